Context: an optimization exercise on an open-source flow, tuned for a short achievable clock period and few clock cycles. The choices shown serve that exercise and are no tape-out recipe.
At most, simulation tests tie the RTL to the original design; equivalence was not proved.
Runs are listed by start time; runs that overlapped did not see each other's results, and the first one shown may already differ from the original design.
Some runs may be left out. An edit can pass the tests and still lose a function that they never use.
For runs 2 to 5, 7 to 10 and 12 to 15, only the layout was checked, not whether the RTL still works.
Power and IR drop assume default switching activity.

<file path="design/flow/design.v">
`default_nettype none
package memif_pkg;
  typedef logic [31:0] u32_t;        
  typedef logic [63:0] u64_t;        
  typedef logic [39:0] axi_addr_t;   
  localparam u32_t       REG_BLOCK = 32'hffff0180;
  localparam u32_t       REG_MASK  = 32'hffffffe0;   
  localparam logic [2:0] REG_CTRL  = 3'd0;           
  localparam logic [2:0] REG_BASE  = 3'd1;           
  localparam int         CLR_BIT   = 24;             
  localparam int         BEAT_BYTES = 8;
  localparam int         BURST_LEN  = 4;             
  localparam int         LINE_BYTES = 32;
  localparam logic [7:0] ARLEN_VAL  = 8'(BURST_LEN - 1);
  typedef enum logic [1:0] {
    bs_idle,    
    bs_addr,    
    bs_data     
  } burst_state_t;
  typedef enum logic [1:0] {
    cs_idle,    
    cs_lookup,  
    cs_fill     
  } cache_state_t;
endpackage
`default_nettype wire
`timescale 1ns/1ps
`default_nettype none
import memif_pkg::*;
module memif_regs (
  input  wire        cclk,
  input  wire        reset,
  input  wire [31:0] adr,    
  input  wire [3:0]  we,     
  input  wire        re,
  input  wire [31:0] dw,
  output logic [31:0] dr,
  output logic       rdy,
  output logic [31:0] base,   
  output logic       clr     
);
  logic       cs;     
  logic [2:0] sel;    
  assign cs  = (adr & REG_MASK) == REG_BLOCK;
  assign sel = adr[4:2];
  assign clr = cs && (sel == REG_CTRL) && we[3] && dw[CLR_BIT];
  always_ff @(posedge cclk) begin
    if (reset) begin
      base <= '0;
    end else if (cs && (sel == REG_BASE)) begin
      for (int i = 0; i < 4; i++) begin
        if (we[i]) base[8*i +: 8] <= dw[8*i +: 8];   
      end
    end
  end
  always_ff @(posedge cclk) begin
    if (reset) begin
      rdy <= 1'b0;
    end else begin
      rdy <= re | (|we);   
    end
  end
  always_ff @(posedge cclk) begin
    if (re && cs && (sel == REG_BASE)) begin
      dr <= base;
    end else begin
      dr <= '0;          
    end
  end
endmodule
`default_nettype wire
`timescale 1ns/1ps
`default_nettype none
import memif_pkg::*;
module rd_cache #(
  parameter int NK = 8               
) (
  input  wire        cclk,
  input  wire        reset,
  input  wire [31:0] c_adr,          
  input  wire        c_re,
  output logic       c_rdy,
  output logic [31:0] c_dr,
  input  wire [31:0] base,
  input  wire        clr,            
  output logic        fill_req,         
  output logic [39:0] fill_line_adr,    
  input  wire         fill_beat_valid,  
  input  wire  [63:0] fill_beat_data,   
  input  wire         fill_beat_last
);
  localparam int BEAT_LSB = $clog2(BEAT_BYTES);   
  localparam int LINE_LSB = $clog2(LINE_BYTES);   
  localparam int BCNT_W   = $clog2(BURST_LEN);    
  localparam int IDX_W    = $clog2(NK);
  localparam int TAG_W    = 32 - LINE_LSB - IDX_W;
  memif_pkg::cache_state_t state;
  logic [31:0]       r_adr;          
  logic [BCNT_W-1:0] beat_cnt;       
  logic              clr_seen;       
  logic              fill_done;      
  logic [NK-1:0]     valid;
  logic [TAG_W-1:0]  tag_mem  [NK];
  logic [63:0]       data_mem [NK][BURST_LEN];
  logic [IDX_W-1:0]  r_idx;
  logic [TAG_W-1:0]  r_tag;
  logic [BCNT_W-1:0] r_beat;
  logic [63:0]       rd_beat;
  logic              hit;
  logic              hit_rdy;
  logic              accept;         
  logic              last_beat;
  assign r_idx  = r_adr[LINE_LSB +: IDX_W];
  assign r_tag  = r_adr[31 -: TAG_W];
  assign r_beat = r_adr[BEAT_LSB +: BCNT_W];
  assign hit     = valid[r_idx] && (tag_mem[r_idx] == r_tag);
  assign hit_rdy = (state == cs_lookup) && hit;
  assign accept  = c_re && ((state == cs_idle) || hit_rdy);
  assign last_beat = (state == cs_fill) && fill_beat_valid && fill_beat_last;
  assign rd_beat = data_mem[r_idx][r_beat];
  assign c_dr    = r_adr[BEAT_LSB-1] ? rd_beat[63:32] : rd_beat[31:0];
  assign c_rdy   = hit_rdy | fill_done;
  always_ff @(posedge cclk) begin
    if (accept) r_adr <= c_adr;
  end
  always_ff @(posedge cclk) begin
    if (reset) begin
      state     <= cs_idle;
      fill_req  <= 1'b0;
      fill_done <= 1'b0;
      clr_seen  <= 1'b0;
      beat_cnt  <= '0;
    end else begin
      fill_req  <= 1'b0;             
      fill_done <= 1'b0;
      case (state)
        cs_idle: begin
          if (c_re) state <= cs_lookup;
        end
        cs_lookup: begin
          if (!hit) begin            
            fill_req <= 1'b1;
            beat_cnt <= '0;
            clr_seen <= 1'b0;
            state    <= cs_fill;
          end else if (!c_re) begin
            state <= cs_idle;        
          end
        end
        cs_fill: begin
          if (clr) clr_seen <= 1'b1;
          if (fill_beat_valid) begin
            beat_cnt <= beat_cnt + 1'b1;
            if (fill_beat_last) begin
              fill_done <= 1'b1;     
              state     <= cs_idle;
            end
          end
        end
        default: state <= cs_idle;
      endcase
    end
  end
  always_ff @(posedge cclk) begin
    if (state == cs_lookup && !hit) begin
      fill_line_adr <= 40'(base + {r_adr[31:LINE_LSB], {LINE_LSB{1'b0}}});
    end
  end
  always_ff @(posedge cclk) begin
    if (state == cs_fill && fill_beat_valid) begin
      data_mem[r_idx][beat_cnt] <= fill_beat_data;
    end
    if (last_beat) tag_mem[r_idx] <= r_tag;
  end
  always_ff @(posedge cclk) begin
    if (reset) begin
      valid <= '0;
    end else if (clr) begin
      valid <= '0;
    end else if (last_beat && !clr_seen) begin
      valid[r_idx] <= 1'b1;
    end
  end
endmodule
`default_nettype wire
`timescale 1ns/1ps
`default_nettype none
import memif_pkg::*;
module axi_burst_reader (
  input  wire         cclk,
  input  wire         reset,
  input  wire         fill_req,         
  input  wire  [39:0] fill_line_adr,
  output logic        fill_beat_valid,
  output logic [63:0] fill_beat_data,
  output logic        fill_beat_last,
  output logic [39:0] araddr,    
  output logic [7:0]  arlen,
  output logic        arvalid,
  input  wire         arready,
  input  wire  [63:0] rdata,     
  input  wire         rlast,
  input  wire         rvalid,
  output logic        rready
);
  memif_pkg::burst_state_t state;
  logic         take;            
  assign arlen   = ARLEN_VAL;    
  assign arvalid = (state == bs_addr);
  assign rready  = (state == bs_data);
  assign take    = rready && rvalid;
  always_ff @(posedge cclk) begin
    if (reset) begin
      state <= bs_idle;
    end else begin
      case (state)
        bs_idle: begin
          if (fill_req) state <= bs_addr;
        end
        bs_addr: begin
          if (arready) state <= bs_data;    
        end
        bs_data: begin
          if (take && rlast) state <= bs_idle;
        end
        default: state <= bs_idle;
      endcase
    end
  end
  always_ff @(posedge cclk) begin
    if (state == bs_idle && fill_req) araddr <= fill_line_adr;
  end
  always_ff @(posedge cclk) begin
    if (reset) begin
      fill_beat_valid <= 1'b0;
      fill_beat_last  <= 1'b0;
    end else begin
      fill_beat_valid <= take;
      fill_beat_last  <= take && rlast;
    end
  end
  always_ff @(posedge cclk) begin
    if (take) fill_beat_data <= rdata;
  end
endmodule
`default_nettype wire
`timescale 1ns/1ps
`default_nettype none
import memif_pkg::*;
module tfacc_memif #(
  parameter int NK = 8             
) (
  input  wire         cclk,
  input  wire         reset,
  input  wire [31:0]  adr,         
  input  wire [3:0]   we,
  input  wire         re,
  input  wire [31:0]  dw,
  output logic [31:0] dr,
  output logic        rdy,
  input  wire [31:0]  c_adr,       
  input  wire         c_re,
  output logic        c_rdy,
  output logic [31:0] c_dr,
  output logic [39:0] araddr,      
  output logic [7:0]  arlen,
  output logic        arvalid,
  input  wire         arready,
  input  wire [63:0]  rdata,
  input  wire         rlast,
  input  wire         rvalid,
  output logic        rready
);
  logic [31:0] base; 
  logic clr;     
  logic        fill_req;          
  logic [39:0] fill_line_adr;
  logic        fill_beat_valid;
  logic [63:0] fill_beat_data;
  logic        fill_beat_last;
  memif_regs u_regs (
    .cclk  (cclk),
    .reset (reset),
    .adr   (adr),
    .we    (we),
    .re    (re),
    .dw    (dw),
    .dr    (dr),
    .rdy   (rdy),
    .base  (base),
    .clr   (clr)
  );
  rd_cache #(
    .NK (NK)
  ) u_cache (
    .cclk  (cclk),
    .reset (reset),
    .c_adr (c_adr),
    .c_re  (c_re),
    .c_rdy (c_rdy),
    .c_dr  (c_dr),
    .base  (base),
    .clr   (clr),
    .fill_req        (fill_req),
    .fill_line_adr   (fill_line_adr),
    .fill_beat_valid (fill_beat_valid),
    .fill_beat_data  (fill_beat_data),
    .fill_beat_last  (fill_beat_last)
  );
  axi_burst_reader u_reader (
    .cclk    (cclk),
    .reset   (reset),
    .fill_req        (fill_req),
    .fill_line_adr   (fill_line_adr),
    .fill_beat_valid (fill_beat_valid),
    .fill_beat_data  (fill_beat_data),
    .fill_beat_last  (fill_beat_last),
    .araddr  (araddr),
    .arlen   (arlen),
    .arvalid (arvalid),
    .arready (arready),
    .rdata   (rdata),
    .rlast   (rlast),
    .rvalid  (rvalid),
    .rready  (rready)
  );
endmodule
`default_nettype wire
</file>
<file path="design/flow/run.sh">
#!/bin/bash
# synth_recipe.tcl (not shown) runs the flow's synth.tcl, then flattens the netlist and writes it again
# the make line also repeats each setting of config.mk as NAME=value (left out here)
make -C /OpenROAD-flow-scripts/flow DESIGN_CONFIG=/design/flow/config.mk WORK_HOME=/design/flow/orfs CLKGATE_MAP_FILE= SYNTH_SCRIPT=/design/flow/synth_recipe.tcl finish
</file>
<file path="design/flow/config.mk">
export PLATFORM = sky130hd
export DESIGN_NAME = tfacc_memif
export DESIGN_NICKNAME = tfacc_memif
export VERILOG_FILES = /design/flow/design.v
export SDC_FILE = /design/flow/constraint.sdc
export NUM_CORES = 4
export LEC_CHECK = 0
export CAP_MARGIN = 20
export CORE_MARGIN = 2
export CORE_UTILIZATION = 40
export SLEW_MARGIN = 20
</file>
<file path="design/flow/constraint.sdc">
create_clock -name core_clock -period 5.5 [get_ports {cclk}]
set_input_delay 1.1000 -clock core_clock [delete_from_list [all_inputs] [get_ports {cclk}]]
set_output_delay 1.1000 -clock core_clock [all_outputs]
set_load 0.01 [all_outputs]
</file>
==> impl_summary.txt, run 1 <==
----------------------------------------------------
[Logic synthesis]
  Number of synthesized flops with an enable pin ... 2400
  Synthesized area ... 0.0943 mm2
  Largest area contributor in the synthesized netlist ... sky130_fd_sc_hd__edfxtp_1
  Share of async-settable or async-resettable flops after synthesis ... 0%
  Register bit count reported by yosys ... around 2500
  Mean cell area of the mapped netlist ... about 22 um2
  Number of distinct library cells after synthesis ... 58
  Share of Yosys cell area claimed by the top area cell type ... roughly three quarters
  Yosys synthesis warning count ... 3
  Post-synthesis sequential area ratio ... roughly four fifths
  Most frequently used flop master after synthesis ... sky130_fd_sc_hd__edfxtp_1
  Post-synthesis instance total ... 4344
  Cell types occupying the most area after synthesis ... sky130_fd_sc_hd__edfxtp_1 (76%), sky130_fd_sc_hd__mux4_2 (14%), sky130_fd_sc_hd__dfxtp_1 (1.8%), sky130_fd_sc_hd__mux2i_1 (1.0%), sky130_fd_sc_hd__nand2_1 (0.87%)

[Global route]
  Pin count of the biggest net entering global routing ... between 60 and 70
  Met2 routing resource usage after global routing ... 33.6%
  First-pass GRT wire length ... ~350000 um
  Vias in the first global route ... roughly 47000
  Global-route usage over all layers ... approximately 20%
  Most utilized layer in the global route result ... met2
  Number of antenna violations at the first check in global routing ... 12
  Grt ovf ... 0
  Met3 Usage GRT ... under 10%
  Met1 usage in global routing ... 28.3%

[Power]
  Switching share of power ... 23.2%
  Power per cell area ... a little under 400 mW/mm2
  Combinational group share of total power ... about an eighth
  Proportion of power drawn by the clock network ... about 40%
  Net switching power of the design ... 0.0102 W
  Sequential share of power ... between 40% and 50%
  Static leakage ... about 36 nW
  Peak VDD IR ... ~0.31 mV
  Cell-internal power ... approximately 0.034 W

[Final layout]
  Net count, final ... a little over 5000
  Area added between synthesis and finish ... 18.0%
  Fraction of final layout cells with drive strength greater than 1 ... 24.0%
  Total of fill cells in the finished design ... 19303
  Most common cell after layout, fill and taps aside ... sky130_fd_sc_hd__edfxtp_1
  Top library cells by usage in the layout, fill and taps aside ... sky130_fd_sc_hd__edfxtp_1 (2400), sky130_fd_sc_hd__mux4_2 (579), sky130_fd_sc_hd__clkbuf_16 (287)

[Floorplanning]
  Chip height ... around 490 um
  Area of the core ... around 0.23 mm2
  Floorplan die width ... between 400 and 500 um
  Number of top-level pins ... between 200 and 300
  Total Die Area ... approximately 0.24 mm2
  Rows ... ~180
  Initial core utilization ... between 40% and 50%

[Job]
  Maximum Capacitance Violations ... 0

[Setup path]
  Largest fanout on the critical path ... 34
  Slowest stage cell, crit path ... sky130_fd_sc_hd__clkdlybuf4s50_1
  Required arrival time at the worst endpoint ... ~4.4 ns
  Category of the most critical setup path ... flip-flop to primary output
  Worst path cell trace ... buf_12 > nor3_2 > buf_12 > buf_4 > nand2_1 > a31oi_1 > clkdlybuf4s50_1
  Most used cell, CP ... sky130_fd_sc_hd__buf_12
  CP Launch Type ... flip-flop
  Data arrival time at the worst-slack endpoint ... 4.24 ns
  Largest stage delay, worst path ... 0.66 ns
  Type of destination of the critical path ... primary output

[Drt]
  ANT nets after route ... 0
  Routed len/inst ... slightly above 30 um
  Detailed router's first-iteration violation count ... between 5000 and 6000
  DR vias/cell ... about 5.7
  Drt first pass iters ... 5
  Post-route DRC violation count ... 0
  Total wire length ... ~250000 um
  Via count ... between 40000 and 50000

[STA]
  Min cycle time layout ... approximately 5.3 ns
  Worst rel slew slack ... 22.9%
  Endpoints failing hold ... 0
  Slew at the pin with the worst max-slew slack ... roughly 1.2 ns
  Final setup skew ... ~0.076 ns
  Pins over their slew limit ... 0
  Worst hold slack after final layout ... a little over 0.4 ns
  Setup TNS Final ... 0 ns
  Highest attainable clock frequency ... around 0.19 GHz
  Setup violation total in the final timing report ... 0
  Period utilisation layout ... ~97%

[Clock network]
  Hold_buf cts ... 0
  Number of CTS-inserted buffers ... about 280
  CTS tree ... done
  Count of H-tree levels built during CTS ... 5
  CTS clk-pin slew, worst paths ... roughly 0.060 ns
  Longest Clk Path Bufs ... 4
  TritonCTS sink count ... approximately 2500
  CTS root buffer ... sky130_fd_sc_hd__clkbuf_16
  Insertion delay to the later sink of the worst-skew pair ... about 0.90 ns

[Placed design]
  # port buffers ... roughly 270
  Final weighted congestion in routability-driven placement ... slightly below 0.8
  Detailed Place HPWL ... 133000 um

[Status]
  Status ... complete, no violations

[Hold path]
  Worst min-delay path category ... flip-flop to flip-flop

----------------------------------------------------
==> worst paths after layout <==
kind	slack, ns	startpoint	depth (start not counted)	end
max reg2reg	1.24	u_cache.r_adr[6]	11	u_cache.fill_line_adr[32]
min reg2reg	0.40	u_cache.fill_line_adr[23]	0	u_reader.araddr[23]
min	0.40	u_cache.fill_line_adr[23]	0	u_reader.araddr[23]
max	0.16	u_cache.r_adr[5]	7	c_dr[13]
==> timing repair <==
item | CTS | global route
gates cloned | 3 | 4
resized for setup | 18 | 4
pin swaps | 0 | 0
setup endpoints to repair | 17 | 22
endpoints found under the hold margin | 0 | 0
setup buffers | 0 | 8
==> flip-flops by register name, summed over array words and instances (netlist names), 8 cells and up, named ones only <==
signal	count
u_reader.araddr	33
u_cache.data_mem	2048
u_cache.tag_mem	192
u_cache.valid	8
u_regs.dr	32
u_reader.fill_beat_data	64
u_regs.base	32
u_cache.fill_line_adr	33
u_cache.r_adr	30
==> stage by stage <==
stage / setup slack, ns / utilization [%] / instances / area, um2 / power (W)
2_1_floorplan: 0.191 / - / 4357 / 94400 / 0.0245
3_3_place_gp: 0.636 / 43.6 / 7726 / 102000 / 0.0266
3_5_place_dp: 0.591 / 43.7 / 7728 / 102000 / 0.0267
4_1_cts: -0.0304 / 47.3 / 8195 / 111000 / 0.0441
5_1_grt: -0.00638 / 47.4 / 8209 / 111000 / 0.0451
6_report: 0.160 / 47.4 / 8212 / 111000 / 0.0437
==> cell families after synthesis <==
logic type	share of synthesized area (%)
compound gates	2.26
xor+xnor	0.464
fa+ha+maj	0.525
buf+inv	1.07
flops	78.3
mux	15.1
other cells	0.00796
simple gates	2.31
==> Yosys cell counts (all sizes together) (3+ instances only) <==
cell / instances
edfxtp: 2400
mux4: 579
nand2: 219
nor2: 135
clkbuf: 126
buf: 104
a21oi: 98
mux2i: 98
dfxtp: 87
a22oi: 66
o21ai: 45
and3: 39
ha: 38
nand3: 38
a221oi: 35
xnor2: 35
a31oi: 32
mux2: 19
inv: 17
xor2: 15
nand4: 12
nor2b: 12
nor3: 12
a21o: 10
and2: 8
nand2b: 6
o22ai: 6
nor4: 4
o21a: 4
a211oi: 3
a311oi: 3
a41oi: 3
o211ai: 3
o21bai: 3
o311ai: 3
or3: 3
==> critical path: cells and delay by family, from the launching register on <==
kind | cells | cell delay [ns]
compound gates | 1 | 0.46
buf+inv | 4 | 1.53
flops | 1 | 0.62
simple gates | 2 | 0.63
==> power by group through the flow <==
stage / clock [W] / combinational, W / sequential, W
floorplan: 0 / 0.00308 / 0.0215
global placement: 0 / 0.00508 / 0.0216
detailed placement: 0 / 0.00508 / 0.0216
CTS: 0.0177 / 0.00516 / 0.0212
global route: 0.0185 / 0.00544 / 0.0212
finish: 0.0174 / 0.00513 / 0.0212
==> final cells by class <==
class / instances / area, um2 / area share (%)
flip-flops and latches: 2487 / 73800 / 66.4
clock buffers: 360 / 7410 / 6.66
well taps: 3150 / 3940 / 3.54
clock inverters: 104 / 955 / 0.858
multi-input cells: 1623 / 19900 / 17.9
repair buffers: 468 / 5180 / 4.65
diodes: 3 / 7.51 / 0.00675
inverters: 17 / 65.1 / 0.0585
==> per-layer routing <==
| metal | wire length (um) | vias up |
|---|---|---|
| li1 | - | 19143 |
| met1 | 101000 | 25223 |
| met2 | 121000 | 1972 |
| met3 | 18400 | 371 |
| met4 | 6320 | 6 |
| met5 | 38 | - |
Testbench counts, summed over its fixed seeds: cycles 171,886.
==> run 2: changes to the inputs <==
==> design/flow/design.v (replaced) <==
`default_nettype none
package memif_pkg;
  typedef logic [31:0] u32_t;        
  typedef logic [63:0] u64_t;        
  typedef logic [39:0] axi_addr_t;   
  localparam u32_t       REG_BLOCK = 32'hffff0180;
  localparam u32_t       REG_MASK  = 32'hffffffe0;   
  localparam logic [2:0] REG_CTRL  = 3'd0;           
  localparam logic [2:0] REG_BASE  = 3'd1;           
  localparam int         CLR_BIT   = 24;             
  localparam int         BEAT_BYTES = 8;
  localparam int         BURST_LEN  = 4;             
  localparam int         LINE_BYTES = 32;
  localparam logic [7:0] ARLEN_VAL  = 8'(BURST_LEN - 1);
  typedef enum logic [1:0] {
    bs_idle,    
    bs_addr,    
    bs_data     
  } burst_state_t;
  typedef enum logic [1:0] {
    cs_idle,    
    cs_lookup,  
    cs_fill     
  } cache_state_t;
endpackage
`default_nettype wire
`timescale 1ns/1ps
`default_nettype none
import memif_pkg::*;
module memif_regs (
  input  wire        cclk,
  input  wire        reset,
  input  wire [31:0] adr,    
  input  wire [3:0]  we,     
  input  wire        re,
  input  wire [31:0] dw,
  output logic [31:0] dr,
  output logic       rdy,
  output logic [31:0] base,   
  output logic       clr     
);
  logic       cs;     
  logic [2:0] sel;    
  assign cs  = (adr & REG_MASK) == REG_BLOCK;
  assign sel = adr[4:2];
  assign clr = cs && (sel == REG_CTRL) && we[3] && dw[CLR_BIT];
  always_ff @(posedge cclk) begin
    if (reset) begin
      base <= '0;
    end else if (cs && (sel == REG_BASE)) begin
      for (int i = 0; i < 4; i++) begin
        if (we[i]) base[8*i +: 8] <= dw[8*i +: 8];   
      end
    end
  end
  always_ff @(posedge cclk) begin
    if (reset) begin
      rdy <= 1'b0;
    end else begin
      rdy <= re | (|we);   
    end
  end
  always_ff @(posedge cclk) begin
    if (re && cs && (sel == REG_BASE)) begin
      dr <= base;
    end else begin
      dr <= '0;          
    end
  end
endmodule
`default_nettype wire
`timescale 1ns/1ps
`default_nettype none
import memif_pkg::*;
module rd_cache (
  input  wire         cclk,
  input  wire         reset,
  input  wire  [31:0] c_adr,          
  input  wire         c_re,
  output logic        c_rdy,
  output logic [31:0] c_dr,
  input  wire  [31:0] base,
  input  wire         clr,            
  output logic [39:0] araddr,         
  output logic [7:0]  arlen,
  output logic        arvalid,
  input  wire         arready,
  input  wire  [63:0] rdata,          
  input  wire         rlast,
  input  wire         rvalid,
  output logic        rready
);
  localparam int NK = 8;
  logic [NK-1:0] valid;               
  logic [23:0]   tag_mem  [NK];
  logic [3:0]    bv       [NK];       
  logic [63:0]   data_mem [NK][4];
  logic [1:0]    f_v;
  logic [2:0]    f_idx [2];
  logic [1:0]    f_cnt;               
  logic          st_beat;             
  logic          st_issue;            
  logic [31:0]   r_adr;
  logic [32:0]   ar_q;
  assign arlen  = ARLEN_VAL;
  assign rready = 1'b1;               
  assign araddr = {7'd0, ar_q};
  wire beat_in = rvalid && f_v[0];
  wire pop     = beat_in && (f_cnt == 2'd3);
  wire push    = arvalid && arready;
  wire [2:0]  q_idx = c_adr[7:5];
  wire [1:0]  q_k   = c_adr[4:3];
  wire        q_w   = c_adr[2];
  wire        q_tagm = valid[q_idx] && (tag_mem[q_idx] == c_adr[31:8]);
  wire        q_bv   = bv[q_idx][q_k];
  wire        q_now  = beat_in && (f_idx[0] == q_idx) && (f_cnt == q_k);
  wire        q_rdy  = q_tagm && (q_bv || q_now);
  wire [63:0] q_line = data_mem[q_idx][q_k];
  wire [31:0] q_word = q_bv ? (q_w ? q_line[63:32] : q_line[31:0])
                            : (q_w ? rdata[63:32]  : rdata[31:0]);
  wire        q_busy = (f_v[0] && (f_idx[0] == q_idx)) ||
                       (f_v[1] && (f_idx[1] == q_idx));
  wire        idle   = !st_beat && !st_issue;
  wire        accept = c_re && idle;
  wire [2:0]  r_idx = r_adr[7:5];
  wire [1:0]  r_k   = r_adr[4:3];
  wire        r_w   = r_adr[2];
  wire        r_bv  = bv[r_idx][r_k];
  wire        r_now = beat_in && (f_idx[0] == r_idx) && (f_cnt == r_k);
  wire        r_rdy = st_beat && (r_bv || r_now);
  wire [63:0] r_line = data_mem[r_idx][r_k];
  wire [31:0] r_word = r_bv ? (r_w ? r_line[63:32] : r_line[31:0])
                            : (r_w ? rdata[63:32]  : rdata[31:0]);
  wire        r_busy = (f_v[0] && (f_idx[0] == r_idx)) ||
                       (f_v[1] && (f_idx[1] == r_idx));
  wire        alloc_q = accept && !q_tagm && !q_busy;
  wire        alloc_r = st_issue && !r_busy;
  wire [2:0]  a_idx   = alloc_q ? q_idx : r_idx;
  always_ff @(posedge cclk) begin
    if (accept) r_adr <= c_adr;
    if (accept && !q_tagm) ar_q <= {1'b0, base} + {1'b0, c_adr[31:5], 5'd0};
    if (accept && q_rdy) c_dr <= q_word;
    else if (r_rdy)      c_dr <= r_word;
  end
  always_ff @(posedge cclk) begin
    if (reset) begin
      st_beat  <= 1'b0;
      st_issue <= 1'b0;
      c_rdy    <= 1'b0;
      arvalid  <= 1'b0;
      f_v      <= 2'b00;
      f_cnt    <= 2'd0;
    end else begin
      c_rdy <= (accept && q_rdy) || r_rdy;
      if (accept) begin
        st_beat  <= !q_rdy && (q_tagm || !q_busy);
        st_issue <= !q_tagm && q_busy;
      end else begin
        if (r_rdy)   st_beat  <= 1'b0;
        if (alloc_r) begin
          st_issue <= 1'b0;
          st_beat  <= 1'b1;
        end
      end
      if (alloc_q || alloc_r) arvalid <= 1'b1;
      else if (arready)       arvalid <= 1'b0;
      begin
        logic [1:0] nv;
        logic [2:0] n0, n1;
        nv = f_v; n0 = f_idx[0]; n1 = f_idx[1];
        if (pop) begin
          nv = {1'b0, f_v[1]};
          n0 = f_idx[1];
        end
        if (push) begin
          if (!nv[0]) begin nv[0] = 1'b1; n0 = r_idx; end
          else        begin nv[1] = 1'b1; n1 = r_idx; end
        end
        f_v      <= nv;
        f_idx[0] <= n0;
        f_idx[1] <= n1;
      end
      if (beat_in) f_cnt <= f_cnt + 2'd1;
    end
  end
  always_ff @(posedge cclk) begin
    if (alloc_q || alloc_r) begin
      tag_mem[a_idx] <= alloc_q ? c_adr[31:8] : r_adr[31:8];
      bv[a_idx]      <= 4'b0000;
    end
    if (beat_in) begin
      data_mem[f_idx[0]][f_cnt] <= rdata;
      bv[f_idx[0]][f_cnt]       <= 1'b1;
    end
  end
  always_ff @(posedge cclk) begin
    if (reset || clr) begin
      valid <= '0;
    end else if (alloc_q || alloc_r) begin
      valid[a_idx] <= 1'b1;
    end
  end
endmodule
`default_nettype wire
`timescale 1ns/1ps
`default_nettype none
import memif_pkg::*;
module tfacc_memif #(
  parameter int NK = 8             
) (
  input  wire         cclk,
  input  wire         reset,
  input  wire [31:0]  adr,         
  input  wire [3:0]   we,
  input  wire         re,
  input  wire [31:0]  dw,
  output logic [31:0] dr,
  output logic        rdy,
  input  wire [31:0]  c_adr,       
  input  wire         c_re,
  output logic        c_rdy,
  output logic [31:0] c_dr,
  output logic [39:0] araddr,      
  output logic [7:0]  arlen,
  output logic        arvalid,
  input  wire         arready,
  input  wire [63:0]  rdata,
  input  wire         rlast,
  input  wire         rvalid,
  output logic        rready
);
  logic [31:0] base;   
  logic        clr;    
  memif_regs u_regs (
    .cclk  (cclk),
    .reset (reset),
    .adr   (adr),
    .we    (we),
    .re    (re),
    .dw    (dw),
    .dr    (dr),
    .rdy   (rdy),
    .base  (base),
    .clr   (clr)
  );
  rd_cache u_cache (
    .cclk    (cclk),
    .reset   (reset),
    .c_adr   (c_adr),
    .c_re    (c_re),
    .c_rdy   (c_rdy),
    .c_dr    (c_dr),
    .base    (base),
    .clr     (clr),
    .araddr  (araddr),
    .arlen   (arlen),
    .arvalid (arvalid),
    .arready (arready),
    .rdata   (rdata),
    .rlast   (rlast),
    .rvalid  (rvalid),
    .rready  (rready)
  );
endmodule
`default_nettype wire
--- a/design/flow/config.mk
+++ b/design/flow/config.mk
@@ -5,7 +5,9 @@
 export SDC_FILE = /design/flow/constraint.sdc
 export NUM_CORES = 4
 export LEC_CHECK = 0
+export ABC_CLOCK_PERIOD_IN_PS = 2700
 export CAP_MARGIN = 20
 export CORE_MARGIN = 2
 export CORE_UTILIZATION = 40
+export SETUP_SLACK_MARGIN = 2.8
 export SLEW_MARGIN = 20
==> run 2 against run 1 <==
Still clean on timing, DRC and antenna. Combinational power decreased by 18%. Cell area rose by 22%. Register-to-register slack improved by 0.92 ns. First-iteration DRC count increased by 50%. Core utilization up 1.0 points. Clock power is essentially flat. Worst hold slack better by 0.056 ns. Critical path depth up 6. Wire length rose by 40%. Critical path type is now flip-flop to flip-flop. Largest cell class unchanged.
==> impl_summary.txt, run 2 <==
----------------------------------------------------
[Power]
  Peak VDD IR ... 0.203 mV (was 0.312 mV)
  Design Power ... 0.0427 W (was 0.0437 W)
  Power per cell area ... 316 mW/mm2 (was 393 mW/mm2)
  Static leakage ... 43.8 nW (was 35.5 nW)

[STA]
  Setup violation total in the final timing report ... 0 (unchanged)
  Worst rel slew slack ... 29.6% (was 22.9%)
  Period utilisation layout ... 60.7% (was 97.1%)
  Highest attainable clock frequency ... 0.300 GHz (was 0.187 GHz)
  Endpoints failing hold ... 0 (unchanged)
  Final setup skew ... 0.0661 ns (was 0.0763 ns)
  Min cycle time layout ... 3.34 ns (was 5.34 ns)
  Unrepaired setup endpoints after global routing ... true
  Setup TNS Final ... 0 ns (unchanged)
  Pins over their slew limit ... 0 (unchanged)
  Slew at the pin with the worst max-slew slack ... 1.05 ns (was 1.16 ns)

[Floorplanning]
  Area of the core ... 0.279 mm2 (was 0.235 mm2)
  Initial core utilization ... 40.2% (about the same)
  Number of top-level pins ... 287 (unchanged)
  Rows ... 194 (was 178)
  Chip height ... 534 um (was 490 um)
  Floorplan die width ... 534 um (was 490 um)
  Total Die Area ... 0.285 mm2 (was 0.240 mm2)

[Logic synthesis]
  Largest area contributor in the synthesized netlist ... sky130_fd_sc_hd__edfxtp_1 (unchanged)
  Synthesized area ... 0.112 mm2 (was 0.0943 mm2)
  Post-synthesis instance total ... 5296 (was 4344)
  Share of async-settable or async-resettable flops after synthesis ... 0% (unchanged)
  Most frequently used flop master after synthesis ... sky130_fd_sc_hd__edfxtp_1 (unchanged)
  Basic-gate share of the synthesized area counting and, or, nand and nor cells ... 1.80% (was 2.31%)
  Area fraction in compound gates after synthesis ... 1.77% (was 2.26%)
  Dominant combinational cell family by area after synthesis ... multiplexers (unchanged)
  Fraction of synthesized cell area in xor and xnor cells ... 0.428% (was 0.464%)
  Multiplexer area fraction after synthesis ... 29.1% (was 15.1%)
  Register bit count reported by yosys ... 2457 (was 2487)
  Yosys synthesis warning count ... 3 (unchanged)
  Number of distinct library cells after synthesis ... 65 (was 58)
  Ranking of synthesized cells by instance count ... sky130_fd_sc_hd__edfxtp_1 (2373), sky130_fd_sc_hd__mux4_2 (1368), sky130_fd_sc_hd__clkbuf_1 (252) (was sky130_fd_sc_hd__edfxtp_1 (2400), sky130_fd_sc_hd__mux4_2 (579), sky130_fd_sc_hd__nand2_1 (219))
  Area share of fa/ha/maj cells after synthesis ... 0.374% (was 0.525%)
  Number of synthesized flops with an enable pin ... 2373 (was 2400)
  Post-synthesis sequential area ratio ... 64.9% (was 78.3%)
  Share of Yosys cell area claimed by the top area cell type ... 63.4% (was 76.4%)
  Cell types occupying the most area after synthesis ... sky130_fd_sc_hd__edfxtp_1 (63%), sky130_fd_sc_hd__mux4_2 (27%), sky130_fd_sc_hd__dfxtp_1 (1.5%), sky130_fd_sc_hd__mux2i_1 (1.4%), sky130_fd_sc_hd__clkbuf_1 (0.84%) (was sky130_fd_sc_hd__edfxtp_1 (76%), sky130_fd_sc_hd__mux4_2 (14%), sky130_fd_sc_hd__dfxtp_1 (1.8%), sky130_fd_sc_hd__mux2i_1 (1.0%), sky130_fd_sc_hd__nand2_1 (0.87%))
  Mean cell area of the mapped netlist ... 21.2 um2 (was 21.7 um2)
  Leading cell type by number of instances after synthesis ... sky130_fd_sc_hd__edfxtp_1 (unchanged)

[Final layout]
  Fraction of final layout cells with drive strength greater than 1 ... 41.2% (was 24.0%)
  Most common cell after layout, fill and taps aside ... sky130_fd_sc_hd__edfxtp_1 (unchanged)
  Area of all sequential standard cells ... 0.0730 mm2 (was 0.0738 mm2)
  Non-filler cells, final ... 9896 (was 8212)
  Area of all placed cells without fillers ... 0.135 mm2 (was 0.111 mm2)
  Area added between synthesis and finish ... 20.4% (was 18.0%)
  Top library cells by usage in the layout, fill and taps aside ... sky130_fd_sc_hd__edfxtp_1 (2373), sky130_fd_sc_hd__mux4_2 (1368), sky130_fd_sc_hd__clkbuf_16 (305) (was sky130_fd_sc_hd__edfxtp_1 (2400), sky130_fd_sc_hd__mux4_2 (579), sky130_fd_sc_hd__clkbuf_16 (287))
  Total of fill cells in the finished design ... 22391 (was 19303)
  Max reg flops ... 2048 (unchanged)
  Net count, final ... 6165 (was 5084)
  Share of the core filled with cells ... 48.4% (was 47.4%)
  Multi-input gate area ... 0.0389 mm2 (was 0.0199 mm2)

[Global route]
  Grt ovf ... 0 (unchanged)
  Number of antenna violations at the first check in global routing ... 27 (was 12)
  Pin count of the biggest net entering global routing ... 107 (was 65)
  First-pass GRT wire length ... 483000 um (was 348000 um)
  Global-route usage over all layers ... 23.8% (was 20.4%)
  Vias in the first global route ... 63588 (was 46801)

[Clock network]
  Longest Clk Path Bufs ... 4 (unchanged)
  CTS root buffer ... sky130_fd_sc_hd__clkbuf_16 (unchanged)
  CTS clk-pin slew, worst paths ... 0.06 ns (about the same)
  Count of H-tree levels built during CTS ... 5 (unchanged)
  Insertion delay to the later sink of the worst-skew pair ... 0.87 ns (was 0.90 ns)
  CTS tree ... done (unchanged)
  TritonCTS sink count ... 2457 (was 2487)
  Number of CTS-inserted buffers ... 278 (was 277)
  Hold_buf cts ... 0 (unchanged)

[Drt]
  Total wire length ... 347000 um (was 248000 um)
  Post-route DRC violation count ... 0 (unchanged)
  ANT nets after route ... 0 (unchanged)
  Drt first pass iters ... 5 (unchanged)
  DR vias/cell ... 6.31 (was 5.69)
  Via count ... 62423 (was 46715)
  Routed len/inst ... 35.1 um (was 30.2 um)
  Detailed router's first-iteration violation count ... 7813 (was 5195)

[Setup path]
  CP Launch Type ... flip-flop (unchanged)
  Data arrival time at the worst-slack endpoint ... 3.94 ns (was 4.24 ns)
  Required arrival time at the worst endpoint ... 6.10 ns (was 4.40 ns)
  Largest fanout on the critical path ... 12 (was 34)
  Type of destination of the critical path ... flip-flop (was primary output)
  Internal reg-to-reg setup slack ... 2.16 ns (was 1.24 ns)
  Category of the most critical setup path ... flip-flop to flip-flop (was flip-flop to primary output)

[Placed design]
  # port buffers ... 265 (was 267)
  Placed cell count ... 9141 (was 7728)
  Placed standard-cell area ... 0.122 mm2 (was 0.102 mm2)
  Final weighted congestion in routability-driven placement ... 0.775 (was 0.794)
  Detailed Place HPWL ... 177000 um (was 133000 um)

[Hold path]
  Worst min-delay path category ... flip-flop to flip-flop (unchanged)

[Job]
  Maximum Capacitance Violations ... 0 (unchanged)

[Status]
  Status ... complete, no violations (unchanged)

----------------------------------------------------
-- run 2: changes by cell type after synthesis, moves of 27 or more --
| cell | delta |
|---|---|
| sky130_fd_sc_hd__a21oi_1 | -61 |
| sky130_fd_sc_hd__a22oi_1 | -51 |
| sky130_fd_sc_hd__o21ai_0 | +51 |
| sky130_fd_sc_hd__edfxtp_1 | -27 |
| sky130_fd_sc_hd__clkbuf_1 | +126 |
| sky130_fd_sc_hd__a221oi_1 | -33 |
| sky130_fd_sc_hd__o211ai_1 | +31 |
| sky130_fd_sc_hd__mux4_2 | +789 |
| sky130_fd_sc_hd__nand2_1 | -57 |
| sky130_fd_sc_hd__buf_1 | +43 |
| sky130_fd_sc_hd__mux2i_1 | +59 |
-- run 2: final timing paths --
path | end | cells past startpoint | from
worst max-delay path | u_cache.tag_mem[6][12] | 13 | u_cache.tag_mem[0][15]
worst min-delay path | u_cache.ar_q[1] | 0 | u_regs.base[1]
worst max register to register | u_cache.tag_mem[6][12] | 13 | u_cache.tag_mem[0][15]
worst min register to register | u_cache.ar_q[1] | 0 | u_regs.base[1]
-- run 2: where the power goes --
group | switching (W) | total, W | internal [W]
combinational | 0.00218 | 0.00423 | 0.00205
clock | 0.00746 | 0.0177 | 0.0102
sequential | 0.0000859 | 0.0208 | 0.0207
total | 0.00972 | 0.0427 | 0.0330
-- run 2: kinds of logic after synthesis --
kind of cell             after synthesis
multiplexers                        1556
other                                  2
buffers and inverters                442
AND/OR/NAND/NOR                      442
AO/OA/AOI/OAI                        309
XOR/XNOR                              55
adder cells (fa/ha/maj)               33
flip-flops                          2457
-- run 2: routing by layer --
layer	up-vias	wire (um)	global-route usage, %
met1	34328	136000	32.2
met2	3009	172000	39.2
met3	568	28600	4.57
met4	20	10400	7.16
met5	-	145	0
li1	24498	-	-
-- run 2: per-stage QoR --
step | hold WS [ns] | worst slack [ns]
5_1_grt | 0.475 | 2.12
2_1_floorplan | 0.414 | 1.26
3_5_place_dp | 0.439 | 0.469
4_1_cts | 0.452 | 2.25
3_3_place_gp | 0.435 | 0.463
6_report | 0.459 | 2.16
-- run 2: worst max-delay path, stage by stage (launching register included) --
cell and delay, ns:
sky130_fd_sc_hd__edfxtp_1 0.40, sky130_fd_sc_hd__mux4_2 0.48, sky130_fd_sc_hd__mux2i_1 0.20, sky130_fd_sc_hd__xnor2_1 0.13, sky130_fd_sc_hd__a21oi_1 0.19, sky130_fd_sc_hd__nand4_1 0.20
sky130_fd_sc_hd__nor4_4 0.33, sky130_fd_sc_hd__buf_6 0.19, sky130_fd_sc_hd__nor2_2 0.10, sky130_fd_sc_hd__a32oi_4 0.31, sky130_fd_sc_hd__buf_12 0.15, sky130_fd_sc_hd__nor2_4 0.04
sky130_fd_sc_hd__buf_12 0.15, sky130_fd_sc_hd__clkbuf_16 0.18
-- run 2: timing repair --
item / in CTS / in global routing
setup endpoints to repair: 1792 / 615
pin swaps: 58 / 34
cloned: 62 / 22
endpoints found under the hold margin: 0 / 0
setup buffers: 136 / 44
gates resized for setup: 530 / 93
-- run 2: final cells by class --
cell class / instances / share of cell area (%)
flip-flops and latches: 2457 / 53.9
multi-input cells: 2413 / 28.8
repair buffers: 786 / 7.49
clock buffers: 357 / 5.50
well taps: 3724 / 3.44
clock inverters: 123 / 0.753
inverters: 22 / 0.0952
repair inverters: 3 / 0.0213
diodes: 11 / 0.0203
==> run 3: changes to the inputs <==
--- a/design/flow/design.v
+++ b/design/flow/design.v
@@ -106,12 +106,17 @@
   assign rready = 1'b1;               
   assign araddr = {7'd0, ar_q};
   wire beat_in = rvalid && f_v[0];
+  logic want_q;                       
+  wire  take    = want_q && rvalid;   
   wire pop     = beat_in && (f_cnt == 2'd3);
   wire push    = arvalid && arready;
   wire [2:0]  q_idx = c_adr[7:5];
   wire [1:0]  q_k   = c_adr[4:3];
   wire        q_w   = c_adr[2];
-  wire        q_tagm = valid[q_idx] && (tag_mem[q_idx] == c_adr[31:8]);
+  logic [NK-1:0] q_eq;                
+  always_comb
+    for (int i = 0; i < NK; i++) q_eq[i] = valid[i] && (tag_mem[i] == c_adr[31:8]);
+  wire        q_tagm = q_eq[q_idx];
   wire        q_bv   = bv[q_idx][q_k];
   wire        q_now  = beat_in && (f_idx[0] == q_idx) && (f_cnt == q_k);
   wire        q_rdy  = q_tagm && (q_bv || q_now);
@@ -120,67 +125,71 @@
                             : (q_w ? rdata[63:32]  : rdata[31:0]);
   wire        q_busy = (f_v[0] && (f_idx[0] == q_idx)) ||
                        (f_v[1] && (f_idx[1] == q_idx));
-  wire        idle   = !st_beat && !st_issue;
+  wire        idle   = (!st_beat || take) && !st_issue;
   wire        accept = c_re && idle;
   wire [2:0]  r_idx = r_adr[7:5];
   wire [1:0]  r_k   = r_adr[4:3];
-  wire        r_w   = r_adr[2];
-  wire        r_bv  = bv[r_idx][r_k];
-  wire        r_now = beat_in && (f_idx[0] == r_idx) && (f_cnt == r_k);
-  wire        r_rdy = st_beat && (r_bv || r_now);
-  wire [63:0] r_line = data_mem[r_idx][r_k];
-  wire [31:0] r_word = r_bv ? (r_w ? r_line[63:32] : r_line[31:0])
-                            : (r_w ? rdata[63:32]  : rdata[31:0]);
   wire        r_busy = (f_v[0] && (f_idx[0] == r_idx)) ||
                        (f_v[1] && (f_idx[1] == r_idx));
+  logic       want_hi;              
+  logic       rdy_q;                
+  logic [31:0] dr_q;
+  assign c_rdy = rdy_q || take;
+  assign c_dr  = !want_q ? dr_q : (want_hi ? rdata[63:32] : rdata[31:0]);
   wire        alloc_q = accept && !q_tagm && !q_busy;
   wire        alloc_r = st_issue && !r_busy;
   wire [2:0]  a_idx   = alloc_q ? q_idx : r_idx;
+  logic       n_beat, n_issue;
+  logic [1:0] n_fv;
+  logic [2:0] n_f0, n_f1;
+  logic [1:0] n_cnt;
+  wire  [2:0] n_ridx = accept ? q_idx : r_idx;
+  wire  [1:0] n_rk   = accept ? q_k   : r_k;
+  always_comb begin
+    if (accept) begin
+      n_beat  = !q_rdy && (q_tagm || !q_busy);
+      n_issue = !q_tagm && q_busy;
+    end else begin
+      n_beat  = (st_beat && !take) || alloc_r;
+      n_issue = st_issue && !alloc_r;
+    end
+    n_fv = f_v; n_f0 = f_idx[0]; n_f1 = f_idx[1];
+    if (pop) begin
+      n_fv = {1'b0, f_v[1]};
+      n_f0 = f_idx[1];
+    end
+    if (push) begin
+      if (!n_fv[0]) begin n_fv[0] = 1'b1; n_f0 = r_idx; end
+      else          begin n_fv[1] = 1'b1; n_f1 = r_idx; end
+    end
+    n_cnt = beat_in ? f_cnt + 2'd1 : f_cnt;
+  end
   always_ff @(posedge cclk) begin
     if (accept) r_adr <= c_adr;
+    if (accept) want_hi <= q_w;
     if (accept && !q_tagm) ar_q <= {1'b0, base} + {1'b0, c_adr[31:5], 5'd0};
-    if (accept && q_rdy) c_dr <= q_word;
-    else if (r_rdy)      c_dr <= r_word;
+    dr_q <= q_word;                   
   end
   always_ff @(posedge cclk) begin
     if (reset) begin
       st_beat  <= 1'b0;
       st_issue <= 1'b0;
-      c_rdy    <= 1'b0;
+      rdy_q    <= 1'b0;
+      want_q   <= 1'b0;
       arvalid  <= 1'b0;
       f_v      <= 2'b00;
       f_cnt    <= 2'd0;
     end else begin
-      c_rdy <= (accept && q_rdy) || r_rdy;
-      if (accept) begin
-        st_beat  <= !q_rdy && (q_tagm || !q_busy);
-        st_issue <= !q_tagm && q_busy;
-      end else begin
-        if (r_rdy)   st_beat  <= 1'b0;
-        if (alloc_r) begin
-          st_issue <= 1'b0;
-          st_beat  <= 1'b1;
-        end
-      end
+      rdy_q    <= accept && q_rdy;
+      st_beat  <= n_beat;
+      st_issue <= n_issue;
+      want_q   <= n_beat && n_fv[0] && (n_f0 == n_ridx) && (n_cnt == n_rk);
       if (alloc_q || alloc_r) arvalid <= 1'b1;
       else if (arready)       arvalid <= 1'b0;
-      begin
-        logic [1:0] nv;
-        logic [2:0] n0, n1;
-        nv = f_v; n0 = f_idx[0]; n1 = f_idx[1];
-        if (pop) begin
-          nv = {1'b0, f_v[1]};
-          n0 = f_idx[1];
-        end
-        if (push) begin
-          if (!nv[0]) begin nv[0] = 1'b1; n0 = r_idx; end
-          else        begin nv[1] = 1'b1; n1 = r_idx; end
-        end
-        f_v      <= nv;
-        f_idx[0] <= n0;
-        f_idx[1] <= n1;
-      end
-      if (beat_in) f_cnt <= f_cnt + 2'd1;
+      f_v      <= n_fv;
+      f_idx[0] <= n_f0;
+      f_idx[1] <= n_f1;
+      f_cnt    <= n_cnt;
     end
   end
   always_ff @(posedge cclk) begin
==> run 3 against run 2 <==
Still clean on timing, DRC and antenna. Sequential share of layout area rose by 6.4 points. Core utilization is 1.7 points higher. Clock power fell by 5%. Setup slack worse by 0.12 ns. Count of clock-buffer cells in the layout decreased by 38. Critical path depth fell by 6. Area after synthesis shrank 14%. Combinational power fell by 27%. Clock skew is 0.0054 ns lower. Sequential power about the same. Non-clock buffer count rose by 11.
==> impl_summary.txt, run 3 <==
----------------------------------------------------
[Status]
  Status ... complete, no violations (unchanged)

[Clock network]
  Number of CTS-inserted buffers ... 240 (was 278)
  Longest Clk Path Bufs ... 3 (was 4)
  Count of H-tree levels built during CTS ... 4 (was 5)
  TritonCTS sink count ... 2455 (was 2457)
  CTS tree ... done (unchanged)
  Insertion delay to the later sink of the worst-skew pair ... 0.88 ns (was 0.87 ns)
  CTS clk-pin slew, worst paths ... 0.06 ns (about the same)
  CTS root buffer ... sky130_fd_sc_hd__clkbuf_16 (unchanged)
  Hold_buf cts ... 0 (unchanged)

[Logic synthesis]
  Number of distinct library cells after synthesis ... 59 (was 65)
  Register bit count reported by yosys ... 2455 (was 2457)
  Mean cell area of the mapped netlist ... 21.3 um2 (was 21.2 um2)
  Yosys synthesis warning count ... 3 (unchanged)
  Share of async-settable or async-resettable flops after synthesis ... 0% (unchanged)
  Leading cell type by number of instances after synthesis ... sky130_fd_sc_hd__edfxtp_1 (unchanged)
  Most frequently used flop master after synthesis ... sky130_fd_sc_hd__edfxtp_1 (unchanged)
  Post-synthesis sequential area ratio ... 75.3% (was 64.9%)
  Share of Yosys cell area claimed by the top area cell type ... 72.9% (was 63.4%)
  Post-synthesis instance total ... 4528 (was 5296)
  Largest area contributor in the synthesized netlist ... sky130_fd_sc_hd__edfxtp_1 (unchanged)
  Cell types occupying the most area after synthesis ... sky130_fd_sc_hd__edfxtp_1 (73%), sky130_fd_sc_hd__mux4_2 (16%), sky130_fd_sc_hd__dfxtp_1 (2.4%), sky130_fd_sc_hd__xnor2_1 (1.8%), sky130_fd_sc_hd__nand2_1 (0.90%) (was sky130_fd_sc_hd__edfxtp_1 (63%), sky130_fd_sc_hd__mux4_2 (27%), sky130_fd_sc_hd__dfxtp_1 (1.5%), sky130_fd_sc_hd__mux2i_1 (1.4%), sky130_fd_sc_hd__clkbuf_1 (0.84%))
  Number of synthesized flops with an enable pin ... 2341 (was 2373)
  Synthesized area ... 0.0964 mm2 (was 0.112 mm2)
  Ranking of synthesized cells by instance count ... sky130_fd_sc_hd__edfxtp_1 (2341), sky130_fd_sc_hd__mux4_2 (683), sky130_fd_sc_hd__nand2_1 (231) (was sky130_fd_sc_hd__edfxtp_1 (2373), sky130_fd_sc_hd__mux4_2 (1368), sky130_fd_sc_hd__clkbuf_1 (252))

[Setup path]
  Category of the most critical setup path ... flip-flop to primary output (was flip-flop to flip-flop)
  Slowest stage cell, crit path ... sky130_fd_sc_hd__edfxtp_1 (was sky130_fd_sc_hd__mux4_2)
  Required arrival time at the worst endpoint ... 4.40 ns (was 6.10 ns)
  Worst path cell trace ... buf_12 > buf_12 > buf_16 > buf_6 > mux2i_1 > a21oi_2 > buf_4 (was mux4_2 > mux2i_1 > xnor2_1 > a21oi_1 > nand4_1 > nor4_4 > buf_6 > nor2_2 > a32oi_4 > buf_12 > nor2_4 > buf_12 > clkbuf_16)
  Most used cell, CP ... sky130_fd_sc_hd__buf_12 (unchanged)
  Data arrival time at the worst-slack endpoint ... 2.36 ns (was 3.94 ns)
  CP Launch Type ... flip-flop (unchanged)
  Largest fanout on the critical path ... 6 (was 12)
  Largest stage delay, worst path ... 0.41 ns (was 0.48 ns)
  Type of destination of the critical path ... primary output (was flip-flop)

[Floorplanning]
  Floorplan die width ... 495 um (was 534 um)
  Total Die Area ... 0.245 mm2 (was 0.285 mm2)
  Initial core utilization ... 40.1% (was 40.2%)
  Area of the core ... 0.240 mm2 (was 0.279 mm2)
  Number of top-level pins ... 287 (unchanged)
  Chip height ... 495 um (was 534 um)
  Rows ... 180 (was 194)

[Final layout]
  Area added between synthesis and finish ... 24.8% (was 20.4%)
  Top library cells by usage in the layout, fill and taps aside ... sky130_fd_sc_hd__edfxtp_1 (2341), sky130_fd_sc_hd__mux4_2 (683), sky130_fd_sc_hd__clkbuf_16 (253) (was sky130_fd_sc_hd__edfxtp_1 (2373), sky130_fd_sc_hd__mux4_2 (1368), sky130_fd_sc_hd__clkbuf_16 (305))
  Max reg flops ... 2048 (unchanged)
  Net count, final ... 5530 (was 6165)
  Fraction of final layout cells with drive strength greater than 1 ... 35.0% (was 41.2%)
  Most common cell after layout, fill and taps aside ... sky130_fd_sc_hd__edfxtp_1 (unchanged)
  Share of the core filled with cells ... 50.1% (was 48.4%)
  Non-filler cells, final ... 8727 (was 9896)

[STA]
  Period utilisation layout ... 62.9% (was 60.7%)
  Highest attainable clock frequency ... 0.289 GHz (was 0.300 GHz)
  Endpoints failing hold ... 0 (unchanged)
  Slew at the pin with the worst max-slew slack ... 0.938 ns (was 1.05 ns)
  Setup violation total in the final timing report ... 0 (unchanged)
  Worst rel slew slack ... 37.5% (was 29.6%)
  Pins over their slew limit ... 0 (unchanged)
  Min cycle time layout ... 3.46 ns (was 3.34 ns)
  Setup TNS Final ... 0 ns (unchanged)
  Unrepaired setup endpoints after global routing ... true (unchanged)
  Final setup skew ... 0.0607 ns (was 0.0661 ns)

[Job]
  Maximum Capacitance Violations ... 0 (unchanged)

[Drt]
  Routed len/inst ... 33.5 um (was 35.1 um)
  Top Layer Used ... met5 (unchanged)
  Via count ... 50960 (was 62423)
  DR vias/cell ... 5.84 (was 6.31)
  Total wire length ... 292000 um (was 347000 um)
  Met1 layer wirelength in the final routing ... 117000 um (was 136000 um)
  Detailed router's first-iteration violation count ... 6740 (was 7813)
  ANT nets after route ... 0 (unchanged)
  Drt first pass iters ... 6 (was 5)
  Post-route DRC violation count ... 0 (unchanged)
  Detailed route wirelength on metal2 ... 143000 um (was 172000 um)
  Routed length on met3 ... 23600 um (was 28600 um)

[Placed design]
  Detailed Place HPWL ... 144000 um (was 177000 um)
  # port buffers ... 265 (unchanged)
  Final weighted congestion in routability-driven placement ... 0.799 (was 0.775)
  Placed cell count ... 7962 (was 9141)

[Global route]
  Number of antenna violations at the first check in global routing ... 19 (was 27)
  Pin count of the biggest net entering global routing ... 66 (was 107)
  Grt ovf ... 0 (unchanged)
  First-pass GRT wire length ... 400000 um (was 483000 um)
  Vias in the first global route ... 50245 (was 63588)
  Global-route usage over all layers ... 23.4% (was 23.8%)

[Power]
  Power per cell area ... 338 mW/mm2 (was 316 mW/mm2)
  Peak VDD IR ... 0.300 mV (was 0.203 mV)
  Static leakage ... 39.7 nW (was 43.8 nW)

[Hold path]
  Worst min-delay path category ... flip-flop to flip-flop (unchanged)

----------------------------------------------------
-- run 3: changes by cell type in the layout (fill, tap and decap cells not counted), sizes merged, moves of 32 or more --
cell and change:
edfxtp -32, mux2i -80, o21ai -71, xnor2 +157
nand2 +73, clkbuf -48, nand4 +34, mux4 -685
clkdlybuf4s50 -35
-- run 3: where the power goes --
| part | switching, W | total [W] | internal, W |
|---|---|---|---|
| registers | 0.0000635 | 0.0207 | 0.0206 |
| logic | 0.00164 | 0.00307 | 0.00143 |
| clock network | 0.00716 | 0.0169 | 0.00969 |
| total | 0.00887 | 0.0406 | 0.0317 |
-- run 3: path summary, 6_finish.rpt --
check,from,to,slack [ns],cells past startpoint
setup / recovery,u_cache.r_adr[2],c_dr[12],2.04,7
hold / removal,u_regs.base[2],u_cache.ar_q[2],0.46,0
setup reg to reg,u_cache.tag_mem[5][10],u_cache.valid[6],2.41,12
hold reg to reg,u_regs.base[2],u_cache.ar_q[2],0.46,0
-- run 3: critical path, delay by kind of cell, from the launching register on --
kind | cells | cell delay [ns]
buffers and inverters | 5 | 0.78
muxes | 1 | 0.13
DFF | 1 | 0.41
AOI/OAI and AO/OA | 1 | 0.19
-- run 3: metrics by stage --
step	hold WS, ns	worst slack, ns	area, um2	power (W)
floorplan	0.421	1.93	98000	0.0224
global placement	0.429	0.355	105000	0.0235
detailed placement	0.444	0.346	105000	0.0235
CTS	0.458	2.00	119000	0.0406
global route	0.467	1.98	120000	0.0417
finish	0.455	2.04	120000	0.0406
-- run 3: what timing repair did --
item	in CTS	in global routing
setup endpoints to repair	1483	842
gates cloned	72	11
resized for setup	853	177
setup buffers	173	51
pin swaps	115	87
-- run 3: layout make-up --
type | instances | area, um2
antenna | 7 | 17.5
clock buffer | 319 | 6470
clock inverter | 132 | 1610
fill | 19070 | 120000
inverter | 23 | 108
multi-input combinational | 1809 | 24800
sequential | 2455 | 72600
tap | 3185 | 3990
timing repair buffer | 797 | 10700
-- run 3: logic make-up (layout without fill, tap and decap cells) --
family	after synthesis	count (layout)	share of synthesized area [%]
flops	2455	2455	75.3
mux	786	786	17.1
xor+xnor	239	239	2.17
simple gates	567	572	2.64
fa+ha+maj	33	33	0.436
buf+inv	283	1271	1.32
other cells	2	23	0.00779
compound gates	163	163	1.03
-- run 3: per-layer routing --
layer  global-route usage (%)  vias up
met3                     3.69      419
met1                     32.7    27689
met5                        0        -
li1                         -    20280
met2                     38.2     2562
met4                     6.92       10
==> run 4: changes to the inputs <==
--- a/design/flow/design.v
+++ b/design/flow/design.v
@@ -125,8 +125,7 @@
                             : (q_w ? rdata[63:32]  : rdata[31:0]);
   wire        q_busy = (f_v[0] && (f_idx[0] == q_idx)) ||
                        (f_v[1] && (f_idx[1] == q_idx));
-  wire        idle   = (!st_beat || take) && !st_issue;
-  wire        accept = c_re && idle;
+  wire        accept = c_re;
   wire [2:0]  r_idx = r_adr[7:5];
   wire [1:0]  r_k   = r_adr[4:3];
   wire        r_busy = (f_v[0] && (f_idx[0] == r_idx)) ||
@@ -134,8 +133,8 @@
   logic       want_hi;              
   logic       rdy_q;                
   logic [31:0] dr_q;
-  assign c_rdy = rdy_q || take;
-  assign c_dr  = !want_q ? dr_q : (want_hi ? rdata[63:32] : rdata[31:0]);
+  assign c_rdy = rdy_q;
+  assign c_dr  = dr_q;
   wire        alloc_q = accept && !q_tagm && !q_busy;
   wire        alloc_r = st_issue && !r_busy;
   wire [2:0]  a_idx   = alloc_q ? q_idx : r_idx;
@@ -167,8 +166,8 @@
   always_ff @(posedge cclk) begin
     if (accept) r_adr <= c_adr;
     if (accept) want_hi <= q_w;
-    if (accept && !q_tagm) ar_q <= {1'b0, base} + {1'b0, c_adr[31:5], 5'd0};
-    dr_q <= q_word;                   
+    if (accept) ar_q <= {1'b0, base} + {1'b0, c_adr[31:5], 5'd0};
+    dr_q <= take ? (want_hi ? rdata[63:32] : rdata[31:0]) : q_word;
   end
   always_ff @(posedge cclk) begin
     if (reset) begin
@@ -180,7 +179,7 @@
       f_v      <= 2'b00;
       f_cnt    <= 2'd0;
     end else begin
-      rdy_q    <= accept && q_rdy;
+      rdy_q    <= (accept && q_rdy) || take;
       st_beat  <= n_beat;
       st_issue <= n_issue;
       want_q   <= n_beat && n_fv[0] && (n_f0 == n_ridx) && (n_cnt == n_rk);
@@ -193,10 +192,8 @@
     end
   end
   always_ff @(posedge cclk) begin
-    if (alloc_q || alloc_r) begin
-      tag_mem[a_idx] <= alloc_q ? c_adr[31:8] : r_adr[31:8];
-      bv[a_idx]      <= 4'b0000;
-    end
+    if (accept) tag_mem[q_idx] <= c_adr[31:8];
+    if (alloc_q || alloc_r) bv[a_idx] <= 4'b0000;
     if (beat_in) begin
       data_mem[f_idx[0]][f_cnt] <= rdata;
       bv[f_idx[0]][f_cnt]       <= 1'b1;
@@ -205,8 +202,9 @@
   always_ff @(posedge cclk) begin
     if (reset || clr) begin
       valid <= '0;
-    end else if (alloc_q || alloc_r) begin
-      valid[a_idx] <= 1'b1;
+    end else begin
+      if (accept && !q_tagm) valid[q_idx] <= !q_busy;
+      if (alloc_r)           valid[r_idx] <= 1'b1;
     end
   end
 endmodule
==> design/flow/config.mk (replaced) <==
export PLATFORM = sky130hd
export DESIGN_NAME = tfacc_memif
export DESIGN_NICKNAME = tfacc_memif
export VERILOG_FILES = /design/flow/design.v
export SDC_FILE = /design/flow/constraint.sdc
export NUM_CORES = 4
export LEC_CHECK = 0
export ABC_CLOCK_PERIOD_IN_PS = 2500
export CAP_MARGIN = 20
export CORE_MARGIN = 2
export CORE_UTILIZATION = 55
export SETUP_SLACK_MARGIN = 3.0
export SLEW_MARGIN = 20
==> run 4 against run 3 <==
Setup slack gained 0.50 ns. Via count decreased by 1.7%. Combinational power shrank 14%. Worst hold slack lost 0.0030 ns. Clock skew down 0.035 ns.
==> impl_summary.txt, run 4 <==
----------------------------------------------------
[Status]
  Status ... complete, no violations (unchanged)

[Final layout]
  Area of all sequential standard cells ... 0.0719 mm2 (was 0.0726 mm2)
  Area added between synthesis and finish ... 19.8% (was 24.8%)
  Top library cells by usage in the layout, fill and taps aside ... sky130_fd_sc_hd__edfxtp_1 (2317), sky130_fd_sc_hd__mux4_2 (521), sky130_fd_sc_hd__mux2i_1 (336) (was sky130_fd_sc_hd__edfxtp_1 (2341), sky130_fd_sc_hd__mux4_2 (683), sky130_fd_sc_hd__clkbuf_16 (253))
  Fraction of final layout cells with drive strength greater than 1 ... 31.0% (was 35.0%)
  Total of fill cells in the finished design ... 11673 (was 19070)
  Multi-input gate area ... 0.0244 mm2 (was 0.0248 mm2)
  Most common cell after layout, fill and taps aside ... sky130_fd_sc_hd__edfxtp_1 (unchanged)
  Max reg flops ... 2048 (unchanged)
  Net count, final ... 5568 (was 5530)

[Drt]
  Detailed router's first-iteration violation count ... 5501 (was 6740)
  Post-route DRC violation count ... 0 (unchanged)
  DR vias/cell ... 6.34 (was 5.84)
  Total wire length ... 264000 um (was 292000 um)
  Drt first pass iters ... 6 (unchanged)
  Via count ... 50100 (was 50960)
  Routed len/inst ... 33.3 um (was 33.5 um)
  ANT nets after route ... 0 (unchanged)

[Logic synthesis]
  Post-synthesis instance total ... 4746 (was 4528)
  Area fraction in compound gates after synthesis ... 2.55% (was 1.03%)
  Ranking of synthesized cells by instance count ... sky130_fd_sc_hd__edfxtp_1 (2317), sky130_fd_sc_hd__mux4_2 (521), sky130_fd_sc_hd__mux2i_1 (340) (was sky130_fd_sc_hd__edfxtp_1 (2341), sky130_fd_sc_hd__mux4_2 (683), sky130_fd_sc_hd__nand2_1 (231))
  Register bit count reported by yosys ... 2431 (was 2455)
  Number of distinct library cells after synthesis ... 60 (was 59)
  Basic-gate share of the synthesized area counting and, or, nand and nor cells ... 2.39% (was 2.64%)
  Mean cell area of the mapped netlist ... 20.2 um2 (was 21.3 um2)
  Fraction of synthesized cell area in xor and xnor cells ... 2.16% (was 2.17%)
  Share of async-settable or async-resettable flops after synthesis ... 0% (unchanged)
  Number of synthesized flops with an enable pin ... 2317 (was 2341)
  Area share of fa/ha/maj cells after synthesis ... 0.505% (was 0.436%)
  Leading cell type by number of instances after synthesis ... sky130_fd_sc_hd__edfxtp_1 (unchanged)
  Multiplexer area fraction after synthesis ... 15.9% (was 17.1%)
  Synthesized area ... 0.0957 mm2 (was 0.0964 mm2)
  Yosys synthesis warning count ... 3 (unchanged)
  Share of Yosys cell area claimed by the top area cell type ... 72.7% (was 72.9%)
  Dominant combinational cell family by area after synthesis ... multiplexers (unchanged)
  Most frequently used flop master after synthesis ... sky130_fd_sc_hd__edfxtp_1 (unchanged)
  Largest area contributor in the synthesized netlist ... sky130_fd_sc_hd__edfxtp_1 (unchanged)
  Post-synthesis sequential area ratio ... 75.1% (was 75.3%)
  Cell types occupying the most area after synthesis ... sky130_fd_sc_hd__edfxtp_1 (73%), sky130_fd_sc_hd__mux4_2 (12%), sky130_fd_sc_hd__mux2i_1 (3.6%), sky130_fd_sc_hd__dfxtp_1 (2.4%), sky130_fd_sc_hd__xnor2_1 (1.2%) (was sky130_fd_sc_hd__edfxtp_1 (73%), sky130_fd_sc_hd__mux4_2 (16%), sky130_fd_sc_hd__dfxtp_1 (2.4%), sky130_fd_sc_hd__xnor2_1 (1.8%), sky130_fd_sc_hd__nand2_1 (0.90%))

[Global route]
  Vias in the first global route ... 49043 (was 50245)
  Number of antenna violations at the first check in global routing ... 13 (was 19)
  Pin count of the biggest net entering global routing ... 68 (was 66)
  Grt ovf ... 0 (unchanged)
  Global-route usage over all layers ... 29.6% (was 23.4%)
  First-pass GRT wire length ... 369000 um (was 400000 um)

[Floorplanning]
  Total Die Area ... 0.177 mm2 (was 0.245 mm2)
  Number of top-level pins ... 287 (unchanged)
  Area of the core ... 0.173 mm2 (was 0.240 mm2)
  Chip height ... 421 um (was 495 um)
  Rows ... 153 (was 180)
  Initial core utilization ... 55.2% (was 40.1%)
  Floorplan die width ... 421 um (was 495 um)

[Clock network]
  TritonCTS sink count ... 2431 (was 2455)
  Number of CTS-inserted buffers ... 240 (unchanged)
  Longest Clk Path Bufs ... 3 (unchanged)
  CTS tree ... done (unchanged)
  Insertion delay to the later sink of the worst-skew pair ... 0.87 ns (was 0.88 ns)
  Count of H-tree levels built during CTS ... 4 (unchanged)
  CTS root buffer ... sky130_fd_sc_hd__clkbuf_16 (unchanged)
  CTS clk-pin slew, worst paths ... 0.06 ns (about the same)

[Setup path]
  Type of destination of the critical path ... flip-flop (was primary output)
  Launching point of the worst reg2reg path ... u_cache.tag_mem[3][9] (was u_cache.tag_mem[5][10])
  Cell depth of the worst flop-to-flop path ... 10 (was 12)
  End of the worst register-to-register path ... u_cache.bv[7][2] (was u_cache.valid[6])
  CP Launch Type ... input pin (was flip-flop)
  Required arrival time at the worst endpoint ... 6.20 ns (was 4.40 ns)
  Data arrival time at the worst-slack endpoint ... 3.66 ns (was 2.36 ns)
  Internal reg-to-reg setup slack ... 2.60 ns (was 2.41 ns)
  Largest fanout on the critical path ... 5 (was 6)
  Category of the most critical setup path ... input pin to flip-flop (was flip-flop to primary output)

[Job]
  Maximum Capacitance Violations ... 0 (unchanged)

[STA]
  Unrepaired setup endpoints after global routing ... true (unchanged)
  Min cycle time layout ... 2.96 ns (was 3.46 ns)
  Worst rel slew slack ... 23.4% (was 37.5%)
  Highest attainable clock frequency ... 0.338 GHz (was 0.289 GHz)
  Pins over their slew limit ... 0 (unchanged)
  Endpoints failing hold ... 0 (unchanged)
  Final setup skew ... 0.0260 ns (was 0.0607 ns)
  Setup violation total in the final timing report ... 0 (unchanged)
  Period utilisation layout ... 53.8% (was 62.9%)
  Slew at the pin with the worst max-slew slack ... 1.15 ns (was 0.938 ns)
  Setup TNS Final ... 0 ns (unchanged)

[Placed design]
  Final weighted congestion in routability-driven placement ... 0.851 (was 0.799)
  Detailed Place HPWL ... 134000 um (was 144000 um)
  # port buffers ... 265 (unchanged)

[Power]
  Static leakage ... 38.2 nW (was 39.7 nW)
  Design Power ... 0.0395 W (was 0.0406 W)
  Power per cell area ... 345 mW/mm2 (was 338 mW/mm2)
  Peak VDD IR ... 0.347 mV (was 0.300 mV)

[Hold path]
  Hold EP ... u_cache.ar_q[1] (was u_cache.ar_q[2])
  Hold path start ... u_regs.base[1] (was u_regs.base[2])
  Worst min-delay path category ... flip-flop to flip-flop (unchanged)
  Worst Hold Path Cells ... 0 (unchanged)

----------------------------------------------------
==> run 4: cell families (layout without fill, tap and decap cells) <==
kind of cell,after synthesis,count (layout)
and+or+nand+nor,498,505
DFF,2431,2431
adders and majority gates,38,38
muxes,867,867
AOI/OAI and AO/OA,363,363
xor gates and xnor gates,236,236
buffers and inverters,311,1116
other,2,24
==> run 4: power breakdown <==
| part | total, W | internal [W] | switching (W) |
|---|---|---|---|
| Sequential | 0.0205 | 0.0204 | 0.000101 |
| Combinational | 0.00265 | 0.00115 | 0.00150 |
| Clock | 0.0164 | 0.00941 | 0.00695 |
==> run 4: final cells by class <==
class / instances / share of cell area (%)
timing repair buffer: 641 / 6.45
antenna: 8 / 0.0175
tap: 2325 / 2.54
multi-input combinational: 2025 / 21.3
inverter: 20 / 0.0808
sequential: 2431 / 62.7
clock buffer: 297 / 5.62
clock inverter: 158 / 1.28
==> run 4: repair_timing <==
action                                  4_1_cts  5_1_grt
pin swaps                                    89       59
hold buffers                                  0        0
setup buffers                               112       21
gates resized for setup                     870      108
gates cloned                                 32        8
endpoints found under the setup margin     2117      855
==> run 4: metrics by stage <==
stage | hold WS, ns | area, um2 | utilization [%] | setup WS, ns | cells
3_5_place_dp | 0.438 | 103000 | 59.6 | 0.648 | 7269
5_1_grt | 0.425 | 115000 | 66.1 | 2.50 | 7902
4_1_cts | 0.402 | 114000 | 65.8 | 2.57 | 7868
2_1_floorplan | 0.422 | 97500 | - | 1.95 | 4760
6_report | 0.452 | 115000 | 66.1 | 2.54 | 7905
3_3_place_gp | 0.427 | 103000 | 59.6 | 0.658 | 7269
==> run 4: worst max-delay path by stage <==
stage / to / slack (ns) / startpoint / depth (start not counted)
2_1_floorplan: u_cache.ar_q[31] / 1.95 / c_adr[6] / 13
3_3_place_gp: u_cache.ar_q[31] / 0.66 / c_adr[5] / 13
3_5_place_dp: u_cache.ar_q[31] / 0.65 / c_adr[5] / 13
4_1_cts: u_cache.bv[7][2] / 2.57 / u_cache.tag_mem[6][0] / 11
5_1_grt: u_cache.ar_q[31] / 2.50 / u_regs.base[5] / 12
6_report: u_cache.ar_q[31] / 2.54 / c_adr[11] / 13
==> run 4: critical path: stages <==
cell and delay [ns]:
sky130_fd_sc_hd__buf_6 0.12, sky130_fd_sc_hd__buf_12 0.14, sky130_fd_sc_hd__buf_12 0.13, sky130_fd_sc_hd__ha_4 0.29
sky130_fd_sc_hd__and3_4 0.23, sky130_fd_sc_hd__o21a_1 0.17, sky130_fd_sc_hd__o311ai_4 0.12, sky130_fd_sc_hd__a221oi_2 0.32
sky130_fd_sc_hd__o21a_1 0.21, sky130_fd_sc_hd__nand4_1 0.18, sky130_fd_sc_hd__a31oi_4 0.22, sky130_fd_sc_hd__mux2_4 0.32
sky130_fd_sc_hd__o2111ai_1 0.08
==> run 4: metal layers <==
| metal | track usage [%] | wire length, um | vias to the layer above |
|---|---|---|---|
| met4 | 9.03 | 7810 | 4 |
| met5 | 0 | 23 | - |
| li1 | - | - | 20747 |
| met1 | 43.1 | 109000 | 26936 |
| met3 | 5.04 | 20100 | 368 |
| met2 | 46.6 | 127000 | 2045 |
==> run 5: changes to the inputs <==
--- a/design/flow/design.v
+++ b/design/flow/design.v
@@ -133,8 +133,8 @@
   logic       want_hi;              
   logic       rdy_q;                
   logic [31:0] dr_q;
-  assign c_rdy = rdy_q;
-  assign c_dr  = dr_q;
+  assign c_rdy = rdy_q || take;
+  assign c_dr  = !want_q ? dr_q : (want_hi ? rdata[63:32] : rdata[31:0]);
   wire        alloc_q = accept && !q_tagm && !q_busy;
   wire        alloc_r = st_issue && !r_busy;
   wire [2:0]  a_idx   = alloc_q ? q_idx : r_idx;
@@ -167,7 +167,7 @@
     if (accept) r_adr <= c_adr;
     if (accept) want_hi <= q_w;
     if (accept) ar_q <= {1'b0, base} + {1'b0, c_adr[31:5], 5'd0};
-    dr_q <= take ? (want_hi ? rdata[63:32] : rdata[31:0]) : q_word;
+    dr_q <= q_word;                   
   end
   always_ff @(posedge cclk) begin
     if (reset) begin
@@ -179,7 +179,7 @@
       f_v      <= 2'b00;
       f_cnt    <= 2'd0;
     end else begin
-      rdy_q    <= (accept && q_rdy) || take;
+      rdy_q    <= accept && q_rdy;
       st_beat  <= n_beat;
       st_issue <= n_issue;
       want_q   <= n_beat && n_fv[0] && (n_f0 == n_ridx) && (n_cnt == n_rk);
==> run 5 against run 4 <==
Flip-flop and latch count unchanged. Core utilization up 1.4 points. Via count increased by 1.8%. Die area increased by 0.19%. Critical path type is now input pin to primary output. Critical endpoint is now c_dr[11]. Largest power group unchanged.
==> impl_summary.txt, run 5 <==
----------------------------------------------------
[Status]
  Status ... complete, no violations (unchanged)

[Floorplanning]
  Total Die Area ... 0.178 mm2 (was 0.177 mm2)
  Rows ... 153 (unchanged)
  Number of top-level pins ... 287 (unchanged)
  Area of the core ... 0.174 mm2 (was 0.173 mm2)
  Floorplan die width ... 422 um (was 421 um)
  Chip height ... 422 um (was 421 um)
  Initial core utilization ... 55.2% (about the same)

[Final layout]
  Non-filler cells, final ... 7983 (was 7905)
  Multi-input gate area ... 0.0248 mm2 (was 0.0244 mm2)
  Area of all sequential standard cells ... 0.0719 mm2 (about the same)
  Net count, final ... 5641 (was 5568)
  Area added between synthesis and finish ... 22.2% (was 19.8%)
  Max reg flops ... 2048 (unchanged)
  Fraction of final layout cells with drive strength greater than 1 ... 33.6% (was 31.0%)
  Most common cell after layout, fill and taps aside ... sky130_fd_sc_hd__edfxtp_1 (unchanged)
  Top library cells by usage in the layout, fill and taps aside ... sky130_fd_sc_hd__edfxtp_1 (2317), sky130_fd_sc_hd__mux4_2 (554), sky130_fd_sc_hd__mux2i_1 (310) (was sky130_fd_sc_hd__edfxtp_1 (2317), sky130_fd_sc_hd__mux4_2 (521), sky130_fd_sc_hd__mux2i_1 (336))
  Total of fill cells in the finished design ... 11472 (was 11673)

[STA]
  Pins over their slew limit ... 0 (unchanged)
  Unrepaired setup endpoints after global routing ... true (unchanged)
  Endpoints failing hold ... 0 (unchanged)
  Min cycle time layout ... 3.50 ns (was 2.96 ns)
  Slew at the pin with the worst max-slew slack ... 0.933 ns (was 1.15 ns)
  Period utilisation layout ... 63.6% (was 53.8%)
  Setup TNS Final ... 0 ns (unchanged)
  Setup violation total in the final timing report ... 0 (unchanged)
  Final setup skew ... 0.0277 ns (was 0.0260 ns)
  Highest attainable clock frequency ... 0.286 GHz (was 0.338 GHz)
  Worst rel slew slack ... 37.8% (was 23.4%)

[Placed design]
  Detailed Place HPWL ... 153000 um (was 134000 um)
  Placed cell count ... 7272 (was 7269)
  Final weighted congestion in routability-driven placement ... 0.800 (was 0.851)
  # port buffers ... 265 (unchanged)

[Drt]
  Post-route DRC violation count ... 0 (unchanged)
  Detailed router's first-iteration violation count ... 6586 (was 5501)
  Routed len/inst ... 36.4 um (was 33.3 um)
  Drt first pass iters ... 5 (was 6)
  DR vias/cell ... 6.39 (was 6.34)
  Total wire length ... 290000 um (was 264000 um)
  ANT nets after route ... 0 (unchanged)
  Via count ... 51012 (was 50100)

[Logic synthesis]
  Post-synthesis instance total ... 4660 (was 4746)
  Ranking of synthesized cells by instance count ... sky130_fd_sc_hd__edfxtp_1 (2317), sky130_fd_sc_hd__mux4_2 (554), sky130_fd_sc_hd__mux2i_1 (333) (was sky130_fd_sc_hd__edfxtp_1 (2317), sky130_fd_sc_hd__mux4_2 (521), sky130_fd_sc_hd__mux2i_1 (340))
  Leading cell type by number of instances after synthesis ... sky130_fd_sc_hd__edfxtp_1 (unchanged)
  Register bit count reported by yosys ... 2431 (unchanged)
  Share of Yosys cell area claimed by the top area cell type ... 72.5% (was 72.7%)
  Mean cell area of the mapped netlist ... 20.6 um2 (was 20.2 um2)
  Post-synthesis sequential area ratio ... 74.9% (was 75.1%)
  Share of async-settable or async-resettable flops after synthesis ... 0% (unchanged)
  Yosys synthesis warning count ... 3 (unchanged)
  Synthesized area ... 0.0959 mm2 (was 0.0957 mm2)
  Cell types occupying the most area after synthesis ... sky130_fd_sc_hd__edfxtp_1 (73%), sky130_fd_sc_hd__mux4_2 (13%), sky130_fd_sc_hd__mux2i_1 (3.5%), sky130_fd_sc_hd__dfxtp_1 (2.4%), sky130_fd_sc_hd__xor2_1 (1.4%) (was sky130_fd_sc_hd__edfxtp_1 (73%), sky130_fd_sc_hd__mux4_2 (12%), sky130_fd_sc_hd__mux2i_1 (3.6%), sky130_fd_sc_hd__dfxtp_1 (2.4%), sky130_fd_sc_hd__xnor2_1 (1.2%))
  Most frequently used flop master after synthesis ... sky130_fd_sc_hd__edfxtp_1 (unchanged)
  Number of distinct library cells after synthesis ... 67 (was 60)
  Largest area contributor in the synthesized netlist ... sky130_fd_sc_hd__edfxtp_1 (unchanged)
  Number of synthesized flops with an enable pin ... 2317 (unchanged)

[Global route]
  Vias in the first global route ... 50616 (was 49043)
  First-pass GRT wire length ... 401000 um (was 369000 um)
  Grt ovf ... 0 (unchanged)
  Number of antenna violations at the first check in global routing ... 23 (was 13)
  Global-route usage over all layers ... 32.7% (was 29.6%)
  Pin count of the biggest net entering global routing ... 60 (was 68)

[Setup path]
  Largest fanout on the critical path ... 2 (was 5)
  Largest stage delay, worst path ... 0.57 ns (was 0.32 ns)
  Worst path cell trace ... clkdlybuf4s15_1 > mux2i_1 > a21oi_4 > buf_6 (was buf_6 > buf_12 > buf_12 > ha_4 > and3_4 > o21a_1 > o311ai_4 > a221oi_2 > o21a_1 > nand4_1 > a31oi_4 > mux2_4 > o2111ai_1)
  Category of the most critical setup path ... input pin to primary output (was input pin to flip-flop)
  CP Launch Type ... input pin (unchanged)
  Type of destination of the critical path ... primary output (was flip-flop)
  Required arrival time at the worst endpoint ... 4.40 ns (was 6.20 ns)
  Slowest stage cell, crit path ... sky130_fd_sc_hd__clkdlybuf4s15_1 (was sky130_fd_sc_hd__a221oi_2)
  Data arrival time at the worst-slack endpoint ... 2.40 ns (was 3.66 ns)

[Clock network]
  CTS tree ... done (unchanged)
  Insertion delay to the later sink of the worst-skew pair ... 0.88 ns (was 0.87 ns)
  CTS root buffer ... sky130_fd_sc_hd__clkbuf_16 (unchanged)
  Longest Clk Path Bufs ... 3 (unchanged)
  CTS clk-pin slew, worst paths ... 0.06 ns (about the same)
  TritonCTS sink count ... 2431 (unchanged)
  Count of H-tree levels built during CTS ... 4 (unchanged)
  Number of CTS-inserted buffers ... 240 (unchanged)

[Power]
  Power per cell area ... 340 mW/mm2 (was 345 mW/mm2)
  Static leakage ... 39.7 nW (was 38.2 nW)
  Peak VDD IR ... 0.405 mV (was 0.347 mV)

[Hold path]
  Worst min-delay path category ... flip-flop to flip-flop (unchanged)

[Job]
  Maximum Capacitance Violations ... 0 (unchanged)

----------------------------------------------------
==> run 5: cell types whose count changed in the layout (fill, tap and decap cells not counted), moves of 31 or more <==
cell,change
sky130_fd_sc_hd__clkbuf_1,+31
sky130_fd_sc_hd__buf_4,+75
sky130_fd_sc_hd__clkinv_1,-35
sky130_fd_sc_hd__xnor2_1,-41
sky130_fd_sc_hd__mux4_2,+33
sky130_fd_sc_hd__buf_12,+35
sky130_fd_sc_hd__xor2_1,+43
sky130_fd_sc_hd__dlygate4sd2_1,+40
sky130_fd_sc_hd__nand2_1,-44
sky130_fd_sc_hd__o211ai_1,-56
sky130_fd_sc_hd__or2_4,+65
==> run 5: worst paths after layout <==
check	start	end	slack, ns	cells after the start
hold reg to reg	u_regs.base[1]	u_cache.ar_q[1]	0.45	0
hold / removal	u_regs.base[1]	u_cache.ar_q[1]	0.45	0
setup reg to reg	u_cache.tag_mem[7][7]	u_cache.bv[5][0]	2.69	9
setup / recovery	rdata[11]	c_dr[11]	2.00	4
==> run 5: where the power goes <==
part	total, W	internal (W)	switching, W	leakage (nW)
Combinational	0.00293	0.00131	0.00162	14.0
Sequential	0.0205	0.0204	0.0000644	21.8
Clock	0.0164	0.00949	0.00696	3.86
Total	0.0398	0.0312	0.00864	39.7
==> run 5: stage by stage <==
stage	cell area (um2)	util, %	hold slack (ns)	total power, W	setup slack, ns
after floorplan	98300	-	0.422	0.0223	2.06
after global placement	104000	60.1	0.431	0.0233	0.588
after detailed placement	104000	60.2	0.433	0.0233	0.598
after CTS	116000	67.0	0.427	0.0400	1.97
after global routing	117000	67.5	0.458	0.0409	2.00
final	117000	67.5	0.451	0.0398	2.00
==> run 5: layout make-up <==
class,instances,area share [%]
inverter,21,0.0769
multi-input combinational,1959,21.2
sequential,2431,61.3
clock buffer,337,5.71
tap,2325,2.48
clock inverter,118,1.04
antenna,13,0.0278
timing repair buffer,779,8.15
==> run 5: routing by layer <==
| metal | track usage [%] | up-vias | wire (um) |
|---|---|---|---|
| li1 | - | 20782 | - |
| met1 | 46.1 | 27571 | 116000 |
| met2 | 52.5 | 2223 | 141000 |
| met3 | 6.17 | 428 | 23800 |
| met4 | 10.0 | 8 | 9880 |
| met5 | 0 | - | 48 |
==> run 5: cells by family after synthesis <==
family                     Yosys count  synth area share, %
DFF                               2431                 74.9
muxes                              888                 16.5
and+or+nand+nor                    484                 2.61
AOI/OAI and AO/OA                  296                 1.99
buffers and inverters              290                 1.36
xor gates and xnor gates           231                 2.11
adders and majority gates           38                0.504
other                                2              0.00783
==> run 5: what timing repair did <==
| item | 4_1_cts | 5_1_grt |
|---|---|---|
| setup buffers | 156 | 27 |
| pin swaps | 147 | 66 |
| hold buffers | 0 | 0 |
| resized for setup | 999 | 112 |
| setup endpoints to repair | 1875 | 668 |
| cloned | 50 | 10 |
==> run 5: critical path, delay by kind of cell <==
| family | cells | cell delay (ns) |
|---|---|---|
| buffers and inverters | 2 | 0.72 |
| AOI/OAI and AO/OA | 1 | 0.33 |
| muxes | 1 | 0.23 |
==> run 6: changes to the inputs <==
--- a/design/flow/design.v
+++ b/design/flow/design.v
@@ -96,16 +96,17 @@
   logic [3:0]    bv       [NK];       
   logic [63:0]   data_mem [NK][4];
   logic [1:0]    f_v;
+  logic [1:0]    f_live;              
   logic [2:0]    f_idx [2];
   logic [1:0]    f_cnt;               
   logic          st_beat;             
-  logic          st_issue;            
   logic [31:0]   r_adr;
   logic [32:0]   ar_q;
   assign arlen  = ARLEN_VAL;
   assign rready = 1'b1;               
   assign araddr = {7'd0, ar_q};
   wire beat_in = rvalid && f_v[0];
+  wire beat_wr = beat_in && f_live[0];
   logic want_q;                       
   wire  take    = want_q && rvalid;   
   wire pop     = beat_in && (f_cnt == 2'd3);
@@ -118,48 +119,42 @@
     for (int i = 0; i < NK; i++) q_eq[i] = valid[i] && (tag_mem[i] == c_adr[31:8]);
   wire        q_tagm = q_eq[q_idx];
   wire        q_bv   = bv[q_idx][q_k];
-  wire        q_now  = beat_in && (f_idx[0] == q_idx) && (f_cnt == q_k);
+  wire        q_now  = beat_wr && (f_idx[0] == q_idx) && (f_cnt == q_k);
   wire        q_rdy  = q_tagm && (q_bv || q_now);
   wire [63:0] q_line = data_mem[q_idx][q_k];
   wire [31:0] q_word = q_bv ? (q_w ? q_line[63:32] : q_line[31:0])
                             : (q_w ? rdata[63:32]  : rdata[31:0]);
-  wire        q_busy = (f_v[0] && (f_idx[0] == q_idx)) ||
-                       (f_v[1] && (f_idx[1] == q_idx));
   wire        accept = c_re;
   wire [2:0]  r_idx = r_adr[7:5];
   wire [1:0]  r_k   = r_adr[4:3];
-  wire        r_busy = (f_v[0] && (f_idx[0] == r_idx)) ||
-                       (f_v[1] && (f_idx[1] == r_idx));
   logic       want_hi;              
   logic       rdy_q;                
   logic [31:0] dr_q;
-  assign c_rdy = rdy_q || take;
-  assign c_dr  = !want_q ? dr_q : (want_hi ? rdata[63:32] : rdata[31:0]);
-  wire        alloc_q = accept && !q_tagm && !q_busy;
-  wire        alloc_r = st_issue && !r_busy;
-  wire [2:0]  a_idx   = alloc_q ? q_idx : r_idx;
-  logic       n_beat, n_issue;
-  logic [1:0] n_fv;
+  assign c_rdy = rdy_q;
+  assign c_dr  = dr_q;
+  wire        alloc_q = accept && !q_tagm;
+  logic       n_beat;
+  logic [1:0] n_fv, n_live;
   logic [2:0] n_f0, n_f1;
   logic [1:0] n_cnt;
   wire  [2:0] n_ridx = accept ? q_idx : r_idx;
   wire  [1:0] n_rk   = accept ? q_k   : r_k;
   always_comb begin
-    if (accept) begin
-      n_beat  = !q_rdy && (q_tagm || !q_busy);
-      n_issue = !q_tagm && q_busy;
-    end else begin
-      n_beat  = (st_beat && !take) || alloc_r;
-      n_issue = st_issue && !alloc_r;
-    end
-    n_fv = f_v; n_f0 = f_idx[0]; n_f1 = f_idx[1];
+    if (accept) n_beat = !q_rdy;
+    else        n_beat = st_beat && !take;
+    n_fv = f_v; n_live = f_live; n_f0 = f_idx[0]; n_f1 = f_idx[1];
     if (pop) begin
-      n_fv = {1'b0, f_v[1]};
-      n_f0 = f_idx[1];
+      n_fv   = {1'b0, f_v[1]};
+      n_live = {1'b0, f_live[1]};
+      n_f0   = f_idx[1];
+    end
+    if (alloc_q) begin
+      if (n_f0 == q_idx) n_live[0] = 1'b0;
+      if (n_f1 == q_idx) n_live[1] = 1'b0;
     end
     if (push) begin
-      if (!n_fv[0]) begin n_fv[0] = 1'b1; n_f0 = r_idx; end
-      else          begin n_fv[1] = 1'b1; n_f1 = r_idx; end
+      if (!n_fv[0]) begin n_fv[0] = 1'b1; n_live[0] = 1'b1; n_f0 = r_idx; end
+      else          begin n_fv[1] = 1'b1; n_live[1] = 1'b1; n_f1 = r_idx; end
     end
     n_cnt = beat_in ? f_cnt + 2'd1 : f_cnt;
   end
@@ -167,25 +162,24 @@
     if (accept) r_adr <= c_adr;
     if (accept) want_hi <= q_w;
     if (accept) ar_q <= {1'b0, base} + {1'b0, c_adr[31:5], 5'd0};
-    dr_q <= q_word;                   
+    dr_q <= take ? (want_hi ? rdata[63:32] : rdata[31:0]) : q_word;
   end
   always_ff @(posedge cclk) begin
     if (reset) begin
       st_beat  <= 1'b0;
-      st_issue <= 1'b0;
       rdy_q    <= 1'b0;
       want_q   <= 1'b0;
       arvalid  <= 1'b0;
       f_v      <= 2'b00;
       f_cnt    <= 2'd0;
     end else begin
-      rdy_q    <= accept && q_rdy;
+      rdy_q    <= (accept && q_rdy) || take;
       st_beat  <= n_beat;
-      st_issue <= n_issue;
-      want_q   <= n_beat && n_fv[0] && (n_f0 == n_ridx) && (n_cnt == n_rk);
-      if (alloc_q || alloc_r) arvalid <= 1'b1;
+      want_q   <= n_beat && n_fv[0] && n_live[0] && (n_f0 == n_ridx) && (n_cnt == n_rk);
+      if (alloc_q)            arvalid <= 1'b1;
       else if (arready)       arvalid <= 1'b0;
       f_v      <= n_fv;
+      f_live   <= n_live;
       f_idx[0] <= n_f0;
       f_idx[1] <= n_f1;
       f_cnt    <= n_cnt;
@@ -193,18 +187,17 @@
   end
   always_ff @(posedge cclk) begin
     if (accept) tag_mem[q_idx] <= c_adr[31:8];
-    if (alloc_q || alloc_r) bv[a_idx] <= 4'b0000;
-    if (beat_in) begin
+    if (beat_wr) begin
       data_mem[f_idx[0]][f_cnt] <= rdata;
       bv[f_idx[0]][f_cnt]       <= 1'b1;
     end
+    if (alloc_q) bv[q_idx] <= 4'b0000;
   end
   always_ff @(posedge cclk) begin
     if (reset || clr) begin
       valid <= '0;
     end else begin
-      if (accept && !q_tagm) valid[q_idx] <= !q_busy;
-      if (alloc_r)           valid[r_idx] <= 1'b1;
+      if (alloc_q) valid[q_idx] <= 1'b1;
     end
   end
 endmodule
==> run 6 against run 5 <==
Synthesized cell count barely moved. Core utilization fell by 0.052 points. Via count rose by 0.31%. Flip-flop and latch count rose by 1. Register-to-register slack improved by 0.21 ns. Non-clock buffer count rose by 17. Power fell by 0.93%.
==> impl_summary.txt, run 6 <==
----------------------------------------------------
[Clock network]
  Count of H-tree levels built during CTS ... 4 (unchanged)
  CTS root buffer ... sky130_fd_sc_hd__clkbuf_16 (unchanged)
  Insertion delay to the later sink of the worst-skew pair ... 0.88 ns (about the same)
  CTS tree ... done (unchanged)
  Number of CTS-inserted buffers ... 237 (was 240)
  Longest Clk Path Bufs ... 3 (unchanged)
  CTS clk-pin slew, worst paths ... 0.06 ns (about the same)
  TritonCTS sink count ... 2432 (was 2431)
  Hold_buf cts ... 0 (unchanged)

[Setup path]
  Largest stage delay, worst path ... 0.50 ns (was 0.57 ns)
  CP Launch Type ... input pin (unchanged)
  Largest fanout on the critical path ... 8 (was 2)
  Data arrival time at the worst-slack endpoint ... 3.46 ns (was 2.40 ns)
  Required arrival time at the worst endpoint ... 6.23 ns (was 4.40 ns)
  Category of the most critical setup path ... input pin to flip-flop (was input pin to primary output)
  Worst path cell trace ... buf_16 > buf_16 > buf_4 > buf_6 > mux4_2 > mux4_2 > or3b_4 > nand4_1 > nand2_1 > o211ai_1 > o21ai_2 (was clkdlybuf4s15_1 > mux2i_1 > a21oi_4 > buf_6)
  Slowest stage cell, crit path ... sky130_fd_sc_hd__mux4_2 (was sky130_fd_sc_hd__clkdlybuf4s15_1)
  Type of destination of the critical path ... flip-flop (was primary output)

[STA]
  Slew at the pin with the worst max-slew slack ... 1.07 ns (was 0.933 ns)
  Highest attainable clock frequency ... 0.365 GHz (was 0.286 GHz)
  Period utilisation layout ... 49.8% (was 63.6%)
  Min cycle time layout ... 2.74 ns (was 3.50 ns)
  Unrepaired setup endpoints after global routing ... true (unchanged)
  Final setup skew ... 0.0270 ns (was 0.0277 ns)
  Pins over their slew limit ... 0 (unchanged)
  Setup TNS Final ... 0 ns (unchanged)
  Endpoints failing hold ... 0 (unchanged)
  Setup violation total in the final timing report ... 0 (unchanged)
  Worst rel slew slack ... 28.4% (was 37.8%)

[Logic synthesis]
  Area share of fa/ha/maj cells after synthesis ... 0.467% (was 0.504%)
  Basic-gate share of the synthesized area counting and, or, nand and nor cells ... 2.74% (was 2.61%)
  Multiplexer area fraction after synthesis ... 14.8% (was 16.5%)
  Post-synthesis instance total ... 4663 (was 4660)
  Post-synthesis sequential area ratio ... 75.1% (was 74.9%)
  Largest area contributor in the synthesized netlist ... sky130_fd_sc_hd__edfxtp_1 (unchanged)
  Synthesized area ... 0.0954 mm2 (was 0.0959 mm2)
  Dominant combinational cell family by area after synthesis ... multiplexers (unchanged)
  Number of distinct library cells after synthesis ... 73 (was 67)
  Register bit count reported by yosys ... 2432 (was 2431)
  Yosys synthesis warning count ... 3 (unchanged)
  Area fraction in compound gates after synthesis ... 2.95% (was 1.99%)
  Share of Yosys cell area claimed by the top area cell type ... 72.0% (was 72.5%)
  Ranking of synthesized cells by instance count ... sky130_fd_sc_hd__edfxtp_1 (2287), sky130_fd_sc_hd__mux4_2 (561), sky130_fd_sc_hd__xor2_1 (163) (was sky130_fd_sc_hd__edfxtp_1 (2317), sky130_fd_sc_hd__mux4_2 (554), sky130_fd_sc_hd__mux2i_1 (333))
  Mean cell area of the mapped netlist ... 20.5 um2 (was 20.6 um2)
  Fraction of synthesized cell area in xor and xnor cells ... 2.15% (was 2.11%)
  Share of async-settable or async-resettable flops after synthesis ... 0% (unchanged)
  Leading cell type by number of instances after synthesis ... sky130_fd_sc_hd__edfxtp_1 (unchanged)
  Cell types occupying the most area after synthesis ... sky130_fd_sc_hd__edfxtp_1 (72%), sky130_fd_sc_hd__mux4_2 (13%), sky130_fd_sc_hd__dfxtp_1 (3.0%), sky130_fd_sc_hd__xor2_1 (1.5%), sky130_fd_sc_hd__mux2i_1 (1.3%) (was sky130_fd_sc_hd__edfxtp_1 (73%), sky130_fd_sc_hd__mux4_2 (13%), sky130_fd_sc_hd__mux2i_1 (3.5%), sky130_fd_sc_hd__dfxtp_1 (2.4%), sky130_fd_sc_hd__xor2_1 (1.4%))
  Most frequently used flop master after synthesis ... sky130_fd_sc_hd__edfxtp_1 (unchanged)
  Number of synthesized flops with an enable pin ... 2287 (was 2317)

[Drt]
  ANT nets after route ... 0 (unchanged)
  Post-route DRC violation count ... 0 (unchanged)
  Routed len/inst ... 34.8 um (was 36.4 um)
  Detailed router's first-iteration violation count ... 6259 (was 6586)
  Total wire length ... 277000 um (was 290000 um)
  DR vias/cell ... 6.42 (was 6.39)
  Via count ... 51171 (was 51012)
  Drt first pass iters ... 5 (unchanged)

[Global route]
  Met2 routing resource usage after global routing ... 51.8% (was 52.5%)
  First-pass GRT wire length ... 384000 um (was 401000 um)
  Most utilized layer in the global route result ... met2 (unchanged)
  Met1 usage in global routing ... 44.2% (was 46.1%)
  Grt ovf ... 0 (unchanged)
  Met3 Usage GRT ... 4.57% (was 6.17%)
  Global-route usage over all layers ... 31.5% (was 32.7%)
  Pin count of the biggest net entering global routing ... 66 (was 60)
  Vias in the first global route ... 50302 (was 50616)
  Number of antenna violations at the first check in global routing ... 6 (was 23)

[Power]
  Static leakage ... 38.6 nW (was 39.7 nW)
  Power per cell area ... 340 mW/mm2 (about the same)
  Peak VDD IR ... 0.381 mV (was 0.405 mV)

[Final layout]
  Top library cells by usage in the layout, fill and taps aside ... sky130_fd_sc_hd__edfxtp_1 (2287), sky130_fd_sc_hd__mux4_2 (561), sky130_fd_sc_hd__buf_4 (285) (was sky130_fd_sc_hd__edfxtp_1 (2317), sky130_fd_sc_hd__mux4_2 (554), sky130_fd_sc_hd__mux2i_1 (310))
  Net count, final ... 5652 (was 5641)
  Area of all placed cells without fillers ... 0.116 mm2 (was 0.117 mm2)
  Area added between synthesis and finish ... 21.6% (was 22.2%)
  Max reg flops ... 2048 (unchanged)
  Most common cell after layout, fill and taps aside ... sky130_fd_sc_hd__edfxtp_1 (unchanged)
  Fraction of final layout cells with drive strength greater than 1 ... 34.0% (was 33.6%)

[Placed design]
  # port buffers ... 265 (unchanged)
  Detailed Place HPWL ... 142000 um (was 153000 um)
  Placed standard-cell area ... 0.103 mm2 (was 0.104 mm2)
  Final weighted congestion in routability-driven placement ... 0.784 (was 0.800)

[Status]
  Status ... complete, no violations (unchanged)

[Job]
  Maximum Capacitance Violations ... 0 (unchanged)

[Floorplanning]
  Number of top-level pins ... 287 (unchanged)
  Floorplan die width ... 420 um (was 422 um)
  Area of the core ... 0.172 mm2 (was 0.174 mm2)
  Initial core utilization ... 55.5% (was 55.2%)
  Chip height ... 420 um (was 422 um)
  Total Die Area ... 0.177 mm2 (was 0.178 mm2)
  Rows ... 152 (was 153)

[Hold path]
  Worst min-delay path category ... flip-flop to flip-flop (unchanged)

----------------------------------------------------
[run 6: cell count changes in the layout (fill, tap and decap cells not counted), moves of 30 or more]
cell,before,now
sky130_fd_sc_hd__mux2i_1,310,114
sky130_fd_sc_hd__o22ai_1,126,10
sky130_fd_sc_hd__nand2_1,28,112
sky130_fd_sc_hd__o211ai_1,10,84
sky130_fd_sc_hd__or2_4,66,0
sky130_fd_sc_hd__a21oi_1,12,64
sky130_fd_sc_hd__clkdlybuf4s50_1,69,114
sky130_fd_sc_hd__a22oi_1,0,32
sky130_fd_sc_hd__dlygate4sd2_1,40,8
sky130_fd_sc_hd__edfxtp_1,2317,2287
[run 6: logic make-up after synthesis]
family,after synthesis
other,2
muxes,707
adders and majority gates,35
DFF,2432
buffers and inverters,303
xor gates and xnor gates,234
AOI/OAI and AO/OA,412
and+or+nand+nor,538
[run 6: final cells by class]
| cell class | count | area (um2) |
|---|---|---|
| Fill cell | 11282 | 56000 |
| Clock inverter | 125 | 1230 |
| Tap cell | 2310 | 2890 |
| Multi-Input combinational cell | 1945 | 24100 |
| Clock buffer | 323 | 6640 |
| Antenna cell | 1 | 2.50 |
| Inverter | 33 | 153 |
| Timing Repair Buffer | 796 | 9330 |
| Sequential cell | 2432 | 71600 |
| Timing Repair inverter | 1 | 8.76 |
[run 6: path summary, 6_finish.rpt]
path,cells after the start,slack [ns],from,to
worst max register to register,11,2.90,u_regs.base[5],u_cache.ar_q[31]
worst max-delay path,11,2.76,c_adr[3],u_cache.dr_q[12]
worst min-delay path,0,0.46,u_regs.base[0],u_cache.ar_q[0]
worst min register to register,0,0.46,u_regs.base[0],u_cache.ar_q[0]
[run 6: per-stage QoR]
stage               util (%)  hold WS, ns  power [W]  cells  setup WS (ns)
floorplan                  -        0.422     0.0221   4677           1.83
global placement        59.9        0.434     0.0230   7244          0.868
detailed placement      59.9        0.444     0.0230   7244          0.877
CTS                     66.7        0.434     0.0395   7892           2.78
global route            67.4        0.440     0.0404   7965           2.72
finish                  67.4        0.457     0.0395   7966           2.76
[run 6: layer usage]
layer / vias up / share of wire, %
li1: 20794 / -
met1: 27497 / 40
met2: 2441 / 49
met3: 437 / 7.8
met4: 2 / 3.2
met5: - / 0.0047
[run 6: repair_timing]
action                                  4_1_cts  5_1_grt
endpoints found under the setup margin     2010      324
pin swaps                                   133      100
gates cloned                                 41        7
resized for setup                           892      144
setup buffers                               159       65
hold endpoints to repair                      0        0
[run 6: power by group]
group          leakage (nW)  switching (W)  internal, W
logic                  12.9        0.00145      0.00118
clock network          3.83        0.00701      0.00942
registers              21.8      0.0000565       0.0203
total                  38.6        0.00852       0.0309
[run 6: critical path: cells and delay by family]
family          cells  cell delay (ns)
mux                 2             0.99
simple gates        3             0.60
buf+inv             4             0.51
compound gates      2             0.24
Testbench counts for the RTL of run 6, summed over its fixed seeds: cycles 130,724.
==> run 7: changes to the inputs <==
--- a/design/flow/design.v
+++ b/design/flow/design.v
@@ -100,45 +100,76 @@
   logic [2:0]    f_idx [2];
   logic [1:0]    f_cnt;               
   logic          st_beat;             
+  logic          want_q;              
+  logic          want_hi;             
   logic [31:0]   r_adr;
-  logic [32:0]   ar_q;
+  logic [32:0]   ar_hold;             
+  logic [32:0]   ar_q;                
+  logic          rdy_q;
+  logic [31:0]   dr_q;
   assign arlen  = ARLEN_VAL;
   assign rready = 1'b1;               
   assign araddr = {7'd0, ar_q};
+  assign c_rdy  = rdy_q;
+  assign c_dr   = dr_q;
   wire beat_in = rvalid && f_v[0];
   wire beat_wr = beat_in && f_live[0];
-  logic want_q;                       
-  wire  take    = want_q && rvalid;   
+  wire take    = want_q && rvalid;    
   wire pop     = beat_in && (f_cnt == 2'd3);
   wire push    = arvalid && arready;
+  wire        accept = c_re;
   wire [2:0]  q_idx = c_adr[7:5];
   wire [1:0]  q_k   = c_adr[4:3];
   wire        q_w   = c_adr[2];
-  logic [NK-1:0] q_eq;                
-  always_comb
-    for (int i = 0; i < NK; i++) q_eq[i] = valid[i] && (tag_mem[i] == c_adr[31:8]);
-  wire        q_tagm = q_eq[q_idx];
+  logic [NK-1:0] q_sel, q_eq, q_hit, q_now, q_rdyl, q_miss;
+  always_comb begin
+    for (int i = 0; i < NK; i++) begin
+      q_sel[i]  = (q_idx == 3'(i));
+      q_eq[i]   = valid[i] && (tag_mem[i] == c_adr[31:8]);
+      q_hit[i]  = q_sel[i] && q_eq[i];
+      q_now[i]  = beat_wr && (f_idx[0] == 3'(i)) && (f_cnt == q_k);
+      q_rdyl[i] = q_hit[i] && (bv[i][q_k] || q_now[i]);
+      q_miss[i] = accept && q_sel[i] && !q_eq[i];
+    end
+  end
+  wire        q_tagm = |q_hit;
+  wire        q_rdy  = |q_rdyl;
+  wire        alloc  = accept && !q_tagm;     
   wire        q_bv   = bv[q_idx][q_k];
-  wire        q_now  = beat_wr && (f_idx[0] == q_idx) && (f_cnt == q_k);
-  wire        q_rdy  = q_tagm && (q_bv || q_now);
   wire [63:0] q_line = data_mem[q_idx][q_k];
   wire [31:0] q_word = q_bv ? (q_w ? q_line[63:32] : q_line[31:0])
                             : (q_w ? rdata[63:32]  : rdata[31:0]);
-  wire        accept = c_re;
-  wire [2:0]  r_idx = r_adr[7:5];
-  wire [1:0]  r_k   = r_adr[4:3];
-  logic       want_hi;              
-  logic       rdy_q;                
-  logic [31:0] dr_q;
-  assign c_rdy = rdy_q;
-  assign c_dr  = dr_q;
-  wire        alloc_q = accept && !q_tagm;
+  logic [32:0] ar_sum;
+  always_comb begin
+    logic [26:0] g, p, pp;
+    logic [26:0] a, b;
+    a = base[31:5];
+    b = c_adr[31:5];
+    pp = a ^ b;
+    g  = a & b;
+    p  = pp;
+    for (int d = 1; d < 27; d = d * 2) begin
+      logic [26:0] ng, np;
+      ng = g; np = p;
+      for (int i = d; i < 27; i++) begin
+        ng[i] = g[i] | (p[i] & g[i-d]);
+        np[i] = p[i] & p[i-d];
+      end
+      g = ng; p = np;
+    end
+    ar_sum[4:0]  = base[4:0];
+    ar_sum[5]    = pp[0];
+    for (int i = 1; i < 27; i++) ar_sum[5+i] = pp[i] ^ g[i-1];
+    ar_sum[32]   = g[26];
+  end
+  wire  [2:0] r_idx  = r_adr[7:5];
+  wire  [1:0] r_k    = r_adr[4:3];
+  wire  [2:0] n_ridx = accept ? q_idx : r_idx;
+  wire  [1:0] n_rk   = accept ? q_k   : r_k;
   logic       n_beat;
   logic [1:0] n_fv, n_live;
   logic [2:0] n_f0, n_f1;
   logic [1:0] n_cnt;
-  wire  [2:0] n_ridx = accept ? q_idx : r_idx;
-  wire  [1:0] n_rk   = accept ? q_k   : r_k;
   always_comb begin
     if (accept) n_beat = !q_rdy;
     else        n_beat = st_beat && !take;
@@ -148,7 +179,7 @@
       n_live = {1'b0, f_live[1]};
       n_f0   = f_idx[1];
     end
-    if (alloc_q) begin
+    if (alloc) begin
       if (n_f0 == q_idx) n_live[0] = 1'b0;
       if (n_f1 == q_idx) n_live[1] = 1'b0;
     end
@@ -159,25 +190,23 @@
     n_cnt = beat_in ? f_cnt + 2'd1 : f_cnt;
   end
   always_ff @(posedge cclk) begin
-    if (accept) r_adr <= c_adr;
+    if (accept) r_adr   <= c_adr;
     if (accept) want_hi <= q_w;
-    if (accept) ar_q <= {1'b0, base} + {1'b0, c_adr[31:5], 5'd0};
+    if (accept) ar_hold <= ar_sum;
+    ar_q <= accept ? ar_sum : ar_hold;
     dr_q <= take ? (want_hi ? rdata[63:32] : rdata[31:0]) : q_word;
   end
   always_ff @(posedge cclk) begin
+    rdy_q   <= !reset && ((accept && q_rdy) || take);
+    arvalid <= !reset && (alloc || (arvalid && !arready));
     if (reset) begin
       st_beat  <= 1'b0;
-      rdy_q    <= 1'b0;
       want_q   <= 1'b0;
-      arvalid  <= 1'b0;
       f_v      <= 2'b00;
       f_cnt    <= 2'd0;
     end else begin
-      rdy_q    <= (accept && q_rdy) || take;
       st_beat  <= n_beat;
       want_q   <= n_beat && n_fv[0] && n_live[0] && (n_f0 == n_ridx) && (n_cnt == n_rk);
-      if (alloc_q)            arvalid <= 1'b1;
-      else if (arready)       arvalid <= 1'b0;
       f_v      <= n_fv;
       f_live   <= n_live;
       f_idx[0] <= n_f0;
@@ -186,18 +215,22 @@
     end
   end
   always_ff @(posedge cclk) begin
-    if (accept) tag_mem[q_idx] <= c_adr[31:8];
-    if (beat_wr) begin
-      data_mem[f_idx[0]][f_cnt] <= rdata;
-      bv[f_idx[0]][f_cnt]       <= 1'b1;
-    end
-    if (alloc_q) bv[q_idx] <= 4'b0000;
+    for (int i = 0; i < NK; i++) begin
+      if (accept && q_sel[i]) tag_mem[i] <= c_adr[31:8];
+      for (int j = 0; j < 4; j++) begin
+        if (beat_wr && f_idx[0] == 3'(i) && f_cnt == 2'(j)) begin
+          data_mem[i][j] <= rdata;
+          bv[i][j]       <= 1'b1;
+        end
+      end
+      if (q_miss[i]) bv[i] <= 4'b0000;
+    end
   end
   always_ff @(posedge cclk) begin
     if (reset || clr) begin
       valid <= '0;
     end else begin
-      if (alloc_q) valid[q_idx] <= 1'b1;
+      for (int i = 0; i < NK; i++) if (q_miss[i]) valid[i] <= 1'b1;
     end
   end
 endmodule
==> design/flow/config.mk (replaced) <==
export PLATFORM = sky130hd
export DESIGN_NAME = tfacc_memif
export DESIGN_NICKNAME = tfacc_memif
export VERILOG_FILES = /design/flow/design.v
export SDC_FILE = /design/flow/constraint.sdc
export NUM_CORES = 4
export LEC_CHECK = 0
export ABC_CLOCK_PERIOD_IN_PS = 2400
export CAP_MARGIN = 20
export CORE_MARGIN = 2
export CORE_UTILIZATION = 65
export SETUP_SLACK_MARGIN = 3.1
export SLEW_MARGIN = 20
==> run 7 against run 6 <==
Wire length up 20%. Final cell count up 6.6%. Critical path depth unchanged. Highest routed layer unchanged. Count of clock-buffer cells in the layout up 30. Cell area down 3.2%. Power down 3.9%.
==> impl_summary.txt, run 7 <==
----------------------------------------------------
[Setup path]
  Largest stage delay, worst path ... 0.62 ns (was 0.50 ns)
  Required arrival time at the worst endpoint ... 6.28 ns (was 6.23 ns)
  Category of the most critical setup path ... input pin to flip-flop (unchanged)
  Data arrival time at the worst-slack endpoint ... 3.86 ns (was 3.46 ns)
  Type of destination of the critical path ... flip-flop (unchanged)
  Worst path cell trace ... buf_16 > buf_12 > nand3b_4 > nor2_4 > buf_12 > a22oi_1 > nand2_1 > nor4_1 > a211oi_2 > a21oi_1 > a21oi_1 (was buf_16 > buf_16 > buf_4 > buf_6 > mux4_2 > mux4_2 > or3b_4 > nand4_1 > nand2_1 > o211ai_1 > o21ai_2)
  Number of buffer and inverter instances along the worst setup path ... 3 (was 4)
  CP Launch Type ... input pin (unchanged)
  Largest delay contributor family on the critical path ... compound AO/OA/AOI/OAI gates (was multiplexers)
  Largest fanout on the critical path ... 29 (was 8)
  Slowest stage cell, crit path ... sky130_fd_sc_hd__a211oi_2 (was sky130_fd_sc_hd__mux4_2)

[Logic synthesis]
  Dominant combinational cell family by area after synthesis ... compound AO/OA/AOI/OAI gates (was multiplexers)
  Share of async-settable or async-resettable flops after synthesis ... 0% (unchanged)
  Largest area contributor in the synthesized netlist ... sky130_fd_sc_hd__edfxtp_1 (unchanged)
  Share of Yosys cell area claimed by the top area cell type ... 75.5% (was 72.0%)
  Basic-gate share of the synthesized area counting and, or, nand and nor cells ... 5.86% (was 2.74%)
  Synthesized area ... 0.0910 mm2 (was 0.0954 mm2)
  Register bit count reported by yosys ... 2432 (unchanged)
  Cell types occupying the most area after synthesis ... sky130_fd_sc_hd__edfxtp_1 (75%), sky130_fd_sc_hd__a22oi_1 (7.9%), sky130_fd_sc_hd__dfxtp_1 (3.2%), sky130_fd_sc_hd__nand2_1 (1.7%), sky130_fd_sc_hd__xnor2_1 (1.5%) (was sky130_fd_sc_hd__edfxtp_1 (72%), sky130_fd_sc_hd__mux4_2 (13%), sky130_fd_sc_hd__dfxtp_1 (3.0%), sky130_fd_sc_hd__xor2_1 (1.5%), sky130_fd_sc_hd__mux2i_1 (1.3%))
  Area share of fa/ha/maj cells after synthesis ... 0.448% (was 0.467%)
  Post-synthesis sequential area ratio ... 78.7% (was 75.1%)
  Multiplexer area fraction after synthesis ... 0.801% (was 14.8%)
  Post-synthesis instance total ... 5493 (was 4663)
  Ranking of synthesized cells by instance count ... sky130_fd_sc_hd__edfxtp_1 (2287), sky130_fd_sc_hd__a22oi_1 (952), sky130_fd_sc_hd__nand2_1 (424) (was sky130_fd_sc_hd__edfxtp_1 (2287), sky130_fd_sc_hd__mux4_2 (561), sky130_fd_sc_hd__xor2_1 (163))
  Mean cell area of the mapped netlist ... 16.6 um2 (was 20.5 um2)
  Most frequently used flop master after synthesis ... sky130_fd_sc_hd__edfxtp_1 (unchanged)
  Area fraction in compound gates after synthesis ... 10.3% (was 2.95%)
  Fraction of synthesized cell area in xor and xnor cells ... 2.27% (was 2.15%)
  Number of synthesized flops with an enable pin ... 2287 (unchanged)
  Yosys synthesis warning count ... 6 (was 3)
  Number of distinct library cells after synthesis ... 85 (was 73)
  Leading cell type by number of instances after synthesis ... sky130_fd_sc_hd__edfxtp_1 (unchanged)

[Final layout]
  Area added between synthesis and finish ... 23.4% (was 21.6%)
  Top library cells by usage in the layout, fill and taps aside ... sky130_fd_sc_hd__edfxtp_1 (2287), sky130_fd_sc_hd__a22oi_1 (943), sky130_fd_sc_hd__nand2_1 (420) (was sky130_fd_sc_hd__edfxtp_1 (2287), sky130_fd_sc_hd__mux4_2 (561), sky130_fd_sc_hd__buf_4 (285))
  Most common cell after layout, fill and taps aside ... sky130_fd_sc_hd__edfxtp_1 (unchanged)
  Area of all placed cells without fillers ... 0.112 mm2 (was 0.116 mm2)
  Net count, final ... 6594 (was 5652)
  Non-filler cells, final ... 8490 (was 7966)
  Max reg flops ... 2048 (unchanged)
  Fraction of final layout cells with drive strength greater than 1 ... 24.0% (was 34.0%)

[STA]
  Setup violation total in the final timing report ... 0 (unchanged)
  Worst rel slew slack ... 23.8% (was 28.4%)
  Pins over their slew limit ... 0 (unchanged)
  Period utilisation layout ... 56.0% (was 49.8%)
  Slew at the pin with the worst max-slew slack ... 1.14 ns (was 1.07 ns)
  Min cycle time layout ... 3.08 ns (was 2.74 ns)
  Final setup skew ... 0.0539 ns (was 0.0270 ns)
  Setup TNS Final ... 0 ns (unchanged)
  Unrepaired setup endpoints after global routing ... true (unchanged)
  Endpoints failing hold ... 0 (unchanged)
  Highest attainable clock frequency ... 0.325 GHz (was 0.365 GHz)

[Drt]
  ANT nets after route ... 0 (unchanged)
  Drt first pass iters ... 6 (was 5)
  Detailed router's first-iteration violation count ... 12178 (was 6259)
  DR vias/cell ... 7.30 (was 6.42)
  Via count ... 62007 (was 51171)
  Post-route DRC violation count ... 0 (unchanged)
  Total wire length ... 334000 um (was 277000 um)
  Routed len/inst ... 39.3 um (was 34.8 um)

[Floorplanning]
  Rows ... 137 (was 152)
  Chip height ... 378 um (was 420 um)
  Total Die Area ... 0.143 mm2 (was 0.177 mm2)
  Area of the core ... 0.139 mm2 (was 0.172 mm2)
  Number of top-level pins ... 287 (unchanged)
  Floorplan die width ... 378 um (was 420 um)
  Initial core utilization ... 65.4% (was 55.5%)

[Global route]
  Pin count of the biggest net entering global routing ... 65 (was 66)
  Vias in the first global route ... 57949 (was 50302)
  First-pass GRT wire length ... 450000 um (was 384000 um)
  Grt ovf ... 0 (unchanged)
  Number of antenna violations at the first check in global routing ... 20 (was 6)
  Global-route usage over all layers ... 46.3% (was 31.5%)

[Placed design]
  Placed standard-cell area ... 0.0990 mm2 (was 0.103 mm2)
  Final weighted congestion in routability-driven placement ... 0.870 (was 0.784)
  Detailed Place HPWL ... 164000 um (was 142000 um)
  Placed cell count ... 7669 (was 7244)
  # port buffers ... 265 (unchanged)

[Clock network]
  CTS root buffer ... sky130_fd_sc_hd__clkbuf_16 (unchanged)
  Count of H-tree levels built during CTS ... 4 (unchanged)
  CTS tree ... done (unchanged)
  CTS clk-pin slew, worst paths ... 0.06 ns (about the same)
  Longest Clk Path Bufs ... 3 (unchanged)
  Insertion delay to the later sink of the worst-skew pair ... 0.88 ns (about the same)
  TritonCTS sink count ... 2432 (unchanged)
  Number of CTS-inserted buffers ... 229 (was 237)
  Hold_buf cts ... 0 (unchanged)

[Status]
  Status ... complete, no violations (unchanged)

[Hold path]
  Worst min-delay path category ... flip-flop to flip-flop (unchanged)

[Power]
  Power per cell area ... 338 mW/mm2 (was 340 mW/mm2)
  Peak VDD IR ... 0.355 mV (was 0.381 mV)
  Static leakage ... 38.6 nW (about the same)

[Job]
  Maximum Capacitance Violations ... 0 (unchanged)

----------------------------------------------------
[run 7: cell count changes after synthesis, moves of 55 or more]
cell	previous run	this run
sky130_fd_sc_hd__a22oi_1	36	952
sky130_fd_sc_hd__mux4_2	561	9
sky130_fd_sc_hd__nand2_1	125	424
sky130_fd_sc_hd__a21oi_1	98	192
sky130_fd_sc_hd__xor2_1	163	75
sky130_fd_sc_hd__clkbuf_1	85	170
sky130_fd_sc_hd__nand4_1	30	115
sky130_fd_sc_hd__xnor2_1	71	155
sky130_fd_sc_hd__o211ai_1	84	10
sky130_fd_sc_hd__mux2i_1	121	48
sky130_fd_sc_hd__nor3_1	23	85
sky130_fd_sc_hd__nor4_1	39	94
[run 7: power by group]
part,switching [W],total (W),internal (W)
clock network,0.00682,0.0153,0.00848
logic,0.00135,0.00217,0.000823
registers,0.0000802,0.0204,0.0204
total,0.00825,0.0379,0.0297
[run 7: worst paths after layout]
check                        start             endpoint  slack (ns)  depth (start not counted)
setup / recovery          c_adr[5]     u_cache.dr_q[29]        2.42                         11
hold / removal    u_cache.valid[6]     u_cache.valid[6]        0.46                          1
setup reg to reg   u_regs.base[10]  u_cache.ar_hold[29]        2.51                         10
hold reg to reg   u_cache.valid[6]     u_cache.valid[6]        0.46                          1
[run 7: timing repair]
item / CTS / global route
pin swaps: 127 / 94
resized for setup: 912 / 223
setup buffers: 276 / 42
setup endpoints to repair: 2493 / 827
cloned: 46 / 2
[run 7: final cells by class]
type,instances,area [um2]
Inverter,22,92.6
Clock inverter,83,702
Tap cell,1876,2350
Multi-Input combinational cell,2787,20700
Timing Repair Buffer,919,10200
Antenna cell,18,45.0
Clock buffer,353,6520
Sequential cell,2432,71700
Fill cell,7336,26900
[run 7: layer usage]
metal  vias to the layer above  routed length [um]  track usage [%]
li1                      23808                   -                -
met1                     30447              109000             61.3
met2                      6406              144000             66.3
met3                      1328               57000             15.9
met4                        18               24100             28.9
met5                         -                 120                0
[run 7: logic make-up after synthesis]
logic type      after synthesis
xor+xnor                    233
simple gates               1107
fa+ha+maj                    32
buf+inv                     315
compound gates             1311
flops                      2432
mux                          61
other cells                   2
[run 7: through the flow]
step / util (%) / hold slack [ns] / setup slack (ns) / power [W]
after floorplan: - / 0.422 / 2.06 / 0.0216
after global placement: 71.1 / 0.433 / 0.552 / 0.0225
after detailed placement: 71.1 / 0.441 / 0.501 / 0.0225
after CTS: 79.7 / 0.455 / 2.39 / 0.0377
after global routing: 80.6 / 0.471 / 2.44 / 0.0386
final: 80.6 / 0.461 / 2.42 / 0.0379
[run 7: worst reg2reg max path, delay by kind of cell (launching register included)]
family                     cells  cell delay [ns]
AOI/OAI and AO/OA              7             1.72
and+or+nand+nor                1             0.33
adders and majority gates      1             0.22
xor gates and xnor gates       1             0.14
DFF                            1             0.36
==> run 8: changes to the inputs <==
==> design/flow/config.mk (replaced) <==
export PLATFORM = sky130hd
export DESIGN_NAME = tfacc_memif
export DESIGN_NICKNAME = tfacc_memif
export VERILOG_FILES = /design/flow/design.v
export SDC_FILE = /design/flow/constraint.sdc
export NUM_CORES = 4
export LEC_CHECK = 0
export ABC_CLOCK_PERIOD_IN_PS = 1000
export CAP_MARGIN = 20
export CORE_MARGIN = 2
export CORE_UTILIZATION = 50
export SETUP_SLACK_MARGIN = 3.1
export SLEW_MARGIN = 20
==> run 8 against run 7 <==
Wire length rose by 2.6%. Cell area is 1.8% higher. Flip-flop and latch count stayed put. Largest power group unchanged. Clock skew decreased by 0.0048 ns. Maximum frequency increased by 4.0%. Still clean. Critical endpoint is now u_cache.dr_q[16].
==> impl_summary.txt, run 8 <==
----------------------------------------------------
[Status]
  Status ... complete, no violations (unchanged)

[Drt]
  Via count ... 60403 (was 62007)
  ANT nets after route ... 0 (unchanged)
  Routed len/inst ... 38.2 um (was 39.3 um)
  DR vias/cell ... 6.74 (was 7.30)
  Total wire length ... 342000 um (was 334000 um)
  Post-route DRC violation count ... 0 (unchanged)
  Drt first pass iters ... 6 (unchanged)
  Detailed router's first-iteration violation count ... 10785 (was 12178)

[STA]
  Period utilisation layout ... 53.8% (was 56.0%)
  Worst rel slew slack ... 23.0% (was 23.8%)
  Setup TNS Final ... 0 ns (unchanged)
  Setup violation total in the final timing report ... 0 (unchanged)
  Unrepaired setup endpoints after global routing ... true (unchanged)
  Slew at the pin with the worst max-slew slack ... 1.15 ns (was 1.14 ns)
  Min cycle time layout ... 2.96 ns (was 3.08 ns)
  Final setup skew ... 0.0491 ns (was 0.0539 ns)
  Highest attainable clock frequency ... 0.338 GHz (was 0.325 GHz)
  Endpoints failing hold ... 0 (unchanged)
  Pins over their slew limit ... 0 (unchanged)

[Logic synthesis]
  Largest area contributor in the synthesized netlist ... sky130_fd_sc_hd__edfxtp_1 (unchanged)
  Synthesized area ... 0.0910 mm2 (unchanged)
  Ranking of synthesized cells by instance count ... sky130_fd_sc_hd__edfxtp_1 (2287), sky130_fd_sc_hd__a22oi_1 (952), sky130_fd_sc_hd__nand2_1 (424) (unchanged)
  Most frequently used flop master after synthesis ... sky130_fd_sc_hd__edfxtp_1 (unchanged)
  Number of distinct library cells after synthesis ... 85 (unchanged)
  Share of Yosys cell area claimed by the top area cell type ... 75.5% (unchanged)
  Leading cell type by number of instances after synthesis ... sky130_fd_sc_hd__edfxtp_1 (unchanged)
  Post-synthesis sequential area ratio ... 78.7% (unchanged)
  Mean cell area of the mapped netlist ... 16.6 um2 (unchanged)
  Yosys synthesis warning count ... 6 (unchanged)
  Post-synthesis instance total ... 5493 (unchanged)
  Cell types occupying the most area after synthesis ... sky130_fd_sc_hd__edfxtp_1 (75%), sky130_fd_sc_hd__a22oi_1 (7.9%), sky130_fd_sc_hd__dfxtp_1 (3.2%), sky130_fd_sc_hd__nand2_1 (1.7%), sky130_fd_sc_hd__xnor2_1 (1.5%) (unchanged)
  Number of synthesized flops with an enable pin ... 2287 (unchanged)
  Share of async-settable or async-resettable flops after synthesis ... 0% (unchanged)
  Register bit count reported by yosys ... 2432 (unchanged)

[Clock network]
  TritonCTS sink count ... 2432 (unchanged)
  Hold_buf cts ... 0 (unchanged)
  Longest Clk Path Bufs ... 3 (unchanged)
  CTS clk-pin slew, worst paths ... 0.06 ns (about the same)
  CTS tree ... done (unchanged)
  CTS root buffer ... sky130_fd_sc_hd__clkbuf_16 (unchanged)
  Count of H-tree levels built during CTS ... 4 (unchanged)
  Number of CTS-inserted buffers ... 237 (was 229)
  Insertion delay to the later sink of the worst-skew pair ... 0.90 ns (was 0.88 ns)

[Global route]
  Global-route usage over all layers ... 36.1% (was 46.3%)
  First-pass GRT wire length ... 460000 um (was 450000 um)
  Vias in the first global route ... 56187 (was 57949)
  Pin count of the biggest net entering global routing ... 46 (was 65)
  Number of antenna violations at the first check in global routing ... 12 (was 20)
  Grt ovf ... 0 (unchanged)

[Final layout]
  Area added between synthesis and finish ... 25.7% (was 23.4%)
  Share of the core filled with cells ... 63.3% (was 80.6%)
  Net count, final ... 6574 (was 6594)
  Top library cells by usage in the layout, fill and taps aside ... sky130_fd_sc_hd__edfxtp_1 (2287), sky130_fd_sc_hd__a22oi_1 (919), sky130_fd_sc_hd__nand2_1 (416) (was sky130_fd_sc_hd__edfxtp_1 (2287), sky130_fd_sc_hd__a22oi_1 (943), sky130_fd_sc_hd__nand2_1 (420))
  Most common cell after layout, fill and taps aside ... sky130_fd_sc_hd__edfxtp_1 (unchanged)
  Max reg flops ... 2048 (unchanged)
  Fraction of final layout cells with drive strength greater than 1 ... 26.0% (was 24.0%)

[Floorplanning]
  Floorplan die width ... 431 um (was 378 um)
  Total Die Area ... 0.185 mm2 (was 0.143 mm2)
  Chip height ... 431 um (was 378 um)
  Initial core utilization ... 50.3% (was 65.4%)
  Number of top-level pins ... 287 (unchanged)
  Rows ... 156 (was 137)
  Area of the core ... 0.181 mm2 (was 0.139 mm2)

[Power]
  Power per cell area ... 340 mW/mm2 (was 338 mW/mm2)
  Peak VDD IR ... 0.288 mV (was 0.355 mV)
  Static leakage ... 39.1 nW (was 38.6 nW)

[Placed design]
  Final weighted congestion in routability-driven placement ... 0.825 (was 0.870)
  # port buffers ... 265 (unchanged)
  Detailed Place HPWL ... 164000 um (about the same)

[Setup path]
  Category of the most critical setup path ... input pin to flip-flop (unchanged)
  Type of destination of the critical path ... flip-flop (unchanged)
  Required arrival time at the worst endpoint ... 6.34 ns (was 6.28 ns)
  CP Launch Type ... input pin (unchanged)
  Data arrival time at the worst-slack endpoint ... 3.80 ns (was 3.86 ns)
  Largest fanout on the critical path ... 15 (was 29)
  Internal reg-to-reg setup slack ... 2.59 ns (was 2.51 ns)

[Job]
  Maximum Capacitance Violations ... 0 (unchanged)

[Hold path]
  Worst min-delay path category ... flip-flop to flip-flop (unchanged)

----------------------------------------------------
run 8: through the flow:
stage	instances	cell area [um2]	total power, W	hold slack, ns	worst slack (ns)
2_1_floorplan	5507	92300	0.0216	0.422	2.06
3_3_place_gp	8123	99400	0.0225	0.439	0.470
3_5_place_dp	8123	99300	0.0226	0.446	0.474
4_1_cts	8874	112000	0.0388	0.460	2.47
5_1_grt	8952	114000	0.0397	0.474	2.51
6_report	8960	114000	0.0389	0.460	2.54
run 8: report_power, final:
| group | leakage, nW | switching (W) | total (W) | internal, W |
|---|---|---|---|---|
| combinational | 13.5 | 0.00133 | 0.00219 | 0.000863 |
| sequential | 21.8 | 0.0000903 | 0.0205 | 0.0204 |
| clock | 3.81 | 0.00704 | 0.0162 | 0.00920 |
| total | 39.1 | 0.00846 | 0.0389 | 0.0304 |
run 8: cell families after synthesis:
kind of cell | count (synthesis) | share of synthesized area [%]
other cells | 2 | 0.00826
buf+inv | 315 | 1.59
flops | 2432 | 78.7
xor+xnor | 233 | 2.27
compound gates | 1311 | 10.3
mux | 61 | 0.801
fa+ha+maj | 32 | 0.448
simple gates | 1107 | 5.86
run 8: final cells by class:
class | count | area (um2)
tap | 2370 | 2970
clock buffer | 300 | 6330
clock inverter | 148 | 1420
timing repair buffer | 893 | 10600
multi-input combinational | 2785 | 21300
inverter | 22 | 96.3
fill | 12749 | 66400
antenna | 10 | 25.0
sequential | 2432 | 71700
run 8: path summary, 6_finish.rpt:
| kind | from | to | depth (start not counted) |
|---|---|---|---|
| worst max-delay path | c_adr[6] | u_cache.dr_q[16] | 17 |
| worst min-delay path | u_regs.base[1] | u_cache.ar_hold[1] | 0 |
| worst max register to register | u_regs.base[10] | u_cache.ar_hold[31] | 11 |
| worst min register to register | u_regs.base[1] | u_cache.ar_hold[1] | 0 |
run 8: timing repair:
action / CTS / global route
resized for setup: 988 / 308
setup buffers: 250 / 67
pin swaps: 132 / 155
setup endpoints to repair: 2351 / 422
cloned: 53 / 9
run 8: metal layers:
layer  up-vias  share of wire, %  track usage, %
met5         -             0.023          0.0781
met4        12               5.8            17.0
met3       980                13            7.96
met2      4789                45            55.9
met1     30846                36            49.0
li1      23776                 -               -
run 8: critical path, stage by stage:
cell and delay (ns):
sky130_fd_sc_hd__buf_6 0.08, sky130_fd_sc_hd__buf_12 0.13, sky130_fd_sc_hd__buf_6 0.12, sky130_fd_sc_hd__buf_12 0.09
sky130_fd_sc_hd__nand2b_4 0.08, sky130_fd_sc_hd__buf_6 0.13, sky130_fd_sc_hd__buf_12 0.14, sky130_fd_sc_hd__nor2_4 0.30
sky130_fd_sc_hd__buf_6 0.30, sky130_fd_sc_hd__a22oi_1 0.13, sky130_fd_sc_hd__nand2_1 0.11, sky130_fd_sc_hd__nor4_2 0.05
sky130_fd_sc_hd__a211oi_1 0.35, sky130_fd_sc_hd__buf_4 0.23, sky130_fd_sc_hd__a21oi_4 0.06, sky130_fd_sc_hd__a21oi_4 0.23
sky130_fd_sc_hd__buf_4 0.13
==> run 9: changes to the inputs <==
--- a/design/flow/design.v
+++ b/design/flow/design.v
@@ -103,7 +103,6 @@
   logic          want_q;              
   logic          want_hi;             
   logic [31:0]   r_adr;
-  logic [32:0]   ar_hold;             
   logic [32:0]   ar_q;                
   logic          rdy_q;
   logic [31:0]   dr_q;
@@ -135,33 +134,11 @@
   wire        q_tagm = |q_hit;
   wire        q_rdy  = |q_rdyl;
   wire        alloc  = accept && !q_tagm;     
-  wire        q_bv   = bv[q_idx][q_k];
-  wire [63:0] q_line = data_mem[q_idx][q_k];
-  wire [31:0] q_word = q_bv ? (q_w ? q_line[63:32] : q_line[31:0])
-                            : (q_w ? rdata[63:32]  : rdata[31:0]);
-  logic [32:0] ar_sum;
-  always_comb begin
-    logic [26:0] g, p, pp;
-    logic [26:0] a, b;
-    a = base[31:5];
-    b = c_adr[31:5];
-    pp = a ^ b;
-    g  = a & b;
-    p  = pp;
-    for (int d = 1; d < 27; d = d * 2) begin
-      logic [26:0] ng, np;
-      ng = g; np = p;
-      for (int i = d; i < 27; i++) begin
-        ng[i] = g[i] | (p[i] & g[i-d]);
-        np[i] = p[i] & p[i-d];
-      end
-      g = ng; p = np;
-    end
-    ar_sum[4:0]  = base[4:0];
-    ar_sum[5]    = pp[0];
-    for (int i = 1; i < 27; i++) ar_sum[5+i] = pp[i] ^ g[i-1];
-    ar_sum[32]   = g[26];
-  end
+  wire [63:0] q_line   = data_mem[q_idx][q_k];
+  wire [31:0] q_line_w = q_w ? q_line[63:32] : q_line[31:0];
+  wire        q_nowb = beat_wr && (f_idx[0] == q_idx) && (f_cnt == q_k);
+  wire        bypass = take || q_nowb;
+  wire        by_hi  = take ? want_hi : q_w;
   wire  [2:0] r_idx  = r_adr[7:5];
   wire  [1:0] r_k    = r_adr[4:3];
   wire  [2:0] n_ridx = accept ? q_idx : r_idx;
@@ -192,9 +169,8 @@
   always_ff @(posedge cclk) begin
     if (accept) r_adr   <= c_adr;
     if (accept) want_hi <= q_w;
-    if (accept) ar_hold <= ar_sum;
-    ar_q <= accept ? ar_sum : ar_hold;
-    dr_q <= take ? (want_hi ? rdata[63:32] : rdata[31:0]) : q_word;
+    if (accept) ar_q <= {1'b0, base} + {1'b0, c_adr[31:5], 5'd0};
+    dr_q <= bypass ? (by_hi ? rdata[63:32] : rdata[31:0]) : q_line_w;
   end
   always_ff @(posedge cclk) begin
     rdy_q   <= !reset && ((accept && q_rdy) || take);
==> design/flow/config.mk (replaced) <==
export PLATFORM = sky130hd
export DESIGN_NAME = tfacc_memif
export DESIGN_NICKNAME = tfacc_memif
export VERILOG_FILES = /design/flow/design.v
export SDC_FILE = /design/flow/constraint.sdc
export NUM_CORES = 4
export LEC_CHECK = 0
export CAP_MARGIN = 50
export CORE_MARGIN = 2
export CORE_UTILIZATION = 50
export CTS_CLUSTER_DIAMETER = 100
export CTS_CLUSTER_SIZE = 20
export SETUP_SLACK_MARGIN = 3.0
export SLEW_MARGIN = 75
==> run 9 against run 8 <==
Synthesized cell count fell by 1.4%. Worst hold slack got worse by 0.00094 ns. Critical endpoint is now u_cache.dr_q[15]. Sequential share of layout area rose by 0.91 points. Global-route usage fell by 1.2 points.
==> impl_summary.txt, run 9 <==
----------------------------------------------------
[Status]
  Status ... complete, no violations (unchanged)

[Clock network]
  Number of CTS-inserted buffers ... 139 (was 237)
  Insertion delay to the later sink of the worst-skew pair ... 0.84 ns (was 0.90 ns)
  CTS root buffer ... sky130_fd_sc_hd__clkbuf_16 (unchanged)
  CTS clk-pin slew, worst paths ... 0.09 ns (was 0.06 ns)
  Count of H-tree levels built during CTS ... 4 (unchanged)
  Hold_buf cts ... 0 (unchanged)
  CTS tree ... done (unchanged)
  TritonCTS sink count ... 2432 (unchanged)
  Longest Clk Path Bufs ... 3 (unchanged)

[Placed design]
  Detailed Place HPWL ... 192000 um (was 164000 um)
  Final weighted congestion in routability-driven placement ... 0.823 (was 0.825)
  # port buffers ... 265 (unchanged)
  Placed standard-cell area ... 0.102 mm2 (was 0.0993 mm2)
  Placed cell count ... 8306 (was 8123)

[Logic synthesis]
  Share of async-settable or async-resettable flops after synthesis ... 0% (unchanged)
  Basic-gate share of the synthesized area counting and, or, nand and nor cells ... 5.64% (was 5.86%)
  Largest area contributor in the synthesized netlist ... sky130_fd_sc_hd__edfxtp_1 (unchanged)
  Area fraction in compound gates after synthesis ... 10.0% (was 10.3%)
  Fraction of synthesized cell area in xor and xnor cells ... 2.21% (was 2.27%)
  Dominant combinational cell family by area after synthesis ... compound AO/OA/AOI/OAI gates (unchanged)
  Post-synthesis instance total ... 5416 (was 5493)
  Most frequently used flop master after synthesis ... sky130_fd_sc_hd__edfxtp_1 (unchanged)
  Cell types occupying the most area after synthesis ... sky130_fd_sc_hd__edfxtp_1 (76%), sky130_fd_sc_hd__a22oi_1 (7.7%), sky130_fd_sc_hd__dfxtp_1 (3.2%), sky130_fd_sc_hd__nand2_1 (1.7%), sky130_fd_sc_hd__xnor2_1 (1.6%) (was sky130_fd_sc_hd__edfxtp_1 (75%), sky130_fd_sc_hd__a22oi_1 (7.9%), sky130_fd_sc_hd__dfxtp_1 (3.2%), sky130_fd_sc_hd__nand2_1 (1.7%), sky130_fd_sc_hd__xnor2_1 (1.5%))
  Mean cell area of the mapped netlist ... 16.7 um2 (was 16.6 um2)
  Multiplexer area fraction after synthesis ... 1.08% (was 0.801%)
  Ranking of synthesized cells by instance count ... sky130_fd_sc_hd__edfxtp_1 (2287), sky130_fd_sc_hd__a22oi_1 (931), sky130_fd_sc_hd__nand2_1 (407) (was sky130_fd_sc_hd__edfxtp_1 (2287), sky130_fd_sc_hd__a22oi_1 (952), sky130_fd_sc_hd__nand2_1 (424))
  Register bit count reported by yosys ... 2432 (unchanged)
  Number of distinct library cells after synthesis ... 76 (was 85)
  Post-synthesis sequential area ratio ... 79.0% (was 78.7%)
  Yosys synthesis warning count ... 6 (unchanged)
  Synthesized area ... 0.0906 mm2 (was 0.0910 mm2)
  Share of Yosys cell area claimed by the top area cell type ... 75.8% (was 75.5%)
  Leading cell type by number of instances after synthesis ... sky130_fd_sc_hd__edfxtp_1 (unchanged)
  Number of synthesized flops with an enable pin ... 2287 (unchanged)
  Area share of fa/ha/maj cells after synthesis ... 0.450% (was 0.448%)

[STA]
  Unrepaired setup endpoints after global routing ... true (unchanged)
  Final setup skew ... 0.0304 ns (was 0.0491 ns)
  Setup violation total in the final timing report ... 0 (unchanged)
  Pins over their slew limit ... 0 (unchanged)
  Highest attainable clock frequency ... 0.360 GHz (was 0.338 GHz)
  Period utilisation layout ... 50.4% (was 53.8%)
  Endpoints failing hold ... 0 (unchanged)
  Setup TNS Final ... 0 ns (unchanged)
  Min cycle time layout ... 2.77 ns (was 2.96 ns)

[Floorplanning]
  Rows ... 156 (unchanged)
  Initial core utilization ... 50.2% (was 50.3%)
  Chip height ... 430 um (was 431 um)
  Area of the core ... 0.180 mm2 (was 0.181 mm2)
  Number of top-level pins ... 287 (unchanged)
  Total Die Area ... 0.185 mm2 (about the same)
  Floorplan die width ... 430 um (was 431 um)

[Drt]
  DR vias/cell ... 6.71 (was 6.74)
  Drt first pass iters ... 6 (unchanged)
  ANT nets after route ... 0 (unchanged)
  Detailed router's first-iteration violation count ... 9867 (was 10785)
  Total wire length ... 333000 um (was 342000 um)
  Via count ... 59358 (was 60403)
  Post-route DRC violation count ... 0 (unchanged)
  Routed len/inst ... 37.7 um (was 38.2 um)

[Setup path]
  Number of buffer and inverter instances along the worst setup path ... 5 (was 9)
  Category of the most critical setup path ... input pin to flip-flop (unchanged)
  Type of destination of the critical path ... flip-flop (unchanged)
  Worst path cell trace ... buf_16 > buf_4 > nand3b_4 > buf_4 > nor2_4 > buf_12 > buf_12 > a222oi_1 > nand4_1 > o32a_1 > a211oi_2 > a21oi_1 (was buf_6 > buf_12 > buf_6 > buf_12 > nand2b_4 > buf_6 > buf_12 > nor2_4 > buf_6 > a22oi_1 > nand2_1 > nor4_2 > a211oi_1 > buf_4 > a21oi_4 > a21oi_4 > buf_4)
  Data arrival time at the worst-slack endpoint ... 3.48 ns (was 3.80 ns)
  Largest delay contributor family on the critical path ... compound AO/OA/AOI/OAI gates (was buffers and inverters)
  Largest stage delay, worst path ... 0.40 ns (was 0.35 ns)
  Slowest stage cell, crit path ... sky130_fd_sc_hd__o32a_1 (was sky130_fd_sc_hd__a211oi_1)
  Required arrival time at the worst endpoint ... 6.21 ns (was 6.34 ns)
  Largest fanout on the critical path ... 25 (was 15)
  CP Launch Type ... input pin (unchanged)
  Cell depth of the worst flop-to-flop path ... 9 (was 11)
  Number of stages on the worst setup path ... 12 (was 17)

[Hold path]
  Worst min-delay path category ... flip-flop to flip-flop (unchanged)
  Worst Hold Path Cells ... 0 (unchanged)

[Power]
  Static leakage ... 38.3 nW (was 39.1 nW)
  Power per cell area ... 296 mW/mm2 (was 340 mW/mm2)
  Design Power ... 0.0334 W (was 0.0389 W)
  Peak VDD IR ... 0.360 mV (was 0.288 mV)

[Global route]
  Number of antenna violations at the first check in global routing ... 13 (was 12)
  Global-route usage over all layers ... 34.9% (was 36.1%)
  Vias in the first global route ... 54972 (was 56187)
  Grt ovf ... 0 (unchanged)
  First-pass GRT wire length ... 446000 um (was 460000 um)
  Pin count of the biggest net entering global routing ... 43 (was 46)

[Final layout]
  Non-filler cells, final ... 8847 (was 8960)
  Max reg flops ... 2048 (unchanged)
  Most common cell after layout, fill and taps aside ... sky130_fd_sc_hd__edfxtp_1 (unchanged)
  Net count, final ... 6572 (was 6574)
  Area of all placed cells without fillers ... 0.113 mm2 (was 0.114 mm2)
  Fraction of final layout cells with drive strength greater than 1 ... 26.2% (was 26.0%)
  Share of the core filled with cells ... 62.5% (was 63.3%)
  Area added between synthesis and finish ... 24.4% (was 25.7%)
  Total of fill cells in the finished design ... 12892 (was 12749)
  Top library cells by usage in the layout, fill and taps aside ... sky130_fd_sc_hd__edfxtp_1 (2287), sky130_fd_sc_hd__a22oi_1 (837), sky130_fd_sc_hd__nand2_1 (382) (was sky130_fd_sc_hd__edfxtp_1 (2287), sky130_fd_sc_hd__a22oi_1 (919), sky130_fd_sc_hd__nand2_1 (416))

[Job]
  Maximum Capacitance Violations ... 0 (unchanged)

----------------------------------------------------
[run 9: cell count changes in the layout (fill, tap and decap cells not counted), sizes merged, moves of 27 or more]
cell / change
clkinv: -108
a21oi: -39
a211oi: +28
o22ai: -27
clkbuf: -57
buf: +188
[run 9: through the flow]
| step | hold slack, ns | setup slack [ns] |
|---|---|---|
| 3_5_place_dp | 0.441 | 1.32 |
| 6_report | 0.460 | 2.73 |
| 5_1_grt | 0.473 | 2.70 |
| 4_1_cts | 0.462 | 2.75 |
| 2_1_floorplan | 0.422 | 2.27 |
| 3_3_place_gp | 0.430 | 0.266 |
[run 9: what timing repair did]
action,4_1_cts,5_1_grt
endpoints found under the hold margin,0,0
gates cloned,29,14
endpoints found under the setup margin,1499,161
resized for setup,813,323
setup buffers,153,91
pin swaps,169,204
[run 9: report_power, final]
group / switching (W) / internal (W) / total [W]
Clock: 0.00598 / 0.00489 / 0.0109
Combinational: 0.00126 / 0.000824 / 0.00208
Sequential: 0.0000933 / 0.0203 / 0.0204
[run 9: kinds of logic after synthesis]
group,Yosys count
fa+ha+maj,32
mux,87
flops,2432
buf+inv,311
other cells,2
compound gates,1260
simple gates,1064
xor+xnor,228
[run 9: path summary, 6_finish.rpt]
kind                                    endpoint           start  slack, ns
worst min register to register   u_cache.ar_q[4]  u_regs.base[4]       0.46
worst min-delay path             u_cache.ar_q[4]  u_regs.base[4]       0.46
worst max-delay path            u_cache.dr_q[15]        c_adr[5]       2.73
worst max register to register  u_cache.ar_q[32]  u_regs.base[6]       2.85
[run 9: final cells by class]
cell class | count | area, um2 | area share, %
sequential | 2432 | 71700 | 63.6
multi-input combinational | 2687 | 20800 | 18.4
timing repair buffer | 1092 | 13200 | 11.7
clock buffer | 233 | 3890 | 3.46
tap | 2370 | 2970 | 2.63
clock inverter | 8 | 104 | 0.0922
inverter | 17 | 66.3 | 0.0589
antenna | 8 | 20.0 | 0.0178
[run 9: routing by layer]
metal	part of all wire [%]	up-vias	global-route usage, %
met4	5.3	8	14.6
met5	0.016	-	0
li1	-	23466	-
met3	12	858	6.53
met2	46	4516	54.4
met1	37	30510	48.7
[run 9: worst reg2reg max path, cell delays in order (launching register included)]
cell,delay (ns)
sky130_fd_sc_hd__dfxtp_2,0.43
sky130_fd_sc_hd__ha_4,0.24
sky130_fd_sc_hd__a211oi_2,0.25
sky130_fd_sc_hd__nor2_2,0.07
sky130_fd_sc_hd__o31a_1,0.27
sky130_fd_sc_hd__a41o_1,0.24
sky130_fd_sc_hd__a221o_1,0.44
sky130_fd_sc_hd__a21oi_2,0.21
sky130_fd_sc_hd__o2bb2ai_2,0.15
sky130_fd_sc_hd__o21ai_1,0.10
==> run 10: changes to the inputs <==
--- a/design/flow/design.v
+++ b/design/flow/design.v
@@ -134,8 +134,15 @@
   wire        q_tagm = |q_hit;
   wire        q_rdy  = |q_rdyl;
   wire        alloc  = accept && !q_tagm;     
-  wire [63:0] q_line   = data_mem[q_idx][q_k];
-  wire [31:0] q_line_w = q_w ? q_line[63:32] : q_line[31:0];
+  logic [31:0] q_line_w;
+  always_comb begin
+    q_line_w = '0;
+    for (int i = 0; i < NK; i++)
+      for (int j = 0; j < 4; j++)
+        for (int h = 0; h < 2; h++)
+          if (c_adr[7:2] == 6'(8 * i + 2 * j + h))
+            q_line_w = q_line_w | data_mem[i][j][32*h +: 32];
+  end
   wire        q_nowb = beat_wr && (f_idx[0] == q_idx) && (f_cnt == q_k);
   wire        bypass = take || q_nowb;
   wire        by_hi  = take ? want_hi : q_w;
@@ -144,7 +151,7 @@
   wire  [2:0] n_ridx = accept ? q_idx : r_idx;
   wire  [1:0] n_rk   = accept ? q_k   : r_k;
   logic       n_beat;
-  logic [1:0] n_fv, n_live;
+  logic [1:0] n_fv, n_live, n_kill;
   logic [2:0] n_f0, n_f1;
   logic [1:0] n_cnt;
   always_comb begin
@@ -156,16 +163,16 @@
       n_live = {1'b0, f_live[1]};
       n_f0   = f_idx[1];
     end
-    if (alloc) begin
-      if (n_f0 == q_idx) n_live[0] = 1'b0;
-      if (n_f1 == q_idx) n_live[1] = 1'b0;
-    end
     if (push) begin
       if (!n_fv[0]) begin n_fv[0] = 1'b1; n_live[0] = 1'b1; n_f0 = r_idx; end
       else          begin n_fv[1] = 1'b1; n_live[1] = 1'b1; n_f1 = r_idx; end
     end
     n_cnt = beat_in ? f_cnt + 2'd1 : f_cnt;
-  end
+    n_kill[0] = alloc && (n_f0 == q_idx);
+    n_kill[1] = alloc && (n_f1 == q_idx);
+  end
+  wire        at_beat = n_fv[0] && n_live[0] && (n_f0 == n_ridx) && (n_cnt == n_rk);
+  wire        n_want  = accept ? (q_tagm && at_beat) : (st_beat && !take && at_beat);
   always_ff @(posedge cclk) begin
     if (accept) r_adr   <= c_adr;
     if (accept) want_hi <= q_w;
@@ -182,9 +189,9 @@
       f_cnt    <= 2'd0;
     end else begin
       st_beat  <= n_beat;
-      want_q   <= n_beat && n_fv[0] && n_live[0] && (n_f0 == n_ridx) && (n_cnt == n_rk);
+      want_q   <= n_want;
       f_v      <= n_fv;
-      f_live   <= n_live;
+      f_live   <= n_live & ~n_kill;
       f_idx[0] <= n_f0;
       f_idx[1] <= n_f1;
       f_cnt    <= n_cnt;
==> run 10 against run 9 <==
Final cell count shrank 2.4%. Setup slack gained 0.020 ns. Area after synthesis shrank 0.70%. Sequential power is essentially flat. Core utilization grew 0.29 points. Clock skew grew 0.0019 ns. Die area shrank 0.69%. Global-route usage grew 3.0 points. Sequential share of layout area grew 0.32 points. Power shrank 0.32%. Critical endpoint is now u_cache.dr_q[16]. Largest power group unchanged. Highest routed layer unchanged.
==> impl_summary.txt, run 10 <==
----------------------------------------------------
[Drt]
  Routed length on met3 ... 50900 um (was 40900 um)
  DR vias/cell ... 6.92 (was 6.71)
  Total wire length ... 358000 um (was 333000 um)
  Via count ... 59748 (was 59358)
  Top Layer Used ... met5 (unchanged)
  Met1 layer wirelength in the final routing ... 126000 um (was 122000 um)
  Detailed route wirelength on metal2 ... 157000 um (was 153000 um)
  Drt first pass iters ... 9 (was 6)
  Post-route DRC violation count ... 0 (unchanged)
  Detailed router's first-iteration violation count ... 12013 (was 9867)
  Routed len/inst ... 41.5 um (was 37.7 um)
  ANT nets after route ... 0 (unchanged)

[Setup path]
  Worst path cell trace ... buf_6 > buf_12 > buf_12 > nand2b_4 > buf_12 > buf_12 > nor2_4 > buf_6 > buf_6 > a22oi_2 > nand4_1 > or3_1 > nor4_4 > a32oi_1 > buf_2 (was buf_16 > buf_4 > nand3b_4 > buf_4 > nor2_4 > buf_12 > buf_12 > a222oi_1 > nand4_1 > o32a_1 > a211oi_2 > a21oi_1)
  Required arrival time at the worst endpoint ... 6.24 ns (was 6.21 ns)
  Largest fanout on the critical path ... 7 (was 25)
  Largest stage delay, worst path ... 0.43 ns (was 0.40 ns)
  Type of destination of the critical path ... flip-flop (unchanged)
  Slowest stage cell, crit path ... sky130_fd_sc_hd__or3_1 (was sky130_fd_sc_hd__o32a_1)
  Data arrival time at the worst-slack endpoint ... 3.49 ns (was 3.48 ns)
  Most used cell, CP ... sky130_fd_sc_hd__buf_12
  Category of the most critical setup path ... input pin to flip-flop (unchanged)
  CP Launch Type ... input pin (unchanged)

[Placed design]
  # port buffers ... 265 (unchanged)
  Final weighted congestion in routability-driven placement ... 0.850 (was 0.823)
  Placement Setup Slack ... 1.03 ns (was 1.32 ns)
  Detailed Place HPWL ... 210000 um (was 192000 um)

[Logic synthesis]
  Share of async-settable or async-resettable flops after synthesis ... 0% (unchanged)
  Leading cell type by number of instances after synthesis ... sky130_fd_sc_hd__edfxtp_1 (unchanged)
  Post-synthesis instance total ... 5166 (was 5416)
  Number of synthesized flops with an enable pin ... 2287 (unchanged)
  Most frequently used flop master after synthesis ... sky130_fd_sc_hd__edfxtp_1 (unchanged)
  Yosys synthesis warning count ... 6 (unchanged)
  Largest area contributor in the synthesized netlist ... sky130_fd_sc_hd__edfxtp_1 (unchanged)
  Number of distinct library cells after synthesis ... 71 (was 76)
  Share of Yosys cell area claimed by the top area cell type ... 76.4% (was 75.8%)
  Synthesized area ... 0.0899 mm2 (was 0.0906 mm2)
  Register bit count reported by yosys ... 2432 (unchanged)
  Cell types occupying the most area after synthesis ... sky130_fd_sc_hd__edfxtp_1 (76%), sky130_fd_sc_hd__a22oi_1 (8.3%), sky130_fd_sc_hd__dfxtp_1 (3.2%), sky130_fd_sc_hd__nand4_1 (1.5%), sky130_fd_sc_hd__xnor2_1 (1.1%) (was sky130_fd_sc_hd__edfxtp_1 (76%), sky130_fd_sc_hd__a22oi_1 (7.7%), sky130_fd_sc_hd__dfxtp_1 (3.2%), sky130_fd_sc_hd__nand2_1 (1.7%), sky130_fd_sc_hd__xnor2_1 (1.6%))
  Post-synthesis sequential area ratio ... 79.6% (was 79.0%)
  Mean cell area of the mapped netlist ... 17.4 um2 (was 16.7 um2)
  Ranking of synthesized cells by instance count ... sky130_fd_sc_hd__edfxtp_1 (2287), sky130_fd_sc_hd__a22oi_1 (994), sky130_fd_sc_hd__nand2_1 (222) (was sky130_fd_sc_hd__edfxtp_1 (2287), sky130_fd_sc_hd__a22oi_1 (931), sky130_fd_sc_hd__nand2_1 (407))

[STA]
  Endpoints failing hold ... 0 (unchanged)
  Min cycle time layout ... 2.75 ns (was 2.77 ns)
  Final setup skew ... 0.0323 ns (was 0.0304 ns)
  Worst hold slack after final layout ... 0.453 ns (was 0.460 ns)
  Period utilisation layout ... 50.1% (was 50.4%)
  Worst setup slack after layout ... 2.75 ns (was 2.73 ns)
  Unrepaired setup endpoints after global routing ... true (unchanged)
  Highest attainable clock frequency ... 0.363 GHz (was 0.360 GHz)
  Setup TNS Final ... 0 ns (unchanged)
  Setup violation total in the final timing report ... 0 (unchanged)
  Pins over their slew limit ... 0 (unchanged)

[Global route]
  Pin count of the biggest net entering global routing ... 40 (was 43)
  Grt ovf ... 0 (unchanged)
  Global-route usage over all layers ... 37.9% (was 34.9%)
  Number of antenna violations at the first check in global routing ... 13 (unchanged)
  First-pass GRT wire length ... 475000 um (was 446000 um)
  Vias in the first global route ... 55229 (was 54972)

[Floorplanning]
  Rows ... 155 (was 156)
  Floorplan die width ... 428 um (was 430 um)
  Area of the core ... 0.179 mm2 (was 0.180 mm2)
  Total Die Area ... 0.183 mm2 (was 0.185 mm2)
  Number of top-level pins ... 287 (unchanged)
  Chip height ... 428 um (was 430 um)
  Initial core utilization ... 50.3% (was 50.2%)

[Clock network]
  CTS root buffer ... sky130_fd_sc_hd__clkbuf_16 (unchanged)
  Longest Clk Path Bufs ... 3 (unchanged)
  Hold_buf cts ... 0 (unchanged)
  CTS tree ... done (unchanged)
  Insertion delay to the later sink of the worst-skew pair ... 0.85 ns (was 0.84 ns)
  CTS clk-pin slew, worst paths ... 0.08 ns (was 0.09 ns)
  TritonCTS sink count ... 2432 (unchanged)
  Number of CTS-inserted buffers ... 140 (was 139)
  Count of H-tree levels built during CTS ... 4 (unchanged)

[Final layout]
  Total of fill cells in the finished design ... 12466 (was 12892)
  Multi-input gate area ... 0.0200 mm2 (was 0.0208 mm2)
  Fraction of final layout cells with drive strength greater than 1 ... 27.2% (was 26.2%)
  Area added between synthesis and finish ... 24.6% (was 24.4%)
  Net count, final ... 6367 (was 6572)
  Area of all sequential standard cells ... 0.0716 mm2 (was 0.0717 mm2)
  Most common cell after layout, fill and taps aside ... sky130_fd_sc_hd__edfxtp_1 (unchanged)
  Max reg flops ... 2048 (unchanged)
  Top library cells by usage in the layout, fill and taps aside ... sky130_fd_sc_hd__edfxtp_1 (2287), sky130_fd_sc_hd__a22oi_1 (867), sky130_fd_sc_hd__buf_4 (404) (was sky130_fd_sc_hd__edfxtp_1 (2287), sky130_fd_sc_hd__a22oi_1 (837), sky130_fd_sc_hd__nand2_1 (382))

[Hold path]
  Worst min-delay path category ... flip-flop to flip-flop (unchanged)

[Power]
  Power per cell area ... 297 mW/mm2 (was 296 mW/mm2)
  Peak VDD IR ... 0.351 mV (was 0.360 mV)
  Static leakage ... 37.2 nW (was 38.3 nW)

[Status]
  Status ... complete, no violations (unchanged)

[Job]
  Maximum Capacitance Violations ... 0 (unchanged)

----------------------------------------------------
[run 10: cell type report]
type	count	area share, %
Sequential cell	2432	63.9
Multi-Input combinational cell	2447	17.9
Timing Repair Buffer	1124	11.8
Clock buffer	234	3.48
Tap cell	2355	2.63
Clock inverter	16	0.183
Inverter	19	0.0659
Antenna cell	8	0.0179
[run 10: kinds of logic (layout without fill, tap and decap cells)]
| kind of cell | count (synthesis) | after routing | share of synthesized area (%) |
|---|---|---|---|
| AO/OA/AOI/OAI | 1180 | 1180 | 9.82 |
| XOR/XNOR | 230 | 230 | 2.24 |
| adder cells (fa/ha/maj) | 32 | 32 | 0.454 |
| buffers and inverters | 302 | 1393 | 1.76 |
| flip-flops | 2432 | 2432 | 79.6 |
| multiplexers | 53 | 53 | 0.725 |
| other | 2 | 24 | 0.00835 |
| AND/OR/NAND/NOR | 935 | 936 | 5.40 |
[run 10: path summary, 6_finish.rpt]
kind	cells after the start	slack [ns]	end	start
worst max register to register	11	2.87	u_cache.ar_q[29]	u_regs.base[5]
worst min register to register	0	0.45	u_cache.ar_q[3]	u_regs.base[3]
worst min-delay path	0	0.45	u_cache.ar_q[3]	u_regs.base[3]
worst max-delay path	15	2.75	u_cache.dr_q[16]	c_adr[6]
[run 10: layer usage]
layer | up-vias | global-route usage, %
met1 | 30425 | 51.2
met2 | 5261 | 56.2
met4 | 12 | 20.7
met3 | 1063 | 10.2
met5 | - | 0.703
li1 | 22987 | -
[run 10: what timing repair did]
| item | 4_1_cts | 5_1_grt |
|---|---|---|
| cloned | 15 | 7 |
| setup buffers | 170 | 73 |
| gates resized for setup | 831 | 234 |
| endpoints found under the setup margin | 406 | 244 |
| pin swaps | 171 | 160 |
[run 10: critical path: cells and delay by family]
family                 cells  cell delay, ns
buffers and inverters      8            1.11
and+or+nand+nor            5            1.04
AOI/OAI and AO/OA          2            0.23
[run 10: metrics by stage]
| step | cell area (um2) | util, % | total power [W] | cells |
|---|---|---|---|---|
| 2_1_floorplan | 91700 | - | 0.0214 | 5180 |
| 3_3_place_gp | 98800 | 55.3 | 0.0223 | 7856 |
| 3_5_place_dp | 102000 | 57.2 | 0.0224 | 8098 |
| 4_1_cts | 110000 | 61.5 | 0.0331 | 8533 |
| 5_1_grt | 112000 | 62.7 | 0.0340 | 8628 |
| 6_report | 112000 | 62.7 | 0.0333 | 8635 |
[run 10: report_power, final]
group	total (W)	internal [W]	switching, W
Combinational	0.00178	0.000690	0.00109
Sequential	0.0205	0.0203	0.000107
Clock	0.0110	0.00494	0.00609
Total	0.0333	0.0260	0.00729
==> run 11: changes to the inputs <==
--- a/design/flow/design.v
+++ b/design/flow/design.v
@@ -151,7 +151,7 @@
   wire  [2:0] n_ridx = accept ? q_idx : r_idx;
   wire  [1:0] n_rk   = accept ? q_k   : r_k;
   logic       n_beat;
-  logic [1:0] n_fv, n_live, n_kill;
+  logic [1:0] n_fv, n_live;
   logic [2:0] n_f0, n_f1;
   logic [1:0] n_cnt;
   always_comb begin
@@ -163,16 +163,16 @@
       n_live = {1'b0, f_live[1]};
       n_f0   = f_idx[1];
     end
+    if (alloc) begin
+      if (n_f0 == q_idx) n_live[0] = 1'b0;
+      if (n_f1 == q_idx) n_live[1] = 1'b0;
+    end
     if (push) begin
       if (!n_fv[0]) begin n_fv[0] = 1'b1; n_live[0] = 1'b1; n_f0 = r_idx; end
       else          begin n_fv[1] = 1'b1; n_live[1] = 1'b1; n_f1 = r_idx; end
     end
     n_cnt = beat_in ? f_cnt + 2'd1 : f_cnt;
-    n_kill[0] = alloc && (n_f0 == q_idx);
-    n_kill[1] = alloc && (n_f1 == q_idx);
-  end
-  wire        at_beat = n_fv[0] && n_live[0] && (n_f0 == n_ridx) && (n_cnt == n_rk);
-  wire        n_want  = accept ? (q_tagm && at_beat) : (st_beat && !take && at_beat);
+  end
   always_ff @(posedge cclk) begin
     if (accept) r_adr   <= c_adr;
     if (accept) want_hi <= q_w;
@@ -189,9 +189,9 @@
       f_cnt    <= 2'd0;
     end else begin
       st_beat  <= n_beat;
-      want_q   <= n_want;
+      want_q   <= n_beat && n_fv[0] && n_live[0] && (n_f0 == n_ridx) && (n_cnt == n_rk);
       f_v      <= n_fv;
-      f_live   <= n_live & ~n_kill;
+      f_live   <= n_live;
       f_idx[0] <= n_f0;
       f_idx[1] <= n_f1;
       f_cnt    <= n_cnt;
==> run 11 against run 10 <==
Largest cell class unchanged. Via count up 0.15%. Die area up 0.22%. Highest routed layer unchanged. Sequential share of layout area up 0.51 points. Final cell count up 1.6%. Wire length down 3.3%. Global-route usage down 1.8 points. Setup slack better by 0.11 ns. Still clean. Cell area down 0.86%. Register-to-register slack better by 0.06 ns.
==> impl_summary.txt, run 11 <==
----------------------------------------------------
[Status]
  Status ... complete, no violations (unchanged)

[STA]
  Min cycle time layout ... 2.64 ns (was 2.75 ns)
  Period utilisation layout ... 48.0% (was 50.1%)
  Final setup skew ... 0.0377 ns (was 0.0323 ns)
  Highest attainable clock frequency ... 0.379 GHz (was 0.363 GHz)
  Pins over their slew limit ... 0 (unchanged)
  Setup TNS Final ... 0 ns (unchanged)
  Endpoints failing hold ... 0 (unchanged)
  Setup violation total in the final timing report ... 0 (unchanged)
  Worst setup slack after layout ... 2.86 ns (was 2.75 ns)
  Unrepaired setup endpoints after global routing ... true (unchanged)

[Setup path]
  Launching point of the worst reg2reg path ... u_cache.f_idx[0][1] (was u_regs.base[5])
  End of the worst register-to-register path ... u_cache.data_mem[20][17] (was u_cache.ar_q[29])
  CP Launch Type ... input pin (unchanged)
  Internal reg-to-reg setup slack ... 2.93 ns (was 2.87 ns)
  Largest fanout on the critical path ... 5 (was 7)
  Data arrival time at the worst-slack endpoint ... 3.38 ns (was 3.49 ns)
  Required arrival time at the worst endpoint ... 6.24 ns (about the same)
  Type of destination of the critical path ... flip-flop (unchanged)
  Category of the most critical setup path ... input pin to flip-flop (unchanged)
  Critical Path Source ... c_adr[5] (was c_adr[6])
  Cell depth of the worst flop-to-flop path ... 7 (was 11)

[Hold path]
  Hold EP ... u_cache.ar_q[4] (was u_cache.ar_q[3])
  Hold path start ... u_regs.base[4] (was u_regs.base[3])
  Worst min-delay path category ... flip-flop to flip-flop (unchanged)
  Worst Hold Path Cells ... 0 (unchanged)

[Logic synthesis]
  Most frequently used flop master after synthesis ... sky130_fd_sc_hd__edfxtp_1 (unchanged)
  Cell types occupying the most area after synthesis ... sky130_fd_sc_hd__edfxtp_1 (76%), sky130_fd_sc_hd__a22oi_1 (8.5%), sky130_fd_sc_hd__dfxtp_1 (3.2%), sky130_fd_sc_hd__nand2_1 (1.6%), sky130_fd_sc_hd__xnor2_1 (1.6%) (was sky130_fd_sc_hd__edfxtp_1 (76%), sky130_fd_sc_hd__a22oi_1 (8.3%), sky130_fd_sc_hd__dfxtp_1 (3.2%), sky130_fd_sc_hd__nand4_1 (1.5%), sky130_fd_sc_hd__xnor2_1 (1.1%))
  Synthesized area ... 0.0901 mm2 (was 0.0899 mm2)
  Ranking of synthesized cells by instance count ... sky130_fd_sc_hd__edfxtp_1 (2287), sky130_fd_sc_hd__a22oi_1 (1024), sky130_fd_sc_hd__nand2_1 (394) (was sky130_fd_sc_hd__edfxtp_1 (2287), sky130_fd_sc_hd__a22oi_1 (994), sky130_fd_sc_hd__nand2_1 (222))
  Number of synthesized flops with an enable pin ... 2287 (unchanged)
  Post-synthesis instance total ... 5357 (was 5166)
  Number of distinct library cells after synthesis ... 69 (was 71)
  Share of async-settable or async-resettable flops after synthesis ... 0% (unchanged)
  Post-synthesis sequential area ratio ... 79.4% (was 79.6%)
  Leading cell type by number of instances after synthesis ... sky130_fd_sc_hd__edfxtp_1 (unchanged)
  Share of Yosys cell area claimed by the top area cell type ... 76.2% (was 76.4%)
  Register bit count reported by yosys ... 2432 (unchanged)
  Yosys synthesis warning count ... 6 (unchanged)
  Largest area contributor in the synthesized netlist ... sky130_fd_sc_hd__edfxtp_1 (unchanged)
  Mean cell area of the mapped netlist ... 16.8 um2 (was 17.4 um2)

[Drt]
  Post-route DRC violation count ... 0 (unchanged)
  Routed len/inst ... 39.5 um (was 41.5 um)
  Drt first pass iters ... 8 (was 9)
  Detailed router's first-iteration violation count ... 10518 (was 12013)
  Via count ... 59840 (was 59748)
  Total wire length ... 347000 um (was 358000 um)
  DR vias/cell ... 6.82 (was 6.92)
  ANT nets after route ... 0 (unchanged)

[Final layout]
  Fraction of final layout cells with drive strength greater than 1 ... 25.2% (was 27.2%)
  Area of all sequential standard cells ... 0.0716 mm2 (about the same)
  Max reg flops ... 2048 (unchanged)
  Net count, final ... 6498 (was 6367)
  Multi-input gate area ... 0.0204 mm2 (was 0.0200 mm2)
  Most common cell after layout, fill and taps aside ... sky130_fd_sc_hd__edfxtp_1 (unchanged)
  Total of fill cells in the finished design ... 12918 (was 12466)
  Area added between synthesis and finish ... 23.3% (was 24.6%)
  Share of the core filled with cells ... 62.1% (was 62.7%)
  Top library cells by usage in the layout, fill and taps aside ... sky130_fd_sc_hd__edfxtp_1 (2287), sky130_fd_sc_hd__a22oi_1 (947), sky130_fd_sc_hd__buf_4 (427) (was sky130_fd_sc_hd__edfxtp_1 (2287), sky130_fd_sc_hd__a22oi_1 (867), sky130_fd_sc_hd__buf_4 (404))

[Clock network]
  Insertion delay to the later sink of the worst-skew pair ... 0.85 ns (about the same)
  Hold_buf cts ... 0 (unchanged)
  Count of H-tree levels built during CTS ... 4 (unchanged)
  TritonCTS sink count ... 2432 (unchanged)
  CTS root buffer ... sky130_fd_sc_hd__clkbuf_16 (unchanged)
  CTS tree ... done (unchanged)
  Number of CTS-inserted buffers ... 139 (was 140)
  Longest Clk Path Bufs ... 3 (unchanged)
  CTS clk-pin slew, worst paths ... 0.08 ns (about the same)

[Global route]
  Global-route usage over all layers ... 36.1% (was 37.9%)
  First-pass GRT wire length ... 457000 um (was 475000 um)
  Number of antenna violations at the first check in global routing ... 20 (was 13)
  Vias in the first global route ... 54659 (was 55229)
  Grt ovf ... 0 (unchanged)
  Pin count of the biggest net entering global routing ... 44 (was 40)

[Floorplanning]
  Number of top-level pins ... 287 (unchanged)
  Rows ... 155 (unchanged)
  Chip height ... 429 um (was 428 um)
  Total Die Area ... 0.184 mm2 (was 0.183 mm2)
  Area of the core ... 0.179 mm2 (about the same)
  Initial core utilization ... 50.4% (was 50.3%)
  Floorplan die width ... 429 um (was 428 um)

[Placed design]
  Detailed Place HPWL ... 209000 um (was 210000 um)
  Final weighted congestion in routability-driven placement ... 0.829 (was 0.850)
  Placement Setup Slack ... 1.35 ns (was 1.03 ns)
  # port buffers ... 265 (unchanged)

[Power]
  Static leakage ... 37.8 nW (was 37.2 nW)
  Power per cell area ... 298 mW/mm2 (was 297 mW/mm2)
  Peak VDD IR ... 0.321 mV (was 0.351 mV)

[Job]
  Maximum Capacitance Violations ... 0 (unchanged)

----------------------------------------------------
[run 11: repair_timing]
action                                  4_1_cts  5_1_grt
cloned                                        5       14
endpoints found under the setup margin     1582      281
pin swaps                                    97      193
resized for setup                           652      286
setup buffers                               100       98
[run 11: per-layer routing]
metal / track usage (%) / share of wire [%]
met1: 50.5 / 36
met2: 54.6 / 44
met3: 8.33 / 14
met4: 15.9 / 5.7
met5: 0 / 0.056
[run 11: layout make-up]
type | instances | area share [%]
multi-input combinational | 2642 | 18.3
inverter | 17 | 0.0574
clock buffer | 238 | 3.54
tap | 2355 | 2.65
sequential | 2432 | 64.4
clock inverter | 14 | 0.172
antenna | 12 | 0.0270
timing repair buffer | 1063 | 10.8
[run 11: worst max-delay path, stage by stage]
cell and delay, ns:
sky130_fd_sc_hd__buf_16 0.12, sky130_fd_sc_hd__buf_6 0.13, sky130_fd_sc_hd__buf_6 0.11, sky130_fd_sc_hd__nand4bb_4 0.20
sky130_fd_sc_hd__buf_12 0.13, sky130_fd_sc_hd__nor2_4 0.04, sky130_fd_sc_hd__buf_6 0.14, sky130_fd_sc_hd__buf_12 0.14
sky130_fd_sc_hd__a22oi_1 0.22, sky130_fd_sc_hd__nand2_1 0.10, sky130_fd_sc_hd__nor4_2 0.35, sky130_fd_sc_hd__nand4_1 0.32
sky130_fd_sc_hd__nor2_1 0.21, sky130_fd_sc_hd__a21oi_2 0.04
[run 11: how the worst max path moves through the flow]
stage	endpoint	slack, ns	cells past startpoint
after floorplan	u_regs.base[24]	2.46	9
after global placement	u_cache.dr_q[13]	0.65	10
after detailed placement	u_cache.rdy_q	1.35	11
after CTS	u_cache.want_q	2.75	12
after global routing	u_cache.want_q	2.80	9
final	u_cache.dr_q[13]	2.86	14
[run 11: logic make-up after synthesis]
group,share of synthesized area [%]
buffers and inverters,1.35
other,0.00833
AND/OR/NAND/NOR,5.91
multiplexers,1.01
flip-flops,79.4
XOR/XNOR,2.26
AO/OA/AOI/OAI,9.58
adder cells (fa/ha/maj),0.453
[run 11: stage by stage]
step                      instances  hold WS (ns)  total power, W  area (um2)
after floorplan                5371         0.422          0.0214       91600
after global placement         7995         0.430          0.0223       98900
after detailed placement       8288         0.434          0.0223      103000
after CTS                      8645         0.456          0.0330      108000
after global routing           8763         0.470          0.0338      111000
final                          8773         0.455          0.0331      111000
[run 11: power by group]
group / internal (W) / total [W] / switching (W) / leakage [nW]
combinational: 0.000623 / 0.00169 / 0.00107 / 14.0
clock: 0.00496 / 0.0110 / 0.00605 / 1.96
sequential: 0.0203 / 0.0204 / 0.0000575 / 21.8
total: 0.0259 / 0.0331 / 0.00717 / 37.8
Testbench counts for the RTL of run 11, summed over its fixed seeds: cycles 130,724.
==> run 12: changes to the inputs <==
--- a/design/flow/design.v
+++ b/design/flow/design.v
@@ -100,7 +100,6 @@
   logic [2:0]    f_idx [2];
   logic [1:0]    f_cnt;               
   logic          st_beat;             
-  logic          want_q;              
   logic          want_hi;             
   logic [31:0]   r_adr;
   logic [32:0]   ar_q;                
@@ -112,15 +111,21 @@
   assign c_rdy  = rdy_q;
   assign c_dr   = dr_q;
   wire beat_in = rvalid && f_v[0];
-  wire beat_wr = beat_in && f_live[0];
-  wire take    = want_q && rvalid;    
   wire pop     = beat_in && (f_cnt == 2'd3);
   wire push    = arvalid && arready;
+  wire [2:0] r_idx = r_adr[7:5];
+  wire [1:0] r_k   = r_adr[4:3];
+  logic      miss_q;
+  wire [1:0] kill    = {miss_q && (f_idx[1] == r_idx), miss_q && (f_idx[0] == r_idx)};
+  wire [1:0] lv      = f_live & ~kill;
+  wire       beat_wr = beat_in && lv[0];
+  wire want = st_beat && f_v[0] && lv[0] && (f_idx[0] == r_idx) && (f_cnt == r_k);
+  wire take = want && rvalid;         
   wire        accept = c_re;
   wire [2:0]  q_idx = c_adr[7:5];
   wire [1:0]  q_k   = c_adr[4:3];
   wire        q_w   = c_adr[2];
-  logic [NK-1:0] q_sel, q_eq, q_hit, q_now, q_rdyl, q_miss;
+  logic [NK-1:0] q_sel, q_eq, q_hit, q_now, q_rdyl;
   always_comb begin
     for (int i = 0; i < NK; i++) begin
       q_sel[i]  = (q_idx == 3'(i));
@@ -128,12 +133,10 @@
       q_hit[i]  = q_sel[i] && q_eq[i];
       q_now[i]  = beat_wr && (f_idx[0] == 3'(i)) && (f_cnt == q_k);
       q_rdyl[i] = q_hit[i] && (bv[i][q_k] || q_now[i]);
-      q_miss[i] = accept && q_sel[i] && !q_eq[i];
     end
   end
   wire        q_tagm = |q_hit;
   wire        q_rdy  = |q_rdyl;
-  wire        alloc  = accept && !q_tagm;     
   logic [31:0] q_line_w;
   always_comb begin
     q_line_w = '0;
@@ -146,74 +149,62 @@
   wire        q_nowb = beat_wr && (f_idx[0] == q_idx) && (f_cnt == q_k);
   wire        bypass = take || q_nowb;
   wire        by_hi  = take ? want_hi : q_w;
-  wire  [2:0] r_idx  = r_adr[7:5];
-  wire  [1:0] r_k    = r_adr[4:3];
-  wire  [2:0] n_ridx = accept ? q_idx : r_idx;
-  wire  [1:0] n_rk   = accept ? q_k   : r_k;
-  logic       n_beat;
   logic [1:0] n_fv, n_live;
   logic [2:0] n_f0, n_f1;
-  logic [1:0] n_cnt;
   always_comb begin
-    if (accept) n_beat = !q_rdy;
-    else        n_beat = st_beat && !take;
-    n_fv = f_v; n_live = f_live; n_f0 = f_idx[0]; n_f1 = f_idx[1];
+    n_fv = f_v; n_live = lv; n_f0 = f_idx[0]; n_f1 = f_idx[1];
     if (pop) begin
       n_fv   = {1'b0, f_v[1]};
-      n_live = {1'b0, f_live[1]};
+      n_live = {1'b0, lv[1]};
       n_f0   = f_idx[1];
-    end
-    if (alloc) begin
-      if (n_f0 == q_idx) n_live[0] = 1'b0;
-      if (n_f1 == q_idx) n_live[1] = 1'b0;
     end
     if (push) begin
       if (!n_fv[0]) begin n_fv[0] = 1'b1; n_live[0] = 1'b1; n_f0 = r_idx; end
       else          begin n_fv[1] = 1'b1; n_live[1] = 1'b1; n_f1 = r_idx; end
     end
-    n_cnt = beat_in ? f_cnt + 2'd1 : f_cnt;
   end
   always_ff @(posedge cclk) begin
     if (accept) r_adr   <= c_adr;
     if (accept) want_hi <= q_w;
-    if (accept) ar_q <= {1'b0, base} + {1'b0, c_adr[31:5], 5'd0};
+    if (miss_q) ar_q <= {1'b0, base} + {1'b0, r_adr[31:5], 5'd0};
     dr_q <= bypass ? (by_hi ? rdata[63:32] : rdata[31:0]) : q_line_w;
   end
   always_ff @(posedge cclk) begin
     rdy_q   <= !reset && ((accept && q_rdy) || take);
-    arvalid <= !reset && (alloc || (arvalid && !arready));
+    arvalid <= !reset && (miss_q || (arvalid && !arready));
+    miss_q  <= !reset && accept && !q_tagm;
     if (reset) begin
       st_beat  <= 1'b0;
-      want_q   <= 1'b0;
       f_v      <= 2'b00;
       f_cnt    <= 2'd0;
     end else begin
-      st_beat  <= n_beat;
-      want_q   <= n_beat && n_fv[0] && n_live[0] && (n_f0 == n_ridx) && (n_cnt == n_rk);
+      st_beat  <= accept ? !q_rdy : (st_beat && !take);
       f_v      <= n_fv;
       f_live   <= n_live;
       f_idx[0] <= n_f0;
       f_idx[1] <= n_f1;
-      f_cnt    <= n_cnt;
+      if (beat_in) f_cnt <= f_cnt + 2'd1;
     end
   end
   always_ff @(posedge cclk) begin
     for (int i = 0; i < NK; i++) begin
-      if (accept && q_sel[i]) tag_mem[i] <= c_adr[31:8];
       for (int j = 0; j < 4; j++) begin
         if (beat_wr && f_idx[0] == 3'(i) && f_cnt == 2'(j)) begin
           data_mem[i][j] <= rdata;
           bv[i][j]       <= 1'b1;
         end
       end
-      if (q_miss[i]) bv[i] <= 4'b0000;
+    end
+    if (miss_q) begin
+      tag_mem[r_idx] <= r_adr[31:8];
+      bv[r_idx]      <= 4'b0000;
     end
   end
   always_ff @(posedge cclk) begin
     if (reset || clr) begin
       valid <= '0;
-    end else begin
-      for (int i = 0; i < NK; i++) if (q_miss[i]) valid[i] <= 1'b1;
+    end else if (miss_q) begin
+      valid[r_idx] <= 1'b1;
     end
   end
 endmodule
==> run 12 against run 11 <==
Cell area grew 7.0%. First-iteration DRC count grew 24%. Sequential share of layout area shrank 3.6 points. Critical endpoint is now u_cache.data_mem[4][28]. Non-clock buffer count grew 378. Still clean on timing, DRC and antenna. Largest power group unchanged. Combinational power grew 4%.
==> impl_summary.txt, run 12 <==
----------------------------------------------------
[Power]
  Peak VDD IR ... 0.306 mV (was 0.321 mV)
  Static leakage ... 40.9 nW (was 37.8 nW)
  Power per cell area ... 283 mW/mm2 (was 298 mW/mm2)

[Final layout]
  Max reg flops ... 2048 (unchanged)
  Fraction of final layout cells with drive strength greater than 1 ... 28.6% (was 25.2%)
  Area added between synthesis and finish ... 30.8% (was 23.3%)
  Share of the core filled with cells ... 65.8% (was 62.1%)
  Net count, final ... 6842 (was 6498)
  Top library cells by usage in the layout, fill and taps aside ... sky130_fd_sc_hd__edfxtp_1 (2311), sky130_fd_sc_hd__a22oi_1 (950), sky130_fd_sc_hd__buf_4 (448) (was sky130_fd_sc_hd__edfxtp_1 (2287), sky130_fd_sc_hd__a22oi_1 (947), sky130_fd_sc_hd__buf_4 (427))
  Non-filler cells, final ... 9132 (was 8773)
  Total of fill cells in the finished design ... 11913 (was 12918)
  Area of all placed cells without fillers ... 0.119 mm2 (was 0.111 mm2)
  Most common cell after layout, fill and taps aside ... sky130_fd_sc_hd__edfxtp_1 (unchanged)

[Logic synthesis]
  Number of distinct library cells after synthesis ... 68 (was 69)
  Multiplexer area fraction after synthesis ... 0.607% (was 1.01%)
  Largest area contributor in the synthesized netlist ... sky130_fd_sc_hd__edfxtp_1 (unchanged)
  Basic-gate share of the synthesized area counting and, or, nand and nor cells ... 6.04% (was 5.91%)
  Area fraction in compound gates after synthesis ... 9.42% (was 9.58%)
  Ranking of synthesized cells by instance count ... sky130_fd_sc_hd__edfxtp_1 (2311), sky130_fd_sc_hd__a22oi_1 (1006), sky130_fd_sc_hd__nand2_1 (372) (was sky130_fd_sc_hd__edfxtp_1 (2287), sky130_fd_sc_hd__a22oi_1 (1024), sky130_fd_sc_hd__nand2_1 (394))
  Cell types occupying the most area after synthesis ... sky130_fd_sc_hd__edfxtp_1 (76%), sky130_fd_sc_hd__a22oi_1 (8.3%), sky130_fd_sc_hd__dfxtp_1 (3.2%), sky130_fd_sc_hd__nand2_1 (1.5%), sky130_fd_sc_hd__xor2_1 (1.3%) (was sky130_fd_sc_hd__edfxtp_1 (76%), sky130_fd_sc_hd__a22oi_1 (8.5%), sky130_fd_sc_hd__dfxtp_1 (3.2%), sky130_fd_sc_hd__nand2_1 (1.6%), sky130_fd_sc_hd__xnor2_1 (1.6%))
  Dominant combinational cell family by area after synthesis ... compound AO/OA/AOI/OAI gates (unchanged)
  Share of Yosys cell area claimed by the top area cell type ... 76.4% (was 76.2%)
  Register bit count reported by yosys ... 2456 (was 2432)
  Fraction of synthesized cell area in xor and xnor cells ... 2.22% (was 2.26%)
  Leading cell type by number of instances after synthesis ... sky130_fd_sc_hd__edfxtp_1 (unchanged)
  Yosys synthesis warning count ... 4 (was 6)
  Post-synthesis sequential area ratio ... 79.6% (was 79.4%)
  Post-synthesis instance total ... 5325 (was 5357)
  Mean cell area of the mapped netlist ... 17.1 um2 (was 16.8 um2)
  Number of synthesized flops with an enable pin ... 2311 (was 2287)
  Most frequently used flop master after synthesis ... sky130_fd_sc_hd__edfxtp_1 (unchanged)
  Synthesized area ... 0.0909 mm2 (was 0.0901 mm2)
  Share of async-settable or async-resettable flops after synthesis ... 0% (unchanged)
  Area share of fa/ha/maj cells after synthesis ... 0.504% (was 0.453%)

[Clock network]
  CTS tree ... done (unchanged)
  CTS clk-pin slew, worst paths ... 0.09 ns (was 0.08 ns)
  Count of H-tree levels built during CTS ... 4 (unchanged)
  TritonCTS sink count ... 2456 (was 2432)
  CTS root buffer ... sky130_fd_sc_hd__clkbuf_16 (unchanged)
  Number of CTS-inserted buffers ... 141 (was 139)
  Longest Clk Path Bufs ... 3 (unchanged)
  Insertion delay to the later sink of the worst-skew pair ... 0.86 ns (was 0.85 ns)

[Drt]
  Post-route DRC violation count ... 0 (unchanged)
  Detailed router's first-iteration violation count ... 12993 (was 10518)
  Drt first pass iters ... 8 (unchanged)
  Total wire length ... 397000 um (was 347000 um)
  Via count ... 64259 (was 59840)
  ANT nets after route ... 0 (unchanged)
  Routed len/inst ... 43.4 um (was 39.5 um)
  DR vias/cell ... 7.04 (was 6.82)

[STA]
  Period utilisation layout ... 54.2% (was 48.0%)
  Worst setup slack after layout ... 2.52 ns (was 2.86 ns)
  Pins over their slew limit ... 0 (unchanged)
  Setup TNS Final ... 0 ns (unchanged)
  Final setup skew ... 0.0338 ns (was 0.0377 ns)
  Endpoints failing hold ... 0 (unchanged)
  Min cycle time layout ... 2.98 ns (was 2.64 ns)
  Unrepaired setup endpoints after global routing ... true (unchanged)
  Highest attainable clock frequency ... 0.336 GHz (was 0.379 GHz)
  Setup violation total in the final timing report ... 0 (unchanged)

[Global route]
  Grt ovf ... 0 (unchanged)
  First-pass GRT wire length ... 485000 um (was 457000 um)
  Vias in the first global route ... 56151 (was 54659)
  Number of antenna violations at the first check in global routing ... 21 (was 20)
  Global-route usage over all layers ... 38.7% (was 36.1%)
  Pin count of the biggest net entering global routing ... 34 (was 44)

[Floorplanning]
  Area of the core ... 0.181 mm2 (was 0.179 mm2)
  Floorplan die width ... 430 um (was 429 um)
  Number of top-level pins ... 287 (unchanged)
  Total Die Area ... 0.185 mm2 (was 0.184 mm2)
  Chip height ... 430 um (was 429 um)
  Initial core utilization ... 50.3% (was 50.4%)
  Rows ... 156 (was 155)

[Placed design]
  Placement Setup Slack ... 1.42 ns (was 1.35 ns)
  Detailed Place HPWL ... 222000 um (was 209000 um)
  Placed standard-cell area ... 0.103 mm2 (about the same)
  # port buffers ... 265 (unchanged)
  Placed cell count ... 8287 (was 8288)
  Final weighted congestion in routability-driven placement ... 0.844 (was 0.829)

[Setup path]
  Largest stage delay, worst path ... 0.46 ns (was 0.35 ns)
  Data arrival time at the worst-slack endpoint ... 3.54 ns (was 3.38 ns)
  Type of destination of the critical path ... flip-flop (unchanged)
  Most used cell, CP ... sky130_fd_sc_hd__buf_6 (unchanged)
  CP Launch Type ... flip-flop (was input pin)
  Largest fanout on the critical path ... 5 (unchanged)
  Category of the most critical setup path ... flip-flop to flip-flop (was input pin to flip-flop)
  Slowest stage cell, crit path ... sky130_fd_sc_hd__edfxtp_1 (was sky130_fd_sc_hd__nor4_2)
  Required arrival time at the worst endpoint ... 6.06 ns (was 6.24 ns)
  Cell depth of the worst flop-to-flop path ... 13 (was 7)
  Worst path cell trace ... buf_4 > buf_6 > xor2_4 > o41a_4 > buf_6 > nand4_1 > buf_6 > nor3_4 > and2_4 > buf_4 > buf_12 > buf_12 > clkbuf_16 (was buf_16 > buf_6 > buf_6 > nand4bb_4 > buf_12 > nor2_4 > buf_6 > buf_12 > a22oi_1 > nand2_1 > nor4_2 > nand4_1 > nor2_1 > a21oi_2)

[Job]
  Maximum Capacitance Violations ... 0 (unchanged)

[Hold path]
  Worst Hold Path Cells ... 0 (unchanged)
  Worst min-delay path category ... flip-flop to flip-flop (unchanged)

[Status]
  Status ... complete, no violations (unchanged)

----------------------------------------------------
## run 12: cell count changes in the layout (fill, tap and decap cells not counted), sizes merged, moves of 43 or more
| cell | previous run | this run |
|---|---|---|
| xor2 | 69 | 139 |
| xnor2 | 162 | 91 |
| a21oi | 81 | 27 |
| buf | 962 | 1251 |
| clkbuf | 254 | 341 |
| a31oi | 2 | 45 |
## run 12: layout make-up
type,count,area [um2],share of cell area (%)
sequential,2456,72300,60.8
multi-input combinational,2581,19600,16.5
clock buffer,236,3930,3.30
antenna,19,47.5,0.0400
timing repair buffer,1441,19800,16.6
clock inverter,15,224,0.188
inverter,14,52.6,0.0442
tap,2370,2970,2.49
## run 12: power by group
group          internal (W)  switching [W]  total [W]
sequential           0.0206      0.0000781     0.0206
clock               0.00502        0.00621     0.0112
combinational      0.000608        0.00115    0.00176
## run 12: what timing repair did
item / CTS / global route
hold buffers: 0 / 0
pin swaps: 97 / 83
hold endpoints to repair: 0 / 0
gates resized for setup: 763 / 489
gates cloned: 53 / 113
setup buffers: 154 / 247
setup endpoints to repair: 2164 / 1936
## run 12: cell families (layout without fill, tap and decap cells)
kind of cell    after synthesis  count (layout)
xor+xnor                    230             230
mux                          45              45
fa+ha+maj                    36              36
other cells                   2              35
compound gates             1157            1157
flops                      2456            2456
simple gates               1097            1097
buf+inv                     302            1706
## run 12: per-layer routing
| layer | GRT usage, % | wire length (um) | vias to the layer above |
|---|---|---|---|
| li1 | - | - | 24015 |
| met1 | 52.6 | 130000 | 31960 |
| met2 | 56.6 | 167000 | 6527 |
| met3 | 10.6 | 64600 | 1735 |
| met4 | 22.0 | 34200 | 22 |
| met5 | 0.208 | 232 | - |
## run 12: per-stage QoR
| step | hold slack (ns) | total power [W] |
|---|---|---|
| finish | 0.442 | 0.0336 |
| global route | 0.453 | 0.0342 |
| global placement | 0.428 | 0.0225 |
| floorplan | 0.422 | 0.0216 |
| detailed placement | 0.435 | 0.0226 |
| CTS | 0.442 | 0.0333 |
## run 12: critical path: cells and delay by family, from the launching register on
family | cells | cell delay (ns)
AOI/OAI and AO/OA | 1 | 0.19
xor gates and xnor gates | 1 | 0.19
buffers and inverters | 8 | 1.19
DFF | 1 | 0.46
and+or+nand+nor | 3 | 0.63
## run 12: worst paths after layout
| path | slack, ns | start | endpoint |
|---|---|---|---|
| max | 2.52 | u_cache.r_adr[7] | u_cache.data_mem[4][28] |
| min | 0.44 | u_regs.base[2] | u_cache.ar_q[2] |
| max reg2reg | 2.52 | u_cache.r_adr[7] | u_cache.data_mem[4][28] |
| min reg2reg | 0.44 | u_regs.base[2] | u_cache.ar_q[2] |
==> run 13: changes to the inputs <==
--- a/design/flow/design.v
+++ b/design/flow/design.v
@@ -118,8 +118,8 @@
   logic      miss_q;
   wire [1:0] kill    = {miss_q && (f_idx[1] == r_idx), miss_q && (f_idx[0] == r_idx)};
   wire [1:0] lv      = f_live & ~kill;
-  wire       beat_wr = beat_in && lv[0];
-  wire want = st_beat && f_v[0] && lv[0] && (f_idx[0] == r_idx) && (f_cnt == r_k);
+  wire       beat_wr = beat_in && f_live[0];
+  wire want = st_beat && !miss_q && f_v[0] && f_live[0] && (f_idx[0] == r_idx) && (f_cnt == r_k);
   wire take = want && rvalid;         
   wire        accept = c_re;
   wire [2:0]  q_idx = c_adr[7:5];
@@ -166,12 +166,12 @@
   always_ff @(posedge cclk) begin
     if (accept) r_adr   <= c_adr;
     if (accept) want_hi <= q_w;
-    if (miss_q) ar_q <= {1'b0, base} + {1'b0, r_adr[31:5], 5'd0};
+    if (accept) ar_q <= {1'b0, base} + {1'b0, c_adr[31:5], 5'd0};
     dr_q <= bypass ? (by_hi ? rdata[63:32] : rdata[31:0]) : q_line_w;
   end
   always_ff @(posedge cclk) begin
     rdy_q   <= !reset && ((accept && q_rdy) || take);
-    arvalid <= !reset && (miss_q || (arvalid && !arready));
+    arvalid <= !reset && ((accept && !q_tagm) || (arvalid && !arready));
     miss_q  <= !reset && accept && !q_tagm;
     if (reset) begin
       st_beat  <= 1'b0;
==> run 13 against run 12 <==
Via count decreased by 6.9%. Sequential power barely moved. Register-to-register slack gained 0.43 ns. Wire length shrank 12%. Maximum frequency up 5.3%. Non-clock buffer count down 334. Count of clock-buffer cells in the layout fell by 9. Area after synthesis barely moved. Worst hold slack better by 0.018 ns. Largest power group unchanged.
==> impl_summary.txt, run 13 <==
----------------------------------------------------
[Setup path]
  Data arrival time at the worst-slack endpoint ... 3.55 ns (was 3.54 ns)
  Launching point of the worst reg2reg path ... u_regs.base[5] (was u_cache.r_adr[7])
  Worst path cell trace ... buf_12 > buf_8 > buf_6 > nand4b_1 > buf_4 > buf_6 > buf_6 > nor2_4 > buf_6 > buf_12 > a22oi_2 > nand4_1 > nor4_2 > buf_2 > buf_6 > nand3_4 > nor2_2 > a21oi_1 (was buf_4 > buf_6 > xor2_4 > o41a_4 > buf_6 > nand4_1 > buf_6 > nor3_4 > and2_4 > buf_4 > buf_12 > buf_12 > clkbuf_16)
  Category of the most critical setup path ... input pin to flip-flop (was flip-flop to flip-flop)
  Required arrival time at the worst endpoint ... 6.22 ns (was 6.06 ns)
  Critical Path Source ... c_adr[4] (was u_cache.r_adr[7])
  Most used cell, CP ... sky130_fd_sc_hd__buf_6 (unchanged)
  Number of buffer and inverter instances along the worst setup path ... 10 (was 8)
  Largest fanout on the critical path ... 6 (was 5)
  Largest stage delay, worst path ... 0.36 ns (was 0.46 ns)
  CP Launch Type ... input pin (was flip-flop)
  Largest delay contributor family on the critical path ... buffers and inverters (unchanged)
  Internal reg-to-reg setup slack ... 2.95 ns (was 2.52 ns)
  Number of stages on the worst setup path ... 18 (was 13)
  Endpoint of the most critical setup path ... u_cache.dr_q[2] (was u_cache.data_mem[4][28])
  End of the worst register-to-register path ... u_cache.ar_q[31] (was u_cache.data_mem[4][28])
  Cell depth of the worst flop-to-flop path ... 11 (was 13)
  Slowest stage cell, crit path ... sky130_fd_sc_hd__nor4_2 (was sky130_fd_sc_hd__edfxtp_1)
  Type of destination of the critical path ... flip-flop (unchanged)

[Global route]
  Vias in the first global route ... 55985 (was 56151)
  Global-route usage over all layers ... 37.0% (was 38.7%)
  Grt ovf ... 0 (unchanged)
  Pin count of the biggest net entering global routing ... 38 (was 34)
  First-pass GRT wire length ... 468000 um (was 485000 um)
  Number of antenna violations at the first check in global routing ... 14 (was 21)

[Logic synthesis]
  Share of Yosys cell area claimed by the top area cell type ... 76.4% (about the same)
  Leading cell type by number of instances after synthesis ... sky130_fd_sc_hd__edfxtp_1 (unchanged)
  Post-synthesis instance total ... 5276 (was 5325)
  Basic-gate share of the synthesized area counting and, or, nand and nor cells ... 5.62% (was 6.04%)
  Most frequently used flop master after synthesis ... sky130_fd_sc_hd__edfxtp_1 (unchanged)
  Largest area contributor in the synthesized netlist ... sky130_fd_sc_hd__edfxtp_1 (unchanged)
  Register bit count reported by yosys ... 2456 (unchanged)
  Area fraction in compound gates after synthesis ... 9.42% (about the same)
  Synthesized area ... 0.0909 mm2 (about the same)
  Area share of fa/ha/maj cells after synthesis ... 0.490% (was 0.504%)
  Number of synthesized flops with an enable pin ... 2311 (unchanged)
  Number of distinct library cells after synthesis ... 74 (was 68)
  Multiplexer area fraction after synthesis ... 0.969% (was 0.607%)
  Dominant combinational cell family by area after synthesis ... compound AO/OA/AOI/OAI gates (unchanged)
  Ranking of synthesized cells by instance count ... sky130_fd_sc_hd__edfxtp_1 (2311), sky130_fd_sc_hd__a22oi_1 (989), sky130_fd_sc_hd__nand2_1 (257) (was sky130_fd_sc_hd__edfxtp_1 (2311), sky130_fd_sc_hd__a22oi_1 (1006), sky130_fd_sc_hd__nand2_1 (372))
  Mean cell area of the mapped netlist ... 17.2 um2 (was 17.1 um2)
  Post-synthesis sequential area ratio ... 79.6% (about the same)
  Share of async-settable or async-resettable flops after synthesis ... 0% (unchanged)
  Yosys synthesis warning count ... 4 (unchanged)
  Cell types occupying the most area after synthesis ... sky130_fd_sc_hd__edfxtp_1 (76%), sky130_fd_sc_hd__a22oi_1 (8.2%), sky130_fd_sc_hd__dfxtp_1 (3.2%), sky130_fd_sc_hd__nand4_1 (1.3%), sky130_fd_sc_hd__xor2_1 (1.2%) (was sky130_fd_sc_hd__edfxtp_1 (76%), sky130_fd_sc_hd__a22oi_1 (8.3%), sky130_fd_sc_hd__dfxtp_1 (3.2%), sky130_fd_sc_hd__nand2_1 (1.5%), sky130_fd_sc_hd__xor2_1 (1.3%))
  Fraction of synthesized cell area in xor and xnor cells ... 2.21% (was 2.22%)

[Final layout]
  Net count, final ... 6439 (was 6842)
  Share of the core filled with cells ... 62.3% (was 65.8%)
  Most common cell after layout, fill and taps aside ... sky130_fd_sc_hd__edfxtp_1 (unchanged)
  Fraction of final layout cells with drive strength greater than 1 ... 27.2% (was 28.6%)
  Top library cells by usage in the layout, fill and taps aside ... sky130_fd_sc_hd__edfxtp_1 (2311), sky130_fd_sc_hd__a22oi_1 (808), sky130_fd_sc_hd__buf_4 (348) (was sky130_fd_sc_hd__edfxtp_1 (2311), sky130_fd_sc_hd__a22oi_1 (950), sky130_fd_sc_hd__buf_4 (448))
  Area added between synthesis and finish ... 24.0% (was 30.8%)
  Max reg flops ... 2048 (unchanged)
  Total of fill cells in the finished design ... 12736 (was 11913)

[Floorplanning]
  Rows ... 156 (unchanged)
  Chip height ... 430 um (about the same)
  Total Die Area ... 0.185 mm2 (about the same)
  Area of the core ... 0.181 mm2 (unchanged)
  Number of top-level pins ... 287 (unchanged)
  Initial core utilization ... 50.3% (about the same)
  Floorplan die width ... 430 um (about the same)

[Hold path]
  Worst Hold Path Cells ... 2 (was 0)
  Worst min-delay path category ... flip-flop to flip-flop (unchanged)

[STA]
  Final setup skew ... 0.0391 ns (was 0.0338 ns)
  Period utilisation layout ... 51.5% (was 54.2%)
  Worst hold slack after final layout ... 0.460 ns (was 0.442 ns)
  Setup violation total in the final timing report ... 0 (unchanged)
  Endpoints failing hold ... 0 (unchanged)
  Pins over their slew limit ... 0 (unchanged)
  Unrepaired setup endpoints after global routing ... true (unchanged)
  Setup TNS Final ... 0 ns (unchanged)
  Highest attainable clock frequency ... 0.353 GHz (was 0.336 GHz)
  Min cycle time layout ... 2.83 ns (was 2.98 ns)

[Drt]
  DR vias/cell ... 6.87 (was 7.04)
  Total wire length ... 349000 um (was 397000 um)
  Routed len/inst ... 40.1 um (was 43.4 um)
  Via count ... 59822 (was 64259)
  Post-route DRC violation count ... 0 (unchanged)
  Drt first pass iters ... 6 (was 8)
  Detailed router's first-iteration violation count ... 11043 (was 12993)
  ANT nets after route ... 0 (unchanged)

[Job]
  Maximum Capacitance Violations ... 0 (unchanged)

[Clock network]
  CTS root buffer ... sky130_fd_sc_hd__clkbuf_16 (unchanged)
  CTS tree ... done (unchanged)
  Insertion delay to the later sink of the worst-skew pair ... 0.87 ns (was 0.86 ns)
  Count of H-tree levels built during CTS ... 4 (unchanged)
  CTS clk-pin slew, worst paths ... 0.09 ns (about the same)
  Number of CTS-inserted buffers ... 141 (unchanged)
  TritonCTS sink count ... 2456 (unchanged)
  Longest Clk Path Bufs ... 3 (unchanged)

[Placed design]
  Detailed Place HPWL ... 218000 um (was 222000 um)
  # port buffers ... 265 (unchanged)
  Final weighted congestion in routability-driven placement ... 0.829 (was 0.844)

[Power]
  Power per cell area ... 297 mW/mm2 (was 283 mW/mm2)
  Peak VDD IR ... 0.252 mV (was 0.306 mV)
  Static leakage ... 37.9 nW (was 40.9 nW)

[Status]
  Status ... complete, no violations (unchanged)

----------------------------------------------------
[run 13: changes by cell type in the layout (fill, tap and decap cells not counted), sizes merged, moves of 19 or more]
cell,before,now
clkbuf,341,235
nand2,376,257
buf,1251,999
clkdlybuf4s50,71,90
a31oi,45,5
a21oi,27,61
mux2i,36,62
nor2,214,192
and2,47,71
[run 13: per-stage QoR]
step / cells / total power [W] / setup slack (ns) / cell area, um2
after floorplan: 5290 / 0.0216 / 2.45 / 92600
after detailed placement: 8193 / 0.0226 / 0.966 / 104000
after global routing: 8703 / 0.0341 / 2.65 / 113000
after global placement: 7887 / 0.0225 / 0.745 / 99000
final: 8708 / 0.0335 / 2.67 / 113000
after CTS: 8638 / 0.0334 / 2.83 / 111000
[run 13: cell type report]
cell class / count / area [um2] / area share (%)
diodes: 7 / 17.5 / 0.0155
multi-input cells: 2509 / 19900 / 17.7
clock inverters: 14 / 186 / 0.165
repair buffers: 1107 / 13200 / 11.7
flip-flops and latches: 2456 / 72300 / 64.2
clock buffers: 227 / 3940 / 3.49
inverters: 18 / 72.6 / 0.0644
well taps: 2370 / 2970 / 2.63
[run 13: kinds of logic (layout without fill, tap and decap cells)]
kind of cell | after synthesis | count (layout)
compound gates | 1159 | 1159
buf+inv | 326 | 1366
flops | 2456 | 2456
other cells | 2 | 23
mux | 76 | 76
xor+xnor | 229 | 229
fa+ha+maj | 35 | 35
simple gates | 993 | 994
[run 13: how the worst min path moves through the flow]
stage | start | to | slack (ns)
floorplan | u_regs.base[0] | u_cache.ar_q[0] | 0.42
global placement | u_regs.base[1] | u_cache.ar_q[1] | 0.43
detailed placement | u_regs.base[1] | u_cache.ar_q[1] | 0.44
CTS | u_regs.base[1] | u_cache.ar_q[1] | 0.46
global route | u_regs.base[1] | u_cache.ar_q[1] | 0.48
finish | u_cache.f_v[1] | u_cache.f_v[1] | 0.46
[run 13: metal layers]
metal	global-route usage [%]	wire [um]	vias to the layer above
met5	0	195	-
met3	9.19	49000	1068
met1	51.5	126000	30440
met4	17.2	20100	9
li1	-	-	23114
met2	55.4	154000	5191
[run 13: what timing repair did]
item                                   4_1_cts  5_1_grt
setup buffers                              189       47
endpoints found under the hold margin        0        0
setup endpoints to repair                 1031      271
gates resized for setup                    891      153
hold buffers                                 0        0
cloned                                      15        1
pin swaps                                  202      154
[run 13: tightest hold or removal path: stages, from the launching register on]
cell and delay, ns:
sky130_fd_sc_hd__dfxtp_1 0.31, sky130_fd_sc_hd__nand2_1 0.05, sky130_fd_sc_hd__a21oi_1 0.05
[run 13: power breakdown]
group	internal, W	switching (W)	leakage, nW
combinational	0.000643	0.00106	13.9
clock	0.00499	0.00612	1.97
sequential	0.0206	0.0000958	22.0
total	0.0262	0.00728	37.9
==> run 14: changes to the inputs <==
--- a/design/flow/config.mk
+++ b/design/flow/config.mk
@@ -10,5 +10,7 @@
 export CORE_UTILIZATION = 50
 export CTS_CLUSTER_DIAMETER = 100
 export CTS_CLUSTER_SIZE = 20
+export GPL_ROUTABILITY_DRIVEN = 0
+export PLACE_DENSITY = 0.7
 export SETUP_SLACK_MARGIN = 3.0
 export SLEW_MARGIN = 75
==> run 14 against run 13 <==
Still clean. Worst hold slack worse by 0.0025 ns. Critical path depth shrank 6. Sequential power barely moved. Register-to-register slack worse by 0.23 ns. Non-clock buffer count decreased by 68. Setup slack got worse by 0.0089 ns. First-iteration DRC count grew 18%. Final cell count fell by 0.55%. Count of clock-buffer cells in the layout is 9 higher. Maximum frequency fell by 0.31%. Combinational power fell by 2%. Critical endpoint is now u_cache.dr_q[7].
==> impl_summary.txt, run 14 <==
----------------------------------------------------
[Clock network]
  CTS tree ... done (unchanged)
  CTS root buffer ... sky130_fd_sc_hd__clkbuf_16 (unchanged)
  Number of CTS-inserted buffers ... 142 (was 141)
  TritonCTS sink count ... 2456 (unchanged)
  CTS clk-pin slew, worst paths ... 0.09 ns (about the same)
  Count of H-tree levels built during CTS ... 4 (unchanged)
  Longest Clk Path Bufs ... 3 (unchanged)
  Insertion delay to the later sink of the worst-skew pair ... 0.88 ns (was 0.87 ns)

[Drt]
  Routed len/inst ... 40.9 um (was 40.1 um)
  Total wire length ... 354000 um (was 349000 um)
  Post-route DRC violation count ... 0 (unchanged)
  Via count ... 61972 (was 59822)
  Detailed router's first-iteration violation count ... 13016 (was 11043)
  Drt first pass iters ... 9 (was 6)
  ANT nets after route ... 0 (unchanged)
  DR vias/cell ... 7.16 (was 6.87)

[Logic synthesis]
  Dominant combinational cell family by area after synthesis ... compound AO/OA/AOI/OAI gates (unchanged)
  Most frequently used flop master after synthesis ... sky130_fd_sc_hd__edfxtp_1 (unchanged)
  Multiplexer area fraction after synthesis ... 0.969% (unchanged)
  Share of async-settable or async-resettable flops after synthesis ... 0% (unchanged)
  Register bit count reported by yosys ... 2456 (unchanged)
  Basic-gate share of the synthesized area counting and, or, nand and nor cells ... 5.62% (unchanged)
  Area fraction in compound gates after synthesis ... 9.42% (unchanged)
  Ranking of synthesized cells by instance count ... sky130_fd_sc_hd__edfxtp_1 (2311), sky130_fd_sc_hd__a22oi_1 (989), sky130_fd_sc_hd__nand2_1 (257) (unchanged)
  Post-synthesis instance total ... 5276 (unchanged)
  Leading cell type by number of instances after synthesis ... sky130_fd_sc_hd__edfxtp_1 (unchanged)
  Area share of fa/ha/maj cells after synthesis ... 0.490% (unchanged)
  Number of synthesized flops with an enable pin ... 2311 (unchanged)
  Mean cell area of the mapped netlist ... 17.2 um2 (unchanged)
  Fraction of synthesized cell area in xor and xnor cells ... 2.21% (unchanged)
  Largest area contributor in the synthesized netlist ... sky130_fd_sc_hd__edfxtp_1 (unchanged)
  Share of Yosys cell area claimed by the top area cell type ... 76.4% (unchanged)
  Synthesized area ... 0.0909 mm2 (unchanged)
  Number of distinct library cells after synthesis ... 74 (unchanged)
  Yosys synthesis warning count ... 4 (unchanged)
  Post-synthesis sequential area ratio ... 79.6% (unchanged)
  Cell types occupying the most area after synthesis ... sky130_fd_sc_hd__edfxtp_1 (76%), sky130_fd_sc_hd__a22oi_1 (8.2%), sky130_fd_sc_hd__dfxtp_1 (3.2%), sky130_fd_sc_hd__nand4_1 (1.3%), sky130_fd_sc_hd__xor2_1 (1.2%) (unchanged)

[Job]
  Maximum Capacitance Violations ... 0 (unchanged)

[Floorplanning]
  Total Die Area ... 0.185 mm2 (unchanged)
  Initial core utilization ... 50.3% (unchanged)
  Chip height ... 430 um (unchanged)
  Number of top-level pins ... 287 (unchanged)
  Area of the core ... 0.181 mm2 (unchanged)
  Floorplan die width ... 430 um (unchanged)
  Rows ... 156 (unchanged)

[Global route]
  First-pass GRT wire length ... 456000 um (was 468000 um)
  Met3 Usage GRT ... 12.9% (was 9.19%)
  Vias in the first global route ... 57136 (was 55985)
  Met2 routing resource usage after global routing ... 51.8% (was 55.4%)
  Most utilized layer in the global route result ... met2 (unchanged)
  Grt ovf ... 0 (unchanged)
  Number of antenna violations at the first check in global routing ... 18 (was 14)
  Met1 usage in global routing ... 46.5% (was 51.5%)
  Global-route usage over all layers ... 35.7% (was 37.0%)
  Pin count of the biggest net entering global routing ... 40 (was 38)

[Setup path]
  Category of the most critical setup path ... input pin to flip-flop (unchanged)
  Largest fanout on the critical path ... 12 (was 6)
  Data arrival time at the worst-slack endpoint ... 3.58 ns (was 3.55 ns)
  Required arrival time at the worst endpoint ... 6.24 ns (was 6.22 ns)
  CP Launch Type ... input pin (unchanged)
  Type of destination of the critical path ... flip-flop (unchanged)

[Power]
  Peak VDD IR ... 0.334 mV (was 0.252 mV)
  Power per cell area ... 301 mW/mm2 (was 297 mW/mm2)
  Static leakage ... 37.4 nW (was 37.9 nW)

[Hold path]
  Worst min-delay path category ... flip-flop to flip-flop (unchanged)

[Status]
  Status ... complete, no violations (unchanged)

[STA]
  Highest attainable clock frequency ... 0.352 GHz (was 0.353 GHz)
  Unrepaired setup endpoints after global routing ... true (unchanged)
  Min cycle time layout ... 2.84 ns (was 2.83 ns)
  Setup violation total in the final timing report ... 0 (unchanged)
  Pins over their slew limit ... 0 (unchanged)
  Endpoints failing hold ... 0 (unchanged)
  Setup TNS Final ... 0 ns (unchanged)
  Period utilisation layout ... 51.6% (was 51.5%)
  Worst hold slack after final layout ... 0.458 ns (was 0.460 ns)
  Final setup skew ... 0.0641 ns (was 0.0391 ns)

[Final layout]
  Area of all sequential standard cells ... 0.0724 mm2 (was 0.0723 mm2)
  Top library cells by usage in the layout, fill and taps aside ... sky130_fd_sc_hd__edfxtp_1 (2311), sky130_fd_sc_hd__a22oi_1 (835), sky130_fd_sc_hd__buf_4 (339) (was sky130_fd_sc_hd__edfxtp_1 (2311), sky130_fd_sc_hd__a22oi_1 (808), sky130_fd_sc_hd__buf_4 (348))
  Multi-input gate area ... 0.0196 mm2 (was 0.0199 mm2)
  Most common cell after layout, fill and taps aside ... sky130_fd_sc_hd__edfxtp_1 (unchanged)
  Fraction of final layout cells with drive strength greater than 1 ... 25.6% (was 27.2%)
  Total of fill cells in the finished design ... 12177 (was 12736)
  Max reg flops ... 2048 (unchanged)
  Area added between synthesis and finish ... 22.8% (was 24.0%)
  Net count, final ... 6371 (was 6439)

[Placed design]
  # port buffers ... 265 (unchanged)
  Detailed Place HPWL ... 211000 um (was 218000 um)

----------------------------------------------------
run 14: cell counts after synthesis:
No cell type changed its count.
run 14: logic make-up after synthesis:
logic type / after synthesis
compound gates: 1159
mux: 76
other cells: 2
flops: 2456
simple gates: 993
xor+xnor: 229
buf+inv: 326
fa+ha+maj: 35
run 14: critical path, stage by stage:
cell and delay [ns]:
sky130_fd_sc_hd__buf_16 0.13, sky130_fd_sc_hd__buf_4 0.15, sky130_fd_sc_hd__nor4b_4 0.40, sky130_fd_sc_hd__buf_1 0.24, sky130_fd_sc_hd__and2_4 0.34, sky130_fd_sc_hd__buf_6 0.35
sky130_fd_sc_hd__a22oi_1 0.15, sky130_fd_sc_hd__nand3_1 0.16, sky130_fd_sc_hd__nor4_4 0.07, sky130_fd_sc_hd__nand3_2 0.11, sky130_fd_sc_hd__nor2_4 0.05, sky130_fd_sc_hd__a21oi_1 0.28
run 14: final cells by class:
type | count | share of cell area [%]
clock inverters | 15 | 0.195
inverters | 18 | 0.0673
well taps | 2370 | 2.66
multi-input cells | 2508 | 17.5
diodes | 18 | 0.0404
flip-flops and latches | 2456 | 64.8
repair buffers | 1039 | 11.1
clock buffers | 236 | 3.56
run 14: power breakdown:
group | switching (W) | internal, W | leakage (nW) | total, W
Combinational | 0.00106 | 0.000611 | 13.4 | 0.00167
Sequential | 0.000118 | 0.0206 | 22.0 | 0.0207
Clock | 0.00618 | 0.00503 | 2.00 | 0.0112
run 14: path summary, 6_finish.rpt:
path,start,end,slack (ns),cells past startpoint
worst max-delay path,c_adr[5],u_cache.dr_q[7],2.66,12
worst min-delay path,u_cache.f_v[1],u_cache.f_v[1],0.46,2
worst max register to register,u_cache.f_idx[0][0],u_cache.data_mem[8][58],2.72,6
worst min register to register,u_cache.f_v[1],u_cache.f_v[1],0.46,2
run 14: stage by stage:
stage / std cells / power [W] / util, % / instance area, um2 / setup slack [ns]
finish: 8660 / 0.0336 / 61.8 / 112000 / 2.66
floorplan: 5290 / 0.0216 / - / 92600 / 2.45
detailed placement: 8135 / 0.0226 / 56.9 / 103000 / 0.972
global route: 8646 / 0.0341 / 61.7 / 112000 / 2.79
global placement: 7860 / 0.0225 / 54.6 / 98700 / 0.660
CTS: 8470 / 0.0332 / 59.9 / 108000 / 2.85
run 14: metal layers:
metal | wire (um) | vias to the layer above | part of all wire, %
li1 | - | 22969 | -
met4 | 29800 | 14 | 8.4
met3 | 65000 | 1737 | 18
met1 | 111000 | 30272 | 31
met2 | 148000 | 6980 | 42
met5 | 88 | - | 0.025
run 14: timing repair:
action	CTS	global route
cloned	6	13
pin swaps	71	172
setup buffers	78	137
resized for setup	625	260
hold buffers	0	0
setup endpoints to repair	1024	164
==> run 15: changes to the inputs <==
--- a/design/flow/config.mk
+++ b/design/flow/config.mk
@@ -7,7 +7,7 @@
 export LEC_CHECK = 0
 export CAP_MARGIN = 50
 export CORE_MARGIN = 2
-export CORE_UTILIZATION = 50
+export CORE_UTILIZATION = 60
 export CTS_CLUSTER_DIAMETER = 100
 export CTS_CLUSTER_SIZE = 20
 export GPL_ROUTABILITY_DRIVEN = 0
==> run 15 against run 14 <==
Via count increased by 0.63%. Maximum frequency up 1.3%. Area after synthesis unchanged. Still clean.
==> impl_summary.txt, run 15 <==
----------------------------------------------------
[STA]
  Highest attainable clock frequency ... 0.357 GHz (was 0.352 GHz)
  Setup TNS Final ... 0 ns (unchanged)
  Worst setup slack after layout ... 2.70 ns (was 2.66 ns)
  Period utilisation layout ... 50.9% (was 51.6%)
  Unrepaired setup endpoints after global routing ... true (unchanged)
  Pins over their slew limit ... 0 (unchanged)
  Endpoints failing hold ... 0 (unchanged)
  Setup violation total in the final timing report ... 0 (unchanged)
  Worst hold slack after final layout ... 0.470 ns (was 0.458 ns)
  Min cycle time layout ... 2.80 ns (was 2.84 ns)
  Final setup skew ... 0.0530 ns (was 0.0641 ns)

[Final layout]
  Max reg flops ... 2048 (unchanged)
  Net count, final ... 6374 (was 6371)
  Area of all placed cells without fillers ... 0.111 mm2 (was 0.112 mm2)
  Share of the core filled with cells ... 73.8% (was 61.8%)
  Most common cell after layout, fill and taps aside ... sky130_fd_sc_hd__edfxtp_1 (unchanged)
  Area added between synthesis and finish ... 21.9% (was 22.8%)
  Fraction of final layout cells with drive strength greater than 1 ... 25.9% (was 25.6%)
  Top library cells by usage in the layout, fill and taps aside ... sky130_fd_sc_hd__edfxtp_1 (2311), sky130_fd_sc_hd__a22oi_1 (825), sky130_fd_sc_hd__buf_4 (357) (was sky130_fd_sc_hd__edfxtp_1 (2311), sky130_fd_sc_hd__a22oi_1 (835), sky130_fd_sc_hd__buf_4 (339))

[Job]
  Maximum Capacitance Violations ... 0 (unchanged)

[Setup path]
  Category of the most critical setup path ... input pin to flip-flop (unchanged)
  Worst path cell trace ... buf_12 > buf_16 > and4bb_2 > and2_4 > buf_8 > a22oi_2 > nand4_1 > nor4_2 > nand3_1 > nor2_1 > a21oi_1 (was buf_16 > buf_4 > nor4b_4 > buf_1 > and2_4 > buf_6 > a22oi_1 > nand3_1 > nor4_4 > nand3_2 > nor2_4 > a21oi_1)
  Largest fanout on the critical path ... 10 (was 12)
  Slowest stage cell, crit path ... sky130_fd_sc_hd__nor4_2 (was sky130_fd_sc_hd__nor4b_4)
  Largest delay contributor family on the critical path ... simple AND/OR/NAND/NOR gates (unchanged)
  Largest stage delay, worst path ... 0.46 ns (was 0.40 ns)
  Data arrival time at the worst-slack endpoint ... 3.51 ns (was 3.58 ns)
  CP Launch Type ... input pin (unchanged)
  Type of destination of the critical path ... flip-flop (unchanged)
  Required arrival time at the worst endpoint ... 6.20 ns (was 6.24 ns)
  Number of buffer and inverter instances along the worst setup path ... 3 (was 4)

[Power]
  Power per cell area ... 301 mW/mm2 (about the same)
  Sequential share of power ... 61.9% (was 61.6%)
  Static leakage ... 37.2 nW (was 37.4 nW)
  Cell-internal power ... 0.0261 W (was 0.0262 W)
  Proportion of power drawn by the clock network ... 33.1% (was 33.4%)
  Switching share of power ... 21.8% (was 21.9%)
  Peak VDD IR ... 0.350 mV (was 0.334 mV)
  Combinational group share of total power ... 5.0% (about the same)
  Net switching power of the design ... 0.00728 W (was 0.00735 W)

[Clock network]
  Count of H-tree levels built during CTS ... 4 (unchanged)
  CTS clk-pin slew, worst paths ... 0.09 ns (about the same)
  Hold_buf cts ... 0 (unchanged)
  Number of CTS-inserted buffers ... 140 (was 142)
  CTS root buffer ... sky130_fd_sc_hd__clkbuf_16 (unchanged)
  Longest Clk Path Bufs ... 3 (unchanged)
  CTS tree ... done (unchanged)
  TritonCTS sink count ... 2456 (unchanged)
  Insertion delay to the later sink of the worst-skew pair ... 0.86 ns (was 0.88 ns)

[Floorplanning]
  Initial core utilization ... 60.5% (was 50.3%)
  Rows ... 142 (was 156)
  Total Die Area ... 0.155 mm2 (was 0.185 mm2)
  Area of the core ... 0.150 mm2 (was 0.181 mm2)
  Chip height ... 393 um (was 430 um)
  Number of top-level pins ... 287 (unchanged)
  Floorplan die width ... 393 um (was 430 um)

[Global route]
  Number of antenna violations at the first check in global routing ... 19 (was 18)
  First-pass GRT wire length ... 458000 um (was 456000 um)
  Vias in the first global route ... 57540 (was 57136)
  Global-route usage over all layers ... 43.8% (was 35.7%)
  Grt ovf ... 0 (unchanged)
  Pin count of the biggest net entering global routing ... 42 (was 40)

[Logic synthesis]
  Synthesized area ... 0.0909 mm2 (unchanged)
  Number of synthesized flops with an enable pin ... 2311 (unchanged)
  Register bit count reported by yosys ... 2456 (unchanged)
  Most frequently used flop master after synthesis ... sky130_fd_sc_hd__edfxtp_1 (unchanged)
  Largest area contributor in the synthesized netlist ... sky130_fd_sc_hd__edfxtp_1 (unchanged)
  Share of Yosys cell area claimed by the top area cell type ... 76.4% (unchanged)
  Leading cell type by number of instances after synthesis ... sky130_fd_sc_hd__edfxtp_1 (unchanged)
  Mean cell area of the mapped netlist ... 17.2 um2 (unchanged)
  Ranking of synthesized cells by instance count ... sky130_fd_sc_hd__edfxtp_1 (2311), sky130_fd_sc_hd__a22oi_1 (989), sky130_fd_sc_hd__nand2_1 (257) (unchanged)
  Post-synthesis instance total ... 5276 (unchanged)
  Cell types occupying the most area after synthesis ... sky130_fd_sc_hd__edfxtp_1 (76%), sky130_fd_sc_hd__a22oi_1 (8.2%), sky130_fd_sc_hd__dfxtp_1 (3.2%), sky130_fd_sc_hd__nand4_1 (1.3%), sky130_fd_sc_hd__xor2_1 (1.2%) (unchanged)
  Yosys synthesis warning count ... 4 (unchanged)
  Share of async-settable or async-resettable flops after synthesis ... 0% (unchanged)
  Post-synthesis sequential area ratio ... 79.6% (unchanged)
  Number of distinct library cells after synthesis ... 74 (unchanged)

[Drt]
  ANT nets after route ... 0 (unchanged)
  DR vias/cell ... 7.51 (was 7.16)
  Via count ... 62361 (was 61972)
  Total wire length ... 349000 um (was 354000 um)
  Drt first pass iters ... 6 (was 9)
  Routed len/inst ... 42.0 um (was 40.9 um)
  Post-route DRC violation count ... 0 (unchanged)
  Detailed router's first-iteration violation count ... 12864 (was 13016)

[Status]
  Status ... complete, no violations (unchanged)

[Hold path]
  Worst min-delay path category ... flip-flop to flip-flop (unchanged)

[Placed design]
  Placed standard-cell area ... 0.102 mm2 (was 0.103 mm2)
  Placement Setup Slack ... 1.25 ns (was 0.972 ns)
  Detailed Place HPWL ... 206000 um (was 211000 um)
  # port buffers ... 265 (unchanged)

----------------------------------------------------
run 15: cell counts after synthesis:
Identical to the previous run, type by type.
run 15: layout make-up:
cell class | instances | area (um2)
Inverter | 18 | 72.6
Clock inverter | 12 | 179
Timing Repair Buffer | 1043 | 11900
Tap cell | 2016 | 2520
Sequential cell | 2456 | 72300
Clock buffer | 229 | 3900
Antenna cell | 21 | 52.6
Fill cell | 8566 | 39400
Multi-Input combinational cell | 2509 | 19800
run 15: worst paths after layout:
check,from,to,slack (ns),cells past startpoint
worst min register to register,u_cache.f_v[1],u_cache.f_v[1],0.47,2
worst min-delay path,u_cache.f_v[1],u_cache.f_v[1],0.47,2
worst max-delay path,c_adr[3],u_cache.dr_q[7],2.70,11
worst max register to register,u_regs.base[9],u_cache.ar_q[24],2.98,9
run 15: cell families after synthesis:
kind of cell	after synthesis	share of synthesized area, %
AO/OA/AOI/OAI	1159	9.42
XOR/XNOR	229	2.21
adder cells (fa/ha/maj)	35	0.490
buffers and inverters	326	1.74
flip-flops	2456	79.6
multiplexers	76	0.969
other	2	0.00826
AND/OR/NAND/NOR	993	5.62
run 15: per-layer routing:
layer	part of all wire, %	global-route usage, %
met4	8.1	25.6
met5	0.093	0.0319
met2	42	62.9
met1	31	56.6
met3	18	17.9
run 15: power groups by stage:
stage / sequential (W) / clock [W] / combinational [W]
final: 0.0207 / 0.0111 / 0.00166
after global placement: 0.0211 / 0 / 0.00134
after global routing: 0.0207 / 0.0116 / 0.00171
after CTS: 0.0207 / 0.0109 / 0.00150
after detailed placement: 0.0211 / 0 / 0.00144
after floorplan: 0.0211 / 0 / 0.000542
run 15: timing repair:
item,4_1_cts,5_1_grt
gates resized for setup,661,258
setup buffers,131,100
gates cloned,8,9
endpoints found under the setup margin,1082,227
pin swaps,129,174
run 15: worst register-to-register path, cell delays in order (launching register included):
cell and delay, ns:
sky130_fd_sc_hd__dfxtp_1 0.35, sky130_fd_sc_hd__ha_4 0.30, sky130_fd_sc_hd__o21a_1 0.15, sky130_fd_sc_hd__o21ai_2 0.08, sky130_fd_sc_hd__or4_4 0.58, sky130_fd_sc_hd__a31oi_4 0.30
sky130_fd_sc_hd__o21ai_2 0.10, sky130_fd_sc_hd__nand2b_1 0.17, sky130_fd_sc_hd__a31oi_1 0.12, sky130_fd_sc_hd__xnor2_1 0.14
run 15: through the flow:
stage          power [W]  std cells
2_1_floorplan     0.0216       5290
3_3_place_gp      0.0225       7518
3_5_place_dp      0.0225       7779
4_1_cts           0.0330       8159
5_1_grt           0.0340       8286
6_report          0.0334       8304
==> run 16: changes to the inputs <==
==> design/flow/design.v: back to that of run 11 <==
==> run 16 against run 15 <==
Still clean. Flip-flop and latch count is 24 lower. Register-to-register slack worse by 0.07 ns. Cell area is 0.11% lower. Combinational power is 4% higher. Sequential power hardly changed. Maximum frequency is 2.5% higher.
==> impl_summary.txt, run 16 <==
----------------------------------------------------
[Drt]
  Post-route DRC violation count ... 0 (unchanged)
  Detailed router's first-iteration violation count ... 12579 (was 12864)
  Via count ... 61421 (was 62361)
  Total wire length ... 339000 um (was 349000 um)
  Drt first pass iters ... 8 (was 6)
  ANT nets after route ... 0 (unchanged)
  DR vias/cell ... 7.35 (was 7.51)
  Routed len/inst ... 40.6 um (was 42.0 um)

[Clock network]
  CTS tree ... done (unchanged)
  Insertion delay to the later sink of the worst-skew pair ... 0.84 ns (was 0.86 ns)
  Longest Clk Path Bufs ... 3 (unchanged)
  Number of CTS-inserted buffers ... 139 (was 140)
  Count of H-tree levels built during CTS ... 4 (unchanged)
  Hold_buf cts ... 0 (unchanged)
  CTS clk-pin slew, worst paths ... 0.08 ns (was 0.09 ns)
  TritonCTS sink count ... 2432 (was 2456)
  CTS root buffer ... sky130_fd_sc_hd__clkbuf_16 (unchanged)

[Global route]
  Global-route usage over all layers ... 42.3% (was 43.8%)
  Number of antenna violations at the first check in global routing ... 22 (was 19)
  Pin count of the biggest net entering global routing ... 44 (was 42)
  Vias in the first global route ... 56063 (was 57540)
  Grt ovf ... 0 (unchanged)
  First-pass GRT wire length ... 442000 um (was 458000 um)

[Setup path]
  Most used cell, CP ... sky130_fd_sc_hd__buf_4
  CP Launch Type ... input pin (unchanged)
  Slowest stage cell, crit path ... sky130_fd_sc_hd__nand4_1 (was sky130_fd_sc_hd__nor4_2)
  Required arrival time at the worst endpoint ... 6.22 ns (was 6.20 ns)
  Category of the most critical setup path ... input pin to flip-flop (unchanged)
  Largest fanout on the critical path ... 8 (was 10)
  Largest stage delay, worst path ... 0.34 ns (was 0.46 ns)
  Worst path cell trace ... buf_16 > buf_4 > or4b_4 > nor2_4 > buf_4 > buf_4 > a22oi_1 > nand2_1 > nor4_4 > nand4_1 > nor2_2 > a21oi_2 (was buf_12 > buf_16 > and4bb_2 > and2_4 > buf_8 > a22oi_2 > nand4_1 > nor4_2 > nand3_1 > nor2_1 > a21oi_1)
  Data arrival time at the worst-slack endpoint ... 3.45 ns (was 3.51 ns)
  Type of destination of the critical path ... flip-flop (unchanged)
  Cell depth of the worst flop-to-flop path ... 10 (was 9)

[Hold path]
  Worst min-delay path category ... flip-flop to flip-flop (unchanged)
  Worst Hold Path Cells ... 0 (was 2)

[Floorplanning]
  Chip height ... 392 um (was 393 um)
  Area of the core ... 0.149 mm2 (was 0.150 mm2)
  Initial core utilization ... 60.3% (was 60.5%)
  Rows ... 142 (unchanged)
  Number of top-level pins ... 287 (unchanged)
  Total Die Area ... 0.153 mm2 (was 0.155 mm2)
  Floorplan die width ... 392 um (was 393 um)

[Logic synthesis]
  Mean cell area of the mapped netlist ... 16.8 um2 (was 17.2 um2)
  Post-synthesis sequential area ratio ... 79.4% (was 79.6%)
  Cell types occupying the most area after synthesis ... sky130_fd_sc_hd__edfxtp_1 (76%), sky130_fd_sc_hd__a22oi_1 (8.5%), sky130_fd_sc_hd__dfxtp_1 (3.2%), sky130_fd_sc_hd__nand2_1 (1.6%), sky130_fd_sc_hd__xnor2_1 (1.6%) (was sky130_fd_sc_hd__edfxtp_1 (76%), sky130_fd_sc_hd__a22oi_1 (8.2%), sky130_fd_sc_hd__dfxtp_1 (3.2%), sky130_fd_sc_hd__nand4_1 (1.3%), sky130_fd_sc_hd__xor2_1 (1.2%))
  Ranking of synthesized cells by instance count ... sky130_fd_sc_hd__edfxtp_1 (2287), sky130_fd_sc_hd__a22oi_1 (1024), sky130_fd_sc_hd__nand2_1 (394) (was sky130_fd_sc_hd__edfxtp_1 (2311), sky130_fd_sc_hd__a22oi_1 (989), sky130_fd_sc_hd__nand2_1 (257))
  Number of synthesized flops with an enable pin ... 2287 (was 2311)
  Synthesized area ... 0.0901 mm2 (was 0.0909 mm2)
  Number of distinct library cells after synthesis ... 69 (was 74)
  Yosys synthesis warning count ... 6 (was 4)
  Register bit count reported by yosys ... 2432 (was 2456)
  Share of Yosys cell area claimed by the top area cell type ... 76.2% (was 76.4%)
  Largest area contributor in the synthesized netlist ... sky130_fd_sc_hd__edfxtp_1 (unchanged)
  Most frequently used flop master after synthesis ... sky130_fd_sc_hd__edfxtp_1 (unchanged)
  Share of async-settable or async-resettable flops after synthesis ... 0% (unchanged)
  Leading cell type by number of instances after synthesis ... sky130_fd_sc_hd__edfxtp_1 (unchanged)
  Post-synthesis instance total ... 5357 (was 5276)

[Final layout]
  Net count, final ... 6434 (was 6374)
  Non-filler cells, final ... 8352 (was 8304)
  Area of all placed cells without fillers ... 0.111 mm2 (about the same)
  Top library cells by usage in the layout, fill and taps aside ... sky130_fd_sc_hd__edfxtp_1 (2287), sky130_fd_sc_hd__a22oi_1 (943), sky130_fd_sc_hd__nand2_1 (375) (was sky130_fd_sc_hd__edfxtp_1 (2311), sky130_fd_sc_hd__a22oi_1 (825), sky130_fd_sc_hd__buf_4 (357))
  Fraction of final layout cells with drive strength greater than 1 ... 25.0% (was 25.9%)
  Area added between synthesis and finish ... 22.7% (was 21.9%)
  Max reg flops ... 2048 (unchanged)
  Most common cell after layout, fill and taps aside ... sky130_fd_sc_hd__edfxtp_1 (unchanged)

[STA]
  Unrepaired setup endpoints after global routing ... true (unchanged)
  Slew at the pin with the worst max-slew slack ... approximately 0.57 ns
  Final setup skew ... 0.0457 ns (was 0.0530 ns)
  Min cycle time layout ... 2.73 ns (was 2.80 ns)
  Setup TNS Final ... 0 ns (unchanged)
  Period utilisation layout ... 49.7% (was 50.9%)
  Highest attainable clock frequency ... 0.366 GHz (was 0.357 GHz)
  Setup violation total in the final timing report ... 0 (unchanged)
  Endpoints failing hold ... 0 (unchanged)
  Pins over their slew limit ... 0 (unchanged)
  Worst rel slew slack ... slightly above 60%
  Worst hold slack after final layout ... 0.450 ns (was 0.470 ns)

[Status]
  Status ... complete, no violations (unchanged)

[Placed design]
  Detailed Place HPWL ... 192000 um (was 206000 um)
  Placed cell count ... 7882 (was 7779)
  # port buffers ... 265 (unchanged)
  Placed standard-cell area ... 0.101 mm2 (was 0.102 mm2)

[Power]
  Power per cell area ... 297 mW/mm2 (was 301 mW/mm2)
  Static leakage ... 37.5 nW (was 37.2 nW)
  Peak VDD IR ... 0.302 mV (was 0.350 mV)

[Job]
  Maximum Capacitance Violations ... 0 (unchanged)

----------------------------------------------------
## run 16: what timing repair did
item,in CTS,in global routing
pin swaps,115,213
endpoints found under the setup margin,1266,397
gates cloned,8,15
resized for setup,642,348
setup buffers,109,79
## run 16: through the flow
stage / setup slack [ns] / utilization (%) / power, W
2_1_floorplan: 2.46 / - / 0.0214
3_3_place_gp: 0.586 / 65.9 / 0.0223
3_5_place_dp: 1.33 / 67.9 / 0.0223
4_1_cts: 2.90 / 72.0 / 0.0326
5_1_grt: 2.79 / 74.0 / 0.0335
6_report: 2.77 / 74.0 / 0.0328
## run 16: kinds of logic after synthesis
logic type,share of synthesized area (%)
other,0.00833
AND/OR/NAND/NOR,5.91
AO/OA/AOI/OAI,9.58
adder cells (fa/ha/maj),0.453
XOR/XNOR,2.26
flip-flops,79.4
buffers and inverters,1.35
multiplexers,1.01
## run 16: where the power goes
part	switching, W	total [W]	leakage (nW)	internal, W
sequential	0.0000694	0.0204	21.8	0.0203
clock	0.00583	0.0107	1.90	0.00487
combinational	0.00108	0.00172	13.8	0.000640
total	0.00698	0.0328	37.5	0.0258
## run 16: worst max-delay path: cells and delay by family
family	cells	cell delay, ns
buf+inv	4	0.72
simple gates	6	1.37
compound gates	2	0.25
## run 16: final timing paths
| path | slack [ns] | startpoint | end |
|---|---|---|---|
| hold reg to reg | 0.45 | u_regs.base[3] | u_cache.ar_q[3] |
| hold / removal | 0.45 | u_regs.base[3] | u_cache.ar_q[3] |
| setup reg to reg | 2.91 | u_regs.base[6] | u_cache.ar_q[31] |
| setup / recovery | 2.77 | c_adr[5] | u_cache.dr_q[17] |
## run 16: layout make-up
cell class | count | area (um2)
flip-flops and latches | 2432 | 71600
fillers | 8545 | 38800
multi-input cells | 2642 | 20700
repair buffers | 999 | 11700
clock buffers | 220 | 3870
well taps | 2016 | 2520
clock inverters | 8 | 96.3
inverters | 17 | 71.3
diodes | 18 | 45.0
## run 16: layer usage
metal  vias to the layer above  global-route usage [%]  wire, um
met5                         -                   0.383       235
met1                     30006                    56.7    108000
met3                      1609                    12.9     58300
li1                      23123                       -         -
met2                      6657                    61.8    146000
met4                        26                    24.6     25800
Testbench counts for the RTL of run 16, summed over its fixed seeds: cycles 130,724.
==> run 17: changes to the inputs <==
--- a/design/flow/config.mk
+++ b/design/flow/config.mk
@@ -7,10 +7,8 @@
 export LEC_CHECK = 0
 export CAP_MARGIN = 50
 export CORE_MARGIN = 2
-export CORE_UTILIZATION = 60
+export CORE_UTILIZATION = 50
 export CTS_CLUSTER_DIAMETER = 100
 export CTS_CLUSTER_SIZE = 20
-export GPL_ROUTABILITY_DRIVEN = 0
-export PLACE_DENSITY = 0.7
-export SETUP_SLACK_MARGIN = 3.0
+export SETUP_SLACK_MARGIN = 2.75
 export SLEW_MARGIN = 75
==> run 17 against run 16 <==
Final cell count up 2.9%. Register-to-register slack worse by 0.15 ns. Non-clock buffer count down 98. Clock skew down 0.0096 ns. Area after synthesis unchanged. Sequential power about the same. Maximum frequency down 2.1%. Cell area down 2.6%.
==> impl_summary.txt, run 17 <==
----------------------------------------------------
[Logic synthesis]
  Yosys synthesis warning count ... 6 (unchanged)
  Area share of fa/ha/maj cells after synthesis ... 0.453% (unchanged)
  Register bit count reported by yosys ... 2432 (unchanged)
  Post-synthesis instance total ... 5357 (unchanged)
  Dominant combinational cell family by area after synthesis ... compound AO/OA/AOI/OAI gates (unchanged)
  Number of synthesized flops with an enable pin ... 2287 (unchanged)
  Leading cell type by number of instances after synthesis ... sky130_fd_sc_hd__edfxtp_1 (unchanged)
  Post-synthesis sequential area ratio ... 79.4% (unchanged)
  Most frequently used flop master after synthesis ... sky130_fd_sc_hd__edfxtp_1 (unchanged)
  Basic-gate share of the synthesized area counting and, or, nand and nor cells ... 5.91% (unchanged)
  Area fraction in compound gates after synthesis ... 9.58% (unchanged)
  Share of async-settable or async-resettable flops after synthesis ... 0% (unchanged)
  Fraction of synthesized cell area in xor and xnor cells ... 2.26% (unchanged)
  Synthesized area ... 0.0901 mm2 (unchanged)
  Multiplexer area fraction after synthesis ... 1.01% (unchanged)
  Largest area contributor in the synthesized netlist ... sky130_fd_sc_hd__edfxtp_1 (unchanged)
  Ranking of synthesized cells by instance count ... sky130_fd_sc_hd__edfxtp_1 (2287), sky130_fd_sc_hd__a22oi_1 (1024), sky130_fd_sc_hd__nand2_1 (394) (unchanged)
  Mean cell area of the mapped netlist ... 16.8 um2 (unchanged)
  Number of distinct library cells after synthesis ... 69 (unchanged)
  Cell types occupying the most area after synthesis ... sky130_fd_sc_hd__edfxtp_1 (76%), sky130_fd_sc_hd__a22oi_1 (8.5%), sky130_fd_sc_hd__dfxtp_1 (3.2%), sky130_fd_sc_hd__nand2_1 (1.6%), sky130_fd_sc_hd__xnor2_1 (1.6%) (unchanged)
  Share of Yosys cell area claimed by the top area cell type ... 76.2% (unchanged)

[Final layout]
  Area of all placed cells without fillers ... 0.108 mm2 (was 0.111 mm2)
  Area added between synthesis and finish ... 19.6% (was 22.7%)
  Top library cells by usage in the layout, fill and taps aside ... sky130_fd_sc_hd__edfxtp_1 (2287), sky130_fd_sc_hd__a22oi_1 (1021), sky130_fd_sc_hd__nand2_1 (391) (was sky130_fd_sc_hd__edfxtp_1 (2287), sky130_fd_sc_hd__a22oi_1 (943), sky130_fd_sc_hd__nand2_1 (375))
  Share of the core filled with cells ... 60.3% (was 74.0%)
  Total of fill cells in the finished design ... 13265 (was 8545)
  Net count, final ... 6337 (was 6434)
  Max reg flops ... 2048 (unchanged)
  Non-filler cells, final ... 8597 (was 8352)
  Most common cell after layout, fill and taps aside ... sky130_fd_sc_hd__edfxtp_1 (unchanged)
  Fraction of final layout cells with drive strength greater than 1 ... 18.5% (was 25.0%)

[STA]
  Unrepaired setup endpoints after global routing ... true (unchanged)
  Period utilisation layout ... 50.7% (was 49.7%)
  Min cycle time layout ... 2.79 ns (was 2.73 ns)
  Setup TNS Final ... 0 ns (unchanged)
  Endpoints failing hold ... 0 (unchanged)
  Pins over their slew limit ... 0 (unchanged)
  Highest attainable clock frequency ... 0.358 GHz (was 0.366 GHz)
  Final setup skew ... 0.0360 ns (was 0.0457 ns)
  Setup violation total in the final timing report ... 0 (unchanged)

[Drt]
  Detailed router's first-iteration violation count ... 10661 (was 12579)
  DR vias/cell ... 6.82 (was 7.35)
  Drt first pass iters ... 7 (was 8)
  Total wire length ... 336000 um (was 339000 um)
  Post-route DRC violation count ... 0 (unchanged)
  Routed len/inst ... 39.1 um (was 40.6 um)
  ANT nets after route ... 0 (unchanged)
  Via count ... 58603 (was 61421)

[Clock network]
  Insertion delay to the later sink of the worst-skew pair ... 0.84 ns (about the same)
  Count of H-tree levels built during CTS ... 4 (unchanged)
  Number of CTS-inserted buffers ... 140 (was 139)
  Hold_buf cts ... 0 (unchanged)
  CTS root buffer ... sky130_fd_sc_hd__clkbuf_16 (unchanged)
  CTS tree ... done (unchanged)
  TritonCTS sink count ... 2432 (unchanged)
  Longest Clk Path Bufs ... 3 (unchanged)
  CTS clk-pin slew, worst paths ... 0.08 ns (about the same)

[Global route]
  Number of antenna violations at the first check in global routing ... 16 (was 22)
  First-pass GRT wire length ... 453000 um (was 442000 um)
  Grt ovf ... 0 (unchanged)
  Global-route usage over all layers ... 35.8% (was 42.3%)
  Pin count of the biggest net entering global routing ... 44 (unchanged)
  Vias in the first global route ... 54276 (was 56063)

[Placed design]
  Placed cell count ... 8270 (was 7882)
  Final weighted congestion in routability-driven placement ... ~0.83
  # port buffers ... 265 (unchanged)
  Detailed Place HPWL ... 207000 um (was 192000 um)
  Placed standard-cell area ... 0.102 mm2 (was 0.101 mm2)

[Floorplanning]
  Chip height ... 429 um (was 392 um)
  Area of the core ... 0.179 mm2 (was 0.149 mm2)
  Floorplan die width ... 429 um (was 392 um)
  Rows ... 155 (was 142)
  Number of top-level pins ... 287 (unchanged)
  Initial core utilization ... 50.4% (was 60.3%)
  Total Die Area ... 0.184 mm2 (was 0.153 mm2)

[Setup path]
  Largest stage delay, worst path ... 0.62 ns (was 0.34 ns)
  Number of stages on the worst setup path ... 12 (unchanged)
  Data arrival time at the worst-slack endpoint ... 3.54 ns (was 3.45 ns)
  Number of buffer and inverter instances along the worst setup path ... 4 (unchanged)
  Largest delay contributor family on the critical path ... simple AND/OR/NAND/NOR gates (unchanged)
  Cell depth of the worst flop-to-flop path ... 8 (was 10)
  Slowest stage cell, crit path ... sky130_fd_sc_hd__or4b_4 (was sky130_fd_sc_hd__nand4_1)
  Largest fanout on the critical path ... 12 (was 8)
  CP Launch Type ... input pin (unchanged)
  Category of the most critical setup path ... input pin to flip-flop (unchanged)
  Required arrival time at the worst endpoint ... 6.25 ns (was 6.22 ns)
  Worst path cell trace ... buf_6 > buf_6 > or4b_4 > nor2_4 > buf_4 > buf_4 > a22oi_1 > nand2_1 > nor4_4 > nand4_1 > nor2_1 > a21oi_1 (was buf_16 > buf_4 > or4b_4 > nor2_4 > buf_4 > buf_4 > a22oi_1 > nand2_1 > nor4_4 > nand4_1 > nor2_2 > a21oi_2)
  Type of destination of the critical path ... flip-flop (unchanged)

[Status]
  Status ... complete, no violations (unchanged)

[Hold path]
  Worst min-delay path category ... flip-flop to flip-flop (unchanged)
  Worst Hold Path Cells ... 0 (unchanged)

[Power]
  Power per cell area ... 306 mW/mm2 (was 297 mW/mm2)
  Peak VDD IR ... 0.346 mV (was 0.302 mV)
  Design Power ... 0.0329 W (was 0.0328 W)
  Static leakage ... 36.3 nW (was 37.5 nW)

[Job]
  Maximum Capacitance Violations ... 0 (unchanged)

----------------------------------------------------
## run 17: power breakdown
group / internal, W / total, W / switching (W)
Clock: 0.00499 / 0.0110 / 0.00598
Sequential: 0.0203 / 0.0204 / 0.0000609
Combinational: 0.000548 / 0.00156 / 0.00101
Total: 0.0259 / 0.0329 / 0.00705
## run 17: layout make-up
class,count,area [um2],share of cell area (%)
Clock inverter,9,109,0.101
Multi-Input combinational cell,2642,19100,17.8
Timing Repair Buffer,901,9900,9.19
Antenna cell,10,25.0,0.0232
Inverter,17,63.8,0.0592
Sequential cell,2432,71600,66.4
Clock buffer,231,3970,3.69
Tap cell,2355,2950,2.73
## run 17: timing repair
item | CTS | global route
setup endpoints to repair | 638 | 99
pin swaps | 14 | 30
setup buffers | 22 | 39
cloned | 2 | 1
gates resized for setup | 193 | 82
## run 17: logic make-up after synthesis
family,count (synthesis)
DFF,2432
AOI/OAI and AO/OA,1174
and+or+nand+nor,1108
buffers and inverters,297
xor gates and xnor gates,231
muxes,81
adders and majority gates,32
other,2
## run 17: worst paths after layout
path | startpoint | endpoint | slack [ns]
worst max-delay path | c_adr[3] | u_cache.dr_q[12] | 2.71
worst min-delay path | u_regs.base[1] | u_cache.ar_q[1] | 0.43
worst max register to register | u_cache.f_idx[0][2] | u_cache.data_mem[11][4] | 2.76
worst min register to register | u_regs.base[1] | u_cache.ar_q[1] | 0.43
## run 17: layer usage
| layer | up-vias | GRT usage (%) | wire length [um] |
|---|---|---|---|
| met5 | - | 0 | 71 |
| met4 | 12 | 14.9 | 16800 |
| met3 | 829 | 8.88 | 46100 |
| met2 | 4716 | 53.7 | 149000 |
| met1 | 30114 | 50.4 | 124000 |
| li1 | 22932 | - | - |
## run 17: per-stage QoR
| step | hold slack [ns] | worst slack [ns] |
|---|---|---|
| after floorplan | 0.422 | 2.46 |
| after global placement | 0.431 | 0.647 |
| after detailed placement | 0.440 | 1.22 |
| after CTS | 0.427 | 2.66 |
| after global routing | 0.446 | 2.66 |
| final | 0.431 | 2.71 |
==> run 18: changes to the inputs <==
--- a/design/flow/design.v
+++ b/design/flow/design.v
@@ -100,7 +100,6 @@
   logic [2:0]    f_idx [2];
   logic [1:0]    f_cnt;               
   logic          st_beat;             
-  logic          want_q;              
   logic          want_hi;             
   logic [31:0]   r_adr;
   logic [32:0]   ar_q;                
@@ -112,15 +111,22 @@
   assign c_rdy  = rdy_q;
   assign c_dr   = dr_q;
   wire beat_in = rvalid && f_v[0];
-  wire beat_wr = beat_in && f_live[0];
-  wire take    = want_q && rvalid;    
   wire pop     = beat_in && (f_cnt == 2'd3);
   wire push    = arvalid && arready;
+  wire [2:0] r_idx = r_adr[7:5];
+  wire [1:0] r_k   = r_adr[4:3];
+  logic      miss_q;
+  wire [1:0] kill    = {miss_q && (f_idx[1] == r_idx), miss_q && (f_idx[0] == r_idx)};
+  wire [1:0] lv      = f_live & ~kill;
+  wire       beat_wr = beat_in && f_live[0];
+  logic at_q;
+  wire want = st_beat && !miss_q && at_q;
+  wire take = want && rvalid;         
   wire        accept = c_re;
   wire [2:0]  q_idx = c_adr[7:5];
   wire [1:0]  q_k   = c_adr[4:3];
   wire        q_w   = c_adr[2];
-  logic [NK-1:0] q_sel, q_eq, q_hit, q_now, q_rdyl, q_miss;
+  logic [NK-1:0] q_sel, q_eq, q_hit, q_now, q_rdyl;
   always_comb begin
     for (int i = 0; i < NK; i++) begin
       q_sel[i]  = (q_idx == 3'(i));
@@ -128,12 +134,10 @@
       q_hit[i]  = q_sel[i] && q_eq[i];
       q_now[i]  = beat_wr && (f_idx[0] == 3'(i)) && (f_cnt == q_k);
       q_rdyl[i] = q_hit[i] && (bv[i][q_k] || q_now[i]);
-      q_miss[i] = accept && q_sel[i] && !q_eq[i];
     end
   end
   wire        q_tagm = |q_hit;
   wire        q_rdy  = |q_rdyl;
-  wire        alloc  = accept && !q_tagm;     
   logic [31:0] q_line_w;
   always_comb begin
     q_line_w = '0;
@@ -146,34 +150,25 @@
   wire        q_nowb = beat_wr && (f_idx[0] == q_idx) && (f_cnt == q_k);
   wire        bypass = take || q_nowb;
   wire        by_hi  = take ? want_hi : q_w;
-  wire  [2:0] r_idx  = r_adr[7:5];
-  wire  [1:0] r_k    = r_adr[4:3];
-  wire  [2:0] n_ridx = accept ? q_idx : r_idx;
-  wire  [1:0] n_rk   = accept ? q_k   : r_k;
-  logic       n_beat;
   logic [1:0] n_fv, n_live;
   logic [2:0] n_f0, n_f1;
-  logic [1:0] n_cnt;
   always_comb begin
-    if (accept) n_beat = !q_rdy;
-    else        n_beat = st_beat && !take;
-    n_fv = f_v; n_live = f_live; n_f0 = f_idx[0]; n_f1 = f_idx[1];
+    n_fv = f_v; n_live = lv; n_f0 = f_idx[0]; n_f1 = f_idx[1];
     if (pop) begin
       n_fv   = {1'b0, f_v[1]};
-      n_live = {1'b0, f_live[1]};
+      n_live = {1'b0, lv[1]};
       n_f0   = f_idx[1];
-    end
-    if (alloc) begin
-      if (n_f0 == q_idx) n_live[0] = 1'b0;
-      if (n_f1 == q_idx) n_live[1] = 1'b0;
     end
     if (push) begin
       if (!n_fv[0]) begin n_fv[0] = 1'b1; n_live[0] = 1'b1; n_f0 = r_idx; end
       else          begin n_fv[1] = 1'b1; n_live[1] = 1'b1; n_f1 = r_idx; end
     end
-    n_cnt = beat_in ? f_cnt + 2'd1 : f_cnt;
-  end
-  always_ff @(posedge cclk) begin
+  end
+  wire [1:0] n_cnt  = beat_in ? f_cnt + 2'd1 : f_cnt;
+  wire [2:0] n_ridx = accept ? q_idx : r_idx;
+  wire [1:0] n_rk   = accept ? q_k : r_k;
+  always_ff @(posedge cclk) begin
+    at_q <= n_fv[0] && n_live[0] && (n_f0 == n_ridx) && (n_cnt == n_rk);
     if (accept) r_adr   <= c_adr;
     if (accept) want_hi <= q_w;
     if (accept) ar_q <= {1'b0, base} + {1'b0, c_adr[31:5], 5'd0};
@@ -181,15 +176,14 @@
   end
   always_ff @(posedge cclk) begin
     rdy_q   <= !reset && ((accept && q_rdy) || take);
-    arvalid <= !reset && (alloc || (arvalid && !arready));
+    arvalid <= !reset && ((accept && !q_tagm) || (arvalid && !arready));
+    miss_q  <= !reset && accept && !q_tagm;
     if (reset) begin
       st_beat  <= 1'b0;
-      want_q   <= 1'b0;
       f_v      <= 2'b00;
       f_cnt    <= 2'd0;
     end else begin
-      st_beat  <= n_beat;
-      want_q   <= n_beat && n_fv[0] && n_live[0] && (n_f0 == n_ridx) && (n_cnt == n_rk);
+      st_beat  <= accept ? !q_rdy : (st_beat && !take);
       f_v      <= n_fv;
       f_live   <= n_live;
       f_idx[0] <= n_f0;
@@ -199,21 +193,23 @@
   end
   always_ff @(posedge cclk) begin
     for (int i = 0; i < NK; i++) begin
-      if (accept && q_sel[i]) tag_mem[i] <= c_adr[31:8];
       for (int j = 0; j < 4; j++) begin
         if (beat_wr && f_idx[0] == 3'(i) && f_cnt == 2'(j)) begin
           data_mem[i][j] <= rdata;
           bv[i][j]       <= 1'b1;
         end
       end
-      if (q_miss[i]) bv[i] <= 4'b0000;
+    end
+    if (miss_q) begin
+      tag_mem[r_idx] <= r_adr[31:8];
+      bv[r_idx]      <= 4'b0000;
     end
   end
   always_ff @(posedge cclk) begin
     if (reset || clr) begin
       valid <= '0;
-    end else begin
-      for (int i = 0; i < NK; i++) if (q_miss[i]) valid[i] <= 1'b1;
+    end else if (miss_q) begin
+      valid[r_idx] <= 1'b1;
     end
   end
 endmodule
--- a/design/flow/config.mk
+++ b/design/flow/config.mk
@@ -10,5 +10,5 @@
 export CORE_UTILIZATION = 50
 export CTS_CLUSTER_DIAMETER = 100
 export CTS_CLUSTER_SIZE = 20
-export SETUP_SLACK_MARGIN = 2.75
+export SETUP_SLACK_MARGIN = 3.0
 export SLEW_MARGIN = 75
==> run 18 against run 17 <==
Clock skew is 0.0017 ns higher. Clock power hardly changed. Sequential power hardly changed. Core utilization is 1.9 points higher. Largest cell class unchanged. Die area is 0.95% higher. Power is 1.6% higher. Still clean.
==> impl_summary.txt, run 18 <==
----------------------------------------------------
[Global route]
  Grt ovf ... 0 (unchanged)
  Vias in the first global route ... 55657 (was 54276)
  Number of antenna violations at the first check in global routing ... 12 (was 16)
  Pin count of the biggest net entering global routing ... 35 (was 44)
  First-pass GRT wire length ... 474000 um (was 453000 um)
  Global-route usage over all layers ... 37.6% (was 35.8%)

[Drt]
  DR vias/cell ... 6.92 (was 6.82)
  ANT nets after route ... 0 (unchanged)
  Drt first pass iters ... 6 (was 7)
  Detailed router's first-iteration violation count ... 11587 (was 10661)
  Via count ... 59608 (was 58603)
  Post-route DRC violation count ... 0 (unchanged)
  Routed len/inst ... 41.4 um (was 39.1 um)
  Total wire length ... 357000 um (was 336000 um)

[Logic synthesis]
  Share of async-settable or async-resettable flops after synthesis ... 0% (unchanged)
  Share of Yosys cell area claimed by the top area cell type ... 76.3% (was 76.2%)
  Number of synthesized flops with an enable pin ... 2311 (was 2287)
  Mean cell area of the mapped netlist ... 17.7 um2 (was 16.8 um2)
  Register bit count reported by yosys ... 2457 (was 2432)
  Largest area contributor in the synthesized netlist ... sky130_fd_sc_hd__edfxtp_1 (unchanged)
  Post-synthesis sequential area ratio ... 79.5% (was 79.4%)
  Synthesized area ... 0.0910 mm2 (was 0.0901 mm2)
  Yosys synthesis warning count ... 4 (was 6)
  Ranking of synthesized cells by instance count ... sky130_fd_sc_hd__edfxtp_1 (2311), sky130_fd_sc_hd__a22oi_1 (890), sky130_fd_sc_hd__nor2_1 (191) (was sky130_fd_sc_hd__edfxtp_1 (2287), sky130_fd_sc_hd__a22oi_1 (1024), sky130_fd_sc_hd__nand2_1 (394))
  Most frequently used flop master after synthesis ... sky130_fd_sc_hd__edfxtp_1 (unchanged)
  Leading cell type by number of instances after synthesis ... sky130_fd_sc_hd__edfxtp_1 (unchanged)
  Number of distinct library cells after synthesis ... 83 (was 69)
  Post-synthesis instance total ... 5131 (was 5357)
  Cell types occupying the most area after synthesis ... sky130_fd_sc_hd__edfxtp_1 (76%), sky130_fd_sc_hd__a22oi_1 (7.3%), sky130_fd_sc_hd__dfxtp_1 (3.2%), sky130_fd_sc_hd__xor2_1 (1.4%), sky130_fd_sc_hd__nand4_1 (1.3%) (was sky130_fd_sc_hd__edfxtp_1 (76%), sky130_fd_sc_hd__a22oi_1 (8.5%), sky130_fd_sc_hd__dfxtp_1 (3.2%), sky130_fd_sc_hd__nand2_1 (1.6%), sky130_fd_sc_hd__xnor2_1 (1.6%))

[Placed design]
  Detailed Place HPWL ... 214000 um (was 207000 um)
  # port buffers ... 265 (unchanged)
  Final weighted congestion in routability-driven placement ... 0.841 (was 0.835)
  Placed standard-cell area ... 0.103 mm2 (was 0.102 mm2)
  Placed cell count ... 8053 (was 8270)
  Placement Setup Slack ... 1.16 ns (was 1.22 ns)

[Power]
  Power per cell area ... 298 mW/mm2 (was 306 mW/mm2)
  Peak VDD IR ... 0.216 mV (was 0.346 mV)
  Static leakage ... 37.3 nW (was 36.3 nW)

[Floorplanning]
  Floorplan die width ... 431 um (was 429 um)
  Number of top-level pins ... 287 (unchanged)
  Chip height ... 431 um (was 429 um)
  Total Die Area ... 0.185 mm2 (was 0.184 mm2)
  Initial core utilization ... 50.3% (was 50.4%)
  Area of the core ... 0.181 mm2 (was 0.179 mm2)
  Rows ... 156 (was 155)

[STA]
  Worst setup slack after layout ... 2.78 ns (was 2.71 ns)
  Setup TNS Final ... 0 ns (unchanged)
  Pins over their slew limit ... 0 (unchanged)
  Final setup skew ... 0.0377 ns (was 0.0360 ns)
  Highest attainable clock frequency ... 0.367 GHz (was 0.358 GHz)
  Unrepaired setup endpoints after global routing ... true (unchanged)
  Setup violation total in the final timing report ... 0 (unchanged)
  Endpoints failing hold ... 0 (unchanged)
  Min cycle time layout ... 2.72 ns (was 2.79 ns)
  Period utilisation layout ... 49.5% (was 50.7%)

[Clock network]
  Insertion delay to the later sink of the worst-skew pair ... 0.85 ns (was 0.84 ns)
  Longest Clk Path Bufs ... 3 (unchanged)
  Count of H-tree levels built during CTS ... 4 (unchanged)
  CTS root buffer ... sky130_fd_sc_hd__clkbuf_16 (unchanged)
  CTS tree ... done (unchanged)
  Number of CTS-inserted buffers ... 140 (unchanged)
  TritonCTS sink count ... 2457 (was 2432)
  CTS clk-pin slew, worst paths ... 0.09 ns (was 0.08 ns)

[Job]
  Maximum Capacitance Violations ... 0 (unchanged)

[Hold path]
  Worst min-delay path category ... flip-flop to flip-flop (unchanged)

[Final layout]
  Total of fill cells in the finished design ... 12819 (was 13265)
  Net count, final ... 6343 (was 6337)
  Share of the core filled with cells ... 62.2% (was 60.3%)
  Non-filler cells, final ... 8618 (was 8597)
  Area of all placed cells without fillers ... 0.112 mm2 (was 0.108 mm2)
  Max reg flops ... 2048 (unchanged)
  Most common cell after layout, fill and taps aside ... sky130_fd_sc_hd__edfxtp_1 (unchanged)
  Top library cells by usage in the layout, fill and taps aside ... sky130_fd_sc_hd__edfxtp_1 (2311), sky130_fd_sc_hd__a22oi_1 (790), sky130_fd_sc_hd__buf_4 (385) (was sky130_fd_sc_hd__edfxtp_1 (2287), sky130_fd_sc_hd__a22oi_1 (1021), sky130_fd_sc_hd__nand2_1 (391))
  Area added between synthesis and finish ... 23.5% (was 19.6%)
  Fraction of final layout cells with drive strength greater than 1 ... 26.3% (was 18.5%)

[Setup path]
  Required arrival time at the worst endpoint ... 6.24 ns (was 6.25 ns)
  Category of the most critical setup path ... input pin to flip-flop (unchanged)
  Largest fanout on the critical path ... 5 (was 12)
  CP Launch Type ... input pin (unchanged)
  Data arrival time at the worst-slack endpoint ... 3.47 ns (was 3.54 ns)
  Type of destination of the critical path ... flip-flop (unchanged)

[Status]
  Status ... complete, no violations (unchanged)

----------------------------------------------------
==> run 18: critical path, stage by stage <==
cell	delay [ns]
sky130_fd_sc_hd__buf_12	0.11
sky130_fd_sc_hd__buf_12	0.13
sky130_fd_sc_hd__buf_16	0.13
sky130_fd_sc_hd__buf_6	0.11
sky130_fd_sc_hd__or4_4	0.48
sky130_fd_sc_hd__buf_6	0.16
sky130_fd_sc_hd__nor2_4	0.14
sky130_fd_sc_hd__buf_6	0.16
sky130_fd_sc_hd__buf_12	0.19
sky130_fd_sc_hd__buf_12	0.13
sky130_fd_sc_hd__a22o_1	0.16
sky130_fd_sc_hd__a221oi_2	0.04
sky130_fd_sc_hd__nand3_1	0.11
sky130_fd_sc_hd__nor4_2	0.06
sky130_fd_sc_hd__a32oi_2	0.23
==> run 18: layout make-up <==
type	count	area, um2	share of cell area [%]
diodes	10	25.0	0.0223
inverters	23	86.3	0.0768
clock buffers	232	3930	3.50
multi-input cells	2384	19600	17.4
flip-flops and latches	2457	72400	64.4
well taps	2370	2970	2.64
clock inverters	11	174	0.155
repair buffers	1131	13200	11.8
==> run 18: routing by layer <==
layer	GRT usage (%)	part of all wire, %	wire, um	vias up
li1	-	-	-	22967
met1	51.1	35	125000	30375
met2	56.8	45	160000	5326
met3	10.5	15	52000	930
met4	17.2	5.5	19600	10
met5	0	0.043	152	-
==> run 18: power breakdown <==
group / total, W / leakage (nW) / switching (W) / internal [W]
registers: 0.0207 / 22.0 / 0.000111 / 0.0206
logic: 0.00169 / 13.3 / 0.00105 / 0.000644
clock network: 0.0111 / 1.96 / 0.00611 / 0.00497
total: 0.0335 / 37.3 / 0.00726 / 0.0262
==> run 18: logic make-up (layout without fill, tap and decap cells) <==
family | Yosys count | in the layout | synth area share, %
xor gates and xnor gates | 230 | 230 | 2.21
buffers and inverters | 304 | 1397 | 1.90
DFF | 2457 | 2457 | 79.5
adders and majority gates | 35 | 35 | 0.490
muxes | 82 | 82 | 1.01
AOI/OAI and AO/OA | 1167 | 1167 | 9.75
and+or+nand+nor | 854 | 854 | 5.15
other | 2 | 26 | 0.00825
==> run 18: metrics by stage <==
step | hold slack [ns] | total power [W]
2_1_floorplan | 0.422 | 0.0216
3_3_place_gp | 0.431 | 0.0225
3_5_place_dp | 0.441 | 0.0226
4_1_cts | 0.461 | 0.0333
5_1_grt | 0.468 | 0.0341
6_report | 0.457 | 0.0335
==> run 18: repair_timing <==
item,in CTS,in global routing
setup buffers,183,89
gates resized for setup,749,206
pin swaps,115,167
hold buffers,0,0
gates cloned,20,3
setup endpoints to repair,1275,212
==> run 18: final timing paths <==
| path | from | slack [ns] | to | depth (start not counted) |
|---|---|---|---|---|
| setup / recovery | c_adr[5] | 2.78 | u_cache.dr_q[5] | 15 |
| hold / removal | u_regs.base[1] | 0.46 | u_cache.ar_q[1] | 0 |
| hold reg to reg | u_regs.base[1] | 0.46 | u_cache.ar_q[1] | 0 |
| setup reg to reg | u_regs.base[5] | 2.98 | u_cache.ar_q[25] | 10 |
Testbench counts for the RTL of run 18, summed over its fixed seeds: cycles 130,732.
==> run 19: changes to the inputs <==
--- a/design/flow/config.mk
+++ b/design/flow/config.mk
@@ -7,8 +7,10 @@
 export LEC_CHECK = 0
 export CAP_MARGIN = 50
 export CORE_MARGIN = 2
-export CORE_UTILIZATION = 50
+export CORE_UTILIZATION = 60
 export CTS_CLUSTER_DIAMETER = 100
 export CTS_CLUSTER_SIZE = 20
+export GPL_ROUTABILITY_DRIVEN = 0
+export PLACE_DENSITY = 0.7
 export SETUP_SLACK_MARGIN = 3.0
 export SLEW_MARGIN = 75
==> run 19 against run 18 <==
Worst hold slack worse by 0.0037 ns. Count of clock-buffer cells in the layout is 9 higher. Global-route usage increased by 6.1 points. Final cell count is 3.6% lower. First-iteration DRC count increased by 15%. Wire length down 0.44%. Register-to-register slack lost 0.09 ns. Synthesized cell count unchanged. Sequential power barely moved. Combinational power up 4%.
==> impl_summary.txt, run 19 <==
----------------------------------------------------
[Drt]
  ANT nets after route ... 0 (unchanged)
  Post-route DRC violation count ... 0 (unchanged)
  DR vias/cell ... 7.55 (was 6.92)
  Via count ... 62677 (was 59608)
  Total wire length ... 355000 um (was 357000 um)
  Detailed router's first-iteration violation count ... 13359 (was 11587)
  Routed len/inst ... 42.8 um (was 41.4 um)
  Drt first pass iters ... 9 (was 6)

[Floorplanning]
  Area of the core ... 0.150 mm2 (was 0.181 mm2)
  Rows ... 142 (was 156)
  Floorplan die width ... 393 um (was 431 um)
  Number of top-level pins ... 287 (unchanged)
  Total Die Area ... 0.155 mm2 (was 0.185 mm2)
  Initial core utilization ... 60.6% (was 50.3%)
  Chip height ... 393 um (was 431 um)

[Logic synthesis]
  Yosys synthesis warning count ... 4 (unchanged)
  Most frequently used flop master after synthesis ... sky130_fd_sc_hd__edfxtp_1 (unchanged)
  Number of synthesized flops with an enable pin ... 2311 (unchanged)
  Largest area contributor in the synthesized netlist ... sky130_fd_sc_hd__edfxtp_1 (unchanged)
  Mean cell area of the mapped netlist ... 17.7 um2 (unchanged)
  Share of async-settable or async-resettable flops after synthesis ... 0% (unchanged)
  Ranking of synthesized cells by instance count ... sky130_fd_sc_hd__edfxtp_1 (2311), sky130_fd_sc_hd__a22oi_1 (890), sky130_fd_sc_hd__nor2_1 (191) (unchanged)
  Share of Yosys cell area claimed by the top area cell type ... 76.3% (unchanged)
  Cell types occupying the most area after synthesis ... sky130_fd_sc_hd__edfxtp_1 (76%), sky130_fd_sc_hd__a22oi_1 (7.3%), sky130_fd_sc_hd__dfxtp_1 (3.2%), sky130_fd_sc_hd__xor2_1 (1.4%), sky130_fd_sc_hd__nand4_1 (1.3%) (unchanged)
  Post-synthesis instance total ... 5131 (unchanged)
  Post-synthesis sequential area ratio ... 79.5% (unchanged)
  Number of distinct library cells after synthesis ... 83 (unchanged)
  Leading cell type by number of instances after synthesis ... sky130_fd_sc_hd__edfxtp_1 (unchanged)
  Synthesized area ... 0.0910 mm2 (unchanged)
  Register bit count reported by yosys ... 2457 (unchanged)

[Setup path]
  Launching point of the worst reg2reg path ... u_regs.base[5] (unchanged)
  CP Launch Type ... input pin (unchanged)
  Type of destination of the critical path ... flip-flop (unchanged)
  Required arrival time at the worst endpoint ... 6.26 ns (was 6.24 ns)
  Data arrival time at the worst-slack endpoint ... 3.54 ns (was 3.47 ns)
  End of the worst register-to-register path ... u_cache.ar_q[29] (was u_cache.ar_q[25])
  Largest stage delay, worst path ... 0.60 ns (was 0.48 ns)
  Critical Path Source ... c_adr[2] (was c_adr[5])
  Number of buffer and inverter instances along the worst setup path ... 6 (was 8)
  Category of the most critical setup path ... input pin to flip-flop (unchanged)
  Slowest stage cell, crit path ... sky130_fd_sc_hd__or4_4 (unchanged)
  Worst path cell trace ... buf_12 > buf_12 > or4_4 > nor2_4 > buf_6 > buf_6 > a22oi_1 > nand2_1 > nor4b_4 > buf_4 > a32oi_2 > buf_2 (was buf_12 > buf_12 > buf_16 > buf_6 > or4_4 > buf_6 > nor2_4 > buf_6 > buf_12 > buf_12 > a22o_1 > a221oi_2 > nand3_1 > nor4_2 > a32oi_2)
  Largest fanout on the critical path ... 9 (was 5)
  Largest delay contributor family on the critical path ... simple AND/OR/NAND/NOR gates (was buffers and inverters)
  Cell depth of the worst flop-to-flop path ... 11 (was 10)
  Internal reg-to-reg setup slack ... 2.89 ns (was 2.98 ns)

[Power]
  Combinational group share of total power ... 5.2% (was 5.1%)
  Switching share of power ... 21.7% (about the same)
  Sequential share of power ... 61.7% (was 61.8%)
  Net switching power of the design ... 0.00729 W (was 0.00726 W)
  Proportion of power drawn by the clock network ... 33.1% (about the same)
  Static leakage ... 37.6 nW (was 37.3 nW)
  Power per cell area ... 298 mW/mm2 (about the same)
  Cell-internal power ... 0.0262 W (about the same)
  Peak VDD IR ... 0.313 mV (was 0.216 mV)

[Placed design]
  Detailed Place HPWL ... 204000 um (was 214000 um)
  # port buffers ... 265 (unchanged)
  Placement Setup Slack ... 0.752 ns (was 1.16 ns)

[Final layout]
  Max reg flops ... 2048 (unchanged)
  Most common cell after layout, fill and taps aside ... sky130_fd_sc_hd__edfxtp_1 (unchanged)
  Fraction of final layout cells with drive strength greater than 1 ... 27.9% (was 26.3%)
  Total of fill cells in the finished design ... 8323 (was 12819)
  Multi-input gate area ... 0.0202 mm2 (was 0.0196 mm2)
  Area of all sequential standard cells ... 0.0724 mm2 (unchanged)
  Top library cells by usage in the layout, fill and taps aside ... sky130_fd_sc_hd__edfxtp_1 (2311), sky130_fd_sc_hd__a22oi_1 (768), sky130_fd_sc_hd__buf_4 (397) (was sky130_fd_sc_hd__edfxtp_1 (2311), sky130_fd_sc_hd__a22oi_1 (790), sky130_fd_sc_hd__buf_4 (385))
  Net count, final ... 6366 (was 6343)
  Share of the core filled with cells ... 75.0% (was 62.2%)
  Area added between synthesis and finish ... 23.8% (was 23.5%)

[Clock network]
  Count of H-tree levels built during CTS ... 4 (unchanged)
  CTS tree ... done (unchanged)
  TritonCTS sink count ... 2457 (unchanged)
  Hold_buf cts ... 0 (unchanged)
  Number of CTS-inserted buffers ... 140 (unchanged)
  Longest Clk Path Bufs ... 3 (unchanged)
  Insertion delay to the later sink of the worst-skew pair ... 0.84 ns (was 0.85 ns)
  CTS clk-pin slew, worst paths ... 0.09 ns (about the same)
  CTS root buffer ... sky130_fd_sc_hd__clkbuf_16 (unchanged)

[Global route]
  Global-route usage over all layers ... 43.7% (was 37.6%)
  Number of antenna violations at the first check in global routing ... 21 (was 12)
  Vias in the first global route ... 57931 (was 55657)
  Pin count of the biggest net entering global routing ... 37 (was 35)
  First-pass GRT wire length ... 465000 um (was 474000 um)
  Grt ovf ... 0 (unchanged)

[STA]
  Final setup skew ... 0.0344 ns (was 0.0377 ns)
  Min cycle time layout ... 2.78 ns (was 2.72 ns)
  Highest attainable clock frequency ... 0.360 GHz (was 0.367 GHz)
  Worst hold slack after final layout ... 0.453 ns (was 0.457 ns)
  Pins over their slew limit ... 0 (unchanged)
  Unrepaired setup endpoints after global routing ... true (unchanged)
  Worst setup slack after layout ... 2.72 ns (was 2.78 ns)
  Period utilisation layout ... 50.5% (was 49.5%)
  Setup TNS Final ... 0 ns (unchanged)
  Setup violation total in the final timing report ... 0 (unchanged)
  Endpoints failing hold ... 0 (unchanged)

[Hold path]
  Hold path start ... u_cache.r_adr[7] (was u_regs.base[1])
  Worst Hold Path Cells ... 0 (unchanged)
  Worst min-delay path category ... flip-flop to flip-flop (unchanged)
  Hold EP ... u_cache.f_idx[1][2] (was u_cache.ar_q[1])

[Job]
  Maximum Capacitance Violations ... 0 (unchanged)

[Status]
  Status ... complete, no violations (unchanged)

----------------------------------------------------
run 19: cell counts after synthesis:
Identical to the previous run, type by type.
run 19: how the worst max path moves through the flow:
stage                       endpoint  slack [ns]  cells past startpoint
floorplan           u_cache.ar_q[29]        2.44                     10
global placement    u_cache.dr_q[16]        0.62                      9
detailed placement  u_cache.dr_q[22]        0.75                     16
CTS                  u_cache.dr_q[9]        2.81                     15
global route        u_cache.dr_q[26]        2.74                     12
finish              u_cache.dr_q[31]        2.72                     12
run 19: layer usage:
metal,track usage (%),vias to the layer above,share of wire [%]
li1,-,23030,-
met1,56.9,30604,31
met2,62.9,7210,43
met3,16.6,1803,18
met4,26.2,30,8.0
met5,0.0616,-,0.12
run 19: logic make-up after synthesis:
family,count (synthesis),share of synthesized area [%]
buffers and inverters,304,1.90
DFF,2457,79.5
other,2,0.00825
xor gates and xnor gates,230,2.21
AOI/OAI and AO/OA,1167,9.75
muxes,82,1.01
and+or+nand+nor,854,5.15
adders and majority gates,35,0.490
run 19: power groups by stage:
| stage | combinational (W) | sequential, W | clock [W] |
|---|---|---|---|
| 2_1_floorplan | 0.000543 | 0.0211 | 0 |
| 3_3_place_gp | 0.00135 | 0.0211 | 0 |
| 3_5_place_dp | 0.00146 | 0.0211 | 0 |
| 4_1_cts | 0.00159 | 0.0207 | 0.0109 |
| 5_1_grt | 0.00180 | 0.0207 | 0.0116 |
| 6_report | 0.00175 | 0.0207 | 0.0111 |
run 19: what timing repair did:
action | in CTS | in global routing
hold endpoints to repair | 0 | 0
resized for setup | 772 | 345
setup buffers | 196 | 90
pin swaps | 166 | 186
endpoints found under the setup margin | 1408 | 365
gates cloned | 15 | 7
run 19: through the flow:
stage	power, W	instances	cell area, um2
floorplan	0.0216	5145	92500
global placement	0.0225	7450	98900
detailed placement	0.0226	7710	102000
CTS	0.0332	8174	110000
global route	0.0341	8289	113000
finish	0.0335	8307	113000
run 19: final cells by class:
| type | count | area share, % |
|---|---|---|
| sequential | 2457 | 64.2 |
| multi-input combinational | 2385 | 17.9 |
| timing repair buffer | 1153 | 11.8 |
| clock buffer | 241 | 3.52 |
| tap | 2016 | 2.24 |
| clock inverter | 12 | 0.152 |
| inverter | 23 | 0.0833 |
| antenna | 20 | 0.0444 |
run 19: worst register-to-register path: stages (launching register included):
cell and delay, ns:
sky130_fd_sc_hd__dfxtp_1 0.39, sky130_fd_sc_hd__ha_4 0.16, sky130_fd_sc_hd__inv_2 0.03, sky130_fd_sc_hd__fa_2 0.33, sky130_fd_sc_hd__and3b_1 0.24, sky130_fd_sc_hd__o21ai_2 0.08
sky130_fd_sc_hd__nor4b_4 0.15, sky130_fd_sc_hd__o31ai_4 0.33, sky130_fd_sc_hd__a211oi_2 0.11, sky130_fd_sc_hd__buf_4 0.17, sky130_fd_sc_hd__o211ai_1 0.20, sky130_fd_sc_hd__o311ai_2 0.13
==> run 20: changes to the inputs <==
--- a/design/flow/config.mk
+++ b/design/flow/config.mk
@@ -7,10 +7,8 @@
 export LEC_CHECK = 0
 export CAP_MARGIN = 50
 export CORE_MARGIN = 2
-export CORE_UTILIZATION = 60
+export CORE_UTILIZATION = 42
 export CTS_CLUSTER_DIAMETER = 100
 export CTS_CLUSTER_SIZE = 20
-export GPL_ROUTABILITY_DRIVEN = 0
-export PLACE_DENSITY = 0.7
 export SETUP_SLACK_MARGIN = 3.0
 export SLEW_MARGIN = 75
==> run 20 against run 19 <==
Still clean on timing, DRC and antenna. Count of clock-buffer cells in the layout shrank 6. Setup slack lost 0.045 ns. Clock power is essentially flat.
==> impl_summary.txt, run 20 <==
----------------------------------------------------
[Power]
  Design Power ... 0.0337 W (was 0.0335 W)
  Peak VDD IR ... 0.339 mV (was 0.313 mV)
  Power per cell area ... 295 mW/mm2 (was 298 mW/mm2)
  Combinational group share of total power ... 5.2% (about the same)
  Static leakage ... 37.9 nW (was 37.6 nW)
  Sequential share of power ... 61.5% (was 61.7%)
  Proportion of power drawn by the clock network ... 33.3% (was 33.1%)
  Switching share of power ... 21.9% (was 21.7%)
  Cell-internal power ... 0.0263 W (was 0.0262 W)
  Net switching power of the design ... 0.00737 W (was 0.00729 W)

[STA]
  Min cycle time layout ... 2.82 ns (was 2.78 ns)
  Unrepaired setup endpoints after global routing ... true (unchanged)
  Final setup skew ... 0.0338 ns (was 0.0344 ns)
  Setup TNS Final ... 0 ns (unchanged)
  Highest attainable clock frequency ... 0.354 GHz (was 0.360 GHz)
  Setup violation total in the final timing report ... 0 (unchanged)
  Period utilisation layout ... 51.3% (was 50.5%)
  Endpoints failing hold ... 0 (unchanged)
  Worst hold slack after final layout ... 0.464 ns (was 0.453 ns)
  Pins over their slew limit ... 0 (unchanged)

[Global route]
  First-pass GRT wire length ... 488000 um (was 465000 um)
  Pin count of the biggest net entering global routing ... 40 (was 37)
  Grt ovf ... 0 (unchanged)
  Vias in the first global route ... 56670 (was 57931)
  Number of antenna violations at the first check in global routing ... 19 (was 21)
  Global-route usage over all layers ... 32.3% (was 43.7%)

[Setup path]
  Largest fanout on the critical path ... 4 (was 9)
  Data arrival time at the worst-slack endpoint ... 3.58 ns (was 3.54 ns)
  Internal reg-to-reg setup slack ... 2.84 ns (was 2.89 ns)
  Required arrival time at the worst endpoint ... 6.25 ns (was 6.26 ns)
  Type of destination of the critical path ... flip-flop (unchanged)
  Category of the most critical setup path ... input pin to flip-flop (unchanged)
  CP Launch Type ... input pin (unchanged)

[Logic synthesis]
  Register bit count reported by yosys ... 2457 (unchanged)
  Mean cell area of the mapped netlist ... 17.7 um2 (unchanged)
  Ranking of synthesized cells by instance count ... sky130_fd_sc_hd__edfxtp_1 (2311), sky130_fd_sc_hd__a22oi_1 (890), sky130_fd_sc_hd__nor2_1 (191) (unchanged)
  Post-synthesis sequential area ratio ... 79.5% (unchanged)
  Number of synthesized flops with an enable pin ... 2311 (unchanged)
  Yosys synthesis warning count ... 4 (unchanged)
  Cell types occupying the most area after synthesis ... sky130_fd_sc_hd__edfxtp_1 (76%), sky130_fd_sc_hd__a22oi_1 (7.3%), sky130_fd_sc_hd__dfxtp_1 (3.2%), sky130_fd_sc_hd__xor2_1 (1.4%), sky130_fd_sc_hd__nand4_1 (1.3%) (unchanged)
  Largest area contributor in the synthesized netlist ... sky130_fd_sc_hd__edfxtp_1 (unchanged)
  Post-synthesis instance total ... 5131 (unchanged)
  Share of async-settable or async-resettable flops after synthesis ... 0% (unchanged)
  Leading cell type by number of instances after synthesis ... sky130_fd_sc_hd__edfxtp_1 (unchanged)
  Synthesized area ... 0.0910 mm2 (unchanged)
  Share of Yosys cell area claimed by the top area cell type ... 76.3% (unchanged)
  Number of distinct library cells after synthesis ... 83 (unchanged)
  Most frequently used flop master after synthesis ... sky130_fd_sc_hd__edfxtp_1 (unchanged)

[Drt]
  Total wire length ... 367000 um (was 355000 um)
  Via count ... 60856 (was 62677)
  DR vias/cell ... 6.65 (was 7.55)
  Drt first pass iters ... 9 (unchanged)
  Routed len/inst ... 40.1 um (was 42.8 um)
  Detailed router's first-iteration violation count ... 11199 (was 13359)
  ANT nets after route ... 0 (unchanged)
  Post-route DRC violation count ... 0 (unchanged)

[Placed design]
  # port buffers ... 265 (unchanged)
  Detailed Place HPWL ... 218000 um (was 204000 um)
  Final weighted congestion in routability-driven placement ... 0.831

[Hold path]
  Worst min-delay path category ... flip-flop to flip-flop (unchanged)

[Clock network]
  CTS tree ... done (unchanged)
  Hold_buf cts ... 0 (unchanged)
  TritonCTS sink count ... 2457 (unchanged)
  Insertion delay to the later sink of the worst-skew pair ... 0.87 ns (was 0.84 ns)
  Number of CTS-inserted buffers ... 141 (was 140)
  Count of H-tree levels built during CTS ... 4 (unchanged)
  Longest Clk Path Bufs ... 3 (unchanged)
  CTS clk-pin slew, worst paths ... 0.08 ns (was 0.09 ns)
  CTS root buffer ... sky130_fd_sc_hd__clkbuf_16 (unchanged)

[Final layout]
  Net count, final ... 6399 (was 6366)
  Max reg flops ... 2048 (unchanged)
  Fraction of final layout cells with drive strength greater than 1 ... 27.2% (was 27.9%)
  Area added between synthesis and finish ... 25.3% (was 23.8%)
  Most common cell after layout, fill and taps aside ... sky130_fd_sc_hd__edfxtp_1 (unchanged)
  Top library cells by usage in the layout, fill and taps aside ... sky130_fd_sc_hd__edfxtp_1 (2311), sky130_fd_sc_hd__a22oi_1 (788), sky130_fd_sc_hd__buf_4 (390) (was sky130_fd_sc_hd__edfxtp_1 (2311), sky130_fd_sc_hd__a22oi_1 (768), sky130_fd_sc_hd__buf_4 (397))

[Floorplanning]
  Number of top-level pins ... 287 (unchanged)
  Floorplan die width ... 469 um (was 393 um)
  Total Die Area ... 0.220 mm2 (was 0.155 mm2)
  Initial core utilization ... 42.3% (was 60.6%)
  Chip height ... 469 um (was 393 um)
  Area of the core ... 0.215 mm2 (was 0.150 mm2)
  Rows ... 170 (was 142)

[Job]
  Maximum Capacitance Violations ... 0 (unchanged)

[Status]
  Status ... complete, no violations (unchanged)

----------------------------------------------------
==> run 20: layout make-up <==
type | count | area (um2)
multi-input combinational | 2384 | 19700
antenna | 16 | 40.0
tap | 2838 | 3550
sequential | 2457 | 72400
fill | 16765 | 101000
clock inverter | 13 | 191
timing repair buffer | 1186 | 14100
clock buffer | 235 | 3990
inverter | 23 | 86.3
==> run 20: routing by layer <==
metal	share of wire, %	vias to the layer above	global-route usage (%)
li1	-	23115	-
met1	35	31143	42.9
met2	44	5524	48.1
met3	15	1062	9.92
met4	5.8	12	16.0
met5	0.023	-	0.389
==> run 20: metrics by stage <==
| step | setup slack (ns) | area [um2] | util (%) | cells |
|---|---|---|---|---|
| after floorplan | 2.44 | 92500 | - | 5145 |
| after global placement | 0.559 | 100000 | 46.6 | 8290 |
| after detailed placement | 1.13 | 104000 | 48.2 | 8555 |
| after CTS | 2.71 | 113000 | 52.3 | 9077 |
| after global routing | 2.70 | 114000 | 53.0 | 9139 |
| final | 2.68 | 114000 | 53.0 | 9152 |
==> run 20: worst max-delay path: stages <==
cell and delay, ns:
sky130_fd_sc_hd__buf_6 0.10, sky130_fd_sc_hd__buf_12 0.12, sky130_fd_sc_hd__buf_12 0.13, sky130_fd_sc_hd__buf_16 0.14
sky130_fd_sc_hd__buf_6 0.11, sky130_fd_sc_hd__nand4b_1 0.15, sky130_fd_sc_hd__buf_4 0.17, sky130_fd_sc_hd__nor2_4 0.06
sky130_fd_sc_hd__buf_4 0.15, sky130_fd_sc_hd__a22oi_1 0.24, sky130_fd_sc_hd__nand4_1 0.20, sky130_fd_sc_hd__or4_4 0.53
sky130_fd_sc_hd__nor3_4 0.12, sky130_fd_sc_hd__a22oi_1 0.10, sky130_fd_sc_hd__buf_4 0.14
==> run 20: repair_timing <==
action                                   CTS  global route
resized for setup                        893           145
pin swaps                                203           128
cloned                                    24             4
endpoints found under the setup margin  1650           195
setup buffers                            250            36
==> run 20: final timing paths <==
path	endpoint	from	depth (start not counted)
setup / recovery	u_cache.dr_q[15]	c_adr[3]	15
hold / removal	u_cache.ar_q[4]	u_regs.base[4]	0
setup reg to reg	u_cache.ar_q[27]	u_regs.base[5]	11
hold reg to reg	u_cache.ar_q[4]	u_regs.base[4]	0
==> run 20: cell families (layout without fill, tap and decap cells) <==
| kind of cell | count (synthesis) | after routing | synth area share (%) |
|---|---|---|---|
| adder cells (fa/ha/maj) | 35 | 35 | 0.490 |
| flip-flops | 2457 | 2457 | 79.5 |
| AND/OR/NAND/NOR | 854 | 854 | 5.15 |
| AO/OA/AOI/OAI | 1167 | 1167 | 9.75 |
| multiplexers | 82 | 82 | 1.01 |
| other | 2 | 32 | 0.00825 |
| buffers and inverters | 304 | 1457 | 1.90 |
| XOR/XNOR | 230 | 230 | 2.21 |
==> run 20: power by group through the flow <==
stage / sequential, W / combinational [W] / clock, W
floorplan: 0.0211 / 0.000543 / 0
global placement: 0.0212 / 0.00140 / 0
detailed placement: 0.0211 / 0.00150 / 0
CTS: 0.0207 / 0.00165 / 0.0112
global route: 0.0207 / 0.00183 / 0.0118
finish: 0.0207 / 0.00177 / 0.0112
==> run 21: changes to the inputs <==
--- a/design/flow/config.mk
+++ b/design/flow/config.mk
@@ -7,8 +7,6 @@
 export LEC_CHECK = 0
 export CAP_MARGIN = 50
 export CORE_MARGIN = 2
-export CORE_UTILIZATION = 42
-export CTS_CLUSTER_DIAMETER = 100
-export CTS_CLUSTER_SIZE = 20
+export CORE_UTILIZATION = 50
 export SETUP_SLACK_MARGIN = 3.0
 export SLEW_MARGIN = 75
==> run 21 against run 20 <==
Still clean. Critical path depth down 3. Final cell count down 4.6%. Cell area up 0.38%. Count of clock-buffer cells in the layout up 110. Area after synthesis unchanged. Setup slack better by 0.13 ns. Combinational power down 6%. Sequential share of layout area down 0.26 points. Flip-flop and latch count unchanged. Critical endpoint is now u_cache.dr_q[1]. Largest power group unchanged. Highest routed layer unchanged.
==> impl_summary.txt, run 21 <==
----------------------------------------------------
[Floorplanning]
  Rows ... 156 (was 170)
  Area of the core ... 0.181 mm2 (was 0.215 mm2)
  Number of top-level pins ... 287 (unchanged)
  Chip height ... 431 um (was 469 um)
  Floorplan die width ... 431 um (was 469 um)
  Initial core utilization ... 50.3% (was 42.3%)
  Total Die Area ... 0.185 mm2 (was 0.220 mm2)

[Logic synthesis]
  Share of async-settable or async-resettable flops after synthesis ... 0% (unchanged)
  Leading cell type by number of instances after synthesis ... sky130_fd_sc_hd__edfxtp_1 (unchanged)
  Cell types occupying the most area after synthesis ... sky130_fd_sc_hd__edfxtp_1 (76%), sky130_fd_sc_hd__a22oi_1 (7.3%), sky130_fd_sc_hd__dfxtp_1 (3.2%), sky130_fd_sc_hd__xor2_1 (1.4%), sky130_fd_sc_hd__nand4_1 (1.3%) (unchanged)
  Post-synthesis sequential area ratio ... 79.5% (unchanged)
  Share of Yosys cell area claimed by the top area cell type ... 76.3% (unchanged)
  Most frequently used flop master after synthesis ... sky130_fd_sc_hd__edfxtp_1 (unchanged)
  Number of synthesized flops with an enable pin ... 2311 (unchanged)
  Synthesized area ... 0.0910 mm2 (unchanged)
  Post-synthesis instance total ... 5131 (unchanged)
  Ranking of synthesized cells by instance count ... sky130_fd_sc_hd__edfxtp_1 (2311), sky130_fd_sc_hd__a22oi_1 (890), sky130_fd_sc_hd__nor2_1 (191) (unchanged)
  Number of distinct library cells after synthesis ... 83 (unchanged)
  Mean cell area of the mapped netlist ... 17.7 um2 (unchanged)
  Largest area contributor in the synthesized netlist ... sky130_fd_sc_hd__edfxtp_1 (unchanged)
  Yosys synthesis warning count ... 4 (unchanged)
  Register bit count reported by yosys ... 2457 (unchanged)

[Global route]
  Met1 usage in global routing ... 50.7% (was 42.9%)
  First-pass GRT wire length ... 475000 um (was 488000 um)
  Number of antenna violations at the first check in global routing ... 17 (was 19)
  Grt ovf ... 0 (unchanged)
  Most utilized layer in the global route result ... met2 (unchanged)
  Vias in the first global route ... 56159 (was 56670)
  Pin count of the biggest net entering global routing ... 35 (was 40)
  Met3 Usage GRT ... 11.5% (was 9.92%)
  Global-route usage over all layers ... 37.7% (was 32.3%)
  Met2 routing resource usage after global routing ... 56.6% (was 48.1%)

[Setup path]
  Category of the most critical setup path ... input pin to flip-flop (unchanged)
  Type of destination of the critical path ... flip-flop (unchanged)
  Required arrival time at the worst endpoint ... 6.22 ns (was 6.25 ns)
  Largest fanout on the critical path ... 9 (was 4)
  Data arrival time at the worst-slack endpoint ... 3.41 ns (was 3.58 ns)
  CP Launch Type ... input pin (unchanged)

[STA]
  Unrepaired setup endpoints after global routing ... true (unchanged)
  Endpoints failing hold ... 0 (unchanged)
  Setup TNS Final ... 0 ns (unchanged)
  Worst setup slack after layout ... 2.81 ns (was 2.68 ns)
  Highest attainable clock frequency ... 0.372 GHz (was 0.354 GHz)
  Final setup skew ... 0.0476 ns (was 0.0338 ns)
  Setup violation total in the final timing report ... 0 (unchanged)
  Pins over their slew limit ... 0 (unchanged)
  Period utilisation layout ... 48.9% (was 51.3%)
  Min cycle time layout ... 2.69 ns (was 2.82 ns)

[Clock network]
  TritonCTS sink count ... 2457 (unchanged)
  Number of CTS-inserted buffers ... 236 (was 141)
  CTS root buffer ... sky130_fd_sc_hd__clkbuf_16 (unchanged)
  CTS clk-pin slew, worst paths ... 0.06 ns (was 0.08 ns)
  Count of H-tree levels built during CTS ... 4 (unchanged)
  Longest Clk Path Bufs ... 3 (unchanged)
  Hold_buf cts ... 0 (unchanged)
  Insertion delay to the later sink of the worst-skew pair ... 0.90 ns (was 0.87 ns)
  CTS tree ... done (unchanged)

[Power]
  Design Power ... 0.0388 W (was 0.0337 W)
  Power per cell area ... 339 mW/mm2 (was 295 mW/mm2)
  Static leakage ... 38.5 nW (was 37.9 nW)
  Peak VDD IR ... 0.298 mV (was 0.339 mV)

[Final layout]
  Area of all placed cells without fillers ... 0.114 mm2 (about the same)
  Net count, final ... 6348 (was 6399)
  Share of the core filled with cells ... 63.3% (was 53.0%)
  Max reg flops ... 2048 (unchanged)
  Area added between synthesis and finish ... 25.8% (was 25.3%)
  Fraction of final layout cells with drive strength greater than 1 ... 26.6% (was 27.2%)
  Top library cells by usage in the layout, fill and taps aside ... sky130_fd_sc_hd__edfxtp_1 (2311), sky130_fd_sc_hd__a22oi_1 (814), sky130_fd_sc_hd__buf_4 (368) (was sky130_fd_sc_hd__edfxtp_1 (2311), sky130_fd_sc_hd__a22oi_1 (788), sky130_fd_sc_hd__buf_4 (390))
  Most common cell after layout, fill and taps aside ... sky130_fd_sc_hd__edfxtp_1 (unchanged)

[Drt]
  Post-route DRC violation count ... 0 (unchanged)
  Total wire length ... 357000 um (was 367000 um)
  Routed len/inst ... 40.9 um (was 40.1 um)
  DR vias/cell ... 6.90 (was 6.65)
  ANT nets after route ... 0 (unchanged)
  Drt first pass iters ... 6 (was 9)
  Detailed router's first-iteration violation count ... 11752 (was 11199)
  Via count ... 60198 (was 60856)

[Placed design]
  # port buffers ... 265 (unchanged)
  Detailed Place HPWL ... 214000 um (was 218000 um)
  Final weighted congestion in routability-driven placement ... 0.841 (was 0.831)
  Placement Setup Slack ... 1.16 ns (was 1.13 ns)
  Placed standard-cell area ... 0.103 mm2 (was 0.104 mm2)

[Job]
  Maximum Capacitance Violations ... 0 (unchanged)

[Status]
  Status ... complete, no violations (unchanged)

[Hold path]
  Worst min-delay path category ... flip-flop to flip-flop (unchanged)

----------------------------------------------------
[run 21: report_power, final]
group	internal, W	switching [W]	total, W	leakage, nW
logic	0.000622	0.00104	0.00166	12.6
registers	0.0206	0.000114	0.0207	22.0
clock network	0.00933	0.00710	0.0164	3.82
[run 21: repair_timing]
action,CTS,global route
setup buffers,130,55
resized for setup,686,135
setup endpoints to repair,1141,186
pin swaps,80,107
cloned,15,5
[run 21: cell type report]
| cell class | count | area, um2 |
|---|---|---|
| repair buffers | 1040 | 11900 |
| flip-flops and latches | 2457 | 72400 |
| clock buffers | 345 | 6660 |
| diodes | 8 | 20.0 |
| clock inverters | 101 | 1180 |
| inverters | 23 | 86.3 |
| well taps | 2370 | 2970 |
| fillers | 12662 | 66300 |
| multi-input cells | 2384 | 19300 |
[run 21: logic make-up after synthesis]
group	count (synthesis)	share of synthesized area [%]
flip-flops	2457	79.5
AO/OA/AOI/OAI	1167	9.75
AND/OR/NAND/NOR	854	5.15
buffers and inverters	304	1.90
XOR/XNOR	230	2.21
multiplexers	82	1.01
adder cells (fa/ha/maj)	35	0.490
other	2	0.00825
[run 21: worst paths after layout]
path | startpoint | slack, ns | depth (start not counted) | to
setup reg to reg | u_regs.base[5] | 2.99 | 10 | u_cache.ar_q[25]
hold reg to reg | u_regs.base[4] | 0.46 | 0 | u_cache.ar_q[4]
setup / recovery | c_adr[7] | 2.81 | 12 | u_cache.dr_q[1]
hold / removal | u_regs.base[4] | 0.46 | 0 | u_cache.ar_q[4]
[run 21: critical path: stages]
cell                       delay (ns)
sky130_fd_sc_hd__buf_8           0.14
sky130_fd_sc_hd__nand2b_4        0.20
sky130_fd_sc_hd__buf_12          0.15
sky130_fd_sc_hd__buf_16          0.16
sky130_fd_sc_hd__nor2_4          0.06
sky130_fd_sc_hd__buf_4           0.15
sky130_fd_sc_hd__buf_6           0.17
sky130_fd_sc_hd__a22oi_1         0.17
sky130_fd_sc_hd__nand4_1         0.17
sky130_fd_sc_hd__or4_4           0.59
sky130_fd_sc_hd__nor3_4          0.22
sky130_fd_sc_hd__a22oi_1         0.11
[run 21: metal layers]
metal / wire length (um) / share of wire (%)
met1: 125000 / 35
met2: 159000 / 45
met3: 53700 / 15
met4: 19500 / 5.5
met5: 105 / 0.029
[run 21: metrics by stage]
stage               cells  hold slack (ns)
floorplan            5145            0.422
global placement     7816            0.431
detailed placement   8053            0.441
CTS                  8644            0.455
global route         8722            0.461
finish               8728            0.459
==> run 22: changes to the inputs <==
==> design/flow/config.mk (replaced) <==
export PLATFORM = sky130hd
export DESIGN_NAME = tfacc_memif
export DESIGN_NICKNAME = tfacc_memif
export VERILOG_FILES = /design/flow/design.v
export SDC_FILE = /design/flow/constraint.sdc
export NUM_CORES = 4
export LEC_CHECK = 0
export CAP_MARGIN = 20
export CORE_MARGIN = 2
export CORE_UTILIZATION = 55
export SETUP_SLACK_MARGIN = 3.0
export SLEW_MARGIN = 20
==> run 22 against run 21 <==
Setup slack improved by 0.011 ns. Final cell count decreased by 2.4%. Maximum frequency increased by 0.39%. Worst hold slack improved by 0.0013 ns. Sequential share of layout area increased by 1.2 points. Highest routed layer unchanged. Register-to-register slack got worse by 0.02 ns. Area after synthesis unchanged. Critical path depth decreased by 11. Global-route usage increased by 4.9 points.
==> impl_summary.txt, run 22 <==
----------------------------------------------------
[Status]
  Status ... complete, no violations (unchanged)

[Logic synthesis]
  Most frequently used flop master after synthesis ... sky130_fd_sc_hd__edfxtp_1 (unchanged)
  Mean cell area of the mapped netlist ... 17.7 um2 (unchanged)
  Register bit count reported by yosys ... 2457 (unchanged)
  Number of synthesized flops with an enable pin ... 2311 (unchanged)
  Largest area contributor in the synthesized netlist ... sky130_fd_sc_hd__edfxtp_1 (unchanged)
  Cell types occupying the most area after synthesis ... sky130_fd_sc_hd__edfxtp_1 (76%), sky130_fd_sc_hd__a22oi_1 (7.3%), sky130_fd_sc_hd__dfxtp_1 (3.2%), sky130_fd_sc_hd__xor2_1 (1.4%), sky130_fd_sc_hd__nand4_1 (1.3%) (unchanged)
  Synthesized area ... 0.0910 mm2 (unchanged)
  Ranking of synthesized cells by instance count ... sky130_fd_sc_hd__edfxtp_1 (2311), sky130_fd_sc_hd__a22oi_1 (890), sky130_fd_sc_hd__nor2_1 (191) (unchanged)
  Leading cell type by number of instances after synthesis ... sky130_fd_sc_hd__edfxtp_1 (unchanged)
  Share of async-settable or async-resettable flops after synthesis ... 0% (unchanged)
  Number of distinct library cells after synthesis ... 83 (unchanged)
  Yosys synthesis warning count ... 4 (unchanged)
  Post-synthesis instance total ... 5131 (unchanged)
  Post-synthesis sequential area ratio ... 79.5% (unchanged)
  Share of Yosys cell area claimed by the top area cell type ... 76.3% (unchanged)

[Clock network]
  CTS tree ... done (unchanged)
  CTS root buffer ... sky130_fd_sc_hd__clkbuf_16 (unchanged)
  Number of CTS-inserted buffers ... 237 (was 236)
  CTS clk-pin slew, worst paths ... 0.07 ns (was 0.06 ns)
  Longest Clk Path Bufs ... 3 (unchanged)
  Count of H-tree levels built during CTS ... 4 (unchanged)
  Insertion delay to the later sink of the worst-skew pair ... 0.91 ns (was 0.90 ns)
  TritonCTS sink count ... 2457 (unchanged)

[Placed design]
  Placed cell count ... 7662 (was 8053)
  Final weighted congestion in routability-driven placement ... 0.856 (was 0.841)
  Detailed Place HPWL ... 193000 um (was 214000 um)
  Placed standard-cell area ... 0.0993 mm2 (was 0.103 mm2)
  # port buffers ... 265 (unchanged)

[Setup path]
  Launching point of the worst reg2reg path ... u_cache.f_cnt[0] (was u_regs.base[5])
  Largest stage delay, worst path ... 0.49 ns (was 0.59 ns)
  Worst path cell trace ... buf_2 (was buf_8 > nand2b_4 > buf_12 > buf_16 > nor2_4 > buf_4 > buf_6 > a22oi_1 > nand4_1 > or4_4 > nor3_4 > a22oi_1)
  Internal reg-to-reg setup slack ... 2.97 ns (was 2.99 ns)
  Required arrival time at the worst endpoint ... 4.40 ns (was 6.22 ns)
  Number of buffer and inverter instances along the worst setup path ... 1 (was 5)
  Category of the most critical setup path ... flip-flop to primary output (was input pin to flip-flop)
  Largest fanout on the critical path ... 1 (was 9)
  Data arrival time at the worst-slack endpoint ... 1.58 ns (was 3.41 ns)
  Type of destination of the critical path ... primary output (was flip-flop)
  Largest delay contributor family on the critical path ... flip-flops (was simple AND/OR/NAND/NOR gates)
  End of the worst register-to-register path ... u_cache.data_mem[4][56] (was u_cache.ar_q[25])
  Slowest stage cell, crit path ... sky130_fd_sc_hd__edfxtp_1 (was sky130_fd_sc_hd__or4_4)
  CP Launch Type ... flip-flop (was input pin)
  Number of stages on the worst setup path ... 1 (was 12)
  Cell depth of the worst flop-to-flop path ... 4 (was 10)

[Final layout]
  Most common cell after layout, fill and taps aside ... sky130_fd_sc_hd__edfxtp_1 (unchanged)
  Net count, final ... 6307 (was 6348)
  Non-filler cells, final ... 8517 (was 8728)
  Area of all placed cells without fillers ... 0.112 mm2 (was 0.114 mm2)
  Total of fill cells in the finished design ... 10925 (was 12662)
  Max reg flops ... 2048 (unchanged)
  Top library cells by usage in the layout, fill and taps aside ... sky130_fd_sc_hd__edfxtp_1 (2311), sky130_fd_sc_hd__a22oi_1 (820), sky130_fd_sc_hd__buf_4 (452) (was sky130_fd_sc_hd__edfxtp_1 (2311), sky130_fd_sc_hd__a22oi_1 (814), sky130_fd_sc_hd__buf_4 (368))
  Area added between synthesis and finish ... 23.4% (was 25.8%)
  Fraction of final layout cells with drive strength greater than 1 ... 25.4% (was 26.6%)

[Global route]
  First-pass GRT wire length ... 480000 um (was 475000 um)
  Number of antenna violations at the first check in global routing ... 25 (was 17)
  Vias in the first global route ... 55592 (was 56159)
  Pin count of the biggest net entering global routing ... 53 (was 35)
  Global-route usage over all layers ... 42.5% (was 37.7%)
  Grt ovf ... 0 (unchanged)

[Drt]
  Post-route DRC violation count ... 0 (unchanged)
  Routed len/inst ... 43.1 um (was 40.9 um)
  DR vias/cell ... 7.16 (was 6.90)
  Total wire length ... 367000 um (was 357000 um)
  Met1 layer wirelength in the final routing ... 129000 um (was 125000 um)
  Drt first pass iters ... 10 (was 6)
  Via count ... 60965 (was 60198)
  Detailed router's first-iteration violation count ... 12236 (was 11752)
  Detailed route wirelength on metal2 ... 159000 um (about the same)
  Routed length on met3 ... 56600 um (was 53700 um)
  ANT nets after route ... 0 (unchanged)
  Top Layer Used ... met5 (unchanged)

[STA]
  Highest attainable clock frequency ... 0.373 GHz (was 0.372 GHz)
  Slew at the pin with the worst max-slew slack ... 1.11 ns
  Endpoints failing hold ... 0 (unchanged)
  Min cycle time layout ... 2.68 ns (was 2.69 ns)
  Period utilisation layout ... 48.7% (was 48.9%)
  Unrepaired setup endpoints after global routing ... true (unchanged)
  Worst rel slew slack ... ~26%
  Setup violation total in the final timing report ... 0 (unchanged)
  Final setup skew ... 0.0622 ns (was 0.0476 ns)
  Pins over their slew limit ... 0 (unchanged)
  Setup TNS Final ... 0 ns (unchanged)

[Hold path]
  Hold EP ... u_cache.ar_q[3] (was u_cache.ar_q[4])
  Worst min-delay path category ... flip-flop to flip-flop (unchanged)
  Hold path start ... u_regs.base[3] (was u_regs.base[4])
  Worst Hold Path Cells ... 0 (unchanged)

[Floorplanning]
  Chip height ... 411 um (was 431 um)
  Number of top-level pins ... 287 (unchanged)
  Total Die Area ... 0.169 mm2 (was 0.185 mm2)
  Floorplan die width ... 411 um (was 431 um)
  Initial core utilization ... 55.3% (was 50.3%)
  Rows ... 149 (was 156)
  Area of the core ... 0.165 mm2 (was 0.181 mm2)

[Power]
  Power per cell area ... 342 mW/mm2 (was 339 mW/mm2)
  Peak VDD IR ... 0.353 mV (was 0.298 mV)
  Static leakage ... 37.7 nW (was 38.5 nW)

[Job]
  Maximum Capacitance Violations ... 0 (unchanged)

----------------------------------------------------
==> run 22: cell types whose count changed in the layout (fill, tap and decap cells not counted), sizes merged, moves of 8 or more <==
cell,before,now
buf,929,840
and2,39,68
clkinv,72,93
clkdlybuf4s50,88,101
clkbuf,357,345
bufinv,20,12
diode,8,16
==> run 22: logic make-up (layout without fill, tap and decap cells) <==
group                      after synthesis  after routing  synth area share [%]
DFF                                   2457           2457                  79.5
AOI/OAI and AO/OA                     1167           1167                  9.75
other                                    2             32               0.00825
muxes                                   82             82                  1.01
and+or+nand+nor                        854            886                  5.15
xor gates and xnor gates               230            230                  2.21
adders and majority gates               35             35                 0.490
buffers and inverters                  304           1439                  1.90
==> run 22: power breakdown <==
group          switching [W]  internal, W
Clock                0.00710      0.00894
Sequential          0.000131       0.0206
Combinational        0.00104     0.000596
==> run 22: final cells by class <==
| type | instances | area, um2 | area share [%] |
|---|---|---|---|
| diodes | 16 | 40.0 | 0.0356 |
| clock buffers | 335 | 6630 | 5.91 |
| clock inverters | 115 | 946 | 0.842 |
| inverters | 23 | 88.8 | 0.0791 |
| multi-input cells | 2416 | 19500 | 17.4 |
| flip-flops and latches | 2457 | 72400 | 64.4 |
| well taps | 2189 | 2740 | 2.44 |
| repair buffers | 966 | 10000 | 8.90 |
==> run 22: worst max path at each step <==
stage	startpoint	slack (ns)	to
floorplan	c_adr[5]	2.44	u_cache.ar_q[29]
global placement	c_adr[5]	0.55	u_cache.dr_q[0]
detailed placement	c_adr[5]	0.60	u_cache.dr_q[0]
CTS	u_cache.ar_q[10]	2.77	araddr[10]
global route	u_cache.ar_q[10]	2.79	araddr[10]
finish	u_cache.ar_q[11]	2.82	araddr[11]
==> run 22: per-layer routing <==
metal	track usage (%)	vias up
li1	-	23076
met1	58.2	30925
met2	62.3	5761
met3	12.8	1187
met4	21.3	16
met5	0	-
==> run 22: stage by stage <==
step	util, %	setup slack [ns]	hold slack [ns]	power (W)
2_1_floorplan	-	2.44	0.422	0.0216
3_3_place_gp	60.3	0.552	0.432	0.0225
3_5_place_dp	60.3	0.603	0.437	0.0226
4_1_cts	67.1	2.77	0.460	0.0383
5_1_grt	68.2	2.79	0.467	0.0391
6_report	68.2	2.82	0.461	0.0384
==> run 22: repair_timing <==
action / CTS / global route
setup buffers: 242 / 100
setup endpoints to repair: 2185 / 469
hold buffers: 0 / 0
cloned: 40 / 7
pin swaps: 104 / 91
resized for setup: 777 / 166
==> run 23: changes to the inputs <==
--- a/design/flow/config.mk
+++ b/design/flow/config.mk
@@ -7,6 +7,6 @@
 export LEC_CHECK = 0
 export CAP_MARGIN = 20
 export CORE_MARGIN = 2
-export CORE_UTILIZATION = 55
+export CORE_UTILIZATION = 60
 export SETUP_SLACK_MARGIN = 3.0
 export SLEW_MARGIN = 20
==> run 23 against run 22 <==
Critical path depth up 10. Sequential share of layout area increased by 0.40 points. Die area shrank 8.3%. Synthesized cell count did not move. Combinational power is 2% lower. Flip-flop and latch count unchanged. Clock skew decreased by 0.014 ns. Core utilization rose by 6.1 points. Count of clock-buffer cells in the layout up 9. Wire length shrank 2.4%. Critical endpoint is now u_cache.dr_q[27].
==> impl_summary.txt, run 23 <==
----------------------------------------------------
[Final layout]
  Area of all sequential standard cells ... 0.0724 mm2 (about the same)
  Max reg flops ... 2048 (unchanged)
  Total of fill cells in the finished design ... 9019 (was 10925)
  Net count, final ... 6267 (was 6307)
  Multi-input gate area ... 0.0195 mm2 (about the same)
  Area added between synthesis and finish ... 22.7% (was 23.4%)
  Non-filler cells, final ... 8293 (was 8517)
  Top library cells by usage in the layout, fill and taps aside ... sky130_fd_sc_hd__edfxtp_1 (2311), sky130_fd_sc_hd__a22oi_1 (820), sky130_fd_sc_hd__buf_4 (442) (was sky130_fd_sc_hd__edfxtp_1 (2311), sky130_fd_sc_hd__a22oi_1 (820), sky130_fd_sc_hd__buf_4 (452))
  Most common cell after layout, fill and taps aside ... sky130_fd_sc_hd__edfxtp_1 (unchanged)
  Fraction of final layout cells with drive strength greater than 1 ... 25.4% (about the same)

[Logic synthesis]
  Dominant combinational cell family by area after synthesis ... compound AO/OA/AOI/OAI gates (unchanged)
  Post-synthesis instance total ... 5131 (unchanged)
  Leading cell type by number of instances after synthesis ... sky130_fd_sc_hd__edfxtp_1 (unchanged)
  Area fraction in compound gates after synthesis ... 9.75% (unchanged)
  Ranking of synthesized cells by instance count ... sky130_fd_sc_hd__edfxtp_1 (2311), sky130_fd_sc_hd__a22oi_1 (890), sky130_fd_sc_hd__nor2_1 (191) (unchanged)
  Most frequently used flop master after synthesis ... sky130_fd_sc_hd__edfxtp_1 (unchanged)
  Number of synthesized flops with an enable pin ... 2311 (unchanged)
  Multiplexer area fraction after synthesis ... 1.01% (unchanged)
  Cell types occupying the most area after synthesis ... sky130_fd_sc_hd__edfxtp_1 (76%), sky130_fd_sc_hd__a22oi_1 (7.3%), sky130_fd_sc_hd__dfxtp_1 (3.2%), sky130_fd_sc_hd__xor2_1 (1.4%), sky130_fd_sc_hd__nand4_1 (1.3%) (unchanged)
  Share of async-settable or async-resettable flops after synthesis ... 0% (unchanged)
  Post-synthesis sequential area ratio ... 79.5% (unchanged)
  Fraction of synthesized cell area in xor and xnor cells ... 2.21% (unchanged)
  Mean cell area of the mapped netlist ... 17.7 um2 (unchanged)
  Synthesized area ... 0.0910 mm2 (unchanged)
  Share of Yosys cell area claimed by the top area cell type ... 76.3% (unchanged)
  Basic-gate share of the synthesized area counting and, or, nand and nor cells ... 5.15% (unchanged)
  Number of distinct library cells after synthesis ... 83 (unchanged)
  Largest area contributor in the synthesized netlist ... sky130_fd_sc_hd__edfxtp_1 (unchanged)
  Register bit count reported by yosys ... 2457 (unchanged)
  Yosys synthesis warning count ... 4 (unchanged)
  Area share of fa/ha/maj cells after synthesis ... 0.490% (unchanged)

[Setup path]
  Data arrival time at the worst-slack endpoint ... 3.43 ns (was 1.58 ns)
  Cell depth of the worst flop-to-flop path ... 5 (was 4)
  End of the worst register-to-register path ... u_cache.data_mem[8][21] (was u_cache.data_mem[4][56])
  CP Launch Type ... input pin (was flip-flop)
  Most used cell, CP ... sky130_fd_sc_hd__buf_12
  Largest fanout on the critical path ... 9 (was 1)
  Largest delay contributor family on the critical path ... simple AND/OR/NAND/NOR gates (was flip-flops)
  Slowest stage cell, crit path ... sky130_fd_sc_hd__or4_4 (was sky130_fd_sc_hd__edfxtp_1)
  Largest stage delay, worst path ... 0.51 ns (was 0.49 ns)
  Category of the most critical setup path ... input pin to flip-flop (was flip-flop to primary output)
  Number of buffer and inverter instances along the worst setup path ... 5 (was 1)
  Launching point of the worst reg2reg path ... u_cache.f_idx[0][2] (was u_cache.f_cnt[0])
  Internal reg-to-reg setup slack ... 2.88 ns (was 2.97 ns)
  Worst path cell trace ... buf_16 > buf_6 > clkbuf_16 > or4_4 > nor2_4 > buf_12 > buf_12 > a22oi_1 > nand4_1 > nor3_2 > a32oi_1 (was buf_2)
  Type of destination of the critical path ... flip-flop (was primary output)
  Required arrival time at the worst endpoint ... 6.28 ns (was 4.40 ns)

[Hold path]
  Hold path start ... u_regs.base[2] (was u_regs.base[3])
  Worst Hold Path Cells ... 0 (unchanged)
  Hold EP ... u_cache.ar_q[2] (was u_cache.ar_q[3])
  Worst min-delay path category ... flip-flop to flip-flop (unchanged)

[Status]
  Status ... complete, no violations (unchanged)

[Clock network]
  Longest Clk Path Bufs ... 3 (unchanged)
  Number of CTS-inserted buffers ... 231 (was 237)
  Count of H-tree levels built during CTS ... 4 (unchanged)
  TritonCTS sink count ... 2457 (unchanged)
  CTS root buffer ... sky130_fd_sc_hd__clkbuf_16 (unchanged)
  CTS tree ... done (unchanged)
  CTS clk-pin slew, worst paths ... 0.06 ns (was 0.07 ns)
  Insertion delay to the later sink of the worst-skew pair ... 0.89 ns (was 0.91 ns)

[Placed design]
  # port buffers ... 265 (unchanged)
  Final weighted congestion in routability-driven placement ... 0.869 (was 0.856)
  Detailed Place HPWL ... 189000 um (was 193000 um)
  Placed cell count ... 7466 (was 7662)

[Global route]
  First-pass GRT wire length ... 475000 um (was 480000 um)
  Pin count of the biggest net entering global routing ... 66 (was 53)
  Number of antenna violations at the first check in global routing ... 20 (was 25)
  Grt ovf ... 0 (unchanged)
  Vias in the first global route ... 56431 (was 55592)
  Global-route usage over all layers ... 45.3% (was 42.5%)

[STA]
  Setup TNS Final ... 0 ns (unchanged)
  Min cycle time layout ... 2.66 ns (was 2.68 ns)
  Final setup skew ... 0.0478 ns (was 0.0622 ns)
  Highest attainable clock frequency ... 0.376 GHz (was 0.373 GHz)
  Worst hold slack after final layout ... 0.454 ns (was 0.461 ns)
  Worst rel slew slack ... 26.0% (was 25.9%)
  Endpoints failing hold ... 0 (unchanged)
  Setup violation total in the final timing report ... 0 (unchanged)
  Period utilisation layout ... 48.3% (was 48.7%)
  Slew at the pin with the worst max-slew slack ... 1.11 ns (about the same)
  Unrepaired setup endpoints after global routing ... true (unchanged)
  Pins over their slew limit ... 0 (unchanged)

[Drt]
  Via count ... 61026 (was 60965)
  DR vias/cell ... 7.36 (was 7.16)
  Drt first pass iters ... 6 (was 10)
  Detailed router's first-iteration violation count ... 11903 (was 12236)
  Total wire length ... 358000 um (was 367000 um)
  ANT nets after route ... 0 (unchanged)
  Post-route DRC violation count ... 0 (unchanged)
  Routed len/inst ... 43.2 um (was 43.1 um)

[Floorplanning]
  Rows ... 142 (was 149)
  Floorplan die width ... 393 um (was 411 um)
  Area of the core ... 0.150 mm2 (was 0.165 mm2)
  Chip height ... 393 um (was 411 um)
  Total Die Area ... 0.155 mm2 (was 0.169 mm2)
  Number of top-level pins ... 287 (unchanged)
  Initial core utilization ... 60.6% (was 55.3%)

[Job]
  Maximum Capacitance Violations ... 0 (unchanged)

[Power]
  Static leakage ... 37.5 nW (was 37.7 nW)
  Peak VDD IR ... 0.321 mV (was 0.353 mV)
  Power per cell area ... 342 mW/mm2 (about the same)

----------------------------------------------------
run 23: cell counts after synthesis:
No cell type changed its count.
run 23: worst max-delay path by stage:
stage                                start               end  depth (start not counted)
after floorplan                   c_adr[5]  u_cache.ar_q[29]                         10
after global placement            c_adr[3]  u_cache.dr_q[21]                          8
after detailed placement          c_adr[3]  u_cache.dr_q[21]                          8
after CTS                 u_cache.ar_q[28]        araddr[28]                          1
after global routing      u_cache.ar_q[28]        araddr[28]                          1
final                             c_adr[5]  u_cache.dr_q[27]                         11
run 23: cells by family (layout without fill, tap and decap cells):
kind of cell             after synthesis  after routing
flip-flops                          2457           2457
AO/OA/AOI/OAI                       1167           1167
AND/OR/NAND/NOR                      854            878
buffers and inverters                304           1399
XOR/XNOR                             230            230
multiplexers                          82             82
adder cells (fa/ha/maj)               35             35
other                                  2             29
run 23: per-layer routing:
metal / global-route usage, % / vias up / routed length, um
met5: 0 / - / 192
met4: 24.2 / 24 / 25100
met3: 14.8 / 1354 / 60100
met2: 66.0 / 6251 / 155000
met1: 60.9 / 30447 / 118000
li1: - / 22950 / -
run 23: final cells by class:
cell class	instances	area share [%]
Sequential cell	2457	64.8
Multi-Input combinational cell	2408	17.5
Timing Repair Buffer	940	8.65
Clock buffer	344	5.88
Tap cell	2016	2.26
Clock inverter	92	0.789
Inverter	23	0.0796
Antenna cell	13	0.0291
run 23: per-stage QoR:
stage               power (W)  worst slack (ns)  area, um2  util, %
finish                 0.0382              2.84     112000     74.3
global route           0.0389              2.83     112000     74.3
CTS                    0.0380              2.84     110000     73.2
detailed placement     0.0225             0.556      99000     65.9
global placement       0.0225             0.590      99000     65.9
floorplan              0.0216              2.44      92500        -
run 23: report_power, final:
group | switching, W | internal [W]
clock | 0.00696 | 0.00885
sequential | 0.000141 | 0.0206
combinational | 0.00101 | 0.000584
total | 0.00812 | 0.0300
run 23: worst reg2reg max path, delay by kind of cell, from the launching register on:
| family | cells | cell delay (ns) |
|---|---|---|
| buffers and inverters | 2 | 0.47 |
| and+or+nand+nor | 3 | 1.11 |
| DFF | 1 | 0.51 |
run 23: repair_timing:
action                      CTS  global route
setup endpoints to repair  2244           564
gates resized for setup     816           155
setup buffers               252            96
hold buffers                  0             0
hold endpoints to repair      0             0
gates cloned                 26             4
pin swaps                   139           105

[port drivers added, routing unchanged]
The flow's constraints put no driver on any port. The routed layouts listed below were extracted and timed again, unchanged, in two steps. Step 1: set_driving_cell puts a clkbuf_16 on cclk and a buf_2 on each other input, an assumption about the parent block. Step 2, shift: input delay + t, output delay - t, t = (earliest + latest rising clock arrival at the registers) / 2. This alone moves slack from input paths to output paths. Three values: ideal, step 1, step 2; two values: the first two.
run	t, ns	setup slack, ns	worst slew at a driven data input, ns
run 1	0.977	0.160 / 0.067 / 1.044	0.15
run 2	0.934	2.164 / 1.798 / 0.864	0.51
run 3	0.934	2.042 / 1.940 / 1.441	0.39
run 4	0.946	2.543 / 2.591 / 1.645	0.31
run 5	0.958	2.002 / 1.908 / 1.616	0.38
run 6	0.956	2.763 / 2.492 / 1.536	0.40
run 7	0.938	2.420 / 2.443 / 1.505	0.30
run 8	0.970	2.538 / 2.484 / 1.513	0.27
run 9	0.919	2.726 / 2.647 / 1.728	0.23
run 10	0.915	2.745 / 2.693 / 1.779	0.21
run 11	0.915	2.859 / 2.849 / 1.933	0.16
run 12	0.926	2.520 / 2.520 / 1.681	0.18
run 13	0.934	2.669 / 2.666 / 1.732	0.24
run 14	0.954	2.660 / 2.612 / 1.658	0.24
run 15	0.917	2.698 / 2.596 / 1.679	0.28
run 16	0.899	2.767 / 2.674 / 1.775	0.22
run 17	0.902	2.709 / 2.682 / 1.780	0.19
run 18	0.925	2.777 / 2.813 / 1.888	0.23
run 19	0.900	2.722 / 2.696 / 1.796	0.26
run 20	0.931	2.678 / 2.679 / 1.747	0.22
run 21	0.960	2.810 / 2.819 / 1.859	0.24
run 22	0.971	2.820 / 2.729 / 1.792	0.31
run 23	0.951	2.842 / 2.782 / 1.913	0.21
After both steps setup and hold are still met in every run listed. The setup slack of run 2, which loses most, moves by -0.366 ns with the drivers and by -1.300 ns with both steps.
